What follows belongs to an exercise in optimizing a design on an open flow for small area, a short achievable clock period and few clock cycles per item; a production flow would make more cautious choices. Where RTL was checked, it was by simulation tests only, not by an equivalence proof against the original. Order is by start time. A run may have started before the one above it ended, and the first run may already hold edits. The series may have gaps, and a smaller design here may also do less where the tests do not look. Function not checked in runs 3 to 7, 9 to 17, 19 and 22: the RTL went through the layout flow alone. Power is estimated from default activity; no workload was simulated.

### design/flow/run.sh
#!/bin/bash
# synth_recipe.tcl (not shown) runs the flow's synth.tcl, then flattens the netlist and writes it again
# the make line also repeats each setting of config.mk as NAME=value (left out here)
make -C /OpenROAD-flow-scripts/flow DESIGN_CONFIG=/design/flow/config.mk WORK_HOME=/design/flow/orfs CLKGATE_MAP_FILE= SYNTH_SCRIPT=/design/flow/synth_recipe.tcl finish
### design/flow/config.mk
export PLATFORM = sky130hd
export DESIGN_NAME = gemm_top
export DESIGN_NICKNAME = gemm_top
export VERILOG_FILES = /design/flow/design.v
export SDC_FILE = /design/flow/constraint.sdc
export NUM_CORES = 4
export LEC_CHECK = 0
export CAP_MARGIN = 20
export CORE_MARGIN = 2
export CORE_UTILIZATION = 40
export SLEW_MARGIN = 20
### design/flow/constraint.sdc
create_clock -name core_clock -period 5.0 [get_ports {clk}]
set_input_delay 1.0000 -clock core_clock [delete_from_list [all_inputs] [get_ports {clk}]]
set_output_delay 1.0000 -clock core_clock [all_outputs]
set_load 0.01 [all_outputs]
### design/flow/design.v
package gemm_dims_pkg;
    localparam int TILE_M = 2;
    localparam int TILE_N = 2;
    localparam int TILE_K = 2;
    localparam int BLK_M = 2;
    localparam int BLK_N = 2;
    localparam int BLK_K = 2;
    localparam int A_W   = 8;    
    localparam int B_W   = 4;    
    localparam int ACC_W = 32;   
    localparam int P_DEPTH = BLK_M * BLK_K;
    localparam int Q_DEPTH = BLK_N * BLK_K;
    localparam int R_DEPTH = BLK_M * BLK_N;
    localparam int P_AW = $clog2(P_DEPTH);
    localparam int Q_AW = $clog2(Q_DEPTH);
    localparam int R_AW = $clog2(R_DEPTH);
    localparam int TREE_LVL = $clog2(TILE_K);
    typedef logic [TILE_M*TILE_K-1:0][A_W-1:0] a_tile_t;
    typedef logic [TILE_N*TILE_K-1:0][B_W-1:0] b_tile_t;
    typedef logic [TILE_M*TILE_N-1:0][ACC_W-1:0] c_tile_t;
    typedef logic [P_AW-1:0] p_addr_t;   
    typedef logic [Q_AW-1:0] q_addr_t;   
    typedef logic [R_AW-1:0] r_addr_t;   
endpackage
package gemm_ctrl_pkg;
    localparam int TILE_M = 2;
    localparam int TILE_N = 2;
    localparam int TILE_K = 2;
    localparam int BLK_M  = 2;
    localparam int BLK_N  = 2;
    localparam int BLK_K  = 2;
    localparam int A_W    = 8;
    localparam int B_W    = 4;
    localparam int ACC_W  = 32;
    localparam int P_AW   = $clog2(BLK_M * BLK_K);
    localparam int Q_AW   = $clog2(BLK_N * BLK_K);
    localparam int R_AW   = $clog2(BLK_M * BLK_N);
    localparam int TREE_LVL = $clog2(TILE_K);
    typedef enum logic [1:0] {
        ST_WAIT       = 2'd0,
        ST_WORK       = 2'd1,
        ST_WRITE_BACK = 2'd2
    } engine_state_t;
    typedef struct packed {
        logic                            en;
        logic [P_AW-1:0]                 addr;
        logic [TILE_M*TILE_K*A_W-1:0]    data;
    } p_wr_t;
    typedef struct packed {
        logic                            en;
        logic [Q_AW-1:0]                 addr;
        logic [TILE_N*TILE_K*B_W-1:0]    data;
    } q_wr_t;
    typedef struct packed {
        logic                            en;
        logic [R_AW-1:0]                 addr;
        logic [TILE_M*TILE_N*ACC_W-1:0]  data;
    } r_wr_t;
    typedef struct packed {
        logic                            en;
        logic [R_AW-1:0]                 addr;
    } r_rd_t;
    localparam int TOTAL_STEPS = BLK_M * BLK_N * BLK_K;
    localparam int MAC_LATENCY = 2 + TREE_LVL;   
    localparam int RUN_CYCLES  = TOTAL_STEPS + MAC_LATENCY + 2;
    localparam int BI_W = $clog2(BLK_M);
    localparam int BJ_W = $clog2(BLK_N);
    localparam int BK_W = $clog2(BLK_K);
    typedef struct packed {
        logic [BI_W-1:0] i;
        logic [BJ_W-1:0] j;
        logic [BK_W-1:0] k;
    } step_t;
endpackage
`timescale 1ns/1ps
module tile_buffer #(
    parameter int DATA_W = 32,
    parameter int DEPTH  = 4
) (
    input  logic                     clk,
    input  logic                     rst,
    input  logic                     wr_en,
    input  logic [$clog2(DEPTH)-1:0] wr_addr,
    input  logic [DATA_W-1:0]        wr_data,
    input  logic                     rd_en,
    input  logic [$clog2(DEPTH)-1:0] rd_addr,
    output logic [DATA_W-1:0]        rd_data,
    output logic                     rd_valid
);
    logic [DATA_W-1:0] mem [DEPTH];
    always_ff @(posedge clk) begin
        if (wr_en) begin
            mem[wr_addr] <= wr_data;
        end
        if (rd_en) begin
            rd_data <= mem[rd_addr];   
        end
    end
    always_ff @(posedge clk) begin
        if (rst) begin
            rd_valid <= 1'b0;
        end else begin
            rd_valid <= rd_en;
        end
    end
endmodule
`timescale 1ns/1ps
module tile_mac (
    input  logic                   clk,
    input  logic                   rst,
    input  logic [gemm_dims_pkg::TILE_M*gemm_dims_pkg::TILE_K*gemm_dims_pkg::A_W-1:0]   a_tile,
    input  logic [gemm_dims_pkg::TILE_N*gemm_dims_pkg::TILE_K*gemm_dims_pkg::B_W-1:0]   b_tile,
    input  logic                   opnd_valid,
    input  logic                   last_k,
    input  logic [gemm_dims_pkg::TILE_M*gemm_dims_pkg::TILE_N*gemm_dims_pkg::ACC_W-1:0] c_tile,
    input  logic                   c_valid,
    output logic [gemm_dims_pkg::TILE_M*gemm_dims_pkg::TILE_N*gemm_dims_pkg::ACC_W-1:0] acc_tile,
    output logic                   acc_valid
);
    logic signed [gemm_dims_pkg::ACC_W-1:0] node [gemm_dims_pkg::TILE_M][gemm_dims_pkg::TILE_N][2*gemm_dims_pkg::TILE_K-1];
    logic [gemm_dims_pkg::TREE_LVL:0] vld_pipe;
    logic [gemm_dims_pkg::TREE_LVL:0] last_pipe;
    always_ff @(posedge clk) begin
        for (int m = 0; m < gemm_dims_pkg::TILE_M; m++) begin
            for (int n = 0; n < gemm_dims_pkg::TILE_N; n++) begin
                for (int kk = 0; kk < gemm_dims_pkg::TILE_K; kk++) begin
                    node[m][n][gemm_dims_pkg::TILE_K-1+kk] <= $signed(a_tile[(m*gemm_dims_pkg::TILE_K+kk)*gemm_dims_pkg::A_W +: gemm_dims_pkg::A_W])
                                             * $signed(b_tile[(n*gemm_dims_pkg::TILE_K+kk)*gemm_dims_pkg::B_W +: gemm_dims_pkg::B_W]);
                end
                for (int x = 0; x < gemm_dims_pkg::TILE_K - 1; x++) begin
                    node[m][n][x] <= node[m][n][2*x+1] + node[m][n][2*x+2];
                end
            end
        end
    end
    always_ff @(posedge clk) begin
        if (rst) begin
            vld_pipe  <= '0;
            last_pipe <= '0;
            acc_valid <= 1'b0;
        end else begin
            vld_pipe[0]  <= opnd_valid;
            last_pipe[0] <= opnd_valid & last_k;
            for (int l = 1; l <= gemm_dims_pkg::TREE_LVL; l++) begin
                vld_pipe[l]  <= vld_pipe[l-1];
                last_pipe[l] <= last_pipe[l-1];
            end
            acc_valid <= vld_pipe[gemm_dims_pkg::TREE_LVL] & last_pipe[gemm_dims_pkg::TREE_LVL];
        end
    end
    always_ff @(posedge clk) begin
        if (vld_pipe[gemm_dims_pkg::TREE_LVL]) begin
            for (int m = 0; m < gemm_dims_pkg::TILE_M; m++) begin
                for (int n = 0; n < gemm_dims_pkg::TILE_N; n++) begin
                    if (c_valid) begin
                        acc_tile[(m*gemm_dims_pkg::TILE_N+n)*gemm_dims_pkg::ACC_W +: gemm_dims_pkg::ACC_W] <= c_tile[(m*gemm_dims_pkg::TILE_N+n)*gemm_dims_pkg::ACC_W +: gemm_dims_pkg::ACC_W] + node[m][n][0];
                    end else begin
                        acc_tile[(m*gemm_dims_pkg::TILE_N+n)*gemm_dims_pkg::ACC_W +: gemm_dims_pkg::ACC_W] <= acc_tile[(m*gemm_dims_pkg::TILE_N+n)*gemm_dims_pkg::ACC_W +: gemm_dims_pkg::ACC_W] + node[m][n][0];
                    end
                end
            end
        end
    end
endmodule
`timescale 1ns/1ps
module block_sequencer (
    input  logic                   clk,
    input  logic                   rst,
    input  logic                   start,
    input  gemm_ctrl_pkg::r_wr_t   host_r_wr,
    input  gemm_ctrl_pkg::r_rd_t   host_r_rd,
    input  gemm_dims_pkg::c_tile_t acc_tile,
    input  logic                   acc_valid,
    output logic                   p_rd_en,
    output gemm_dims_pkg::p_addr_t p_rd_addr,
    output logic                   q_rd_en,
    output gemm_dims_pkg::q_addr_t q_rd_addr,
    output gemm_ctrl_pkg::r_wr_t   r_wr,
    output gemm_ctrl_pkg::r_rd_t   r_rd,
    output logic                   last_k,
    output logic                   busy,
    output logic                   done
);
    gemm_ctrl_pkg::engine_state_t state;
    gemm_ctrl_pkg::step_t         step;
    logic          working;
    gemm_ctrl_pkg::r_rd_t         rd_req;
    logic                         rd_pipe_en   [gemm_ctrl_pkg::MAC_LATENCY-1];
    gemm_dims_pkg::r_addr_t       rd_pipe_addr [gemm_ctrl_pkg::MAC_LATENCY-1];
    gemm_ctrl_pkg::r_rd_t         eng_rd;
    logic          wb_en;
    gemm_dims_pkg::r_addr_t       wb_addr;
    gemm_dims_pkg::c_tile_t       wb_data;
    gemm_dims_pkg::r_addr_t       wb_cnt;
    gemm_ctrl_pkg::r_wr_t         eng_wr;
    assign working = (state == gemm_ctrl_pkg::ST_WORK);
    assign busy    = (state != gemm_ctrl_pkg::ST_WAIT);
    always_ff @(posedge clk) begin
        if (rst) begin
            state <= gemm_ctrl_pkg::ST_WAIT;
            step  <= '0;
        end else begin
            case (state)
                gemm_ctrl_pkg::ST_WAIT: begin
                    if (start) begin
                        state <= gemm_ctrl_pkg::ST_WORK;
                        step  <= '0;
                    end
                end
                gemm_ctrl_pkg::ST_WORK: begin
                    step <= step + 1'b1;
                    if (step == gemm_ctrl_pkg::step_t'(gemm_ctrl_pkg::TOTAL_STEPS - 1)) begin
                        state <= gemm_ctrl_pkg::ST_WRITE_BACK;
                    end
                end
                gemm_ctrl_pkg::ST_WRITE_BACK: begin
                    if (done) begin   
                        state <= gemm_ctrl_pkg::ST_WAIT;
                    end
                end
                default: state <= gemm_ctrl_pkg::ST_WAIT;
            endcase
        end
    end
    assign p_rd_en   = working;
    assign q_rd_en   = working;
    assign p_rd_addr = {step.i, step.k};
    assign q_rd_addr = {step.j, step.k};
    always_comb begin
        rd_req.en   = working && (step.k == '0);
        rd_req.addr = {step.i, step.j};
    end
    always_ff @(posedge clk) begin
        if (rst) begin
            for (int d = 0; d < gemm_ctrl_pkg::MAC_LATENCY - 1; d++) begin
                rd_pipe_en[d]   <= 1'b0;
                rd_pipe_addr[d] <= '0;
            end
            last_k <= 1'b0;
        end else begin
            rd_pipe_en[0]   <= rd_req.en;
            rd_pipe_addr[0] <= rd_req.addr;
            for (int d = 1; d < gemm_ctrl_pkg::MAC_LATENCY - 1; d++) begin
                rd_pipe_en[d]   <= rd_pipe_en[d-1];
                rd_pipe_addr[d] <= rd_pipe_addr[d-1];
            end
            last_k <= working && (step.k == gemm_ctrl_pkg::BK_W'(gemm_dims_pkg::BLK_K - 1));   
        end
    end
    assign eng_rd.en   = rd_pipe_en[gemm_ctrl_pkg::MAC_LATENCY-2];
    assign eng_rd.addr = rd_pipe_addr[gemm_ctrl_pkg::MAC_LATENCY-2];
    always_ff @(posedge clk) begin
        if (rst) begin
            wb_en  <= 1'b0;
            wb_cnt <= '0;
            done   <= 1'b0;
        end else begin
            wb_en <= acc_valid;
            done  <= acc_valid && (wb_cnt == gemm_dims_pkg::r_addr_t'(gemm_dims_pkg::R_DEPTH - 1));
            if (acc_valid) begin
                wb_cnt <= wb_cnt + 1'b1;   
            end
        end
    end
    always_ff @(posedge clk) begin
        if (acc_valid) begin
            wb_addr <= wb_cnt;
            wb_data <= acc_tile;
        end
    end
    assign eng_wr.en   = wb_en;
    assign eng_wr.addr = wb_addr;
    assign eng_wr.data = wb_data;
    always_comb begin
        if (busy) begin
            r_wr = eng_wr;
            r_rd = eng_rd;
        end else begin
            r_wr = host_r_wr;
            r_rd = host_r_rd;
        end
    end
endmodule
`timescale 1ns/1ps
module gemm_top (
    input  logic           clk,
    input  logic           rst,
    input  logic           start,
    input  logic           p_wr_en,
    input  logic [1:0]     p_wr_addr,
    input  logic [31:0]    p_wr_data,
    input  logic           q_wr_en,
    input  logic [1:0]     q_wr_addr,
    input  logic [15:0]    q_wr_data,
    input  logic           r_wr_en,
    input  logic [1:0]     r_wr_addr,
    input  logic [127:0]   r_wr_data,
    input  logic           r_rd_en,
    input  logic [1:0]     r_rd_addr,
    output logic           busy,
    output logic           done,
    output logic [127:0]   c_out,
    output logic           c_valid
);
    gemm_ctrl_pkg::r_wr_t   host_r_wr;
    gemm_ctrl_pkg::r_rd_t   host_r_rd;
    logic                   p_rd_en;
    gemm_dims_pkg::p_addr_t p_rd_addr;
    gemm_dims_pkg::a_tile_t a_tile;
    logic                   p_valid;
    logic                   q_rd_en;
    gemm_dims_pkg::q_addr_t q_rd_addr;
    gemm_dims_pkg::b_tile_t b_tile;
    logic                   q_valid;
    gemm_ctrl_pkg::r_wr_t   buf_r_wr;
    gemm_ctrl_pkg::r_rd_t   buf_r_rd;
    gemm_dims_pkg::c_tile_t r_data;
    logic                   r_valid;
    gemm_dims_pkg::c_tile_t acc_tile;
    logic                   acc_valid;
    logic                   last_k;
    assign host_r_wr.en   = r_wr_en;
    assign host_r_wr.addr = r_wr_addr;
    assign host_r_wr.data = r_wr_data;
    assign host_r_rd.en   = r_rd_en;
    assign host_r_rd.addr = r_rd_addr;
    tile_buffer #(.DATA_W(32), .DEPTH(gemm_dims_pkg::P_DEPTH)) u_p_buf (
        .clk     (clk),
        .rst     (rst),
        .wr_en   (p_wr_en),
        .wr_addr (p_wr_addr),
        .wr_data (p_wr_data),
        .rd_en   (p_rd_en),
        .rd_addr (p_rd_addr),
        .rd_data (a_tile),
        .rd_valid(p_valid)
    );
    tile_buffer #(.DATA_W(16), .DEPTH(gemm_dims_pkg::Q_DEPTH)) u_q_buf (
        .clk     (clk),
        .rst     (rst),
        .wr_en   (q_wr_en),
        .wr_addr (q_wr_addr),
        .wr_data (q_wr_data),
        .rd_en   (q_rd_en),
        .rd_addr (q_rd_addr),
        .rd_data (b_tile),
        .rd_valid(q_valid)
    );
    tile_buffer #(.DATA_W(128), .DEPTH(gemm_dims_pkg::R_DEPTH)) u_r_buf (
        .clk     (clk),
        .rst     (rst),
        .wr_en   (buf_r_wr.en),
        .wr_addr (buf_r_wr.addr),
        .wr_data (buf_r_wr.data),
        .rd_en   (buf_r_rd.en),
        .rd_addr (buf_r_rd.addr),
        .rd_data (r_data),
        .rd_valid(r_valid)
    );
    tile_mac u_mac (
        .clk       (clk),
        .rst       (rst),
        .a_tile    (a_tile),
        .b_tile    (b_tile),
        .opnd_valid(p_valid & q_valid),
        .last_k    (last_k),
        .c_tile    (r_data),
        .c_valid   (r_valid),
        .acc_tile  (acc_tile),
        .acc_valid (acc_valid)
    );
    block_sequencer u_seq (
        .clk      (clk),
        .rst      (rst),
        .start    (start),
        .host_r_wr(host_r_wr),
        .host_r_rd(host_r_rd),
        .acc_tile (acc_tile),
        .acc_valid(acc_valid),
        .p_rd_en  (p_rd_en),
        .p_rd_addr(p_rd_addr),
        .q_rd_en  (q_rd_en),
        .q_rd_addr(q_rd_addr),
        .r_wr     (buf_r_wr),
        .r_rd     (buf_r_rd),
        .last_k   (last_k),
        .busy     (busy),
        .done     (done)
    );
    always_comb begin
        if (busy) begin
            c_out   = '0;
            c_valid = 1'b0;
        end else begin
            c_out   = r_data;
            c_valid = r_valid;
        end
    end
endmodule
==> results of run 1 <==
-- cell usage after synthesis, types with 23 or more instances --
| library cell | instances | area [um2] |
|---|---|---|
| edfxtp_1 | 1138 | 34200 |
| nand2_1 | 510 | 1910 |
| ha_1 | 335 | 4190 |
| and2_1 | 294 | 1840 |
| dfxtp_1 | 247 | 4940 |
| inv_1 | 232 | 871 |
| a21oi_1 | 186 | 931 |
| fa_1 | 184 | 3680 |
| mux4_2 | 176 | 3960 |
| nor2_1 | 161 | 604 |
| xnor2_1 | 157 | 1380 |
| o21ai_0 | 128 | 641 |
| mux2_2 | 124 | 1400 |
| clkbuf_1 | 95 | 357 |
| a21o_1 | 85 | 638 |
| nor2b_1 | 64 | 400 |
| xor2_1 | 52 | 455 |
| o21bai_1 | 39 | 293 |
| nand2b_1 | 37 | 231 |
| nor3_1 | 28 | 140 |
| buf_1 | 24 | 90.1 |
| o21a_1 | 23 | 173 |
-- placed cells by master, fill, tap and decap left out, types with 13 or more instances in the layout --
cell and instances:
edfxtp_1 1138, nand2_1 509, ha_1 335, clkdlybuf4s50_1 321, and2_1 294, dfxtp_1 243
inv_1 231, a21oi_1 186, fa_1 184, mux4_2 176, xnor2_1 157, nor2_1 156
clkbuf_16 156, o21ai_0 128, mux2_2 124, a21o_1 85, nor2b_1 64, xor2_1 52
o21bai_1 39, nand2b_1 37, clkbuf_1 32, buf_4 32, nor3_1 28, clkinv_1 28
clkinv_2 28, o21a_1 23, and3_1 20, buf_12 18, nand3_1 17, a211oi_1 15
mux2i_1 13, o211ai_1 13, a31oi_1 13
-- power groups by stage --
stage	Combinational (mW)	Sequential, mW	Clock (mW)
after floorplan	8.89	15.0	0
after global placement	11.6	15.4	0
after detailed placement	11.7	15.4	0
after CTS	11.8	15.2	11.4
after global routing	13.4	15.3	11.9
final	11.7	15.1	11.1
-- registers in the layout (all words and copies together) (netlist names), 3 cells and up --
signal              flops
u_r_buf.mem           512
u_mac.node            224
u_mac.acc_tile        128
u_p_buf.mem           128
u_r_buf.rd_data       128
u_seq.wb_data         128
u_q_buf.mem            64
u_p_buf.rd_data        32
u_q_buf.rd_data        16
u_seq.rd_pipe_addr      4
u_seq.step              3
-- layout make-up --
class | count | area share
clock buffer | 190 | 0.0530
clock inverter | 95 | 0.0125
multi-input combinational | 2826 | 0.326
antenna | 5 | 0.000164
tap | 2175 | 0.0356
inverter | 233 | 0.0115
sequential | 1385 | 0.511
timing repair buffer | 371 | 0.0498
-- path summary, 6_finish.rpt --
kind | startpoint | to | slack (ps) | cells past startpoint
worst max-delay path | u_q_buf.rd_data[6] | u_mac.node[2][30] | 770 | 15
worst min register to register | u_mac.last_pipe[1] | u_mac.acc_valid | 410 | 2
worst max register to register | u_q_buf.rd_data[6] | u_mac.node[2][30] | 770 | 15
worst min-delay path | u_mac.last_pipe[1] | u_mac.acc_valid | 410 | 2
-- worst min-delay path, delay by kind of cell (launching register included) --
| kind | cells | cell delay [ps] |
|---|---|---|
| flip-flops | 1 | 300 |
| AND/OR/NAND/NOR | 2 | 80 |
-- stage by stage --
stage          area [um2]  power [mW]  setup WS [ps]
3_3_place_gp        71500        27.0            869
5_1_grt             76500        40.5            414
3_5_place_dp        71500        27.1            805
2_1_floorplan       65400        23.9          -2140
6_report            76500        37.9            771
4_1_cts             76500        38.4            762
-- kinds of logic after synthesis --
| group | synth area share |
|---|---|
| flops | 0.598 |
| compound gates | 0.0603 |
| mux | 0.0843 |
| fa+ha+maj | 0.120 |
| simple gates | 0.0872 |
| buf+inv | 0.0213 |
| xor+xnor | 0.0280 |
-- per-layer routing --
layer,part of all wire,vias to the layer above
met1,0.46,18360
met3,0.044,198
met2,0.48,738
met5,0.000075,-
li1,-,17471
met4,0.025,2
==> summary.txt, run 1 <==
Timing
  – Min cycle time layout: 4230 ps
  – Skew final: slightly above 30 ps
  – Max Slew Vio Count: 0
  – Worst slew pin tran: a little under 1000 ps
  – Total Neg Setup Slack: 0 ps
  – Hold Vio Cnt, Final: 0
  – Fin Hold WS: roughly 410 ps
  – Fin crit share: 0.846
  – RSZ-0062 raised after global routing: false
  – Fmax: 236 MHz
  – Rel. slew slack: 0.355
  – Final setup fails: 0

Pwr
  – PD cells: between 400 and 500 mW/mm2
  – Flop pwr share: 0.399
  – LEAKAGE: 28.8 nW
  – Switching Fraction: 0.320
  – Int Pwr: roughly 26 mW
  – Worst ir drop on vdd: approximately 0.32 mV
  – Clock power frac: 0.292
  – Comb power frac: 0.308
  – Sw power: between 10 and 15 mW

Routing
  – First-pass detailed-route iteration total: 7
  – Routed vias/inst: 5.05
  – Initial DRC count: approximately 2,400
  – ANT nets after route: 0
  – DRC violations left: 0
  – WL per Instance: between 20 and 25 um
  – Final wirelength: about 150,000 um
  – Via count: 36,769

Global route
  – Total grt overflow: 0
  – Most utilized layer in the global route result: met2
  – Met1 Use GR: 0.242
  – Routing usage on met2: 0.286
  – Largest net degree at the start of global routing: 108
  – Initial antenna violation count: 15
  – GRT Resource Usage Total: 0.176
  – Vias in the first global route: between 30,000 and 40,000
  – First-pass GRT wire length: 225,000 um
  – Met3 usage: 0.0280

Critical path
  – Top Family by Delay on Critical Path: adder cells
  – Slowest CP cell: edfxtp_1
  – WP buf/inv: 1
  – Critical path class: register to register
  – Setup crit start kind: register
  – Critical path data required time: between 5000 and 6000 ps
  – Critical path's largest stage delay: 720 ps
  – Worst-path cell chain: nand2_1 > fa_1 > fa_1 > inv_1 > fa_1 > ha_1 > fa_1 > a21oi_1 > nor2_1 > nor2_1 > o21bai_1 > a21oi_1 > o21bai_1 > a21oi_1 > xnor2_1
  – Most common cell on crit path: fa_1
  – Critical path peak fanout: 18
  – Worst setup EP type: register
  – CP Data Arrival Time: ~5000 ps

Clock network
  – CTS root buffer: clkbuf_16
  – Clk latency of the worst-skew pair: a little under 800 ps
  – CTS tree: done
  – CTS max path bufs: 3
  – Htree depth: 4
  – Hold buffer count at CTS: 0
  – CTS resizes: 0
  – Clk sinks: roughly 1,400
  – Cts bufs inserted: about 150
  – Post-CTS Setup Bufs: 0
  – Clk slew on worst S/H paths: 60 ps

Layout
  – Final net count: between 5,000 and 6,000
  – Share of cells above drive strength 1: 0.123
  – Area occupied by multi-input gates: about 0.025 mm2
  – Synth-to-Final Area Change: 17.0%
  – Fillers: roughly 14,000
  – Post-Layout Cell Count: 7,280
  – Util after Layout: 0.471
  – Register Area: ~0.039 mm2

Placement
  – Port Buf Inserts: ~320
  – Hpwl dp: a little over 100,000 um
  – Post-Place Cells: around 7,000
  – RePlAce Congestion: 0.840

Yosys
  – Yosys reg bits: 1,385
  – Synth warn: 9
  – Avg Cell Area, Syn: 14.3 um2
  – Area of the mapped netlist: 0.0654 mm2
  – Post-synthesis cell type count: 93
  – Syn Inst Count: around 4,600
  – Syn_nets: between 5,000 and 6,000
  – Post-synth top flop: edfxtp_1
  – Post-synthesis sequential area ratio: 0.598
  – Post-synth EDFFs: roughly 1,100
  – Ys async rst share: 0

Hold path
  – HP Class: register to register

Die
  – # rows: about 150
  – Die Y: roughly 400 um
  – Area of the core: 0.163 mm2
  – DIE AREA: 0.167 mm2
  – Initial Util: 0.402
  – Die width: around 410 um
  – Io pins: 322

Outcome
  – Run status: no timing/DRC/antenna violations

Flow run
  – Max cap viols: 0
Testbench counts, summed over its fixed seeds: cycles 6,944, jobs 384.
==> run 2, diff against run 1 <==
==> design/flow/design.v (replaced) <==
`timescale 1ns/1ps
module gemm_top (
    input  logic           clk,
    input  logic           rst,
    input  logic           start,
    input  logic           p_wr_en,
    input  logic [1:0]     p_wr_addr,
    input  logic [31:0]    p_wr_data,
    input  logic           q_wr_en,
    input  logic [1:0]     q_wr_addr,
    input  logic [15:0]    q_wr_data,
    input  logic           r_wr_en,
    input  logic [1:0]     r_wr_addr,
    input  logic [127:0]   r_wr_data,
    input  logic           r_rd_en,
    input  logic [1:0]     r_rd_addr,
    output logic           busy,
    output logic           done,
    output logic [127:0]   c_out,
    output logic           c_valid
);
    logic [31:0]  p_mem [4];
    logic [15:0]  q_mem [4];
    logic [127:0] r_mem [4];
    logic [127:0] rd_q;
    logic         rd_v_q;
    logic         busy_q;
    logic         done_q;
    logic [1:0]   wb_e;     
    logic [1:0]   s1_g;     
    always_ff @(posedge clk) begin
        if (rst) begin
            busy_q <= 1'b0;
            done_q <= 1'b0;
            wb_e   <= 2'd0;
            s1_g   <= 2'd0;
            rd_v_q <= 1'b0;
        end else begin
            rd_v_q <= r_rd_en & ~busy_q;
            if (busy_q) begin
                wb_e   <= wb_e + 2'd1;
                s1_g   <= done_q ? 2'd0 : s1_g + 2'd1;
                done_q <= (wb_e == 2'd2);
                if (done_q) busy_q <= 1'b0;
            end else if (start) begin
                busy_q <= 1'b1;
                wb_e   <= 2'd0;
                s1_g   <= 2'd1;
            end
        end
    end
    assign busy    = busy_q;
    assign done    = done_q;
    assign c_out   = rd_q;
    assign c_valid = rd_v_q;
    always_ff @(posedge clk) begin
        if (p_wr_en) p_mem[p_wr_addr] <= p_wr_data;
        if (q_wr_en) q_mem[q_wr_addr] <= q_wr_data;
    end
    logic [63:0] a_row;    
    logic [31:0] b_col;    
    assign a_row = s1_g[1] ? {p_mem[3], p_mem[2]} : {p_mem[1], p_mem[0]};
    assign b_col = s1_g[0] ? {q_mem[3], q_mem[2]} : {q_mem[1], q_mem[0]};
    logic [55:0] dot;      
    logic [55:0] dot_q;
    always_comb begin
        for (int m = 0; m < 2; m++) begin
            for (int n = 0; n < 2; n++) begin
                logic signed [13:0] s;
                s = '0;
                for (int k = 0; k < 2; k++) begin
                    for (int kk = 0; kk < 2; kk++) begin
                        s = s + 14'($signed(a_row[k*32 + (m*2+kk)*8 +: 8]) * $signed(b_col[k*16 + (n*2+kk)*4 +: 4]));
                    end
                end
                dot[(m*2+n)*14 +: 14] = s;
            end
        end
    end
    always_ff @(posedge clk) begin
        dot_q <= dot;
    end
    logic [1:0] rd_addr;
    assign rd_addr = busy_q ? s1_g : (r_rd_en ? r_rd_addr : 2'd0);
    always_ff @(posedge clk) begin
        rd_q <= r_mem[rd_addr];
    end
    logic [127:0] wb_sum;
    always_comb begin
        for (int x = 0; x < 4; x++) begin
            wb_sum[x*32 +: 32] = rd_q[x*32 +: 32] + 32'($signed(dot_q[x*14 +: 14]));
        end
    end
    logic [127:0] r_wdata;
    assign r_wdata = busy_q ? wb_sum : r_wr_data;
    always_ff @(posedge clk) begin
        for (int e = 0; e < 4; e++) begin
            if (busy_q ? (wb_e == 2'(e)) : (r_wr_en && r_wr_addr == 2'(e)))
                r_mem[e] <= r_wdata;
        end
    end
endmodule
==> run 2 against run 1 <==
  * Largest cell class is now multi-input combinational cells
  * Via count increased by 11%
  * Register-to-register slack worse by 1700 ps
  * Synthesized area down 11%
  * Synthesized cell count up 14%
  * The layout now fails its checks (negative setup slack)
  * Clock skew increased by 22 ps
  * Global-route usage rose by 3.9 points
  * Flip-flop and latch count fell by 490
==> summary.txt, run 2 <==
Outcome
  – Run status: failed layout checks
  – Failed Checks: negative setup slack

Global route
  – GRT Resource Usage Total: 0.215
  – Largest net degree at the start of global routing: 161
  – Initial antenna violation count: 7
  – Total grt overflow: 0
  – First-pass GRT wire length: roughly 240,000 um
  – Vias in the first global route: between 40,000 and 50,000

Critical path
  – Worst-path cell chain: buf_4 > mux2_4 > buf_4 > and2_1 > fa_1 > fa_1 > fa_2 > fa_2 > fa_1 > fa_1 > ha_4 > nand3_1 > o21ai_2 > o41ai_2 > mux2i_1 > nand4_1
  – Slowest CP cell: fa_2
  – Critical path's largest stage delay: between 600 and 700 ps
  – Worst setup EP type: register
  – Setup crit start kind: register
  – Critical path class: register to register
  – Critical path data required time: roughly 5600 ps
  – WP buf/inv: 2
  – Critical path peak fanout: 7
  – Most common cell on crit path: fa_1
  – Top Family by Delay on Critical Path: adder cells
  – CP Data Arrival Time: approximately 6500 ps

Layout
  – Largest register by flop count: r_mem
  – Util after Layout: 0.508
  – Share of cells above drive strength 1: 0.197
  – Most frequent cells in the layout: 704 x edfxtp_1, 689 x inv_1, 542 x nand2_1
  – Largest regs: r_mem x512, p_mem x128, rd_q x128
  – Commonest non-fill, non-tap cell in the layout: edfxtp_1
  – Final net count: slightly above 7,000
  – Synth-to-Final Area Change: 26.4%
  – Fillers: approximately 13,000
  – Max reg flops: slightly above 500

Clock network
  – Clk sinks: around 900
  – Hold buffer count at CTS: 0
  – Cts bufs inserted: 97
  – Clk latency of the worst-skew pair: ~730 ps
  – Htree depth: 3
  – CTS max path bufs: 3
  – Clk slew on worst S/H paths: approximately 60 ps
  – CTS root buffer: clkbuf_16
  – CTS tree: done

Yosys
  – Post-synthesis cell type count: between 80 and 90
  – Top-count cell post-synth: inv_1
  – Syn Inst Count: approximately 5,200
  – Post-synthesis sequential area ratio: 0.427
  – Ys async rst share: 0
  – Post-synth top flop: edfxtp_1
  – Top cells by area, synth: edfxtp_1 36%, fa_1 19%, dfxtp_1 6.5%
  – Avg Cell Area, Syn: between 10 and 15 um2
  – Synth warn: 2
  – Yosys reg bits: a little under 900
  – Syn_nets: 6,228
  – Area of the mapped netlist: 0.0585 mm2
  – Synth top cells by count: 726 x inv_1, 704 x edfxtp_1, 559 x nand2_1
  – Synth top area share: 0.362
  – Post-synth top area cell: edfxtp_1
  – Post-synth EDFFs: approximately 700

Routing
  – ANT nets after route: 0
  – Final wirelength: between 150,000 and 200,000 um
  – WL per Instance: 20.1 um
  – First-pass detailed-route iteration total: 6
  – Initial DRC count: roughly 2,800
  – Via count: just over 40,000
  – DRC violations left: 0
  – Routed vias/inst: 5.09

Timing
  – Skew final: approximately 52 ps
  – RSZ-0062 raised after global routing: true
  – Min cycle time layout: between 5000 and 6000 ps
  – Hold Vio Cnt, Final: 0
  – Rel. slew slack: 0.298
  – Worst slew pin tran: ~1100 ps
  – Final WS setup: -897 ps
  – Fin crit share: 1.18
  – Final setup fails: 42
  – Max Slew Vio Count: 0
  – Fmax: ~170 MHz
  – Total Neg Setup Slack: -23,710 ps

Die
  – Die Y: slightly below 400 um
  – # rows: 140
  – Die width: just under 400 um
  – Area of the core: 0.145 mm2
  – Initial Util: 0.402
  – Io pins: approximately 320
  – DIE AREA: 0.149 mm2

Placement
  – RePlAce Congestion: between 0.9 and 1
  – Hpwl dp: between 100,000 and 150,000 um
  – Port Buf Inserts: 321

Flow run
  – Max cap viols: 0

Hold path
  – HP Class: register to register
-- run 2: logic make-up (layout without fill, tap and decap cells) --
group                      after synthesis  in the layout  synth area share
other                                    0              5                 0
muxes                                  231            231            0.0428
AOI/OAI and AO/OA                      793            793            0.0895
xor gates and xnor gates               194            194            0.0291
buffers and inverters                  902           1797            0.0581
adders and majority gates              838            838             0.250
DFF                                    895            895             0.427
and+or+nand+nor                       1348           1348             0.103
-- run 2: metal layers --
layer / GRT usage / wire length [um] / up-vias
met5: 0 / 0 / -
li1: - / - / 19217
met3: 0.0328 / 9370 / 189
met2: 0.338 / 73600 / 1121
met4: 0.0618 / 3970 / 0
met1: 0.308 / 74500 / 20271
-- run 2: cell type report --
cell class                 count  area, um2  area share
tap                         1917       2400      0.0325
multi-input combinational   3404      32000       0.433
timing repair buffer         889       8480       0.115
antenna                        5       12.5    0.000169
clock buffer                 124       2590      0.0351
sequential                   895      25000       0.338
clock inverter                57        693     0.00938
inverter                     727       2750      0.0372
-- run 2: timing repair --
item	in CTS	in global routing
pin swaps	55	61
setup endpoints to repair	43	45
resized for setup	187	149
gates cloned	4	1
endpoints found under the hold margin	0	0
setup buffers	31	31
-- run 2: worst paths after layout --
kind	startpoint	end	slack (ps)	cells after the start
max	s1_g[0]	dot_q[13]	-900	16
min	done_q	done_q	480	2
max reg2reg	s1_g[0]	dot_q[13]	-900	16
min reg2reg	done_q	done_q	480	2
-- run 2: stage by stage --
step / area [um2] / worst slack [ps] / hold WS (ps) / cells
2_1_floorplan: 59500 / -821 / 482 / 5201
3_3_place_gp: 68600 / -885 / 479 / 7768
3_5_place_dp: 68600 / -970 / 477 / 7769
4_1_cts: 73000 / -819 / 487 / 7985
5_1_grt: 73900 / -1050 / 528 / 8017
6_report: 73900 / -897 / 483 / 8018
-- run 2: worst min-delay path, stage by stage (launching register included) --
cell and delay (ps):
dfxtp_1 320, nand2_1 60, a21oi_1 50
Testbench counts for the RTL of run 2, summed over its fixed seeds: cycles 3,488, jobs 384.
Power of run 2 is left out: the tool's default activity adds up to more than one toggle a clock period on the data nets, which glitch-free logic cannot reach.
--- run 3: outline of the changes from run 2 ---
design/flow/design.v: 102 -> 1229 lines; modules unchanged: 0
  gemm_top: edited, 101 -> 1228 lines, shown in part
==> module gemm_top, changes in run 3, first 46 of 1211 lines <==
@@ -28,4 +28,6 @@
     logic [1:0]   wb_e;     
     logic [1:0]   s1_g;     
+    logic         p_swap;
+    logic         q_swap;
     always_ff @(posedge clk) begin
         if (rst) begin
@@ -39,5 +41,5 @@
             if (busy_q) begin
                 wb_e   <= wb_e + 2'd1;
-                s1_g   <= done_q ? 2'd0 : s1_g + 2'd1;
+                s1_g   <= s1_g + 2'd1;
                 done_q <= (wb_e == 2'd2);
                 if (done_q) busy_q <= 1'b0;
@@ -53,31 +55,18 @@
     assign c_out   = rd_q;
     assign c_valid = rd_v_q;
+    assign q_swap = busy_q ? (wb_e != 2'd3) : start;
+    assign p_swap = busy_q & ~wb_e[0] & (wb_e != 2'd3);
     always_ff @(posedge clk) begin
-        if (p_wr_en) p_mem[p_wr_addr] <= p_wr_data;
-        if (q_wr_en) q_mem[q_wr_addr] <= q_wr_data;
-    end
-    logic [63:0] a_row;    
-    logic [31:0] b_col;    
-    assign a_row = s1_g[1] ? {p_mem[3], p_mem[2]} : {p_mem[1], p_mem[0]};
-    assign b_col = s1_g[0] ? {q_mem[3], q_mem[2]} : {q_mem[1], q_mem[0]};
-    logic [55:0] dot;      
-    logic [55:0] dot_q;
-    always_comb begin
-        for (int m = 0; m < 2; m++) begin
-            for (int n = 0; n < 2; n++) begin
-                logic signed [13:0] s;
-                s = '0;
-                for (int k = 0; k < 2; k++) begin
-                    for (int kk = 0; kk < 2; kk++) begin
-                        s = s + 14'($signed(a_row[k*32 + (m*2+kk)*8 +: 8]) * $signed(b_col[k*16 + (n*2+kk)*4 +: 4]));
-                    end
-                end
-                dot[(m*2+n)*14 +: 14] = s;
-            end
+        for (int e = 0; e < 4; e++) begin
+            if (p_swap)
+                p_mem[e] <= p_mem[e ^ 2];
+            else if (p_wr_en && p_wr_addr == 2'(e))
+                p_mem[e] <= p_wr_data;
--- a/design/flow/config.mk
+++ b/design/flow/config.mk
@@ -9,3 +9,4 @@
 export CORE_MARGIN = 2
 export CORE_UTILIZATION = 40
+export SETUP_SLACK_MARGIN = 2.2
 export SLEW_MARGIN = 20
==> run 3 against run 2 <==
  * Now clean on timing, DRC and antenna
  * Flip-flop and latch count grew 44
  * Core utilization grew 3.1 points
  * Hold slack lost 6.4 ps
  * First-iteration DRC count grew 56%
  * Synthesized cell count grew 4.1%
  * Setup slack gained 2100 ps
  * Critical path depth shrank 6
  * Routed wire length grew 14%
==> summary.txt, run 3 <==
Outcome
  – Run status: no timing/DRC/antenna violations

Clock network
  – Cts bufs inserted: approximately 100
  – Htree depth: 3
  – Clk latency of the worst-skew pair: between 700 and 800 ps
  – CTS max path bufs: 3
  – CTS tree: done
  – CTS root buffer: clkbuf_16
  – Clk slew on worst S/H paths: about 60 ps
  – Clk sinks: about 940

Routing
  – ANT nets after route: 0
  – WL per Instance: about 23 um
  – Routed vias/inst: around 5.7
  – Final wirelength: 184,000 um
  – DRC violations left: 0
  – First-pass detailed-route iteration total: 8
  – Initial DRC count: around 4,300
  – Via count: between 40,000 and 50,000

Critical path
  – RR Startpoint: p_mem[1][28]
  – Critical path data required time: 5580 ps
  – Worst setup EP type: register
  – Critical path peak fanout: 14
  – CP Data Arrival Time: roughly 4400 ps
  – CP Launch Point: p_mem[1][28]
  – Setup crit start kind: register
  – R2R Setup Slk: between 1000 and 1500 ps
  – Critical path class: register to register

Yosys
  – Synth warn: 5
  – Area of the mapped netlist: approximately 0.055 mm2
  – Syn Inst Count: 5,414
  – Avg Cell Area, Syn: about 10 um2
  – Ys async rst share: 0
  – Yosys reg bits: 939
  – Synth top area share: 0.383
  – Post-synth top flop: edfxtp_1
  – Post-synthesis sequential area ratio: 0.468
  – Top cells by area, synth: edfxtp_1 38%, fa_1 9.6%, dfxtp_1 8.5%
  – Post-synth EDFFs: 704
  – Syn_nets: between 5,000 and 6,000
  – Synth top cells by count: 751 x nand2_1, 704 x edfxtp_1, 346 x clkbuf_1
  – Top-count cell post-synth: nand2_1
  – Post-synthesis cell type count: 85
  – Post-synth top area cell: edfxtp_1

Global route
  – First-pass GRT wire length: approximately 260,000 um
  – Initial antenna violation count: 10
  – Total grt overflow: 0
  – GRT Resource Usage Total: 0.245
  – Largest net degree at the start of global routing: between 100 and 150
  – Vias in the first global route: roughly 43,000

Timing
  – Final setup fails: 0
  – Min cycle time layout: around 3800 ps
  – Fin crit share: 0.758
  – Worst slew pin tran: approximately 1100 ps
  – Max Slew Vio Count: 0
  – Skew final: 50.0 ps
  – Hold Vio Cnt, Final: 0
  – RSZ-0062 raised after global routing: true
  – Total Neg Setup Slack: 0 ps
  – Fmax: about 260 MHz
  – Rel. slew slack: 0.249

Pwr
  – Worst ir drop on vdd: between 0.4 and 0.5 mV
  – LEAKAGE: about 28 nW
  – PD cells: around 700 mW/mm2

Die
  – Io pins: approximately 320
  – Area of the core: between 0.1 and 0.15 mm2
  – Die width: ~380 um
  – DIE AREA: between 0.1 and 0.15 mm2
  – Die Y: around 380 um
  – # rows: 136
  – Initial Util: 0.402

Layout
  – Max reg flops: 512
  – Finished Cell Area: approximately 0.074 mm2
  – Commonest non-fill, non-tap cell in the layout: nand2_1
  – Most frequent cells in the layout: 730 x nand2_1, 704 x edfxtp_1, 355 x buf_4
  – Final net count: 6,603
  – Largest regs: r_mem x512, p_mem x128, rd_q x128
  – Synth-to-Final Area Change: 34.0%
  – Largest register by flop count: r_mem
  – Share of cells above drive strength 1: 0.279

Placement
  – Port Buf Inserts: between 300 and 400
  – RePlAce Congestion: a little over 0.9
  – Hpwl dp: about 110,000 um
  – Post-place instance area: 0.0608 mm2

Hold path
  – Hold_sp: done_q
  – HP Class: register to register

Flow run
  – Max cap viols: 0
run 3: critical path: stages (launching register included):
cell	delay, ps
edfxtp_1	960
nor2_1	120
nand2_1	120
o211ai_1	80
o21ai_0	120
o21ai_0	240
fa_1	520
fa_1	530
fa_1	610
inv_1	60
ha_1	290
run 3: where the power goes:
part / leakage [nW] / switching [mW] / internal (mW)
Sequential: 8.58 / 1.00 / 10.8
Combinational: 18.1 / 17.3 / 15.3
Clock: 1.66 / 3.21 / 4.42
run 3: metrics by stage:
stage                     setup WS (ps)  power, mW  hold slack (ps)  instances  utilization
after detailed placement            796       33.7              466       7233        0.443
after global placement              785       33.3              464       7233        0.443
after CTS                          1300       48.0              477       7766        0.517
after floorplan                    -676       26.3              480       5414            -
after global routing               1080       55.3              523       7900        0.539
final                              1210       52.0              476       7905        0.539
run 3: final timing paths:
kind,to,cells past startpoint
max,cs_q[73],10
min,done_q,2
max reg2reg,cs_q[73],10
min reg2reg,done_q,2
run 3: layout make-up:
class	instances	area (um2)
clock buffers	139	2850
inverters	306	1180
diodes	5	12.5
fillers	11683	63200
well taps	1794	2240
repair inverters	2	12.5
flip-flops and latches	939	26000
multi-input cells	3744	31000
repair buffers	926	10200
clock inverters	50	546
run 3: kinds of logic (layout without fill, tap and decap cells):
logic type,after synthesis,count (layout),synth area share
compound gates,1344,1346,0.153
buf+inv,733,1423,0.0503
fa+ha+maj,461,461,0.137
xor+xnor,206,206,0.0327
mux,118,118,0.0234
flops,939,939,0.468
other cells,0,5,0
simple gates,1613,1613,0.135
run 3: metal layers:
metal | vias to the layer above | global-route usage | wire length, um
met5 | - | 0 | 74
met1 | 22176 | 0.327 | 74800
met2 | 1917 | 0.388 | 83800
li1 | 20360 | - | -
met3 | 470 | 0.0451 | 15500
met4 | 12 | 0.110 | 9430
run 3: timing repair:
action,4_1_cts,5_1_grt
hold buffers,0,0
pin swaps,276,249
hold endpoints to repair,0,0
setup endpoints to repair,1004,482
cloned,24,20
resized for setup,781,439
setup buffers,320,114
==> run 4, diff against run 3 <==
--- a/design/flow/config.mk
+++ b/design/flow/config.mk
@@ -9,4 +9,3 @@
 export CORE_MARGIN = 2
 export CORE_UTILIZATION = 40
-export SETUP_SLACK_MARGIN = 2.2
 export SLEW_MARGIN = 20
==> run 4 against run 3 <==
  * Still clean on timing, DRC and antenna
  * Count of clock-buffer cells in the layout fell by 7
  * Hold slack improved by 11 ps
  * Setup slack got worse by 510 ps
  * Total power fell by 22%
  * Clock power rose by 2.9%
  * Synthesized cell count did not move
  * Synthesized area did not move
  * Critical path type unchanged
  * Critical endpoint is now r_mem[3][31]
  * Largest cell class unchanged
==> summary.txt, run 4 <==
Timing
  – Hold Vio Cnt, Final: 0
  – Min cycle time layout: between 4000 and 5000 ps
  – Rel. slew slack: 0.252
  – Max Slew Vio Count: 0
  – Total Neg Setup Slack: 0 ps
  – RSZ-0062 raised after global routing: false
  – Skew final: 25.4 ps
  – Fin crit share: 0.860
  – Fmax: between 200 and 250 MHz
  – Worst slew pin tran: roughly 1100 ps
  – Fin Hold WS: 487 ps
  – Final setup fails: 0

Placement
  – Post-place instance area: between 0.06 and 0.07 mm2
  – RePlAce Congestion: about 0.92
  – Post-Place Cells: 7,232
  – Port Buf Inserts: about 320
  – Hpwl dp: between 100,000 and 150,000 um

Critical path
  – Setup crit start kind: register
  – R2R Setup Slk: 700 ps
  – Worst setup EP type: register
  – Critical path data required time: 5460 ps
  – Critical path class: register to register
  – WP buf/inv: 2
  – Critical path peak fanout: 11
  – Top Family by Delay on Critical Path: simple AND/OR/NAND/NOR gates
  – Slowest CP cell: nor2_1
  – CP Data Arrival Time: 4760 ps
  – Register-to-Register Path Depth: 13
  – RR Endpoint: r_mem[3][31]
  – Worst-path cell chain: inv_1 > ha_1 > inv_1 > fa_1 > ha_1 > and2_1 > a22oi_1 > a21oi_1 > a2111o_1 > nor2_1 > and3_1 > nor3_1 > o31ai_1
  – Critical path's largest stage delay: between 600 and 700 ps
  – RR Startpoint: cs_q[22]

Yosys
  – Top-count cell post-synth: nand2_1
  – Top cells by area, synth: edfxtp_1 38%, fa_1 9.6%, dfxtp_1 8.5%
  – Synth top area share: 0.383
  – Post-synth top area cell: edfxtp_1
  – Ys async rst share: 0
  – Syn_nets: about 6,000
  – Avg Cell Area, Syn: about 10 um2
  – Synth top cells by count: 751 x nand2_1, 704 x edfxtp_1, 346 x clkbuf_1
  – Yosys reg bits: 939
  – Area of the mapped netlist: 0.0552 mm2
  – Post-synth top flop: edfxtp_1
  – Post-synthesis sequential area ratio: 0.468
  – Post-synth EDFFs: about 700
  – Syn Inst Count: about 5,400
  – Post-synthesis cell type count: between 80 and 90
  – Synth warn: 5

Pwr
  – Comb power frac: 0.507
  – Flop pwr share: 0.298
  – Int Pwr: between 20 and 25 mW
  – LEAKAGE: ~24 nW
  – Worst ir drop on vdd: roughly 0.40 mV
  – Total power: 40.3 mW
  – Clock power frac: 0.195
  – PD cells: about 630 mW/mm2
  – Switching Fraction: 0.407
  – Sw power: approximately 16 mW

Routing
  – Final wirelength: around 160,000 um
  – Routed vias/inst: 5.56
  – Via count: just over 40,000
  – DRC violations left: 0
  – WL per Instance: about 21 um
  – Initial DRC count: around 3,900
  – First-pass detailed-route iteration total: 6
  – ANT nets after route: 0

Global route
  – Vias in the first global route: just under 40,000
  – GRT Resource Usage Total: 0.221
  – Largest net degree at the start of global routing: around 180
  – First-pass GRT wire length: between 200,000 and 250,000 um
  – Initial antenna violation count: 9
  – Total grt overflow: 0

Clock network
  – Htree depth: 3
  – CTS resizes: 0
  – CTS max path bufs: 3
  – CTS root buffer: clkbuf_16
  – Clk slew on worst S/H paths: ~70 ps
  – Cts bufs inserted: just over 100
  – Post-CTS Setup Bufs: 0
  – Hold buffer count at CTS: 0
  – CTS tree: done
  – Clk latency of the worst-skew pair: ~730 ps
  – Clk sinks: 939

Die
  – DIE AREA: roughly 0.14 mm2
  – # rows: 136
  – Die Y: ~380 um
  – Initial Util: 0.402
  – Die width: about 380 um
  – Area of the core: ~0.14 mm2
  – Io pins: roughly 320

Hold path
  – Hold Path Cell Cnt: 2
  – Hold_sp: done_q
  – WHS Endpoint: done_q
  – HP Class: register to register

Layout
  – Commonest non-fill, non-tap cell in the layout: nand2_1
  – Largest register by flop count: r_mem
  – Post-Layout Cell Count: around 7,400
  – Synth-to-Final Area Change: 15.9%
  – Final net count: 6,125
  – Max reg flops: slightly above 500
  – Largest regs: r_mem x512, p_mem x128, rd_q x128
  – Finished Cell Area: ~0.064 mm2
  – Share of cells above drive strength 1: 0.0750
  – Most frequent cells in the layout: 751 x nand2_1, 704 x edfxtp_1, 329 x a21oi_1

Outcome
  – Run status: no timing/DRC/antenna violations

Flow run
  – Max cap viols: 0
-- run 4: logic make-up after synthesis --
logic type | Yosys count | share of synthesized area
AND/OR/NAND/NOR | 1613 | 0.135
AO/OA/AOI/OAI | 1344 | 0.153
flip-flops | 939 | 0.468
buffers and inverters | 733 | 0.0503
adder cells (fa/ha/maj) | 461 | 0.137
XOR/XNOR | 206 | 0.0327
multiplexers | 118 | 0.0234
-- run 4: metal layers --
layer	part of all wire	vias up	GRT usage
li1	-	19392	-
met1	0.44	20264	0.300
met2	0.46	1321	0.356
met3	0.062	286	0.0368
met4	0.036	12	0.0805
met5	0.00048	-	0
-- run 4: power by group through the flow --
stage	sequential [mW]	combinational (mW)	clock [mW]
finish	12.0	20.4	7.85
global route	12.2	23.3	8.31
CTS	12.0	20.5	8.02
detailed placement	12.2	20.4	0
global placement	12.2	20.0	0
floorplan	11.6	14.3	0
-- run 4: worst max path at each step --
stage | from | to | slack (ps) | cells after the start
floorplan | r_wr_addr[1] | r_mem[0][0] | -680 | 1
detailed placement | cs_q[23] | r_mem[0][31] | 750 | 13
global placement | q_mem[1][2] | cs_q[69] | 800 | 12
finish | cs_q[22] | r_mem[3][31] | 700 | 13
global route | cs_q[22] | r_mem[3][31] | 430 | 13
CTS | cs_q[22] | r_mem[3][31] | 710 | 13
-- run 4: layout make-up --
type                       count  area, um2
fill                       12605      73200
multi-input combinational   3742      26700
sequential                   939      25800
timing repair buffer         452       4520
clock buffer                 132       2710
tap                         1794       2240
inverter                     306       1150
clock inverter                57        769
antenna                        3       7.51
-- run 4: worst min-delay path, cell delays in order, from the launching register on --
cell and delay, ps:
dfxtp_1 320, nand2_1 50, a21oi_1 60
-- run 4: stage by stage --
stage | setup slack, ps | util
3_5_place_dp | 748 | 0.441
3_3_place_gp | 798 | 0.441
2_1_floorplan | -676 | -
6_report | 701 | 0.466
4_1_cts | 706 | 0.466
5_1_grt | 430 | 0.466
==> run 5, diff against run 4 <==
--- a/design/flow/design.v
+++ b/design/flow/design.v
@@ -72,6 +72,18 @@
     logic [1:0] rd_addr;
     assign rd_addr = busy_q ? s1_g : (r_rd_en ? r_rd_addr : 2'd0);
+    logic [7:0]   r_dlt [4];       
+    logic [127:0] rd_raw;
+    logic [7:0]   rd_dlt;
+    logic [127:0] rd_fix;
+    assign rd_raw = r_mem[rd_addr];
+    assign rd_dlt = r_dlt[rd_addr];
+    always_comb begin
+        for (int x = 0; x < 4; x++) begin
+            rd_fix[x*32 +: 14] = rd_raw[x*32 +: 14];
+            rd_fix[x*32+14 +: 18] = rd_raw[x*32+14 +: 18] + {{17{rd_dlt[2*x]}}, rd_dlt[2*x+1] | rd_dlt[2*x]};
+        end
+    end
     always_ff @(posedge clk) begin
-        rd_q <= r_mem[rd_addr];
+        rd_q <= rd_fix;
     end
     logic e000_o0, e000_t0, e000_n0, e000_o1, e000_t1, e000_n1;
@@ -1059,4 +1071,5 @@
     end
     logic [127:0] wb_sum;
+    logic [7:0]   wb_dlt;    
     logic s2x0_1, s2x0_2, s2x0_3, s2x0_4, s2x0_5, s2x0_6, s2x0_7, s2x0_8, s2x0_9, s2x0_10, s2x0_11, s2x0_12, s2x0_13, s2x0_14, s2x0_15, s2x0_16, s2x0_17, s2x0_18, s2x0_19, s2x0_20, s2x0_21, s2x0_22, s2x0_23, s2x0_24, s2x0_25, s2x0_26, s2x0_27, s2x0_28, s2x0_29, s2x0_30, s2x0_31, s2x0_32;
     assign s2x0_1 = cs_q[0][0][0] ^ cs_q[0][0][1];
@@ -1093,10 +1106,9 @@
     assign s2x0_32 = 1'b1 & rd_q[13];
     logic [15:0] t0, ra0, rb0;
-    logic [17:0] hi0;
     assign ra0 = {1'b0, s2x0_32, s2x0_31, s2x0_28, s2x0_24, s2x0_21, s2x0_18, s2x0_16, s2x0_14, s2x0_12, s2x0_10, s2x0_8, s2x0_6, s2x0_4, s2x0_2, rd_q[0]};
     assign rb0 = {1'b0, 1'b0, s2x0_30, s2x0_29, s2x0_27, s2x0_23, s2x0_19, s2x0_17, s2x0_15, s2x0_13, s2x0_11, s2x0_9, s2x0_7, s2x0_5, s2x0_3, s2x0_1};
     assign t0 = ra0 + rb0;
-    assign hi0 = t0[15] ? rd_q[14+:18] + 18'd1 : (t0[14] ? rd_q[14+:18] : rd_q[14+:18] - 18'd1);
-    assign wb_sum[0+:32] = {hi0, t0[13:0]};
+    assign wb_sum[0+:32] = {rd_q[14+:18], t0[13:0]};
+    assign wb_dlt[0+:2] = {t0[15], ~t0[15] & ~t0[14]};
     logic s2x1_1, s2x1_2, s2x1_3, s2x1_4, s2x1_5, s2x1_6, s2x1_7, s2x1_8, s2x1_9, s2x1_10, s2x1_11, s2x1_12, s2x1_13, s2x1_14, s2x1_15, s2x1_16, s2x1_17, s2x1_18, s2x1_19, s2x1_20, s2x1_21, s2x1_22, s2x1_23, s2x1_24, s2x1_25, s2x1_26, s2x1_27, s2x1_28, s2x1_29, s2x1_30, s2x1_31, s2x1_32;
     assign s2x1_1 = cs_q[1][0][0] ^ cs_q[1][0][1];
@@ -1133,10 +1145,9 @@
     assign s2x1_32 = 1'b1 & rd_q[45];
     logic [15:0] t1, ra1, rb1;
-    logic [17:0] hi1;
     assign ra1 = {1'b0, s2x1_32, s2x1_31, s2x1_28, s2x1_24, s2x1_21, s2x1_18, s2x1_16, s2x1_14, s2x1_12, s2x1_10, s2x1_8, s2x1_6, s2x1_4, s2x1_2, rd_q[32]};
     assign rb1 = {1'b0, 1'b0, s2x1_30, s2x1_29, s2x1_27, s2x1_23, s2x1_19, s2x1_17, s2x1_15, s2x1_13, s2x1_11, s2x1_9, s2x1_7, s2x1_5, s2x1_3, s2x1_1};
     assign t1 = ra1 + rb1;
-    assign hi1 = t1[15] ? rd_q[46+:18] + 18'd1 : (t1[14] ? rd_q[46+:18] : rd_q[46+:18] - 18'd1);
-    assign wb_sum[32+:32] = {hi1, t1[13:0]};
+    assign wb_sum[32+:32] = {rd_q[46+:18], t1[13:0]};
+    assign wb_dlt[2+:2] = {t1[15], ~t1[15] & ~t1[14]};
     logic s2x2_1, s2x2_2, s2x2_3, s2x2_4, s2x2_5, s2x2_6, s2x2_7, s2x2_8, s2x2_9, s2x2_10, s2x2_11, s2x2_12, s2x2_13, s2x2_14, s2x2_15, s2x2_16, s2x2_17, s2x2_18, s2x2_19, s2x2_20, s2x2_21, s2x2_22, s2x2_23, s2x2_24, s2x2_25, s2x2_26, s2x2_27, s2x2_28, s2x2_29, s2x2_30, s2x2_31, s2x2_32;
     assign s2x2_1 = cs_q[2][0][0] ^ cs_q[2][0][1];
@@ -1173,10 +1184,9 @@
     assign s2x2_32 = 1'b1 & rd_q[77];
     logic [15:0] t2, ra2, rb2;
-    logic [17:0] hi2;
     assign ra2 = {1'b0, s2x2_32, s2x2_31, s2x2_28, s2x2_24, s2x2_21, s2x2_18, s2x2_16, s2x2_14, s2x2_12, s2x2_10, s2x2_8, s2x2_6, s2x2_4, s2x2_2, rd_q[64]};
     assign rb2 = {1'b0, 1'b0, s2x2_30, s2x2_29, s2x2_27, s2x2_23, s2x2_19, s2x2_17, s2x2_15, s2x2_13, s2x2_11, s2x2_9, s2x2_7, s2x2_5, s2x2_3, s2x2_1};
     assign t2 = ra2 + rb2;
-    assign hi2 = t2[15] ? rd_q[78+:18] + 18'd1 : (t2[14] ? rd_q[78+:18] : rd_q[78+:18] - 18'd1);
-    assign wb_sum[64+:32] = {hi2, t2[13:0]};
+    assign wb_sum[64+:32] = {rd_q[78+:18], t2[13:0]};
+    assign wb_dlt[4+:2] = {t2[15], ~t2[15] & ~t2[14]};
     logic s2x3_1, s2x3_2, s2x3_3, s2x3_4, s2x3_5, s2x3_6, s2x3_7, s2x3_8, s2x3_9, s2x3_10, s2x3_11, s2x3_12, s2x3_13, s2x3_14, s2x3_15, s2x3_16, s2x3_17, s2x3_18, s2x3_19, s2x3_20, s2x3_21, s2x3_22, s2x3_23, s2x3_24, s2x3_25, s2x3_26, s2x3_27, s2x3_28, s2x3_29, s2x3_30, s2x3_31, s2x3_32;
     assign s2x3_1 = cs_q[3][0][0] ^ cs_q[3][0][1];
@@ -1213,16 +1223,17 @@
     assign s2x3_32 = 1'b1 & rd_q[109];
     logic [15:0] t3, ra3, rb3;
-    logic [17:0] hi3;
     assign ra3 = {1'b0, s2x3_32, s2x3_31, s2x3_28, s2x3_24, s2x3_21, s2x3_18, s2x3_16, s2x3_14, s2x3_12, s2x3_10, s2x3_8, s2x3_6, s2x3_4, s2x3_2, rd_q[96]};
     assign rb3 = {1'b0, 1'b0, s2x3_30, s2x3_29, s2x3_27, s2x3_23, s2x3_19, s2x3_17, s2x3_15, s2x3_13, s2x3_11, s2x3_9, s2x3_7, s2x3_5, s2x3_3, s2x3_1};
     assign t3 = ra3 + rb3;
-    assign hi3 = t3[15] ? rd_q[110+:18] + 18'd1 : (t3[14] ? rd_q[110+:18] : rd_q[110+:18] - 18'd1);
-    assign wb_sum[96+:32] = {hi3, t3[13:0]};
+    assign wb_sum[96+:32] = {rd_q[110+:18], t3[13:0]};
+    assign wb_dlt[6+:2] = {t3[15], ~t3[15] & ~t3[14]};
     logic [127:0] r_wdata;
     assign r_wdata = busy_q ? wb_sum : r_wr_data;
     always_ff @(posedge clk) begin
         for (int e = 0; e < 4; e++) begin
-            if (busy_q ? (wb_e == 2'(e)) : (r_wr_en && r_wr_addr == 2'(e)))
+            if (busy_q ? (wb_e == 2'(e)) : (r_wr_en && r_wr_addr == 2'(e))) begin
                 r_mem[e] <= r_wdata;
+                r_dlt[e] <= busy_q ? wb_dlt : 8'd0;
+            end
         end
     end
--- a/design/flow/config.mk
+++ b/design/flow/config.mk
@@ -6,6 +6,8 @@
 export NUM_CORES = 4
 export LEC_CHECK = 0
+export ABC_CLOCK_PERIOD_IN_PS = 2800
 export CAP_MARGIN = 20
 export CORE_MARGIN = 2
 export CORE_UTILIZATION = 40
+export SETUP_SLACK_MARGIN = 1.7
 export SLEW_MARGIN = 20
==> run 5 against run 4 <==
  * Critical path type is now primary input to register
  * Core utilization is 5.5 points higher
  * Sequential share of layout area shrank 1.8 points
  * Largest cell class unchanged
  * Hold slack got worse by 11 ps
  * Synthesized area decreased by 3.1%
  * Sequential power is 3% higher
==> summary.txt, run 5 <==
Die
  – # rows: 134
  – Die Y: around 370 um
  – Die width: between 300 and 400 um
  – Io pins: ~320
  – Area of the core: 0.133 mm2
  – DIE AREA: between 0.1 and 0.15 mm2
  – Initial Util: 0.402

Global route
  – Initial antenna violation count: 8
  – GRT Resource Usage Total: 0.228
  – Vias in the first global route: 39,442
  – Total grt overflow: 0
  – Largest net degree at the start of global routing: 161
  – First-pass GRT wire length: 238,000 um

Timing
  – Worst slew pin tran: 1080 ps
  – Max Slew Vio Count: 0
  – Rel. slew slack: 0.279
  – Fin crit share: 0.790
  – Fmax: 253 MHz
  – Hold Vio Cnt, Final: 0
  – Skew final: between 30 and 40 ps
  – Final setup fails: 0
  – RSZ-0062 raised after global routing: true
  – Min cycle time layout: 3950 ps

Yosys
  – Adder-cell share of the synthesized area: 0.145
  – Top cells by area, synth: edfxtp_1 41%, fa_1 10%, dfxtp_1 8.8%
  – Yosys reg bits: just under 1,000
  – Area of the mapped netlist: approximately 0.053 mm2
  – Synth top area share: 0.413
  – Largest family of logic cells by synthesized area: adder cells
  – Syn Inst Count: 4,868
  – Multiplexer share of the synthesized area: 0.0476
  – Synth top cells by count: 974 x nand2_1, 736 x edfxtp_1, 299 x inv_1
  – Simple-gate area share of the yosys netlist: 0.110
  – Avg Cell Area, Syn: 11.0 um2
  – Ys async rst share: 0
  – Syn_nets: approximately 5,500
  – Xor/xnor share of the synthesized area: 0.0233
  – Post-synth top flop: edfxtp_1
  – Post-synth EDFFs: ~740
  – Compound-Gate Fraction of Synth Area: 0.130
  – Post-synthesis cell type count: 71
  – Synth warn: 6
  – Post-synth top area cell: edfxtp_1
  – Post-synthesis sequential area ratio: 0.501
  – Top-count cell post-synth: nand2_1

Layout
  – Register Area: about 0.027 mm2
  – Largest register by flop count: r_mem
  – Util after Layout: 0.521
  – Fillers: between 10,000 and 15,000
  – Share of cells above drive strength 1: 0.242
  – Commonest non-fill, non-tap cell in the layout: nand2_1
  – Most frequent cells in the layout: 946 x nand2_1, 736 x edfxtp_1, 318 x buf_4, 318 x clkdlybuf4s50_1, 229 x dfxtp_1
  – Max reg flops: around 500
  – Final net count: ~6,000
  – Area occupied by multi-input gates: 0.0272 mm2
  – Synth-to-Final Area Change: 29.7%
  – Largest regs: r_mem x512, p_mem x128, rd_q x128
  – Finished Cell Area: about 0.069 mm2

Clock network
  – Clk latency of the worst-skew pair: 730 ps
  – Hold buffer count at CTS: 0
  – CTS tree: done
  – Clk sinks: 971
  – CTS max path bufs: 3
  – Cts bufs inserted: ~110
  – CTS root buffer: clkbuf_16
  – Clk slew on worst S/H paths: 60 ps
  – Htree depth: 3

Critical path
  – Critical path peak fanout: 8
  – CP Data Arrival Time: between 4000 and 5000 ps
  – Setup crit start kind: primary input
  – Critical path data required time: between 5000 and 6000 ps
  – Critical path class: primary input to register
  – Worst setup EP type: register
  – R2R Setup Slk: 1060 ps

Placement
  – Port Buf Inserts: between 300 and 400
  – Post-place instance area: 0.0600 mm2
  – Hpwl dp: 108,000 um
  – RePlAce Congestion: ~0.91

Pwr
  – LEAKAGE: ~28 nW
  – PD cells: between 600 and 700 mW/mm2
  – Worst ir drop on vdd: 0.540 mV
  – Total power: 45.6 mW

Routing
  – ANT nets after route: 0
  – DRC violations left: 0
  – Final wirelength: about 160,000 um
  – First-pass detailed-route iteration total: 6
  – Routed vias/inst: around 5.5
  – Initial DRC count: 4,044
  – WL per Instance: approximately 22 um
  – Via count: a little over 40,000

Hold path
  – HP Class: register to register

Outcome
  – Run status: no timing/DRC/antenna violations

Flow run
  – Max cap viols: 0
run 5: repair_timing:
action	in CTS	in global routing
pin swaps	227	184
resized for setup	596	229
setup endpoints to repair	236	305
gates cloned	30	4
setup buffers	205	71
run 5: area by class of cell:
class,count,area share
diodes,1,0.0000361
clock buffers,155,0.0425
clock inverters,44,0.00787
inverters,302,0.0166
multi-input cells,3290,0.392
flip-flops and latches,971,0.387
well taps,1768,0.0319
repair buffers,825,0.123
repair inverters,1,0.000108
run 5: power breakdown:
part / switching (mW) / internal (mW)
logic: 13.8 / 11.7
registers: 1.12 / 11.3
clock network: 3.25 / 4.48
run 5: layer usage:
| metal | share of wire | routed length, um | track usage | vias up |
|---|---|---|---|---|
| li1 | - | - | - | 18481 |
| met5 | 0.00030 | 48 | 0 | - |
| met4 | 0.043 | 7030 | 0.0904 | 8 |
| met3 | 0.074 | 12000 | 0.0360 | 431 |
| met2 | 0.47 | 76000 | 0.375 | 1707 |
| met1 | 0.41 | 66600 | 0.301 | 19914 |
run 5: cell families after synthesis:
logic type               after synthesis
adder cells (fa/ha/maj)              458
flip-flops                           971
AO/OA/AOI/OAI                       1062
XOR/XNOR                             142
multiplexers                         240
AND/OR/NAND/NOR                     1379
buffers and inverters                616
run 5: path summary, 6_finish.rpt:
kind,start,end,cells past startpoint
worst max register to register,busy_q,rd_q[62],14
worst min register to register,done_q,done_q,2
worst max-delay path,r_rd_addr[1],rd_q[62],15
worst min-delay path,done_q,done_q,2
run 5: critical path, cell delays in order:
cell and delay, ps:
dlygate4sd2_1 280, a22o_4 270, buf_12 160, nand3_1 80, o21ai_1 60, or3_1 390
ha_2 210, fa_2 340, a21o_1 200, a221o_1 340, a311o_2 350, a211o_1 310
o21ba_4 240, o41ai_4 220, xnor2_1 150
run 5: through the flow:
stage	TNS (ps)	instances	hold WS [ps]	worst slack (ps)
6_report	0	7357	475	1050
5_1_grt	0	7356	507	992
4_1_cts	0	7281	477	982
3_5_place_dp	-949	6847	465	-167
3_3_place_gp	-429	6847	459	-117
2_1_floorplan	-126280	4868	482	-929
==> run 6, diff against run 5 <==
--- a/design/flow/config.mk
+++ b/design/flow/config.mk
@@ -6,8 +6,6 @@
 export NUM_CORES = 4
 export LEC_CHECK = 0
-export ABC_CLOCK_PERIOD_IN_PS = 2800
 export CAP_MARGIN = 20
 export CORE_MARGIN = 2
 export CORE_UTILIZATION = 40
-export SETUP_SLACK_MARGIN = 1.7
 export SLEW_MARGIN = 20
==> run 6 against run 5 <==
  * Count of clock-buffer cells in the layout fell by 19
  * Clock power grew 6.5%
  * Setup slack worse by 620 ps
  * Clock skew up 11 ps
  * Register-to-register slack got worse by 610 ps
==> summary.txt, run 6 <==
Timing
  – Max Slew Vio Count: 0
  – Min cycle time layout: ~4600 ps
  – Total Neg Setup Slack: 0 ps
  – Hold Vio Cnt, Final: 0
  – Fin Hold WS: approximately 470 ps
  – Worst slew pin tran: about 1100 ps
  – Rel. slew slack: 0.240
  – Fmax: 219 MHz
  – Skew final: 46.5 ps
  – Final setup fails: 0
  – RSZ-0062 raised after global routing: false
  – Fin crit share: 0.914

Placement
  – RePlAce Congestion: between 0.8 and 0.9
  – Port Buf Inserts: between 300 and 400
  – Post-place instance area: around 0.060 mm2
  – Hpwl dp: between 100,000 and 150,000 um

Layout
  – Most frequent cells in the layout: 974 x nand2_1, 736 x edfxtp_1, 321 x clkdlybuf4s50_1
  – Final net count: between 5,000 and 6,000
  – Largest regs: r_mem x512, p_mem x128, rd_q x128
  – Util after Layout: 0.477
  – Largest register by flop count: r_mem
  – Commonest non-fill, non-tap cell in the layout: nand2_1
  – Antenna fix cells: 0
  – Share of cells above drive strength 1: 0.101
  – Finished Cell Area: approximately 0.063 mm2
  – Synth-to-Final Area Change: 18.7%
  – Max reg flops: a little over 500
  – Fillers: between 10,000 and 15,000

Die
  – Area of the core: 0.133 mm2
  – Die width: approximately 370 um
  – Initial Util: 0.402
  – Die Y: ~370 um
  – # rows: between 100 and 150
  – Io pins: between 300 and 400
  – DIE AREA: 0.137 mm2

Yosys
  – Synth top cells by count: 974 x nand2_1, 736 x edfxtp_1, 299 x inv_1
  – Synth warn: 6
  – Post-synthesis cell type count: 71
  – Top cells by area, synth: edfxtp_1 41%, fa_1 10%, dfxtp_1 8.8%
  – Yosys reg bits: just under 1,000
  – Post-synth top flop: edfxtp_1
  – Post-synth top area cell: edfxtp_1
  – Top-count cell post-synth: nand2_1
  – Post-synth EDFFs: between 700 and 800
  – Area of the mapped netlist: 0.0535 mm2
  – Syn Inst Count: between 4,000 and 5,000
  – Post-synthesis sequential area ratio: 0.501
  – Ys async rst share: 0
  – Synth top area share: 0.413
  – Syn_nets: between 5,000 and 6,000
  – Avg Cell Area, Syn: between 10 and 15 um2

Critical path
  – Critical path peak fanout: 5
  – Setup crit start kind: primary input
  – Worst setup EP type: register
  – CP Data Arrival Time: between 5000 and 6000 ps
  – Critical path data required time: around 5600 ps
  – Critical path class: primary input to register

Pwr
  – Worst ir drop on vdd: ~0.36 mV
  – LEAKAGE: ~26 nW
  – PD cells: about 650 mW/mm2
  – Total power: around 41 mW

Hold path
  – HP Class: register to register

Global route
  – Largest net degree at the start of global routing: approximately 130
  – Initial antenna violation count: 4
  – First-pass GRT wire length: between 200,000 and 250,000 um
  – Vias in the first global route: between 30,000 and 40,000
  – GRT Resource Usage Total: 0.211
  – Total grt overflow: 0

Clock network
  – Htree depth: 3
  – CTS tree: done
  – Clk slew on worst S/H paths: roughly 60 ps
  – CTS root buffer: clkbuf_16
  – Post-CTS Setup Bufs: 0
  – Cts bufs inserted: roughly 100
  – CTS resizes: 0
  – Clk latency of the worst-skew pair: approximately 730 ps
  – Clk sinks: ~970
  – Hold buffer count at CTS: 0
  – CTS max path bufs: 3

Routing
  – Via count: approximately 38,000
  – Met2 Wirelength: between 60,000 and 70,000 um
  – WL per Instance: 20.7 um
  – Max Used Layer: met5
  – DRC violations left: 0
  – Met3 WL post-DR: roughly 9100 um
  – Routed vias/inst: between 5 and 6
  – ANT nets after route: 0
  – Final wirelength: ~150,000 um
  – First-pass detailed-route iteration total: 7
  – Initial DRC count: around 3,500
  – M1 wire length: about 65,000 um

Flow run
  – Max cap viols: 0

Outcome
  – Run status: no timing/DRC/antenna violations
-- run 6: per-stage QoR --
stage	setup slack, ps	cells
after floorplan	-929	4868
after global placement	-242	6870
after detailed placement	-293	6870
after CTS	456	7067
after global routing	174	7067
final	428	7067
-- run 6: final cells by class --
class	instances	area [um2]	area share
clock buffers	136	2870	0.0451
inverters	302	1130	0.0179
flip-flops and latches	971	26800	0.422
repair buffers	548	5120	0.0806
well taps	1768	2210	0.0348
clock inverters	61	871	0.0137
multi-input cells	3281	24500	0.386
-- run 6: kinds of logic (layout without fill, tap and decap cells) --
| family | count (synthesis) | count (layout) | share of synthesized area |
|---|---|---|---|
| AOI/OAI and AO/OA | 1062 | 1062 | 0.130 |
| xor gates and xnor gates | 142 | 142 | 0.0233 |
| adders and majority gates | 458 | 458 | 0.145 |
| buffers and inverters | 616 | 1047 | 0.0436 |
| DFF | 971 | 971 | 0.501 |
| muxes | 240 | 240 | 0.0476 |
| and+or+nand+nor | 1379 | 1379 | 0.110 |
-- run 6: where the power goes --
part / switching (mW) / leakage (nW) / total [mW] / internal, mW
registers: 1.10 / 8.87 / 12.4 / 11.3
clock network: 3.27 / 1.83 / 8.23 / 4.95
logic: 11.8 / 15.2 / 20.8 / 9.00
total: 16.1 / 25.9 / 41.4 / 25.2
-- run 6: worst paths after layout --
path | start | end | slack, ps | cells after the start
setup reg to reg | q_mem[0][6] | cs_q[75] | 450 | 10
hold / removal | done_q | done_q | 470 | 2
hold reg to reg | done_q | done_q | 470 | 2
setup / recovery | r_rd_en | rd_q[62] | 430 | 16
-- run 6: metal layers --
| layer | up-vias | track usage |
|---|---|---|
| li1 | 17837 | - |
| met1 | 18817 | 0.291 |
| met2 | 1244 | 0.344 |
| met3 | 205 | 0.0283 |
| met4 | 2 | 0.0636 |
| met5 | - | 0 |
-- run 6: critical path: stages --
cell             delay [ps]
clkdlybuf4s50_1         430
nor2b_1                 170
buf_4                   150
a22o_4                  240
nor3_1                  270
a211oi_2                 90
or3_1                   390
ha_1                    240
fa_1                    440
a21o_1                  190
a221o_1                 320
a311o_2                 410
a211o_1                 280
o21ba_1                 210
o41ai_2                 240
xnor2_1                 150
==> run 7: too many edits to list; what changed since run 6 <==
design/flow/design.v: 1240 -> 1420 lines; modules unchanged: 0
  gemm_top: edited, 1239 -> 1419 lines, shown in part
==> module gemm_top, changes in run 7, first 55 of 1680 lines <==
@@ -22,30 +22,30 @@
     logic [15:0]  q_mem [4];
     logic [127:0] r_mem [4];
+    logic [7:0]   r_dlt [4];       
     logic [127:0] rd_q;
     logic         rd_v_q;
     logic         busy_q;
     logic         done_q;
-    logic [1:0]   wb_e;     
-    logic [1:0]   s1_g;     
+    logic [1:0]   cnt;      
     logic         p_swap;
     logic         q_swap;
+    logic         wb_en;    
+    logic [1:0]   wb_e;     
+    logic [1:0]   rd_e;     
     always_ff @(posedge clk) begin
         if (rst) begin
             busy_q <= 1'b0;
             done_q <= 1'b0;
-            wb_e   <= 2'd0;
-            s1_g   <= 2'd0;
+            cnt    <= 2'd0;
             rd_v_q <= 1'b0;
         end else begin
             rd_v_q <= r_rd_en & ~busy_q;
             if (busy_q) begin
-                wb_e   <= wb_e + 2'd1;
-                s1_g   <= s1_g + 2'd1;
-                done_q <= (wb_e == 2'd2);
+                cnt    <= cnt + 2'd1;
+                done_q <= (cnt == 2'd3);
                 if (done_q) busy_q <= 1'b0;
             end else if (start) begin
                 busy_q <= 1'b1;
-                wb_e   <= 2'd0;
-                s1_g   <= 2'd1;
+                cnt    <= 2'd0;
             end
         end
@@ -55,6 +55,15 @@
     assign c_out   = rd_q;
     assign c_valid = rd_v_q;
-    assign q_swap = busy_q ? (wb_e != 2'd3) : start;
-    assign p_swap = busy_q & ~wb_e[0] & (wb_e != 2'd3);
+    logic wb_on;
+    always_ff @(posedge clk) begin
+        if (rst)         wb_on <= 1'b0;
+        else if (busy_q) wb_on <= ~done_q;
+        else             wb_on <= 1'b0;
+    end
+    assign q_swap = busy_q ? (cnt < 2'd3) : start;
+    assign p_swap = busy_q & ((cnt == 2'd0) | (cnt == 2'd2));
+    assign wb_en  = wb_on;
+    assign wb_e   = cnt - 2'd1;
--- a/design/flow/config.mk
+++ b/design/flow/config.mk
@@ -6,6 +6,8 @@
 export NUM_CORES = 4
 export LEC_CHECK = 0
+export ABC_CLOCK_PERIOD_IN_PS = 3000
 export CAP_MARGIN = 20
 export CORE_MARGIN = 2
 export CORE_UTILIZATION = 40
+export SETUP_SLACK_MARGIN = 1.8
 export SLEW_MARGIN = 20
==> run 7 against run 6 <==
  * Non-clock buffer count is 36 lower
  * Global-route usage increased by 1.8 points
  * Core utilization hardly changed
  * Routed wire length rose by 22%
  * Setup slack better by 1200 ps
  * Via count increased by 15%
  * Critical path depth is 5 lower
  * Still clean
  * Highest routed layer unchanged
  * Synthesized area increased by 11%
  * Flip-flop and latch count up 163
  * Combinational power is 18% lower
  * Total power fell by 3.3%
==> summary.txt, run 7 <==
Layout
  – Final net count: 6,482
  – Share of cells above drive strength 1: 0.122
  – Synth-to-Final Area Change: 18.6%
  – Largest regs: r_mem x512, p_mem x128, rd_q x128
  – Most frequent cells in the layout: 1,117 x nand2_1, 736 x edfxtp_1, 389 x a21oi_1
  – Finished Cell Area: just over 0.07 mm2
  – Max reg flops: slightly above 500
  – Commonest non-fill, non-tap cell in the layout: nand2_1
  – Util after Layout: 0.477
  – Largest register by flop count: r_mem

Yosys
  – Largest family of logic cells by synthesized area: simple AND/OR/NAND/NOR gates
  – Syn Inst Count: between 5,000 and 6,000
  – Multiplexer share of the synthesized area: 0.0378
  – Post-synth top flop: edfxtp_1
  – Ys async rst share: 0
  – Synth top cells by count: 1,124 x nand2_1, 736 x edfxtp_1, 400 x a21oi_1
  – Post-synthesis sequential area ratio: 0.506
  – Synth warn: 7
  – Yosys reg bits: roughly 1,100
  – Compound-Gate Fraction of Synth Area: 0.107
  – Post-synth top area cell: edfxtp_1
  – Top-count cell post-synth: nand2_1
  – Simple-gate area share of the yosys netlist: 0.132
  – Post-synth EDFFs: ~740
  – Avg Cell Area, Syn: ~10 um2
  – Xor/xnor share of the synthesized area: 0.0409
  – Adder-cell share of the synthesized area: 0.129
  – Synth top area share: 0.372
  – Top cells by area, synth: edfxtp_1 37%, dfxtp_1 13%, fa_1 8.9%
  – Post-synthesis cell type count: 78
  – Syn_nets: around 6,300
  – Area of the mapped netlist: 0.0594 mm2

Die
  – Io pins: roughly 320
  – # rows: 141
  – Initial Util: 0.403
  – Die Y: a little under 400 um
  – Die width: roughly 400 um
  – Area of the core: approximately 0.15 mm2
  – DIE AREA: 0.152 mm2

Timing
  – Min cycle time layout: 3330 ps
  – Max Slew Vio Count: 0
  – Rel. slew slack: 0.276
  – Worst slew pin tran: approximately 1100 ps
  – Hold Vio Cnt, Final: 0
  – Final WS setup: 1670 ps
  – Final setup fails: 0
  – RSZ-0062 raised after global routing: true
  – Fin crit share: 0.667
  – Skew final: roughly 52 ps
  – Fin Hold WS: about 310 ps
  – Fmax: between 300 and 400 MHz

Critical path
  – Critical path peak fanout: 22
  – Critical path's largest stage delay: around 440 ps
  – Worst-path cell chain: clkdlybuf4s50_1 > and3b_1 > buf_6 > o32ai_1 > o32ai_1 > buf_4 > or3_4 > or3_4 > and4b_2 > a32oi_1 > xnor2_1
  – WP buf/inv: 3
  – Slowest CP cell: or3_4
  – Top Family by Delay on Critical Path: simple AND/OR/NAND/NOR gates
  – WP depth: 11
  – Critical path data required time: 5640 ps
  – Worst setup EP type: register
  – Critical path class: primary input to register
  – Register-to-Register Path Depth: 10
  – CP Data Arrival Time: ~4000 ps
  – Setup crit start kind: primary input

Global route
  – Vias in the first global route: approximately 42,000
  – Total grt overflow: 0
  – Initial antenna violation count: 4
  – Largest net degree at the start of global routing: between 90 and 100
  – GRT Resource Usage Total: 0.229
  – First-pass GRT wire length: approximately 260,000 um

Pwr
  – Worst ir drop on vdd: roughly 0.34 mV
  – Total power: about 40 mW
  – PD cells: between 500 and 600 mW/mm2
  – LEAKAGE: 27.0 nW

Routing
  – ANT nets after route: 0
  – WL per Instance: roughly 23 um
  – Via count: 43,637
  – Routed vias/inst: between 5 and 6
  – DRC violations left: 0
  – First-pass detailed-route iteration total: 7
  – Final wirelength: around 180,000 um
  – Initial DRC count: 4,202

Clock network
  – CTS root buffer: clkbuf_16
  – Hold buffer count at CTS: 0
  – CTS tree: done
  – Clk sinks: between 1,000 and 1,500
  – Clk slew on worst S/H paths: around 60 ps
  – Cts bufs inserted: 119
  – Htree depth: 3
  – CTS max path bufs: 3
  – Clk latency of the worst-skew pair: about 760 ps

Placement
  – Setup slack at placement: between 300 and 400 ps
  – Hpwl dp: about 120,000 um
  – RePlAce Congestion: around 0.90
  – Port Buf Inserts: ~320
  – Post-place instance area: around 0.065 mm2

Hold path
  – Hold Path Cell Cnt: 0
  – HP Class: register to register

Flow run
  – Max cap viols: 0

Outcome
  – Run status: no timing/DRC/antenna violations
run 7: changes by cell type in the layout (fill, tap and decap cells not counted), sizes merged, moves of 97 or more:
cell / previous run / this run
o21ai: 186 / 320
nor2: 106 / 211
dfxtp: 235 / 398
nand3: 32 / 129
a22oi: 159 / 3
a21o: 159 / 13
a21oi: 219 / 400
nand2: 974 / 1125
run 7: path summary, 6_finish.rpt:
kind	start	endpoint	slack, ps
min reg2reg	a1_q_2_0_1	cs_q_2_0_1	310
max reg2reg	busy_q	rd_q[63]	1690
max	r_rd_addr[0]	rd_q[95]	1670
min	a1_q_2_0_1	cs_q_2_0_1	310
run 7: kinds of logic after synthesis:
| kind of cell | after synthesis |
|---|---|
| adders and majority gates | 471 |
| DFF | 1134 |
| buffers and inverters | 720 |
| xor gates and xnor gates | 277 |
| and+or+nand+nor | 1806 |
| muxes | 186 |
| AOI/OAI and AO/OA | 1095 |
run 7: power by group:
| group | total [mW] | switching, mW | internal, mW |
|---|---|---|---|
| combinational | 17.0 | 9.85 | 7.12 |
| clock | 9.23 | 3.90 | 5.33 |
| sequential | 13.8 | 1.18 | 12.6 |
run 7: routing by layer:
metal,vias to the layer above,wire [um],global-route usage
met5,-,6,0
met4,2,5940,0.0718
met3,339,15400,0.0433
met2,1837,82000,0.365
met1,21342,76000,0.316
li1,20117,-,-
run 7: per-stage QoR:
step | std cells | TNS (ps)
after CTS | 7909 | 0
after global placement | 7634 | 0
after floorplan | 5689 | -5570
after detailed placement | 7634 | 0
after global routing | 7942 | 0
final | 7943 | 0
run 7: timing repair:
item | 4_1_cts | 5_1_grt
resized for setup | 85 | 59
pin swaps | 42 | 33
endpoints found under the setup margin | 415 | 113
cloned | 6 | 5
hold endpoints to repair | 0 | 0
setup buffers | 41 | 27
run 7: layout make-up:
type / instances / area, um2
clock buffer: 149 / 3290
sequential: 1134 / 30100
inverter: 298 / 1120
tap: 1930 / 2410
fill: 13359 / 77100
antenna: 1 / 2.50
multi-input combinational: 3840 / 27400
timing repair buffer: 512 / 5180
clock inverter: 79 / 875
## Run 8: large edit since run 7, in outline
design/flow/design.v: 1420 -> 1243 lines; modules unchanged: 0
  gemm_top: edited, 1419 -> 1242 lines, shown in part
==> module gemm_top, changes in run 8, first 31 of 1526 lines <==
@@ -43,5 +43,5 @@
             if (busy_q) begin
                 cnt    <= cnt + 2'd1;
-                done_q <= (cnt == 2'd3);
+                done_q <= (cnt == 2'd2);
                 if (done_q) busy_q <= 1'b0;
             end else if (start) begin
@@ -55,15 +55,9 @@
     assign c_out   = rd_q;
     assign c_valid = rd_v_q;
-    logic wb_on;
-    always_ff @(posedge clk) begin
-        if (rst)         wb_on <= 1'b0;
-        else if (busy_q) wb_on <= ~done_q;
-        else             wb_on <= 1'b0;
-    end
-    assign q_swap = busy_q ? (cnt < 2'd3) : start;
-    assign p_swap = busy_q & ((cnt == 2'd0) | (cnt == 2'd2));
-    assign wb_en  = wb_on;
-    assign wb_e   = cnt - 2'd1;
-    assign rd_e   = cnt;
+    assign q_swap = busy_q ? (cnt != 2'd3) : start;
+    assign p_swap = busy_q & ~cnt[0] & (cnt != 2'd3);
+    assign wb_en  = busy_q;
+    assign wb_e   = cnt;
+    assign rd_e   = cnt + 2'd1;
     always_ff @(posedge clk) begin
         for (int e = 0; e < 4; e++) begin
@@ -115,8 +109,8 @@
     logic e110_o0, e110_t0, e110_n0, e110_o1, e110_t1, e110_n1;
     logic e111_o0, e111_t0, e111_n0, e111_o1, e111_t1, e111_n1;
--- a/design/flow/config.mk
+++ b/design/flow/config.mk
@@ -6,8 +6,6 @@
 export NUM_CORES = 4
 export LEC_CHECK = 0
-export ABC_CLOCK_PERIOD_IN_PS = 3000
 export CAP_MARGIN = 20
 export CORE_MARGIN = 2
 export CORE_UTILIZATION = 40
-export SETUP_SLACK_MARGIN = 1.8
 export SLEW_MARGIN = 20
==> run 8 against run 7 <==
  * Synthesized area fell by 6.5%
  * Largest power group unchanged
  * Largest cell class unchanged
  * Total power fell by 0.56%
  * Highest routed layer is now met4
  * Hold slack improved by 190 ps
  * Cell area fell by 8.9%
==> summary.txt, run 8 <==
Outcome
  – Run status: no timing/DRC/antenna violations

Yosys
  – Post-synthesis cell type count: 92
  – Post-synthesis sequential area ratio: 0.482
  – Top-count cell post-synth: nand2_1
  – Syn Inst Count: ~5,300
  – Post-synth top flop: edfxtp_1
  – Post-synth EDFFs: around 740
  – Avg Cell Area, Syn: ~11 um2
  – Area of the mapped netlist: around 0.055 mm2
  – Syn_nets: approximately 5,800
  – Yosys reg bits: approximately 970
  – Ys async rst share: 0
  – Synth top area share: 0.398
  – Synth top cells by count: 856 x nand2_1, 736 x edfxtp_1, 309 x a21oi_1
  – Synth warn: 7
  – Top cells by area, synth: edfxtp_1 40%, fa_1 9.5%, dfxtp_1 8.4%
  – Post-synth top area cell: edfxtp_1

Clock network
  – Clk latency of the worst-skew pair: between 700 and 800 ps
  – CTS tree: done
  – Clk sinks: 969
  – CTS max path bufs: 3
  – CTS root buffer: clkbuf_16
  – Htree depth: 3
  – Hold buffer count at CTS: 0
  – Post-CTS Setup Bufs: 0
  – Cts bufs inserted: between 100 and 150
  – CTS resizes: 0
  – Clk slew on worst S/H paths: around 60 ps

Global route
  – Total grt overflow: 0
  – GRT Resource Usage Total: 0.224
  – Largest net degree at the start of global routing: 161
  – First-pass GRT wire length: around 240,000 um
  – Initial antenna violation count: 4
  – Vias in the first global route: approximately 38,000

Critical path
  – Setup crit start kind: register
  – CP Launch Point: q_mem[1][2]
  – Most common cell on crit path: fa_1
  – Critical path class: register to register
  – Critical path peak fanout: 27
  – RR Endpoint: a1_q_0_6_1
  – CP endpoint: a1_q_0_6_1
  – Worst setup EP type: register
  – Critical path's largest stage delay: between 800 and 900 ps
  – Slowest CP cell: edfxtp_1
  – RR Startpoint: q_mem[1][2]
  – CP Data Arrival Time: approximately 4900 ps
  – Worst-path cell chain: buf_4 > nand2_1 > o21ai_0 > a21oi_1 > fa_1 > inv_1 > fa_1 > fa_1 > fa_1 > inv_1 > ha_1
  – R2R Setup Slk: between 600 and 700 ps
  – Critical path data required time: approximately 5600 ps
  – Register-to-Register Path Depth: 11

Die
  – Area of the core: between 0.1 and 0.15 mm2
  – Die width: 376 um
  – DIE AREA: about 0.14 mm2
  – # rows: 136
  – Die Y: about 380 um
  – Io pins: 322
  – Initial Util: 0.403

Timing
  – Final WS setup: 699 ps
  – Skew final: 50.3 ps
  – Fmax: 232 MHz
  – Min cycle time layout: about 4300 ps
  – Final setup fails: 0
  – Worst slew pin tran: approximately 1100 ps
  – Max Slew Vio Count: 0
  – Fin crit share: 0.860
  – Rel. slew slack: 0.288
  – Hold Vio Cnt, Final: 0
  – RSZ-0062 raised after global routing: false
  – Fin Hold WS: between 500 and 600 ps

Routing
  – Routed vias/inst: approximately 5.5
  – WL per Instance: about 22 um
  – Final wirelength: 162,000 um
  – DRC violations left: 0
  – Via count: 40,304
  – First-pass detailed-route iteration total: 6
  – Initial DRC count: roughly 3,500
  – ANT nets after route: 0

Flow run
  – Max cap viols: 0

Layout
  – Most frequent cells in the layout: 856 x nand2_1, 736 x edfxtp_1, 321 x clkdlybuf4s50_1
  – Antenna fix cells: 0
  – Post-Layout Cell Count: between 7,000 and 8,000
  – Commonest non-fill, non-tap cell in the layout: nand2_1
  – Final net count: ~6,000
  – Synth-to-Final Area Change: 15.5%
  – Share of cells above drive strength 1: 0.0938
  – Largest regs: r_mem x512, p_mem x128, rd_q x128
  – Finished Cell Area: 0.0641 mm2
  – Largest register by flop count: r_mem
  – Max reg flops: a little over 500

Placement
  – Port Buf Inserts: ~320
  – RePlAce Congestion: 0.908
  – Post-Place Cells: 7,130
  – Setup slack at placement: approximately 430 ps
  – Hpwl dp: around 120,000 um
  – Post-place instance area: around 0.061 mm2

Pwr
  – Worst ir drop on vdd: 0.391 mV
  – PD cells: slightly above 600 mW/mm2
  – Total power: 39.8 mW
  – LEAKAGE: 25.0 nW

Hold path
  – Hold Path Cell Cnt: 1
  – HP Class: register to register
-- run 8: changes by cell type after synthesis, sizes merged, moves of 56 or more --
cell    change
a21o      +133
a21oi      -91
clkbuf     -70
dfxtp     -165
nand2     -265
nor2       +66
nor2b      +59
o21ai      -60
o22ai      -56
xnor2      -57
-- run 8: how the worst min path moves through the flow --
stage                  from  slack [ps]            to
6_report       p_mem[3][26]         510  p_mem[1][26]
5_1_grt        p_mem[3][26]         510  p_mem[1][26]
4_1_cts        p_mem[3][26]         500  p_mem[1][26]
3_5_place_dp    p_mem[2][9]         500   p_mem[0][9]
3_3_place_gp    q_mem[2][1]         500   q_mem[0][1]
2_1_floorplan        done_q         480        done_q
-- run 8: where the power goes --
part           switching (mW)  total, mW  internal, mW
clock                    3.32       7.66          4.35
combinational            11.5       19.9          8.35
sequential               1.19       12.3          11.1
-- run 8: cells by family after synthesis --
family / share of synthesized area
and+or+nand+nor: 0.133
AOI/OAI and AO/OA: 0.128
DFF: 0.482
buffers and inverters: 0.0501
adders and majority gates: 0.131
xor gates and xnor gates: 0.0404
muxes: 0.0343
-- run 8: layout make-up --
class                      instances  area, um2
multi-input combinational       3616      26100
fill                           12573      73600
clock buffer                     149       2960
inverter                         295       1110
sequential                       969      26800
tap                             1794       2240
clock inverter                    46        467
timing repair buffer             456       4490
-- run 8: worst max-delay path: cells and delay by family (launching register included) --
kind            cells  cell delay [ps]
simple gates        1              180
buf+inv             3              510
fa+ha+maj           5             2330
compound gates      2              300
flops               1              880
-- run 8: per-layer routing --
layer | global-route usage | share of wire | up-vias
met3 | 0.0334 | 0.064 | 276
li1 | - | - | 18769
met5 | 0 | 0 | -
met4 | 0.0848 | 0.039 | 0
met1 | 0.301 | 0.43 | 19879
met2 | 0.367 | 0.47 | 1380
-- run 8: stage by stage --
| stage | utilization | setup TNS (ps) |
|---|---|---|
| floorplan | - | -127200 |
| CTS | 0.466 | 0 |
| finish | 0.466 | 0 |
| detailed placement | 0.441 | 0 |
| global placement | 0.441 | 0 |
| global route | 0.466 | 0 |
Testbench counts for the RTL of run 8, summed over its fixed seeds: cycles 3,488, jobs 384.
--- run 9: outline of the changes from run 8 ---
design/flow/design.v: 1243 -> 1541 lines; modules unchanged: 0
  gemm_top: edited, 1242 -> 1540 lines, shown in part
==> module gemm_top, changes in run 9, first 51 of 1743 lines <==
@@ -22,5 +22,4 @@
     logic [15:0]  q_mem [4];
     logic [127:0] r_mem [4];
-    logic [7:0]   r_dlt [4];       
     logic [127:0] rd_q;
     logic         rd_v_q;
@@ -43,5 +42,5 @@
             if (busy_q) begin
                 cnt    <= cnt + 2'd1;
-                done_q <= (cnt == 2'd2);
+                done_q <= (cnt == 2'd3);
                 if (done_q) busy_q <= 1'b0;
             end else if (start) begin
@@ -55,9 +54,15 @@
     assign c_out   = rd_q;
     assign c_valid = rd_v_q;
-    assign q_swap = busy_q ? (cnt != 2'd3) : start;
-    assign p_swap = busy_q & ~cnt[0] & (cnt != 2'd3);
-    assign wb_en  = busy_q;
-    assign wb_e   = cnt;
-    assign rd_e   = cnt + 2'd1;
+    logic wb_on;
+    always_ff @(posedge clk) begin
+        if (rst)         wb_on <= 1'b0;
+        else if (busy_q) wb_on <= ~done_q;
+        else             wb_on <= 1'b0;
+    end
+    assign q_swap = busy_q ? (cnt < 2'd3) : start;
+    assign p_swap = busy_q & ((cnt == 2'd0) | (cnt == 2'd2));
+    assign wb_en  = wb_on;
+    assign wb_e   = cnt - 2'd1;
+    assign rd_e   = cnt;
     always_ff @(posedge clk) begin
         for (int e = 0; e < 4; e++) begin
@@ -73,31 +78,7 @@
     end
     logic [1:0]   rd_addr;
-    logic [127:0] rd_raw;
-    logic [7:0]   rd_dlt;
-    logic [127:0] rd_fix;
     assign rd_addr = busy_q ? rd_e : (r_rd_en ? r_rd_addr : 2'd0);
-    assign rd_raw  = r_mem[rd_addr];
-    assign rd_dlt  = r_dlt[rd_addr];
-    logic [17:0] ones [4];
-    logic [17:0] zeros [4];
-    always_comb begin
-        for (int x = 0; x < 4; x++) begin
-            ones[x][0]  = 1'b1;
-            zeros[x][0] = 1'b1;
-            for (int i = 1; i < 18; i++) begin
-                ones[x][i]  = ones[x][i-1] & rd_raw[x*32+14+i-1];
--- a/design/flow/config.mk
+++ b/design/flow/config.mk
@@ -6,6 +6,8 @@
 export NUM_CORES = 4
 export LEC_CHECK = 0
+export ABC_CLOCK_PERIOD_IN_PS = 2800
 export CAP_MARGIN = 20
 export CORE_MARGIN = 2
-export CORE_UTILIZATION = 40
+export CORE_UTILIZATION = 50
+export SETUP_SLACK_MARGIN = 2.2
 export SLEW_MARGIN = 20
==> run 9 against run 8 <==
  * Still clean on timing, DRC and antenna
  * Flip-flop and latch count rose by 133
  * Synthesized area up 6.1%
  * Final cell count up 4.2%
  * Sequential power is 9.8% higher
  * First-iteration DRC count rose by 7.5%
  * Register-to-register slack gained 890 ps
  * Total power increased by 17%
  * Global-route usage rose by 6.1 points
  * Combinational power grew 22%
  * Setup slack improved by 890 ps
  * Routed wire length rose by 8.5%
  * Sequential share of layout area is 0.85 points lower
==> summary.txt, run 9 <==
Outcome
  – Run status: no timing/DRC/antenna violations

Yosys
  – Post-synth top area cell: edfxtp_1
  – Synth warn: 4
  – Yosys reg bits: 1,102
  – Syn_nets: ~6,300
  – Top cells by area, synth: edfxtp_1 36%, dfxtp_1 14%, fa_1 9.0%
  – Synth top area share: 0.359
  – Post-synth EDFFs: 704
  – Post-synth top flop: edfxtp_1
  – Syn Inst Count: 5,731
  – Post-synthesis cell type count: 86
  – Post-synthesis sequential area ratio: 0.495
  – Top-count cell post-synth: nand2_1
  – Synth top cells by count: 977 x nand2_1, 704 x edfxtp_1, 404 x a21oi_1
  – Avg Cell Area, Syn: roughly 10 um2
  – Area of the mapped netlist: roughly 0.059 mm2
  – Ys async rst share: 0

Routing
  – DRC violations left: 0
  – ANT nets after route: 0
  – Via count: around 44,000
  – Initial DRC count: approximately 3,800
  – Final wirelength: around 180,000 um
  – Routed vias/inst: 5.81
  – First-pass detailed-route iteration total: 6
  – WL per Instance: around 23 um

Pwr
  – Comb power frac: 0.521
  – Flop pwr share: 0.289
  – Int Pwr: between 20 and 30 mW
  – Switching Fraction: 0.392
  – Total power: about 47 mW
  – Sw power: around 18 mW
  – PD cells: about 650 mW/mm2
  – Worst ir drop on vdd: around 0.37 mV
  – Clock power frac: 0.189
  – LEAKAGE: around 27 nW

Global route
  – First-pass GRT wire length: about 260,000 um
  – Vias in the first global route: around 42,000
  – Met3 usage: 0.0411
  – GRT Resource Usage Total: 0.285
  – Met1 Use GR: 0.395
  – Total grt overflow: 0
  – Routing usage on met2: 0.456
  – Most utilized layer in the global route result: met2
  – Initial antenna violation count: 2
  – Largest net degree at the start of global routing: around 140

Hold path
  – Hold_sp: a1_q_1_0_0
  – WHS Endpoint: cs_q_1_0_0
  – HP Class: register to register
  – Hold Path Cell Cnt: 0

Timing
  – Fin crit share: 0.683
  – Fmax: around 290 MHz
  – Skew final: between 20 and 30 ps
  – Rel. slew slack: 0.395
  – Total Neg Setup Slack: 0 ps
  – RSZ-0062 raised after global routing: true
  – Hold Vio Cnt, Final: 0
  – Worst slew pin tran: about 910 ps
  – Min cycle time layout: approximately 3400 ps
  – Final setup fails: 0
  – Max Slew Vio Count: 0

Critical path
  – Critical path's largest stage delay: between 400 and 500 ps
  – RR Startpoint: cs_q_2_11_0
  – Top Family by Delay on Critical Path: compound AO/OA/AOI/OAI gates
  – Critical path class: register to register
  – RR Endpoint: r_mem[0][85]
  – Worst setup EP type: register
  – CP Data Arrival Time: between 3000 and 4000 ps
  – Slowest CP cell: fa_2
  – WP depth: 13
  – Register-to-Register Path Depth: 13
  – Critical path peak fanout: 7
  – Setup crit start kind: register
  – WP buf/inv: 3
  – Critical path data required time: around 5500 ps
  – CP Launch Point: cs_q_2_11_0
  – Worst-path cell chain: inv_1 > ha_1 > inv_2 > fa_2 > ha_4 > and4_4 > nand2_2 > a211o_1 > a211o_4 > buf_6 > a211oi_4 > nor3_2 > o31ai_2
  – R2R Setup Slk: about 1600 ps

Placement
  – Post-place instance area: 0.0640 mm2
  – Port Buf Inserts: approximately 320
  – Post-Place Cells: roughly 7,200
  – RePlAce Congestion: a little over 0.9
  – Hpwl dp: ~120,000 um

Die
  – Initial Util: 0.505
  – Die Y: between 300 and 400 um
  – DIE AREA: approximately 0.12 mm2
  – Die width: roughly 350 um
  – Area of the core: 0.117 mm2
  – # rows: 125
  – Io pins: roughly 320

Clock network
  – CTS tree: done
  – Clk latency of the worst-skew pair: 720 ps
  – CTS max path bufs: 3
  – Hold buffer count at CTS: 0
  – Clk slew on worst S/H paths: 60 ps
  – Clk sinks: 1,102
  – Htree depth: 3
  – CTS root buffer: clkbuf_16
  – Cts bufs inserted: ~120

Layout
  – Finished Cell Area: 0.0714 mm2
  – Commonest non-fill, non-tap cell in the layout: nand2_1
  – Antenna fix cells: 0
  – Fillers: about 9,400
  – Most frequent cells in the layout: 963 x nand2_1, 704 x edfxtp_1, 369 x a21oi_1
  – Max reg flops: slightly above 500
  – Post-Layout Cell Count: between 7,000 and 8,000
  – Largest register by flop count: r_mem
  – Final net count: 6,617
  – Largest regs: r_mem x512, p_mem x128, rd_q x128
  – Util after Layout: 0.612
  – Synth-to-Final Area Change: 21.2%
  – Share of cells above drive strength 1: 0.148

Flow run
  – Max cap viols: 0
-- run 9: cell count changes in the layout (fill, tap and decap cells not counted), moves of 58 or more --
cell / previous run / this run
a211oi_1: 61 / 130
a21o_1: 146 / 15
a21oi_1: 309 / 369
and2_1: 14 / 131
and3_1: 118 / 29
dfxtp_1: 232 / 339
maj3_1: 50 / 108
mux2_2: 124 / 46
nand2_1: 856 / 963
nor2_1: 272 / 187
nor2b_1: 73 / 13
xor2_1: 132 / 61
-- run 9: cell families after synthesis --
kind of cell	count (synthesis)	synth area share
muxes	107	0.0195
AOI/OAI and AO/OA	1312	0.135
and+or+nand+nor	1694	0.128
buffers and inverters	784	0.0504
adders and majority gates	533	0.142
xor gates and xnor gates	199	0.0296
DFF	1102	0.495
-- run 9: worst max path at each step --
stage | to | slack (ps)
CTS | r_mem[2][90] | 1570
detailed placement | r_mem[1][61] | 1140
global route | r_mem[0][84] | 1480
floorplan | r_mem[0][0] | 160
finish | r_mem[0][85] | 1580
global placement | r_mem[3][124] | 1240
-- run 9: layer usage --
metal	vias to the layer above	part of all wire
li1	20680	-
met1	21674	0.43
met2	1655	0.46
met3	334	0.074
met4	2	0.040
met5	-	0.000074
-- run 9: power by group through the flow --
stage	sequential, mW	clock (mW)	combinational (mW)
floorplan	13.2	0	12.9
global placement	13.7	0	18.4
detailed placement	13.7	0	18.7
CTS	13.5	8.98	22.5
global route	13.7	9.34	26.5
finish	13.5	8.82	24.3
-- run 9: cell type report --
class,instances,area [um2],share of cell area
timing repair buffer,585,5990,0.0839
clock inverter,61,547,0.00766
clock buffer,165,3430,0.0481
inverter,343,1290,0.0181
tap,1524,1910,0.0267
multi-input combinational,3851,29000,0.406
sequential,1102,29200,0.409
-- run 9: repair_timing --
action	4_1_cts	5_1_grt
cloned	11	1
pin swaps	153	84
hold endpoints to repair	0	0
setup endpoints to repair	676	424
gates resized for setup	330	139
setup buffers	111	48
-- run 9: per-stage QoR --
step | hold slack, ps | worst slack [ps]
finish | 319 | 1580
global route | 328 | 1480
CTS | 320 | 1570
detailed placement | 312 | 1140
global placement | 313 | 1240
floorplan | 310 | 156
==> run 10, diff against run 9 <==
==> design/flow/flow/run.sh (new file) <==
#!/bin/bash
set -euo pipefail
export BUFFER_PORTS_ARGS="-buffer_cell sky130_fd_sc_hd__buf_2"
bash standard.sh finish > flow_make.log 2>&1
==> design/flow/standard.sh (new file) <==
#!/bin/bash
# synth_recipe.tcl (not shown) runs the flow's synth.tcl, then flattens the netlist and writes it again
# the make line also repeats each setting of config.mk as NAME=value (left out here)
make -C /OpenROAD-flow-scripts/flow DESIGN_CONFIG=/design/flow/config.mk WORK_HOME=/design/flow/orfs CLKGATE_MAP_FILE= SYNTH_SCRIPT=/design/flow/synth_recipe.tcl "${@:-finish}"
removed: design/flow/run.sh
==> run 10 against run 9 <==
  * Routed wire length fell by 0.39%
  * Largest cell class unchanged
  * Clock skew rose by 12 ps
  * Cell area fell by 2.1%
  * Via count rose by 0.78%
  * Non-clock buffer count rose by 18
  * Critical path depth did not move
  * First-iteration DRC count rose by 5.9%
  * Die area did not move
  * Final cell count rose by 0.24%
==> summary.txt, run 10 <==
Clock network
  – CTS root buffer: clkbuf_16
  – Clk latency of the worst-skew pair: approximately 700 ps
  – Clk slew on worst S/H paths: about 60 ps
  – Clk sinks: approximately 1,100
  – Hold buffer count at CTS: 0
  – Cts bufs inserted: about 120
  – CTS tree: done
  – CTS max path bufs: 3
  – Htree depth: 3

Global route
  – GRT Resource Usage Total: 0.283
  – Initial antenna violation count: 11
  – Vias in the first global route: 41,670
  – Total grt overflow: 0
  – Largest net degree at the start of global routing: ~150
  – First-pass GRT wire length: approximately 260,000 um

Pwr
  – PD cells: ~670 mW/mm2
  – Total power: 46.5 mW
  – LEAKAGE: around 27 nW
  – Worst ir drop on vdd: between 0.3 and 0.4 mV

Yosys
  – Ys async rst share: 0
  – Post-synthesis sequential area ratio: 0.495
  – Avg Cell Area, Syn: about 10 um2
  – Syn Inst Count: 5,731
  – Synth warn: 4
  – Area of the mapped netlist: 0.0589 mm2
  – Syn_nets: 6,347
  – Yosys reg bits: 1,102
  – Top cells by area, synth: edfxtp_1 36%, dfxtp_1 14%, fa_1 9.0%
  – Synth top cells by count: 977 x nand2_1, 704 x edfxtp_1, 404 x a21oi_1
  – Post-synth top flop: edfxtp_1
  – Synth top area share: 0.359
  – Post-synth EDFFs: roughly 700
  – Post-synth top area cell: edfxtp_1
  – Top-count cell post-synth: nand2_1
  – Post-synthesis cell type count: 86

Timing
  – Fin crit share: 0.707
  – RSZ-0062 raised after global routing: true
  – Final WS setup: 1460 ps
  – Worst slew pin tran: 1040 ps
  – Hold Vio Cnt, Final: 0
  – Fin Hold WS: 325 ps
  – Final setup fails: 0
  – Fmax: approximately 280 MHz
  – Total Neg Setup Slack: 0 ps
  – Min cycle time layout: 3540 ps
  – Max Slew Vio Count: 0
  – Skew final: between 30 and 40 ps
  – Rel. slew slack: 0.306

Critical path
  – Worst setup EP type: register
  – Worst-path cell chain: inv_2 > ha_4 > inv_2 > fa_1 > ha_4 > and4_4 > nand2_2 > a211o_1 > a211o_4 > buf_4 > a211oi_2 > nor3_1 > o31ai_1
  – Setup crit start kind: register
  – CP Data Arrival Time: about 4000 ps
  – Critical path data required time: ~5500 ps
  – Critical path's largest stage delay: 490 ps
  – Critical path class: register to register
  – Slowest CP cell: fa_1
  – Critical path peak fanout: 6

Die
  – # rows: between 100 and 150
  – Die width: 347 um
  – Io pins: ~320
  – Die Y: 347 um
  – DIE AREA: about 0.12 mm2
  – Initial Util: 0.505
  – Area of the core: roughly 0.12 mm2

Flow run
  – Max cap viols: 0

Hold path
  – HP Class: register to register

Layout
  – Final net count: 6,633
  – Synth-to-Final Area Change: 18.7%
  – Commonest non-fill, non-tap cell in the layout: nand2_1
  – Largest regs: r_mem x512, p_mem x128, rd_q x128
  – Largest register by flop count: r_mem
  – Util after Layout: 0.600
  – Fillers: between 9,000 and 10,000
  – Area occupied by multi-input gates: 0.0290 mm2
  – Most frequent cells in the layout: 966 x nand2_1, 704 x edfxtp_1, 381 x dfxtp_1
  – Register Area: between 0.02 and 0.03 mm2
  – Finished Cell Area: around 0.070 mm2
  – Post-Layout Cell Count: between 7,000 and 8,000
  – Max reg flops: between 500 and 600
  – Share of cells above drive strength 1: 0.195

Routing
  – Routed vias/inst: roughly 6
  – WL per Instance: about 23 um
  – Final wirelength: 175,000 um
  – First-pass detailed-route iteration total: 6
  – DRC violations left: 0
  – ANT nets after route: 0
  – Via count: approximately 45,000
  – Initial DRC count: 4,026

Placement
  – Setup slack at placement: around 900 ps
  – Post-Place Cells: around 7,200
  – Post-place instance area: ~0.062 mm2
  – Port Buf Inserts: between 300 and 400
  – RePlAce Congestion: about 0.92
  – Hpwl dp: approximately 110,000 um

Outcome
  – Run status: no timing/DRC/antenna violations
## run 10: repair_timing
action | in CTS | in global routing
resized for setup | 262 | 153
pin swaps | 138 | 91
setup buffers | 113 | 76
gates cloned | 6 | 1
endpoints found under the setup margin | 446 | 426
## run 10: kinds of logic (layout without fill, tap and decap cells)
| family | after synthesis | in the layout | share of synthesized area |
|---|---|---|---|
| other cells | 0 | 5 | 0 |
| xor+xnor | 199 | 199 | 0.0296 |
| buf+inv | 784 | 1168 | 0.0504 |
| mux | 107 | 107 | 0.0195 |
| compound gates | 1312 | 1314 | 0.135 |
| fa+ha+maj | 533 | 533 | 0.142 |
| simple gates | 1694 | 1697 | 0.128 |
| flops | 1102 | 1102 | 0.495 |
## run 10: final cells by class
type | count | share of cell area
flip-flops and latches | 1102 | 0.417
diodes | 5 | 0.000179
repair buffers | 603 | 0.0633
clock buffers | 146 | 0.0460
multi-input cells | 3850 | 0.416
clock inverters | 76 | 0.0117
inverters | 343 | 0.0187
well taps | 1524 | 0.0273
## run 10: power by group
| group | total (mW) | switching, mW | internal, mW | leakage (nW) |
|---|---|---|---|---|
| Sequential | 13.5 | 1.14 | 12.4 | 9.92 |
| Combinational | 24.0 | 13.4 | 10.6 | 15.6 |
| Clock | 8.97 | 3.69 | 5.28 | 1.96 |
## run 10: worst paths after layout
kind / from / to / slack (ps) / cells past startpoint
max: cs_q_2_11_1 / r_mem[3][85] / 1460 / 13
min: a1_q_1_0_0 / cs_q_1_0_0 / 320 / 0
max reg2reg: cs_q_2_11_1 / r_mem[3][85] / 1460 / 13
min reg2reg: a1_q_1_0_0 / cs_q_1_0_0 / 320 / 0
## run 10: layer usage
metal | up-vias | global-route usage | wire length (um)
met3 | 316 | 0.0426 | 13600
met4 | 2 | 0.105 | 6620
met1 | 21833 | 0.394 | 74900
met2 | 1833 | 0.450 | 80100
li1 | 20709 | - | -
met5 | - | 0 | 13
## run 10: worst max-delay path, delay by kind of cell (launching register included)
kind                     cells  cell delay, ps
AND/OR/NAND/NOR              3             370
adder cells (fa/ha/maj)      3            1040
buffers and inverters        3             260
AO/OA/AOI/OAI                4            1300
flip-flops                   1             320
==> run 11, diff against run 10 <==
--- a/design/flow/design.v
+++ b/design/flow/design.v
@@ -918,5 +918,5 @@
         a1_q_3_11_1 <= s1x3_152;
     end
-    logic s2x0_1, s2x0_2, s2x0_3, s2x0_4, s2x0_5, s2x0_6, s2x0_7, s2x0_8, s2x0_9, s2x0_10, s2x0_11, s2x0_12, s2x0_13, s2x0_14, s2x0_15, s2x0_16, s2x0_17, s2x0_18, s2x0_19, s2x0_20, s2x0_21, s2x0_22, s2x0_23, s2x0_24, s2x0_25, s2x0_26, s2x0_27, s2x0_28, s2x0_29, s2x0_30, s2x0_31, s2x0_32, s2x0_33, s2x0_34, s2x0_35, s2x0_36, s2x0_37, s2x0_38, s2x0_39, s2x0_40, s2x0_41, s2x0_42, s2x0_43, s2x0_44, s2x0_45, s2x0_46, s2x0_47, s2x0_48, s2x0_49, s2x0_50;
+    logic s2x0_1, s2x0_2, s2x0_3, s2x0_4, s2x0_5, s2x0_6, s2x0_7, s2x0_8, s2x0_9, s2x0_10, s2x0_11, s2x0_12, s2x0_13, s2x0_14, s2x0_15, s2x0_16, s2x0_17, s2x0_18, s2x0_19, s2x0_20, s2x0_21, s2x0_22, s2x0_23, s2x0_24, s2x0_25, s2x0_26, s2x0_27, s2x0_28, s2x0_29, s2x0_30, s2x0_31, s2x0_32, s2x0_33, s2x0_34, s2x0_35, s2x0_36, s2x0_37, s2x0_38, s2x0_39, s2x0_40, s2x0_41, s2x0_42, s2x0_43, s2x0_44, s2x0_45, s2x0_46, s2x0_47, s2x0_48, s2x0_49, s2x0_50, s2x0_51, s2x0_52;
     assign s2x0_1 = a1_q_0_2_0 ^ a1_q_0_2_1 ^ a1_q_0_2_2;
     assign s2x0_2 = (a1_q_0_2_0 & a1_q_0_2_1) | (a1_q_0_2_0 & a1_q_0_2_2) | (a1_q_0_2_1 & a1_q_0_2_2);
@@ -963,11 +963,13 @@
     assign s2x0_43 = s2x0_36 ^ s2x0_41;
     assign s2x0_44 = s2x0_36 & s2x0_41;
-    assign s2x0_45 = a1_q_0_10_0 ^ a1_q_0_10_1 ^ s2x0_40;
-    assign s2x0_46 = (a1_q_0_10_0 & a1_q_0_10_1) | (a1_q_0_10_0 & s2x0_40) | (a1_q_0_10_1 & s2x0_40);
-    assign s2x0_47 = s2x0_42 ^ s2x0_45;
-    assign s2x0_48 = s2x0_42 & s2x0_45;
-    assign s2x0_49 = a1_q_0_11_0 ^ a1_q_0_11_1 ^ s2x0_46;
-    assign s2x0_50 = (a1_q_0_11_0 & a1_q_0_11_1) | (a1_q_0_11_0 & s2x0_46) | (a1_q_0_11_1 & s2x0_46);
-    logic s2x1_1, s2x1_2, s2x1_3, s2x1_4, s2x1_5, s2x1_6, s2x1_7, s2x1_8, s2x1_9, s2x1_10, s2x1_11, s2x1_12, s2x1_13, s2x1_14, s2x1_15, s2x1_16, s2x1_17, s2x1_18, s2x1_19, s2x1_20, s2x1_21, s2x1_22, s2x1_23, s2x1_24, s2x1_25, s2x1_26, s2x1_27, s2x1_28, s2x1_29, s2x1_30, s2x1_31, s2x1_32, s2x1_33, s2x1_34, s2x1_35, s2x1_36, s2x1_37, s2x1_38, s2x1_39, s2x1_40, s2x1_41, s2x1_42, s2x1_43, s2x1_44, s2x1_45, s2x1_46, s2x1_47, s2x1_48, s2x1_49, s2x1_50;
+    assign s2x0_45 = 1'b1 ^ a1_q_0_10_0 ^ a1_q_0_10_1;
+    assign s2x0_46 = (1'b1 & a1_q_0_10_0) | (1'b1 & a1_q_0_10_1) | (a1_q_0_10_0 & a1_q_0_10_1);
+    assign s2x0_47 = s2x0_40 ^ s2x0_45 ^ s2x0_42;
+    assign s2x0_48 = (s2x0_40 & s2x0_45) | (s2x0_40 & s2x0_42) | (s2x0_45 & s2x0_42);
+    assign s2x0_49 = 1'b1 ^ a1_q_0_11_0 ^ a1_q_0_11_1;
+    assign s2x0_50 = (1'b1 & a1_q_0_11_0) | (1'b1 & a1_q_0_11_1) | (a1_q_0_11_0 & a1_q_0_11_1);
+    assign s2x0_51 = s2x0_46 ^ s2x0_49;
+    assign s2x0_52 = s2x0_46 & s2x0_49;
+    logic s2x1_1, s2x1_2, s2x1_3, s2x1_4, s2x1_5, s2x1_6, s2x1_7, s2x1_8, s2x1_9, s2x1_10, s2x1_11, s2x1_12, s2x1_13, s2x1_14, s2x1_15, s2x1_16, s2x1_17, s2x1_18, s2x1_19, s2x1_20, s2x1_21, s2x1_22, s2x1_23, s2x1_24, s2x1_25, s2x1_26, s2x1_27, s2x1_28, s2x1_29, s2x1_30, s2x1_31, s2x1_32, s2x1_33, s2x1_34, s2x1_35, s2x1_36, s2x1_37, s2x1_38, s2x1_39, s2x1_40, s2x1_41, s2x1_42, s2x1_43, s2x1_44, s2x1_45, s2x1_46, s2x1_47, s2x1_48, s2x1_49, s2x1_50, s2x1_51, s2x1_52;
     assign s2x1_1 = a1_q_1_2_0 ^ a1_q_1_2_1 ^ a1_q_1_2_2;
     assign s2x1_2 = (a1_q_1_2_0 & a1_q_1_2_1) | (a1_q_1_2_0 & a1_q_1_2_2) | (a1_q_1_2_1 & a1_q_1_2_2);
@@ -1014,11 +1016,13 @@
     assign s2x1_43 = s2x1_36 ^ s2x1_41;
     assign s2x1_44 = s2x1_36 & s2x1_41;
-    assign s2x1_45 = a1_q_1_10_0 ^ a1_q_1_10_1 ^ s2x1_40;
-    assign s2x1_46 = (a1_q_1_10_0 & a1_q_1_10_1) | (a1_q_1_10_0 & s2x1_40) | (a1_q_1_10_1 & s2x1_40);
-    assign s2x1_47 = s2x1_42 ^ s2x1_45;
-    assign s2x1_48 = s2x1_42 & s2x1_45;
-    assign s2x1_49 = a1_q_1_11_0 ^ a1_q_1_11_1 ^ s2x1_46;
-    assign s2x1_50 = (a1_q_1_11_0 & a1_q_1_11_1) | (a1_q_1_11_0 & s2x1_46) | (a1_q_1_11_1 & s2x1_46);
-    logic s2x2_1, s2x2_2, s2x2_3, s2x2_4, s2x2_5, s2x2_6, s2x2_7, s2x2_8, s2x2_9, s2x2_10, s2x2_11, s2x2_12, s2x2_13, s2x2_14, s2x2_15, s2x2_16, s2x2_17, s2x2_18, s2x2_19, s2x2_20, s2x2_21, s2x2_22, s2x2_23, s2x2_24, s2x2_25, s2x2_26, s2x2_27, s2x2_28, s2x2_29, s2x2_30, s2x2_31, s2x2_32, s2x2_33, s2x2_34, s2x2_35, s2x2_36, s2x2_37, s2x2_38, s2x2_39, s2x2_40, s2x2_41, s2x2_42, s2x2_43, s2x2_44, s2x2_45, s2x2_46, s2x2_47, s2x2_48, s2x2_49, s2x2_50;
+    assign s2x1_45 = 1'b1 ^ a1_q_1_10_0 ^ a1_q_1_10_1;
+    assign s2x1_46 = (1'b1 & a1_q_1_10_0) | (1'b1 & a1_q_1_10_1) | (a1_q_1_10_0 & a1_q_1_10_1);
+    assign s2x1_47 = s2x1_40 ^ s2x1_45 ^ s2x1_42;
+    assign s2x1_48 = (s2x1_40 & s2x1_45) | (s2x1_40 & s2x1_42) | (s2x1_45 & s2x1_42);
+    assign s2x1_49 = 1'b1 ^ a1_q_1_11_0 ^ a1_q_1_11_1;
+    assign s2x1_50 = (1'b1 & a1_q_1_11_0) | (1'b1 & a1_q_1_11_1) | (a1_q_1_11_0 & a1_q_1_11_1);
+    assign s2x1_51 = s2x1_46 ^ s2x1_49;
+    assign s2x1_52 = s2x1_46 & s2x1_49;
+    logic s2x2_1, s2x2_2, s2x2_3, s2x2_4, s2x2_5, s2x2_6, s2x2_7, s2x2_8, s2x2_9, s2x2_10, s2x2_11, s2x2_12, s2x2_13, s2x2_14, s2x2_15, s2x2_16, s2x2_17, s2x2_18, s2x2_19, s2x2_20, s2x2_21, s2x2_22, s2x2_23, s2x2_24, s2x2_25, s2x2_26, s2x2_27, s2x2_28, s2x2_29, s2x2_30, s2x2_31, s2x2_32, s2x2_33, s2x2_34, s2x2_35, s2x2_36, s2x2_37, s2x2_38, s2x2_39, s2x2_40, s2x2_41, s2x2_42, s2x2_43, s2x2_44, s2x2_45, s2x2_46, s2x2_47, s2x2_48, s2x2_49, s2x2_50, s2x2_51, s2x2_52;
     assign s2x2_1 = a1_q_2_2_0 ^ a1_q_2_2_1 ^ a1_q_2_2_2;
     assign s2x2_2 = (a1_q_2_2_0 & a1_q_2_2_1) | (a1_q_2_2_0 & a1_q_2_2_2) | (a1_q_2_2_1 & a1_q_2_2_2);
@@ -1065,11 +1069,13 @@
     assign s2x2_43 = s2x2_36 ^ s2x2_41;
     assign s2x2_44 = s2x2_36 & s2x2_41;
-    assign s2x2_45 = a1_q_2_10_0 ^ a1_q_2_10_1 ^ s2x2_40;
-    assign s2x2_46 = (a1_q_2_10_0 & a1_q_2_10_1) | (a1_q_2_10_0 & s2x2_40) | (a1_q_2_10_1 & s2x2_40);
-    assign s2x2_47 = s2x2_42 ^ s2x2_45;
-    assign s2x2_48 = s2x2_42 & s2x2_45;
-    assign s2x2_49 = a1_q_2_11_0 ^ a1_q_2_11_1 ^ s2x2_46;
-    assign s2x2_50 = (a1_q_2_11_0 & a1_q_2_11_1) | (a1_q_2_11_0 & s2x2_46) | (a1_q_2_11_1 & s2x2_46);
-    logic s2x3_1, s2x3_2, s2x3_3, s2x3_4, s2x3_5, s2x3_6, s2x3_7, s2x3_8, s2x3_9, s2x3_10, s2x3_11, s2x3_12, s2x3_13, s2x3_14, s2x3_15, s2x3_16, s2x3_17, s2x3_18, s2x3_19, s2x3_20, s2x3_21, s2x3_22, s2x3_23, s2x3_24, s2x3_25, s2x3_26, s2x3_27, s2x3_28, s2x3_29, s2x3_30, s2x3_31, s2x3_32, s2x3_33, s2x3_34, s2x3_35, s2x3_36, s2x3_37, s2x3_38, s2x3_39, s2x3_40, s2x3_41, s2x3_42, s2x3_43, s2x3_44, s2x3_45, s2x3_46, s2x3_47, s2x3_48, s2x3_49, s2x3_50;
+    assign s2x2_45 = 1'b1 ^ a1_q_2_10_0 ^ a1_q_2_10_1;
+    assign s2x2_46 = (1'b1 & a1_q_2_10_0) | (1'b1 & a1_q_2_10_1) | (a1_q_2_10_0 & a1_q_2_10_1);
+    assign s2x2_47 = s2x2_40 ^ s2x2_45 ^ s2x2_42;
+    assign s2x2_48 = (s2x2_40 & s2x2_45) | (s2x2_40 & s2x2_42) | (s2x2_45 & s2x2_42);
+    assign s2x2_49 = 1'b1 ^ a1_q_2_11_0 ^ a1_q_2_11_1;
+    assign s2x2_50 = (1'b1 & a1_q_2_11_0) | (1'b1 & a1_q_2_11_1) | (a1_q_2_11_0 & a1_q_2_11_1);
+    assign s2x2_51 = s2x2_46 ^ s2x2_49;
+    assign s2x2_52 = s2x2_46 & s2x2_49;
+    logic s2x3_1, s2x3_2, s2x3_3, s2x3_4, s2x3_5, s2x3_6, s2x3_7, s2x3_8, s2x3_9, s2x3_10, s2x3_11, s2x3_12, s2x3_13, s2x3_14, s2x3_15, s2x3_16, s2x3_17, s2x3_18, s2x3_19, s2x3_20, s2x3_21, s2x3_22, s2x3_23, s2x3_24, s2x3_25, s2x3_26, s2x3_27, s2x3_28, s2x3_29, s2x3_30, s2x3_31, s2x3_32, s2x3_33, s2x3_34, s2x3_35, s2x3_36, s2x3_37, s2x3_38, s2x3_39, s2x3_40, s2x3_41, s2x3_42, s2x3_43, s2x3_44, s2x3_45, s2x3_46, s2x3_47, s2x3_48, s2x3_49, s2x3_50, s2x3_51, s2x3_52;
     assign s2x3_1 = a1_q_3_2_0 ^ a1_q_3_2_1 ^ a1_q_3_2_2;
     assign s2x3_2 = (a1_q_3_2_0 & a1_q_3_2_1) | (a1_q_3_2_0 & a1_q_3_2_2) | (a1_q_3_2_1 & a1_q_3_2_2);
@@ -1116,11 +1122,13 @@
     assign s2x3_43 = s2x3_36 ^ s2x3_41;
     assign s2x3_44 = s2x3_36 & s2x3_41;
-    assign s2x3_45 = a1_q_3_10_0 ^ a1_q_3_10_1 ^ s2x3_40;
-    assign s2x3_46 = (a1_q_3_10_0 & a1_q_3_10_1) | (a1_q_3_10_0 & s2x3_40) | (a1_q_3_10_1 & s2x3_40);
-    assign s2x3_47 = s2x3_42 ^ s2x3_45;
-    assign s2x3_48 = s2x3_42 & s2x3_45;
-    assign s2x3_49 = a1_q_3_11_0 ^ a1_q_3_11_1 ^ s2x3_46;
-    assign s2x3_50 = (a1_q_3_11_0 & a1_q_3_11_1) | (a1_q_3_11_0 & s2x3_46) | (a1_q_3_11_1 & s2x3_46);
-    logic cs_q_0_0_0, cs_q_0_0_1, cs_q_0_1_0, cs_q_0_1_1, cs_q_0_2_0, cs_q_0_2_1, cs_q_0_3_0, cs_q_0_3_1, cs_q_0_4_0, cs_q_0_4_1, cs_q_0_5_0, cs_q_0_5_1, cs_q_0_6_0, cs_q_0_6_1, cs_q_0_7_0, cs_q_0_7_1, cs_q_0_8_0, cs_q_0_8_1, cs_q_0_9_0, cs_q_0_9_1, cs_q_0_10_0, cs_q_0_10_1, cs_q_0_11_0, cs_q_0_11_1, cs_q_0_12_0, cs_q_1_0_0, cs_q_1_0_1, cs_q_1_1_0, cs_q_1_1_1, cs_q_1_2_0, cs_q_1_2_1, cs_q_1_3_0, cs_q_1_3_1, cs_q_1_4_0, cs_q_1_4_1, cs_q_1_5_0, cs_q_1_5_1, cs_q_1_6_0, cs_q_1_6_1, cs_q_1_7_0, cs_q_1_7_1, cs_q_1_8_0, cs_q_1_8_1, cs_q_1_9_0, cs_q_1_9_1, cs_q_1_10_0, cs_q_1_10_1, cs_q_1_11_0, cs_q_1_11_1, cs_q_1_12_0, cs_q_2_0_0, cs_q_2_0_1, cs_q_2_1_0, cs_q_2_1_1, cs_q_2_2_0, cs_q_2_2_1, cs_q_2_3_0, cs_q_2_3_1, cs_q_2_4_0, cs_q_2_4_1, cs_q_2_5_0, cs_q_2_5_1, cs_q_2_6_0, cs_q_2_6_1, cs_q_2_7_0, cs_q_2_7_1, cs_q_2_8_0, cs_q_2_8_1, cs_q_2_9_0, cs_q_2_9_1, cs_q_2_10_0, cs_q_2_10_1, cs_q_2_11_0, cs_q_2_11_1, cs_q_2_12_0, cs_q_3_0_0, cs_q_3_0_1, cs_q_3_1_0, cs_q_3_1_1, cs_q_3_2_0, cs_q_3_2_1, cs_q_3_3_0, cs_q_3_3_1, cs_q_3_4_0, cs_q_3_4_1, cs_q_3_5_0, cs_q_3_5_1, cs_q_3_6_0, cs_q_3_6_1, cs_q_3_7_0, cs_q_3_7_1, cs_q_3_8_0, cs_q_3_8_1, cs_q_3_9_0, cs_q_3_9_1, cs_q_3_10_0, cs_q_3_10_1, cs_q_3_11_0, cs_q_3_11_1, cs_q_3_12_0;
+    assign s2x3_45 = 1'b1 ^ a1_q_3_10_0 ^ a1_q_3_10_1;
+    assign s2x3_46 = (1'b1 & a1_q_3_10_0) | (1'b1 & a1_q_3_10_1) | (a1_q_3_10_0 & a1_q_3_10_1);
+    assign s2x3_47 = s2x3_40 ^ s2x3_45 ^ s2x3_42;
+    assign s2x3_48 = (s2x3_40 & s2x3_45) | (s2x3_40 & s2x3_42) | (s2x3_45 & s2x3_42);
+    assign s2x3_49 = 1'b1 ^ a1_q_3_11_0 ^ a1_q_3_11_1;
+    assign s2x3_50 = (1'b1 & a1_q_3_11_0) | (1'b1 & a1_q_3_11_1) | (a1_q_3_11_0 & a1_q_3_11_1);
+    assign s2x3_51 = s2x3_46 ^ s2x3_49;
+    assign s2x3_52 = s2x3_46 & s2x3_49;
+    logic cs_q_0_0_0, cs_q_0_0_1, cs_q_0_1_0, cs_q_0_1_1, cs_q_0_2_0, cs_q_0_2_1, cs_q_0_3_0, cs_q_0_3_1, cs_q_0_4_0, cs_q_0_4_1, cs_q_0_5_0, cs_q_0_5_1, cs_q_0_6_0, cs_q_0_6_1, cs_q_0_7_0, cs_q_0_7_1, cs_q_0_8_0, cs_q_0_8_1, cs_q_0_9_0, cs_q_0_9_1, cs_q_0_10_0, cs_q_0_10_1, cs_q_0_11_0, cs_q_0_11_1, cs_q_0_12_0, cs_q_0_12_1, cs_q_0_13_0, cs_q_1_0_0, cs_q_1_0_1, cs_q_1_1_0, cs_q_1_1_1, cs_q_1_2_0, cs_q_1_2_1, cs_q_1_3_0, cs_q_1_3_1, cs_q_1_4_0, cs_q_1_4_1, cs_q_1_5_0, cs_q_1_5_1, cs_q_1_6_0, cs_q_1_6_1, cs_q_1_7_0, cs_q_1_7_1, cs_q_1_8_0, cs_q_1_8_1, cs_q_1_9_0, cs_q_1_9_1, cs_q_1_10_0, cs_q_1_10_1, cs_q_1_11_0, cs_q_1_11_1, cs_q_1_12_0, cs_q_1_12_1, cs_q_1_13_0, cs_q_2_0_0, cs_q_2_0_1, cs_q_2_1_0, cs_q_2_1_1, cs_q_2_2_0, cs_q_2_2_1, cs_q_2_3_0, cs_q_2_3_1, cs_q_2_4_0, cs_q_2_4_1, cs_q_2_5_0, cs_q_2_5_1, cs_q_2_6_0, cs_q_2_6_1, cs_q_2_7_0, cs_q_2_7_1, cs_q_2_8_0, cs_q_2_8_1, cs_q_2_9_0, cs_q_2_9_1, cs_q_2_10_0, cs_q_2_10_1, cs_q_2_11_0, cs_q_2_11_1, cs_q_2_12_0, cs_q_2_12_1, cs_q_2_13_0, cs_q_3_0_0, cs_q_3_0_1, cs_q_3_1_0, cs_q_3_1_1, cs_q_3_2_0, cs_q_3_2_1, cs_q_3_3_0, cs_q_3_3_1, cs_q_3_4_0, cs_q_3_4_1, cs_q_3_5_0, cs_q_3_5_1, cs_q_3_6_0, cs_q_3_6_1, cs_q_3_7_0, cs_q_3_7_1, cs_q_3_8_0, cs_q_3_8_1, cs_q_3_9_0, cs_q_3_9_1, cs_q_3_10_0, cs_q_3_10_1, cs_q_3_11_0, cs_q_3_11_1, cs_q_3_12_0, cs_q_3_12_1, cs_q_3_13_0;
     always_ff @(posedge clk) begin
         cs_q_0_0_0 <= a1_q_0_0_0;
@@ -1144,9 +1152,11 @@
         cs_q_0_9_0 <= s2x0_38;
         cs_q_0_9_1 <= s2x0_43;
-        cs_q_0_10_0 <= s2x0_47;
-        cs_q_0_10_1 <= s2x0_44;
-        cs_q_0_11_0 <= s2x0_48;
-        cs_q_0_11_1 <= s2x0_49;
+        cs_q_0_10_0 <= s2x0_44;
+        cs_q_0_10_1 <= s2x0_47;
+        cs_q_0_11_0 <= s2x0_51;
+        cs_q_0_11_1 <= s2x0_48;
         cs_q_0_12_0 <= s2x0_50;
+        cs_q_0_12_1 <= s2x0_52;
+        cs_q_0_13_0 <= 1'b1;
         cs_q_1_0_0 <= a1_q_1_0_0;
         cs_q_1_0_1 <= a1_q_1_0_1;
@@ -1169,9 +1179,11 @@
         cs_q_1_9_0 <= s2x1_38;
         cs_q_1_9_1 <= s2x1_43;
-        cs_q_1_10_0 <= s2x1_47;
-        cs_q_1_10_1 <= s2x1_44;
-        cs_q_1_11_0 <= s2x1_48;
-        cs_q_1_11_1 <= s2x1_49;
+        cs_q_1_10_0 <= s2x1_44;
+        cs_q_1_10_1 <= s2x1_47;
+        cs_q_1_11_0 <= s2x1_51;
+        cs_q_1_11_1 <= s2x1_48;
         cs_q_1_12_0 <= s2x1_50;
+        cs_q_1_12_1 <= s2x1_52;
+        cs_q_1_13_0 <= 1'b1;
         cs_q_2_0_0 <= a1_q_2_0_0;
         cs_q_2_0_1 <= a1_q_2_0_1;
@@ -1194,9 +1206,11 @@
         cs_q_2_9_0 <= s2x2_38;
         cs_q_2_9_1 <= s2x2_43;
-        cs_q_2_10_0 <= s2x2_47;
-        cs_q_2_10_1 <= s2x2_44;
-        cs_q_2_11_0 <= s2x2_48;
-        cs_q_2_11_1 <= s2x2_49;
+        cs_q_2_10_0 <= s2x2_44;
+        cs_q_2_10_1 <= s2x2_47;
+        cs_q_2_11_0 <= s2x2_51;
+        cs_q_2_11_1 <= s2x2_48;
         cs_q_2_12_0 <= s2x2_50;
+        cs_q_2_12_1 <= s2x2_52;
+        cs_q_2_13_0 <= 1'b1;
         cs_q_3_0_0 <= a1_q_3_0_0;
         cs_q_3_0_1 <= a1_q_3_0_1;
@@ -1219,12 +1233,14 @@
         cs_q_3_9_0 <= s2x3_38;
         cs_q_3_9_1 <= s2x3_43;
-        cs_q_3_10_0 <= s2x3_47;
-        cs_q_3_10_1 <= s2x3_44;
-        cs_q_3_11_0 <= s2x3_48;
-        cs_q_3_11_1 <= s2x3_49;
+        cs_q_3_10_0 <= s2x3_44;
+        cs_q_3_10_1 <= s2x3_47;
+        cs_q_3_11_0 <= s2x3_51;
+        cs_q_3_11_1 <= s2x3_48;
         cs_q_3_12_0 <= s2x3_50;
+        cs_q_3_12_1 <= s2x3_52;
+        cs_q_3_13_0 <= 1'b1;
     end
     logic [127:0] wb_sum;
-    logic wbx0_1, wbx0_2, wbx0_3, wbx0_4, wbx0_5, wbx0_6, wbx0_7, wbx0_8, wbx0_9, wbx0_10, wbx0_11, wbx0_12, wbx0_13, wbx0_14, wbx0_15, wbx0_16, wbx0_17, wbx0_18, wbx0_19, wbx0_20, wbx0_21, wbx0_22, wbx0_23, wbx0_24, wbx0_25, wbx0_26, wbx0_27, wbx0_28, wbx0_29, wbx0_30, wbx0_31, wbx0_32;
+    logic wbx0_1, wbx0_2, wbx0_3, wbx0_4, wbx0_5, wbx0_6, wbx0_7, wbx0_8, wbx0_9, wbx0_10, wbx0_11, wbx0_12, wbx0_13, wbx0_14, wbx0_15, wbx0_16, wbx0_17, wbx0_18, wbx0_19, wbx0_20, wbx0_21, wbx0_22, wbx0_23, wbx0_24, wbx0_25, wbx0_26, wbx0_27, wbx0_28;
     assign wbx0_1 = cs_q_0_0_0 ^ cs_q_0_0_1;
     assign wbx0_2 = cs_q_0_0_0 & cs_q_0_0_1;
@@ -1247,19 +1263,15 @@
     assign wbx0_19 = cs_q_0_9_0 ^ cs_q_0_9_1 ^ rd_q[9];
     assign wbx0_20 = (cs_q_0_9_0 & cs_q_0_9_1) | (cs_q_0_9_0 & rd_q[9]) | (cs_q_0_9_1 & rd_q[9]);
-    assign wbx0_21 = 1'b1 ^ cs_q_0_10_0 ^ cs_q_0_10_1;
-    assign wbx0_22 = (1'b1 & cs_q_0_10_0) | (1'b1 & cs_q_0_10_1) | (cs_q_0_10_0 & cs_q_0_10_1);
-    assign wbx0_23 = rd_q[10] ^ wbx0_20;
-    assign wbx0_24 = rd_q[10] & wbx0_20;
-    assign wbx0_25 = 1'b1 ^ cs_q_0_11_0 ^ cs_q_0_11_1;
-    assign wbx0_26 = (1'b1 & cs_q_0_11_0) | (1'b1 & cs_q_0_11_1) | (cs_q_0_11_0 & cs_q_0_11_1);
-    assign wbx0_27 = rd_q[11] ^ wbx0_22 ^ wbx0_25;
-    assign wbx0_28 = (rd_q[11] & wbx0_22) | (rd_q[11] & wbx0_25) | (wbx0_22 & wbx0_25);
-    assign wbx0_29 = cs_q_0_12_0 ^ rd_q[12] ^ wbx0_26;
-    assign wbx0_30 = (cs_q_0_12_0 & rd_q[12]) | (cs_q_0_12_0 & wbx0_26) | (rd_q[12] & wbx0_26);
-    assign wbx0_31 = 1'b1 ^ rd_q[13];
-    assign wbx0_32 = 1'b1 & rd_q[13];
+    assign wbx0_21 = cs_q_0_10_0 ^ cs_q_0_10_1 ^ rd_q[10];
+    assign wbx0_22 = (cs_q_0_10_0 & cs_q_0_10_1) | (cs_q_0_10_0 & rd_q[10]) | (cs_q_0_10_1 & rd_q[10]);
+    assign wbx0_23 = cs_q_0_11_0 ^ cs_q_0_11_1 ^ rd_q[11];
+    assign wbx0_24 = (cs_q_0_11_0 & cs_q_0_11_1) | (cs_q_0_11_0 & rd_q[11]) | (cs_q_0_11_1 & rd_q[11]);
+    assign wbx0_25 = cs_q_0_12_0 ^ cs_q_0_12_1 ^ rd_q[12];
+    assign wbx0_26 = (cs_q_0_12_0 & cs_q_0_12_1) | (cs_q_0_12_0 & rd_q[12]) | (cs_q_0_12_1 & rd_q[12]);
+    assign wbx0_27 = cs_q_0_13_0 ^ rd_q[13];
+    assign wbx0_28 = cs_q_0_13_0 & rd_q[13];
     logic [15:0] t0, ra0, rb0;
-    assign ra0 = {1'b0, wbx0_32, wbx0_31, wbx0_28, wbx0_24, wbx0_21, wbx0_18, wbx0_16, wbx0_14, wbx0_12, wbx0_10, wbx0_8, wbx0_6, wbx0_4, wbx0_2, rd_q[0]};
-    assign rb0 = {1'b0, 1'b0, wbx0_30, wbx0_29, wbx0_27, wbx0_23, wbx0_19, wbx0_17, wbx0_15, wbx0_13, wbx0_11, wbx0_9, wbx0_7, wbx0_5, wbx0_3, wbx0_1};
+    assign ra0 = {1'b0, wbx0_28, wbx0_27, wbx0_24, wbx0_22, wbx0_20, wbx0_18, wbx0_16, wbx0_14, wbx0_12, wbx0_10, wbx0_8, wbx0_6, wbx0_4, wbx0_2, rd_q[0]};
+    assign rb0 = {1'b0, 1'b0, wbx0_26, wbx0_25, wbx0_23, wbx0_21, wbx0_19, wbx0_17, wbx0_15, wbx0_13, wbx0_11, wbx0_9, wbx0_7, wbx0_5, wbx0_3, wbx0_1};
     assign t0 = ra0 + rb0;
     logic [17:0] hi0, inc0, dec0;
@@ -1302,5 +1314,5 @@
     assign dec0[17] = hi0[17] ^ ~(|hi0[16:0]);
     assign wb_sum[0+:32] = {t0[15] ? inc0 : (t0[14] ? hi0 : dec0), t0[13:0]};
-    logic wbx1_1, wbx1_2, wbx1_3, wbx1_4, wbx1_5, wbx1_6, wbx1_7, wbx1_8, wbx1_9, wbx1_10, wbx1_11, wbx1_12, wbx1_13, wbx1_14, wbx1_15, wbx1_16, wbx1_17, wbx1_18, wbx1_19, wbx1_20, wbx1_21, wbx1_22, wbx1_23, wbx1_24, wbx1_25, wbx1_26, wbx1_27, wbx1_28, wbx1_29, wbx1_30, wbx1_31, wbx1_32;
+    logic wbx1_1, wbx1_2, wbx1_3, wbx1_4, wbx1_5, wbx1_6, wbx1_7, wbx1_8, wbx1_9, wbx1_10, wbx1_11, wbx1_12, wbx1_13, wbx1_14, wbx1_15, wbx1_16, wbx1_17, wbx1_18, wbx1_19, wbx1_20, wbx1_21, wbx1_22, wbx1_23, wbx1_24, wbx1_25, wbx1_26, wbx1_27, wbx1_28;
     assign wbx1_1 = cs_q_1_0_0 ^ cs_q_1_0_1;
     assign wbx1_2 = cs_q_1_0_0 & cs_q_1_0_1;
@@ -1323,19 +1335,15 @@
     assign wbx1_19 = cs_q_1_9_0 ^ cs_q_1_9_1 ^ rd_q[41];
     assign wbx1_20 = (cs_q_1_9_0 & cs_q_1_9_1) | (cs_q_1_9_0 & rd_q[41]) | (cs_q_1_9_1 & rd_q[41]);
-    assign wbx1_21 = 1'b1 ^ cs_q_1_10_0 ^ cs_q_1_10_1;
-    assign wbx1_22 = (1'b1 & cs_q_1_10_0) | (1'b1 & cs_q_1_10_1) | (cs_q_1_10_0 & cs_q_1_10_1);
-    assign wbx1_23 = rd_q[42] ^ wbx1_20;
-    assign wbx1_24 = rd_q[42] & wbx1_20;
-    assign wbx1_25 = 1'b1 ^ cs_q_1_11_0 ^ cs_q_1_11_1;
-    assign wbx1_26 = (1'b1 & cs_q_1_11_0) | (1'b1 & cs_q_1_11_1) | (cs_q_1_11_0 & cs_q_1_11_1);
-    assign wbx1_27 = rd_q[43] ^ wbx1_22 ^ wbx1_25;
-    assign wbx1_28 = (rd_q[43] & wbx1_22) | (rd_q[43] & wbx1_25) | (wbx1_22 & wbx1_25);
-    assign wbx1_29 = cs_q_1_12_0 ^ rd_q[44] ^ wbx1_26;
-    assign wbx1_30 = (cs_q_1_12_0 & rd_q[44]) | (cs_q_1_12_0 & wbx1_26) | (rd_q[44] & wbx1_26);
-    assign wbx1_31 = 1'b1 ^ rd_q[45];
-    assign wbx1_32 = 1'b1 & rd_q[45];
+    assign wbx1_21 = cs_q_1_10_0 ^ cs_q_1_10_1 ^ rd_q[42];
+    assign wbx1_22 = (cs_q_1_10_0 & cs_q_1_10_1) | (cs_q_1_10_0 & rd_q[42]) | (cs_q_1_10_1 & rd_q[42]);
+    assign wbx1_23 = cs_q_1_11_0 ^ cs_q_1_11_1 ^ rd_q[43];
+    assign wbx1_24 = (cs_q_1_11_0 & cs_q_1_11_1) | (cs_q_1_11_0 & rd_q[43]) | (cs_q_1_11_1 & rd_q[43]);
+    assign wbx1_25 = cs_q_1_12_0 ^ cs_q_1_12_1 ^ rd_q[44];
+    assign wbx1_26 = (cs_q_1_12_0 & cs_q_1_12_1) | (cs_q_1_12_0 & rd_q[44]) | (cs_q_1_12_1 & rd_q[44]);
+    assign wbx1_27 = cs_q_1_13_0 ^ rd_q[45];
+    assign wbx1_28 = cs_q_1_13_0 & rd_q[45];
     logic [15:0] t1, ra1, rb1;
-    assign ra1 = {1'b0, wbx1_32, wbx1_31, wbx1_28, wbx1_24, wbx1_21, wbx1_18, wbx1_16, wbx1_14, wbx1_12, wbx1_10, wbx1_8, wbx1_6, wbx1_4, wbx1_2, rd_q[32]};
-    assign rb1 = {1'b0, 1'b0, wbx1_30, wbx1_29, wbx1_27, wbx1_23, wbx1_19, wbx1_17, wbx1_15, wbx1_13, wbx1_11, wbx1_9, wbx1_7, wbx1_5, wbx1_3, wbx1_1};
+    assign ra1 = {1'b0, wbx1_28, wbx1_27, wbx1_24, wbx1_22, wbx1_20, wbx1_18, wbx1_16, wbx1_14, wbx1_12, wbx1_10, wbx1_8, wbx1_6, wbx1_4, wbx1_2, rd_q[32]};
+    assign rb1 = {1'b0, 1'b0, wbx1_26, wbx1_25, wbx1_23, wbx1_21, wbx1_19, wbx1_17, wbx1_15, wbx1_13, wbx1_11, wbx1_9, wbx1_7, wbx1_5, wbx1_3, wbx1_1};
     assign t1 = ra1 + rb1;
     logic [17:0] hi1, inc1, dec1;
@@ -1378,5 +1386,5 @@
     assign dec1[17] = hi1[17] ^ ~(|hi1[16:0]);
     assign wb_sum[32+:32] = {t1[15] ? inc1 : (t1[14] ? hi1 : dec1), t1[13:0]};
-    logic wbx2_1, wbx2_2, wbx2_3, wbx2_4, wbx2_5, wbx2_6, wbx2_7, wbx2_8, wbx2_9, wbx2_10, wbx2_11, wbx2_12, wbx2_13, wbx2_14, wbx2_15, wbx2_16, wbx2_17, wbx2_18, wbx2_19, wbx2_20, wbx2_21, wbx2_22, wbx2_23, wbx2_24, wbx2_25, wbx2_26, wbx2_27, wbx2_28, wbx2_29, wbx2_30, wbx2_31, wbx2_32;
+    logic wbx2_1, wbx2_2, wbx2_3, wbx2_4, wbx2_5, wbx2_6, wbx2_7, wbx2_8, wbx2_9, wbx2_10, wbx2_11, wbx2_12, wbx2_13, wbx2_14, wbx2_15, wbx2_16, wbx2_17, wbx2_18, wbx2_19, wbx2_20, wbx2_21, wbx2_22, wbx2_23, wbx2_24, wbx2_25, wbx2_26, wbx2_27, wbx2_28;
     assign wbx2_1 = cs_q_2_0_0 ^ cs_q_2_0_1;
     assign wbx2_2 = cs_q_2_0_0 & cs_q_2_0_1;
@@ -1399,19 +1407,15 @@
     assign wbx2_19 = cs_q_2_9_0 ^ cs_q_2_9_1 ^ rd_q[73];
     assign wbx2_20 = (cs_q_2_9_0 & cs_q_2_9_1) | (cs_q_2_9_0 & rd_q[73]) | (cs_q_2_9_1 & rd_q[73]);
-    assign wbx2_21 = 1'b1 ^ cs_q_2_10_0 ^ cs_q_2_10_1;
-    assign wbx2_22 = (1'b1 & cs_q_2_10_0) | (1'b1 & cs_q_2_10_1) | (cs_q_2_10_0 & cs_q_2_10_1);
-    assign wbx2_23 = rd_q[74] ^ wbx2_20;
-    assign wbx2_24 = rd_q[74] & wbx2_20;
-    assign wbx2_25 = 1'b1 ^ cs_q_2_11_0 ^ cs_q_2_11_1;
-    assign wbx2_26 = (1'b1 & cs_q_2_11_0) | (1'b1 & cs_q_2_11_1) | (cs_q_2_11_0 & cs_q_2_11_1);
-    assign wbx2_27 = rd_q[75] ^ wbx2_22 ^ wbx2_25;
-    assign wbx2_28 = (rd_q[75] & wbx2_22) | (rd_q[75] & wbx2_25) | (wbx2_22 & wbx2_25);
-    assign wbx2_29 = cs_q_2_12_0 ^ rd_q[76] ^ wbx2_26;
-    assign wbx2_30 = (cs_q_2_12_0 & rd_q[76]) | (cs_q_2_12_0 & wbx2_26) | (rd_q[76] & wbx2_26);
-    assign wbx2_31 = 1'b1 ^ rd_q[77];
-    assign wbx2_32 = 1'b1 & rd_q[77];
+    assign wbx2_21 = cs_q_2_10_0 ^ cs_q_2_10_1 ^ rd_q[74];
+    assign wbx2_22 = (cs_q_2_10_0 & cs_q_2_10_1) | (cs_q_2_10_0 & rd_q[74]) | (cs_q_2_10_1 & rd_q[74]);
+    assign wbx2_23 = cs_q_2_11_0 ^ cs_q_2_11_1 ^ rd_q[75];
+    assign wbx2_24 = (cs_q_2_11_0 & cs_q_2_11_1) | (cs_q_2_11_0 & rd_q[75]) | (cs_q_2_11_1 & rd_q[75]);
+    assign wbx2_25 = cs_q_2_12_0 ^ cs_q_2_12_1 ^ rd_q[76];
+    assign wbx2_26 = (cs_q_2_12_0 & cs_q_2_12_1) | (cs_q_2_12_0 & rd_q[76]) | (cs_q_2_12_1 & rd_q[76]);
+    assign wbx2_27 = cs_q_2_13_0 ^ rd_q[77];
+    assign wbx2_28 = cs_q_2_13_0 & rd_q[77];
     logic [15:0] t2, ra2, rb2;
-    assign ra2 = {1'b0, wbx2_32, wbx2_31, wbx2_28, wbx2_24, wbx2_21, wbx2_18, wbx2_16, wbx2_14, wbx2_12, wbx2_10, wbx2_8, wbx2_6, wbx2_4, wbx2_2, rd_q[64]};
-    assign rb2 = {1'b0, 1'b0, wbx2_30, wbx2_29, wbx2_27, wbx2_23, wbx2_19, wbx2_17, wbx2_15, wbx2_13, wbx2_11, wbx2_9, wbx2_7, wbx2_5, wbx2_3, wbx2_1};
+    assign ra2 = {1'b0, wbx2_28, wbx2_27, wbx2_24, wbx2_22, wbx2_20, wbx2_18, wbx2_16, wbx2_14, wbx2_12, wbx2_10, wbx2_8, wbx2_6, wbx2_4, wbx2_2, rd_q[64]};
+    assign rb2 = {1'b0, 1'b0, wbx2_26, wbx2_25, wbx2_23, wbx2_21, wbx2_19, wbx2_17, wbx2_15, wbx2_13, wbx2_11, wbx2_9, wbx2_7, wbx2_5, wbx2_3, wbx2_1};
     assign t2 = ra2 + rb2;
     logic [17:0] hi2, inc2, dec2;
@@ -1454,5 +1458,5 @@
     assign dec2[17] = hi2[17] ^ ~(|hi2[16:0]);
     assign wb_sum[64+:32] = {t2[15] ? inc2 : (t2[14] ? hi2 : dec2), t2[13:0]};
-    logic wbx3_1, wbx3_2, wbx3_3, wbx3_4, wbx3_5, wbx3_6, wbx3_7, wbx3_8, wbx3_9, wbx3_10, wbx3_11, wbx3_12, wbx3_13, wbx3_14, wbx3_15, wbx3_16, wbx3_17, wbx3_18, wbx3_19, wbx3_20, wbx3_21, wbx3_22, wbx3_23, wbx3_24, wbx3_25, wbx3_26, wbx3_27, wbx3_28, wbx3_29, wbx3_30, wbx3_31, wbx3_32;
+    logic wbx3_1, wbx3_2, wbx3_3, wbx3_4, wbx3_5, wbx3_6, wbx3_7, wbx3_8, wbx3_9, wbx3_10, wbx3_11, wbx3_12, wbx3_13, wbx3_14, wbx3_15, wbx3_16, wbx3_17, wbx3_18, wbx3_19, wbx3_20, wbx3_21, wbx3_22, wbx3_23, wbx3_24, wbx3_25, wbx3_26, wbx3_27, wbx3_28;
     assign wbx3_1 = cs_q_3_0_0 ^ cs_q_3_0_1;
     assign wbx3_2 = cs_q_3_0_0 & cs_q_3_0_1;
@@ -1475,19 +1479,15 @@
     assign wbx3_19 = cs_q_3_9_0 ^ cs_q_3_9_1 ^ rd_q[105];
     assign wbx3_20 = (cs_q_3_9_0 & cs_q_3_9_1) | (cs_q_3_9_0 & rd_q[105]) | (cs_q_3_9_1 & rd_q[105]);
-    assign wbx3_21 = 1'b1 ^ cs_q_3_10_0 ^ cs_q_3_10_1;
-    assign wbx3_22 = (1'b1 & cs_q_3_10_0) | (1'b1 & cs_q_3_10_1) | (cs_q_3_10_0 & cs_q_3_10_1);
-    assign wbx3_23 = rd_q[106] ^ wbx3_20;
-    assign wbx3_24 = rd_q[106] & wbx3_20;
-    assign wbx3_25 = 1'b1 ^ cs_q_3_11_0 ^ cs_q_3_11_1;
-    assign wbx3_26 = (1'b1 & cs_q_3_11_0) | (1'b1 & cs_q_3_11_1) | (cs_q_3_11_0 & cs_q_3_11_1);
-    assign wbx3_27 = rd_q[107] ^ wbx3_22 ^ wbx3_25;
-    assign wbx3_28 = (rd_q[107] & wbx3_22) | (rd_q[107] & wbx3_25) | (wbx3_22 & wbx3_25);
-    assign wbx3_29 = cs_q_3_12_0 ^ rd_q[108] ^ wbx3_26;
-    assign wbx3_30 = (cs_q_3_12_0 & rd_q[108]) | (cs_q_3_12_0 & wbx3_26) | (rd_q[108] & wbx3_26);
-    assign wbx3_31 = 1'b1 ^ rd_q[109];
-    assign wbx3_32 = 1'b1 & rd_q[109];
+    assign wbx3_21 = cs_q_3_10_0 ^ cs_q_3_10_1 ^ rd_q[106];
+    assign wbx3_22 = (cs_q_3_10_0 & cs_q_3_10_1) | (cs_q_3_10_0 & rd_q[106]) | (cs_q_3_10_1 & rd_q[106]);
+    assign wbx3_23 = cs_q_3_11_0 ^ cs_q_3_11_1 ^ rd_q[107];
+    assign wbx3_24 = (cs_q_3_11_0 & cs_q_3_11_1) | (cs_q_3_11_0 & rd_q[107]) | (cs_q_3_11_1 & rd_q[107]);
+    assign wbx3_25 = cs_q_3_12_0 ^ cs_q_3_12_1 ^ rd_q[108];
+    assign wbx3_26 = (cs_q_3_12_0 & cs_q_3_12_1) | (cs_q_3_12_0 & rd_q[108]) | (cs_q_3_12_1 & rd_q[108]);
+    assign wbx3_27 = cs_q_3_13_0 ^ rd_q[109];
+    assign wbx3_28 = cs_q_3_13_0 & rd_q[109];
     logic [15:0] t3, ra3, rb3;
-    assign ra3 = {1'b0, wbx3_32, wbx3_31, wbx3_28, wbx3_24, wbx3_21, wbx3_18, wbx3_16, wbx3_14, wbx3_12, wbx3_10, wbx3_8, wbx3_6, wbx3_4, wbx3_2, rd_q[96]};
-    assign rb3 = {1'b0, 1'b0, wbx3_30, wbx3_29, wbx3_27, wbx3_23, wbx3_19, wbx3_17, wbx3_15, wbx3_13, wbx3_11, wbx3_9, wbx3_7, wbx3_5, wbx3_3, wbx3_1};
+    assign ra3 = {1'b0, wbx3_28, wbx3_27, wbx3_24, wbx3_22, wbx3_20, wbx3_18, wbx3_16, wbx3_14, wbx3_12, wbx3_10, wbx3_8, wbx3_6, wbx3_4, wbx3_2, rd_q[96]};
+    assign rb3 = {1'b0, 1'b0, wbx3_26, wbx3_25, wbx3_23, wbx3_21, wbx3_19, wbx3_17, wbx3_15, wbx3_13, wbx3_11, wbx3_9, wbx3_7, wbx3_5, wbx3_3, wbx3_1};
     assign t3 = ra3 + rb3;
     logic [17:0] hi3, inc3, dec3;
==> design/flow/run.sh (new file) <==
#!/bin/bash
# synth_recipe.tcl (not shown) runs the flow's synth.tcl, then flattens the netlist and writes it again
# the make line also repeats each setting of config.mk as NAME=value (left out here)
make -C /OpenROAD-flow-scripts/flow DESIGN_CONFIG=/design/flow/config.mk WORK_HOME=/design/flow/orfs CLKGATE_MAP_FILE= SYNTH_SCRIPT=/design/flow/synth_recipe.tcl finish
removed: design/flow/flow/run.sh
removed: design/flow/standard.sh
==> run 11 against run 10 <==
  * Still clean on timing, DRC and antenna
  * Non-clock buffer count decreased by 22
  * First-iteration DRC count decreased by 12%
  * Flip-flop and latch count increased by 4
  * Global-route usage shrank 0.30 points
  * Clock skew is 8.2 ps higher
  * Core utilization rose by 1.1 points
  * Synthesized cell count is 1.5% lower
  * Die area down 0.77%
  * Register-to-register slack improved by 130 ps
  * Synthesized area is 0.77% lower
  * Sequential power barely moved
  * Critical path type unchanged
  * Critical endpoint is now r_mem[1][88]
  * Largest cell class unchanged
  * Highest routed layer unchanged
==> summary.txt, run 11 <==
Outcome
  – Run status: no timing/DRC/antenna violations

Critical path
  – Worst setup EP type: register
  – Top Family by Delay on Critical Path: compound AO/OA/AOI/OAI gates
  – Critical path data required time: between 5000 and 6000 ps
  – Slowest CP cell: fa_1
  – Critical path's largest stage delay: 550 ps
  – Setup crit start kind: register
  – Critical path peak fanout: 8
  – Worst-path cell chain: inv_2 > fa_1 > inv_2 > buf_6 > ha_4 > a211oi_4 > o21bai_2 > o311ai_1 > buf_4 > a41o_4 > buf_6 > o211ai_1 > mux2i_1 > nand3_1
  – Critical path class: register to register
  – WP buf/inv: 5
  – CP Data Arrival Time: between 3000 and 4000 ps

Routing
  – Routed vias/inst: approximately 5.8
  – Initial DRC count: between 3,000 and 4,000
  – ANT nets after route: 0
  – WL per Instance: between 20 and 25 um
  – First-pass detailed-route iteration total: 8
  – Final wirelength: approximately 170,000 um
  – DRC violations left: 0
  – Via count: 43,836

Timing
  – Max Slew Vio Count: 0
  – RSZ-0062 raised after global routing: true
  – Rel. slew slack: 0.408
  – Total Neg Setup Slack: 0 ps
  – Skew final: 45.7 ps
  – Fmax: around 290 MHz
  – Worst slew pin tran: 889 ps
  – Hold Vio Cnt, Final: 0
  – Final setup fails: 0
  – Fin crit share: 0.682
  – Min cycle time layout: 3410 ps

Die
  – Area of the core: 0.116 mm2
  – # rows: roughly 130
  – Io pins: between 300 and 400
  – Die width: 346 um
  – DIE AREA: about 0.12 mm2
  – Initial Util: 0.503
  – Die Y: around 350 um

Global route
  – Initial antenna violation count: 3
  – First-pass GRT wire length: between 200,000 and 300,000 um
  – Met1 Use GR: 0.383
  – GRT Resource Usage Total: 0.280
  – Vias in the first global route: ~42,000
  – Total grt overflow: 0
  – Met3 usage: 0.0371
  – Largest net degree at the start of global routing: approximately 140
  – Routing usage on met2: 0.461
  – Most utilized layer in the global route result: met2

Layout
  – Largest register by flop count: r_mem
  – Most frequent cells in the layout: 950 x nand2_1, 704 x edfxtp_1, 369 x a21oi_1
  – Util after Layout: 0.610
  – Share of cells above drive strength 1: 0.147
  – Largest regs: r_mem x512, p_mem x128, rd_q x128
  – Commonest non-fill, non-tap cell in the layout: nand2_1
  – Max reg flops: 512
  – Final net count: roughly 6,500
  – Synth-to-Final Area Change: 21.3%

Pwr
  – LEAKAGE: around 27 nW
  – PD cells: around 640 mW/mm2
  – Worst ir drop on vdd: between 0.4 and 0.5 mV

Yosys
  – Post-synthesis sequential area ratio: 0.500
  – Post-synthesis cell type count: 83
  – Top-count cell post-synth: nand2_1
  – Synth warn: 4
  – Post-synth top area cell: edfxtp_1
  – Ys async rst share: 0
  – Synth top cells by count: 963 x nand2_1, 704 x edfxtp_1, 402 x dfxtp_1
  – Synth top area share: 0.362
  – Area of the mapped netlist: approximately 0.058 mm2
  – Top cells by area, synth: edfxtp_1 36%, dfxtp_1 14%, fa_1 9.0%
  – Post-synth top flop: edfxtp_1
  – Avg Cell Area, Syn: between 10 and 15 um2
  – Syn_nets: roughly 6,300
  – Yosys reg bits: 1,106
  – Post-synth EDFFs: between 700 and 800
  – Syn Inst Count: approximately 5,600

Placement
  – RePlAce Congestion: between 0.8 and 0.9
  – Hpwl dp: 115,000 um
  – Port Buf Inserts: around 320

Hold path
  – HP Class: register to register

Clock network
  – CTS root buffer: clkbuf_16
  – Cts bufs inserted: about 120
  – CTS tree: done
  – Clk slew on worst S/H paths: ~60 ps
  – Clk latency of the worst-skew pair: 740 ps
  – Htree depth: 3
  – CTS max path bufs: 3
  – Hold buffer count at CTS: 0
  – Clk sinks: 1,106

Flow run
  – Max cap viols: 0
-- run 11: cell count changes after synthesis, sizes merged, moves of 10 or more --
cell     change
mux2i       -24
inv         -22
o2111ai     +17
nand2       -14
nand4       -13
a31oi       -10
buf         -10
o21ai       +10
-- run 11: cells by family (layout without fill, tap and decap cells) --
group                      Yosys count  in the layout  synth area share
and+or+nand+nor                   1642           1642             0.125
AOI/OAI and AO/OA                 1332           1335             0.138
DFF                               1106           1106             0.500
buffers and inverters              757           1124            0.0492
adders and majority gates          529            529             0.143
xor gates and xnor gates           193            193            0.0289
muxes                               86             86            0.0161
other                                0              1                 0
-- run 11: path summary, 6_finish.rpt --
| kind | to | cells past startpoint | start | slack [ps] |
|---|---|---|---|---|
| hold reg to reg | cs_q_1_1_1 | 0 | a1_q_1_1_1 | 290 |
| setup reg to reg | r_mem[1][88] | 14 | cs_q_2_1_1 | 1590 |
| setup / recovery | r_mem[1][88] | 14 | cs_q_2_1_1 | 1590 |
| hold / removal | cs_q_1_1_1 | 0 | a1_q_1_1_1 | 290 |
-- run 11: metal layers --
metal,wire (um),vias to the layer above,share of wire
li1,-,20358,-
met1,73200,21516,0.42
met2,81400,1653,0.47
met3,11600,305,0.067
met4,6620,4,0.038
met5,27,-,0.00016
-- run 11: repair_timing --
action,in CTS,in global routing
gates resized for setup,348,197
setup endpoints to repair,544,458
gates cloned,9,1
setup buffers,100,57
pin swaps,129,113
-- run 11: where the power goes --
group	internal, mW	switching, mW	total, mW	leakage, nW
Clock	4.89	3.74	8.62	1.90
Combinational	10.4	13.1	23.5	15.2
Sequential	12.4	1.18	13.5	9.96
-- run 11: through the flow --
| step | setup WS (ps) | hold WS [ps] | cells | cell area [um2] | power [mW] |
|---|---|---|---|---|---|
| after global routing | 1510 | 303 | 7539 | 70800 | 48.3 |
| after global placement | 1060 | 315 | 7150 | 63300 | 31.3 |
| final | 1590 | 293 | 7540 | 70800 | 45.6 |
| after floorplan | -706 | 310 | 5645 | 58800 | 25.3 |
| after detailed placement | 1010 | 317 | 7150 | 63300 | 31.6 |
| after CTS | 1630 | 295 | 7481 | 69400 | 43.7 |
-- run 11: layout make-up --
| type | instances | area [um2] |
|---|---|---|
| well taps | 1524 | 1910 |
| clock buffers | 167 | 3400 |
| multi-input cells | 3785 | 28500 |
| fillers | 9409 | 45200 |
| repair buffers | 581 | 5980 |
| inverters | 321 | 1230 |
| clock inverters | 55 | 505 |
| flip-flops and latches | 1106 | 29300 |
| diodes | 1 | 2.50 |
==> run 12, diff against run 11 <==
--- a/design/flow/design.v
+++ b/design/flow/design.v
@@ -1130,148 +1130,27 @@
     assign s2x3_51 = s2x3_46 ^ s2x3_49;
     assign s2x3_52 = s2x3_46 & s2x3_49;
-    logic cs_q_0_0_0, cs_q_0_0_1, cs_q_0_1_0, cs_q_0_1_1, cs_q_0_2_0, cs_q_0_2_1, cs_q_0_3_0, cs_q_0_3_1, cs_q_0_4_0, cs_q_0_4_1, cs_q_0_5_0, cs_q_0_5_1, cs_q_0_6_0, cs_q_0_6_1, cs_q_0_7_0, cs_q_0_7_1, cs_q_0_8_0, cs_q_0_8_1, cs_q_0_9_0, cs_q_0_9_1, cs_q_0_10_0, cs_q_0_10_1, cs_q_0_11_0, cs_q_0_11_1, cs_q_0_12_0, cs_q_0_12_1, cs_q_0_13_0, cs_q_1_0_0, cs_q_1_0_1, cs_q_1_1_0, cs_q_1_1_1, cs_q_1_2_0, cs_q_1_2_1, cs_q_1_3_0, cs_q_1_3_1, cs_q_1_4_0, cs_q_1_4_1, cs_q_1_5_0, cs_q_1_5_1, cs_q_1_6_0, cs_q_1_6_1, cs_q_1_7_0, cs_q_1_7_1, cs_q_1_8_0, cs_q_1_8_1, cs_q_1_9_0, cs_q_1_9_1, cs_q_1_10_0, cs_q_1_10_1, cs_q_1_11_0, cs_q_1_11_1, cs_q_1_12_0, cs_q_1_12_1, cs_q_1_13_0, cs_q_2_0_0, cs_q_2_0_1, cs_q_2_1_0, cs_q_2_1_1, cs_q_2_2_0, cs_q_2_2_1, cs_q_2_3_0, cs_q_2_3_1, cs_q_2_4_0, cs_q_2_4_1, cs_q_2_5_0, cs_q_2_5_1, cs_q_2_6_0, cs_q_2_6_1, cs_q_2_7_0, cs_q_2_7_1, cs_q_2_8_0, cs_q_2_8_1, cs_q_2_9_0, cs_q_2_9_1, cs_q_2_10_0, cs_q_2_10_1, cs_q_2_11_0, cs_q_2_11_1, cs_q_2_12_0, cs_q_2_12_1, cs_q_2_13_0, cs_q_3_0_0, cs_q_3_0_1, cs_q_3_1_0, cs_q_3_1_1, cs_q_3_2_0, cs_q_3_2_1, cs_q_3_3_0, cs_q_3_3_1, cs_q_3_4_0, cs_q_3_4_1, cs_q_3_5_0, cs_q_3_5_1, cs_q_3_6_0, cs_q_3_6_1, cs_q_3_7_0, cs_q_3_7_1, cs_q_3_8_0, cs_q_3_8_1, cs_q_3_9_0, cs_q_3_9_1, cs_q_3_10_0, cs_q_3_10_1, cs_q_3_11_0, cs_q_3_11_1, cs_q_3_12_0, cs_q_3_12_1, cs_q_3_13_0;
+    logic [14:0] u_q [4];
+    logic [14:0] sa0, sb0;
+    assign sa0 = {1'b0, 1'b1, s2x0_50, s2x0_51, s2x0_44, s2x0_38, s2x0_32, s2x0_26, s2x0_20, s2x0_17, s2x0_13, s2x0_5, s2x0_3, a1_q_0_1_0, a1_q_0_0_0};
+    assign sb0 = {1'b0, 1'b0, s2x0_52, s2x0_48, s2x0_47, s2x0_43, s2x0_37, s2x0_31, s2x0_25, s2x0_19, s2x0_11, s2x0_7, s2x0_1, a1_q_0_1_1, a1_q_0_0_1};
+    logic [14:0] sa1, sb1;
+    assign sa1 = {1'b0, 1'b1, s2x1_50, s2x1_51, s2x1_44, s2x1_38, s2x1_32, s2x1_26, s2x1_20, s2x1_17, s2x1_13, s2x1_5, s2x1_3, a1_q_1_1_0, a1_q_1_0_0};
+    assign sb1 = {1'b0, 1'b0, s2x1_52, s2x1_48, s2x1_47, s2x1_43, s2x1_37, s2x1_31, s2x1_25, s2x1_19, s2x1_11, s2x1_7, s2x1_1, a1_q_1_1_1, a1_q_1_0_1};
+    logic [14:0] sa2, sb2;
+    assign sa2 = {1'b0, 1'b1, s2x2_50, s2x2_51, s2x2_44, s2x2_38, s2x2_32, s2x2_26, s2x2_20, s2x2_17, s2x2_13, s2x2_5, s2x2_3, a1_q_2_1_0, a1_q_2_0_0};
+    assign sb2 = {1'b0, 1'b0, s2x2_52, s2x2_48, s2x2_47, s2x2_43, s2x2_37, s2x2_31, s2x2_25, s2x2_19, s2x2_11, s2x2_7, s2x2_1, a1_q_2_1_1, a1_q_2_0_1};
+    logic [14:0] sa3, sb3;
+    assign sa3 = {1'b0, 1'b1, s2x3_50, s2x3_51, s2x3_44, s2x3_38, s2x3_32, s2x3_26, s2x3_20, s2x3_17, s2x3_13, s2x3_5, s2x3_3, a1_q_3_1_0, a1_q_3_0_0};
+    assign sb3 = {1'b0, 1'b0, s2x3_52, s2x3_48, s2x3_47, s2x3_43, s2x3_37, s2x3_31, s2x3_25, s2x3_19, s2x3_11, s2x3_7, s2x3_1, a1_q_3_1_1, a1_q_3_0_1};
     always_ff @(posedge clk) begin
-        cs_q_0_0_0 <= a1_q_0_0_0;
-        cs_q_0_0_1 <= a1_q_0_0_1;
-        cs_q_0_1_0 <= a1_q_0_1_0;
-        cs_q_0_1_1 <= a1_q_0_1_1;
-        cs_q_0_2_0 <= s2x0_3;
-        cs_q_0_2_1 <= s2x0_1;
-        cs_q_0_3_0 <= s2x0_5;
-        cs_q_0_3_1 <= s2x0_7;
-        cs_q_0_4_0 <= s2x0_13;
-        cs_q_0_4_1 <= s2x0_11;
-        cs_q_0_5_0 <= s2x0_17;
-        cs_q_0_5_1 <= s2x0_19;
-        cs_q_0_6_0 <= s2x0_20;
-        cs_q_0_6_1 <= s2x0_25;
-        cs_q_0_7_0 <= s2x0_26;
-        cs_q_0_7_1 <= s2x0_31;
-        cs_q_0_8_0 <= s2x0_32;
-        cs_q_0_8_1 <= s2x0_37;
-        cs_q_0_9_0 <= s2x0_38;
-        cs_q_0_9_1 <= s2x0_43;
-        cs_q_0_10_0 <= s2x0_44;
-        cs_q_0_10_1 <= s2x0_47;
-        cs_q_0_11_0 <= s2x0_51;
-        cs_q_0_11_1 <= s2x0_48;
-        cs_q_0_12_0 <= s2x0_50;
-        cs_q_0_12_1 <= s2x0_52;
-        cs_q_0_13_0 <= 1'b1;
-        cs_q_1_0_0 <= a1_q_1_0_0;
-        cs_q_1_0_1 <= a1_q_1_0_1;
-        cs_q_1_1_0 <= a1_q_1_1_0;
-        cs_q_1_1_1 <= a1_q_1_1_1;
-        cs_q_1_2_0 <= s2x1_3;
-        cs_q_1_2_1 <= s2x1_1;
-        cs_q_1_3_0 <= s2x1_5;
-        cs_q_1_3_1 <= s2x1_7;
-        cs_q_1_4_0 <= s2x1_13;
-        cs_q_1_4_1 <= s2x1_11;
-        cs_q_1_5_0 <= s2x1_17;
-        cs_q_1_5_1 <= s2x1_19;
-        cs_q_1_6_0 <= s2x1_20;
-        cs_q_1_6_1 <= s2x1_25;
-        cs_q_1_7_0 <= s2x1_26;
-        cs_q_1_7_1 <= s2x1_31;
-        cs_q_1_8_0 <= s2x1_32;
-        cs_q_1_8_1 <= s2x1_37;
-        cs_q_1_9_0 <= s2x1_38;
-        cs_q_1_9_1 <= s2x1_43;
-        cs_q_1_10_0 <= s2x1_44;
-        cs_q_1_10_1 <= s2x1_47;
-        cs_q_1_11_0 <= s2x1_51;
-        cs_q_1_11_1 <= s2x1_48;
-        cs_q_1_12_0 <= s2x1_50;
-        cs_q_1_12_1 <= s2x1_52;
-        cs_q_1_13_0 <= 1'b1;
-        cs_q_2_0_0 <= a1_q_2_0_0;
-        cs_q_2_0_1 <= a1_q_2_0_1;
-        cs_q_2_1_0 <= a1_q_2_1_0;
-        cs_q_2_1_1 <= a1_q_2_1_1;
-        cs_q_2_2_0 <= s2x2_3;
-        cs_q_2_2_1 <= s2x2_1;
-        cs_q_2_3_0 <= s2x2_5;
-        cs_q_2_3_1 <= s2x2_7;
-        cs_q_2_4_0 <= s2x2_13;
-        cs_q_2_4_1 <= s2x2_11;
-        cs_q_2_5_0 <= s2x2_17;
-        cs_q_2_5_1 <= s2x2_19;
-        cs_q_2_6_0 <= s2x2_20;
-        cs_q_2_6_1 <= s2x2_25;
-        cs_q_2_7_0 <= s2x2_26;
-        cs_q_2_7_1 <= s2x2_31;
-        cs_q_2_8_0 <= s2x2_32;
-        cs_q_2_8_1 <= s2x2_37;
-        cs_q_2_9_0 <= s2x2_38;
-        cs_q_2_9_1 <= s2x2_43;
-        cs_q_2_10_0 <= s2x2_44;
-        cs_q_2_10_1 <= s2x2_47;
-        cs_q_2_11_0 <= s2x2_51;
-        cs_q_2_11_1 <= s2x2_48;
-        cs_q_2_12_0 <= s2x2_50;
-        cs_q_2_12_1 <= s2x2_52;
-        cs_q_2_13_0 <= 1'b1;
-        cs_q_3_0_0 <= a1_q_3_0_0;
-        cs_q_3_0_1 <= a1_q_3_0_1;
-        cs_q_3_1_0 <= a1_q_3_1_0;
-        cs_q_3_1_1 <= a1_q_3_1_1;
-        cs_q_3_2_0 <= s2x3_3;
-        cs_q_3_2_1 <= s2x3_1;
-        cs_q_3_3_0 <= s2x3_5;
-        cs_q_3_3_1 <= s2x3_7;
-        cs_q_3_4_0 <= s2x3_13;
-        cs_q_3_4_1 <= s2x3_11;
-        cs_q_3_5_0 <= s2x3_17;
-        cs_q_3_5_1 <= s2x3_19;
-        cs_q_3_6_0 <= s2x3_20;
-        cs_q_3_6_1 <= s2x3_25;
-        cs_q_3_7_0 <= s2x3_26;
-        cs_q_3_7_1 <= s2x3_31;
-        cs_q_3_8_0 <= s2x3_32;
-        cs_q_3_8_1 <= s2x3_37;
-        cs_q_3_9_0 <= s2x3_38;
-        cs_q_3_9_1 <= s2x3_43;
-        cs_q_3_10_0 <= s2x3_44;
-        cs_q_3_10_1 <= s2x3_47;
-        cs_q_3_11_0 <= s2x3_51;
-        cs_q_3_11_1 <= s2x3_48;
-        cs_q_3_12_0 <= s2x3_50;
-        cs_q_3_12_1 <= s2x3_52;
-        cs_q_3_13_0 <= 1'b1;
+        u_q[0] <= sa0 + sb0;
+        u_q[1] <= sa1 + sb1;
+        u_q[2] <= sa2 + sb2;
+        u_q[3] <= sa3 + sb3;
     end
     logic [127:0] wb_sum;
-    logic wbx0_1, wbx0_2, wbx0_3, wbx0_4, wbx0_5, wbx0_6, wbx0_7, wbx0_8, wbx0_9, wbx0_10, wbx0_11, wbx0_12, wbx0_13, wbx0_14, wbx0_15, wbx0_16, wbx0_17, wbx0_18, wbx0_19, wbx0_20, wbx0_21, wbx0_22, wbx0_23, wbx0_24, wbx0_25, wbx0_26, wbx0_27, wbx0_28;
-    assign wbx0_1 = cs_q_0_0_0 ^ cs_q_0_0_1;
-    assign wbx0_2 = cs_q_0_0_0 & cs_q_0_0_1;
-    assign wbx0_3 = cs_q_0_1_0 ^ cs_q_0_1_1 ^ rd_q[1];
-    assign wbx0_4 = (cs_q_0_1_0 & cs_q_0_1_1) | (cs_q_0_1_0 & rd_q[1]) | (cs_q_0_1_1 & rd_q[1]);
-    assign wbx0_5 = cs_q_0_2_0 ^ cs_q_0_2_1 ^ rd_q[2];
-    assign wbx0_6 = (cs_q_0_2_0 & cs_q_0_2_1) | (cs_q_0_2_0 & rd_q[2]) | (cs_q_0_2_1 & rd_q[2]);
-    assign wbx0_7 = cs_q_0_3_0 ^ cs_q_0_3_1 ^ rd_q[3];
-    assign wbx0_8 = (cs_q_0_3_0 & cs_q_0_3_1) | (cs_q_0_3_0 & rd_q[3]) | (cs_q_0_3_1 & rd_q[3]);
-    assign wbx0_9 = cs_q_0_4_0 ^ cs_q_0_4_1 ^ rd_q[4];
-    assign wbx0_10 = (cs_q_0_4_0 & cs_q_0_4_1) | (cs_q_0_4_0 & rd_q[4]) | (cs_q_0_4_1 & rd_q[4]);
-    assign wbx0_11 = cs_q_0_5_0 ^ cs_q_0_5_1 ^ rd_q[5];
-    assign wbx0_12 = (cs_q_0_5_0 & cs_q_0_5_1) | (cs_q_0_5_0 & rd_q[5]) | (cs_q_0_5_1 & rd_q[5]);
-    assign wbx0_13 = cs_q_0_6_0 ^ cs_q_0_6_1 ^ rd_q[6];
-    assign wbx0_14 = (cs_q_0_6_0 & cs_q_0_6_1) | (cs_q_0_6_0 & rd_q[6]) | (cs_q_0_6_1 & rd_q[6]);
-    assign wbx0_15 = cs_q_0_7_0 ^ cs_q_0_7_1 ^ rd_q[7];
-    assign wbx0_16 = (cs_q_0_7_0 & cs_q_0_7_1) | (cs_q_0_7_0 & rd_q[7]) | (cs_q_0_7_1 & rd_q[7]);
-    assign wbx0_17 = cs_q_0_8_0 ^ cs_q_0_8_1 ^ rd_q[8];
-    assign wbx0_18 = (cs_q_0_8_0 & cs_q_0_8_1) | (cs_q_0_8_0 & rd_q[8]) | (cs_q_0_8_1 & rd_q[8]);
-    assign wbx0_19 = cs_q_0_9_0 ^ cs_q_0_9_1 ^ rd_q[9];
-    assign wbx0_20 = (cs_q_0_9_0 & cs_q_0_9_1) | (cs_q_0_9_0 & rd_q[9]) | (cs_q_0_9_1 & rd_q[9]);
-    assign wbx0_21 = cs_q_0_10_0 ^ cs_q_0_10_1 ^ rd_q[10];
-    assign wbx0_22 = (cs_q_0_10_0 & cs_q_0_10_1) | (cs_q_0_10_0 & rd_q[10]) | (cs_q_0_10_1 & rd_q[10]);
-    assign wbx0_23 = cs_q_0_11_0 ^ cs_q_0_11_1 ^ rd_q[11];
-    assign wbx0_24 = (cs_q_0_11_0 & cs_q_0_11_1) | (cs_q_0_11_0 & rd_q[11]) | (cs_q_0_11_1 & rd_q[11]);
-    assign wbx0_25 = cs_q_0_12_0 ^ cs_q_0_12_1 ^ rd_q[12];
-    assign wbx0_26 = (cs_q_0_12_0 & cs_q_0_12_1) | (cs_q_0_12_0 & rd_q[12]) | (cs_q_0_12_1 & rd_q[12]);
-    assign wbx0_27 = cs_q_0_13_0 ^ rd_q[13];
-    assign wbx0_28 = cs_q_0_13_0 & rd_q[13];
     logic [15:0] t0, ra0, rb0;
-    assign ra0 = {1'b0, wbx0_28, wbx0_27, wbx0_24, wbx0_22, wbx0_20, wbx0_18, wbx0_16, wbx0_14, wbx0_12, wbx0_10, wbx0_8, wbx0_6, wbx0_4, wbx0_2, rd_q[0]};
-    assign rb0 = {1'b0, 1'b0, wbx0_26, wbx0_25, wbx0_23, wbx0_21, wbx0_19, wbx0_17, wbx0_15, wbx0_13, wbx0_11, wbx0_9, wbx0_7, wbx0_5, wbx0_3, wbx0_1};
+    assign ra0 = {1'b0, u_q[0][14], rd_q[13], rd_q[12], rd_q[11], rd_q[10], rd_q[9], rd_q[8], rd_q[7], rd_q[6], rd_q[5], rd_q[4], rd_q[3], rd_q[2], rd_q[1], rd_q[0]};
+    assign rb0 = {1'b0, 1'b0, u_q[0][13], u_q[0][12], u_q[0][11], u_q[0][10], u_q[0][9], u_q[0][8], u_q[0][7], u_q[0][6], u_q[0][5], u_q[0][4], u_q[0][3], u_q[0][2], u_q[0][1], u_q[0][0]};
     assign t0 = ra0 + rb0;
     logic [17:0] hi0, inc0, dec0;
@@ -1314,36 +1193,7 @@
     assign dec0[17] = hi0[17] ^ ~(|hi0[16:0]);
     assign wb_sum[0+:32] = {t0[15] ? inc0 : (t0[14] ? hi0 : dec0), t0[13:0]};
-    logic wbx1_1, wbx1_2, wbx1_3, wbx1_4, wbx1_5, wbx1_6, wbx1_7, wbx1_8, wbx1_9, wbx1_10, wbx1_11, wbx1_12, wbx1_13, wbx1_14, wbx1_15, wbx1_16, wbx1_17, wbx1_18, wbx1_19, wbx1_20, wbx1_21, wbx1_22, wbx1_23, wbx1_24, wbx1_25, wbx1_26, wbx1_27, wbx1_28;
-    assign wbx1_1 = cs_q_1_0_0 ^ cs_q_1_0_1;
-    assign wbx1_2 = cs_q_1_0_0 & cs_q_1_0_1;
-    assign wbx1_3 = cs_q_1_1_0 ^ cs_q_1_1_1 ^ rd_q[33];
-    assign wbx1_4 = (cs_q_1_1_0 & cs_q_1_1_1) | (cs_q_1_1_0 & rd_q[33]) | (cs_q_1_1_1 & rd_q[33]);
-    assign wbx1_5 = cs_q_1_2_0 ^ cs_q_1_2_1 ^ rd_q[34];
-    assign wbx1_6 = (cs_q_1_2_0 & cs_q_1_2_1) | (cs_q_1_2_0 & rd_q[34]) | (cs_q_1_2_1 & rd_q[34]);
-    assign wbx1_7 = cs_q_1_3_0 ^ cs_q_1_3_1 ^ rd_q[35];
-    assign wbx1_8 = (cs_q_1_3_0 & cs_q_1_3_1) | (cs_q_1_3_0 & rd_q[35]) | (cs_q_1_3_1 & rd_q[35]);
-    assign wbx1_9 = cs_q_1_4_0 ^ cs_q_1_4_1 ^ rd_q[36];
-    assign wbx1_10 = (cs_q_1_4_0 & cs_q_1_4_1) | (cs_q_1_4_0 & rd_q[36]) | (cs_q_1_4_1 & rd_q[36]);
-    assign wbx1_11 = cs_q_1_5_0 ^ cs_q_1_5_1 ^ rd_q[37];
-    assign wbx1_12 = (cs_q_1_5_0 & cs_q_1_5_1) | (cs_q_1_5_0 & rd_q[37]) | (cs_q_1_5_1 & rd_q[37]);
-    assign wbx1_13 = cs_q_1_6_0 ^ cs_q_1_6_1 ^ rd_q[38];
-    assign wbx1_14 = (cs_q_1_6_0 & cs_q_1_6_1) | (cs_q_1_6_0 & rd_q[38]) | (cs_q_1_6_1 & rd_q[38]);
-    assign wbx1_15 = cs_q_1_7_0 ^ cs_q_1_7_1 ^ rd_q[39];
-    assign wbx1_16 = (cs_q_1_7_0 & cs_q_1_7_1) | (cs_q_1_7_0 & rd_q[39]) | (cs_q_1_7_1 & rd_q[39]);
-    assign wbx1_17 = cs_q_1_8_0 ^ cs_q_1_8_1 ^ rd_q[40];
-    assign wbx1_18 = (cs_q_1_8_0 & cs_q_1_8_1) | (cs_q_1_8_0 & rd_q[40]) | (cs_q_1_8_1 & rd_q[40]);
-    assign wbx1_19 = cs_q_1_9_0 ^ cs_q_1_9_1 ^ rd_q[41];
-    assign wbx1_20 = (cs_q_1_9_0 & cs_q_1_9_1) | (cs_q_1_9_0 & rd_q[41]) | (cs_q_1_9_1 & rd_q[41]);
-    assign wbx1_21 = cs_q_1_10_0 ^ cs_q_1_10_1 ^ rd_q[42];
-    assign wbx1_22 = (cs_q_1_10_0 & cs_q_1_10_1) | (cs_q_1_10_0 & rd_q[42]) | (cs_q_1_10_1 & rd_q[42]);
-    assign wbx1_23 = cs_q_1_11_0 ^ cs_q_1_11_1 ^ rd_q[43];
-    assign wbx1_24 = (cs_q_1_11_0 & cs_q_1_11_1) | (cs_q_1_11_0 & rd_q[43]) | (cs_q_1_11_1 & rd_q[43]);
-    assign wbx1_25 = cs_q_1_12_0 ^ cs_q_1_12_1 ^ rd_q[44];
-    assign wbx1_26 = (cs_q_1_12_0 & cs_q_1_12_1) | (cs_q_1_12_0 & rd_q[44]) | (cs_q_1_12_1 & rd_q[44]);
-    assign wbx1_27 = cs_q_1_13_0 ^ rd_q[45];
-    assign wbx1_28 = cs_q_1_13_0 & rd_q[45];
     logic [15:0] t1, ra1, rb1;
-    assign ra1 = {1'b0, wbx1_28, wbx1_27, wbx1_24, wbx1_22, wbx1_20, wbx1_18, wbx1_16, wbx1_14, wbx1_12, wbx1_10, wbx1_8, wbx1_6, wbx1_4, wbx1_2, rd_q[32]};
-    assign rb1 = {1'b0, 1'b0, wbx1_26, wbx1_25, wbx1_23, wbx1_21, wbx1_19, wbx1_17, wbx1_15, wbx1_13, wbx1_11, wbx1_9, wbx1_7, wbx1_5, wbx1_3, wbx1_1};
+    assign ra1 = {1'b0, u_q[1][14], rd_q[45], rd_q[44], rd_q[43], rd_q[42], rd_q[41], rd_q[40], rd_q[39], rd_q[38], rd_q[37], rd_q[36], rd_q[35], rd_q[34], rd_q[33], rd_q[32]};
+    assign rb1 = {1'b0, 1'b0, u_q[1][13], u_q[1][12], u_q[1][11], u_q[1][10], u_q[1][9], u_q[1][8], u_q[1][7], u_q[1][6], u_q[1][5], u_q[1][4], u_q[1][3], u_q[1][2], u_q[1][1], u_q[1][0]};
     assign t1 = ra1 + rb1;
     logic [17:0] hi1, inc1, dec1;
@@ -1386,36 +1236,7 @@
     assign dec1[17] = hi1[17] ^ ~(|hi1[16:0]);
     assign wb_sum[32+:32] = {t1[15] ? inc1 : (t1[14] ? hi1 : dec1), t1[13:0]};
-    logic wbx2_1, wbx2_2, wbx2_3, wbx2_4, wbx2_5, wbx2_6, wbx2_7, wbx2_8, wbx2_9, wbx2_10, wbx2_11, wbx2_12, wbx2_13, wbx2_14, wbx2_15, wbx2_16, wbx2_17, wbx2_18, wbx2_19, wbx2_20, wbx2_21, wbx2_22, wbx2_23, wbx2_24, wbx2_25, wbx2_26, wbx2_27, wbx2_28;
-    assign wbx2_1 = cs_q_2_0_0 ^ cs_q_2_0_1;
-    assign wbx2_2 = cs_q_2_0_0 & cs_q_2_0_1;
-    assign wbx2_3 = cs_q_2_1_0 ^ cs_q_2_1_1 ^ rd_q[65];
-    assign wbx2_4 = (cs_q_2_1_0 & cs_q_2_1_1) | (cs_q_2_1_0 & rd_q[65]) | (cs_q_2_1_1 & rd_q[65]);
-    assign wbx2_5 = cs_q_2_2_0 ^ cs_q_2_2_1 ^ rd_q[66];
-    assign wbx2_6 = (cs_q_2_2_0 & cs_q_2_2_1) | (cs_q_2_2_0 & rd_q[66]) | (cs_q_2_2_1 & rd_q[66]);
-    assign wbx2_7 = cs_q_2_3_0 ^ cs_q_2_3_1 ^ rd_q[67];
-    assign wbx2_8 = (cs_q_2_3_0 & cs_q_2_3_1) | (cs_q_2_3_0 & rd_q[67]) | (cs_q_2_3_1 & rd_q[67]);
-    assign wbx2_9 = cs_q_2_4_0 ^ cs_q_2_4_1 ^ rd_q[68];
-    assign wbx2_10 = (cs_q_2_4_0 & cs_q_2_4_1) | (cs_q_2_4_0 & rd_q[68]) | (cs_q_2_4_1 & rd_q[68]);
-    assign wbx2_11 = cs_q_2_5_0 ^ cs_q_2_5_1 ^ rd_q[69];
-    assign wbx2_12 = (cs_q_2_5_0 & cs_q_2_5_1) | (cs_q_2_5_0 & rd_q[69]) | (cs_q_2_5_1 & rd_q[69]);
-    assign wbx2_13 = cs_q_2_6_0 ^ cs_q_2_6_1 ^ rd_q[70];
-    assign wbx2_14 = (cs_q_2_6_0 & cs_q_2_6_1) | (cs_q_2_6_0 & rd_q[70]) | (cs_q_2_6_1 & rd_q[70]);
-    assign wbx2_15 = cs_q_2_7_0 ^ cs_q_2_7_1 ^ rd_q[71];
-    assign wbx2_16 = (cs_q_2_7_0 & cs_q_2_7_1) | (cs_q_2_7_0 & rd_q[71]) | (cs_q_2_7_1 & rd_q[71]);
-    assign wbx2_17 = cs_q_2_8_0 ^ cs_q_2_8_1 ^ rd_q[72];
-    assign wbx2_18 = (cs_q_2_8_0 & cs_q_2_8_1) | (cs_q_2_8_0 & rd_q[72]) | (cs_q_2_8_1 & rd_q[72]);
-    assign wbx2_19 = cs_q_2_9_0 ^ cs_q_2_9_1 ^ rd_q[73];
-    assign wbx2_20 = (cs_q_2_9_0 & cs_q_2_9_1) | (cs_q_2_9_0 & rd_q[73]) | (cs_q_2_9_1 & rd_q[73]);
-    assign wbx2_21 = cs_q_2_10_0 ^ cs_q_2_10_1 ^ rd_q[74];
-    assign wbx2_22 = (cs_q_2_10_0 & cs_q_2_10_1) | (cs_q_2_10_0 & rd_q[74]) | (cs_q_2_10_1 & rd_q[74]);
-    assign wbx2_23 = cs_q_2_11_0 ^ cs_q_2_11_1 ^ rd_q[75];
-    assign wbx2_24 = (cs_q_2_11_0 & cs_q_2_11_1) | (cs_q_2_11_0 & rd_q[75]) | (cs_q_2_11_1 & rd_q[75]);
-    assign wbx2_25 = cs_q_2_12_0 ^ cs_q_2_12_1 ^ rd_q[76];
-    assign wbx2_26 = (cs_q_2_12_0 & cs_q_2_12_1) | (cs_q_2_12_0 & rd_q[76]) | (cs_q_2_12_1 & rd_q[76]);
-    assign wbx2_27 = cs_q_2_13_0 ^ rd_q[77];
-    assign wbx2_28 = cs_q_2_13_0 & rd_q[77];
     logic [15:0] t2, ra2, rb2;
-    assign ra2 = {1'b0, wbx2_28, wbx2_27, wbx2_24, wbx2_22, wbx2_20, wbx2_18, wbx2_16, wbx2_14, wbx2_12, wbx2_10, wbx2_8, wbx2_6, wbx2_4, wbx2_2, rd_q[64]};
-    assign rb2 = {1'b0, 1'b0, wbx2_26, wbx2_25, wbx2_23, wbx2_21, wbx2_19, wbx2_17, wbx2_15, wbx2_13, wbx2_11, wbx2_9, wbx2_7, wbx2_5, wbx2_3, wbx2_1};
+    assign ra2 = {1'b0, u_q[2][14], rd_q[77], rd_q[76], rd_q[75], rd_q[74], rd_q[73], rd_q[72], rd_q[71], rd_q[70], rd_q[69], rd_q[68], rd_q[67], rd_q[66], rd_q[65], rd_q[64]};
+    assign rb2 = {1'b0, 1'b0, u_q[2][13], u_q[2][12], u_q[2][11], u_q[2][10], u_q[2][9], u_q[2][8], u_q[2][7], u_q[2][6], u_q[2][5], u_q[2][4], u_q[2][3], u_q[2][2], u_q[2][1], u_q[2][0]};
     assign t2 = ra2 + rb2;
     logic [17:0] hi2, inc2, dec2;
@@ -1458,36 +1279,7 @@
     assign dec2[17] = hi2[17] ^ ~(|hi2[16:0]);
     assign wb_sum[64+:32] = {t2[15] ? inc2 : (t2[14] ? hi2 : dec2), t2[13:0]};
-    logic wbx3_1, wbx3_2, wbx3_3, wbx3_4, wbx3_5, wbx3_6, wbx3_7, wbx3_8, wbx3_9, wbx3_10, wbx3_11, wbx3_12, wbx3_13, wbx3_14, wbx3_15, wbx3_16, wbx3_17, wbx3_18, wbx3_19, wbx3_20, wbx3_21, wbx3_22, wbx3_23, wbx3_24, wbx3_25, wbx3_26, wbx3_27, wbx3_28;
-    assign wbx3_1 = cs_q_3_0_0 ^ cs_q_3_0_1;
-    assign wbx3_2 = cs_q_3_0_0 & cs_q_3_0_1;
-    assign wbx3_3 = cs_q_3_1_0 ^ cs_q_3_1_1 ^ rd_q[97];
-    assign wbx3_4 = (cs_q_3_1_0 & cs_q_3_1_1) | (cs_q_3_1_0 & rd_q[97]) | (cs_q_3_1_1 & rd_q[97]);
-    assign wbx3_5 = cs_q_3_2_0 ^ cs_q_3_2_1 ^ rd_q[98];
-    assign wbx3_6 = (cs_q_3_2_0 & cs_q_3_2_1) | (cs_q_3_2_0 & rd_q[98]) | (cs_q_3_2_1 & rd_q[98]);
-    assign wbx3_7 = cs_q_3_3_0 ^ cs_q_3_3_1 ^ rd_q[99];
-    assign wbx3_8 = (cs_q_3_3_0 & cs_q_3_3_1) | (cs_q_3_3_0 & rd_q[99]) | (cs_q_3_3_1 & rd_q[99]);
-    assign wbx3_9 = cs_q_3_4_0 ^ cs_q_3_4_1 ^ rd_q[100];
-    assign wbx3_10 = (cs_q_3_4_0 & cs_q_3_4_1) | (cs_q_3_4_0 & rd_q[100]) | (cs_q_3_4_1 & rd_q[100]);
-    assign wbx3_11 = cs_q_3_5_0 ^ cs_q_3_5_1 ^ rd_q[101];
-    assign wbx3_12 = (cs_q_3_5_0 & cs_q_3_5_1) | (cs_q_3_5_0 & rd_q[101]) | (cs_q_3_5_1 & rd_q[101]);
-    assign wbx3_13 = cs_q_3_6_0 ^ cs_q_3_6_1 ^ rd_q[102];
-    assign wbx3_14 = (cs_q_3_6_0 & cs_q_3_6_1) | (cs_q_3_6_0 & rd_q[102]) | (cs_q_3_6_1 & rd_q[102]);
-    assign wbx3_15 = cs_q_3_7_0 ^ cs_q_3_7_1 ^ rd_q[103];
-    assign wbx3_16 = (cs_q_3_7_0 & cs_q_3_7_1) | (cs_q_3_7_0 & rd_q[103]) | (cs_q_3_7_1 & rd_q[103]);
-    assign wbx3_17 = cs_q_3_8_0 ^ cs_q_3_8_1 ^ rd_q[104];
-    assign wbx3_18 = (cs_q_3_8_0 & cs_q_3_8_1) | (cs_q_3_8_0 & rd_q[104]) | (cs_q_3_8_1 & rd_q[104]);
-    assign wbx3_19 = cs_q_3_9_0 ^ cs_q_3_9_1 ^ rd_q[105];
-    assign wbx3_20 = (cs_q_3_9_0 & cs_q_3_9_1) | (cs_q_3_9_0 & rd_q[105]) | (cs_q_3_9_1 & rd_q[105]);
-    assign wbx3_21 = cs_q_3_10_0 ^ cs_q_3_10_1 ^ rd_q[106];
-    assign wbx3_22 = (cs_q_3_10_0 & cs_q_3_10_1) | (cs_q_3_10_0 & rd_q[106]) | (cs_q_3_10_1 & rd_q[106]);
-    assign wbx3_23 = cs_q_3_11_0 ^ cs_q_3_11_1 ^ rd_q[107];
-    assign wbx3_24 = (cs_q_3_11_0 & cs_q_3_11_1) | (cs_q_3_11_0 & rd_q[107]) | (cs_q_3_11_1 & rd_q[107]);
-    assign wbx3_25 = cs_q_3_12_0 ^ cs_q_3_12_1 ^ rd_q[108];
-    assign wbx3_26 = (cs_q_3_12_0 & cs_q_3_12_1) | (cs_q_3_12_0 & rd_q[108]) | (cs_q_3_12_1 & rd_q[108]);
-    assign wbx3_27 = cs_q_3_13_0 ^ rd_q[109];
-    assign wbx3_28 = cs_q_3_13_0 & rd_q[109];
     logic [15:0] t3, ra3, rb3;
-    assign ra3 = {1'b0, wbx3_28, wbx3_27, wbx3_24, wbx3_22, wbx3_20, wbx3_18, wbx3_16, wbx3_14, wbx3_12, wbx3_10, wbx3_8, wbx3_6, wbx3_4, wbx3_2, rd_q[96]};
-    assign rb3 = {1'b0, 1'b0, wbx3_26, wbx3_25, wbx3_23, wbx3_21, wbx3_19, wbx3_17, wbx3_15, wbx3_13, wbx3_11, wbx3_9, wbx3_7, wbx3_5, wbx3_3, wbx3_1};
+    assign ra3 = {1'b0, u_q[3][14], rd_q[109], rd_q[108], rd_q[107], rd_q[106], rd_q[105], rd_q[104], rd_q[103], rd_q[102], rd_q[101], rd_q[100], rd_q[99], rd_q[98], rd_q[97], rd_q[96]};
+    assign rb3 = {1'b0, 1'b0, u_q[3][13], u_q[3][12], u_q[3][11], u_q[3][10], u_q[3][9], u_q[3][8], u_q[3][7], u_q[3][6], u_q[3][5], u_q[3][4], u_q[3][3], u_q[3][2], u_q[3][1], u_q[3][0]};
     assign t3 = ra3 + rb3;
     logic [17:0] hi3, inc3, dec3;
==> run 12 against run 11 <==
  * Hold slack improved by 160 ps
  * Flip-flop and latch count fell by 44
  * Clock skew fell by 23 ps
  * Highest routed layer is now met4
  * Critical path depth did not move
  * First-iteration DRC count rose by 5.2%
  * Critical path type unchanged
==> summary.txt, run 12 <==
Outcome
  – Run status: no timing/DRC/antenna violations

Pwr
  – Comb power frac: 0.585
  – LEAKAGE: 28.0 nW
  – Clock power frac: 0.168
  – Switching Fraction: 0.395
  – Worst ir drop on vdd: between 0.9 and 1 mV
  – Int Pwr: ~31 mW
  – PD cells: 738 mW/mm2
  – Sw power: 20.5 mW
  – Flop pwr share: 0.247

Layout
  – Max reg flops: 512
  – Finished Cell Area: slightly above 0.07 mm2
  – Largest register by flop count: r_mem
  – Synth-to-Final Area Change: 24.2%
  – Largest regs: r_mem x512, p_mem x128, rd_q x128
  – Commonest non-fill, non-tap cell in the layout: nand2_1
  – Fillers: between 9,000 and 10,000
  – Most frequent cells in the layout: 1,031 x nand2_1, 704 x edfxtp_1, 328 x inv_1
  – Share of cells above drive strength 1: 0.189
  – Final net count: roughly 6,400

Yosys
  – Synth top area share: 0.373
  – Ys async rst share: 0
  – Yosys reg bits: approximately 1,100
  – Post-synth top flop: edfxtp_1
  – Post-synthesis cell type count: 82
  – Post-synth top area cell: edfxtp_1
  – Post-synth EDFFs: 704
  – Area of the mapped netlist: between 0.05 and 0.06 mm2
  – Synth warn: 5
  – Top cells by area, synth: edfxtp_1 37%, dfxtp_1 13%, fa_1 7.8%
  – Syn_nets: 5,978
  – Post-synthesis sequential area ratio: 0.500
  – Syn Inst Count: between 5,000 and 6,000
  – Synth top cells by count: 1,048 x nand2_1, 704 x edfxtp_1, 358 x dfxtp_1
  – Top-count cell post-synth: nand2_1
  – Avg Cell Area, Syn: between 10 and 15 um2

Routing
  – Via count: between 40,000 and 50,000
  – ANT nets after route: 0
  – First-pass detailed-route iteration total: 7
  – Initial DRC count: ~3,700
  – DRC violations left: 0
  – Routed vias/inst: around 5.7
  – Final wirelength: about 170,000 um
  – WL per Instance: approximately 22 um

Clock network
  – Clk slew on worst S/H paths: 60 ps
  – Htree depth: 3
  – CTS root buffer: clkbuf_16
  – Cts bufs inserted: roughly 110
  – CTS tree: done
  – Clk latency of the worst-skew pair: just over 700 ps
  – Hold buffer count at CTS: 0
  – Clk sinks: 1,062
  – CTS max path bufs: 3

Critical path
  – R2R Setup Slk: 1830 ps
  – Critical path class: register to register
  – CP Data Arrival Time: between 3000 and 4000 ps
  – Setup crit start kind: register
  – Critical path data required time: ~5600 ps
  – Critical path peak fanout: 7
  – Worst setup EP type: register
  – Slowest CP cell: fa_2
  – Critical path's largest stage delay: between 300 and 400 ps
  – Worst-path cell chain: ha_4 > inv_2 > fa_2 > nor2b_2 > o31a_1 > o21ai_4 > o311a_4 > a211oi_4 > buf_6 > buf_8 > buf_6 > mux2i_1 > mux2i_1 > a21oi_2

Global route
  – Vias in the first global route: between 40,000 and 50,000
  – Total grt overflow: 0
  – GRT Resource Usage Total: 0.277
  – Largest net degree at the start of global routing: between 80 and 90
  – First-pass GRT wire length: 247,000 um
  – Initial antenna violation count: 4

Placement
  – RePlAce Congestion: 0.909
  – Port Buf Inserts: between 300 and 400
  – Post-place instance area: just over 0.06 mm2
  – Hpwl dp: 111,000 um

Die
  – Initial Util: 0.504
  – DIE AREA: between 0.1 and 0.15 mm2
  – # rows: 123
  – Die width: 341 um
  – Io pins: roughly 320
  – Area of the core: between 0.1 and 0.15 mm2
  – Die Y: between 300 and 400 um

Timing
  – Min cycle time layout: around 3200 ps
  – Hold Vio Cnt, Final: 0
  – Fin crit share: 0.633
  – Fmax: between 300 and 400 MHz
  – Max Slew Vio Count: 0
  – Final setup fails: 0
  – Rel. slew slack: 0.303
  – Skew final: between 20 and 25 ps
  – Total Neg Setup Slack: 0 ps
  – RSZ-0062 raised after global routing: true
  – Worst slew pin tran: around 1000 ps

Hold path
  – HP Class: register to register

Flow run
  – Max cap viols: 0
## run 12: changes by cell type after synthesis, sizes merged, moves of 83 or more
cell / delta
a21oi: -199
o21ai: -175
mux2i: +121
maj3: -106
nand2: +85
nand3: -83
## run 12: cells by family (layout without fill, tap and decap cells)
group | after synthesis | count (layout) | share of synthesized area
and+or+nand+nor | 1707 | 1710 | 0.135
AOI/OAI and AO/OA | 1070 | 1075 | 0.128
DFF | 1062 | 1062 | 0.500
buffers and inverters | 752 | 1240 | 0.0539
adders and majority gates | 424 | 424 | 0.123
muxes | 214 | 214 | 0.0394
xor gates and xnor gates | 136 | 136 | 0.0210
other | 0 | 1 | 0
## run 12: worst paths after layout
kind | start | endpoint | cells past startpoint
worst max register to register | rd_q[0] | r_mem[3][30] | 14
worst min register to register | a1_q_0_0_1 | u_q[0][0] | 1
worst max-delay path | rd_q[0] | r_mem[3][30] | 14
worst min-delay path | a1_q_0_0_1 | u_q[0][0] | 1
## run 12: routing by layer
metal / wire length [um] / share of wire / GRT usage / vias to the layer above
li1: - / - / - / 19655
met4: 7910 / 0.048 / 0.131 / 0
met5: 0 / 0 / 0 / -
met2: 79500 / 0.48 / 0.461 / 1466
met1: 67400 / 0.41 / 0.359 / 20788
met3: 10300 / 0.063 / 0.0365 / 341
## run 12: layout make-up
| class | count | area, um2 | area share |
|---|---|---|---|
| clock inverter | 62 | 729 | 0.0104 |
| multi-input combinational | 3559 | 28400 | 0.403 |
| clock buffer | 152 | 3180 | 0.0452 |
| tap | 1500 | 1880 | 0.0267 |
| inverter | 358 | 1350 | 0.0192 |
| timing repair buffer | 668 | 6440 | 0.0915 |
| antenna | 1 | 2.50 | 0.0000356 |
| sequential | 1062 | 28400 | 0.404 |
## run 12: repair_timing
action                     in CTS  in global routing
setup buffers                 148                 81
setup endpoints to repair     969                529
gates resized for setup       438                265
pin swaps                     157                145
gates cloned                    8                  4
## run 12: power groups by stage
stage / Clock (mW) / Combinational (mW) / Sequential, mW
finish: 8.71 / 30.4 / 12.8
global route: 9.21 / 33.3 / 13.0
CTS: 8.85 / 27.7 / 12.8
detailed placement: 0 / 22.4 / 13.0
global placement: 0 / 22.3 / 12.9
floorplan: 0 / 16.5 / 12.4
## run 12: worst max-delay path, delay by kind of cell, from the launching register on
| family | cells | cell delay [ps] |
|---|---|---|
| AO/OA/AOI/OAI | 5 | 1280 |
| adder cells (fa/ha/maj) | 2 | 490 |
| buffers and inverters | 4 | 420 |
| flip-flops | 1 | 350 |
| multiplexers | 2 | 320 |
| AND/OR/NAND/NOR | 1 | 140 |
## run 12: per-stage QoR
| stage | utilization | instances | hold slack (ps) | worst slack [ps] | power (mW) |
|---|---|---|---|---|---|
| 6_report | 0.626 | 7362 | 454 | 1830 | 51.9 |
| 5_1_grt | 0.626 | 7362 | 478 | 1730 | 55.5 |
| 4_1_cts | 0.610 | 7276 | 458 | 1870 | 49.3 |
| 3_5_place_dp | 0.548 | 6906 | 435 | 1180 | 35.4 |
| 3_3_place_gp | 0.548 | 6906 | 457 | 1240 | 35.2 |
| 2_1_floorplan | - | 5365 | 420 | 156 | 28.9 |
==> run 13, diff against run 12 <==
--- a/design/flow/design.v
+++ b/design/flow/design.v
@@ -21,5 +21,5 @@
 );
     logic [31:0]  p_mem [4];
-    logic [15:0]  q_mem [4];
+    logic [15:0]  q_mem [4];       
     logic [127:0] r_mem [4];
     logic [127:0] rd_q;
@@ -27,25 +27,52 @@
     logic         busy_q;
     logic         done_q;
-    logic [1:0]   cnt;      
+    logic [2:0]   st;       
+    logic         qsw;      
+    logic         u_hold;   
+    logic         a1_ok;    
+    logic         w0;       
+    logic         spec_set;
+    logic         spec_drop;
     logic         p_swap;
     logic         q_swap;
-    logic         wb_en;    
-    logic [1:0]   wb_e;     
-    logic [1:0]   rd_e;     
+    logic         qsw_nx;
+    logic         wb_en;
+    logic [1:0]   wb_e;
+    logic [1:0]   rd_addr;
+    assign w0        = (p_wr_en & ~p_wr_addr[1]) | (q_wr_en & ~q_wr_addr[1]);
+    assign spec_set  = ~busy_q & ~start & ~qsw & a1_ok & ~w0;
+    assign spec_drop = ~busy_q & ~start & qsw & w0;
+    assign q_swap = busy_q ? (st <= 3'd2) : (start | spec_set | spec_drop);
+    assign p_swap = busy_q ? (st == 3'd0 || st == 3'd2) : (start & u_hold);
+    assign qsw_nx = qsw ^ q_swap;
     always_ff @(posedge clk) begin
         if (rst) begin
             busy_q <= 1'b0;
             done_q <= 1'b0;
-            cnt    <= 2'd0;
+            st     <= 3'd0;
+            qsw    <= 1'b0;
+            u_hold <= 1'b0;
+            a1_ok  <= 1'b0;
             rd_v_q <= 1'b0;
         end else begin
             rd_v_q <= r_rd_en & ~busy_q;
+            qsw    <= qsw_nx;
             if (busy_q) begin
-                cnt    <= cnt + 2'd1;
-                done_q <= (cnt == 2'd3);
+                st     <= st + 3'd1;
+                done_q <= (st == 3'd3);
                 if (done_q) busy_q <= 1'b0;
+                a1_ok  <= 1'b0;
+                u_hold <= 1'b0;
             end else if (start) begin
                 busy_q <= 1'b1;
-                cnt    <= 2'd0;
+                st     <= u_hold ? 3'd1 : 3'd0;
+                a1_ok  <= 1'b0;
+                u_hold <= 1'b0;
+            end else begin
+                a1_ok  <= ~qsw & ~w0;
+                if (spec_set)
+                    u_hold <= 1'b1;
+                else if (spec_drop)
+                    u_hold <= 1'b0;
             end
         end
@@ -55,15 +82,6 @@
     assign c_out   = rd_q;
     assign c_valid = rd_v_q;
-    logic wb_on;
-    always_ff @(posedge clk) begin
-        if (rst)         wb_on <= 1'b0;
-        else if (busy_q) wb_on <= ~done_q;
-        else             wb_on <= 1'b0;
-    end
-    assign q_swap = busy_q ? (cnt < 2'd3) : start;
-    assign p_swap = busy_q & ((cnt == 2'd0) | (cnt == 2'd2));
-    assign wb_en  = wb_on;
-    assign wb_e   = cnt - 2'd1;
-    assign rd_e   = cnt;
+    assign wb_en = busy_q & (st != 3'd0);
+    assign wb_e  = 2'(st - 3'd1);
     always_ff @(posedge clk) begin
         for (int e = 0; e < 4; e++) begin
@@ -72,12 +90,11 @@
             else if (p_wr_en && p_wr_addr == 2'(e))
                 p_mem[e] <= p_wr_data;
-            if (q_swap)
-                q_mem[e] <= q_mem[e ^ 2];
-            else if (q_wr_en && q_wr_addr == 2'(e))
+            if (q_wr_en && (q_wr_addr ^ {qsw_nx, 1'b0}) == 2'(e))
                 q_mem[e] <= q_wr_data;
+            else if (q_swap)
+                q_mem[e] <= q_mem[e ^ 2];
         end
     end
-    logic [1:0]   rd_addr;
-    assign rd_addr = busy_q ? rd_e : (r_rd_en ? r_rd_addr : 2'd0);
+    assign rd_addr = busy_q ? st[1:0] : (r_rd_en ? r_rd_addr : 2'd0);
     always_ff @(posedge clk) begin
         rd_q <= r_mem[rd_addr];
@@ -1144,8 +1161,10 @@
     assign sb3 = {1'b0, 1'b0, s2x3_52, s2x3_48, s2x3_47, s2x3_43, s2x3_37, s2x3_31, s2x3_25, s2x3_19, s2x3_11, s2x3_7, s2x3_1, a1_q_3_1_1, a1_q_3_0_1};
     always_ff @(posedge clk) begin
-        u_q[0] <= sa0 + sb0;
-        u_q[1] <= sa1 + sb1;
-        u_q[2] <= sa2 + sb2;
-        u_q[3] <= sa3 + sb3;
+        if (!u_hold) begin
+            u_q[0] <= sa0 + sb0;
+            u_q[1] <= sa1 + sb1;
+            u_q[2] <= sa2 + sb2;
+            u_q[3] <= sa3 + sb3;
+        end
     end
     logic [127:0] wb_sum;
==> run 13 against run 12 <==
  * Critical path depth fell by 3
  * Non-clock buffer count is 29 lower
  * Sequential share of layout area hardly changed
  * Setup slack worse by 310 ps
  * Routed wire length up 3.0%
  * Core utilization shrank 0.43 points
  * Synthesized area grew 2.6%
  * Final cell count increased by 1.0%
  * Cell area is 2.3% higher
  * Register-to-register slack worse by 310 ps
  * Global-route usage about the same
  * Via count grew 2.8%
==> summary.txt, run 13 <==
Global route
  – Routing usage on met2: 0.450
  – Initial antenna violation count: 5
  – Largest net degree at the start of global routing: 197
  – First-pass GRT wire length: between 200,000 and 300,000 um
  – GRT Resource Usage Total: 0.277
  – Total grt overflow: 0
  – Vias in the first global route: about 42,000
  – Met3 usage: 0.0360
  – Met1 Use GR: 0.372
  – Most utilized layer in the global route result: met2

Routing
  – Via count: about 43,000
  – Final wirelength: roughly 170,000 um
  – First-pass detailed-route iteration total: 7
  – DRC violations left: 0
  – WL per Instance: roughly 23 um
  – Routed vias/inst: ~5.8
  – Initial DRC count: about 3,300
  – ANT nets after route: 0

Timing
  – Min cycle time layout: approximately 3500 ps
  – Total Neg Setup Slack: 0 ps
  – Fmax: about 290 MHz
  – Fin Hold WS: approximately 500 ps
  – Worst slew pin tran: approximately 1100 ps
  – Max Slew Vio Count: 0
  – Fin crit share: 0.695
  – Final setup fails: 0
  – Skew final: 30.7 ps
  – RSZ-0062 raised after global routing: true
  – Rel. slew slack: 0.265
  – Hold Vio Cnt, Final: 0

Clock network
  – Cts bufs inserted: roughly 110
  – CTS tree: done
  – Htree depth: 3
  – CTS root buffer: clkbuf_16
  – Clk latency of the worst-skew pair: around 730 ps
  – Clk sinks: ~1,100
  – CTS max path bufs: 3
  – Clk slew on worst S/H paths: ~60 ps

Yosys
  – Syn Inst Count: around 5,400
  – Ys async rst share: 0
  – Top-count cell post-synth: nand2_1
  – Post-synth top flop: edfxtp_1
  – Compound-Gate Fraction of Synth Area: 0.137
  – Syn_nets: ~6,000
  – Yosys reg bits: 1,065
  – Top cells by area, synth: edfxtp_1 39%, dfxtp_1 10%, fa_1 7.6%
  – Largest family of logic cells by synthesized area: compound AO/OA/AOI/OAI gates
  – Area of the mapped netlist: 0.0581 mm2
  – Post-synth EDFFs: between 700 and 800
  – Post-synthesis cell type count: 79
  – Simple-gate area share of the yosys netlist: 0.128
  – Synth warn: 5
  – Synth top cells by count: 960 x nand2_1, 764 x edfxtp_1, 374 x inv_1
  – Post-synthesis sequential area ratio: 0.499
  – Multiplexer share of the synthesized area: 0.0464
  – Adder-cell share of the synthesized area: 0.120
  – Synth top area share: 0.395
  – Xor/xnor share of the synthesized area: 0.0167
  – Avg Cell Area, Syn: roughly 11 um2
  – Post-synth top area cell: edfxtp_1

Critical path
  – CP Data Arrival Time: approximately 4000 ps
  – Slowest CP cell: or4_4
  – Critical path peak fanout: 4
  – Setup crit start kind: register
  – Worst-path cell chain: inv_2 > ha_4 > or3b_4 > or4_4 > or4_4 > or3_4 > or4_1 > nor2_1 > ha_1 > mux2_4 > o21ai_4
  – Critical path's largest stage delay: between 400 and 500 ps
  – Worst setup EP type: register
  – Critical path data required time: between 5000 and 6000 ps
  – Most common cell on crit path: or4_4
  – Critical path class: register to register

Die
  – Die width: 345 um
  – Die Y: around 340 um
  – Io pins: 322
  – Initial Util: 0.502
  – # rows: roughly 130
  – DIE AREA: approximately 0.12 mm2
  – Area of the core: approximately 0.12 mm2

Hold path
  – HP Class: register to register

Placement
  – Hpwl dp: about 110,000 um
  – Port Buf Inserts: approximately 320
  – Post-place instance area: about 0.063 mm2
  – RePlAce Congestion: ~0.9

Layout
  – Finished Cell Area: slightly above 0.07 mm2
  – Max reg flops: between 500 and 600
  – Most frequent cells in the layout: 942 x nand2_1, 764 x edfxtp_1, 352 x inv_1
  – Synth-to-Final Area Change: 23.9%
  – Largest register by flop count: r_mem
  – Largest regs: r_mem x512, p_mem x128, rd_q x128
  – Final net count: 6,424
  – Share of cells above drive strength 1: 0.196
  – Commonest non-fill, non-tap cell in the layout: nand2_1
  – Fillers: roughly 9,200

Outcome
  – Run status: no timing/DRC/antenna violations

Flow run
  – Max cap viols: 0
## run 13: repair_timing
item / in CTS / in global routing
gates cloned: 12 / 4
pin swaps: 142 / 169
endpoints found under the setup margin: 733 / 644
hold buffers: 0 / 0
setup buffers: 124 / 103
resized for setup: 419 / 299
## run 13: layer usage
layer	up-vias	share of wire	wire length, um
li1	20158	-	-
met4	6	0.043	7340
met2	1514	0.47	80100
met5	-	0.00022	38
met3	339	0.061	10300
met1	21426	0.42	72300
## run 13: worst max-delay path: cells and delay by family, from the launching register on
family | cells | cell delay, ps
adders and majority gates | 2 | 360
buffers and inverters | 1 | 70
AOI/OAI and AO/OA | 1 | 150
and+or+nand+nor | 6 | 2120
muxes | 1 | 270
DFF | 1 | 320
## run 13: path summary, 6_finish.rpt
kind,from,endpoint,slack [ps],depth (start not counted)
setup / recovery,rd_q[79],r_mem[3][94],1530,11
setup reg to reg,rd_q[79],r_mem[3][94],1530,11
hold / removal,p_mem[2][12],p_mem[0][12],500,2
hold reg to reg,p_mem[2][12],p_mem[0][12],500,2
## run 13: kinds of logic after synthesis
| family | count (synthesis) |
|---|---|
| simple gates | 1667 |
| compound gates | 1149 |
| flops | 1065 |
| buf+inv | 778 |
| fa+ha+maj | 424 |
| mux | 253 |
| xor+xnor | 111 |
## run 13: layout make-up
class	count	area [um2]	area share
multi-input cells	3616	29600	0.412
flip-flops and latches	1065	29000	0.403
repair buffers	639	6190	0.0860
clock buffers	159	3260	0.0453
well taps	1524	1910	0.0265
inverters	375	1410	0.0196
clock inverters	58	522	0.00725
diodes	2	5.00	0.0000695
## run 13: per-stage QoR
step	util	std cells	worst slack, ps
final	0.622	7438	1530
after global routing	0.622	7436	1410
after CTS	0.602	7329	1530
after detailed placement	0.545	6976	964
after global placement	0.545	6976	1010
after floorplan	-	5447	1390
Power of run 13 is not shown: the default activity estimate is doubtful for this run.
--- run 14: outline of the changes from run 13 ---
design/flow/design.v: 1352 -> 2416 lines; modules unchanged: 0
  gemm_top: edited, 1351 -> 2415 lines, shown in part
==> module gemm_top, changes in run 14, first 32 of 1107 lines <==
@@ -1159,10 +1159,530 @@
     assign sa3 = {1'b0, 1'b1, s2x3_50, s2x3_51, s2x3_44, s2x3_38, s2x3_32, s2x3_26, s2x3_20, s2x3_17, s2x3_13, s2x3_5, s2x3_3, a1_q_3_1_0, a1_q_3_0_0};
     assign sb3 = {1'b0, 1'b0, s2x3_52, s2x3_48, s2x3_47, s2x3_43, s2x3_37, s2x3_31, s2x3_25, s2x3_19, s2x3_11, s2x3_7, s2x3_1, a1_q_3_1_1, a1_q_3_0_1};
+    logic [14:0] ua0_g0, ua0_p0, ua0_x;
+    assign ua0_g0 = sa0 & sb0;
+    assign ua0_p0 = sa0 ^ sb0;
+    assign ua0_x  = ua0_p0;
+    logic [14:0] ua0_g1, ua0_p1;
+    assign ua0_g1[0] = ua0_g0[0];
+    assign ua0_p1[0] = ua0_p0[0];
+    assign ua0_g1[1] = ua0_g0[1] | (ua0_p0[1] & ua0_g0[0]);
+    assign ua0_p1[1] = ua0_p0[1] & ua0_p0[0];
+    assign ua0_g1[2] = ua0_g0[2] | (ua0_p0[2] & ua0_g0[1]);
+    assign ua0_p1[2] = ua0_p0[2] & ua0_p0[1];
+    assign ua0_g1[3] = ua0_g0[3] | (ua0_p0[3] & ua0_g0[2]);
+    assign ua0_p1[3] = ua0_p0[3] & ua0_p0[2];
+    assign ua0_g1[4] = ua0_g0[4] | (ua0_p0[4] & ua0_g0[3]);
+    assign ua0_p1[4] = ua0_p0[4] & ua0_p0[3];
+    assign ua0_g1[5] = ua0_g0[5] | (ua0_p0[5] & ua0_g0[4]);
+    assign ua0_p1[5] = ua0_p0[5] & ua0_p0[4];
+    assign ua0_g1[6] = ua0_g0[6] | (ua0_p0[6] & ua0_g0[5]);
+    assign ua0_p1[6] = ua0_p0[6] & ua0_p0[5];
+    assign ua0_g1[7] = ua0_g0[7] | (ua0_p0[7] & ua0_g0[6]);
+    assign ua0_p1[7] = ua0_p0[7] & ua0_p0[6];
+    assign ua0_g1[8] = ua0_g0[8] | (ua0_p0[8] & ua0_g0[7]);
+    assign ua0_p1[8] = ua0_p0[8] & ua0_p0[7];
+    assign ua0_g1[9] = ua0_g0[9] | (ua0_p0[9] & ua0_g0[8]);
+    assign ua0_p1[9] = ua0_p0[9] & ua0_p0[8];
+    assign ua0_g1[10] = ua0_g0[10] | (ua0_p0[10] & ua0_g0[9]);
+    assign ua0_p1[10] = ua0_p0[10] & ua0_p0[9];
+    assign ua0_g1[11] = ua0_g0[11] | (ua0_p0[11] & ua0_g0[10]);
+    assign ua0_p1[11] = ua0_p0[11] & ua0_p0[10];
==> run 14 against run 13 <==
  * Still clean on timing, DRC and antenna
  * Die area rose by 1.3%
  * Routed wire length is 2.2% higher
  * First-iteration DRC count grew 32%
  * Clock skew rose by 0.91 ps
  * Cell area is 0.76% higher
  * Flip-flop and latch count stayed put
  * Largest cell class unchanged
==> summary.txt, run 14 <==
Outcome
  – Run status: no timing/DRC/antenna violations

Yosys
  – Syn_nets: 6,230
  – Post-synth top area cell: edfxtp_1
  – Ys async rst share: 0
  – Avg Cell Area, Syn: between 10 and 15 um2
  – Syn Inst Count: 5,617
  – Area of the mapped netlist: 0.0589 mm2
  – Top cells by area, synth: edfxtp_1 39%, dfxtp_1 10%, fa_1 7.5%
  – Synth warn: 5
  – Post-synthesis sequential area ratio: 0.492
  – Synth top area share: 0.390
  – Post-synth top flop: edfxtp_1
  – Post-synthesis cell type count: 91
  – Post-synth EDFFs: 764
  – Synth top cells by count: 832 x nand2_1, 764 x edfxtp_1, 406 x inv_1
  – Yosys reg bits: 1,065
  – Top-count cell post-synth: nand2_1

Die
  – Die Y: around 350 um
  – # rows: 125
  – Initial Util: 0.505
  – DIE AREA: between 0.1 and 0.15 mm2
  – Io pins: roughly 320
  – Area of the core: 0.117 mm2
  – Die width: between 300 and 400 um

Critical path
  – WP buf/inv: 2
  – Worst setup EP type: register
  – Top Family by Delay on Critical Path: simple AND/OR/NAND/NOR gates
  – Setup crit start kind: register
  – Critical path data required time: 5450 ps
  – Most common cell on crit path: or4_4
  – Critical path peak fanout: 4
  – CP Data Arrival Time: between 4000 and 5000 ps
  – Worst-path cell chain: inv_2 > ha_4 > or3b_4 > or4_4 > or4_4 > or4_4 > nor4_4 > ha_2 > inv_1 > a211oi_2 > a32oi_2 > xnor2_1 > mux2_4
  – Critical path class: register to register
  – Slowest CP cell: or4_4
  – Critical path's largest stage delay: approximately 460 ps

Layout
  – Most frequent cells in the layout: 821 x nand2_1, 764 x edfxtp_1, 374 x inv_1
  – Commonest non-fill, non-tap cell in the layout: nand2_1
  – Final net count: about 6,600
  – Largest register by flop count: r_mem
  – Max reg flops: around 510
  – Share of cells above drive strength 1: 0.179
  – Synth-to-Final Area Change: 23.2%
  – Largest regs: r_mem x512, p_mem x128, rd_q x128

Global route
  – Total grt overflow: 0
  – GRT Resource Usage Total: 0.280
  – Initial antenna violation count: 8
  – Vias in the first global route: just over 40,000
  – Largest net degree at the start of global routing: roughly 220
  – First-pass GRT wire length: between 200,000 and 300,000 um

Routing
  – First-pass detailed-route iteration total: 8
  – Via count: 43,568
  – WL per Instance: between 20 and 25 um
  – ANT nets after route: 0
  – Final wirelength: ~170,000 um
  – Routed vias/inst: 5.76
  – DRC violations left: 0
  – Initial DRC count: about 4,300

Timing
  – Min cycle time layout: roughly 3700 ps
  – RSZ-0062 raised after global routing: true
  – Hold Vio Cnt, Final: 0
  – Final setup fails: 0
  – Skew final: approximately 32 ps
  – Max Slew Vio Count: 0
  – Worst slew pin tran: around 990 ps
  – Rel. slew slack: 0.339
  – Fin crit share: 0.738
  – Total Neg Setup Slack: 0 ps
  – Fmax: about 270 MHz

Flow run
  – Max cap viols: 0

Clock network
  – Clk latency of the worst-skew pair: 720 ps
  – Clk slew on worst S/H paths: about 60 ps
  – CTS tree: done
  – Htree depth: 3
  – Cts bufs inserted: 112
  – CTS root buffer: clkbuf_16
  – CTS max path bufs: 3
  – Clk sinks: around 1,100

Placement
  – Port Buf Inserts: 321
  – RePlAce Congestion: around 0.9
  – Hpwl dp: approximately 110,000 um

Hold path
  – HP Class: register to register
[run 14: cell types whose count changed after synthesis, sizes merged, moves of 66 or more]
cell / change
a22o: -70
a21oi: +156
nand2: -128
o21ai: +98
xor2: +66
xnor2: +89
mux2i: -101
[run 14: final timing paths]
check,startpoint,endpoint,slack (ps),cells past startpoint
worst max-delay path,rd_q[110],r_mem[0][127],1310,13
worst min-delay path,p_mem[3][8],p_mem[1][8],510,2
worst max register to register,rd_q[110],r_mem[0][127],1310,13
worst min register to register,p_mem[3][8],p_mem[1][8],510,2
[run 14: logic make-up after synthesis]
family          share of synthesized area
simple gates                        0.118
flops                               0.492
fa+ha+maj                           0.128
xor+xnor                           0.0397
compound gates                      0.132
buf+inv                            0.0572
mux                                0.0336
[run 14: metrics by stage]
step	area (um2)	util	hold slack, ps	instances	setup slack [ps]
6_report	72500	0.623	509	7567	1310
3_5_place_dp	63700	0.547	498	7109	653
4_1_cts	70400	0.604	502	7456	1340
2_1_floorplan	59600	-	492	5617	1390
5_1_grt	72500	0.622	529	7566	1210
3_3_place_gp	63700	0.547	494	7109	726
[run 14: what timing repair did]
action                                  4_1_cts  5_1_grt
resized for setup                           363      262
cloned                                       11        3
endpoints found under the setup margin     1140      940
setup buffers                               125      104
pin swaps                                   134      151
hold buffers                                  0        0
[run 14: cell type report]
| type | instances | area, um2 |
|---|---|---|
| fillers | 9333 | 44000 |
| multi-input cells | 3719 | 29700 |
| flip-flops and latches | 1065 | 29000 |
| repair buffers | 635 | 6450 |
| clock buffers | 153 | 3250 |
| well taps | 1524 | 1910 |
| inverters | 409 | 1550 |
| clock inverters | 58 | 672 |
| diodes | 4 | 10.0 |
[run 14: worst reg2reg max path: cells and delay by family (launching register included)]
| kind | cells | cell delay, ps |
|---|---|---|
| and+or+nand+nor | 5 | 1860 |
| xor gates and xnor gates | 1 | 160 |
| muxes | 1 | 280 |
| buffers and inverters | 2 | 100 |
| adders and majority gates | 2 | 330 |
| AOI/OAI and AO/OA | 2 | 350 |
| DFF | 1 | 320 |
[run 14: per-layer routing]
metal  wire length (um)  up-vias  share of wire  track usage
met5                 25        -        0.00014            0
met4               8230        4          0.047        0.129
met3              11800      283          0.068       0.0360
met2              80300     1645           0.46        0.447
met1              73500    21305           0.42        0.383
li1                   -    20331              -            -
Power of run 14 is not shown: the default activity estimate is doubtful for this run.
==> run 15, diff against run 14 <==
--- a/design/flow/design.v
+++ b/design/flow/design.v
@@ -21,5 +21,14 @@
 );
     logic [31:0]  p_mem [4];
-    logic [15:0]  q_mem [4];       
+    logic [23:0]  q_mem [4];       
+    logic [23:0]  q_enc;           
+    always_comb begin
+        for (int x = 0; x < 4; x++) begin
+            logic [3:0] b;
+            b = q_wr_data[x*4 +: 4];
+            q_enc[x*6 +: 6] = {(b[3] & ~b[2] & ~b[1]) | (~b[3] & b[2] & b[1]),
+                               b[1] ^ b[2], b[1] & ~b[0], b[3], b[1], b[0]};
+        end
+    end
     logic [127:0] r_mem [4];
     logic [127:0] rd_q;
@@ -91,5 +100,5 @@
                 p_mem[e] <= p_wr_data;
             if (q_wr_en && (q_wr_addr ^ {qsw_nx, 1'b0}) == 2'(e))
-                q_mem[e] <= q_wr_data;
+                q_mem[e] <= q_enc;
             else if (q_swap)
                 q_mem[e] <= q_mem[e ^ 2];
@@ -113,51 +122,51 @@
     logic s1x3_1, s1x3_2, s1x3_3, s1x3_4, s1x3_5, s1x3_6, s1x3_7, s1x3_8, s1x3_9, s1x3_10, s1x3_11, s1x3_12, s1x3_13, s1x3_14, s1x3_15, s1x3_16, s1x3_17, s1x3_18, s1x3_19, s1x3_20, s1x3_21, s1x3_22, s1x3_23, s1x3_24, s1x3_25, s1x3_26, s1x3_27, s1x3_28, s1x3_29, s1x3_30, s1x3_31, s1x3_32, s1x3_33, s1x3_34, s1x3_35, s1x3_36, s1x3_37, s1x3_38, s1x3_39, s1x3_40, s1x3_41, s1x3_42, s1x3_43, s1x3_44, s1x3_45, s1x3_46, s1x3_47, s1x3_48, s1x3_49, s1x3_50, s1x3_51, s1x3_52, s1x3_53, s1x3_54, s1x3_55, s1x3_56, s1x3_57, s1x3_58, s1x3_59, s1x3_60, s1x3_61, s1x3_62, s1x3_63, s1x3_64, s1x3_65, s1x3_66, s1x3_67, s1x3_68, s1x3_69, s1x3_70, s1x3_71, s1x3_72, s1x3_73, s1x3_74, s1x3_75, s1x3_76, s1x3_77, s1x3_78, s1x3_79, s1x3_80, s1x3_81, s1x3_82, s1x3_83, s1x3_84, s1x3_85, s1x3_86, s1x3_87, s1x3_88, s1x3_89, s1x3_90, s1x3_91, s1x3_92, s1x3_93, s1x3_94, s1x3_95, s1x3_96, s1x3_97, s1x3_98, s1x3_99, s1x3_100, s1x3_101, s1x3_102, s1x3_103, s1x3_104, s1x3_105, s1x3_106, s1x3_107, s1x3_108, s1x3_109, s1x3_110, s1x3_111, s1x3_112, s1x3_113, s1x3_114, s1x3_115, s1x3_116, s1x3_117, s1x3_118, s1x3_119, s1x3_120, s1x3_121, s1x3_122, s1x3_123, s1x3_124, s1x3_125, s1x3_126, s1x3_127, s1x3_128, s1x3_129, s1x3_130, s1x3_131, s1x3_132, s1x3_133, s1x3_134, s1x3_135, s1x3_136, s1x3_137, s1x3_138, s1x3_139, s1x3_140, s1x3_141, s1x3_142, s1x3_143, s1x3_144, s1x3_145, s1x3_146, s1x3_147, s1x3_148, s1x3_149, s1x3_150, s1x3_151, s1x3_152;
     assign e000_o0 = q_mem[0][0];
-    assign e000_t0 = q_mem[0][1] & ~q_mem[0][0];
     assign e000_n0 = q_mem[0][1];
-    assign e000_o1 = q_mem[0][1] ^ q_mem[0][2];
-    assign e000_t1 = (q_mem[0][3] & ~q_mem[0][2] & ~q_mem[0][1]) | (~q_mem[0][3] & q_mem[0][2] & q_mem[0][1]);
-    assign e000_n1 = q_mem[0][3];
-    assign e001_o0 = q_mem[0][4];
-    assign e001_t0 = q_mem[0][5] & ~q_mem[0][4];
-    assign e001_n0 = q_mem[0][5];
-    assign e001_o1 = q_mem[0][5] ^ q_mem[0][6];
-    assign e001_t1 = (q_mem[0][7] & ~q_mem[0][6] & ~q_mem[0][5]) | (~q_mem[0][7] & q_mem[0][6] & q_mem[0][5]);
-    assign e001_n1 = q_mem[0][7];
-    assign e010_o0 = q_mem[0][8];
-    assign e010_t0 = q_mem[0][9] & ~q_mem[0][8];
-    assign e010_n0 = q_mem[0][9];
-    assign e010_o1 = q_mem[0][9] ^ q_mem[0][10];
-    assign e010_t1 = (q_mem[0][11] & ~q_mem[0][10] & ~q_mem[0][9]) | (~q_mem[0][11] & q_mem[0][10] & q_mem[0][9]);
-    assign e010_n1 = q_mem[0][11];
-    assign e011_o0 = q_mem[0][12];
-    assign e011_t0 = q_mem[0][13] & ~q_mem[0][12];
-    assign e011_n0 = q_mem[0][13];
-    assign e011_o1 = q_mem[0][13] ^ q_mem[0][14];
-    assign e011_t1 = (q_mem[0][15] & ~q_mem[0][14] & ~q_mem[0][13]) | (~q_mem[0][15] & q_mem[0][14] & q_mem[0][13]);
-    assign e011_n1 = q_mem[0][15];
+    assign e000_n1 = q_mem[0][2];
+    assign e000_t0 = q_mem[0][3];
+    assign e000_o1 = q_mem[0][4];
+    assign e000_t1 = q_mem[0][5];
+    assign e001_o0 = q_mem[0][6];
+    assign e001_n0 = q_mem[0][7];
+    assign e001_n1 = q_mem[0][8];
+    assign e001_t0 = q_mem[0][9];
+    assign e001_o1 = q_mem[0][10];
+    assign e001_t1 = q_mem[0][11];
+    assign e010_o0 = q_mem[0][12];
+    assign e010_n0 = q_mem[0][13];
+    assign e010_n1 = q_mem[0][14];
+    assign e010_t0 = q_mem[0][15];
+    assign e010_o1 = q_mem[0][16];
+    assign e010_t1 = q_mem[0][17];
+    assign e011_o0 = q_mem[0][18];
+    assign e011_n0 = q_mem[0][19];
+    assign e011_n1 = q_mem[0][20];
+    assign e011_t0 = q_mem[0][21];
+    assign e011_o1 = q_mem[0][22];
+    assign e011_t1 = q_mem[0][23];
     assign e100_o0 = q_mem[1][0];
-    assign e100_t0 = q_mem[1][1] & ~q_mem[1][0];
     assign e100_n0 = q_mem[1][1];
-    assign e100_o1 = q_mem[1][1] ^ q_mem[1][2];
-    assign e100_t1 = (q_mem[1][3] & ~q_mem[1][2] & ~q_mem[1][1]) | (~q_mem[1][3] & q_mem[1][2] & q_mem[1][1]);
-    assign e100_n1 = q_mem[1][3];
-    assign e101_o0 = q_mem[1][4];
-    assign e101_t0 = q_mem[1][5] & ~q_mem[1][4];
-    assign e101_n0 = q_mem[1][5];
-    assign e101_o1 = q_mem[1][5] ^ q_mem[1][6];
-    assign e101_t1 = (q_mem[1][7] & ~q_mem[1][6] & ~q_mem[1][5]) | (~q_mem[1][7] & q_mem[1][6] & q_mem[1][5]);
-    assign e101_n1 = q_mem[1][7];
-    assign e110_o0 = q_mem[1][8];
-    assign e110_t0 = q_mem[1][9] & ~q_mem[1][8];
-    assign e110_n0 = q_mem[1][9];
-    assign e110_o1 = q_mem[1][9] ^ q_mem[1][10];
-    assign e110_t1 = (q_mem[1][11] & ~q_mem[1][10] & ~q_mem[1][9]) | (~q_mem[1][11] & q_mem[1][10] & q_mem[1][9]);
-    assign e110_n1 = q_mem[1][11];
-    assign e111_o0 = q_mem[1][12];
-    assign e111_t0 = q_mem[1][13] & ~q_mem[1][12];
-    assign e111_n0 = q_mem[1][13];
-    assign e111_o1 = q_mem[1][13] ^ q_mem[1][14];
-    assign e111_t1 = (q_mem[1][15] & ~q_mem[1][14] & ~q_mem[1][13]) | (~q_mem[1][15] & q_mem[1][14] & q_mem[1][13]);
-    assign e111_n1 = q_mem[1][15];
+    assign e100_n1 = q_mem[1][2];
+    assign e100_t0 = q_mem[1][3];
+    assign e100_o1 = q_mem[1][4];
+    assign e100_t1 = q_mem[1][5];
+    assign e101_o0 = q_mem[1][6];
+    assign e101_n0 = q_mem[1][7];
+    assign e101_n1 = q_mem[1][8];
+    assign e101_t0 = q_mem[1][9];
+    assign e101_o1 = q_mem[1][10];
+    assign e101_t1 = q_mem[1][11];
+    assign e110_o0 = q_mem[1][12];
+    assign e110_n0 = q_mem[1][13];
+    assign e110_n1 = q_mem[1][14];
+    assign e110_t0 = q_mem[1][15];
+    assign e110_o1 = q_mem[1][16];
+    assign e110_t1 = q_mem[1][17];
+    assign e111_o0 = q_mem[1][18];
+    assign e111_n0 = q_mem[1][19];
+    assign e111_n1 = q_mem[1][20];
+    assign e111_t0 = q_mem[1][21];
+    assign e111_o1 = q_mem[1][22];
+    assign e111_t1 = q_mem[1][23];
     assign s1x0_1 = (e000_o0 & p_mem[0][0]) ^ e000_n0;
     assign s1x0_2 = ((e000_o0 & p_mem[0][1]) | (e000_t0 & p_mem[0][0])) ^ e000_n0;
==> design/flow/flow/run.sh (new file) <==
#!/bin/bash
set -euo pipefail
export BUFFER_PORTS_ARGS="-buffer_cell sky130_fd_sc_hd__buf_2"
bash standard.sh finish > flow_make.log 2>&1
==> design/flow/standard.sh (new file) <==
#!/bin/bash
# synth_recipe.tcl (not shown) runs the flow's synth.tcl, then flattens the netlist and writes it again
# the make line also repeats each setting of config.mk as NAME=value (left out here)
make -C /OpenROAD-flow-scripts/flow DESIGN_CONFIG=/design/flow/config.mk WORK_HOME=/design/flow/orfs CLKGATE_MAP_FILE= SYNTH_SCRIPT=/design/flow/synth_recipe.tcl "${@:-finish}"
removed: design/flow/run.sh
==> run 15 against run 14 <==
  * Still clean on timing, DRC and antenna
  * Setup slack improved by 560 ps
  * Synthesized cell count fell by 9.5%
  * Routed wire length fell by 6.7%
  * Final cell count fell by 7.2%
  * Synthesized area fell by 1.9%
  * Hold slack got worse by 8.3 ps
  * Via count fell by 7.6%
  * Clock skew rose by 1.8 ps
  * Die area fell by 1.8%
  * Sequential share of layout area rose by 3.1 points
  * Global-route usage fell by 1.4 points
  * Critical endpoint is now r_mem[1][28]
  * Highest routed layer unchanged
==> summary.txt, run 15 <==
Die
  – # rows: 124
  – Io pins: roughly 320
  – Initial Util: 0.505
  – DIE AREA: 0.118 mm2
  – Area of the core: around 0.11 mm2
  – Die width: ~340 um
  – Die Y: 344 um

Yosys
  – Post-synthesis sequential area ratio: 0.518
  – Synth top area share: 0.414
  – Post-synthesis cell type count: 86
  – Post-synth top area cell: edfxtp_1
  – Synth warn: 5
  – Ys async rst share: 0
  – Top cells by area, synth: edfxtp_1 41%, dfxtp_1 10%, fa_1 7.6%
  – Syn_nets: around 5,700
  – Top-count cell post-synth: edfxtp_1
  – Post-synth top flop: edfxtp_1
  – Post-synth EDFFs: about 800
  – Yosys reg bits: about 1,100
  – Syn Inst Count: just over 5,000
  – Synth top cells by count: 796 x edfxtp_1, 714 x nand2_1, 371 x inv_1
  – Area of the mapped netlist: ~0.058 mm2
  – Avg Cell Area, Syn: between 10 and 15 um2

Timing
  – Final setup fails: 0
  – Min cycle time layout: approximately 3100 ps
  – RSZ-0062 raised after global routing: true
  – Total Neg Setup Slack: 0 ps
  – Rel. slew slack: 0.266
  – Max Slew Vio Count: 0
  – Hold Vio Cnt, Final: 0
  – Fmax: approximately 320 MHz
  – Worst slew pin tran: roughly 1100 ps
  – Fin crit share: 0.626
  – Skew final: around 33 ps

Clock network
  – Htree depth: 3
  – CTS max path bufs: 3
  – CTS tree: done
  – CTS root buffer: clkbuf_16
  – Clk slew on worst S/H paths: about 60 ps
  – Cts bufs inserted: 113
  – Clk latency of the worst-skew pair: about 720 ps
  – Clk sinks: ~1,100
  – Hold buffer count at CTS: 0

Layout
  – Final net count: around 6,000
  – Synth-to-Final Area Change: 20.5%
  – Largest regs: r_mem x512, p_mem x128, rd_q x128
  – Largest register by flop count: r_mem
  – Most frequent cells in the layout: 796 x edfxtp_1, 703 x nand2_1, 327 x inv_1
  – Share of cells above drive strength 1: 0.255
  – Commonest non-fill, non-tap cell in the layout: edfxtp_1
  – Max reg flops: between 500 and 600

Placement
  – Port Buf Inserts: 321
  – RePlAce Congestion: 0.888
  – Hpwl dp: ~100,000 um

Global route
  – Initial antenna violation count: 12
  – Vias in the first global route: around 40,000
  – First-pass GRT wire length: around 240,000 um
  – GRT Resource Usage Total: 0.267
  – Largest net degree at the start of global routing: between 100 and 150
  – Total grt overflow: 0

Routing
  – Initial DRC count: about 3,300
  – Routed vias/inst: 5.73
  – Via count: around 40,000
  – Final wirelength: 162,000 um
  – WL per Instance: ~23 um
  – ANT nets after route: 0
  – First-pass detailed-route iteration total: 6
  – DRC violations left: 0

Critical path
  – Critical path peak fanout: 4
  – Critical path data required time: about 5400 ps
  – Worst setup EP type: register
  – Setup crit start kind: register
  – Critical path class: register to register
  – CP Data Arrival Time: roughly 3500 ps

Hold path
  – HP Class: register to register

Flow run
  – Max cap viols: 0

Outcome
  – Run status: no timing/DRC/antenna violations
==> run 15: final timing paths <==
kind / start / to / slack [ps] / depth (start not counted)
setup / recovery: u_q[0][1] / r_mem[1][28] / 1870 / 11
hold / removal: p_mem[3][12] / p_mem[1][12] / 500 / 2
setup reg to reg: u_q[0][1] / r_mem[1][28] / 1870 / 11
hold reg to reg: p_mem[3][12] / p_mem[1][12] / 500 / 2
==> run 15: final cells by class <==
type / instances / area (um2)
flip-flops and latches: 1097 / 30000
diodes: 4 / 10.0
fillers: 9099 / 44900
clock inverters: 61 / 508
inverters: 377 / 1430
repair buffers: 584 / 4370
clock buffers: 153 / 3170
well taps: 1512 / 1890
multi-input cells: 3234 / 28200
==> run 15: kinds of logic (layout without fill, tap and decap cells) <==
group | Yosys count | count (layout) | share of synthesized area
DFF | 1097 | 1097 | 0.518
other | 0 | 4 | 0
muxes | 188 | 188 | 0.0360
AOI/OAI and AO/OA | 910 | 912 | 0.108
and+or+nand+nor | 1325 | 1333 | 0.106
adders and majority gates | 422 | 422 | 0.120
xor gates and xnor gates | 379 | 379 | 0.0577
buffers and inverters | 761 | 1175 | 0.0537
==> run 15: metal layers <==
metal,vias up,share of wire,track usage,routed length (um)
met5,-,0.000055,0,9
met4,2,0.033,0.0942,5370
met3,301,0.069,0.0379,11200
met2,1491,0.46,0.428,75400
met1,19959,0.43,0.373,70200
li1,18509,-,-,-
==> run 15: what timing repair did <==
| item | CTS | global route |
|---|---|---|
| setup buffers | 129 | 56 |
| setup endpoints to repair | 557 | 382 |
| gates cloned | 16 | 4 |
| gates resized for setup | 471 | 201 |
| pin swaps | 205 | 130 |
==> run 15: through the flow <==
stage | instance area (um2) | worst slack [ps] | util | hold slack [ps] | instances
after floorplan | 58400 | 471 | - | 492 | 5082
after global routing | 69600 | 1740 | 0.608 | 532 | 7022
after global placement | 60900 | 822 | 0.532 | 495 | 6599
after CTS | 68100 | 1740 | 0.595 | 502 | 6958
final | 69600 | 1870 | 0.608 | 501 | 7022
after detailed placement | 60900 | 781 | 0.532 | 499 | 6599
==> run 15: critical path, cell delays in order (launching register included) <==
cell and delay [ps]:
edfxtp_1 430, ha_4 240, a211o_1 280, a211o_1 350, a211oi_4 340, buf_4 180
buf_4 110, a2bb2oi_4 250, nand2_1 100, nor3_2 150, mux2i_1 200, o311ai_1 180
Power of run 15 is not shown: the default activity estimate is doubtful for this run.
==> run 16, diff against run 15 <==
--- a/design/flow/design.v
+++ b/design/flow/design.v
@@ -1840,40 +1840,234 @@
     logic [17:0] hi0, inc0, dec0;
     assign hi0 = rd_q[14+:18];
+    logic [17:0] ao0_0;
+    assign ao0_0 = hi0;
+    logic [17:0] ao0_1;
+    assign ao0_1[0] = ao0_0[0];
+    assign ao0_1[1] = ao0_0[1] & ao0_0[0];
+    assign ao0_1[2] = ao0_0[2] & ao0_0[1];
+    assign ao0_1[3] = ao0_0[3] & ao0_0[2];
+    assign ao0_1[4] = ao0_0[4] & ao0_0[3];
+    assign ao0_1[5] = ao0_0[5] & ao0_0[4];
+    assign ao0_1[6] = ao0_0[6] & ao0_0[5];
+    assign ao0_1[7] = ao0_0[7] & ao0_0[6];
+    assign ao0_1[8] = ao0_0[8] & ao0_0[7];
+    assign ao0_1[9] = ao0_0[9] & ao0_0[8];
+    assign ao0_1[10] = ao0_0[10] & ao0_0[9];
+    assign ao0_1[11] = ao0_0[11] & ao0_0[10];
+    assign ao0_1[12] = ao0_0[12] & ao0_0[11];
+    assign ao0_1[13] = ao0_0[13] & ao0_0[12];
+    assign ao0_1[14] = ao0_0[14] & ao0_0[13];
+    assign ao0_1[15] = ao0_0[15] & ao0_0[14];
+    assign ao0_1[16] = ao0_0[16] & ao0_0[15];
+    assign ao0_1[17] = ao0_0[17] & ao0_0[16];
+    logic [17:0] ao0_2;
+    assign ao0_2[0] = ao0_1[0];
+    assign ao0_2[1] = ao0_1[1];
+    assign ao0_2[2] = ao0_1[2] & ao0_1[0];
+    assign ao0_2[3] = ao0_1[3] & ao0_1[1];
+    assign ao0_2[4] = ao0_1[4] & ao0_1[2];
+    assign ao0_2[5] = ao0_1[5] & ao0_1[3];
+    assign ao0_2[6] = ao0_1[6] & ao0_1[4];
+    assign ao0_2[7] = ao0_1[7] & ao0_1[5];
+    assign ao0_2[8] = ao0_1[8] & ao0_1[6];
+    assign ao0_2[9] = ao0_1[9] & ao0_1[7];
+    assign ao0_2[10] = ao0_1[10] & ao0_1[8];
+    assign ao0_2[11] = ao0_1[11] & ao0_1[9];
+    assign ao0_2[12] = ao0_1[12] & ao0_1[10];
+    assign ao0_2[13] = ao0_1[13] & ao0_1[11];
+    assign ao0_2[14] = ao0_1[14] & ao0_1[12];
+    assign ao0_2[15] = ao0_1[15] & ao0_1[13];
+    assign ao0_2[16] = ao0_1[16] & ao0_1[14];
+    assign ao0_2[17] = ao0_1[17] & ao0_1[15];
+    logic [17:0] ao0_3;
+    assign ao0_3[0] = ao0_2[0];
+    assign ao0_3[1] = ao0_2[1];
+    assign ao0_3[2] = ao0_2[2];
+    assign ao0_3[3] = ao0_2[3];
+    assign ao0_3[4] = ao0_2[4] & ao0_2[0];
+    assign ao0_3[5] = ao0_2[5] & ao0_2[1];
+    assign ao0_3[6] = ao0_2[6] & ao0_2[2];
+    assign ao0_3[7] = ao0_2[7] & ao0_2[3];
+    assign ao0_3[8] = ao0_2[8] & ao0_2[4];
+    assign ao0_3[9] = ao0_2[9] & ao0_2[5];
+    assign ao0_3[10] = ao0_2[10] & ao0_2[6];
+    assign ao0_3[11] = ao0_2[11] & ao0_2[7];
+    assign ao0_3[12] = ao0_2[12] & ao0_2[8];
+    assign ao0_3[13] = ao0_2[13] & ao0_2[9];
+    assign ao0_3[14] = ao0_2[14] & ao0_2[10];
+    assign ao0_3[15] = ao0_2[15] & ao0_2[11];
+    assign ao0_3[16] = ao0_2[16] & ao0_2[12];
+    assign ao0_3[17] = ao0_2[17] & ao0_2[13];
+    logic [17:0] ao0_4;
+    assign ao0_4[0] = ao0_3[0];
+    assign ao0_4[1] = ao0_3[1];
+    assign ao0_4[2] = ao0_3[2];
+    assign ao0_4[3] = ao0_3[3];
+    assign ao0_4[4] = ao0_3[4];
+    assign ao0_4[5] = ao0_3[5];
+    assign ao0_4[6] = ao0_3[6];
+    assign ao0_4[7] = ao0_3[7];
+    assign ao0_4[8] = ao0_3[8] & ao0_3[0];
+    assign ao0_4[9] = ao0_3[9] & ao0_3[1];
+    assign ao0_4[10] = ao0_3[10] & ao0_3[2];
+    assign ao0_4[11] = ao0_3[11] & ao0_3[3];
+    assign ao0_4[12] = ao0_3[12] & ao0_3[4];
+    assign ao0_4[13] = ao0_3[13] & ao0_3[5];
+    assign ao0_4[14] = ao0_3[14] & ao0_3[6];
+    assign ao0_4[15] = ao0_3[15] & ao0_3[7];
+    assign ao0_4[16] = ao0_3[16] & ao0_3[8];
+    assign ao0_4[17] = ao0_3[17] & ao0_3[9];
+    logic [17:0] ao0_5;
+    assign ao0_5[0] = ao0_4[0];
+    assign ao0_5[1] = ao0_4[1];
+    assign ao0_5[2] = ao0_4[2];
+    assign ao0_5[3] = ao0_4[3];
+    assign ao0_5[4] = ao0_4[4];
+    assign ao0_5[5] = ao0_4[5];
+    assign ao0_5[6] = ao0_4[6];
+    assign ao0_5[7] = ao0_4[7];
+    assign ao0_5[8] = ao0_4[8];
+    assign ao0_5[9] = ao0_4[9];
+    assign ao0_5[10] = ao0_4[10];
+    assign ao0_5[11] = ao0_4[11];
+    assign ao0_5[12] = ao0_4[12];
+    assign ao0_5[13] = ao0_4[13];
+    assign ao0_5[14] = ao0_4[14];
+    assign ao0_5[15] = ao0_4[15];
+    assign ao0_5[16] = ao0_4[16] & ao0_4[0];
+    assign ao0_5[17] = ao0_4[17] & ao0_4[1];
     assign inc0[0] = ~hi0[0];
+    assign inc0[1] = hi0[1] ^ ao0_5[0];
+    assign inc0[2] = hi0[2] ^ ao0_5[1];
+    assign inc0[3] = hi0[3] ^ ao0_5[2];
+    assign inc0[4] = hi0[4] ^ ao0_5[3];
+    assign inc0[5] = hi0[5] ^ ao0_5[4];
+    assign inc0[6] = hi0[6] ^ ao0_5[5];
+    assign inc0[7] = hi0[7] ^ ao0_5[6];
+    assign inc0[8] = hi0[8] ^ ao0_5[7];
+    assign inc0[9] = hi0[9] ^ ao0_5[8];
+    assign inc0[10] = hi0[10] ^ ao0_5[9];
+    assign inc0[11] = hi0[11] ^ ao0_5[10];
+    assign inc0[12] = hi0[12] ^ ao0_5[11];
+    assign inc0[13] = hi0[13] ^ ao0_5[12];
+    assign inc0[14] = hi0[14] ^ ao0_5[13];
+    assign inc0[15] = hi0[15] ^ ao0_5[14];
+    assign inc0[16] = hi0[16] ^ ao0_5[15];
+    assign inc0[17] = hi0[17] ^ ao0_5[16];
+    logic [17:0] az0_0;
+    assign az0_0 = ~hi0;
+    logic [17:0] az0_1;
+    assign az0_1[0] = az0_0[0];
+    assign az0_1[1] = az0_0[1] & az0_0[0];
+    assign az0_1[2] = az0_0[2] & az0_0[1];
+    assign az0_1[3] = az0_0[3] & az0_0[2];
+    assign az0_1[4] = az0_0[4] & az0_0[3];
+    assign az0_1[5] = az0_0[5] & az0_0[4];
+    assign az0_1[6] = az0_0[6] & az0_0[5];
+    assign az0_1[7] = az0_0[7] & az0_0[6];
+    assign az0_1[8] = az0_0[8] & az0_0[7];
+    assign az0_1[9] = az0_0[9] & az0_0[8];
+    assign az0_1[10] = az0_0[10] & az0_0[9];
+    assign az0_1[11] = az0_0[11] & az0_0[10];
+    assign az0_1[12] = az0_0[12] & az0_0[11];
+    assign az0_1[13] = az0_0[13] & az0_0[12];
+    assign az0_1[14] = az0_0[14] & az0_0[13];
+    assign az0_1[15] = az0_0[15] & az0_0[14];
+    assign az0_1[16] = az0_0[16] & az0_0[15];
+    assign az0_1[17] = az0_0[17] & az0_0[16];
+    logic [17:0] az0_2;
+    assign az0_2[0] = az0_1[0];
+    assign az0_2[1] = az0_1[1];
+    assign az0_2[2] = az0_1[2] & az0_1[0];
+    assign az0_2[3] = az0_1[3] & az0_1[1];
+    assign az0_2[4] = az0_1[4] & az0_1[2];
+    assign az0_2[5] = az0_1[5] & az0_1[3];
+    assign az0_2[6] = az0_1[6] & az0_1[4];
+    assign az0_2[7] = az0_1[7] & az0_1[5];
+    assign az0_2[8] = az0_1[8] & az0_1[6];
+    assign az0_2[9] = az0_1[9] & az0_1[7];
+    assign az0_2[10] = az0_1[10] & az0_1[8];
+    assign az0_2[11] = az0_1[11] & az0_1[9];
+    assign az0_2[12] = az0_1[12] & az0_1[10];
+    assign az0_2[13] = az0_1[13] & az0_1[11];
+    assign az0_2[14] = az0_1[14] & az0_1[12];
+    assign az0_2[15] = az0_1[15] & az0_1[13];
+    assign az0_2[16] = az0_1[16] & az0_1[14];
+    assign az0_2[17] = az0_1[17] & az0_1[15];
+    logic [17:0] az0_3;
+    assign az0_3[0] = az0_2[0];
+    assign az0_3[1] = az0_2[1];
+    assign az0_3[2] = az0_2[2];
+    assign az0_3[3] = az0_2[3];
+    assign az0_3[4] = az0_2[4] & az0_2[0];
+    assign az0_3[5] = az0_2[5] & az0_2[1];
+    assign az0_3[6] = az0_2[6] & az0_2[2];
+    assign az0_3[7] = az0_2[7] & az0_2[3];
+    assign az0_3[8] = az0_2[8] & az0_2[4];
+    assign az0_3[9] = az0_2[9] & az0_2[5];
+    assign az0_3[10] = az0_2[10] & az0_2[6];
+    assign az0_3[11] = az0_2[11] & az0_2[7];
+    assign az0_3[12] = az0_2[12] & az0_2[8];
+    assign az0_3[13] = az0_2[13] & az0_2[9];
+    assign az0_3[14] = az0_2[14] & az0_2[10];
+    assign az0_3[15] = az0_2[15] & az0_2[11];
+    assign az0_3[16] = az0_2[16] & az0_2[12];
+    assign az0_3[17] = az0_2[17] & az0_2[13];
+    logic [17:0] az0_4;
+    assign az0_4[0] = az0_3[0];
+    assign az0_4[1] = az0_3[1];
+    assign az0_4[2] = az0_3[2];
+    assign az0_4[3] = az0_3[3];
+    assign az0_4[4] = az0_3[4];
+    assign az0_4[5] = az0_3[5];
+    assign az0_4[6] = az0_3[6];
+    assign az0_4[7] = az0_3[7];
+    assign az0_4[8] = az0_3[8] & az0_3[0];
+    assign az0_4[9] = az0_3[9] & az0_3[1];
+    assign az0_4[10] = az0_3[10] & az0_3[2];
+    assign az0_4[11] = az0_3[11] & az0_3[3];
+    assign az0_4[12] = az0_3[12] & az0_3[4];
+    assign az0_4[13] = az0_3[13] & az0_3[5];
+    assign az0_4[14] = az0_3[14] & az0_3[6];
+    assign az0_4[15] = az0_3[15] & az0_3[7];
+    assign az0_4[16] = az0_3[16] & az0_3[8];
+    assign az0_4[17] = az0_3[17] & az0_3[9];
+    logic [17:0] az0_5;
+    assign az0_5[0] = az0_4[0];
+    assign az0_5[1] = az0_4[1];
+    assign az0_5[2] = az0_4[2];
+    assign az0_5[3] = az0_4[3];
+    assign az0_5[4] = az0_4[4];
+    assign az0_5[5] = az0_4[5];
+    assign az0_5[6] = az0_4[6];
+    assign az0_5[7] = az0_4[7];
+    assign az0_5[8] = az0_4[8];
+    assign az0_5[9] = az0_4[9];
+    assign az0_5[10] = az0_4[10];
+    assign az0_5[11] = az0_4[11];
+    assign az0_5[12] = az0_4[12];
+    assign az0_5[13] = az0_4[13];
+    assign az0_5[14] = az0_4[14];
+    assign az0_5[15] = az0_4[15];
+    assign az0_5[16] = az0_4[16] & az0_4[0];
+    assign az0_5[17] = az0_4[17] & az0_4[1];
     assign dec0[0] = ~hi0[0];
-    assign inc0[1] = hi0[1] ^ (&hi0[0:0]);
-    assign dec0[1] = hi0[1] ^ ~(|hi0[0:0]);
-    assign inc0[2] = hi0[2] ^ (&hi0[1:0]);
-    assign dec0[2] = hi0[2] ^ ~(|hi0[1:0]);
-    assign inc0[3] = hi0[3] ^ (&hi0[2:0]);
-    assign dec0[3] = hi0[3] ^ ~(|hi0[2:0]);
-    assign inc0[4] = hi0[4] ^ (&hi0[3:0]);
-    assign dec0[4] = hi0[4] ^ ~(|hi0[3:0]);
-    assign inc0[5] = hi0[5] ^ (&hi0[4:0]);
-    assign dec0[5] = hi0[5] ^ ~(|hi0[4:0]);
-    assign inc0[6] = hi0[6] ^ (&hi0[5:0]);
-    assign dec0[6] = hi0[6] ^ ~(|hi0[5:0]);
-    assign inc0[7] = hi0[7] ^ (&hi0[6:0]);
-    assign dec0[7] = hi0[7] ^ ~(|hi0[6:0]);
-    assign inc0[8] = hi0[8] ^ (&hi0[7:0]);
-    assign dec0[8] = hi0[8] ^ ~(|hi0[7:0]);
-    assign inc0[9] = hi0[9] ^ (&hi0[8:0]);
-    assign dec0[9] = hi0[9] ^ ~(|hi0[8:0]);
-    assign inc0[10] = hi0[10] ^ (&hi0[9:0]);
-    assign dec0[10] = hi0[10] ^ ~(|hi0[9:0]);
-    assign inc0[11] = hi0[11] ^ (&hi0[10:0]);
-    assign dec0[11] = hi0[11] ^ ~(|hi0[10:0]);
-    assign inc0[12] = hi0[12] ^ (&hi0[11:0]);
-    assign dec0[12] = hi0[12] ^ ~(|hi0[11:0]);
-    assign inc0[13] = hi0[13] ^ (&hi0[12:0]);
-    assign dec0[13] = hi0[13] ^ ~(|hi0[12:0]);
-    assign inc0[14] = hi0[14] ^ (&hi0[13:0]);
-    assign dec0[14] = hi0[14] ^ ~(|hi0[13:0]);
-    assign inc0[15] = hi0[15] ^ (&hi0[14:0]);
-    assign dec0[15] = hi0[15] ^ ~(|hi0[14:0]);
-    assign inc0[16] = hi0[16] ^ (&hi0[15:0]);
-    assign dec0[16] = hi0[16] ^ ~(|hi0[15:0]);
-    assign inc0[17] = hi0[17] ^ (&hi0[16:0]);
-    assign dec0[17] = hi0[17] ^ ~(|hi0[16:0]);
+    assign dec0[1] = hi0[1] ^ az0_5[0];
+    assign dec0[2] = hi0[2] ^ az0_5[1];
+    assign dec0[3] = hi0[3] ^ az0_5[2];
+    assign dec0[4] = hi0[4] ^ az0_5[3];
+    assign dec0[5] = hi0[5] ^ az0_5[4];
+    assign dec0[6] = hi0[6] ^ az0_5[5];
+    assign dec0[7] = hi0[7] ^ az0_5[6];
+    assign dec0[8] = hi0[8] ^ az0_5[7];
+    assign dec0[9] = hi0[9] ^ az0_5[8];
+    assign dec0[10] = hi0[10] ^ az0_5[9];
+    assign dec0[11] = hi0[11] ^ az0_5[10];
+    assign dec0[12] = hi0[12] ^ az0_5[11];
+    assign dec0[13] = hi0[13] ^ az0_5[12];
+    assign dec0[14] = hi0[14] ^ az0_5[13];
+    assign dec0[15] = hi0[15] ^ az0_5[14];
+    assign dec0[16] = hi0[16] ^ az0_5[15];
+    assign dec0[17] = hi0[17] ^ az0_5[16];
     assign wb_sum[0+:32] = {t0[15] ? inc0 : (t0[14] ? hi0 : dec0), t0[13:0]};
     logic [15:0] t1, ra1, rb1;
@@ -2019,40 +2213,234 @@
     logic [17:0] hi1, inc1, dec1;
     assign hi1 = rd_q[46+:18];
+    logic [17:0] ao1_0;
+    assign ao1_0 = hi1;
+    logic [17:0] ao1_1;
+    assign ao1_1[0] = ao1_0[0];
+    assign ao1_1[1] = ao1_0[1] & ao1_0[0];
+    assign ao1_1[2] = ao1_0[2] & ao1_0[1];
+    assign ao1_1[3] = ao1_0[3] & ao1_0[2];
+    assign ao1_1[4] = ao1_0[4] & ao1_0[3];
+    assign ao1_1[5] = ao1_0[5] & ao1_0[4];
+    assign ao1_1[6] = ao1_0[6] & ao1_0[5];
+    assign ao1_1[7] = ao1_0[7] & ao1_0[6];
+    assign ao1_1[8] = ao1_0[8] & ao1_0[7];
+    assign ao1_1[9] = ao1_0[9] & ao1_0[8];
+    assign ao1_1[10] = ao1_0[10] & ao1_0[9];
+    assign ao1_1[11] = ao1_0[11] & ao1_0[10];
+    assign ao1_1[12] = ao1_0[12] & ao1_0[11];
+    assign ao1_1[13] = ao1_0[13] & ao1_0[12];
+    assign ao1_1[14] = ao1_0[14] & ao1_0[13];
+    assign ao1_1[15] = ao1_0[15] & ao1_0[14];
+    assign ao1_1[16] = ao1_0[16] & ao1_0[15];
+    assign ao1_1[17] = ao1_0[17] & ao1_0[16];
+    logic [17:0] ao1_2;
+    assign ao1_2[0] = ao1_1[0];
+    assign ao1_2[1] = ao1_1[1];
+    assign ao1_2[2] = ao1_1[2] & ao1_1[0];
+    assign ao1_2[3] = ao1_1[3] & ao1_1[1];
+    assign ao1_2[4] = ao1_1[4] & ao1_1[2];
+    assign ao1_2[5] = ao1_1[5] & ao1_1[3];
+    assign ao1_2[6] = ao1_1[6] & ao1_1[4];
+    assign ao1_2[7] = ao1_1[7] & ao1_1[5];
+    assign ao1_2[8] = ao1_1[8] & ao1_1[6];
+    assign ao1_2[9] = ao1_1[9] & ao1_1[7];
+    assign ao1_2[10] = ao1_1[10] & ao1_1[8];
+    assign ao1_2[11] = ao1_1[11] & ao1_1[9];
+    assign ao1_2[12] = ao1_1[12] & ao1_1[10];
+    assign ao1_2[13] = ao1_1[13] & ao1_1[11];
+    assign ao1_2[14] = ao1_1[14] & ao1_1[12];
+    assign ao1_2[15] = ao1_1[15] & ao1_1[13];
+    assign ao1_2[16] = ao1_1[16] & ao1_1[14];
+    assign ao1_2[17] = ao1_1[17] & ao1_1[15];
+    logic [17:0] ao1_3;
+    assign ao1_3[0] = ao1_2[0];
+    assign ao1_3[1] = ao1_2[1];
+    assign ao1_3[2] = ao1_2[2];
+    assign ao1_3[3] = ao1_2[3];
+    assign ao1_3[4] = ao1_2[4] & ao1_2[0];
+    assign ao1_3[5] = ao1_2[5] & ao1_2[1];
+    assign ao1_3[6] = ao1_2[6] & ao1_2[2];
+    assign ao1_3[7] = ao1_2[7] & ao1_2[3];
+    assign ao1_3[8] = ao1_2[8] & ao1_2[4];
+    assign ao1_3[9] = ao1_2[9] & ao1_2[5];
+    assign ao1_3[10] = ao1_2[10] & ao1_2[6];
+    assign ao1_3[11] = ao1_2[11] & ao1_2[7];
+    assign ao1_3[12] = ao1_2[12] & ao1_2[8];
+    assign ao1_3[13] = ao1_2[13] & ao1_2[9];
+    assign ao1_3[14] = ao1_2[14] & ao1_2[10];
+    assign ao1_3[15] = ao1_2[15] & ao1_2[11];
+    assign ao1_3[16] = ao1_2[16] & ao1_2[12];
+    assign ao1_3[17] = ao1_2[17] & ao1_2[13];
+    logic [17:0] ao1_4;
+    assign ao1_4[0] = ao1_3[0];
+    assign ao1_4[1] = ao1_3[1];
+    assign ao1_4[2] = ao1_3[2];
+    assign ao1_4[3] = ao1_3[3];
+    assign ao1_4[4] = ao1_3[4];
+    assign ao1_4[5] = ao1_3[5];
+    assign ao1_4[6] = ao1_3[6];
+    assign ao1_4[7] = ao1_3[7];
+    assign ao1_4[8] = ao1_3[8] & ao1_3[0];
+    assign ao1_4[9] = ao1_3[9] & ao1_3[1];
+    assign ao1_4[10] = ao1_3[10] & ao1_3[2];
+    assign ao1_4[11] = ao1_3[11] & ao1_3[3];
+    assign ao1_4[12] = ao1_3[12] & ao1_3[4];
+    assign ao1_4[13] = ao1_3[13] & ao1_3[5];
+    assign ao1_4[14] = ao1_3[14] & ao1_3[6];
+    assign ao1_4[15] = ao1_3[15] & ao1_3[7];
+    assign ao1_4[16] = ao1_3[16] & ao1_3[8];
+    assign ao1_4[17] = ao1_3[17] & ao1_3[9];
+    logic [17:0] ao1_5;
+    assign ao1_5[0] = ao1_4[0];
+    assign ao1_5[1] = ao1_4[1];
+    assign ao1_5[2] = ao1_4[2];
+    assign ao1_5[3] = ao1_4[3];
+    assign ao1_5[4] = ao1_4[4];
+    assign ao1_5[5] = ao1_4[5];
+    assign ao1_5[6] = ao1_4[6];
+    assign ao1_5[7] = ao1_4[7];
+    assign ao1_5[8] = ao1_4[8];
+    assign ao1_5[9] = ao1_4[9];
+    assign ao1_5[10] = ao1_4[10];
+    assign ao1_5[11] = ao1_4[11];
+    assign ao1_5[12] = ao1_4[12];
+    assign ao1_5[13] = ao1_4[13];
+    assign ao1_5[14] = ao1_4[14];
+    assign ao1_5[15] = ao1_4[15];
+    assign ao1_5[16] = ao1_4[16] & ao1_4[0];
+    assign ao1_5[17] = ao1_4[17] & ao1_4[1];
     assign inc1[0] = ~hi1[0];
+    assign inc1[1] = hi1[1] ^ ao1_5[0];
+    assign inc1[2] = hi1[2] ^ ao1_5[1];
+    assign inc1[3] = hi1[3] ^ ao1_5[2];
+    assign inc1[4] = hi1[4] ^ ao1_5[3];
+    assign inc1[5] = hi1[5] ^ ao1_5[4];
+    assign inc1[6] = hi1[6] ^ ao1_5[5];
+    assign inc1[7] = hi1[7] ^ ao1_5[6];
+    assign inc1[8] = hi1[8] ^ ao1_5[7];
+    assign inc1[9] = hi1[9] ^ ao1_5[8];
+    assign inc1[10] = hi1[10] ^ ao1_5[9];
+    assign inc1[11] = hi1[11] ^ ao1_5[10];
+    assign inc1[12] = hi1[12] ^ ao1_5[11];
+    assign inc1[13] = hi1[13] ^ ao1_5[12];
+    assign inc1[14] = hi1[14] ^ ao1_5[13];
+    assign inc1[15] = hi1[15] ^ ao1_5[14];
+    assign inc1[16] = hi1[16] ^ ao1_5[15];
+    assign inc1[17] = hi1[17] ^ ao1_5[16];
+    logic [17:0] az1_0;
+    assign az1_0 = ~hi1;
+    logic [17:0] az1_1;
+    assign az1_1[0] = az1_0[0];
+    assign az1_1[1] = az1_0[1] & az1_0[0];
+    assign az1_1[2] = az1_0[2] & az1_0[1];
+    assign az1_1[3] = az1_0[3] & az1_0[2];
+    assign az1_1[4] = az1_0[4] & az1_0[3];
+    assign az1_1[5] = az1_0[5] & az1_0[4];
+    assign az1_1[6] = az1_0[6] & az1_0[5];
+    assign az1_1[7] = az1_0[7] & az1_0[6];
+    assign az1_1[8] = az1_0[8] & az1_0[7];
+    assign az1_1[9] = az1_0[9] & az1_0[8];
+    assign az1_1[10] = az1_0[10] & az1_0[9];
+    assign az1_1[11] = az1_0[11] & az1_0[10];
+    assign az1_1[12] = az1_0[12] & az1_0[11];
+    assign az1_1[13] = az1_0[13] & az1_0[12];
+    assign az1_1[14] = az1_0[14] & az1_0[13];
+    assign az1_1[15] = az1_0[15] & az1_0[14];
+    assign az1_1[16] = az1_0[16] & az1_0[15];
+    assign az1_1[17] = az1_0[17] & az1_0[16];
+    logic [17:0] az1_2;
+    assign az1_2[0] = az1_1[0];
+    assign az1_2[1] = az1_1[1];
+    assign az1_2[2] = az1_1[2] & az1_1[0];
+    assign az1_2[3] = az1_1[3] & az1_1[1];
+    assign az1_2[4] = az1_1[4] & az1_1[2];
+    assign az1_2[5] = az1_1[5] & az1_1[3];
+    assign az1_2[6] = az1_1[6] & az1_1[4];
+    assign az1_2[7] = az1_1[7] & az1_1[5];
+    assign az1_2[8] = az1_1[8] & az1_1[6];
+    assign az1_2[9] = az1_1[9] & az1_1[7];
+    assign az1_2[10] = az1_1[10] & az1_1[8];
+    assign az1_2[11] = az1_1[11] & az1_1[9];
+    assign az1_2[12] = az1_1[12] & az1_1[10];
+    assign az1_2[13] = az1_1[13] & az1_1[11];
+    assign az1_2[14] = az1_1[14] & az1_1[12];
+    assign az1_2[15] = az1_1[15] & az1_1[13];
+    assign az1_2[16] = az1_1[16] & az1_1[14];
+    assign az1_2[17] = az1_1[17] & az1_1[15];
+    logic [17:0] az1_3;
+    assign az1_3[0] = az1_2[0];
+    assign az1_3[1] = az1_2[1];
+    assign az1_3[2] = az1_2[2];
+    assign az1_3[3] = az1_2[3];
+    assign az1_3[4] = az1_2[4] & az1_2[0];
+    assign az1_3[5] = az1_2[5] & az1_2[1];
+    assign az1_3[6] = az1_2[6] & az1_2[2];
+    assign az1_3[7] = az1_2[7] & az1_2[3];
+    assign az1_3[8] = az1_2[8] & az1_2[4];
+    assign az1_3[9] = az1_2[9] & az1_2[5];
+    assign az1_3[10] = az1_2[10] & az1_2[6];
+    assign az1_3[11] = az1_2[11] & az1_2[7];
+    assign az1_3[12] = az1_2[12] & az1_2[8];
+    assign az1_3[13] = az1_2[13] & az1_2[9];
+    assign az1_3[14] = az1_2[14] & az1_2[10];
+    assign az1_3[15] = az1_2[15] & az1_2[11];
+    assign az1_3[16] = az1_2[16] & az1_2[12];
+    assign az1_3[17] = az1_2[17] & az1_2[13];
+    logic [17:0] az1_4;
+    assign az1_4[0] = az1_3[0];
+    assign az1_4[1] = az1_3[1];
+    assign az1_4[2] = az1_3[2];
+    assign az1_4[3] = az1_3[3];
+    assign az1_4[4] = az1_3[4];
+    assign az1_4[5] = az1_3[5];
+    assign az1_4[6] = az1_3[6];
+    assign az1_4[7] = az1_3[7];
+    assign az1_4[8] = az1_3[8] & az1_3[0];
+    assign az1_4[9] = az1_3[9] & az1_3[1];
+    assign az1_4[10] = az1_3[10] & az1_3[2];
+    assign az1_4[11] = az1_3[11] & az1_3[3];
+    assign az1_4[12] = az1_3[12] & az1_3[4];
+    assign az1_4[13] = az1_3[13] & az1_3[5];
+    assign az1_4[14] = az1_3[14] & az1_3[6];
+    assign az1_4[15] = az1_3[15] & az1_3[7];
+    assign az1_4[16] = az1_3[16] & az1_3[8];
+    assign az1_4[17] = az1_3[17] & az1_3[9];
+    logic [17:0] az1_5;
+    assign az1_5[0] = az1_4[0];
+    assign az1_5[1] = az1_4[1];
+    assign az1_5[2] = az1_4[2];
+    assign az1_5[3] = az1_4[3];
+    assign az1_5[4] = az1_4[4];
+    assign az1_5[5] = az1_4[5];
+    assign az1_5[6] = az1_4[6];
+    assign az1_5[7] = az1_4[7];
+    assign az1_5[8] = az1_4[8];
+    assign az1_5[9] = az1_4[9];
+    assign az1_5[10] = az1_4[10];
+    assign az1_5[11] = az1_4[11];
+    assign az1_5[12] = az1_4[12];
+    assign az1_5[13] = az1_4[13];
+    assign az1_5[14] = az1_4[14];
+    assign az1_5[15] = az1_4[15];
+    assign az1_5[16] = az1_4[16] & az1_4[0];
+    assign az1_5[17] = az1_4[17] & az1_4[1];
     assign dec1[0] = ~hi1[0];
-    assign inc1[1] = hi1[1] ^ (&hi1[0:0]);
-    assign dec1[1] = hi1[1] ^ ~(|hi1[0:0]);
-    assign inc1[2] = hi1[2] ^ (&hi1[1:0]);
-    assign dec1[2] = hi1[2] ^ ~(|hi1[1:0]);
-    assign inc1[3] = hi1[3] ^ (&hi1[2:0]);
-    assign dec1[3] = hi1[3] ^ ~(|hi1[2:0]);
-    assign inc1[4] = hi1[4] ^ (&hi1[3:0]);
-    assign dec1[4] = hi1[4] ^ ~(|hi1[3:0]);
-    assign inc1[5] = hi1[5] ^ (&hi1[4:0]);
-    assign dec1[5] = hi1[5] ^ ~(|hi1[4:0]);
-    assign inc1[6] = hi1[6] ^ (&hi1[5:0]);
-    assign dec1[6] = hi1[6] ^ ~(|hi1[5:0]);
-    assign inc1[7] = hi1[7] ^ (&hi1[6:0]);
-    assign dec1[7] = hi1[7] ^ ~(|hi1[6:0]);
-    assign inc1[8] = hi1[8] ^ (&hi1[7:0]);
-    assign dec1[8] = hi1[8] ^ ~(|hi1[7:0]);
-    assign inc1[9] = hi1[9] ^ (&hi1[8:0]);
-    assign dec1[9] = hi1[9] ^ ~(|hi1[8:0]);
-    assign inc1[10] = hi1[10] ^ (&hi1[9:0]);
-    assign dec1[10] = hi1[10] ^ ~(|hi1[9:0]);
-    assign inc1[11] = hi1[11] ^ (&hi1[10:0]);
-    assign dec1[11] = hi1[11] ^ ~(|hi1[10:0]);
-    assign inc1[12] = hi1[12] ^ (&hi1[11:0]);
-    assign dec1[12] = hi1[12] ^ ~(|hi1[11:0]);
-    assign inc1[13] = hi1[13] ^ (&hi1[12:0]);
-    assign dec1[13] = hi1[13] ^ ~(|hi1[12:0]);
-    assign inc1[14] = hi1[14] ^ (&hi1[13:0]);
-    assign dec1[14] = hi1[14] ^ ~(|hi1[13:0]);
-    assign inc1[15] = hi1[15] ^ (&hi1[14:0]);
-    assign dec1[15] = hi1[15] ^ ~(|hi1[14:0]);
-    assign inc1[16] = hi1[16] ^ (&hi1[15:0]);
-    assign dec1[16] = hi1[16] ^ ~(|hi1[15:0]);
-    assign inc1[17] = hi1[17] ^ (&hi1[16:0]);
-    assign dec1[17] = hi1[17] ^ ~(|hi1[16:0]);
+    assign dec1[1] = hi1[1] ^ az1_5[0];
+    assign dec1[2] = hi1[2] ^ az1_5[1];
+    assign dec1[3] = hi1[3] ^ az1_5[2];
+    assign dec1[4] = hi1[4] ^ az1_5[3];
+    assign dec1[5] = hi1[5] ^ az1_5[4];
+    assign dec1[6] = hi1[6] ^ az1_5[5];
+    assign dec1[7] = hi1[7] ^ az1_5[6];
+    assign dec1[8] = hi1[8] ^ az1_5[7];
+    assign dec1[9] = hi1[9] ^ az1_5[8];
+    assign dec1[10] = hi1[10] ^ az1_5[9];
+    assign dec1[11] = hi1[11] ^ az1_5[10];
+    assign dec1[12] = hi1[12] ^ az1_5[11];
+    assign dec1[13] = hi1[13] ^ az1_5[12];
+    assign dec1[14] = hi1[14] ^ az1_5[13];
+    assign dec1[15] = hi1[15] ^ az1_5[14];
+    assign dec1[16] = hi1[16] ^ az1_5[15];
+    assign dec1[17] = hi1[17] ^ az1_5[16];
     assign wb_sum[32+:32] = {t1[15] ? inc1 : (t1[14] ? hi1 : dec1), t1[13:0]};
     logic [15:0] t2, ra2, rb2;
@@ -2198,40 +2586,234 @@
     logic [17:0] hi2, inc2, dec2;
     assign hi2 = rd_q[78+:18];
+    logic [17:0] ao2_0;
+    assign ao2_0 = hi2;
+    logic [17:0] ao2_1;
+    assign ao2_1[0] = ao2_0[0];
+    assign ao2_1[1] = ao2_0[1] & ao2_0[0];
+    assign ao2_1[2] = ao2_0[2] & ao2_0[1];
+    assign ao2_1[3] = ao2_0[3] & ao2_0[2];
+    assign ao2_1[4] = ao2_0[4] & ao2_0[3];
+    assign ao2_1[5] = ao2_0[5] & ao2_0[4];
+    assign ao2_1[6] = ao2_0[6] & ao2_0[5];
+    assign ao2_1[7] = ao2_0[7] & ao2_0[6];
+    assign ao2_1[8] = ao2_0[8] & ao2_0[7];
+    assign ao2_1[9] = ao2_0[9] & ao2_0[8];
+    assign ao2_1[10] = ao2_0[10] & ao2_0[9];
+    assign ao2_1[11] = ao2_0[11] & ao2_0[10];
+    assign ao2_1[12] = ao2_0[12] & ao2_0[11];
+    assign ao2_1[13] = ao2_0[13] & ao2_0[12];
+    assign ao2_1[14] = ao2_0[14] & ao2_0[13];
+    assign ao2_1[15] = ao2_0[15] & ao2_0[14];
+    assign ao2_1[16] = ao2_0[16] & ao2_0[15];
+    assign ao2_1[17] = ao2_0[17] & ao2_0[16];
+    logic [17:0] ao2_2;
+    assign ao2_2[0] = ao2_1[0];
+    assign ao2_2[1] = ao2_1[1];
+    assign ao2_2[2] = ao2_1[2] & ao2_1[0];
+    assign ao2_2[3] = ao2_1[3] & ao2_1[1];
+    assign ao2_2[4] = ao2_1[4] & ao2_1[2];
+    assign ao2_2[5] = ao2_1[5] & ao2_1[3];
+    assign ao2_2[6] = ao2_1[6] & ao2_1[4];
+    assign ao2_2[7] = ao2_1[7] & ao2_1[5];
+    assign ao2_2[8] = ao2_1[8] & ao2_1[6];
+    assign ao2_2[9] = ao2_1[9] & ao2_1[7];
+    assign ao2_2[10] = ao2_1[10] & ao2_1[8];
+    assign ao2_2[11] = ao2_1[11] & ao2_1[9];
+    assign ao2_2[12] = ao2_1[12] & ao2_1[10];
+    assign ao2_2[13] = ao2_1[13] & ao2_1[11];
+    assign ao2_2[14] = ao2_1[14] & ao2_1[12];
+    assign ao2_2[15] = ao2_1[15] & ao2_1[13];
+    assign ao2_2[16] = ao2_1[16] & ao2_1[14];
+    assign ao2_2[17] = ao2_1[17] & ao2_1[15];
+    logic [17:0] ao2_3;
+    assign ao2_3[0] = ao2_2[0];
+    assign ao2_3[1] = ao2_2[1];
+    assign ao2_3[2] = ao2_2[2];
+    assign ao2_3[3] = ao2_2[3];
+    assign ao2_3[4] = ao2_2[4] & ao2_2[0];
+    assign ao2_3[5] = ao2_2[5] & ao2_2[1];
+    assign ao2_3[6] = ao2_2[6] & ao2_2[2];
+    assign ao2_3[7] = ao2_2[7] & ao2_2[3];
+    assign ao2_3[8] = ao2_2[8] & ao2_2[4];
+    assign ao2_3[9] = ao2_2[9] & ao2_2[5];
+    assign ao2_3[10] = ao2_2[10] & ao2_2[6];
+    assign ao2_3[11] = ao2_2[11] & ao2_2[7];
+    assign ao2_3[12] = ao2_2[12] & ao2_2[8];
+    assign ao2_3[13] = ao2_2[13] & ao2_2[9];
+    assign ao2_3[14] = ao2_2[14] & ao2_2[10];
+    assign ao2_3[15] = ao2_2[15] & ao2_2[11];
+    assign ao2_3[16] = ao2_2[16] & ao2_2[12];
+    assign ao2_3[17] = ao2_2[17] & ao2_2[13];
+    logic [17:0] ao2_4;
+    assign ao2_4[0] = ao2_3[0];
+    assign ao2_4[1] = ao2_3[1];
+    assign ao2_4[2] = ao2_3[2];
+    assign ao2_4[3] = ao2_3[3];
+    assign ao2_4[4] = ao2_3[4];
+    assign ao2_4[5] = ao2_3[5];
+    assign ao2_4[6] = ao2_3[6];
+    assign ao2_4[7] = ao2_3[7];
+    assign ao2_4[8] = ao2_3[8] & ao2_3[0];
+    assign ao2_4[9] = ao2_3[9] & ao2_3[1];
+    assign ao2_4[10] = ao2_3[10] & ao2_3[2];
+    assign ao2_4[11] = ao2_3[11] & ao2_3[3];
+    assign ao2_4[12] = ao2_3[12] & ao2_3[4];
+    assign ao2_4[13] = ao2_3[13] & ao2_3[5];
+    assign ao2_4[14] = ao2_3[14] & ao2_3[6];
+    assign ao2_4[15] = ao2_3[15] & ao2_3[7];
+    assign ao2_4[16] = ao2_3[16] & ao2_3[8];
+    assign ao2_4[17] = ao2_3[17] & ao2_3[9];
+    logic [17:0] ao2_5;
+    assign ao2_5[0] = ao2_4[0];
+    assign ao2_5[1] = ao2_4[1];
+    assign ao2_5[2] = ao2_4[2];
+    assign ao2_5[3] = ao2_4[3];
+    assign ao2_5[4] = ao2_4[4];
+    assign ao2_5[5] = ao2_4[5];
+    assign ao2_5[6] = ao2_4[6];
+    assign ao2_5[7] = ao2_4[7];
+    assign ao2_5[8] = ao2_4[8];
+    assign ao2_5[9] = ao2_4[9];
+    assign ao2_5[10] = ao2_4[10];
+    assign ao2_5[11] = ao2_4[11];
+    assign ao2_5[12] = ao2_4[12];
+    assign ao2_5[13] = ao2_4[13];
+    assign ao2_5[14] = ao2_4[14];
+    assign ao2_5[15] = ao2_4[15];
+    assign ao2_5[16] = ao2_4[16] & ao2_4[0];
+    assign ao2_5[17] = ao2_4[17] & ao2_4[1];
     assign inc2[0] = ~hi2[0];
+    assign inc2[1] = hi2[1] ^ ao2_5[0];
+    assign inc2[2] = hi2[2] ^ ao2_5[1];
+    assign inc2[3] = hi2[3] ^ ao2_5[2];
+    assign inc2[4] = hi2[4] ^ ao2_5[3];
+    assign inc2[5] = hi2[5] ^ ao2_5[4];
+    assign inc2[6] = hi2[6] ^ ao2_5[5];
+    assign inc2[7] = hi2[7] ^ ao2_5[6];
+    assign inc2[8] = hi2[8] ^ ao2_5[7];
+    assign inc2[9] = hi2[9] ^ ao2_5[8];
+    assign inc2[10] = hi2[10] ^ ao2_5[9];
+    assign inc2[11] = hi2[11] ^ ao2_5[10];
+    assign inc2[12] = hi2[12] ^ ao2_5[11];
+    assign inc2[13] = hi2[13] ^ ao2_5[12];
+    assign inc2[14] = hi2[14] ^ ao2_5[13];
+    assign inc2[15] = hi2[15] ^ ao2_5[14];
+    assign inc2[16] = hi2[16] ^ ao2_5[15];
+    assign inc2[17] = hi2[17] ^ ao2_5[16];
+    logic [17:0] az2_0;
+    assign az2_0 = ~hi2;
+    logic [17:0] az2_1;
+    assign az2_1[0] = az2_0[0];
+    assign az2_1[1] = az2_0[1] & az2_0[0];
+    assign az2_1[2] = az2_0[2] & az2_0[1];
+    assign az2_1[3] = az2_0[3] & az2_0[2];
+    assign az2_1[4] = az2_0[4] & az2_0[3];
+    assign az2_1[5] = az2_0[5] & az2_0[4];
+    assign az2_1[6] = az2_0[6] & az2_0[5];
+    assign az2_1[7] = az2_0[7] & az2_0[6];
+    assign az2_1[8] = az2_0[8] & az2_0[7];
+    assign az2_1[9] = az2_0[9] & az2_0[8];
+    assign az2_1[10] = az2_0[10] & az2_0[9];
+    assign az2_1[11] = az2_0[11] & az2_0[10];
+    assign az2_1[12] = az2_0[12] & az2_0[11];
+    assign az2_1[13] = az2_0[13] & az2_0[12];
+    assign az2_1[14] = az2_0[14] & az2_0[13];
+    assign az2_1[15] = az2_0[15] & az2_0[14];
+    assign az2_1[16] = az2_0[16] & az2_0[15];
+    assign az2_1[17] = az2_0[17] & az2_0[16];
+    logic [17:0] az2_2;
+    assign az2_2[0] = az2_1[0];
+    assign az2_2[1] = az2_1[1];
+    assign az2_2[2] = az2_1[2] & az2_1[0];
+    assign az2_2[3] = az2_1[3] & az2_1[1];
+    assign az2_2[4] = az2_1[4] & az2_1[2];
+    assign az2_2[5] = az2_1[5] & az2_1[3];
+    assign az2_2[6] = az2_1[6] & az2_1[4];
+    assign az2_2[7] = az2_1[7] & az2_1[5];
+    assign az2_2[8] = az2_1[8] & az2_1[6];
+    assign az2_2[9] = az2_1[9] & az2_1[7];
+    assign az2_2[10] = az2_1[10] & az2_1[8];
+    assign az2_2[11] = az2_1[11] & az2_1[9];
+    assign az2_2[12] = az2_1[12] & az2_1[10];
+    assign az2_2[13] = az2_1[13] & az2_1[11];
+    assign az2_2[14] = az2_1[14] & az2_1[12];
+    assign az2_2[15] = az2_1[15] & az2_1[13];
+    assign az2_2[16] = az2_1[16] & az2_1[14];
+    assign az2_2[17] = az2_1[17] & az2_1[15];
+    logic [17:0] az2_3;
+    assign az2_3[0] = az2_2[0];
+    assign az2_3[1] = az2_2[1];
+    assign az2_3[2] = az2_2[2];
+    assign az2_3[3] = az2_2[3];
+    assign az2_3[4] = az2_2[4] & az2_2[0];
+    assign az2_3[5] = az2_2[5] & az2_2[1];
+    assign az2_3[6] = az2_2[6] & az2_2[2];
+    assign az2_3[7] = az2_2[7] & az2_2[3];
+    assign az2_3[8] = az2_2[8] & az2_2[4];
+    assign az2_3[9] = az2_2[9] & az2_2[5];
+    assign az2_3[10] = az2_2[10] & az2_2[6];
+    assign az2_3[11] = az2_2[11] & az2_2[7];
+    assign az2_3[12] = az2_2[12] & az2_2[8];
+    assign az2_3[13] = az2_2[13] & az2_2[9];
+    assign az2_3[14] = az2_2[14] & az2_2[10];
+    assign az2_3[15] = az2_2[15] & az2_2[11];
+    assign az2_3[16] = az2_2[16] & az2_2[12];
+    assign az2_3[17] = az2_2[17] & az2_2[13];
+    logic [17:0] az2_4;
+    assign az2_4[0] = az2_3[0];
+    assign az2_4[1] = az2_3[1];
+    assign az2_4[2] = az2_3[2];
+    assign az2_4[3] = az2_3[3];
+    assign az2_4[4] = az2_3[4];
+    assign az2_4[5] = az2_3[5];
+    assign az2_4[6] = az2_3[6];
+    assign az2_4[7] = az2_3[7];
+    assign az2_4[8] = az2_3[8] & az2_3[0];
+    assign az2_4[9] = az2_3[9] & az2_3[1];
+    assign az2_4[10] = az2_3[10] & az2_3[2];
+    assign az2_4[11] = az2_3[11] & az2_3[3];
+    assign az2_4[12] = az2_3[12] & az2_3[4];
+    assign az2_4[13] = az2_3[13] & az2_3[5];
+    assign az2_4[14] = az2_3[14] & az2_3[6];
+    assign az2_4[15] = az2_3[15] & az2_3[7];
+    assign az2_4[16] = az2_3[16] & az2_3[8];
+    assign az2_4[17] = az2_3[17] & az2_3[9];
+    logic [17:0] az2_5;
+    assign az2_5[0] = az2_4[0];
+    assign az2_5[1] = az2_4[1];
+    assign az2_5[2] = az2_4[2];
+    assign az2_5[3] = az2_4[3];
+    assign az2_5[4] = az2_4[4];
+    assign az2_5[5] = az2_4[5];
+    assign az2_5[6] = az2_4[6];
+    assign az2_5[7] = az2_4[7];
+    assign az2_5[8] = az2_4[8];
+    assign az2_5[9] = az2_4[9];
+    assign az2_5[10] = az2_4[10];
+    assign az2_5[11] = az2_4[11];
+    assign az2_5[12] = az2_4[12];
+    assign az2_5[13] = az2_4[13];
+    assign az2_5[14] = az2_4[14];
+    assign az2_5[15] = az2_4[15];
+    assign az2_5[16] = az2_4[16] & az2_4[0];
+    assign az2_5[17] = az2_4[17] & az2_4[1];
     assign dec2[0] = ~hi2[0];
-    assign inc2[1] = hi2[1] ^ (&hi2[0:0]);
-    assign dec2[1] = hi2[1] ^ ~(|hi2[0:0]);
-    assign inc2[2] = hi2[2] ^ (&hi2[1:0]);
-    assign dec2[2] = hi2[2] ^ ~(|hi2[1:0]);
-    assign inc2[3] = hi2[3] ^ (&hi2[2:0]);
-    assign dec2[3] = hi2[3] ^ ~(|hi2[2:0]);
-    assign inc2[4] = hi2[4] ^ (&hi2[3:0]);
-    assign dec2[4] = hi2[4] ^ ~(|hi2[3:0]);
-    assign inc2[5] = hi2[5] ^ (&hi2[4:0]);
-    assign dec2[5] = hi2[5] ^ ~(|hi2[4:0]);
-    assign inc2[6] = hi2[6] ^ (&hi2[5:0]);
-    assign dec2[6] = hi2[6] ^ ~(|hi2[5:0]);
-    assign inc2[7] = hi2[7] ^ (&hi2[6:0]);
-    assign dec2[7] = hi2[7] ^ ~(|hi2[6:0]);
-    assign inc2[8] = hi2[8] ^ (&hi2[7:0]);
-    assign dec2[8] = hi2[8] ^ ~(|hi2[7:0]);
-    assign inc2[9] = hi2[9] ^ (&hi2[8:0]);
-    assign dec2[9] = hi2[9] ^ ~(|hi2[8:0]);
-    assign inc2[10] = hi2[10] ^ (&hi2[9:0]);
-    assign dec2[10] = hi2[10] ^ ~(|hi2[9:0]);
-    assign inc2[11] = hi2[11] ^ (&hi2[10:0]);
-    assign dec2[11] = hi2[11] ^ ~(|hi2[10:0]);
-    assign inc2[12] = hi2[12] ^ (&hi2[11:0]);
-    assign dec2[12] = hi2[12] ^ ~(|hi2[11:0]);
-    assign inc2[13] = hi2[13] ^ (&hi2[12:0]);
-    assign dec2[13] = hi2[13] ^ ~(|hi2[12:0]);
-    assign inc2[14] = hi2[14] ^ (&hi2[13:0]);
-    assign dec2[14] = hi2[14] ^ ~(|hi2[13:0]);
-    assign inc2[15] = hi2[15] ^ (&hi2[14:0]);
-    assign dec2[15] = hi2[15] ^ ~(|hi2[14:0]);
-    assign inc2[16] = hi2[16] ^ (&hi2[15:0]);
-    assign dec2[16] = hi2[16] ^ ~(|hi2[15:0]);
-    assign inc2[17] = hi2[17] ^ (&hi2[16:0]);
-    assign dec2[17] = hi2[17] ^ ~(|hi2[16:0]);
+    assign dec2[1] = hi2[1] ^ az2_5[0];
+    assign dec2[2] = hi2[2] ^ az2_5[1];
+    assign dec2[3] = hi2[3] ^ az2_5[2];
+    assign dec2[4] = hi2[4] ^ az2_5[3];
+    assign dec2[5] = hi2[5] ^ az2_5[4];
+    assign dec2[6] = hi2[6] ^ az2_5[5];
+    assign dec2[7] = hi2[7] ^ az2_5[6];
+    assign dec2[8] = hi2[8] ^ az2_5[7];
+    assign dec2[9] = hi2[9] ^ az2_5[8];
+    assign dec2[10] = hi2[10] ^ az2_5[9];
+    assign dec2[11] = hi2[11] ^ az2_5[10];
+    assign dec2[12] = hi2[12] ^ az2_5[11];
+    assign dec2[13] = hi2[13] ^ az2_5[12];
+    assign dec2[14] = hi2[14] ^ az2_5[13];
+    assign dec2[15] = hi2[15] ^ az2_5[14];
+    assign dec2[16] = hi2[16] ^ az2_5[15];
+    assign dec2[17] = hi2[17] ^ az2_5[16];
     assign wb_sum[64+:32] = {t2[15] ? inc2 : (t2[14] ? hi2 : dec2), t2[13:0]};
     logic [15:0] t3, ra3, rb3;
@@ -2377,40 +2959,234 @@
     logic [17:0] hi3, inc3, dec3;
     assign hi3 = rd_q[110+:18];
+    logic [17:0] ao3_0;
+    assign ao3_0 = hi3;
+    logic [17:0] ao3_1;
+    assign ao3_1[0] = ao3_0[0];
+    assign ao3_1[1] = ao3_0[1] & ao3_0[0];
+    assign ao3_1[2] = ao3_0[2] & ao3_0[1];
+    assign ao3_1[3] = ao3_0[3] & ao3_0[2];
+    assign ao3_1[4] = ao3_0[4] & ao3_0[3];
+    assign ao3_1[5] = ao3_0[5] & ao3_0[4];
+    assign ao3_1[6] = ao3_0[6] & ao3_0[5];
+    assign ao3_1[7] = ao3_0[7] & ao3_0[6];
+    assign ao3_1[8] = ao3_0[8] & ao3_0[7];
+    assign ao3_1[9] = ao3_0[9] & ao3_0[8];
+    assign ao3_1[10] = ao3_0[10] & ao3_0[9];
+    assign ao3_1[11] = ao3_0[11] & ao3_0[10];
+    assign ao3_1[12] = ao3_0[12] & ao3_0[11];
+    assign ao3_1[13] = ao3_0[13] & ao3_0[12];
+    assign ao3_1[14] = ao3_0[14] & ao3_0[13];
+    assign ao3_1[15] = ao3_0[15] & ao3_0[14];
+    assign ao3_1[16] = ao3_0[16] & ao3_0[15];
+    assign ao3_1[17] = ao3_0[17] & ao3_0[16];
+    logic [17:0] ao3_2;
+    assign ao3_2[0] = ao3_1[0];
+    assign ao3_2[1] = ao3_1[1];
+    assign ao3_2[2] = ao3_1[2] & ao3_1[0];
+    assign ao3_2[3] = ao3_1[3] & ao3_1[1];
+    assign ao3_2[4] = ao3_1[4] & ao3_1[2];
+    assign ao3_2[5] = ao3_1[5] & ao3_1[3];
+    assign ao3_2[6] = ao3_1[6] & ao3_1[4];
+    assign ao3_2[7] = ao3_1[7] & ao3_1[5];
+    assign ao3_2[8] = ao3_1[8] & ao3_1[6];
+    assign ao3_2[9] = ao3_1[9] & ao3_1[7];
+    assign ao3_2[10] = ao3_1[10] & ao3_1[8];
+    assign ao3_2[11] = ao3_1[11] & ao3_1[9];
+    assign ao3_2[12] = ao3_1[12] & ao3_1[10];
+    assign ao3_2[13] = ao3_1[13] & ao3_1[11];
+    assign ao3_2[14] = ao3_1[14] & ao3_1[12];
+    assign ao3_2[15] = ao3_1[15] & ao3_1[13];
+    assign ao3_2[16] = ao3_1[16] & ao3_1[14];
+    assign ao3_2[17] = ao3_1[17] & ao3_1[15];
+    logic [17:0] ao3_3;
+    assign ao3_3[0] = ao3_2[0];
+    assign ao3_3[1] = ao3_2[1];
+    assign ao3_3[2] = ao3_2[2];
+    assign ao3_3[3] = ao3_2[3];
+    assign ao3_3[4] = ao3_2[4] & ao3_2[0];
+    assign ao3_3[5] = ao3_2[5] & ao3_2[1];
+    assign ao3_3[6] = ao3_2[6] & ao3_2[2];
+    assign ao3_3[7] = ao3_2[7] & ao3_2[3];
+    assign ao3_3[8] = ao3_2[8] & ao3_2[4];
+    assign ao3_3[9] = ao3_2[9] & ao3_2[5];
+    assign ao3_3[10] = ao3_2[10] & ao3_2[6];
+    assign ao3_3[11] = ao3_2[11] & ao3_2[7];
+    assign ao3_3[12] = ao3_2[12] & ao3_2[8];
+    assign ao3_3[13] = ao3_2[13] & ao3_2[9];
+    assign ao3_3[14] = ao3_2[14] & ao3_2[10];
+    assign ao3_3[15] = ao3_2[15] & ao3_2[11];
+    assign ao3_3[16] = ao3_2[16] & ao3_2[12];
+    assign ao3_3[17] = ao3_2[17] & ao3_2[13];
+    logic [17:0] ao3_4;
+    assign ao3_4[0] = ao3_3[0];
+    assign ao3_4[1] = ao3_3[1];
+    assign ao3_4[2] = ao3_3[2];
+    assign ao3_4[3] = ao3_3[3];
+    assign ao3_4[4] = ao3_3[4];
+    assign ao3_4[5] = ao3_3[5];
+    assign ao3_4[6] = ao3_3[6];
+    assign ao3_4[7] = ao3_3[7];
+    assign ao3_4[8] = ao3_3[8] & ao3_3[0];
+    assign ao3_4[9] = ao3_3[9] & ao3_3[1];
+    assign ao3_4[10] = ao3_3[10] & ao3_3[2];
+    assign ao3_4[11] = ao3_3[11] & ao3_3[3];
+    assign ao3_4[12] = ao3_3[12] & ao3_3[4];
+    assign ao3_4[13] = ao3_3[13] & ao3_3[5];
+    assign ao3_4[14] = ao3_3[14] & ao3_3[6];
+    assign ao3_4[15] = ao3_3[15] & ao3_3[7];
+    assign ao3_4[16] = ao3_3[16] & ao3_3[8];
+    assign ao3_4[17] = ao3_3[17] & ao3_3[9];
+    logic [17:0] ao3_5;
+    assign ao3_5[0] = ao3_4[0];
+    assign ao3_5[1] = ao3_4[1];
+    assign ao3_5[2] = ao3_4[2];
+    assign ao3_5[3] = ao3_4[3];
+    assign ao3_5[4] = ao3_4[4];
+    assign ao3_5[5] = ao3_4[5];
+    assign ao3_5[6] = ao3_4[6];
+    assign ao3_5[7] = ao3_4[7];
+    assign ao3_5[8] = ao3_4[8];
+    assign ao3_5[9] = ao3_4[9];
+    assign ao3_5[10] = ao3_4[10];
+    assign ao3_5[11] = ao3_4[11];
+    assign ao3_5[12] = ao3_4[12];
+    assign ao3_5[13] = ao3_4[13];
+    assign ao3_5[14] = ao3_4[14];
+    assign ao3_5[15] = ao3_4[15];
+    assign ao3_5[16] = ao3_4[16] & ao3_4[0];
+    assign ao3_5[17] = ao3_4[17] & ao3_4[1];
     assign inc3[0] = ~hi3[0];
+    assign inc3[1] = hi3[1] ^ ao3_5[0];
+    assign inc3[2] = hi3[2] ^ ao3_5[1];
+    assign inc3[3] = hi3[3] ^ ao3_5[2];
+    assign inc3[4] = hi3[4] ^ ao3_5[3];
+    assign inc3[5] = hi3[5] ^ ao3_5[4];
+    assign inc3[6] = hi3[6] ^ ao3_5[5];
+    assign inc3[7] = hi3[7] ^ ao3_5[6];
+    assign inc3[8] = hi3[8] ^ ao3_5[7];
+    assign inc3[9] = hi3[9] ^ ao3_5[8];
+    assign inc3[10] = hi3[10] ^ ao3_5[9];
+    assign inc3[11] = hi3[11] ^ ao3_5[10];
+    assign inc3[12] = hi3[12] ^ ao3_5[11];
+    assign inc3[13] = hi3[13] ^ ao3_5[12];
+    assign inc3[14] = hi3[14] ^ ao3_5[13];
+    assign inc3[15] = hi3[15] ^ ao3_5[14];
+    assign inc3[16] = hi3[16] ^ ao3_5[15];
+    assign inc3[17] = hi3[17] ^ ao3_5[16];
+    logic [17:0] az3_0;
+    assign az3_0 = ~hi3;
+    logic [17:0] az3_1;
+    assign az3_1[0] = az3_0[0];
+    assign az3_1[1] = az3_0[1] & az3_0[0];
+    assign az3_1[2] = az3_0[2] & az3_0[1];
+    assign az3_1[3] = az3_0[3] & az3_0[2];
+    assign az3_1[4] = az3_0[4] & az3_0[3];
+    assign az3_1[5] = az3_0[5] & az3_0[4];
+    assign az3_1[6] = az3_0[6] & az3_0[5];
+    assign az3_1[7] = az3_0[7] & az3_0[6];
+    assign az3_1[8] = az3_0[8] & az3_0[7];
+    assign az3_1[9] = az3_0[9] & az3_0[8];
+    assign az3_1[10] = az3_0[10] & az3_0[9];
+    assign az3_1[11] = az3_0[11] & az3_0[10];
+    assign az3_1[12] = az3_0[12] & az3_0[11];
+    assign az3_1[13] = az3_0[13] & az3_0[12];
+    assign az3_1[14] = az3_0[14] & az3_0[13];
+    assign az3_1[15] = az3_0[15] & az3_0[14];
+    assign az3_1[16] = az3_0[16] & az3_0[15];
+    assign az3_1[17] = az3_0[17] & az3_0[16];
+    logic [17:0] az3_2;
+    assign az3_2[0] = az3_1[0];
+    assign az3_2[1] = az3_1[1];
+    assign az3_2[2] = az3_1[2] & az3_1[0];
+    assign az3_2[3] = az3_1[3] & az3_1[1];
+    assign az3_2[4] = az3_1[4] & az3_1[2];
+    assign az3_2[5] = az3_1[5] & az3_1[3];
+    assign az3_2[6] = az3_1[6] & az3_1[4];
+    assign az3_2[7] = az3_1[7] & az3_1[5];
+    assign az3_2[8] = az3_1[8] & az3_1[6];
+    assign az3_2[9] = az3_1[9] & az3_1[7];
+    assign az3_2[10] = az3_1[10] & az3_1[8];
+    assign az3_2[11] = az3_1[11] & az3_1[9];
+    assign az3_2[12] = az3_1[12] & az3_1[10];
+    assign az3_2[13] = az3_1[13] & az3_1[11];
+    assign az3_2[14] = az3_1[14] & az3_1[12];
+    assign az3_2[15] = az3_1[15] & az3_1[13];
+    assign az3_2[16] = az3_1[16] & az3_1[14];
+    assign az3_2[17] = az3_1[17] & az3_1[15];
+    logic [17:0] az3_3;
+    assign az3_3[0] = az3_2[0];
+    assign az3_3[1] = az3_2[1];
+    assign az3_3[2] = az3_2[2];
+    assign az3_3[3] = az3_2[3];
+    assign az3_3[4] = az3_2[4] & az3_2[0];
+    assign az3_3[5] = az3_2[5] & az3_2[1];
+    assign az3_3[6] = az3_2[6] & az3_2[2];
+    assign az3_3[7] = az3_2[7] & az3_2[3];
+    assign az3_3[8] = az3_2[8] & az3_2[4];
+    assign az3_3[9] = az3_2[9] & az3_2[5];
+    assign az3_3[10] = az3_2[10] & az3_2[6];
+    assign az3_3[11] = az3_2[11] & az3_2[7];
+    assign az3_3[12] = az3_2[12] & az3_2[8];
+    assign az3_3[13] = az3_2[13] & az3_2[9];
+    assign az3_3[14] = az3_2[14] & az3_2[10];
+    assign az3_3[15] = az3_2[15] & az3_2[11];
+    assign az3_3[16] = az3_2[16] & az3_2[12];
+    assign az3_3[17] = az3_2[17] & az3_2[13];
+    logic [17:0] az3_4;
+    assign az3_4[0] = az3_3[0];
+    assign az3_4[1] = az3_3[1];
+    assign az3_4[2] = az3_3[2];
+    assign az3_4[3] = az3_3[3];
+    assign az3_4[4] = az3_3[4];
+    assign az3_4[5] = az3_3[5];
+    assign az3_4[6] = az3_3[6];
+    assign az3_4[7] = az3_3[7];
+    assign az3_4[8] = az3_3[8] & az3_3[0];
+    assign az3_4[9] = az3_3[9] & az3_3[1];
+    assign az3_4[10] = az3_3[10] & az3_3[2];
+    assign az3_4[11] = az3_3[11] & az3_3[3];
+    assign az3_4[12] = az3_3[12] & az3_3[4];
+    assign az3_4[13] = az3_3[13] & az3_3[5];
+    assign az3_4[14] = az3_3[14] & az3_3[6];
+    assign az3_4[15] = az3_3[15] & az3_3[7];
+    assign az3_4[16] = az3_3[16] & az3_3[8];
+    assign az3_4[17] = az3_3[17] & az3_3[9];
+    logic [17:0] az3_5;
+    assign az3_5[0] = az3_4[0];
+    assign az3_5[1] = az3_4[1];
+    assign az3_5[2] = az3_4[2];
+    assign az3_5[3] = az3_4[3];
+    assign az3_5[4] = az3_4[4];
+    assign az3_5[5] = az3_4[5];
+    assign az3_5[6] = az3_4[6];
+    assign az3_5[7] = az3_4[7];
+    assign az3_5[8] = az3_4[8];
+    assign az3_5[9] = az3_4[9];
+    assign az3_5[10] = az3_4[10];
+    assign az3_5[11] = az3_4[11];
+    assign az3_5[12] = az3_4[12];
+    assign az3_5[13] = az3_4[13];
+    assign az3_5[14] = az3_4[14];
+    assign az3_5[15] = az3_4[15];
+    assign az3_5[16] = az3_4[16] & az3_4[0];
+    assign az3_5[17] = az3_4[17] & az3_4[1];
     assign dec3[0] = ~hi3[0];
-    assign inc3[1] = hi3[1] ^ (&hi3[0:0]);
-    assign dec3[1] = hi3[1] ^ ~(|hi3[0:0]);
-    assign inc3[2] = hi3[2] ^ (&hi3[1:0]);
-    assign dec3[2] = hi3[2] ^ ~(|hi3[1:0]);
-    assign inc3[3] = hi3[3] ^ (&hi3[2:0]);
-    assign dec3[3] = hi3[3] ^ ~(|hi3[2:0]);
-    assign inc3[4] = hi3[4] ^ (&hi3[3:0]);
-    assign dec3[4] = hi3[4] ^ ~(|hi3[3:0]);
-    assign inc3[5] = hi3[5] ^ (&hi3[4:0]);
-    assign dec3[5] = hi3[5] ^ ~(|hi3[4:0]);
-    assign inc3[6] = hi3[6] ^ (&hi3[5:0]);
-    assign dec3[6] = hi3[6] ^ ~(|hi3[5:0]);
-    assign inc3[7] = hi3[7] ^ (&hi3[6:0]);
-    assign dec3[7] = hi3[7] ^ ~(|hi3[6:0]);
-    assign inc3[8] = hi3[8] ^ (&hi3[7:0]);
-    assign dec3[8] = hi3[8] ^ ~(|hi3[7:0]);
-    assign inc3[9] = hi3[9] ^ (&hi3[8:0]);
-    assign dec3[9] = hi3[9] ^ ~(|hi3[8:0]);
-    assign inc3[10] = hi3[10] ^ (&hi3[9:0]);
-    assign dec3[10] = hi3[10] ^ ~(|hi3[9:0]);
-    assign inc3[11] = hi3[11] ^ (&hi3[10:0]);
-    assign dec3[11] = hi3[11] ^ ~(|hi3[10:0]);
-    assign inc3[12] = hi3[12] ^ (&hi3[11:0]);
-    assign dec3[12] = hi3[12] ^ ~(|hi3[11:0]);
-    assign inc3[13] = hi3[13] ^ (&hi3[12:0]);
-    assign dec3[13] = hi3[13] ^ ~(|hi3[12:0]);
-    assign inc3[14] = hi3[14] ^ (&hi3[13:0]);
-    assign dec3[14] = hi3[14] ^ ~(|hi3[13:0]);
-    assign inc3[15] = hi3[15] ^ (&hi3[14:0]);
-    assign dec3[15] = hi3[15] ^ ~(|hi3[14:0]);
-    assign inc3[16] = hi3[16] ^ (&hi3[15:0]);
-    assign dec3[16] = hi3[16] ^ ~(|hi3[15:0]);
-    assign inc3[17] = hi3[17] ^ (&hi3[16:0]);
-    assign dec3[17] = hi3[17] ^ ~(|hi3[16:0]);
+    assign dec3[1] = hi3[1] ^ az3_5[0];
+    assign dec3[2] = hi3[2] ^ az3_5[1];
+    assign dec3[3] = hi3[3] ^ az3_5[2];
+    assign dec3[4] = hi3[4] ^ az3_5[3];
+    assign dec3[5] = hi3[5] ^ az3_5[4];
+    assign dec3[6] = hi3[6] ^ az3_5[5];
+    assign dec3[7] = hi3[7] ^ az3_5[6];
+    assign dec3[8] = hi3[8] ^ az3_5[7];
+    assign dec3[9] = hi3[9] ^ az3_5[8];
+    assign dec3[10] = hi3[10] ^ az3_5[9];
+    assign dec3[11] = hi3[11] ^ az3_5[10];
+    assign dec3[12] = hi3[12] ^ az3_5[11];
+    assign dec3[13] = hi3[13] ^ az3_5[12];
+    assign dec3[14] = hi3[14] ^ az3_5[13];
+    assign dec3[15] = hi3[15] ^ az3_5[14];
+    assign dec3[16] = hi3[16] ^ az3_5[15];
+    assign dec3[17] = hi3[17] ^ az3_5[16];
     assign wb_sum[96+:32] = {t3[15] ? inc3 : (t3[14] ? hi3 : dec3), t3[13:0]};
     logic [127:0] r_wdata;
==> run 16 against run 15 <==
  * Die area shrank 2.0%
  * Non-clock buffer count shrank 72
  * First-iteration DRC count shrank 5.2%
  * Synthesized cell count shrank 4.0%
  * Fmax shrank 5.7%
  * Cell area shrank 4.1%
  * Critical path depth shrank 2
  * Synthesized area shrank 2.1%
  * Hold slack gained 12 ps
==> summary.txt, run 16 <==
Outcome
  – Run status: no timing/DRC/antenna violations

Die
  – Io pins: 322
  – Die width: approximately 340 um
  – Area of the core: 0.112 mm2
  – Initial Util: 0.504
  – # rows: around 120
  – DIE AREA: approximately 0.12 mm2
  – Die Y: 340 um

Clock network
  – CTS tree: done
  – Clk sinks: 1,097
  – Hold buffer count at CTS: 0
  – Cts bufs inserted: between 100 and 150
  – Clk latency of the worst-skew pair: approximately 730 ps
  – Clk slew on worst S/H paths: around 60 ps
  – CTS root buffer: clkbuf_16
  – Htree depth: 3
  – CTS max path bufs: 3

Global route
  – Vias in the first global route: around 37,000
  – GRT Resource Usage Total: 0.262
  – Total grt overflow: 0
  – Initial antenna violation count: 7
  – Largest net degree at the start of global routing: about 80
  – First-pass GRT wire length: between 200,000 and 250,000 um

Timing
  – Total Neg Setup Slack: 0 ps
  – Max Slew Vio Count: 0
  – Min cycle time layout: ~3300 ps
  – Final setup fails: 0
  – Worst slew pin tran: ~1100 ps
  – Hold Vio Cnt, Final: 0
  – Skew final: around 27 ps
  – Fin crit share: 0.664
  – RSZ-0062 raised after global routing: true
  – Final WS setup: approximately 1700 ps
  – Rel. slew slack: 0.264
  – Fmax: roughly 300 MHz

Layout
  – Synth-to-Final Area Change: 17.9%
  – Largest regs: r_mem x512, p_mem x128, rd_q x128
  – Max reg flops: slightly above 500
  – Finished Cell Area: between 0.06 and 0.07 mm2
  – Final net count: between 5,000 and 6,000
  – Most frequent cells in the layout: 796 x edfxtp_1, 683 x nand2_1, 329 x xnor2_1
  – Share of cells above drive strength 1: 0.224
  – Largest register by flop count: r_mem
  – Commonest non-fill, non-tap cell in the layout: edfxtp_1

Yosys
  – Top cells by area, synth: edfxtp_1 42%, dfxtp_1 11%, fa_1 7.8%
  – Synth top area share: 0.422
  – Yosys reg bits: roughly 1,100
  – Synth warn: 5
  – Post-synth top flop: edfxtp_1
  – Avg Cell Area, Syn: around 12 um2
  – Multiplexer share of the synthesized area: 0.0377
  – Adder-cell share of the synthesized area: 0.115
  – Post-synth EDFFs: a little under 800
  – Post-synthesis cell type count: 80
  – Syn Inst Count: about 4,900
  – Post-synthesis sequential area ratio: 0.529
  – Largest family of logic cells by synthesized area: adder cells
  – Post-synth top area cell: edfxtp_1
  – Ys async rst share: 0
  – Syn_nets: around 5,500
  – Area of the mapped netlist: 0.0566 mm2
  – Top-count cell post-synth: edfxtp_1
  – Synth top cells by count: 796 x edfxtp_1, 696 x nand2_1, 350 x inv_1
  – Simple-gate area share of the yosys netlist: 0.0905
  – Xor/xnor share of the synthesized area: 0.0672
  – Compound-Gate Fraction of Synth Area: 0.108

Routing
  – First-pass detailed-route iteration total: 6
  – DRC violations left: 0
  – Initial DRC count: ~3,000
  – Final wirelength: between 150,000 and 200,000 um
  – Routed vias/inst: between 5 and 6
  – ANT nets after route: 0
  – Via count: around 38,000
  – WL per Instance: about 23 um

Critical path
  – Setup crit start kind: register
  – R2R Setup Slk: 1680 ps
  – CP Data Arrival Time: between 3000 and 4000 ps
  – Critical path data required time: about 5500 ps
  – Critical path class: register to register
  – Register-to-Register Path Depth: 9
  – Worst setup EP type: register
  – Critical path peak fanout: 9

Placement
  – Setup slack at placement: about 1000 ps
  – Hpwl dp: about 110,000 um
  – RePlAce Congestion: roughly 0.94
  – Port Buf Inserts: 321
  – Post-place instance area: 0.0602 mm2

Hold path
  – Hold Path Cell Cnt: 2
  – HP Class: register to register

Flow run
  – Max cap viols: 0
-- run 16: cell types whose count changed in the layout (fill, tap and decap cells not counted), moves of 18 or more --
cell     before  now
buf_6        57   34
nand2_1     703  683
dfxtp_1     266  284
xnor2_1     298  329
nand3_2      21    1
ha_1        143  107
buf_4       166  129
xor2_1       74   96
mux2_1        0   24
-- run 16: worst max-delay path, stage by stage, from the launching register on --
cell	delay (ps)
dfxtp_2	380
or4_4	520
or3_4	350
or3_4	350
or2_1	270
or3_4	350
nand2b_4	170
o41ai_4	240
xor2_1	140
mux2_4	290
-- run 16: final timing paths --
path	startpoint	endpoint
setup / recovery	rd_q[49]	r_mem[1][62]
hold / removal	p_mem[3][21]	p_mem[1][21]
setup reg to reg	rd_q[49]	r_mem[1][62]
hold reg to reg	p_mem[3][21]	p_mem[1][21]
-- run 16: metrics by stage --
stage | cells | util | hold slack, ps
after floorplan | 4878 | - | 492
after global placement | 6407 | 0.536 | 495
after detailed placement | 6407 | 0.536 | 499
after CTS | 6711 | 0.586 | 514
after global routing | 6747 | 0.594 | 528
final | 6748 | 0.594 | 513
-- run 16: layout make-up --
cell class | instances | area (um2)
inverters | 358 | 1360
clock inverters | 54 | 507
clock buffers | 165 | 3210
well taps | 1500 | 1880
diodes | 4 | 10.0
repair buffers | 512 | 3510
fillers | 9238 | 45600
multi-input cells | 3058 | 26300
flip-flops and latches | 1097 | 30000
-- run 16: what timing repair did --
item | CTS | global route
cloned | 6 | 2
setup endpoints to repair | 803 | 593
endpoints found under the hold margin | 0 | 0
setup buffers | 79 | 31
pin swaps | 134 | 96
resized for setup | 240 | 137
-- run 16: layer usage --
metal  GRT usage  vias to the layer above  wire length [um]
li1            -                    17584                 -
met1       0.355                    18864             66200
met4       0.104                        2              6440
met5           0                        -                13
met3      0.0436                      342             10300
met2       0.421                     1384             72300
-- run 16: logic make-up after synthesis --
logic type                 after synthesis
AOI/OAI and AO/OA                      899
buffers and inverters                  727
DFF                                   1097
adders and majority gates              390
muxes                                  191
xor gates and xnor gates               434
and+or+nand+nor                       1140
Power of run 16 is not shown: the default activity estimate is doubtful for this run.
--- run 17: outline of the changes from run 16 ---
design/flow/design.v: 3201 -> 3204 lines; modules unchanged: 0
  gemm_top: edited, 3200 -> 3203 lines, shown in part
==> module gemm_top, changes in run 17, first 17 of 1264 lines <==
@@ -86,5 +86,12 @@
         end
     end
-    assign busy    = busy_q;
+    logic busy_o;
+    always_ff @(posedge clk) begin
+        if (rst)
+            busy_o <= 1'b0;
+        else
+            busy_o <= busy_o ? ~done_q : start;
+    end
+    assign busy    = busy_o;
     assign done    = done_q;
     assign c_out   = rd_q;
@@ -116,8 +123,8 @@
     logic e110_o0, e110_t0, e110_n0, e110_o1, e110_t1, e110_n1;
     logic e111_o0, e111_t0, e111_n0, e111_o1, e111_t1, e111_n1;
--- a/design/flow/config.mk
+++ b/design/flow/config.mk
@@ -6,8 +6,8 @@
 export NUM_CORES = 4
 export LEC_CHECK = 0
-export ABC_CLOCK_PERIOD_IN_PS = 2800
+export ABC_CLOCK_PERIOD_IN_PS = 2500
 export CAP_MARGIN = 20
 export CORE_MARGIN = 2
 export CORE_UTILIZATION = 50
-export SETUP_SLACK_MARGIN = 2.2
+export SETUP_SLACK_MARGIN = 2.5
 export SLEW_MARGIN = 20
==> run 17 against run 16 <==
  * Routed wire length rose by 10%
  * Count of clock-buffer cells in the layout down 21
  * Sequential share of layout area fell by 5.1 points
  * First-iteration DRC count rose by 5.4%
  * Critical path depth up 6
  * Fmax rose by 8.1%
  * Still clean
  * Synthesized cell count grew 2.3%
  * Largest cell class unchanged
  * Non-clock buffer count is 383 higher
  * Synthesized area up 0.35%
  * Clock skew increased by 15 ps
  * Highest routed layer is now met4
  * Via count is 8.3% higher
==> summary.txt, run 17 <==
Placement
  – Post-place instance area: roughly 0.060 mm2
  – Post-Place Cells: about 6,500
  – Hpwl dp: 102,000 um
  – Port Buf Inserts: 321
  – RePlAce Congestion: slightly below 0.9

Critical path
  – CP Launch Point: u_q[2][0]
  – Critical path data required time: roughly 5500 ps
  – RR Endpoint: r_mem[2][84]
  – Setup crit start kind: register
  – Critical path peak fanout: 8
  – Critical path class: register to register
  – CP endpoint: r_mem[2][84]
  – CP Data Arrival Time: roughly 3600 ps
  – R2R Setup Slk: 1930 ps
  – Worst setup EP type: register
  – RR Startpoint: u_q[2][0]
  – Register-to-Register Path Depth: 15

Timing
  – Final setup fails: 0
  – RSZ-0062 raised after global routing: true
  – Max Slew Vio Count: 0
  – Fin Hold WS: 495 ps
  – Min cycle time layout: approximately 3000 ps
  – Fmax: 326 MHz
  – Total Neg Setup Slack: 0 ps
  – Skew final: roughly 42 ps
  – Worst slew pin tran: slightly above 1000 ps
  – Fin crit share: 0.614
  – Rel. slew slack: 0.314
  – Hold Vio Cnt, Final: 0

Layout
  – Final net count: ~6,200
  – Post-Layout Cell Count: just over 7,000
  – Most frequent cells in the layout: 796 x edfxtp_1, 675 x nand2_1, 349 x buf_4
  – Finished Cell Area: 0.0740 mm2
  – Share of cells above drive strength 1: 0.347
  – Max reg flops: between 500 and 600
  – Synth-to-Final Area Change: 30.3%
  – Commonest non-fill, non-tap cell in the layout: edfxtp_1
  – Largest register by flop count: r_mem
  – Largest regs: r_mem x512, p_mem x128, rd_q x128

Yosys
  – Area of the mapped netlist: 0.0568 mm2
  – Post-synth top flop: edfxtp_1
  – Synth warn: 5
  – Syn Inst Count: about 5,000
  – Post-synth top area cell: edfxtp_1
  – Avg Cell Area, Syn: about 11 um2
  – Synth top area share: 0.421
  – Post-synthesis cell type count: 80
  – Post-synth EDFFs: ~800
  – Post-synthesis sequential area ratio: 0.518
  – Ys async rst share: 0
  – Top-count cell post-synth: edfxtp_1
  – Syn_nets: 5,585
  – Yosys reg bits: roughly 1,100
  – Top cells by area, synth: edfxtp_1 42%, dfxtp_1 9.7%, fa_1 7.8%
  – Synth top cells by count: 796 x edfxtp_1, 685 x nand2_1, 423 x inv_1

Global route
  – Initial antenna violation count: 10
  – Total grt overflow: 0
  – Largest net degree at the start of global routing: around 130
  – Vias in the first global route: between 40,000 and 50,000
  – GRT Resource Usage Total: 0.283
  – First-pass GRT wire length: roughly 250,000 um

Pwr
  – Total power: around 55 mW
  – Worst ir drop on vdd: between 0.5 and 0.6 mV
  – PD cells: about 740 mW/mm2
  – LEAKAGE: approximately 29 nW

Clock network
  – Cts bufs inserted: between 100 and 150
  – CTS tree: done
  – CTS root buffer: clkbuf_16
  – Htree depth: 3
  – Clk slew on worst S/H paths: ~60 ps
  – Clk latency of the worst-skew pair: between 700 and 800 ps
  – Clk sinks: 1,070
  – CTS max path bufs: 3
  – Hold buffer count at CTS: 0

Routing
  – ANT nets after route: 0
  – Routed vias/inst: 5.70
  – WL per Instance: about 24 um
  – DRC violations left: 0
  – Initial DRC count: 3,249
  – Via count: between 40,000 and 50,000
  – First-pass detailed-route iteration total: 5
  – Final wirelength: between 150,000 and 200,000 um

Die
  – Die Y: approximately 340 um
  – # rows: between 100 and 150
  – Die width: 341 um
  – Io pins: approximately 320
  – DIE AREA: about 0.12 mm2
  – Area of the core: about 0.11 mm2
  – Initial Util: 0.505

Flow run
  – Max cap viols: 0

Hold path
  – HP Class: register to register

Outcome
  – Run status: no timing/DRC/antenna violations
[run 17: changes by cell type after synthesis, sizes merged, moves of 9 or more]
cell | previous run | this run
mux2 | 179 | 169
clkbuf | 283 | 259
dfxtp | 301 | 274
buf | 86 | 109
xnor2 | 337 | 352
xor2 | 97 | 77
ha | 170 | 186
nand2 | 696 | 685
a31o | 2 | 11
nor3 | 27 | 51
and3 | 18 | 40
inv | 353 | 430
[run 17: cells by family (layout without fill, tap and decap cells)]
family / Yosys count / count (layout) / synth area share
AOI/OAI and AO/OA: 914 / 920 / 0.110
xor gates and xnor gates: 429 / 430 / 0.0662
adders and majority gates: 406 / 406 / 0.119
buffers and inverters: 802 / 1541 / 0.0569
DFF: 1070 / 1070 / 0.518
muxes: 178 / 178 / 0.0351
other: 0 / 10 / 0
and+or+nand+nor: 1189 / 1194 / 0.0958
[run 17: how the worst min path moves through the flow]
stage / from / endpoint / slack [ps] / cells after the start
after floorplan: st[2] / st[2] / 480 / 2
after global placement: busy_o / busy_o / 470 / 1
after detailed placement: busy_o / busy_o / 490 / 1
after CTS: busy_o / busy_o / 510 / 1
after global routing: p_mem[3][26] / p_mem[1][26] / 530 / 2
final: busy_o / busy_o / 490 / 1
[run 17: worst max-delay path: stages, from the launching register on]
cell and delay [ps]:
edfxtp_1 410, ha_4 180, inv_2 50, fa_2 220
nor2b_4 60, o31ai_4 200, a21oi_2 100, a221o_1 400
and2_4 200, buf_12 130, and3_4 180, buf_6 120
o211ai_1 200, buf_4 160, a21oi_4 50, o31ai_4 220
[run 17: what timing repair did]
| item | CTS | global route |
|---|---|---|
| pin swaps | 346 | 294 |
| cloned | 26 | 11 |
| resized for setup | 693 | 341 |
| hold endpoints to repair | 0 | 0 |
| setup buffers | 393 | 107 |
| setup endpoints to repair | 1617 | 823 |
[run 17: cell type report]
class / count / area (um2)
diodes: 10 / 25.0
clock buffers: 144 / 3080
clock inverters: 67 / 856
fillers: 8346 / 38500
inverters: 434 / 1700
multi-input cells: 3128 / 28900
flip-flops and latches: 1070 / 29400
well taps: 1500 / 1880
repair buffers: 895 / 8070
repair inverters: 1 / 16.3
[run 17: stage by stage]
step           setup slack [ps]  utilization
2_1_floorplan               258            -
3_3_place_gp               1140        0.532
3_5_place_dp               1120        0.532
4_1_cts                    1850        0.634
5_1_grt                    1830        0.658
6_report                   1930        0.658
[run 17: report_power, final]
group,total [mW],internal [mW],switching [mW]
clock,8.78,5.20,3.59
sequential,13.5,12.5,0.965
combinational,32.3,15.5,16.8
total,54.6,33.3,21.3
[run 17: metal layers]
layer | vias to the layer above | track usage | wire, um | share of wire
li1 | 18725 | - | - | -
met1 | 20561 | 0.373 | 69500 | 0.40
met2 | 1644 | 0.473 | 82100 | 0.48
met3 | 403 | 0.0334 | 11100 | 0.065
met4 | 0 | 0.127 | 8890 | 0.052
met5 | - | 0 | 0 | 0
## Run 18: large edit since run 17, in outline
design/flow/design.v: 3204 -> 3197 lines; modules unchanged: 0
  gemm_top: edited, 3203 -> 3196 lines, shown in part
==> module gemm_top, changes in run 18, first 17 of 1019 lines <==
@@ -86,12 +86,5 @@
         end
     end
-    logic busy_o;
-    always_ff @(posedge clk) begin
-        if (rst)
-            busy_o <= 1'b0;
-        else
-            busy_o <= busy_o ? ~done_q : start;
-    end
-    assign busy    = busy_o;
+    assign busy    = busy_q;
     assign done    = done_q;
     assign c_out   = rd_q;
@@ -123,8 +116,8 @@
     logic e110_o0, e110_t0, e110_n0, e110_o1, e110_t1, e110_n1;
     logic e111_o0, e111_t0, e111_n0, e111_o1, e111_t1, e111_n1;
--- a/design/flow/config.mk
+++ b/design/flow/config.mk
@@ -6,8 +6,8 @@
 export NUM_CORES = 4
 export LEC_CHECK = 0
-export ABC_CLOCK_PERIOD_IN_PS = 2500
+export ABC_CLOCK_PERIOD_IN_PS = 2800
 export CAP_MARGIN = 20
 export CORE_MARGIN = 2
 export CORE_UTILIZATION = 50
-export SETUP_SLACK_MARGIN = 2.5
+export SETUP_SLACK_MARGIN = 2.2
 export SLEW_MARGIN = 20
==> run 18 against run 17 <==
  * Non-clock buffer count is 366 lower
  * Count of clock-buffer cells in the layout increased by 18
  * Hold slack got worse by 9.8 ps
  * Routed wire length decreased by 6.7%
  * Core utilization fell by 5.8 points
  * Setup slack improved by 27 ps
  * Via count down 3.7%
  * Clock skew rose by 22 ps
==> summary.txt, run 18 <==
Critical path
  – Critical path class: register to register
  – Setup crit start kind: register
  – Worst-path cell chain: ha_4 > inv_2 > fa_2 > nor2b_2 > o31a_2 > o211ai_1 > nand4_1 > nand2_4 > mux2_4 > a32o_1 > or3b_4
  – WP buf/inv: 1
  – Critical path peak fanout: 8
  – CP Data Arrival Time: 3500 ps
  – WP depth: 11
  – Critical path data required time: between 5000 and 6000 ps
  – Worst setup EP type: register
  – Top Family by Delay on Critical Path: compound AO/OA/AOI/OAI gates
  – Critical path's largest stage delay: 440 ps
  – Slowest CP cell: edfxtp_1
  – Register-to-Register Path Depth: 11

Timing
  – Final setup fails: 0
  – Final WS setup: 1960 ps
  – Min cycle time layout: about 3000 ps
  – Worst slew pin tran: 1050 ps
  – Skew final: ~64 ps
  – Fin crit share: 0.609
  – Total Neg Setup Slack: 0 ps
  – Rel. slew slack: 0.297
  – Fmax: approximately 330 MHz
  – RSZ-0062 raised after global routing: true
  – Hold Vio Cnt, Final: 0
  – Fin Hold WS: between 400 and 500 ps
  – Max Slew Vio Count: 0

Hold path
  – HP Class: register to register
  – Hold Path Cell Cnt: 2

Layout
  – Largest register by flop count: r_mem
  – Synth-to-Final Area Change: 19.2%
  – Max reg flops: around 510
  – Final net count: around 5,900
  – Share of cells above drive strength 1: 0.242
  – Largest regs: r_mem x512, p_mem x128, rd_q x128
  – Commonest non-fill, non-tap cell in the layout: edfxtp_1
  – Area occupied by multi-input gates: around 0.028 mm2
  – Fillers: around 9,300
  – Register Area: 0.0299 mm2
  – Post-Layout Cell Count: ~7,000
  – Most frequent cells in the layout: 796 x edfxtp_1, 700 x nand2_1, 321 x buf_2

Global route
  – Total grt overflow: 0
  – Vias in the first global route: ~38,000
  – First-pass GRT wire length: roughly 240,000 um
  – Largest net degree at the start of global routing: between 100 and 150
  – GRT Resource Usage Total: 0.263
  – Initial antenna violation count: 21

Routing
  – WL per Instance: about 23 um
  – Final wirelength: 160,000 um
  – ANT nets after route: 0
  – Routed vias/inst: 5.74
  – DRC violations left: 0
  – Initial DRC count: 3,610
  – Via count: approximately 40,000
  – First-pass detailed-route iteration total: 7

Yosys
  – Top cells by area, synth: edfxtp_1 42%, dfxtp_1 10%, fa_1 7.7%
  – Top-count cell post-synth: edfxtp_1
  – Synth warn: 5
  – Area of the mapped netlist: approximately 0.058 mm2
  – Post-synth top flop: edfxtp_1
  – Post-synthesis cell type count: slightly below 90
  – Yosys reg bits: roughly 1,100
  – Post-synth top area cell: edfxtp_1
  – Synth top cells by count: 796 x edfxtp_1, 711 x nand2_1, 346 x inv_1
  – Post-synthesis sequential area ratio: 0.519
  – Syn Inst Count: 5,050
  – Post-synth EDFFs: 796
  – Syn_nets: 5,631
  – Synth top area share: 0.416
  – Ys async rst share: 0
  – Avg Cell Area, Syn: between 10 and 15 um2

Clock network
  – CTS root buffer: clkbuf_16
  – CTS max path bufs: 3
  – CTS tree: done
  – Hold buffer count at CTS: 0
  – Htree depth: 3
  – Clk sinks: around 1,100
  – Cts bufs inserted: around 120
  – Clk slew on worst S/H paths: around 60 ps
  – Clk latency of the worst-skew pair: 730 ps

Placement
  – Port Buf Inserts: 321
  – Hpwl dp: 102,000 um
  – Setup slack at placement: about 1300 ps
  – RePlAce Congestion: around 0.9
  – Post-Place Cells: approximately 6,500

Die
  – Die width: ~340 um
  – Area of the core: between 0.1 and 0.15 mm2
  – Initial Util: 0.504
  – DIE AREA: 0.118 mm2
  – Io pins: between 300 and 400
  – Die Y: roughly 340 um
  – # rows: 124

Flow run
  – Max cap viols: 0

Outcome
  – Run status: no timing/DRC/antenna violations
==> run 18: changes by cell type after synthesis, moves of 26 or more <==
cell,previous run,this run
nor2_1,102,131
inv_1,423,346
nand2_1,685,711
o21ai_0,113,80
nand3_1,47,76
xor2_1,77,127
xnor2_1,352,274
==> run 18: area by class of cell <==
type,instances,share of cell area
Timing Repair Buffer,529,0.0543
Antenna cell,14,0.000511
Tap cell,1512,0.0276
Sequential cell,1093,0.436
Clock inverter,58,0.00998
Multi-Input combinational cell,3217,0.406
Clock buffer,162,0.0468
Inverter,350,0.0192
==> run 18: routing by layer <==
metal,vias up,wire (um),GRT usage,part of all wire
li1,18321,-,-,-
met1,19689,69500,0.371,0.43
met2,1480,71900,0.408,0.45
met3,320,10900,0.0359,0.068
met4,4,7750,0.119,0.048
met5,-,25,0,0.00016
==> run 18: per-stage QoR <==
stage          utilization  area, um2
2_1_floorplan            -      58400
6_report             0.600      68600
3_5_place_dp         0.532      60700
5_1_grt              0.600      68500
3_3_place_gp         0.532      60700
4_1_cts              0.584      66700
==> run 18: timing repair <==
item / CTS / global route
endpoints found under the setup margin: 1058 / 880
gates cloned: 9 / 4
pin swaps: 141 / 149
resized for setup: 262 / 252
setup buffers: 83 / 58
==> run 18: tightest hold or removal path, stage by stage, from the launching register on <==
cell and delay (ps):
edfxtp_1 350, nand2_1 60, a31oi_1 70
==> run 18: cells by family after synthesis <==
family,after synthesis,share of synthesized area
AOI/OAI and AO/OA,922,0.112
xor gates and xnor gates,401,0.0611
adders and majority gates,390,0.114
buffers and inverters,749,0.0533
DFF,1093,0.519
muxes,177,0.0343
and+or+nand+nor,1318,0.107
==> run 18: path summary, 6_finish.rpt <==
kind / slack [ps] / startpoint / endpoint
worst min-delay path: 480 / r_mem[2][33] / rd_q[33]
worst min register to register: 480 / r_mem[2][33] / rd_q[33]
worst max-delay path: 1960 / u_q[3][0] / r_mem[1][115]
worst max register to register: 1960 / u_q[3][0] / r_mem[1][115]
Testbench counts for the RTL of run 18, summed over its fixed seeds: cycles 3,488, jobs 384.
Power of run 18 is not shown: the default activity estimate is doubtful for this run.
==> run 19, diff against run 18 <==
==> design/flow/design.v: back to that of run 17 <==
==> run 19 against run 18 <==
  * Non-clock buffer count grew 144
  * Clock skew is 39 ps lower
  * Flip-flop and latch count decreased by 23
  * Cell area increased by 1.4%
  * Synthesized cell count shrank 1.2%
  * Die area shrank 1.3%
==> summary.txt, run 19 <==
Global route
  – Initial antenna violation count: 9
  – Largest net degree at the start of global routing: roughly 130
  – First-pass GRT wire length: roughly 240,000 um
  – GRT Resource Usage Total: 0.268
  – Total grt overflow: 0
  – Vias in the first global route: about 39,000

Die
  – Area of the core: ~0.11 mm2
  – Die width: 341 um
  – Die Y: 341 um
  – Io pins: 322
  – Initial Util: 0.505
  – # rows: about 120
  – DIE AREA: 0.116 mm2

Timing
  – Rel. slew slack: 0.261
  – Final setup fails: 0
  – Total Neg Setup Slack: 0 ps
  – Max Slew Vio Count: 0
  – Skew final: 25.1 ps
  – Hold Vio Cnt, Final: 0
  – RSZ-0062 raised after global routing: true
  – Worst slew pin tran: about 1100 ps
  – Fin crit share: 0.652
  – Min cycle time layout: about 3300 ps
  – Fmax: 307 MHz

Critical path
  – Slowest CP cell: edfxtp_1
  – Critical path class: register to register
  – Critical path data required time: ~5500 ps
  – Critical path's largest stage delay: 420 ps
  – Worst setup EP type: register
  – CP Data Arrival Time: around 3700 ps
  – Setup crit start kind: register
  – Critical path peak fanout: 6
  – Worst-path cell chain: ha_4 > inv_2 > fa_2 > nor2b_4 > o31ai_4 > a21oi_2 > a221o_1 > buf_6 > and2_4 > and3_4 > o211a_1 > or3_1 > a31o_1

Yosys
  – Post-synth EDFFs: approximately 800
  – Syn Inst Count: 4,988
  – Synth top area share: 0.421
  – Post-synthesis sequential area ratio: 0.518
  – Yosys reg bits: ~1,100
  – Post-synthesis cell type count: 80
  – Multiplexer share of the synthesized area: 0.0351
  – Ys async rst share: 0
  – Area of the mapped netlist: about 0.057 mm2
  – Synth top cells by count: 796 x edfxtp_1, 685 x nand2_1, 423 x inv_1
  – Syn_nets: roughly 5,600
  – Compound-Gate Fraction of Synth Area: 0.110
  – Top cells by area, synth: edfxtp_1 42%, dfxtp_1 9.7%, fa_1 7.8%
  – Post-synth top flop: edfxtp_1
  – Top-count cell post-synth: edfxtp_1
  – Largest family of logic cells by synthesized area: adder cells
  – Xor/xnor share of the synthesized area: 0.0662
  – Synth warn: 5
  – Simple-gate area share of the yosys netlist: 0.0958
  – Avg Cell Area, Syn: 11.4 um2
  – Adder-cell share of the synthesized area: 0.119
  – Post-synth top area cell: edfxtp_1

Clock network
  – CTS tree: done
  – Clk slew on worst S/H paths: approximately 60 ps
  – Cts bufs inserted: 114
  – Clk sinks: between 1,000 and 1,500
  – CTS root buffer: clkbuf_16
  – Clk latency of the worst-skew pair: 720 ps
  – Hold buffer count at CTS: 0
  – Htree depth: 3
  – CTS max path bufs: 3

Routing
  – Final wirelength: ~160,000 um
  – First-pass detailed-route iteration total: 6
  – WL per Instance: 22.9 um
  – Routed vias/inst: around 5.7
  – Initial DRC count: ~3,400
  – ANT nets after route: 0
  – Via count: roughly 40,000
  – DRC violations left: 0

Placement
  – RePlAce Congestion: just over 0.9
  – Port Buf Inserts: around 320
  – Post-Place Cells: about 6,500
  – Hpwl dp: 102,000 um

Layout
  – Largest regs: r_mem x512, p_mem x128, rd_q x128
  – Commonest non-fill, non-tap cell in the layout: edfxtp_1
  – Register Area: between 0.02 and 0.03 mm2
  – Fillers: just under 9,000
  – Largest register by flop count: r_mem
  – Post-Layout Cell Count: ~7,000
  – Max reg flops: 512
  – Most frequent cells in the layout: 796 x edfxtp_1, 680 x nand2_1, 404 x inv_1
  – Final net count: ~6,000
  – Share of cells above drive strength 1: 0.258
  – Synth-to-Final Area Change: 22.4%
  – Area occupied by multi-input gates: ~0.027 mm2

Outcome
  – Run status: no timing/DRC/antenna violations

Pwr
  – Total power: 51.1 mW
  – PD cells: between 700 and 800 mW/mm2
  – LEAKAGE: ~28 nW
  – Worst ir drop on vdd: roughly 0.62 mV

Hold path
  – HP Class: register to register

Flow run
  – Max cap viols: 0
run 19: cell count changes in the layout (fill, tap and decap cells not counted), moves of 20 or more:
cell / before / now
nand2_1: 700 / 680
buf_12: 22 / 70
xnor2_1: 259 / 345
xor2_1: 124 / 76
ha_1: 92 / 117
nor2_1: 126 / 91
inv_1: 310 / 404
buf_4: 138 / 238
run 19: layout make-up:
cell class / count / area share
clock buffers: 138 / 0.0435
multi-input cells: 3129 / 0.391
inverters: 434 / 0.0238
clock inverters: 77 / 0.0134
flip-flops and latches: 1070 / 0.423
repair buffers: 673 / 0.0780
diodes: 9 / 0.000324
well taps: 1500 / 0.0270
run 19: power breakdown:
part           switching, mW  internal (mW)  total [mW]
sequential              1.03           12.5        13.6
combinational           15.3           13.4        28.7
clock                   3.60           5.25        8.85
run 19: cell families (layout without fill, tap and decap cells):
| group | Yosys count | in the layout |
|---|---|---|
| AND/OR/NAND/NOR | 1189 | 1195 |
| flip-flops | 1070 | 1070 |
| AO/OA/AOI/OAI | 914 | 920 |
| buffers and inverters | 802 | 1322 |
| XOR/XNOR | 429 | 430 |
| adder cells (fa/ha/maj) | 406 | 406 |
| multiplexers | 178 | 178 |
| other | 0 | 9 |
run 19: worst max-delay path, delay by kind of cell, from the launching register on:
kind	cells	cell delay, ps
AOI/OAI and AO/OA	5	1230
and+or+nand+nor	4	720
adders and majority gates	2	420
DFF	1	420
buffers and inverters	2	200
run 19: worst paths after layout:
kind | slack, ps | from | depth (start not counted) | endpoint
max | 1740 | u_q[2][0] | 13 | r_mem[1][94]
min | 470 | busy_o | 1 | busy_o
max reg2reg | 1740 | u_q[2][0] | 13 | r_mem[1][94]
min reg2reg | 470 | busy_o | 1 | busy_o
run 19: repair_timing:
item,in CTS,in global routing
hold endpoints to repair,0,0
setup buffers,191,88
pin swaps,116,157
setup endpoints to repair,1098,816
gates cloned,14,7
resized for setup,288,222
run 19: metrics by stage:
step	area, um2	setup WS (ps)	hold WS, ps	utilization
2_1_floorplan	57400	258	478	-
3_3_place_gp	59900	1190	464	0.532
3_5_place_dp	59900	1170	459	0.532
4_1_cts	67600	1810	472	0.601
5_1_grt	69500	1650	493	0.618
6_report	69500	1740	466	0.618
run 19: routing by layer:
metal,GRT usage,share of wire,vias to the layer above
li1,-,-,18291
met1,0.361,0.41,19618
met2,0.432,0.46,1507
met3,0.0413,0.076,357
met4,0.117,0.050,6
met5,0,0.00023,-
## Run 20: large edit since run 19, in outline
design/flow/design.v: 3204 -> 3148 lines; modules unchanged: 0
  gemm_top: edited, 3203 -> 3147 lines, shown in part
==> module gemm_top, changes in run 20, first 42 of 1439 lines <==
@@ -31,4 +31,5 @@
     end
     logic [127:0] r_mem [4];
+    logic [7:0]   r_dlt [4];       
     logic [127:0] rd_q;
     logic         rd_v_q;
@@ -112,6 +113,11 @@
     end
     assign rd_addr = busy_q ? st[1:0] : (r_rd_en ? r_rd_addr : 2'd0);
+    logic [127:0] rd_raw;
+    logic [7:0]   rd_dlt;
+    logic [127:0] rd_fix;
+    assign rd_raw = r_mem[rd_addr];
+    assign rd_dlt = r_dlt[rd_addr];
     always_ff @(posedge clk) begin
-        rd_q <= r_mem[rd_addr];
+        rd_q <= rd_fix;
     end
     logic e000_o0, e000_t0, e000_n0, e000_o1, e000_t1, e000_n1;
@@ -1700,146 +1706,7 @@
     end
     logic [127:0] wb_sum;
-    logic [15:0] t0, ra0, rb0;
-    assign ra0 = {1'b0, u_q[0][14], rd_q[13], rd_q[12], rd_q[11], rd_q[10], rd_q[9], rd_q[8], rd_q[7], rd_q[6], rd_q[5], rd_q[4], rd_q[3], rd_q[2], rd_q[1], rd_q[0]};
-    assign rb0 = {1'b0, 1'b0, u_q[0][13], u_q[0][12], u_q[0][11], u_q[0][10], u_q[0][9], u_q[0][8], u_q[0][7], u_q[0][6], u_q[0][5], u_q[0][4], u_q[0][3], u_q[0][2], u_q[0][1], u_q[0][0]};
-    logic [15:0] wa0_g0, wa0_p0, wa0_x;
-    assign wa0_g0 = ra0 & rb0;
-    assign wa0_p0 = ra0 ^ rb0;
-    assign wa0_x  = wa0_p0;
-    logic [15:0] wa0_g1, wa0_p1;
-    assign wa0_g1[0] = wa0_g0[0];
-    assign wa0_p1[0] = wa0_p0[0];
-    assign wa0_g1[1] = wa0_g0[1] | (wa0_p0[1] & wa0_g0[0]);
-    assign wa0_p1[1] = wa0_p0[1] & wa0_p0[0];
-    assign wa0_g1[2] = wa0_g0[2] | (wa0_p0[2] & wa0_g0[1]);
-    assign wa0_p1[2] = wa0_p0[2] & wa0_p0[1];
-    assign wa0_g1[3] = wa0_g0[3] | (wa0_p0[3] & wa0_g0[2]);
-    assign wa0_p1[3] = wa0_p0[3] & wa0_p0[2];
-    assign wa0_g1[4] = wa0_g0[4] | (wa0_p0[4] & wa0_g0[3]);
-    assign wa0_p1[4] = wa0_p0[4] & wa0_p0[3];
-    assign wa0_g1[5] = wa0_g0[5] | (wa0_p0[5] & wa0_g0[4]);
-    assign wa0_p1[5] = wa0_p0[5] & wa0_p0[4];
==> run 20 against run 19 <==
  * Still clean on timing, DRC and antenna
  * Combinational power is 9.4% lower
  * Fmax is 11% higher
  * Via count is 1.9% higher
  * Die area is 3.2% higher
  * Highest routed layer is now met4
==> summary.txt, run 20 <==
Clock network
  – CTS root buffer: clkbuf_16
  – Clk sinks: about 1,100
  – CTS tree: done
  – Hold buffer count at CTS: 0
  – Htree depth: 3
  – Cts bufs inserted: 117
  – Clk slew on worst S/H paths: roughly 60 ps
  – Clk latency of the worst-skew pair: approximately 710 ps
  – CTS max path bufs: 3

Die
  – DIE AREA: about 0.12 mm2
  – Die width: between 300 and 400 um
  – Io pins: between 300 and 400
  – Area of the core: between 0.1 and 0.15 mm2
  – Die Y: 346 um
  – Initial Util: 0.504
  – # rows: ~130

Timing
  – Final WS setup: about 2100 ps
  – Fin Hold WS: between 400 and 500 ps
  – Worst slew pin tran: 762 ps
  – Skew final: between 20 and 30 ps
  – Fmax: about 340 MHz
  – Fin crit share: 0.589
  – Max Slew Vio Count: 0
  – Min cycle time layout: about 2900 ps
  – Hold Vio Cnt, Final: 0
  – Rel. slew slack: 0.492
  – RSZ-0062 raised after global routing: true
  – Final setup fails: 0

Critical path
  – CP Data Arrival Time: between 3000 and 4000 ps
  – Critical path class: register to register
  – Critical path peak fanout: 6
  – Top Family by Delay on Critical Path: simple AND/OR/NAND/NOR gates
  – RR Endpoint: rd_q[127]
  – Critical path's largest stage delay: between 600 and 700 ps
  – Worst setup EP type: register
  – Register-to-Register Path Depth: 12
  – Slowest CP cell: or4_1
  – WP depth: 12
  – R2R Setup Slk: 2050 ps
  – Critical path data required time: 5630 ps
  – RR Startpoint: busy_q
  – Setup crit start kind: register
  – Worst-path cell chain: buf_6 > nand3b_1 > buf_6 > nand2_8 > buf_12 > buf_4 > mux2i_1 > mux2_4 > nand4_1 > or4_1 > o32ai_4 > xor2_1
  – WP buf/inv: 4
  – Most common cell on crit path: buf_6

Yosys
  – Avg Cell Area, Syn: 11.5 um2
  – Post-synth top area cell: edfxtp_1
  – Post-synth top flop: edfxtp_1
  – Top-count cell post-synth: nand2_1
  – Post-synthesis cell type count: between 80 and 90
  – Synth top cells by count: 829 x nand2_1, 828 x edfxtp_1, 369 x inv_1
  – Ys async rst share: 0
  – Post-synth EDFFs: 828
  – Synth warn: 6
  – Synth top area share: 0.424
  – Syn Inst Count: 5,094
  – Area of the mapped netlist: just under 0.06 mm2
  – Syn_nets: 5,683
  – Top cells by area, synth: edfxtp_1 42%, dfxtp_1 9.4%, fa_1 7.5%
  – Yosys reg bits: 1,102
  – Post-synthesis sequential area ratio: 0.518

Layout
  – Most frequent cells in the layout: 828 x edfxtp_1, 818 x nand2_1, 355 x inv_1
  – Util after Layout: 0.607
  – Commonest non-fill, non-tap cell in the layout: edfxtp_1
  – Max reg flops: between 500 and 600
  – Final net count: between 6,000 and 7,000
  – Largest register by flop count: r_mem
  – Largest regs: r_mem x512, p_mem x128, rd_q x128
  – Synth-to-Final Area Change: 20.3%
  – Share of cells above drive strength 1: 0.251
  – Post-Layout Cell Count: about 7,200

Global route
  – First-pass GRT wire length: roughly 240,000 um
  – Routing usage on met2: 0.453
  – Met3 usage: 0.0363
  – Initial antenna violation count: 4
  – Total grt overflow: 0
  – Most utilized layer in the global route result: met2
  – GRT Resource Usage Total: 0.264
  – Vias in the first global route: 39,619
  – Met1 Use GR: 0.342
  – Largest net degree at the start of global routing: about 100

Routing
  – DRC violations left: 0
  – WL per Instance: around 23 um
  – ANT nets after route: 0
  – Final wirelength: between 150,000 and 200,000 um
  – Via count: 40,553
  – Initial DRC count: about 3,400
  – First-pass detailed-route iteration total: 6
  – Routed vias/inst: ~5.7

Flow run
  – Max cap viols: 0

Hold path
  – HP Class: register to register
  – Hold_sp: busy_o
  – Hold Path Cell Cnt: 1
  – WHS Endpoint: busy_o

Placement
  – Setup slack at placement: ~870 ps
  – Port Buf Inserts: 321
  – RePlAce Congestion: approximately 0.89
  – Hpwl dp: about 110,000 um
  – Post-Place Cells: ~6,600

Pwr
  – PD cells: approximately 690 mW/mm2
  – Worst ir drop on vdd: approximately 0.62 mV
  – LEAKAGE: 28.5 nW
  – Total power: 48.9 mW

Outcome
  – Run status: no timing/DRC/antenna violations
run 20: changes by cell type in the layout (fill, tap and decap cells not counted), sizes merged, moves of 43 or more:
cell / delta
xnor2: -63
a31oi: -68
xor2: +86
a211oi: -96
nor2: +43
and2: -128
nand2: +150
and3: +85
mux2: +44
inv: -53
run 20: cells by family (layout without fill, tap and decap cells):
group / count (synthesis) / in the layout / share of synthesized area
AO/OA/AOI/OAI: 738 / 742 / 0.0892
other: 0 / 3 / 0
multiplexers: 255 / 255 / 0.0509
adder cells (fa/ha/maj): 398 / 398 / 0.113
AND/OR/NAND/NOR: 1400 / 1413 / 0.107
XOR/XNOR: 453 / 453 / 0.0677
buffers and inverters: 748 / 1280 / 0.0541
flip-flops: 1102 / 1102 / 0.518
run 20: cell type report:
class                      instances  area (um2)
antenna                            3        7.51
clock buffer                     158        3340
clock inverter                    66         678
fill                            9278       45700
inverter                         372        1410
multi-input combinational       3261       27100
sequential                      1102       30400
tap                             1524        1910
timing repair buffer             684        5710
run 20: what timing repair did:
item,in CTS,in global routing
setup buffers,169,88
cloned,23,15
endpoints found under the setup margin,796,556
resized for setup,162,182
pin swaps,53,84
run 20: report_power, final:
group	switching [mW]	internal [mW]	total (mW)	leakage, nW
Sequential	1.06	12.9	14.0	10.1
Combinational	14.2	11.8	26.0	16.4
Clock	3.71	5.18	8.88	1.96
Total	19.0	29.9	48.9	28.5
run 20: worst max-delay path by stage:
stage,start,to,slack [ps]
CTS,a1_q_3_7_2,u_q[3][13],2070
global placement,p_wr_en,q_mem[2][10],920
detailed placement,r_rd_en,rd_q[126],870
floorplan,r_wr_en,r_dlt[2][0],-960
global route,busy_q,rd_q[27],1950
finish,busy_q,rd_q[127],2050
run 20: per-stage QoR:
stage               setup TNS, ps  area [um2]
global route                    0       70500
detailed placement              0       61800
finish                          0       70500
floorplan                 -130520       59300
global placement                0       61800
CTS                             0       68600
run 20: per-layer routing:
metal / vias to the layer above / part of all wire
li1: 18665 / -
met1: 20052 / 0.41
met2: 1500 / 0.49
met3: 336 / 0.062
met4: 0 / 0.040
met5: - / 0
run 20: worst register-to-register path: stages (launching register included):
cell and delay (ps):
dfxtp_4 360, buf_6 130, nand3b_1 230, buf_6 190, nand2_8 130, buf_12 140, buf_4 110, mux2i_1 220
mux2_4 220, nand4_1 200, or4_1 610, o32ai_4 150, xor2_1 190
Testbench counts for the RTL of run 20, summed over its fixed seeds: cycles 3,488, jobs 384.
==> run 21, diff against run 20 <==
==> design/flow/design.v: back to that of run 18 <==
--- a/design/flow/config.mk
+++ b/design/flow/config.mk
@@ -9,5 +9,5 @@
 export CAP_MARGIN = 20
 export CORE_MARGIN = 2
-export CORE_UTILIZATION = 50
+export CORE_UTILIZATION = 60
 export SETUP_SLACK_MARGIN = 2.2
 export SLEW_MARGIN = 20
==> run 21 against run 20 <==
  * Largest cell class unchanged
  * Count of clock-buffer cells in the layout decreased by 7
  * Sequential share of layout area increased by 0.67 points
  * Routed wire length decreased by 5.1%
  * Still clean on timing, DRC and antenna
==> summary.txt, run 21 <==
Outcome
  – Run status: no timing/DRC/antenna violations

Global route
  – GRT Resource Usage Total: 0.310
  – Vias in the first global route: between 30,000 and 40,000
  – Largest net degree at the start of global routing: 197
  – Initial antenna violation count: 20
  – First-pass GRT wire length: about 230,000 um
  – Total grt overflow: 0

Layout
  – Fillers: about 6,700
  – Register Area: between 0.02 and 0.03 mm2
  – Max reg flops: about 510
  – Share of cells above drive strength 1: 0.249
  – Final net count: roughly 5,900
  – Util after Layout: 0.719
  – Largest register by flop count: r_mem
  – Largest regs: r_mem x512, p_mem x128, rd_q x128
  – Synth-to-Final Area Change: 18.8%
  – Commonest non-fill, non-tap cell in the layout: edfxtp_1
  – Most frequent cells in the layout: 796 x edfxtp_1, 693 x nand2_1, 321 x buf_2
  – Area occupied by multi-input gates: roughly 0.028 mm2

Routing
  – WL per Instance: 23.5 um
  – First-pass detailed-route iteration total: 6
  – DRC violations left: 0
  – Final wirelength: 158,000 um
  – Via count: 40,089
  – Routed vias/inst: between 5 and 6
  – Initial DRC count: around 3,800
  – ANT nets after route: 0

Clock network
  – CTS tree: done
  – Clk latency of the worst-skew pair: roughly 710 ps
  – Htree depth: 3
  – Cts bufs inserted: 110
  – CTS root buffer: clkbuf_16
  – CTS max path bufs: 3
  – Clk slew on worst S/H paths: 60 ps
  – Clk sinks: 1,093

Yosys
  – Ys async rst share: 0
  – Top cells by area, synth: edfxtp_1 42%, dfxtp_1 10%, fa_1 7.7%
  – Post-synth top area cell: edfxtp_1
  – Post-synthesis sequential area ratio: 0.519
  – Top-count cell post-synth: edfxtp_1
  – Yosys reg bits: approximately 1,100
  – Largest family of logic cells by synthesized area: adder cells
  – Multiplexer share of the synthesized area: 0.0343
  – Synth top area share: 0.416
  – Adder-cell share of the synthesized area: 0.114
  – Xor/xnor share of the synthesized area: 0.0611
  – Post-synth EDFFs: around 800
  – Post-synthesis cell type count: a little under 90
  – Simple-gate area share of the yosys netlist: 0.107
  – Area of the mapped netlist: ~0.058 mm2
  – Synth top cells by count: 796 x edfxtp_1, 711 x nand2_1, 346 x inv_1
  – Synth warn: 5
  – Compound-Gate Fraction of Synth Area: 0.112
  – Avg Cell Area, Syn: 11.4 um2
  – Syn_nets: 5,631
  – Syn Inst Count: roughly 5,100
  – Post-synth top flop: edfxtp_1

Die
  – Area of the core: 0.0950 mm2
  – Io pins: approximately 320
  – Die width: between 300 and 400 um
  – DIE AREA: slightly below 0.1 mm2
  – # rows: 113
  – Die Y: around 310 um
  – Initial Util: 0.605

Timing
  – Fin crit share: 0.617
  – Final setup fails: 0
  – Min cycle time layout: around 3100 ps
  – Fmax: 324 MHz
  – Total Neg Setup Slack: 0 ps
  – Skew final: 29.5 ps
  – RSZ-0062 raised after global routing: true
  – Worst slew pin tran: slightly below 1000 ps
  – Final WS setup: approximately 1900 ps
  – Hold Vio Cnt, Final: 0
  – Max Slew Vio Count: 0
  – Fin Hold WS: approximately 490 ps
  – Rel. slew slack: 0.350

Critical path
  – R2R Setup Slk: between 1500 and 2000 ps
  – Critical path data required time: 5440 ps
  – Worst setup EP type: register
  – CP endpoint: r_mem[1][85]
  – Critical path peak fanout: 6
  – CP Launch Point: u_q[2][8]
  – Register-to-Register Path Depth: 10
  – RR Startpoint: u_q[2][8]
  – RR Endpoint: r_mem[1][85]
  – CP Data Arrival Time: 3530 ps
  – Setup crit start kind: register
  – Critical path class: register to register

Placement
  – RePlAce Congestion: 0.916
  – Setup slack at placement: between 1000 and 1500 ps
  – Hpwl dp: just over 100,000 um
  – Port Buf Inserts: between 300 and 400

Hold path
  – HP Class: register to register

Flow run
  – Max cap viols: 0
run 21: changes by cell type after synthesis, moves of 53 or more:
cell | previous run | this run
and3_1 | 126 | 35
a211oi_1 | 45 | 143
mux2_2 | 213 | 160
clkbuf_1 | 219 | 280
a31oi_1 | 82 | 157
and2_1 | 12 | 134
nand2_1 | 829 | 711
run 21: area by class of cell:
type | instances | area share
clock buffer | 151 | 0.0458
timing repair buffer | 553 | 0.0579
clock inverter | 59 | 0.00888
multi-input combinational | 3214 | 0.407
inverter | 350 | 0.0193
tap | 1265 | 0.0232
antenna | 18 | 0.000659
sequential | 1093 | 0.437
run 21: what timing repair did:
item | 4_1_cts | 5_1_grt
setup endpoints to repair | 1167 | 743
gates cloned | 6 | 6
pin swaps | 149 | 168
setup buffers | 105 | 60
resized for setup | 313 | 237
hold buffers | 0 | 0
run 21: through the flow:
step | std cells | cell area, um2
2_1_floorplan | 5050 | 58400
3_3_place_gp | 6296 | 60400
3_5_place_dp | 6297 | 60400
4_1_cts | 6618 | 66600
5_1_grt | 6694 | 68300
6_report | 6703 | 68400
run 21: logic make-up after synthesis:
family,count (synthesis)
AOI/OAI and AO/OA,922
DFF,1093
muxes,177
adders and majority gates,390
and+or+nand+nor,1318
buffers and inverters,749
xor gates and xnor gates,401
run 21: worst min-delay path by stage:
stage / startpoint / to / slack, ps / cells past startpoint
after detailed placement: done_q / busy_q / 480 / 1
after floorplan: st[2] / st[2] / 480 / 2
after CTS: done_q / busy_q / 490 / 1
after global routing: done_q / busy_q / 520 / 1
after global placement: p_mem[2][26] / p_mem[0][26] / 490 / 2
final: done_q / busy_q / 490 / 1
run 21: critical path, stage by stage, from the launching register on:
cell	delay [ps]
edfxtp_1	370
ha_1	370
a21oi_1	230
o211ai_1	180
o31ai_4	370
o211ai_1	230
mux2i_4	300
clkbuf_16	220
a31oi_4	90
xnor2_1	180
mux2_4	290
run 21: per-layer routing:
metal / vias to the layer above / wire length [um] / GRT usage
li1: 18351 / - / -
met1: 19757 / 65400 / 0.421
met2: 1637 / 73700 / 0.498
met3: 338 / 11500 / 0.0500
met4: 6 / 7000 / 0.132
met5: - / 30 / 0
Testbench counts for the RTL of run 21, summed over its fixed seeds: cycles 3,488, jobs 384.
Power of run 21 is not shown: the default activity estimate is doubtful for this run.
## Run 22: large edit since run 21, in outline
design/flow/design.v: 3197 -> 2840 lines; modules unchanged: 0
  gemm_top: edited, 3196 -> 2839 lines, shown in part
==> module gemm_top, changes in run 22, first 36 of 3444 lines <==
@@ -31,4 +31,5 @@
     end
     logic [127:0] r_mem [4];
+    logic [7:0]   r_dlt [4];       
     logic [127:0] rd_q;
     logic         rd_v_q;
@@ -86,5 +87,12 @@
         end
     end
-    assign busy    = busy_q;
+    logic busy_o;
+    always_ff @(posedge clk) begin
+        if (rst)
+            busy_o <= 1'b0;
+        else
+            busy_o <= busy_o ? ~done_q : start;
+    end
+    assign busy    = busy_o;
     assign done    = done_q;
     assign c_out   = rd_q;
@@ -105,6 +113,11 @@
     end
     assign rd_addr = busy_q ? st[1:0] : (r_rd_en ? r_rd_addr : 2'd0);
+    logic [127:0] rd_raw;
+    logic [7:0]   rd_dlt;
+    logic [127:0] rd_fix;
+    assign rd_raw = r_mem[rd_addr];
+    assign rd_dlt = r_dlt[rd_addr];
     always_ff @(posedge clk) begin
-        rd_q <= r_mem[rd_addr];
+        rd_q <= rd_fix;
     end
     logic e000_o0, e000_t0, e000_n0, e000_o1, e000_t1, e000_n1;
@@ -116,8 +129,8 @@
     logic e110_o0, e110_t0, e110_n0, e110_o1, e110_t1, e110_n1;
     logic e111_o0, e111_t0, e111_n0, e111_o1, e111_t1, e111_n1;
--- a/design/flow/config.mk
+++ b/design/flow/config.mk
@@ -9,5 +9,5 @@
 export CAP_MARGIN = 20
 export CORE_MARGIN = 2
-export CORE_UTILIZATION = 60
+export CORE_UTILIZATION = 50
 export SETUP_SLACK_MARGIN = 2.2
 export SLEW_MARGIN = 20
==> run 22 against run 21 <==
  * Die area up 21%
  * Routed wire length rose by 6.6%
  * Critical path depth stayed put
  * Still clean
  * Largest cell class unchanged
  * Setup slack got worse by 130 ps
  * Critical path type unchanged
==> summary.txt, run 22 <==
Layout
  – Max reg flops: between 500 and 600
  – Finished Cell Area: 0.0695 mm2
  – Largest register by flop count: r_mem
  – Synth-to-Final Area Change: 19.5%
  – Fillers: slightly above 9,000
  – Commonest non-fill, non-tap cell in the layout: edfxtp_1
  – Post-Layout Cell Count: 6,862
  – Final net count: a little under 6,000
  – Most frequent cells in the layout: 872 x edfxtp_1, 853 x nand2_1, 320 x buf_2
  – Largest regs: r_mem x512, p_mem x128, rd_q x128
  – Share of cells above drive strength 1: 0.229

Clock network
  – Clk latency of the worst-skew pair: 760 ps
  – CTS tree: done
  – Clk slew on worst S/H paths: 60 ps
  – CTS max path bufs: 3
  – Htree depth: 4
  – Hold buffer count at CTS: 0
  – Cts bufs inserted: between 100 and 150
  – CTS root buffer: clkbuf_16
  – Clk sinks: between 1,000 and 1,500

Die
  – # rows: between 100 and 150
  – Initial Util: 0.503
  – Die Y: 345 um
  – Die width: roughly 350 um
  – Area of the core: about 0.12 mm2
  – DIE AREA: around 0.12 mm2
  – Io pins: 322

Yosys
  – Post-synthesis cell type count: 85
  – Top-count cell post-synth: edfxtp_1
  – Synth top area share: 0.450
  – Synth top cells by count: 872 x edfxtp_1, 863 x nand2_1, 324 x xnor2_1
  – Post-synth top area cell: edfxtp_1
  – Yosys reg bits: 1,174
  – Syn_nets: approximately 5,400
  – Synth warn: 5
  – Top cells by area, synth: edfxtp_1 45%, dfxtp_1 10%, fa_1 9.1%
  – Ys async rst share: 0
  – Post-synthesis sequential area ratio: 0.554
  – Syn Inst Count: approximately 4,800
  – Area of the mapped netlist: 0.0582 mm2
  – Post-synth top flop: edfxtp_1
  – Post-synth EDFFs: between 800 and 900
  – Avg Cell Area, Syn: 12.0 um2

Global route
  – Total grt overflow: 0
  – First-pass GRT wire length: around 250,000 um
  – Initial antenna violation count: 11
  – GRT Resource Usage Total: 0.275
  – Vias in the first global route: approximately 38,000
  – Largest net degree at the start of global routing: 129

Timing
  – Worst slew pin tran: a little under 1000 ps
  – Fin Hold WS: between 400 and 500 ps
  – Fin crit share: 0.643
  – Max Slew Vio Count: 0
  – Fmax: between 300 and 400 MHz
  – Skew final: 30.8 ps
  – Total Neg Setup Slack: 0 ps
  – Min cycle time layout: approximately 3200 ps
  – Rel. slew slack: 0.342
  – Hold Vio Cnt, Final: 0
  – Final setup fails: 0
  – RSZ-0062 raised after global routing: true

Critical path
  – CP Data Arrival Time: about 3700 ps
  – Critical path data required time: around 5500 ps
  – Critical path class: register to register
  – Worst setup EP type: register
  – Critical path peak fanout: 4
  – Register-to-Register Path Depth: 10
  – Setup crit start kind: register

Placement
  – RePlAce Congestion: just over 0.9
  – Post-place instance area: approximately 0.062 mm2
  – Hpwl dp: around 110,000 um
  – Post-Place Cells: about 6,400
  – Port Buf Inserts: 321

Routing
  – DRC violations left: 0
  – Final wirelength: approximately 170,000 um
  – First-pass detailed-route iteration total: 6
  – Via count: roughly 39,000
  – Routed vias/inst: 5.73
  – ANT nets after route: 0
  – Initial DRC count: between 3,000 and 4,000
  – WL per Instance: roughly 24 um

Pwr
  – Total power: ~47 mW
  – Worst ir drop on vdd: roughly 0.43 mV
  – LEAKAGE: 27.3 nW
  – PD cells: between 600 and 700 mW/mm2

Flow run
  – Max cap viols: 0

Hold path
  – Hold Path Cell Cnt: 0
  – HP Class: register to register

Outcome
  – Run status: no timing/DRC/antenna violations
[run 22: path summary, 6_finish.rpt]
kind / from / slack (ps) / endpoint
worst min register to register: a1_q_3_1_0 / 400 / cs_q_3_1_0
worst max-delay path: cs_q_1_1_0 / 1780 / r_mem[1][45]
worst min-delay path: a1_q_3_1_0 / 400 / cs_q_3_1_0
worst max register to register: cs_q_1_1_0 / 1780 / r_mem[1][45]
[run 22: critical path, cell delays in order, from the launching register on]
cell and delay, ps:
edfxtp_1 390, fa_1 590, ha_1 260, a21oi_2 180, o211ai_1 160, o41ai_2 390, o21ai_2 110, o211ai_1 170
nand2b_1 200, xnor2_1 200, mux2_4 290
[run 22: kinds of logic after synthesis]
family / synth area share
flops: 0.554
buf+inv: 0.0377
xor+xnor: 0.0624
compound gates: 0.0835
fa+ha+maj: 0.116
mux: 0.0400
simple gates: 0.106
[run 22: area by class of cell]
class | instances | area, um2 | share of cell area
inverter | 232 | 887 | 0.0128
clock buffer | 176 | 3650 | 0.0525
multi-input combinational | 3114 | 25700 | 0.370
timing repair buffer | 572 | 4440 | 0.0638
clock inverter | 66 | 671 | 0.00964
antenna | 4 | 10.0 | 0.000144
tap | 1524 | 1910 | 0.0274
sequential | 1174 | 32200 | 0.464
[run 22: where the power goes]
| group | leakage [nW] | internal, mW | switching, mW | total [mW] |
|---|---|---|---|---|
| clock network | 2.14 | 5.69 | 3.93 | 9.62 |
| registers | 10.9 | 14.1 | 1.80 | 15.9 |
| logic | 14.3 | 9.87 | 11.6 | 21.5 |
| total | 27.3 | 29.7 | 17.4 | 47.1 |
[run 22: stage by stage]
stage,worst slack (ps),utilization
finish,1780,0.601
global route,1680,0.601
CTS,1760,0.589
detailed placement,860,0.533
global placement,933,0.533
floorplan,1270,-
[run 22: timing repair]
action                     4_1_cts  5_1_grt
setup endpoints to repair     1097      558
pin swaps                       91       62
setup buffers                  116       50
cloned                          18        9
resized for setup              195      148
[run 22: metal layers]
layer  routed length [um]  up-vias  GRT usage
met5                   48        -          0
met4                 7880       10      0.119
met3                13700      344     0.0609
met2                78100     1628      0.437
met1                68400    19542      0.364
li1                     -    17810          -
==> run 23, diff against run 22 <==
==> design/flow/design.v: back to that of run 20 <==
--- a/design/flow/config.mk
+++ b/design/flow/config.mk
@@ -6,8 +6,8 @@
 export NUM_CORES = 4
 export LEC_CHECK = 0
-export ABC_CLOCK_PERIOD_IN_PS = 2800
+export ABC_CLOCK_PERIOD_IN_PS = 3300
 export CAP_MARGIN = 20
 export CORE_MARGIN = 2
 export CORE_UTILIZATION = 50
-export SETUP_SLACK_MARGIN = 2.2
+export SETUP_SLACK_MARGIN = 1.6
 export SLEW_MARGIN = 20
==> run 23 against run 22 <==
  * Fmax shrank 0.40%
  * Non-clock buffer count decreased by 160
  * Routed wire length down 8.2%
  * Count of clock-buffer cells in the layout fell by 23
  * Clock skew increased by 6.6 ps
  * Core utilization decreased by 3.4 points
  * Register-to-register slack hardly changed
  * Clock power down 5.1%
  * Via count fell by 1.1%
  * Cell area shrank 5.3%
==> summary.txt, run 23 <==
Flow run
  – Max cap viols: 0

Critical path
  – Critical path peak fanout: 4
  – Slowest CP cell: fa_1
  – RR Startpoint: a1_q_3_3_3
  – CP Data Arrival Time: approximately 3700 ps
  – Top Family by Delay on Critical Path: adder cells
  – Worst setup EP type: register
  – CP Launch Point: a1_q_3_3_3
  – Critical path class: register to register
  – Critical path data required time: about 5500 ps
  – Worst-path cell chain: ha_1 > inv_1 > fa_1 > inv_1 > ha_1 > or2_2 > a21oi_1 > o31ai_1 > or4_1 > a41o_1 > a21oi_1 > xnor2_1
  – WP buf/inv: 2
  – Critical path's largest stage delay: 470 ps
  – Setup crit start kind: register

Die
  – Area of the core: around 0.12 mm2
  – Die width: about 350 um
  – Io pins: approximately 320
  – Die Y: between 300 and 400 um
  – # rows: around 130
  – Initial Util: 0.504
  – DIE AREA: 0.120 mm2

Routing
  – DRC violations left: 0
  – Via count: slightly below 40,000
  – First-pass detailed-route iteration total: 6
  – WL per Instance: 22.4 um
  – Initial DRC count: between 3,000 and 4,000
  – Routed vias/inst: around 5.7
  – ANT nets after route: 0
  – Final wirelength: around 150,000 um

Timing
  – Fin crit share: 0.646
  – Fmax: approximately 310 MHz
  – Hold Vio Cnt, Final: 0
  – Worst slew pin tran: between 1000 and 1500 ps
  – Rel. slew slack: 0.272
  – Max Slew Vio Count: 0
  – Min cycle time layout: roughly 3200 ps
  – Skew final: 37.4 ps
  – Fin Hold WS: 483 ps
  – RSZ-0062 raised after global routing: false
  – Final setup fails: 0
  – Total Neg Setup Slack: 0 ps

Yosys
  – Post-synthesis cell type count: 87
  – Post-synth top flop: edfxtp_1
  – Avg Cell Area, Syn: around 12 um2
  – Area of the mapped netlist: approximately 0.06 mm2
  – Synth top cells by count: 829 x nand2_1, 828 x edfxtp_1, 369 x inv_1
  – Post-synthesis sequential area ratio: 0.518
  – Syn Inst Count: ~5,000
  – Syn_nets: between 5,000 and 6,000
  – Post-synth top area cell: edfxtp_1
  – Ys async rst share: 0
  – Synth top area share: 0.424
  – Top-count cell post-synth: nand2_1
  – Synth warn: 6
  – Yosys reg bits: 1,102
  – Top cells by area, synth: edfxtp_1 42%, dfxtp_1 9.4%, fa_1 7.5%
  – Post-synth EDFFs: 828

Global route
  – Vias in the first global route: ~38,000
  – Initial antenna violation count: 4
  – GRT Resource Usage Total: 0.253
  – Total grt overflow: 0
  – Largest net degree at the start of global routing: roughly 130
  – First-pass GRT wire length: around 230,000 um

Clock network
  – Htree depth: 3
  – Hold buffer count at CTS: 0
  – CTS root buffer: clkbuf_16
  – CTS max path bufs: 3
  – Clk latency of the worst-skew pair: about 730 ps
  – Cts bufs inserted: 116
  – Clk sinks: between 1,000 and 1,500
  – CTS tree: done
  – Clk slew on worst S/H paths: approximately 60 ps

Hold path
  – Hold_sp: qsw
  – HP Class: register to register

Layout
  – Largest register by flop count: r_mem
  – Commonest non-fill, non-tap cell in the layout: edfxtp_1
  – Share of cells above drive strength 1: 0.175
  – Most frequent cells in the layout: 828 x edfxtp_1, 826 x nand2_1, 365 x inv_1
  – Final net count: between 5,000 and 6,000
  – Synth-to-Final Area Change: 12.3%
  – Max reg flops: slightly above 500
  – Largest regs: r_mem x512, p_mem x128, rd_q x128
  – Post-Layout Cell Count: approximately 6,900

Pwr
  – Worst ir drop on vdd: 0.461 mV
  – Total power: around 46 mW
  – PD cells: 692 mW/mm2
  – LEAKAGE: between 20 and 30 nW

Placement
  – Hpwl dp: about 110,000 um
  – Post-Place Cells: ~6,600
  – Port Buf Inserts: roughly 320
  – RePlAce Congestion: 0.913

Outcome
  – Run status: no timing/DRC/antenna violations
[run 23: timing repair]
action / in CTS / in global routing
setup endpoints to repair: 134 / 196
gates resized for setup: 7 / 17
setup buffers: 5 / 5
gates cloned: 3 / 2
endpoints found under the hold margin: 0 / 0
pin swaps: 3 / 4
[run 23: path summary, 6_finish.rpt]
kind	slack, ps	depth (start not counted)	to
setup reg to reg	1770	12	u_q[3][13]
hold reg to reg	480	1	a1_ok
setup / recovery	1770	12	u_q[3][13]
hold / removal	480	1	a1_ok
[run 23: through the flow]
stage | setup slack (ps) | cell area [um2] | util
4_1_cts | 1600 | 65600 | 0.565
3_3_place_gp | 871 | 61400 | 0.528
3_5_place_dp | 758 | 61400 | 0.528
5_1_grt | 1610 | 65800 | 0.566
6_report | 1770 | 65800 | 0.566
2_1_floorplan | -960 | 58800 | -
[run 23: layer usage]
layer	GRT usage	vias to the layer above	routed length [um]
met1	0.356	19217	67700
met4	0.0744	0	4830
met2	0.410	1420	71700
met3	0.0355	221	10100
met5	0	-	0
li1	-	18056	-
[run 23: area by class of cell]
type                    count  area (um2)
flip-flops and latches   1102       30400
clock inverters            67         853
inverters                 372        1410
clock buffers             153        3280
fillers                  9875       50400
diodes                      3        7.51
well taps                1524        1910
multi-input cells        3247       25500
repair buffers            412        2550
[run 23: logic make-up after synthesis]
family	Yosys count	synth area share
flip-flops	1102	0.518
multiplexers	255	0.0509
buffers and inverters	748	0.0541
adder cells (fa/ha/maj)	398	0.113
AO/OA/AOI/OAI	738	0.0892
AND/OR/NAND/NOR	1400	0.107
XOR/XNOR	453	0.0677
[run 23: power by group]
group          total [mW]  internal, mW  switching, mW
Combinational        21.8          9.69           12.1
Sequential           14.6          12.9           1.71
Clock                9.13          5.47           3.66
Total                45.6          28.1           17.5
Testbench counts for the RTL of run 23, summed over its fixed seeds: cycles 3,488, jobs 384.
==> run 24, diff against run 23 <==
--- a/design/flow/config.mk
+++ b/design/flow/config.mk
@@ -6,8 +6,8 @@
 export NUM_CORES = 4
 export LEC_CHECK = 0
-export ABC_CLOCK_PERIOD_IN_PS = 3300
+export ABC_CLOCK_PERIOD_IN_PS = 3000
 export CAP_MARGIN = 20
 export CORE_MARGIN = 2
 export CORE_UTILIZATION = 50
-export SETUP_SLACK_MARGIN = 1.6
+export SETUP_SLACK_MARGIN = 1.9
 export SLEW_MARGIN = 20
==> run 24 against run 23 <==
  * First-iteration DRC count down 5.9%
  * Core utilization up 1.1 points
  * Synthesized cell count unchanged
  * Still clean on timing, DRC and antenna
  * Highest routed layer is now met5
  * Combinational power up 8%
  * Fmax up 6.2%
  * Non-clock buffer count up 91
==> summary.txt, run 24 <==
Outcome
  – Run status: no timing/DRC/antenna violations

Yosys
  – Area of the mapped netlist: around 0.059 mm2
  – Synth warn: 6
  – Ys async rst share: 0
  – Synth top area share: 0.424
  – Syn_nets: roughly 5,700
  – Top cells by area, synth: edfxtp_1 42%, dfxtp_1 9.4%, fa_1 7.5%
  – Yosys reg bits: between 1,000 and 1,500
  – Post-synthesis cell type count: 87
  – Post-synthesis sequential area ratio: 0.518
  – Post-synth EDFFs: approximately 830
  – Post-synth top flop: edfxtp_1
  – Post-synth top area cell: edfxtp_1
  – Avg Cell Area, Syn: ~12 um2
  – Synth top cells by count: 829 x nand2_1, 828 x edfxtp_1, 369 x inv_1
  – Top-count cell post-synth: nand2_1
  – Syn Inst Count: 5,094

Routing
  – First-pass detailed-route iteration total: 5
  – Initial DRC count: approximately 3,200
  – Final wirelength: 157,000 um
  – WL per Instance: around 22 um
  – Routed vias/inst: ~5.6
  – Via count: 39,370
  – ANT nets after route: 0
  – DRC violations left: 0

Placement
  – RePlAce Congestion: between 0.8 and 0.9
  – Post-place instance area: approximately 0.062 mm2
  – Setup slack at placement: roughly 810 ps
  – Port Buf Inserts: about 320
  – Hpwl dp: between 100,000 and 150,000 um

Timing
  – Worst slew pin tran: between 900 and 1000 ps
  – Fin crit share: 0.608
  – Final WS setup: just under 2000 ps
  – RSZ-0062 raised after global routing: true
  – Rel. slew slack: 0.393
  – Hold Vio Cnt, Final: 0
  – Final setup fails: 0
  – Fmax: 329 MHz
  – Max Slew Vio Count: 0
  – Fin Hold WS: roughly 470 ps
  – Skew final: about 22 ps
  – Min cycle time layout: slightly above 3000 ps

Critical path
  – Critical path peak fanout: 28
  – RR Startpoint: busy_q
  – R2R Setup Slk: between 1500 and 2000 ps
  – Critical path class: register to register
  – Worst setup EP type: register
  – Setup crit start kind: register
  – CP Data Arrival Time: 3640 ps
  – RR Endpoint: rd_q[27]
  – Register-to-Register Path Depth: 10
  – Critical path data required time: ~5600 ps

Global route
  – GRT Resource Usage Total: 0.255
  – First-pass GRT wire length: between 200,000 and 250,000 um
  – Total grt overflow: 0
  – Initial antenna violation count: 5
  – Largest net degree at the start of global routing: 129
  – Vias in the first global route: ~39,000

Pwr
  – Switching Fraction: 0.387
  – Worst ir drop on vdd: 0.518 mV
  – Total power: 46.4 mW
  – PD cells: slightly below 700 mW/mm2
  – Clock power frac: 0.186
  – Sw power: 18.0 mW
  – Int Pwr: about 28 mW
  – Comb power frac: 0.507
  – LEAKAGE: approximately 27 nW
  – Flop pwr share: 0.307

Die
  – Initial Util: 0.504
  – Io pins: roughly 320
  – Area of the core: ~0.12 mm2
  – # rows: 125
  – Die Y: roughly 350 um
  – DIE AREA: between 0.1 and 0.15 mm2
  – Die width: ~350 um

Layout
  – Largest regs: r_mem x512, p_mem x128, rd_q x128
  – Synth-to-Final Area Change: 14.5%
  – Most frequent cells in the layout: 828 x edfxtp_1, 823 x nand2_1, 362 x inv_1
  – Share of cells above drive strength 1: 0.199
  – Commonest non-fill, non-tap cell in the layout: edfxtp_1
  – Max reg flops: between 500 and 600
  – Final net count: ~6,000
  – Finished Cell Area: approximately 0.067 mm2
  – Largest register by flop count: r_mem

Flow run
  – Max cap viols: 0

Clock network
  – Cts bufs inserted: roughly 110
  – Htree depth: 3
  – CTS tree: done
  – CTS root buffer: clkbuf_16
  – Clk latency of the worst-skew pair: about 710 ps
  – CTS max path bufs: 3
  – Clk sinks: about 1,100
  – Clk slew on worst S/H paths: 60 ps

Hold path
  – WHS Endpoint: busy_o
  – HP Class: register to register
  – Hold_sp: busy_o
  – Hold Path Cell Cnt: 1
-- run 24: worst max-delay path, stage by stage (launching register included) --
cell,delay [ps]
dfxtp_4,420
nand3b_1,130
buf_4,240
buf_16,230
nand4b_1,130
a32oi_2,330
nand3_2,160
or4b_1,600
nor4bb_2,350
mux2i_1,150
xor2_1,180
-- run 24: cell type report --
cell class              count  area (um2)
clock buffers             140        3060
diodes                      2        5.00
well taps                1524        1910
inverters                 372        1410
multi-input cells        3257       26100
fillers                  9653       49100
repair buffers            503        3510
clock inverters            75         752
flip-flops and latches   1102       30400
-- run 24: timing repair --
| item | CTS | global route |
|---|---|---|
| resized for setup | 31 | 56 |
| hold buffers | 0 | 0 |
| setup buffers | 36 | 60 |
| pin swaps | 12 | 27 |
| endpoints found under the setup margin | 273 | 422 |
| cloned | 11 | 8 |
-- run 24: cells by family after synthesis --
family,Yosys count,synth area share
AOI/OAI and AO/OA,738,0.0892
xor gates and xnor gates,453,0.0677
adders and majority gates,398,0.113
buffers and inverters,748,0.0541
DFF,1102,0.518
muxes,255,0.0509
and+or+nand+nor,1400,0.107
-- run 24: power by group through the flow --
stage               Clock (mW)  Sequential (mW)  Combinational (mW)
finish                    8.61             14.3                23.6
floorplan                    0             13.6                16.6
global route              9.14             14.4                26.7
CTS                       8.78             14.5                22.6
global placement             0             14.7                21.8
detailed placement           0             14.7                22.1
-- run 24: metrics by stage --
stage | utilization | setup TNS, ps | instances
CTS | 0.569 | 0 | 6905
detailed placement | 0.531 | 0 | 6643
global placement | 0.531 | 0 | 6643
floorplan | - | -130520 | 5094
finish | 0.578 | 0 | 6975
global route | 0.578 | 0 | 6973
-- run 24: worst max-delay path by stage --
stage          startpoint      endpoint  slack (ps)  cells after the start
6_report           busy_q      rd_q[27]        1960                     10
5_1_grt            busy_q      rd_q[27]        1850                     10
4_1_cts            busy_q      rd_q[94]        1880                      8
3_5_place_dp      p_wr_en  q_mem[1][10]         810                     11
3_3_place_gp      p_wr_en  q_mem[1][10]         880                     11
2_1_floorplan     r_wr_en   r_dlt[2][0]        -960                      2
-- run 24: metal layers --
layer | track usage | vias to the layer above | routed length (um)
met5 | 0 | - | 13
met4 | 0.0822 | 2 | 5160
met3 | 0.0345 | 275 | 9570
met2 | 0.432 | 1383 | 76300
met1 | 0.339 | 19430 | 65700
li1 | - | 18280 | -
==> run 25, diff against run 24 <==
--- a/design/flow/config.mk
+++ b/design/flow/config.mk
@@ -10,4 +10,6 @@
 export CORE_MARGIN = 2
 export CORE_UTILIZATION = 50
+export CTS_CLUSTER_DIAMETER = 110
+export CTS_CLUSTER_SIZE = 22
 export SETUP_SLACK_MARGIN = 1.9
 export SLEW_MARGIN = 20
==> run 25 against run 24 <==
  * Still clean
  * Count of clock-buffer cells in the layout decreased by 40
  * Sequential power about the same
  * Clock skew increased by 7.1 ps
  * Global-route usage decreased by 0.41 points
  * Non-clock buffer count decreased by 10
  * Register-to-register slack got worse by 20 ps
  * Fmax decreased by 2.1%
  * Core utilization decreased by 2.0 points
  * Setup slack got worse by 64 ps
  * Critical endpoint is now q_mem[1][0]
  * Largest power group unchanged
==> summary.txt, run 25 <==
Pwr
  – Total power: 42.8 mW
  – Switching Fraction: 0.403
  – Int Pwr: 25.6 mW
  – Sw power: around 17 mW
  – Clock power frac: 0.121
  – Worst ir drop on vdd: roughly 0.5 mV
  – PD cells: 661 mW/mm2
  – Comb power frac: 0.546
  – Flop pwr share: 0.333
  – LEAKAGE: 25.9 nW

Timing
  – RSZ-0062 raised after global routing: true
  – Skew final: about 29 ps
  – Min cycle time layout: between 3000 and 4000 ps
  – Fmax: about 320 MHz
  – Max Slew Vio Count: 0
  – Final setup fails: 0
  – Worst slew pin tran: 1050 ps
  – Fin crit share: 0.621
  – Fin Hold WS: between 400 and 500 ps
  – Hold Vio Cnt, Final: 0
  – Rel. slew slack: 0.298

Global route
  – First-pass GRT wire length: about 230,000 um
  – Largest net degree at the start of global routing: 129
  – Initial antenna violation count: 5
  – Vias in the first global route: approximately 38,000
  – GRT Resource Usage Total: 0.251
  – Total grt overflow: 0

Yosys
  – Post-synth top area cell: edfxtp_1
  – Post-synth top flop: edfxtp_1
  – Top-count cell post-synth: nand2_1
  – Synth warn: 6
  – Post-synthesis cell type count: between 80 and 90
  – Synth top area share: 0.424
  – Post-synthesis sequential area ratio: 0.518
  – Ys async rst share: 0
  – Synth top cells by count: 829 x nand2_1, 828 x edfxtp_1, 369 x inv_1
  – Area of the mapped netlist: roughly 0.06 mm2
  – Syn Inst Count: approximately 5,100
  – Top cells by area, synth: edfxtp_1 42%, dfxtp_1 9.4%, fa_1 7.5%
  – Yosys reg bits: around 1,100
  – Syn_nets: roughly 5,700
  – Post-synth EDFFs: 828
  – Avg Cell Area, Syn: roughly 12 um2

Routing
  – Final wirelength: 155,000 um
  – Via count: around 39,000
  – WL per Instance: 22.6 um
  – First-pass detailed-route iteration total: 6
  – DRC violations left: 0
  – ANT nets after route: 0
  – Routed vias/inst: between 5 and 6
  – Initial DRC count: roughly 3,300

Die
  – Die Y: approximately 350 um
  – # rows: roughly 130
  – Initial Util: 0.504
  – Die width: 346 um
  – Area of the core: around 0.12 mm2
  – Io pins: 322
  – DIE AREA: about 0.12 mm2

Clock network
  – CTS tree: done
  – Htree depth: 2
  – Clk sinks: between 1,000 and 1,500
  – Hold buffer count at CTS: 0
  – Cts bufs inserted: 57
  – CTS root buffer: clkbuf_16
  – Clk slew on worst S/H paths: around 90 ps
  – Clk latency of the worst-skew pair: a little under 700 ps
  – CTS max path bufs: 3

Placement
  – Hpwl dp: 105,000 um
  – Post-place instance area: between 0.06 and 0.07 mm2
  – Post-Place Cells: between 6,000 and 7,000
  – Port Buf Inserts: approximately 320
  – RePlAce Congestion: 0.885

Layout
  – Largest regs: r_mem x512, p_mem x128, rd_q x128
  – Most frequent cells in the layout: 828 x edfxtp_1, 823 x nand2_1, 362 x inv_1
  – Final net count: between 5,000 and 6,000
  – Fillers: approximately 10,000
  – Finished Cell Area: 0.0648 mm2
  – Largest register by flop count: r_mem
  – Commonest non-fill, non-tap cell in the layout: edfxtp_1
  – Max reg flops: 512
  – Util after Layout: 0.558
  – Antenna fix cells: 0
  – Post-Layout Cell Count: ~7,000
  – Synth-to-Final Area Change: 10.6%
  – Share of cells above drive strength 1: 0.181

Critical path
  – Setup crit start kind: primary input
  – Critical path class: primary input to register
  – Register-to-Register Path Depth: 9
  – CP Data Arrival Time: 3540 ps
  – Critical path data required time: between 5000 and 6000 ps
  – Worst setup EP type: register
  – Critical path peak fanout: 14

Hold path
  – Hold Path Cell Cnt: 1
  – HP Class: register to register

Flow run
  – Max cap viols: 0

Outcome
  – Run status: no timing/DRC/antenna violations
## run 25: power groups by stage
stage,Combinational (mW),Clock (mW),Sequential (mW)
floorplan,16.6,0,13.6
global placement,21.8,0,14.7
detailed placement,22.1,0,14.7
CTS,22.5,5.33,14.5
global route,26.5,5.64,14.4
finish,23.4,5.18,14.3
## run 25: worst max-delay path, stage by stage
cell and delay (ps):
buf_2 110, nor2b_4 300, a21oi_4 70, and3b_1 200, o41ai_4 300, buf_6 200, xor2_4 100, xnor2_4 380
nor2b_4 340, buf_12 200, mux2_4 310
## run 25: per-layer routing
metal	vias up	global-route usage	wire length (um)
met1	19198	0.336	65500
li1	18063	-	-
met4	4	0.0693	4520
met5	-	0	25
met2	1293	0.429	75900
met3	251	0.0321	9050
## run 25: final timing paths
check                              from     endpoint  slack (ps)
worst max-delay path            p_wr_en  q_mem[1][0]        1900
worst min-delay path             busy_o       busy_o         470
worst max register to register   busy_q     rd_q[27]        1940
worst min register to register   busy_o       busy_o         470
## run 25: area by class of cell
| type | count | area (um2) | area share |
|---|---|---|---|
| clock buffer | 100 | 1610 | 0.0249 |
| inverter | 372 | 1410 | 0.0217 |
| tap | 1524 | 1910 | 0.0294 |
| multi-input combinational | 3257 | 26100 | 0.403 |
| timing repair buffer | 493 | 3370 | 0.0519 |
| clock inverter | 7 | 68.8 | 0.00106 |
| sequential | 1102 | 30400 | 0.468 |
## run 25: cells by family (layout without fill, tap and decap cells)
logic type / after synthesis / in the layout / share of synthesized area
simple gates: 1400 / 1412 / 0.107
mux: 255 / 255 / 0.0509
xor+xnor: 453 / 453 / 0.0677
flops: 1102 / 1102 / 0.518
fa+ha+maj: 398 / 398 / 0.113
buf+inv: 748 / 972 / 0.0541
compound gates: 738 / 739 / 0.0892
## run 25: repair_timing
item | CTS | global route
cloned | 9 | 9
endpoints found under the setup margin | 277 | 384
pin swaps | 11 | 25
setup buffers | 35 | 52
resized for setup | 30 | 54
## run 25: through the flow
stage	setup slack, ps	setup TNS [ps]
after global placement	879	0
after detailed placement	812	0
after CTS	1890	0
after global routing	1820	0
after floorplan	-960	-130520
final	1900	0
==> run 26, diff against run 25 <==
--- a/design/flow/config.mk
+++ b/design/flow/config.mk
@@ -6,5 +6,5 @@
 export NUM_CORES = 4
 export LEC_CHECK = 0
-export ABC_CLOCK_PERIOD_IN_PS = 3000
+export ABC_CLOCK_PERIOD_IN_PS = 2800
 export CAP_MARGIN = 20
 export CORE_MARGIN = 2
@@ -12,4 +12,4 @@
 export CTS_CLUSTER_DIAMETER = 110
 export CTS_CLUSTER_SIZE = 22
-export SETUP_SLACK_MARGIN = 1.9
+export SETUP_SLACK_MARGIN = 2.1
 export SLEW_MARGIN = 20
==> run 26 against run 25 <==
  * Largest power group unchanged
  * Final cell count grew 1.3%
  * Register-to-register slack gained 100 ps
  * Synthesized area is the same
  * Largest cell class unchanged
  * Clock skew grew 0.95 ps
  * Non-clock buffer count grew 88
  * Fmax grew 4.2%
  * Total power grew 3.1%
  * Cell area grew 2.5%
  * Setup slack gained 120 ps
  * Flip-flop and latch count is the same
  * Count of clock-buffer cells in the layout is the same
==> summary.txt, run 26 <==
Yosys
  – Avg Cell Area, Syn: approximately 12 um2
  – Post-synthesis cell type count: 87
  – Top-count cell post-synth: nand2_1
  – Post-synth top flop: edfxtp_1
  – Synth top cells by count: 829 x nand2_1, 828 x edfxtp_1, 369 x inv_1
  – Syn Inst Count: about 5,100
  – Post-synth top area cell: edfxtp_1
  – Top cells by area, synth: edfxtp_1 42%, dfxtp_1 9.4%, fa_1 7.5%
  – Post-synthesis sequential area ratio: 0.518
  – Syn_nets: 5,683
  – Post-synth EDFFs: about 830
  – Area of the mapped netlist: 0.0586 mm2
  – Ys async rst share: 0
  – Yosys reg bits: between 1,000 and 1,500
  – Synth top area share: 0.424
  – Synth warn: 6

Timing
  – Worst slew pin tran: between 1000 and 1500 ps
  – Hold Vio Cnt, Final: 0
  – RSZ-0062 raised after global routing: true
  – Skew final: about 30 ps
  – Fmax: approximately 340 MHz
  – Max Slew Vio Count: 0
  – Final setup fails: 0
  – Min cycle time layout: a little under 3000 ps
  – Rel. slew slack: 0.303
  – Final WS setup: ~2000 ps
  – Fin crit share: 0.596

Clock network
  – Clk latency of the worst-skew pair: ~700 ps
  – CTS root buffer: clkbuf_16
  – CTS max path bufs: 3
  – Cts bufs inserted: 57
  – Clk sinks: approximately 1,100
  – Hold buffer count at CTS: 0
  – Clk slew on worst S/H paths: ~90 ps
  – Htree depth: 2
  – CTS tree: done

Layout
  – Max reg flops: just over 500
  – Share of cells above drive strength 1: 0.206
  – Most frequent cells in the layout: 828 x edfxtp_1, 819 x nand2_1, 358 x inv_1
  – Final net count: just under 6,000
  – Largest regs: r_mem x512, p_mem x128, rd_q x128
  – Post-Layout Cell Count: between 6,000 and 7,000
  – Largest register by flop count: r_mem
  – Finished Cell Area: roughly 0.066 mm2
  – Commonest non-fill, non-tap cell in the layout: edfxtp_1
  – Util after Layout: 0.571
  – Synth-to-Final Area Change: 13.3%

Global route
  – Vias in the first global route: about 38,000
  – Initial antenna violation count: 6
  – First-pass GRT wire length: between 200,000 and 250,000 um
  – GRT Resource Usage Total: 0.255
  – Total grt overflow: 0
  – Largest net degree at the start of global routing: roughly 140

Outcome
  – Run status: no timing/DRC/antenna violations

Routing
  – ANT nets after route: 0
  – WL per Instance: roughly 23 um
  – First-pass detailed-route iteration total: 6
  – Final wirelength: 158,000 um
  – M1 wire length: between 60,000 and 70,000 um
  – Met2 Wirelength: approximately 78,000 um
  – Routed vias/inst: 5.65
  – DRC violations left: 0
  – Via count: 39,261
  – Max Used Layer: met5
  – Initial DRC count: roughly 3,200
  – Met3 WL post-DR: approximately 8600 um

Placement
  – RePlAce Congestion: about 0.87
  – Setup slack at placement: about 740 ps
  – Post-place instance area: 0.0617 mm2
  – Hpwl dp: slightly above 100,000 um
  – Post-Place Cells: 6,644
  – Port Buf Inserts: approximately 320

Die
  – DIE AREA: roughly 0.12 mm2
  – # rows: ~130
  – Area of the core: approximately 0.12 mm2
  – Die width: around 350 um
  – Initial Util: 0.504
  – Io pins: 322
  – Die Y: approximately 350 um

Pwr
  – Worst ir drop on vdd: approximately 0.65 mV
  – LEAKAGE: 26.6 nW
  – PD cells: approximately 670 mW/mm2
  – Total power: between 40 and 50 mW

Critical path
  – Worst setup EP type: register
  – CP Data Arrival Time: roughly 3400 ps
  – Critical path class: primary input to register
  – Critical path data required time: 5450 ps
  – Setup crit start kind: primary input
  – Critical path peak fanout: 7

Flow run
  – Max cap viols: 0

Hold path
  – HP Class: register to register
-- run 26: changes by cell type in the layout (fill, tap and decap cells not counted), moves of 6 or more --
cell     before  now
buf_4       130  189
buf_12       29   43
ha_1        167  154
ha_4          7   16
o21ai_0      93   85
o21ai_2       4   10
-- run 26: logic make-up (layout without fill, tap and decap cells) --
group / after synthesis / after routing / share of synthesized area
compound gates: 738 / 739 / 0.0892
xor+xnor: 453 / 453 / 0.0677
fa+ha+maj: 398 / 398 / 0.113
buf+inv: 748 / 1060 / 0.0541
flops: 1102 / 1102 / 0.518
mux: 255 / 255 / 0.0509
other cells: 0 / 3 / 0
simple gates: 1400 / 1413 / 0.107
-- run 26: where the power goes --
group,internal [mW],switching (mW)
logic,11.3,13.8
clock network,2.21,2.96
registers,12.9,1.06
-- run 26: metal layers --
layer  track usage  vias to the layer above
met5             0                        -
met4        0.0850                        4
met3        0.0294                      278
met2         0.439                     1249
met1         0.337                    19477
li1              -                    18253
-- run 26: layout make-up --
| cell class | instances | area (um2) |
|---|---|---|
| Fill cell | 9784 | 49800 |
| Sequential cell | 1102 | 30400 |
| Multi-Input combinational cell | 3258 | 26600 |
| Timing Repair Buffer | 581 | 4450 |
| Tap cell | 1524 | 1910 |
| Clock buffer | 100 | 1600 |
| Inverter | 372 | 1410 |
| Clock inverter | 7 | 88.8 |
| Antenna cell | 3 | 7.51 |
-- run 26: stage by stage --
stage                     hold slack, ps  setup TNS, ps
after CTS                            511              0
after global routing                 525              0
after floorplan                      437        -130520
after detailed placement             468              0
final                                501              0
after global placement               467              0
-- run 26: timing repair --
item,4_1_cts,5_1_grt
hold endpoints to repair,0,0
gates cloned,17,6
resized for setup,101,101
setup buffers,114,56
pin swaps,36,43
setup endpoints to repair,1035,663
-- run 26: worst paths after layout --
| kind | from | to | slack, ps | depth (start not counted) |
|---|---|---|---|---|
| worst max-delay path | p_wr_en | q_mem[0][10] | 2020 | 14 |
| worst min-delay path | busy_o | busy_o | 500 | 1 |
| worst max register to register | busy_q | rd_q[94] | 2040 | 11 |
| worst min register to register | busy_o | busy_o | 500 | 1 |
-- run 26: critical path, cell delays in order --
cell and delay, ps:
buf_8 70, nor2b_4 150, buf_12 130, a21oi_4 40, and3b_2 220, o41ai_4 300
buf_6 160, xor2_4 210, xnor2_4 170, buf_6 170, nand3b_1 160, buf_6 180
buf_16 150, mux2_4 290
==> run 27, diff against run 26 <==
--- a/design/flow/config.mk
+++ b/design/flow/config.mk
@@ -6,5 +6,5 @@
 export NUM_CORES = 4
 export LEC_CHECK = 0
-export ABC_CLOCK_PERIOD_IN_PS = 2800
+export ABC_CLOCK_PERIOD_IN_PS = 2600
 export CAP_MARGIN = 20
 export CORE_MARGIN = 2
@@ -12,4 +12,4 @@
 export CTS_CLUSTER_DIAMETER = 110
 export CTS_CLUSTER_SIZE = 22
-export SETUP_SLACK_MARGIN = 2.1
+export SETUP_SLACK_MARGIN = 2.3
 export SLEW_MARGIN = 20
==> run 27 against run 26 <==
  * Combinational power rose by 12%
  * Flip-flop and latch count did not move
  * Sequential power barely moved
  * Clock skew shrank 3.1 ps
  * Sequential share of layout area shrank 3.0 points
  * Cell area grew 7.0%
  * Routed wire length increased by 7.7%
  * Critical path type is now register to register
  * Via count is 4.4% higher
  * Synthesized cell count stayed put
  * Largest cell class unchanged
  * Total power rose by 6.3%
  * Final cell count increased by 4.0%
  * Global-route usage up 1.3 points
==> summary.txt, run 27 <==
Placement
  – Port Buf Inserts: 321
  – Post-Place Cells: 6,651
  – RePlAce Congestion: roughly 0.87
  – Hpwl dp: ~100,000 um

Yosys
  – Avg Cell Area, Syn: about 12 um2
  – Syn_nets: approximately 5,700
  – Synth top cells by count: 829 x nand2_1, 828 x edfxtp_1, 369 x inv_1
  – Post-synth EDFFs: 828
  – Post-synth top area cell: edfxtp_1
  – Post-synthesis cell type count: 87
  – Post-synth top flop: edfxtp_1
  – Synth top area share: 0.424
  – Yosys reg bits: roughly 1,100
  – Top-count cell post-synth: nand2_1
  – Post-synthesis sequential area ratio: 0.518
  – Syn Inst Count: 5,094
  – Area of the mapped netlist: slightly below 0.06 mm2
  – Ys async rst share: 0
  – Top cells by area, synth: edfxtp_1 42%, dfxtp_1 9.4%, fa_1 7.5%
  – Synth warn: 6

Die
  – Io pins: about 320
  – Initial Util: 0.504
  – Die width: roughly 350 um
  – Die Y: roughly 350 um
  – Area of the core: 0.116 mm2
  – DIE AREA: around 0.12 mm2
  – # rows: about 130

Global route
  – Routing usage on met2: 0.460
  – Vias in the first global route: 39,928
  – Initial antenna violation count: 6
  – Met3 usage: 0.0285
  – Total grt overflow: 0
  – Most utilized layer in the global route result: met2
  – GRT Resource Usage Total: 0.268
  – First-pass GRT wire length: around 250,000 um
  – Met1 Use GR: 0.347
  – Largest net degree at the start of global routing: just over 80

Clock network
  – Clk slew on worst S/H paths: 90 ps
  – Htree depth: 2
  – Cts bufs inserted: 56
  – CTS tree: done
  – Clk latency of the worst-skew pair: ~700 ps
  – CTS root buffer: clkbuf_16
  – Hold buffer count at CTS: 0
  – CTS max path bufs: 3
  – Clk sinks: between 1,000 and 1,500

Layout
  – Largest regs: r_mem x512, p_mem x128, rd_q x128
  – Most frequent cells in the layout: 828 x edfxtp_1, 816 x nand2_1, 351 x buf_4
  – Synth-to-Final Area Change: 21.2%
  – Share of cells above drive strength 1: 0.276
  – Max reg flops: 512
  – Largest register by flop count: r_mem
  – Post-Layout Cell Count: about 7,200
  – Commonest non-fill, non-tap cell in the layout: edfxtp_1
  – Final net count: ~6,200
  – Util after Layout: 0.611

Routing
  – First-pass detailed-route iteration total: 8
  – DRC violations left: 0
  – Via count: between 40,000 and 50,000
  – Initial DRC count: approximately 3,600
  – Routed vias/inst: roughly 5.7
  – ANT nets after route: 0
  – Final wirelength: 171,000 um
  – WL per Instance: around 24 um

Timing
  – Hold Vio Cnt, Final: 0
  – Fmax: between 300 and 400 MHz
  – Max Slew Vio Count: 0
  – Total Neg Setup Slack: 0 ps
  – Fin crit share: 0.591
  – Final setup fails: 0
  – Skew final: between 20 and 30 ps
  – Worst slew pin tran: about 920 ps
  – Min cycle time layout: between 2000 and 3000 ps
  – RSZ-0062 raised after global routing: true
  – Rel. slew slack: 0.387

Pwr
  – Clock power frac: 0.108
  – Sw power: about 19 mW
  – Comb power frac: 0.596
  – PD cells: 661 mW/mm2
  – Flop pwr share: 0.296
  – Total power: roughly 47 mW
  – Int Pwr: approximately 28 mW
  – LEAKAGE: 28.6 nW
  – Worst ir drop on vdd: roughly 0.79 mV
  – Switching Fraction: 0.404

Critical path
  – R2R Setup Slk: 2040 ps
  – Top Family by Delay on Critical Path: adder cells
  – Slowest CP cell: fa_1
  – Worst-path cell chain: inv_2 > fa_1 > inv_2 > ha_4 > ha_4 > and2_1 > o21ai_2 > o31ai_4 > or4_4 > a41o_1 > a21oi_2 > xnor2_1
  – Setup crit start kind: register
  – CP Data Arrival Time: about 3400 ps
  – Critical path data required time: around 5500 ps
  – WP buf/inv: 2
  – Critical path class: register to register
  – Worst setup EP type: register
  – Critical path's largest stage delay: between 500 and 600 ps
  – Critical path peak fanout: 2

Outcome
  – Run status: no timing/DRC/antenna violations

Flow run
  – Max cap viols: 0

Hold path
  – HP Class: register to register
run 27: cell counts after synthesis:
No cell type changed its count.
run 27: final timing paths:
kind	start	end	cells past startpoint
setup reg to reg	a1_q_3_7_2	u_q[3][13]	12
hold / removal	busy_o	busy_o	1
setup / recovery	a1_q_3_7_2	u_q[3][13]	12
hold reg to reg	busy_o	busy_o	1
run 27: final cells by class:
type                            count  area [um2]
Multi-Input combinational cell   3260       28000
Inverter                          372        1410
Tap cell                         1524        1910
Fill cell                        9194       45200
Antenna cell                        1        2.50
Clock buffer                       99        1560
Clock inverter                      5        52.6
Timing Repair Buffer              860        7760
Sequential cell                  1102       30400
run 27: layer usage:
layer | share of wire | vias up | wire length [um]
met5 | 0.000065 | - | 11
met3 | 0.060 | 378 | 10300
met2 | 0.49 | 1552 | 83200
li1 | - | 18836 | -
met4 | 0.048 | 2 | 8200
met1 | 0.40 | 20205 | 68800
run 27: kinds of logic (layout without fill, tap and decap cells):
family / count (synthesis) / count (layout) / share of synthesized area
AO/OA/AOI/OAI: 738 / 742 / 0.0892
buffers and inverters: 748 / 1336 / 0.0541
XOR/XNOR: 453 / 453 / 0.0677
adder cells (fa/ha/maj): 398 / 398 / 0.113
AND/OR/NAND/NOR: 1400 / 1412 / 0.107
multiplexers: 255 / 255 / 0.0509
other: 0 / 1 / 0
flip-flops: 1102 / 1102 / 0.518
run 27: worst register-to-register path: cells and delay by family (launching register included):
family / cells / cell delay, ps
AOI/OAI and AO/OA: 4 / 670
and+or+nand+nor: 2 / 570
buffers and inverters: 2 / 80
xor gates and xnor gates: 1 / 80
DFF: 1 / 330
adders and majority gates: 3 / 990
run 27: power by group through the flow:
stage	clock, mW	combinational [mW]	sequential (mW)
6_report	5.08	28.0	13.9
5_1_grt	5.46	31.0	14.0
4_1_cts	5.18	25.4	13.9
3_5_place_dp	0	22.1	14.6
3_3_place_gp	0	21.8	14.6
2_1_floorplan	0	16.6	13.6
run 27: timing repair:
action / in CTS / in global routing
gates resized for setup: 331 / 291
pin swaps: 96 / 161
setup buffers: 239 / 177
setup endpoints to repair: 1173 / 540
cloned: 32 / 19
run 27: per-stage QoR:
| step | setup WS (ps) | instance area [um2] | hold slack (ps) |
|---|---|---|---|
| 6_report | 2040 | 71000 | 474 |
| 5_1_grt | 1940 | 71000 | 513 |
| 4_1_cts | 2020 | 67900 | 467 |
| 3_5_place_dp | 783 | 61600 | 450 |
| 3_3_place_gp | 800 | 61600 | 449 |
| 2_1_floorplan | -960 | 59100 | 437 |
==> run 28, diff against run 27 <==
==> design/flow/config.mk (replaced) <==
export PLATFORM = sky130hd
export DESIGN_NAME = gemm_top
export DESIGN_NICKNAME = gemm_top
export VERILOG_FILES = /design/flow/design.v
export SDC_FILE = /design/flow/constraint.sdc
export NUM_CORES = 4
export LEC_CHECK = 0
export ABC_CLOCK_PERIOD_IN_PS = 2800
export CAP_MARGIN = 20
export CORE_MARGIN = 2
export CORE_UTILIZATION = 50
export CTS_CLUSTER_DIAMETER = 125
export CTS_CLUSTER_SIZE = 26
export SETUP_SLACK_MARGIN = 2.1
export SLEW_MARGIN = 20
==> run 28 against run 27 <==
  * Sequential share of layout area rose by 3.0 points
  * Hold slack better by 45 ps
  * Clock power fell by 4.3%
  * Highest routed layer is now met4
  * Register-to-register slack about the same
  * Fmax is 0.89% lower
  * Synthesized cell count is the same
  * Count of clock-buffer cells in the layout fell by 14
  * Largest cell class unchanged
  * Flip-flop and latch count unchanged
  * Total power fell by 6.5%
  * Cell area decreased by 6.5%
==> summary.txt, run 28 <==
Yosys
  – Post-synthesis sequential area ratio: 0.518
  – Synth top cells by count: 829 x nand2_1, 828 x edfxtp_1, 369 x inv_1
  – Area of the mapped netlist: between 0.05 and 0.06 mm2
  – Top-count cell post-synth: nand2_1
  – Post-synth top area cell: edfxtp_1
  – Synth top area share: 0.424
  – Post-synth EDFFs: between 800 and 900
  – Syn_nets: between 5,000 and 6,000
  – Yosys reg bits: between 1,000 and 1,500
  – Ys async rst share: 0
  – Post-synth top flop: edfxtp_1
  – Post-synthesis cell type count: 87
  – Top cells by area, synth: edfxtp_1 42%, dfxtp_1 9.4%, fa_1 7.5%
  – Synth warn: 6
  – Avg Cell Area, Syn: about 12 um2
  – Syn Inst Count: around 5,000

Layout
  – Commonest non-fill, non-tap cell in the layout: edfxtp_1
  – Post-Layout Cell Count: between 6,000 and 7,000
  – Register Area: around 0.030 mm2
  – Area occupied by multi-input gates: approximately 0.027 mm2
  – Fillers: approximately 9,700
  – Largest register by flop count: r_mem
  – Synth-to-Final Area Change: 13.4%
  – Most frequent cells in the layout: 828 x edfxtp_1, 819 x nand2_1, 358 x inv_1
  – Final net count: approximately 6,000
  – Share of cells above drive strength 1: 0.208
  – Largest regs: r_mem x512, p_mem x128, rd_q x128
  – Max reg flops: about 510

Pwr
  – LEAKAGE: roughly 27 nW
  – PD cells: between 600 and 700 mW/mm2
  – Comb power frac: 0.571
  – Sw power: between 15 and 20 mW
  – Flop pwr share: 0.318
  – Clock power frac: 0.111
  – Switching Fraction: 0.404
  – Worst ir drop on vdd: ~0.56 mV
  – Total power: roughly 44 mW
  – Int Pwr: approximately 26 mW

Routing
  – Initial DRC count: 3,313
  – Final wirelength: ~160,000 um
  – WL per Instance: 22.9 um
  – DRC violations left: 0
  – First-pass detailed-route iteration total: 5
  – Via count: between 30,000 and 40,000
  – Routed vias/inst: approximately 5.6
  – ANT nets after route: 0

Clock network
  – CTS max path bufs: 3
  – CTS tree: done
  – Clk slew on worst S/H paths: approximately 100 ps
  – Clk sinks: approximately 1,100
  – Clk latency of the worst-skew pair: roughly 700 ps
  – Cts bufs inserted: 49
  – CTS root buffer: clkbuf_16
  – Hold buffer count at CTS: 0
  – Htree depth: 2

Global route
  – Vias in the first global route: roughly 39,000
  – GRT Resource Usage Total: 0.255
  – First-pass GRT wire length: approximately 240,000 um
  – Total grt overflow: 0
  – Initial antenna violation count: 2
  – Largest net degree at the start of global routing: 137

Hold path
  – HP Class: register to register
  – Hold Path Cell Cnt: 1
  – WHS Endpoint: busy_o
  – Hold_sp: busy_o

Critical path
  – Register-to-Register Path Depth: 11
  – WP buf/inv: 4
  – Critical path's largest stage delay: approximately 590 ps
  – Critical path data required time: between 5000 and 6000 ps
  – Worst-path cell chain: buf_2 > nand3b_1 > buf_6 > buf_12 > clkbuf_16 > and3_4 > a211oi_2 > a31oi_2 > or4b_4 > nor4bb_4 > mux2i_1 > xor2_1
  – CP Data Arrival Time: ~3600 ps
  – Critical path peak fanout: 14
  – CP Launch Point: r_rd_en
  – R2R Setup Slk: just over 2000 ps
  – Top Family by Delay on Critical Path: simple AND/OR/NAND/NOR gates
  – Worst setup EP type: register
  – Slowest CP cell: or4b_4
  – Setup crit start kind: primary input
  – RR Startpoint: busy_q
  – Critical path class: primary input to register
  – RR Endpoint: rd_q[27]

Timing
  – Final setup fails: 0
  – Min cycle time layout: 2980 ps
  – Hold Vio Cnt, Final: 0
  – Max Slew Vio Count: 0
  – Worst slew pin tran: approximately 1000 ps
  – Fin Hold WS: approximately 520 ps
  – Fin crit share: 0.596
  – RSZ-0062 raised after global routing: true
  – Skew final: around 35 ps
  – Rel. slew slack: 0.302
  – Final WS setup: 2020 ps
  – Fmax: roughly 340 MHz

Die
  – Area of the core: 0.116 mm2
  – Initial Util: 0.504
  – Io pins: approximately 320
  – # rows: about 130
  – DIE AREA: ~0.12 mm2
  – Die Y: ~350 um
  – Die width: between 300 and 400 um

Placement
  – RePlAce Congestion: slightly below 0.9
  – Setup slack at placement: 744 ps
  – Post-Place Cells: 6,644
  – Port Buf Inserts: ~320
  – Hpwl dp: 103,000 um

Outcome
  – Run status: no timing/DRC/antenna violations

Flow run
  – Max cap viols: 0
==> run 28: changes by cell type in the layout (fill, tap and decap cells not counted), sizes merged <==
cell      previous run  this run
nor2               144       146
inv                373       375
bufbuf               9         2
and3b                6         7
clkinv               3         2
nand2              836       835
clkinvlp             1         0
diode                1         3
buf                837       581
a22o                 5         2
clkbuf             113        95
==> run 28: cell type report <==
cell class                      instances  share of cell area
Antenna cell                            3            0.000113
Clock inverter                          5            0.000923
Multi-Input combinational cell       3259               0.400
Timing Repair Buffer                  593              0.0708
Tap cell                             1524              0.0287
Inverter                              372              0.0212
Sequential cell                      1102               0.457
Clock buffer                           85              0.0211
==> run 28: repair_timing <==
item	CTS	global route
resized for setup	115	109
endpoints found under the setup margin	997	897
setup buffers	118	59
gates cloned	17	12
pin swaps	34	48
==> run 28: worst reg2reg max path: stages (launching register included) <==
cell       delay [ps]
dfxtp_4           410
nand3b_1          230
buf_6             180
buf_12            130
clkbuf_16         190
and3_4            170
a211oi_2          210
a31oi_2           120
or4b_4            590
nor4bb_4          310
mux2i_1           150
xor2_1            170
==> run 28: power groups by stage <==
stage / Combinational, mW / Clock (mW) / Sequential (mW)
6_report: 25.1 / 4.86 / 14.0
5_1_grt: 28.2 / 5.26 / 14.1
4_1_cts: 24.1 / 4.97 / 14.0
3_5_place_dp: 22.0 / 0 / 14.7
3_3_place_gp: 21.7 / 0 / 14.7
2_1_floorplan: 16.6 / 0 / 13.6
==> run 28: routing by layer <==
| layer | routed length, um | up-vias | track usage |
|---|---|---|---|
| li1 | - | 18255 | - |
| met1 | 65800 | 19319 | 0.334 |
| met2 | 78400 | 1339 | 0.437 |
| met3 | 9150 | 270 | 0.0300 |
| met4 | 5570 | 0 | 0.0872 |
| met5 | 0 | - | 0 |
==> run 28: through the flow <==
| step | util | instance area (um2) | TNS (ps) |
|---|---|---|---|
| 6_report | 0.572 | 66500 | 0 |
| 5_1_grt | 0.572 | 66400 | 0 |
| 4_1_cts | 0.561 | 65200 | 0 |
| 3_5_place_dp | 0.531 | 61700 | 0 |
| 3_3_place_gp | 0.531 | 61700 | 0 |
| 2_1_floorplan | - | 59300 | -130520 |
==> run 28: worst max path at each step <==
stage,to,cells past startpoint
3_5_place_dp,rd_q[94],10
6_report,rd_q[27],12
5_1_grt,rd_q[57],12
2_1_floorplan,r_dlt[2][0],2
4_1_cts,rd_q[27],11
3_3_place_gp,rd_q[94],10
==> run 28: cells by family (layout without fill, tap and decap cells) <==
group                    count (synthesis)  after routing  synth area share
AND/OR/NAND/NOR                       1400           1414             0.107
flip-flops                            1102           1102             0.518
buffers and inverters                  748           1055            0.0541
multiplexers                           255            255            0.0509
adder cells (fa/ha/maj)                398            398             0.113
other                                    0              3                 0
XOR/XNOR                               453            453            0.0677
AO/OA/AOI/OAI                          738            739            0.0892

## separate check: timing with driven ports
Ports are ideal in the flow. The routed layouts listed here were re-timed in OpenROAD. Step 1, drivers: a clkbuf_16 drives clk and a buf_2 each remaining input, both assumed. Step 2 adds t to the input delays and takes it off the output delays; t is the mean of the earliest and latest rising clock arrival at the registers after step 1. Input paths then give back, and output paths get back, about the clock's delay inside the block. Three values: ideal ports, drivers, drivers and shift; two values: the first two.
| run | shift t [ns] | setup WS [ns] | latest minus earliest clock arrival (ns) | cell pins on the clock port's net |
|---|---|---|---|---|
| run 1 | 0.851 | 0.771 / 0.771 / 0.771 | 0.034 / 0.034 | 1 |
| run 2 | 0.786 | -0.897 / -0.897 / -0.897 | 0.053 / 0.053 | 1 |
| run 3 | 0.797 | 1.210 / 1.210 / 1.210 | 0.052 / 0.053 | 1 |
| run 4 | 0.794 | 0.701 / 0.701 / 0.701 | 0.030 / 0.029 | 1 |
| run 5 | 0.790 | 1.050 / 1.057 / 0.304 | 0.038 / 0.038 | 1 |
| run 6 | 0.784 | 0.428 / 0.446 / -0.312 | 0.048 / 0.049 | 1 |
| run 7 | 0.814 | 1.667 / 1.686 / 0.900 | 0.053 / 0.053 | 1 |
| run 8 | 0.802 | 0.699 / 0.699 / 0.420 | 0.052 / 0.053 | 1 |
| run 9 | 0.784 | 1.585 / 1.585 / 1.585 | 0.026 / 0.026 | 1 |
| run 10 | 0.780 | 1.464 / 1.464 / 1.464 | 0.039 / 0.039 | 1 |
| run 11 | 0.802 | 1.590 / 1.590 / 1.456 | 0.051 / 0.050 | 1 |
| run 12 | 0.778 | 1.834 / 1.834 / 1.539 | 0.023 / 0.023 | 1 |
| run 13 | 0.784 | 1.527 / 1.527 / 1.451 | 0.038 / 0.038 | 1 |
| run 14 | 0.779 | 1.312 / 1.312 / 1.312 | 0.032 / 0.032 | 1 |
| run 15 | 0.780 | 1.869 / 1.869 / 1.483 | 0.038 / 0.038 | 1 |
| run 16 | 0.788 | 1.681 / 1.681 / 1.551 | 0.028 / 0.028 | 1 |
| run 17 | 0.772 | 1.928 / 1.928 / 1.608 | 0.044 / 0.044 | 1 |
| run 18 | 0.770 | 1.956 / 1.956 / 1.595 | 0.066 / 0.067 | 1 |
| run 19 | 0.778 | 1.742 / 1.742 / 1.609 | 0.026 / 0.027 | 1 |
| run 20 | 0.771 | 2.054 / 2.054 / 1.407 | 0.030 / 0.030 | 1 |
| run 21 | 0.772 | 1.914 / 1.914 / 1.588 | 0.030 / 0.031 | 1 |
| run 22 | 0.826 | 1.784 / 1.784 / 1.308 | 0.035 / 0.034 | 1 |
| run 23 | 0.781 | 1.772 / 1.772 / 1.123 | 0.039 / 0.038 | 1 |
| run 24 | 0.776 | 1.961 / 1.961 / 1.264 | 0.029 / 0.029 | 1 |
| run 25 | 0.753 | 1.897 / 1.935 / 1.193 | 0.036 / 0.036 | 1 |
| run 26 | 0.760 | 2.021 / 2.036 / 1.279 | 0.032 / 0.032 | 1 |
| run 27 | 0.761 | 2.045 / 2.045 / 1.346 | 0.032 / 0.032 | 1 |
| run 28 | 0.750 | 2.018 / 2.046 / 1.315 | 0.037 / 0.037 | 1 |
Met with ideal ports but missed after step 2: setup timing in run 6. For run 7, which loses most, drivers alone change the setup slack by +0.019 ns; drivers and shift together by -0.767 ns.
